This is an optimization exercise on Yosys and OpenROAD, whose aim is a short achievable clock period and few clock cycles per item, not a production implementation. At most, simulation tests tie the RTL to the original design; equivalence was not proved. The runs stand in the order in which they began. Some may have run side by side, so a run need not build on the results above it, and the first need not be the original design. The series may have gaps, and a smaller design here may also do less where the tests do not look. For runs 3 to 5, 8 to 10, 14 to 21, 25, 26 and 29, only the layout was checked, not whether the RTL still works.

$ cat design/flow/config.mk
export PLATFORM = sky130hd
export DESIGN_NAME = dual_adc_moving_average_scaler_unit
export DESIGN_NICKNAME = dual_adc_moving_average_scaler_unit
export VERILOG_FILES = /design/flow/design.v
export SDC_FILE = /design/flow/constraint.sdc
export NUM_CORES = 4
export LEC_CHECK = 0
export CAP_MARGIN = 20
export CORE_MARGIN = 2
export CORE_UTILIZATION = 40
export SLEW_MARGIN = 20
$ cat design/flow/constraint.sdc
create_clock -name core_clock -period 8.0 [get_ports {clk}]
set_input_delay 1.6000 -clock core_clock [delete_from_list [all_inputs] [get_ports {clk}]]
set_output_delay 1.6000 -clock core_clock [all_outputs]
set_load 0.01 [all_outputs]
$ cat design/flow/design.v
`default_nettype none
package damsu_pkg;
	localparam int unsigned WINDOW_LEN  = 10;
	localparam int unsigned SAMPLE_BITS = 12;
	localparam int unsigned FULL_SCALE  = (1 << SAMPLE_BITS) - 1;
	localparam int unsigned SUM_W  = $clog2(WINDOW_LEN * FULL_SCALE + 1);
	localparam int unsigned SLOT_W = (WINDOW_LEN > 1) ? $clog2(WINDOW_LEN) : 1;
	localparam int unsigned FILL_W = $clog2(WINDOW_LEN + 1);
	localparam int unsigned WORD_W = 2 * SAMPLE_BITS;
	localparam int unsigned VREF_W  = 13;
	localparam int unsigned RATIO_W = 16;
	localparam int unsigned DROP_W  = 10;
	localparam int unsigned OFFS_W  = 10;
	localparam int unsigned RATIO_FRAC = 12;
	localparam logic [VREF_W-1:0]  VREF_RST  = VREF_W'(3300);
	localparam logic [RATIO_W-1:0] RATIO_RST = RATIO_W'(26438);
	localparam logic [DROP_W-1:0]  DROP_RST  = DROP_W'(400);
	localparam logic [OFFS_W-1:0]  OFFS_RST  = OFFS_W'(500);
	localparam int unsigned PADDR_W   = 4;
	localparam int unsigned PDATA_W   = 32;
	localparam int unsigned REG_IDX_W = 2;
	localparam logic [REG_IDX_W-1:0] REG_VREF  = 2'd0;
	localparam logic [REG_IDX_W-1:0] REG_RATIO = 2'd1;
	localparam logic [REG_IDX_W-1:0] REG_DROP  = 2'd2;
	localparam logic [REG_IDX_W-1:0] REG_OFFS  = 2'd3;
	localparam int unsigned DIV_D  = WINDOW_LEN * FULL_SCALE;
	localparam int unsigned HALF_D = DIV_D / 2;
	localparam int unsigned D_W    = $clog2(DIV_D + 1);
	localparam int unsigned P1_W   = SUM_W + VREF_W;
	localparam int unsigned P2_W   = P1_W + RATIO_W;
	localparam int unsigned OFF_W  = OFFS_W + D_W;
	localparam int unsigned X_W    = P1_W + 5;
	localparam int unsigned BR_W   = X_W + RATIO_FRAC;
	localparam longint unsigned BATT_ROUND = longint'(DIV_D) << (RATIO_FRAC - 1);
	localparam int unsigned XS_SH  = D_W - 1;
	localparam int unsigned XS_W   = X_W - XS_SH;
	localparam longint unsigned DIV_M = (64'd1 << X_W) / DIV_D;
	localparam int unsigned M_W    = $clog2(DIV_M + 1);
	localparam int unsigned PR_W   = XS_W + M_W;
	localparam int unsigned Q_W    = XS_W;
	localparam int unsigned QD_W   = Q_W + D_W;
	localparam int unsigned OUT_W      = 17;
	localparam int unsigned BATT_MAX   = 131071;
	localparam int unsigned TEMP_MAX   = 50000;
	localparam int unsigned TEMP_MIN_M = 20000;
	localparam int unsigned TEMP_SCALE = 10;
	typedef struct packed {
		logic [VREF_W-1:0]  vref_mv;
		logic [RATIO_W-1:0] divider_ratio_q12;
		logic [DROP_W-1:0]  diode_drop_mv;
		logic [OFFS_W-1:0]  sensor_offset_mv;
	} cfg_t;
	typedef struct packed {
		logic             valid;
		logic [SUM_W-1:0] bsum;
		logic [SUM_W-1:0] tsum;
		logic             full;
	} win_stat_t;
	typedef struct packed {
		logic           valid;
		logic           tag;
		logic [X_W-1:0] x;
	} div_req_t;
	typedef struct packed {
		logic           valid;
		logic           tag;
		logic [Q_W-1:0] q;
	} div_rsp_t;
endpackage
`default_nettype wire
`default_nettype none
import damsu_pkg::*;
module damsu_regs (
	input  wire logic               clk,
	input  wire logic               arst_n,
	input  wire logic               psel,
	input  wire logic               penable,
	input  wire logic               pwrite,
	input  wire logic [PADDR_W-1:0] paddr,
	input  wire logic [PDATA_W-1:0] pwdata,
	output logic      [PDATA_W-1:0] prdata,
	output logic                    pready,
	output damsu_pkg::cfg_t                    cfg
);
	logic                 wen;
	logic [REG_IDX_W-1:0] idx;
	damsu_pkg::cfg_t                 cfg_q;
	assign wen    = psel & penable & pwrite;
	assign idx    = paddr[PADDR_W-1:2];
	assign pready = 1'b1;
	assign cfg    = cfg_q;
	always_ff @(posedge clk or negedge arst_n) begin
		if (!arst_n) begin
			cfg_q.vref_mv           <= VREF_RST;
			cfg_q.divider_ratio_q12 <= RATIO_RST;
			cfg_q.diode_drop_mv     <= DROP_RST;
			cfg_q.sensor_offset_mv  <= OFFS_RST;
		end else if (wen) begin
			unique case (idx)
				REG_VREF:  cfg_q.vref_mv           <= pwdata[VREF_W-1:0];
				REG_RATIO: cfg_q.divider_ratio_q12 <= pwdata[RATIO_W-1:0];
				REG_DROP:  cfg_q.diode_drop_mv     <= pwdata[DROP_W-1:0];
				REG_OFFS:  cfg_q.sensor_offset_mv  <= pwdata[OFFS_W-1:0];
			endcase
		end
	end
	always_comb begin
		unique case (idx)
			REG_VREF:  prdata = PDATA_W'(cfg_q.vref_mv);
			REG_RATIO: prdata = PDATA_W'(cfg_q.divider_ratio_q12);
			REG_DROP:  prdata = PDATA_W'(cfg_q.diode_drop_mv);
			REG_OFFS:  prdata = PDATA_W'(cfg_q.sensor_offset_mv);
		endcase
	end
endmodule
`default_nettype wire
`default_nettype none
import damsu_pkg::*;
module damsu_window (
	input  wire logic                   clk,
	input  wire logic                   arst_n,
	input  wire logic                   accept,
	input  wire logic [SAMPLE_BITS-1:0] battery_sample,
	input  wire logic [SAMPLE_BITS-1:0] thermistor_sample,
	output damsu_pkg::win_stat_t                   stat
);
	logic [WORD_W-1:0]      ring [WINDOW_LEN];
	logic [WORD_W-1:0]      rd_q;
	logic [SAMPLE_BITS-1:0] bnew_s1;
	logic [SAMPLE_BITS-1:0] tnew_s1;
	logic                   upd_s1;
	logic [SLOT_W-1:0]      slot_q;
	logic [FILL_W-1:0]      fill_q;
	logic [SUM_W-1:0]       bsum_q;
	logic [SUM_W-1:0]       tsum_q;
	logic                   full_q;
	logic                   valid_q;
	logic [SAMPLE_BITS-1:0] bold;
	logic [SAMPLE_BITS-1:0] told;
	logic                   filling;
	logic [FILL_W-1:0]      fill_nxt;
	assign filling  = (fill_q < FILL_W'(WINDOW_LEN));
	assign bold     = filling ? '0 : rd_q[WORD_W-1:SAMPLE_BITS];
	assign told     = filling ? '0 : rd_q[SAMPLE_BITS-1:0];
	assign fill_nxt = filling ? fill_q + 1'b1 : fill_q;
	always_ff @(posedge clk) begin
		if (accept) begin
			rd_q <= ring[slot_q];
		end
		if (upd_s1) begin
			ring[slot_q] <= {bnew_s1, tnew_s1};
		end
	end
	always_ff @(posedge clk) begin
		if (accept) begin
			bnew_s1 <= battery_sample;
			tnew_s1 <= thermistor_sample;
		end
	end
	always_ff @(posedge clk or negedge arst_n) begin
		if (!arst_n) begin
			upd_s1  <= 1'b0;
			valid_q <= 1'b0;
			slot_q  <= '0;
			fill_q  <= '0;
			bsum_q  <= '0;
			tsum_q  <= '0;
			full_q  <= 1'b0;
		end else begin
			upd_s1  <= accept;
			valid_q <= upd_s1;
			if (upd_s1) begin
				bsum_q <= bsum_q - SUM_W'(bold) + SUM_W'(bnew_s1);
				tsum_q <= tsum_q - SUM_W'(told) + SUM_W'(tnew_s1);
				slot_q <= (slot_q == SLOT_W'(WINDOW_LEN - 1)) ? '0 : slot_q + 1'b1;
				fill_q <= fill_nxt;
				full_q <= (fill_nxt == FILL_W'(WINDOW_LEN));
			end
		end
	end
	assign stat.valid = valid_q;
	assign stat.bsum  = bsum_q;
	assign stat.tsum  = tsum_q;
	assign stat.full  = full_q;
endmodule
`default_nettype wire
`default_nettype none
import damsu_pkg::*;
module damsu_cdiv (
	input  wire logic clk,
	input  wire logic arst_n,
	input  damsu_pkg::div_req_t  req,
	output damsu_pkg::div_rsp_t  rsp
);
	localparam logic [M_W-1:0] MUL_C = M_W'(DIV_M);
	localparam logic [X_W-1:0] D1_C  = X_W'(DIV_D);
	localparam logic [X_W-1:0] D2_C  = X_W'(2 * DIV_D);
	logic [PR_W-1:0] prod_s1;
	logic [X_W-1:0]  x_s1;
	logic            tag_s1;
	logic            v_s1;
	logic [Q_W-1:0]  qest_s2;
	logic [QD_W-1:0] qd_s2;
	logic [X_W-1:0]  x_s2;
	logic            tag_s2;
	logic            v_s2;
	logic [Q_W-1:0]  q_s3;
	logic            tag_s3;
	logic            v_s3;
	logic [Q_W-1:0]  qest;
	logic [X_W-1:0]  rem;
	assign qest = prod_s1[XS_W +: Q_W];
	assign rem  = x_s2 - qd_s2[X_W-1:0];
	always_ff @(posedge clk) begin
		prod_s1 <= PR_W'(req.x[X_W-1:XS_SH]) * PR_W'(MUL_C);
		x_s1    <= req.x;
		tag_s1  <= req.tag;
		qest_s2 <= qest;
		qd_s2   <= QD_W'(qest) * QD_W'(DIV_D);
		x_s2    <= x_s1;
		tag_s2  <= tag_s1;
		tag_s3  <= tag_s2;
		if (rem >= D2_C) begin
			q_s3 <= qest_s2 + Q_W'(2);
		end else if (rem >= D1_C) begin
			q_s3 <= qest_s2 + Q_W'(1);
		end else begin
			q_s3 <= qest_s2;
		end
	end
	always_ff @(posedge clk or negedge arst_n) begin
		if (!arst_n) begin
			v_s1 <= 1'b0;
			v_s2 <= 1'b0;
			v_s3 <= 1'b0;
		end else begin
			v_s1 <= req.valid;
			v_s2 <= v_s1;
			v_s3 <= v_s2;
		end
	end
	assign rsp.valid = v_s3;
	assign rsp.tag   = tag_s3;
	assign rsp.q     = q_s3;
endmodule
`default_nettype wire
`default_nettype none
import damsu_pkg::*;
module damsu_scale (
	input  wire logic             clk,
	input  wire logic             arst_n,
	input  damsu_pkg::win_stat_t             stat,
	input  damsu_pkg::cfg_t                  cfg,
	output logic                  res_valid,
	output logic [OUT_W-1:0]      res_batt,
	output logic [OUT_W-1:0]      res_temp
);
	logic [P1_W-1:0]  pb_s1;
	logic [P1_W-1:0]  pt_s1;
	logic [OFF_W-1:0] off_s1;
	logic             v_s1;
	logic [P2_W-1:0]  pb_s2;
	logic [P1_W:0]    d_s2;
	logic             v_s2;
	logic [X_W-1:0]   xb_s3;
	logic [X_W-1:0]   xt_s3;
	logic             neg_s3;
	logic             v_s3;
	logic             v_s4;
	logic [Q_W-1:0]   qb_q;
	logic             res_valid_q;
	logic [OUT_W-1:0] batt_q;
	logic [OUT_W-1:0] temp_q;
	logic [BR_W-1:0]  brnd;
	logic [P1_W:0]    dneg;
	logic [P1_W-1:0]  dmag;
	logic [X_W-1:0]   dmag_x;
	logic [Q_W:0]     bsum;
	logic [Q_W-1:0]   tmag;
	logic [OUT_W-1:0] tmag_o;
	damsu_pkg::div_req_t         dreq;
	damsu_pkg::div_rsp_t         drsp;
	assign brnd   = BR_W'(pb_s2) + BR_W'(BATT_ROUND);
	assign dneg   = -d_s2;
	assign dmag   = d_s2[P1_W] ? dneg[P1_W-1:0] : d_s2[P1_W-1:0];
	assign dmag_x = X_W'(dmag);
	always_ff @(posedge clk) begin
		if (stat.valid) begin
			pb_s1  <= P1_W'(stat.bsum) * P1_W'(cfg.vref_mv);
			pt_s1  <= P1_W'(stat.tsum) * P1_W'(cfg.vref_mv);
			off_s1 <= OFF_W'(cfg.sensor_offset_mv) * OFF_W'(DIV_D);
		end
		if (v_s1) begin
			pb_s2 <= P2_W'(pb_s1) * P2_W'(cfg.divider_ratio_q12);
			d_s2  <= {1'b0, pb_s1[P1_W-1:0] & '0} | ({1'b0, pt_s1} - (P1_W + 1)'(off_s1));
		end
		if (v_s2) begin
			xb_s3  <= brnd[BR_W-1:RATIO_FRAC];
			xt_s3  <= (dmag_x << 3) + (dmag_x << 1) + X_W'(HALF_D);
			neg_s3 <= d_s2[P1_W];
		end
		if (drsp.valid && !drsp.tag) begin
			qb_q <= drsp.q;
		end
		if (drsp.valid && drsp.tag) begin
			batt_q <= (bsum > (Q_W + 1)'(BATT_MAX)) ? OUT_W'(BATT_MAX) : bsum[OUT_W-1:0];
			temp_q <= neg_s3 ? (OUT_W'(0) - tmag_o) : tmag_o;
		end
	end
	always_ff @(posedge clk or negedge arst_n) begin
		if (!arst_n) begin
			v_s1        <= 1'b0;
			v_s2        <= 1'b0;
			v_s3        <= 1'b0;
			v_s4        <= 1'b0;
			res_valid_q <= 1'b0;
		end else begin
			v_s1        <= stat.valid;
			v_s2        <= v_s1;
			v_s3        <= v_s2;
			v_s4        <= v_s3;
			res_valid_q <= drsp.valid & drsp.tag;
		end
	end
	assign dreq.valid = v_s3 | v_s4;
	assign dreq.tag   = v_s4;
	assign dreq.x     = v_s3 ? xb_s3 : xt_s3;
	damsu_cdiv u_cdiv (
		.clk    (clk),
		.arst_n (arst_n),
		.req    (dreq),
		.rsp    (drsp)
	);
	always_comb begin
		bsum = (Q_W + 1)'(qb_q) + (Q_W + 1)'(cfg.diode_drop_mv);
		if (neg_s3) begin
			tmag = (drsp.q > Q_W'(TEMP_MIN_M)) ? Q_W'(TEMP_MIN_M) : drsp.q;
		end else begin
			tmag = (drsp.q > Q_W'(TEMP_MAX)) ? Q_W'(TEMP_MAX) : drsp.q;
		end
		tmag_o = OUT_W'(tmag);
	end
	assign res_valid = res_valid_q;
	assign res_batt  = batt_q;
	assign res_temp  = temp_q;
endmodule
`default_nettype wire
`default_nettype none
import damsu_pkg::*;
module dual_adc_moving_average_scaler_unit (
	input  wire logic                   clk,
	input  wire logic                   arst_n,
	input  wire logic                   psel,
	input  wire logic                   penable,
	input  wire logic                   pwrite,
	input  wire logic [PADDR_W-1:0]     paddr,
	input  wire logic [PDATA_W-1:0]     pwdata,
	output logic      [PDATA_W-1:0]     prdata,
	output logic                        pready,
	input  wire logic                   in_valid,
	output logic                        in_ready,
	input  wire logic [SAMPLE_BITS-1:0] battery_sample,
	input  wire logic [SAMPLE_BITS-1:0] thermistor_sample,
	output logic                        out_valid,
	input  wire logic                   out_ready,
	output logic      [OUT_W-1:0]       battery_mv,
	output logic signed [OUT_W-1:0]     temperature_centi_c,
	output logic                        window_full
);
	damsu_pkg::cfg_t             cfg;
	damsu_pkg::win_stat_t        stat;
	logic             accept;
	logic             busy_q;
	logic             pend_q;
	logic             out_valid_q;
	logic [OUT_W-1:0] batt_q;
	logic [OUT_W-1:0] temp_q;
	logic             full_q;
	logic             res_valid;
	logic [OUT_W-1:0] res_batt;
	logic [OUT_W-1:0] res_temp;
	logic             have_res;
	logic             load;
	assign in_ready = ~busy_q;
	assign accept   = in_valid & in_ready;
	damsu_regs u_regs (
		.clk     (clk),
		.arst_n  (arst_n),
		.psel    (psel),
		.penable (penable),
		.pwrite  (pwrite),
		.paddr   (paddr),
		.pwdata  (pwdata),
		.prdata  (prdata),
		.pready  (pready),
		.cfg     (cfg)
	);
	damsu_window u_window (
		.clk               (clk),
		.arst_n            (arst_n),
		.accept            (accept),
		.battery_sample    (battery_sample),
		.thermistor_sample (thermistor_sample),
		.stat              (stat)
	);
	damsu_scale u_scale (
		.clk       (clk),
		.arst_n    (arst_n),
		.stat      (stat),
		.cfg       (cfg),
		.res_valid (res_valid),
		.res_batt  (res_batt),
		.res_temp  (res_temp)
	);
	assign have_res = res_valid | pend_q;
	assign load     = have_res & (~out_valid_q | out_ready);
	always_ff @(posedge clk or negedge arst_n) begin
		if (!arst_n) begin
			busy_q      <= 1'b0;
			pend_q      <= 1'b0;
			out_valid_q <= 1'b0;
		end else begin
			pend_q <= have_res & ~load;
			if (accept) begin
				busy_q <= 1'b1;
			end else if (load) begin
				busy_q <= 1'b0;
			end
			if (load) begin
				out_valid_q <= 1'b1;
			end else if (out_ready) begin
				out_valid_q <= 1'b0;
			end
		end
	end
	always_ff @(posedge clk) begin
		if (load) begin
			batt_q <= res_batt;
			temp_q <= res_temp;
			full_q <= stat.full;
		end
	end
	assign out_valid           = out_valid_q;
	assign battery_mv          = batt_q;
	assign temperature_centi_c = $signed(temp_q);
	assign window_full         = full_q;
endmodule
`default_nettype wire
$ cat design/flow/run.sh
#!/bin/bash
# synth_recipe.tcl (not shown) runs the flow's synth.tcl, then flattens the netlist and writes it again
# the make line also repeats each setting of config.mk as NAME=value (left out here)
make -C /OpenROAD-flow-scripts/flow DESIGN_CONFIG=/design/flow/config.mk WORK_HOME=/design/flow/orfs CLKGATE_MAP_FILE= SYNTH_SCRIPT=/design/flow/synth_recipe.tcl finish
==> notes.md, run 1 <==
initial antenna violation count=7; ys async rst share=around an eighth; H-tree Lvls=3; Final TNS setup=0 ns; vias in the first global route=between 50k and 60k; nets@finish=between 9k and 10k; critical path arrival=8.08 ns; R2R setup slack=about 0.51 ns; GRT Util Overall=a little under a fifth; number of synthesized flops with an enable pin=~590; Max Slew Vio Count=0; FMAX=133 MHz; Max Used Layer=met5; critical-path maximum fanout=11; wire per inst=between 15 and 20 microns; CTS Sinks=850; clock latency (worst-skew pair)=approximately 0.75 ns; Yosys top cell by area=fa_1; first-pass GRT wire length=288000 microns; reg2reg end=u_scale.u_cdiv.prod_s1[37]$_DFF_P_; CP Class=flip-flop to flip-flop; Slew @ Worst Pin=about 1.0 ns; Crit. End Element=flip-flop; IO Count=137; routed wl met3=between 9000 and 10000 microns; clock root cell=clkbuf_16; final worst path period need=between 7 and 8 ns; total core area=about 190000 sq um; hold buffers post-CTS=0; status=complete, no violations; top cells by area, synth=fa_1 (26%), edfxtp_1 (23%), ha_1 (12%); Slew HR=just over 30%; DRC violations left=0; Yosys reg bits=850; setup violators final=0; GRT overflow=0; drt pass-1 iters=6; Yosys warning total=5; CTS Buffer Depth=3; area share of the largest cell type after synthesis=25.8%; most common cell after layout, fill and taps aside=inv_1; met2 routed WL=86100 microns; die width=447 microns; ys flop type=edfxtp_1; initial DRC count=approximately 2.7k; post-synthesis cell area=just under 80000 sq um; Critical Path Source Type=flip-flop; Max-cap violations=0; largest net degree at the start of global routing=70; floorplan row count=between 150 and 200; PortBufs=around 100; RSZ-0062 raised after global routing=no; commonest cells after routing, fill and taps aside=inv_1 (1418), fa_1 (1012), nand2_1 (774); placed instance area=between 80000 and 90000 sq um; period utilisation layout=roughly 94%; Worst Hold Launch=u_scale.u_cdiv.x_s1[3]$_DFF_P_; Worst R2R Path Depth=25; Hold Violations, Final=0; Hold WC Path Type=flip-flop to flip-flop; proportion of layout cells with a drive suffix above 1=~6.3%; DRT Wirelength=178000 microns; synth-to-layout area growth=9.47%; Die Span Y=447 microns; syn avg cell area=about 11 sq um; effective utilization at floorplan=between 40% and 50%; Placer Congestion=roughly 0.9; Vias=between 50k and 60k; Metal-1 WL=around 77000 microns; DP HPWL=140000 microns; antenna violation net count after detailed routing=0; Hold Path End=u_scale.u_cdiv.x_s2[3]$_DFF_P_; register area share after synthesis=around 30%; clock skew=about 0.058 ns; DIE AREA=200000 sq um; Required @ worst endpoint=about 8.6 ns; TritonCTS clock tree=built; post-route design area=~86000 sq um; Reg clk slew, reported paths=about 0.06 ns; CTS buffer count=93; gate count of the mapped netlist=7333; FF-to-FF Start=u_scale.v_s3$_DFF_PN0_; DR vias/cell=4.99; Hold Path Cell Cnt=0; distinct cell type count after synthesis=slightly below 90
==> flip-flops by register name, summed over array words and instances, names as in the netlist, 30 cells and up <==
signal / flops
u_scale.xt_s3: 33
u_scale.xb_s3: 33
u_scale.u_cdiv.x_s2: 33
u_scale.d_s2: 30
u_regs.cfg_q: 49
u_window.ring: 240
u_scale.u_cdiv.x_s1: 32
u_scale.pb_s2: 33
u_scale.u_cdiv.qd_s2: 32
==> cell families (layout without fill, tap and decap cells) <==
group / count (synthesis) / count (layout) / synth area share, %
flip-flops: 850 / 850 / 29.9
multiplexers: 186 / 186 / 3.41
other: 2 / 19 / 0.00957
AO/OA/AOI/OAI: 770 / 770 / 6.50
AND/OR/NAND/NOR: 1789 / 1789 / 11.0
buffers and inverters: 1664 / 1796 / 8.06
XOR/XNOR: 331 / 331 / 3.69
adder cells (fa/ha/maj): 1741 / 1741 / 37.4
==> critical path, cell delays in order, from the launching register on <==
cell      delay [ns]
dfrtp_1         0.48
buf_4           0.28
mux2i_1         0.51
inv_1           0.29
ha_1            0.35
inv_1           0.05
fa_1            0.52
inv_1           0.06
fa_1            0.47
fa_1            0.49
inv_1           0.07
fa_1            0.53
inv_1           0.05
fa_1            0.49
ha_1            0.32
o2111a_1        0.18
o21ai_0         0.20
o31ai_1         0.59
a31oi_4         0.18
a221oi_2        0.38
a31o_2          0.26
o211a_1         0.17
nor2_1          0.06
a21oi_1         0.18
nor2_1          0.08
xnor2_1         0.12
==> metal layers <==
layer | GRT usage, % | vias to the layer above
li1 | - | 23763
met4 | 5.22 | 4
met1 | 23.9 | 25354
met5 | 0 | -
met3 | 3.06 | 245
met2 | 31.0 | 1038
==> timing repair <==
action,4_1_cts,5_1_grt
setup buffers,0,0
setup endpoints to repair,0,1
gates resized for setup,0,1
==> cell type report <==
cell class	instances	area (sq um)
Multi-Input combinational cell	4835	48800
Timing Repair Buffer	202	1780
Tap cell	2624	3280
Antenna cell	1	2.50
Fill cell	18324	109000
Sequential cell	850	23500
Inverter	1418	5320
Clock buffer	123	2690
Clock inverter	53	552
==> synthesized netlist by cell type (42+ instances only) <==
cell,instances
a211oi_1,54
nand2b_1,42
ha_1,729
and2_1,384
mux2_2,69
clkbuf_1,214
o21a_1,42
xor2_1,103
nor2_1,214
dfrtp_1,80
edfxtp_1,589
mux2i_1,59
a21oi_1,213
mux4_2,58
fa_1,1012
o21ai_0,148
inv_1,1418
xnor2_1,228
nand2_1,774
a21o_1,89
nand3_1,63
dfxtp_1,158
nor3_1,72
nor2b_1,75
==> worst max path at each step <==
| stage | slack (ns) | start | cells past startpoint | end |
|---|---|---|---|---|
| after detailed placement | 0.37 | u_regs.cfg_q[21]$_DFFE_PN1P_ | 24 | u_scale.pb_s2[44]$_DFFE_PP_ |
| after global placement | 0.44 | u_regs.cfg_q[21]$_DFFE_PN1P_ | 24 | u_scale.pb_s2[44]$_DFFE_PP_ |
| after global routing | 0.10 | u_regs.cfg_q[21]$_DFFE_PN1P_ | 24 | u_scale.pb_s2[44]$_DFFE_PP_ |
| final | 0.51 | u_scale.v_s3$_DFF_PN0_ | 25 | u_scale.u_cdiv.prod_s1[37]$_DFF_P_ |
| after floorplan | 0.98 | u_scale.v_s3$_DFF_PN0_ | 26 | u_scale.u_cdiv.prod_s1[36]$_DFF_P_ |
| after CTS | 0.39 | u_regs.cfg_q[21]$_DFFE_PN1P_ | 24 | u_scale.pb_s2[44]$_DFFE_PP_ |
==> through the flow <==
stage / worst slack, ns / util (%) / cells / hold slack (ns)
2_1_floorplan: 0.980 / - / 7349 / 0.310
3_3_place_gp: 0.436 / 42.4 / 9928 / 0.312
3_5_place_dp: 0.375 / 42.4 / 9928 / 0.312
4_1_cts: 0.394 / 44.1 / 10104 / 0.296
5_1_grt: 0.101 / 44.1 / 10106 / 0.314
6_report: 0.506 / 44.1 / 10106 / 0.301
Testbench counts, summed over its fixed seeds: cycles 35,208, items 3,200.
Power of run 1 is left out: the tool's default activity adds up to more than one toggle a clock period on the data nets, which glitch-free logic cannot reach.
==> run 2, diff against run 1 <==
==> design/flow/design.v (replaced) <==
`default_nettype none
package damsu_pkg;
	localparam int unsigned WINDOW_LEN  = 10;
	localparam int unsigned SAMPLE_BITS = 12;
	localparam int unsigned SUM_W       = 16;
	localparam int unsigned VREF_W  = 13;
	localparam int unsigned RATIO_W = 16;
	localparam int unsigned DROP_W  = 10;
	localparam int unsigned OFFS_W  = 10;
	localparam logic [VREF_W-1:0]  VREF_RST  = VREF_W'(3300);
	localparam logic [RATIO_W-1:0] RATIO_RST = RATIO_W'(26438);
	localparam logic [DROP_W-1:0]  DROP_RST  = DROP_W'(400);
	localparam logic [OFFS_W-1:0]  OFFS_RST  = OFFS_W'(500);
	localparam int unsigned PADDR_W   = 4;
	localparam int unsigned PDATA_W   = 32;
	localparam int unsigned REG_IDX_W = 2;
	localparam logic [REG_IDX_W-1:0] REG_VREF  = 2'd0;
	localparam logic [REG_IDX_W-1:0] REG_RATIO = 2'd1;
	localparam logic [REG_IDX_W-1:0] REG_DROP  = 2'd2;
	localparam logic [REG_IDX_W-1:0] REG_OFFS  = 2'd3;
	localparam int unsigned   BSH  = 46;
	localparam int unsigned   G_W  = 48;
	localparam int unsigned   BP_W = 64;
	localparam int unsigned   K_W  = 29;
	localparam int unsigned   ACC_W = 56;
	localparam logic [50:0]   BC   = 51'd1801879762999713;
	localparam int unsigned   TSH  = 41;
	localparam int unsigned   V_W  = 43;
	localparam int unsigned   TP_W = 59;
	localparam logic [39:0]   TC   = 40'd1099243128799;
	localparam int unsigned OUT_W      = 17;
	localparam int unsigned TEMP_MAX   = 50000;
endpackage
`default_nettype wire
`default_nettype none
import damsu_pkg::*;
module damsu_regs (
	input  wire logic               clk,
	input  wire logic               arst_n,
	input  wire logic               psel,
	input  wire logic               penable,
	input  wire logic               pwrite,
	input  wire logic [PADDR_W-1:0] paddr,
	input  wire logic [PDATA_W-1:0] pwdata,
	output logic      [PDATA_W-1:0] prdata,
	output logic                    pready,
	output logic      [VREF_W-1:0]  vref,
	output logic      [RATIO_W-1:0] ratio,
	output logic      [DROP_W-1:0]  drop,
	output logic      [OFFS_W-1:0]  offs,
	output logic                    wr_gain
);
	logic                 wen;
	logic [REG_IDX_W-1:0] idx;
	logic [VREF_W-1:0]    vref_q;
	logic [RATIO_W-1:0]   ratio_q;
	logic [DROP_W-1:0]    drop_q;
	logic [OFFS_W-1:0]    offs_q;
	logic [15:0]          rd_q;
	logic [15:0]          rd_d;
	assign wen     = psel & penable & pwrite;
	assign idx     = paddr[PADDR_W-1:2];
	assign pready  = 1'b1;
	assign wr_gain = wen & ((idx == REG_VREF) | (idx == REG_RATIO));
	always_ff @(posedge clk or negedge arst_n) begin
		if (!arst_n) begin
			vref_q  <= VREF_RST;
			ratio_q <= RATIO_RST;
			drop_q  <= DROP_RST;
			offs_q  <= OFFS_RST;
		end else if (wen) begin
			unique case (idx)
				REG_VREF:  vref_q  <= pwdata[VREF_W-1:0];
				REG_RATIO: ratio_q <= pwdata[RATIO_W-1:0];
				REG_DROP:  drop_q  <= pwdata[DROP_W-1:0];
				REG_OFFS:  offs_q  <= pwdata[OFFS_W-1:0];
			endcase
		end
	end
	always_comb begin
		unique case (idx)
			REG_VREF:  rd_d = 16'(vref_q);
			REG_RATIO: rd_d = ratio_q;
			REG_DROP:  rd_d = 16'(drop_q);
			REG_OFFS:  rd_d = 16'(offs_q);
		endcase
	end
	always_ff @(posedge clk or negedge arst_n) begin
		if (!arst_n) begin
			rd_q <= '0;
		end else begin
			rd_q <= rd_d;
		end
	end
	assign prdata = {16'd0, rd_q};
	assign vref   = vref_q;
	assign ratio  = ratio_q;
	assign drop   = drop_q;
	assign offs   = offs_q;
endmodule
`default_nettype wire
`default_nettype none
import damsu_pkg::*;
module damsu_window (
	input  wire logic                   clk,
	input  wire logic                   arst_n,
	input  wire logic                   accept,
	input  wire logic [SAMPLE_BITS-1:0] battery_sample,
	input  wire logic [SAMPLE_BITS-1:0] thermistor_sample,
	input  wire logic                   pop,
	output logic                        avail,
	output logic      [1:0]             count,
	output logic      [SUM_W-1:0]       bsum,
	output logic      [SUM_W-1:0]       tsum,
	output logic                        full
);
	localparam int unsigned ENT_W = 2 * SUM_W + 1;
	logic [SAMPLE_BITS-1:0] bring [WINDOW_LEN];
	logic [SAMPLE_BITS-1:0] tring [WINDOW_LEN];
	logic [SUM_W-1:0]       bsum_q;
	logic [SUM_W-1:0]       tsum_q;
	logic [3:0]             fill_q;
	logic [SUM_W-1:0]       bsum_d;
	logic [SUM_W-1:0]       tsum_d;
	logic                   full_d;
	logic [ENT_W-1:0]       ent0_q;
	logic [ENT_W-1:0]       ent1_q;
	logic                   wp_q;
	logic                   rp_q;
	logic [1:0]             cnt_q;
	logic [ENT_W-1:0]       head;
	assign bsum_d = bsum_q + SUM_W'(battery_sample) - SUM_W'(bring[WINDOW_LEN-1]);
	assign tsum_d = tsum_q + SUM_W'(thermistor_sample) - SUM_W'(tring[WINDOW_LEN-1]);
	assign full_d = (fill_q >= 4'(WINDOW_LEN - 1));
	always_ff @(posedge clk or negedge arst_n) begin
		if (!arst_n) begin
			for (int i = 0; i < WINDOW_LEN; i++) begin
				bring[i] <= '0;
				tring[i] <= '0;
			end
			bsum_q <= '0;
			tsum_q <= '0;
			fill_q <= '0;
		end else if (accept) begin
			bring[0] <= battery_sample;
			tring[0] <= thermistor_sample;
			for (int i = 1; i < WINDOW_LEN; i++) begin
				bring[i] <= bring[i-1];
				tring[i] <= tring[i-1];
			end
			bsum_q <= bsum_d;
			tsum_q <= tsum_d;
			if (!full_d) begin
				fill_q <= fill_q + 4'd1;
			end
		end
	end
	always_ff @(posedge clk) begin
		if (accept && !wp_q) begin
			ent0_q <= {bsum_d, tsum_d, full_d};
		end
		if (accept && wp_q) begin
			ent1_q <= {bsum_d, tsum_d, full_d};
		end
	end
	always_ff @(posedge clk or negedge arst_n) begin
		if (!arst_n) begin
			wp_q  <= 1'b0;
			rp_q  <= 1'b0;
			cnt_q <= 2'd0;
		end else begin
			if (accept) begin
				wp_q <= ~wp_q;
			end
			if (pop) begin
				rp_q <= ~rp_q;
			end
			cnt_q <= cnt_q + 2'(accept) - 2'(pop);
		end
	end
	assign head  = rp_q ? ent1_q : ent0_q;
	assign avail = (cnt_q != 2'd0);
	assign count = cnt_q;
	assign bsum  = head[ENT_W-1 -: SUM_W];
	assign tsum  = head[1 +: SUM_W];
	assign full  = head[0];
endmodule
`default_nettype wire
`default_nettype none
import damsu_pkg::*;
module damsu_cdiv (
	input  wire logic               clk,
	input  wire logic               arst_n,
	input  wire logic [VREF_W-1:0]  vref,
	input  wire logic [RATIO_W-1:0] ratio,
	input  wire logic [OFFS_W-1:0]  offs,
	input  wire logic               restart,
	output logic                    ready_nxt,
	output logic      [G_W-1:0]     g1,
	output logic      [G_W+1:0]     g3,
	output logic      [V_W-1:0]     v1,
	output logic      [V_W+1:0]     v3,
	output logic      [17:0]        noffs
);
	localparam logic [3:0] ST_WAIT = 4'd0;
	localparam logic [3:0] ST_LOAD = 4'd1;
	localparam logic [3:0] ST_DONE = 4'd10;
	logic [3:0]       st_q;
	logic [3:0]       st_d;
	logic [20:0]      kp_lo_q;
	logic [20:0]      kp_hi_q;
	logic [K_W+2:0]   k_q;
	logic [ACC_W-1:0] acc_q;
	logic [ACC_W-1:0] tmul;
	logic [ACC_W-1:0] acc_sum;
	logic [G_W+1:0]   g3_q;
	logic [V_W-1:0]   v1_q;
	logic [V_W+1:0]   v3_q;
	logic [17:0]      noffs_q;
	always_comb begin
		if (restart) begin
			st_d = ST_WAIT;
		end else if (st_q == ST_DONE) begin
			st_d = ST_DONE;
		end else begin
			st_d = st_q + 4'd1;
		end
	end
	always_ff @(posedge clk or negedge arst_n) begin
		if (!arst_n) begin
			st_q <= ST_WAIT;
		end else begin
			st_q <= st_d;
		end
	end
	assign tmul    = ACC_W'(BC) * ACC_W'(k_q[3:0]);
	assign acc_sum = acc_q + tmul;
	always_ff @(posedge clk) begin
		kp_lo_q <= 21'(vref) * 21'(ratio[7:0]);
		kp_hi_q <= 21'(vref) * 21'(ratio[15:8]);
		if (st_q == ST_LOAD) begin
			k_q   <= (K_W + 3)'(kp_lo_q) + ((K_W + 3)'(kp_hi_q) << 8);
			acc_q <= ACC_W'(1) << 32;
		end else if (st_q != ST_DONE) begin
			k_q   <= k_q >> 4;
			acc_q <= acc_sum >> 4;
		end
		g3_q    <= (G_W + 2)'(acc_q[G_W-1:0]) + ((G_W + 2)'(acc_q[G_W-1:0]) << 1);
		v1_q    <= (V_W)'(vref) + ((V_W)'(vref) << 5) + ((V_W)'(vref) << 17) + ((V_W)'(vref) << 29);
		v3_q    <= (V_W + 2)'(vref) * (V_W + 2)'(3 * ((64'd1 << 29) + (64'd1 << 17) + (64'd1 << 5) + 64'd1));
		noffs_q <= 18'd0 - (18'(offs) * 18'd10);
	end
	assign ready_nxt = (st_d == ST_DONE);
	assign g1    = acc_q[G_W-1:0];
	assign g3    = g3_q;
	assign v1    = v1_q;
	assign v3    = v3_q;
	assign noffs = noffs_q;
endmodule
`default_nettype wire
`default_nettype none
import damsu_pkg::*;
module damsu_scale (
	input  wire logic               clk,
	input  wire logic               arst_n,
	input  wire logic               en,
	input  wire logic               in_v,
	input  wire logic [SUM_W-1:0]   bsum,
	input  wire logic [SUM_W-1:0]   tsum,
	input  wire logic               full,
	input  wire logic [G_W-1:0]     g1,
	input  wire logic [G_W+1:0]     g3,
	input  wire logic [V_W-1:0]     v1,
	input  wire logic [V_W+1:0]     v3,
	input  wire logic [DROP_W-1:0]  drop,
	input  wire logic [17:0]        noffs,
	output logic                    out_v,
	output logic      [OUT_W-1:0]   out_batt,
	output logic      [OUT_W-1:0]   out_temp,
	output logic                    out_full
);
	logic [BP_W-1:0] bpp [9];
	logic [TP_W-1:0] tpp [9];
	logic [BP_W-1:0] ba [6];
	logic [BP_W-1:0] bb [4];
	logic [BP_W-1:0] bc [3];
	logic [BP_W-1:0] bd [2];
	logic [TP_W-1:0] ta [6];
	logic [TP_W-1:0] tb [4];
	logic [TP_W-1:0] tc [3];
	logic [TP_W-1:0] td [2];
	logic [BP_W-1:0] bs_q;
	logic [BP_W-1:0] bc_q;
	logic [TP_W-1:0] ts_q;
	logic [TP_W-1:0] tc_q;
	logic            v_q;
	logic            full_q;
	logic [BP_W-1:0]  bsum_all;
	logic [TP_W-1:0]  tsum_all;
	logic [17:0]      braw;
	logic [17:0]      traw;
	logic [OUT_W-1:0] batt_d;
	logic [OUT_W-1:0] temp_d;
	always_comb begin
		for (int i = 0; i < 8; i++) begin
			unique case (bsum[2*i +: 2])
				2'd0: bpp[i] = '0;
				2'd1: bpp[i] = BP_W'(g1) << (2 * i);
				2'd2: bpp[i] = BP_W'(g1) << (2 * i + 1);
				2'd3: bpp[i] = BP_W'(g3) << (2 * i);
			endcase
			unique case (tsum[2*i +: 2])
				2'd0: tpp[i] = '0;
				2'd1: tpp[i] = TP_W'(v1) << (2 * i);
				2'd2: tpp[i] = TP_W'(v1) << (2 * i + 1);
				2'd3: tpp[i] = TP_W'(v3) << (2 * i);
			endcase
		end
		bpp[8] = (BP_W'(1) << (BSH - 1)) | (BP_W'(drop) << BSH);
		tpp[8] = {noffs, 1'b0, TC};
		for (int j = 0; j < 3; j++) begin
			ba[2*j]   = bpp[3*j] ^ bpp[3*j+1] ^ bpp[3*j+2];
			ba[2*j+1] = ((bpp[3*j] & bpp[3*j+1]) | (bpp[3*j] & bpp[3*j+2]) | (bpp[3*j+1] & bpp[3*j+2])) << 1;
			ta[2*j]   = tpp[3*j] ^ tpp[3*j+1] ^ tpp[3*j+2];
			ta[2*j+1] = ((tpp[3*j] & tpp[3*j+1]) | (tpp[3*j] & tpp[3*j+2]) | (tpp[3*j+1] & tpp[3*j+2])) << 1;
		end
		for (int j = 0; j < 2; j++) begin
			bb[2*j]   = ba[3*j] ^ ba[3*j+1] ^ ba[3*j+2];
			bb[2*j+1] = ((ba[3*j] & ba[3*j+1]) | (ba[3*j] & ba[3*j+2]) | (ba[3*j+1] & ba[3*j+2])) << 1;
			tb[2*j]   = ta[3*j] ^ ta[3*j+1] ^ ta[3*j+2];
			tb[2*j+1] = ((ta[3*j] & ta[3*j+1]) | (ta[3*j] & ta[3*j+2]) | (ta[3*j+1] & ta[3*j+2])) << 1;
		end
		bc[0] = bb[0] ^ bb[1] ^ bb[2];
		bc[1] = ((bb[0] & bb[1]) | (bb[0] & bb[2]) | (bb[1] & bb[2])) << 1;
		bc[2] = bb[3];
		tc[0] = tb[0] ^ tb[1] ^ tb[2];
		tc[1] = ((tb[0] & tb[1]) | (tb[0] & tb[2]) | (tb[1] & tb[2])) << 1;
		tc[2] = tb[3];
		bd[0] = bc[0] ^ bc[1] ^ bc[2];
		bd[1] = ((bc[0] & bc[1]) | (bc[0] & bc[2]) | (bc[1] & bc[2])) << 1;
		td[0] = tc[0] ^ tc[1] ^ tc[2];
		td[1] = ((tc[0] & tc[1]) | (tc[0] & tc[2]) | (tc[1] & tc[2])) << 1;
	end
	always_ff @(posedge clk) begin
		if (en) begin
			bs_q   <= bd[0];
			bc_q   <= bd[1];
			ts_q   <= td[0];
			tc_q   <= td[1];
			full_q <= full;
		end
	end
	always_comb begin
		bsum_all = bs_q + bc_q;
		tsum_all = ts_q + tc_q;
		braw     = bsum_all[BP_W-1 -: 18];
		traw     = tsum_all[TP_W-1 -: 18];
		batt_d   = braw[17] ? OUT_W'(131071) : braw[OUT_W-1:0];
		temp_d   = (!traw[17] && (traw[16:0] > OUT_W'(TEMP_MAX))) ? OUT_W'(TEMP_MAX) : traw[OUT_W-1:0];
	end
	always_ff @(posedge clk) begin
		if (en) begin
			out_batt <= batt_d;
			out_temp <= temp_d;
			out_full <= full_q;
		end
	end
	always_ff @(posedge clk or negedge arst_n) begin
		if (!arst_n) begin
			v_q   <= 1'b0;
			out_v <= 1'b0;
		end else if (en) begin
			v_q   <= in_v;
			out_v <= v_q;
		end
	end
endmodule
`default_nettype wire
`default_nettype none
import damsu_pkg::*;
module dual_adc_moving_average_scaler_unit (
	input  wire logic                   clk,
	input  wire logic                   arst_n,
	input  wire logic                   psel,
	input  wire logic                   penable,
	input  wire logic                   pwrite,
	input  wire logic [PADDR_W-1:0]     paddr,
	input  wire logic [PDATA_W-1:0]     pwdata,
	output logic      [PDATA_W-1:0]     prdata,
	output logic                        pready,
	input  wire logic                   in_valid,
	output logic                        in_ready,
	input  wire logic [SAMPLE_BITS-1:0] battery_sample,
	input  wire logic [SAMPLE_BITS-1:0] thermistor_sample,
	output logic                        out_valid,
	input  wire logic                   out_ready,
	output logic      [OUT_W-1:0]       battery_mv,
	output logic signed [OUT_W-1:0]     temperature_centi_c,
	output logic                        window_full
);
	logic [VREF_W-1:0]  vref;
	logic [RATIO_W-1:0] ratio;
	logic [DROP_W-1:0]  drop;
	logic [OFFS_W-1:0]  offs;
	logic               wr_gain;
	logic               cfg_ready_nxt;
	logic [G_W-1:0]     g1;
	logic [G_W+1:0]     g3;
	logic [V_W-1:0]     v1;
	logic [V_W+1:0]     v3;
	logic [17:0]        noffs;
	logic               in_ready_q;
	logic               accept;
	logic               en;
	logic               pop;
	logic               avail;
	logic [1:0]         qcount;
	logic [SUM_W-1:0]   bsum;
	logic [SUM_W-1:0]   tsum;
	logic               full;
	logic               out_v;
	logic [OUT_W-1:0]   out_batt;
	logic [OUT_W-1:0]   out_temp;
	logic               out_full;
	logic [1:0]         qcount_nxt;
	damsu_regs u_regs (
		.clk     (clk),
		.arst_n  (arst_n),
		.psel    (psel),
		.penable (penable),
		.pwrite  (pwrite),
		.paddr   (paddr),
		.pwdata  (pwdata),
		.prdata  (prdata),
		.pready  (pready),
		.vref    (vref),
		.ratio   (ratio),
		.drop    (drop),
		.offs    (offs),
		.wr_gain (wr_gain)
	);
	damsu_cdiv u_cdiv (
		.clk       (clk),
		.arst_n    (arst_n),
		.vref      (vref),
		.ratio     (ratio),
		.offs      (offs),
		.restart   (wr_gain),
		.ready_nxt (cfg_ready_nxt),
		.g1        (g1),
		.g3        (g3),
		.v1        (v1),
		.v3        (v3),
		.noffs     (noffs)
	);
	assign en     = ~out_v | out_ready;
	assign accept = in_valid & in_ready_q;
	assign pop    = avail & en;
	damsu_window u_window (
		.clk               (clk),
		.arst_n            (arst_n),
		.accept            (accept),
		.battery_sample    (battery_sample),
		.thermistor_sample (thermistor_sample),
		.pop               (pop),
		.avail             (avail),
		.count             (qcount),
		.bsum              (bsum),
		.tsum              (tsum),
		.full              (full)
	);
	damsu_scale u_scale (
		.clk      (clk),
		.arst_n   (arst_n),
		.en       (en),
		.in_v     (avail),
		.bsum     (bsum),
		.tsum     (tsum),
		.full     (full),
		.g1       (g1),
		.g3       (g3),
		.v1       (v1),
		.v3       (v3),
		.drop     (drop),
		.noffs    (noffs),
		.out_v    (out_v),
		.out_batt (out_batt),
		.out_temp (out_temp),
		.out_full (out_full)
	);
	assign qcount_nxt = qcount + 2'(accept) - 2'(pop);
	always_ff @(posedge clk or negedge arst_n) begin
		if (!arst_n) begin
			in_ready_q <= 1'b0;
		end else begin
			in_ready_q <= cfg_ready_nxt & (qcount_nxt != 2'd2);
		end
	end
	assign in_ready            = in_ready_q;
	assign out_valid           = out_v;
	assign battery_mv          = out_batt;
	assign temperature_centi_c = $signed(out_temp);
	assign window_full         = out_full;
endmodule
`default_nettype wire
==> notes.md, run 2 <==
syn avg cell area=8.73 sq um (was 10.7 sq um); critical path arrival=7.70 ns (was 8.08 ns); post-synthesis cell area=85900 sq um (was 78500 sq um); status=complete, no violations (unchanged); floorplan row count=170 (was 162); end of the critical path=u_cdiv.acc_q[50]$_SDFFE_PP0N_ (was u_scale.u_cdiv.prod_s1[37]$_DFF_P_); Yosys warning total=17 (was 5); Hold WC Path Type=flip-flop to flip-flop (unchanged); distinct cell type count after synthesis=97 (was 89); register area share after synthesis=28.7% (was 29.9%); setup bufs post-CTS=0 (unchanged); Final TNS setup=0 ns (unchanged); DP HPWL=179000 microns (was 140000 microns); antenna violation net count after detailed routing=0 (unchanged); largest net degree at the start of global routing=238 (was 70); largest family of logic cells by synthesized area=adder cells (unchanged); IO Count=137 (unchanged); count leader, synth=nand2_1 (was inv_1); Critical Path Start=u_cdiv.k_q[1]$_DFFE_PP_ (was u_scale.v_s3$_DFF_PN0_); adder-cell share of the synthesized area=26.3% (was 37.4%); DIE AREA=218000 sq um (was 200000 sq um); Die Span Y=467 microns (was 447 microns); drt pass-1 iters=6 (unchanged); clock latency (worst-skew pair)=0.80 ns (was 0.75 ns); xor/xnor share of the synthesized area=3.10% (was 3.69%); clock skew=0.0709 ns (was 0.0579 ns); ys flop type=edfxtp_1 (unchanged); GRT Util Overall=22.9% (was 18.2%); gate count of the mapped netlist=9840 (was 7333); DRT Wirelength=254000 microns (was 178000 microns); effective utilization at floorplan=40.1% (was 40.3%); wire per inst=20.5 microns (was 17.6 microns); GRT overflow=0 (unchanged); top cells by area, synth=fa_1 (17%), edfxtp_1 (13%), dfrtp_1 (9.6%) (was fa_1 (26%), edfxtp_1 (23%), ha_1 (12%)); period utilisation layout=88.7% (was 93.7%); RSZ-0062 raised after global routing=no (unchanged); simple logic cell fraction of the synthesized area=14.5% (was 11.0%); most common cell after layout, fill and taps aside=nand2_1 (was inv_1); total core area=214000 sq um (was 195000 sq um); Placer Congestion=0.922 (was 0.885); CTS buffer count=113 (was 93); FMAX=141 MHz (was 133 MHz); initial antenna violation count=2 (was 7); multiplexer share of the synthesized area=6.59% (was 3.41%); Max-cap violations=0 (unchanged); compound-cell area share of the yosys netlist=13.3% (was 6.50%); Hold Violations, Final=0 (unchanged); proportion of layout cells with a drive suffix above 1=5.01% (was 6.32%); Slew @ Worst Pin=1.15 ns (was 1.04 ns); Vias=69.3k (was 50.4k); post-cts sizing count=0 (unchanged); TritonCTS clock tree=built (unchanged); commonest cells after routing, fill and taps aside=nand2_1 (2135), inv_1 (995), a21oi_1 (833) (was inv_1 (1418), fa_1 (1012), nand2_1 (774)); vias in the first global route=69.1k (was 53.0k); number of synthesized flops with an enable pin=362 (was 589); hold buffers post-CTS=0 (unchanged); clock root cell=clkbuf_16 (unchanged); final worst path period need=7.10 ns (was 7.49 ns); Critical Path Source Type=flip-flop (unchanged); Required @ worst endpoint=8.60 ns (was 8.58 ns); first-pass GRT wire length=397000 microns (was 288000 microns); Reg clk slew, reported paths=0.07 ns (was 0.06 ns); Crit. End Element=flip-flop (unchanged); nets@finish=10.9k (was 9208); CTS Buffer Depth=3 (unchanged); FF-to-FF Start=u_cdiv.k_q[1]$_DFFE_PP_ (was u_scale.v_s3$_DFF_PN0_); CP Class=flip-flop to flip-flop (unchanged); CTS Sinks=961 (was 850); Max Slew Vio Count=0 (unchanged); R2R setup slack=0.90 ns (was 0.51 ns); initial DRC count=7267 (was 2727); critical-path maximum fanout=8 (was 11); reg2reg end=u_cdiv.acc_q[50]$_SDFFE_PP0N_ (was u_scale.u_cdiv.prod_s1[37]$_DFF_P_); DRC violations left=0 (unchanged); die width=467 microns (was 447 microns); Yosys reg bits=961 (was 850); commonest cells in the synthesized netlist=nand2_1 (2136), inv_1 (997), a21oi_1 (833), fa_1 (730), o21ai_0 (700) (was inv_1 (1418), fa_1 (1012), nand2_1 (774), ha_1 (729), edfxtp_1 (589)); Largest regs=u_window.bring x120, u_window.tring x120 (was u_window.ring x240, u_regs.cfg_q x49); DR vias/cell=5.58 (was 4.99); PortBufs=101 (unchanged); CP max-delay cell=edfxtp_1 (was o31ai_1); ys async rst share=36.6% (was 12.1%); Worst path max stage delay=0.61 ns (was 0.59 ns); Worst R2R Path Depth=27 (was 25); area share of the largest cell type after synthesis=17.0% (was 25.8%); Yosys top cell by area=fa_1 (unchanged); Slew HR=21.9% (was 30.3%); H-tree Lvls=3 (unchanged); setup violators final=0 (unchanged); synth-to-layout area growth=8.66% (was 9.47%)
## run 2: cell types whose count changed after synthesis, sizes merged, moves of 227 or more
cell,before,now
nand2,774,2136
a21oi,214,834
o21ai,149,702
mux2i,59,488
inv,1418,997
clkbuf,214,599
fa,1012,730
and2,384,134
dfrtp,80,329
edfxtp,589,362
## run 2: area by class of cell
class / count / area, sq um
repair buffers: 213 / 1930
fillers: 20952 / 121000
inverters: 999 / 3760
flip-flops and latches: 961 / 24700
clock inverters: 45 / 618
well taps: 2838 / 3550
multi-input cells: 7191 / 55300
diodes: 1 / 2.50
clock buffers: 170 / 3490
## run 2: logic make-up after synthesis
family	after synthesis
AND/OR/NAND/NOR	2950
multiplexers	547
adder cells (fa/ha/maj)	1371
AO/OA/AOI/OAI	2005
buffers and inverters	1703
flip-flops	961
other	2
XOR/XNOR	301
## run 2: worst min-delay path by stage
stage | start | endpoint | slack [ns] | cells after the start
2_1_floorplan | u_scale.full_q$_DFFE_PN_ | u_scale.out_full$_DFFE_PN_ | 0.40 | 0
3_3_place_gp | u_scale.full_q$_DFFE_PN_ | u_scale.out_full$_DFFE_PN_ | 0.41 | 0
3_5_place_dp | u_scale.full_q$_DFFE_PN_ | u_scale.out_full$_DFFE_PN_ | 0.42 | 0
4_1_cts | u_scale.full_q$_DFFE_PN_ | u_scale.out_full$_DFFE_PN_ | 0.45 | 0
5_1_grt | u_scale.full_q$_DFFE_PN_ | u_scale.out_full$_DFFE_PN_ | 0.45 | 0
6_report | u_scale.full_q$_DFFE_PN_ | u_scale.out_full$_DFFE_PN_ | 0.44 | 0
## run 2: metal layers
layer,GRT usage [%],up-vias,wire (microns)
met5,0,-,0
met4,9.20,0,10200
met1,31.9,33600,111000
met2,34.8,3295,109000
li1,-,31722,-
met3,4.38,635,23100
## run 2: per-stage QoR
stage | setup WS (ns) | util, % | hold WS [ns] | cell area (sq um) | std cells
6_report | 0.901 | 43.6 | 0.442 | 93300 | 12418
3_5_place_dp | 0.956 | 41.7 | 0.418 | 89200 | 12200
3_3_place_gp | 0.932 | 41.7 | 0.405 | 89200 | 12199
4_1_cts | 0.922 | 43.6 | 0.450 | 93300 | 12415
5_1_grt | 0.424 | 43.6 | 0.452 | 93300 | 12418
2_1_floorplan | 0.569 | - | 0.400 | 86000 | 9855
## run 2: worst max-delay path: cells and delay by family, from the launching register on
family,cells,cell delay [ns]
flops,1,0.61
buf+inv,1,0.07
compound gates,12,2.69
xor+xnor,2,0.31
simple gates,7,1.44
fa+ha+maj,5,1.81
Testbench counts for the RTL of run 2, summed over its fixed seeds: cycles 3,224, items 3,200.
Power of run 2 is left out for the same reason.
==> run 3, diff against run 2 <==
--- a/design/flow/design.v
+++ b/design/flow/design.v
@@ -117,20 +117,25 @@
 	localparam int unsigned ENT_W = 2 * SUM_W + 1;
 	logic [SAMPLE_BITS-1:0] bring [WINDOW_LEN];
 	logic [SAMPLE_BITS-1:0] tring [WINDOW_LEN];
-	logic [SUM_W-1:0]       bsum_q;
-	logic [SUM_W-1:0]       tsum_q;
+	logic [SUM_W-1:0]       bpre_q;
+	logic [SUM_W-1:0]       tpre_q;
 	logic [3:0]             fill_q;
 	logic [SUM_W-1:0]       bsum_d;
 	logic [SUM_W-1:0]       tsum_d;
+	logic [SUM_W-1:0]       bpre_d;
+	logic [SUM_W-1:0]       tpre_d;
+	logic [SUM_W-1:0]       bnext;
+	logic [SUM_W-1:0]       tnext;
 	logic                   full_d;
 	logic [ENT_W-1:0]       ent0_q;
 	logic [ENT_W-1:0]       ent1_q;
-	logic                   wp_q;
-	logic                   rp_q;
 	logic [1:0]             cnt_q;
-	logic [ENT_W-1:0]       head;
-	assign bsum_d = bsum_q + SUM_W'(battery_sample) - SUM_W'(bring[WINDOW_LEN-1]);
-	assign tsum_d = tsum_q + SUM_W'(thermistor_sample) - SUM_W'(tring[WINDOW_LEN-1]);
+	assign bnext  = bpre_q - SUM_W'(bring[WINDOW_LEN-2]);
+	assign tnext  = tpre_q - SUM_W'(tring[WINDOW_LEN-2]);
+	assign bsum_d = bpre_q + SUM_W'(battery_sample);
+	assign tsum_d = tpre_q + SUM_W'(thermistor_sample);
+	assign bpre_d = bnext + SUM_W'(battery_sample);
+	assign tpre_d = tnext + SUM_W'(thermistor_sample);
 	assign full_d = (fill_q >= 4'(WINDOW_LEN - 1));
 	always_ff @(posedge clk or negedge arst_n) begin
 		if (!arst_n) begin
@@ -138,8 +143,8 @@
 				bring[i] <= '0;
 				tring[i] <= '0;
 			end
-			bsum_q <= '0;
-			tsum_q <= '0;
+			bpre_q <= '0;
+			tpre_q <= '0;
 			fill_q <= '0;
 		end else if (accept) begin
 			bring[0] <= battery_sample;
@@ -148,42 +153,35 @@
 				bring[i] <= bring[i-1];
 				tring[i] <= tring[i-1];
 			end
-			bsum_q <= bsum_d;
-			tsum_q <= tsum_d;
+			bpre_q <= bpre_d;
+			tpre_q <= tpre_d;
 			if (!full_d) begin
 				fill_q <= fill_q + 4'd1;
 			end
 		end
 	end
 	always_ff @(posedge clk) begin
-		if (accept && !wp_q) begin
+		if ((cnt_q == 2'd0 && accept) || (cnt_q == 2'd1 && accept && pop)) begin
 			ent0_q <= {bsum_d, tsum_d, full_d};
+		end else if (cnt_q == 2'd2 && pop) begin
+			ent0_q <= ent1_q;
 		end
-		if (accept && wp_q) begin
+		if ((cnt_q == 2'd1 && accept && !pop) || (cnt_q == 2'd2 && accept)) begin
 			ent1_q <= {bsum_d, tsum_d, full_d};
 		end
 	end
 	always_ff @(posedge clk or negedge arst_n) begin
 		if (!arst_n) begin
-			wp_q  <= 1'b0;
-			rp_q  <= 1'b0;
 			cnt_q <= 2'd0;
 		end else begin
-			if (accept) begin
-				wp_q <= ~wp_q;
-			end
-			if (pop) begin
-				rp_q <= ~rp_q;
-			end
 			cnt_q <= cnt_q + 2'(accept) - 2'(pop);
 		end
 	end
-	assign head  = rp_q ? ent1_q : ent0_q;
 	assign avail = (cnt_q != 2'd0);
 	assign count = cnt_q;
-	assign bsum  = head[ENT_W-1 -: SUM_W];
-	assign tsum  = head[1 +: SUM_W];
-	assign full  = head[0];
+	assign bsum  = ent0_q[ENT_W-1 -: SUM_W];
+	assign tsum  = ent0_q[1 +: SUM_W];
+	assign full  = ent0_q[0];
 endmodule
 `default_nettype wire
 `default_nettype none
@@ -207,8 +205,8 @@
 	localparam logic [3:0] ST_DONE = 4'd10;
 	logic [3:0]       st_q;
 	logic [3:0]       st_d;
-	logic [20:0]      kp_lo_q;
-	logic [20:0]      kp_hi_q;
+	logic [16:0]      kp_q [4];
+	logic [14:0]      vr3_q;
 	logic [K_W+2:0]   k_q;
 	logic [ACC_W-1:0] acc_q;
 	logic [ACC_W-1:0] tmul;
@@ -233,13 +231,34 @@
 			st_q <= st_d;
 		end
 	end
-	assign tmul    = ACC_W'(BC) * ACC_W'(k_q[3:0]);
+	always_comb begin
+		unique case (k_q[3:0])
+			4'd0:  tmul = '0;
+			4'd1:  tmul = ACC_W'(BC) * ACC_W'(1);
+			4'd2:  tmul = ACC_W'(BC) * ACC_W'(2);
+			4'd3:  tmul = ACC_W'(BC) * ACC_W'(3);
+			4'd4:  tmul = ACC_W'(BC) * ACC_W'(4);
+			4'd5:  tmul = ACC_W'(BC) * ACC_W'(5);
+			4'd6:  tmul = ACC_W'(BC) * ACC_W'(6);
+			4'd7:  tmul = ACC_W'(BC) * ACC_W'(7);
+			4'd8:  tmul = ACC_W'(BC) * ACC_W'(8);
+			4'd9:  tmul = ACC_W'(BC) * ACC_W'(9);
+			4'd10: tmul = ACC_W'(BC) * ACC_W'(10);
+			4'd11: tmul = ACC_W'(BC) * ACC_W'(11);
+			4'd12: tmul = ACC_W'(BC) * ACC_W'(12);
+			4'd13: tmul = ACC_W'(BC) * ACC_W'(13);
+			4'd14: tmul = ACC_W'(BC) * ACC_W'(14);
+			4'd15: tmul = ACC_W'(BC) * ACC_W'(15);
+		endcase
+	end
 	assign acc_sum = acc_q + tmul;
 	always_ff @(posedge clk) begin
-		kp_lo_q <= 21'(vref) * 21'(ratio[7:0]);
-		kp_hi_q <= 21'(vref) * 21'(ratio[15:8]);
+		for (int j = 0; j < 4; j++) begin
+			kp_q[j] <= 17'(vref) * 17'(ratio[4*j +: 4]);
+		end
 		if (st_q == ST_LOAD) begin
-			k_q   <= (K_W + 3)'(kp_lo_q) + ((K_W + 3)'(kp_hi_q) << 8);
+			k_q   <= (K_W + 3)'(kp_q[0]) + ((K_W + 3)'(kp_q[1]) << 4)
+			       + ((K_W + 3)'(kp_q[2]) << 8) + ((K_W + 3)'(kp_q[3]) << 12);
 			acc_q <= ACC_W'(1) << 32;
 		end else if (st_q != ST_DONE) begin
 			k_q   <= k_q >> 4;
@@ -247,7 +266,8 @@
 		end
 		g3_q    <= (G_W + 2)'(acc_q[G_W-1:0]) + ((G_W + 2)'(acc_q[G_W-1:0]) << 1);
 		v1_q    <= (V_W)'(vref) + ((V_W)'(vref) << 5) + ((V_W)'(vref) << 17) + ((V_W)'(vref) << 29);
-		v3_q    <= (V_W + 2)'(vref) * (V_W + 2)'(3 * ((64'd1 << 29) + (64'd1 << 17) + (64'd1 << 5) + 64'd1));
+		vr3_q   <= 15'(vref) + (15'(vref) << 1);
+		v3_q    <= (V_W + 2)'(vr3_q) + ((V_W + 2)'(vr3_q) << 5) + ((V_W + 2)'(vr3_q) << 17) + ((V_W + 2)'(vr3_q) << 29);
 		noffs_q <= 18'd0 - (18'(offs) * 18'd10);
 	end
 	assign ready_nxt = (st_d == ST_DONE);
@@ -284,23 +304,35 @@
 	logic [BP_W-1:0] ba [6];
 	logic [BP_W-1:0] bb [4];
 	logic [BP_W-1:0] bc [3];
-	logic [BP_W-1:0] bd [2];
 	logic [TP_W-1:0] ta [6];
 	logic [TP_W-1:0] tb [4];
 	logic [TP_W-1:0] tc [3];
-	logic [TP_W-1:0] td [2];
-	logic [BP_W-1:0] bs_q;
-	logic [BP_W-1:0] bc_q;
-	logic [TP_W-1:0] ts_q;
-	logic [TP_W-1:0] tc_q;
-	logic            v_q;
-	logic            full_q;
-	logic [BP_W-1:0]  bsum_all;
-	logic [TP_W-1:0]  tsum_all;
+	logic [BP_W-1:0] bx_q [3];
+	logic [TP_W-1:0] tx_q [3];
+	logic            v1_q;
+	logic            f1_q;
+	logic [BP_W-1:0] bs2;
+	logic [BP_W-1:0] bc2;
+	logic [TP_W-1:0] ts2;
+	logic [TP_W-1:0] tc2;
+	logic [BSH:0]    blo;
+	logic [TSH:0]    tlo;
+	logic [17:0]     bh0_q;
+	logic [17:0]     bh1_q;
+	logic            bcy_q;
+	logic [17:0]     th0_q;
+	logic [17:0]     th1_q;
+	logic            tcy_q;
+	logic            v2_q;
+	logic            f2_q;
 	logic [17:0]      braw;
 	logic [17:0]      traw;
 	logic [OUT_W-1:0] batt_d;
 	logic [OUT_W-1:0] temp_d;
+	logic [OUT_W-1:0] batt_q;
+	logic [OUT_W-1:0] temp_q;
+	logic             full_q;
+	logic             ov_q;
 	always_comb begin
 		for (int i = 0; i < 8; i++) begin
 			unique case (bsum[2*i +: 2])
@@ -336,44 +368,61 @@
 		tc[0] = tb[0] ^ tb[1] ^ tb[2];
 		tc[1] = ((tb[0] & tb[1]) | (tb[0] & tb[2]) | (tb[1] & tb[2])) << 1;
 		tc[2] = tb[3];
-		bd[0] = bc[0] ^ bc[1] ^ bc[2];
-		bd[1] = ((bc[0] & bc[1]) | (bc[0] & bc[2]) | (bc[1] & bc[2])) << 1;
-		td[0] = tc[0] ^ tc[1] ^ tc[2];
-		td[1] = ((tc[0] & tc[1]) | (tc[0] & tc[2]) | (tc[1] & tc[2])) << 1;
 	end
 	always_ff @(posedge clk) begin
 		if (en) begin
-			bs_q   <= bd[0];
-			bc_q   <= bd[1];
-			ts_q   <= td[0];
-			tc_q   <= td[1];
-			full_q <= full;
+			for (int j = 0; j < 3; j++) begin
+				bx_q[j] <= bc[j];
+				tx_q[j] <= tc[j];
+			end
+			f1_q <= full;
 		end
 	end
 	always_comb begin
-		bsum_all = bs_q + bc_q;
-		tsum_all = ts_q + tc_q;
-		braw     = bsum_all[BP_W-1 -: 18];
-		traw     = tsum_all[TP_W-1 -: 18];
-		batt_d   = braw[17] ? OUT_W'(131071) : braw[OUT_W-1:0];
-		temp_d   = (!traw[17] && (traw[16:0] > OUT_W'(TEMP_MAX))) ? OUT_W'(TEMP_MAX) : traw[OUT_W-1:0];
+		bs2 = bx_q[0] ^ bx_q[1] ^ bx_q[2];
+		bc2 = ((bx_q[0] & bx_q[1]) | (bx_q[0] & bx_q[2]) | (bx_q[1] & bx_q[2])) << 1;
+		ts2 = tx_q[0] ^ tx_q[1] ^ tx_q[2];
+		tc2 = ((tx_q[0] & tx_q[1]) | (tx_q[0] & tx_q[2]) | (tx_q[1] & tx_q[2])) << 1;
+		blo = (BSH + 1)'(bs2[BSH-1:0]) + (BSH + 1)'(bc2[BSH-1:0]);
+		tlo = (TSH + 1)'(ts2[TSH-1:0]) + (TSH + 1)'(tc2[TSH-1:0]);
 	end
 	always_ff @(posedge clk) begin
 		if (en) begin
-			out_batt <= batt_d;
-			out_temp <= temp_d;
-			out_full <= full_q;
+			bcy_q <= blo[BSH];
+			bh0_q <= bs2[BP_W-1:BSH] + bc2[BP_W-1:BSH];
+			bh1_q <= bs2[BP_W-1:BSH] + bc2[BP_W-1:BSH] + 18'd1;
+			tcy_q <= tlo[TSH];
+			th0_q <= ts2[TP_W-1:TSH] + tc2[TP_W-1:TSH];
+			th1_q <= ts2[TP_W-1:TSH] + tc2[TP_W-1:TSH] + 18'd1;
+			f2_q  <= f1_q;
 		end
 	end
+	always_comb begin
+		braw   = bcy_q ? bh1_q : bh0_q;
+		traw   = tcy_q ? th1_q : th0_q;
+		batt_d = braw[17] ? OUT_W'(131071) : braw[OUT_W-1:0];
+		temp_d = (!traw[17] && (traw[16:0] > OUT_W'(TEMP_MAX))) ? OUT_W'(TEMP_MAX) : traw[OUT_W-1:0];
+	end
+	always_ff @(posedge clk) begin
+		batt_q <= (batt_q & {OUT_W{~en}}) | (batt_d & {OUT_W{en}});
+		temp_q <= (temp_q & {OUT_W{~en}}) | (temp_d & {OUT_W{en}});
+		full_q <= (full_q & ~en) | (f2_q & en);
+	end
 	always_ff @(posedge clk or negedge arst_n) begin
 		if (!arst_n) begin
-			v_q   <= 1'b0;
-			out_v <= 1'b0;
+			v1_q <= 1'b0;
+			v2_q <= 1'b0;
+			ov_q <= 1'b0;
 		end else if (en) begin
-			v_q   <= in_v;
-			out_v <= v_q;
+			v1_q <= in_v;
+			v2_q <= v1_q;
+			ov_q <= v2_q;
 		end
 	end
+	assign out_v    = ov_q;
+	assign out_batt = batt_q;
+	assign out_temp = temp_q;
+	assign out_full = full_q;
 endmodule
 `default_nettype wire
 `default_nettype none
--- a/design/flow/config.mk
+++ b/design/flow/config.mk
@@ -5,7 +5,9 @@
 export SDC_FILE = /design/flow/constraint.sdc
 export NUM_CORES = 4
 export LEC_CHECK = 0
+export ABC_CLOCK_PERIOD_IN_PS = 2000
 export CAP_MARGIN = 20
 export CORE_MARGIN = 2
 export CORE_UTILIZATION = 40
+export SETUP_SLACK_MARGIN = 5
 export SLEW_MARGIN = 20
==> notes.md, run 3 <==
adder-cell share of the synthesized area=23.6% (was 26.3%); Largest regs=u_scale.bx_q x166, u_scale.tx_q x161 (was u_window.bring x120, u_window.tring x120); multiplexer share of the synthesized area=10.2% (was 6.59%); critical-path maximum fanout=4 (was 8); Slew HR=32.5% (was 21.9%); Largest register FFs=about 170; clock root cell=clkbuf_16 (unchanged); first-pass GRT wire length=459000 microns (was 397000 microns); Vias=73.7k (was 69.3k); critical path arrival=5.34 ns (was 7.70 ns); effective utilization at floorplan=40.2% (was 40.1%); DRC violations left=0 (unchanged); IO Count=137 (unchanged); vias in the first global route=73.2k (was 69.1k); ys flop type=edfxtp_1 (unchanged); FMAX=208 MHz (was 141 MHz); count leader, synth=nand2_1 (unchanged); proportion of layout cells with a drive suffix above 1=33.6% (was 5.01%); period utilisation layout=60.1% (was 88.7%); Slew @ Worst Pin=1.01 ns (was 1.15 ns); TritonCTS clock tree=built (unchanged); clock skew=0.0708 ns (was 0.0709 ns); CP Class=flip-flop to flip-flop (unchanged); Worst R2R Path Depth=24 (was 27); DR vias/cell=5.87 (was 5.58); simple logic cell fraction of the synthesized area=9.08% (was 14.5%); Yosys warning total=18 (was 17); post-synthesis cell area=90400 sq um (was 85900 sq um); Hold Violations, Final=0 (unchanged); largest reg by FF count=u_scale.bx_q; final worst path period need=4.81 ns (was 7.10 ns); largest family of logic cells by synthesized area=adder cells (unchanged); antenna violation net count after detailed routing=0 (unchanged); CTS buffer count=141 (was 113); setup violators final=0 (unchanged); R2R setup slack=3.19 ns (was 0.90 ns); distinct cell type count after synthesis=90 (was 97); status=complete, no violations (unchanged); PortBufs=101 (unchanged); FF-to-FF Start=u_cdiv.kp_q[0][4]$_DFF_P_ (was u_cdiv.k_q[1]$_DFFE_PP_); CP max-delay cell=fa_1 (was edfxtp_1); Crit. End Element=flip-flop (unchanged); Placer Congestion=0.854 (was 0.922); hold buffers post-CTS=0 (unchanged); top cells by area, synth=edfxtp_1 (18%), fa_1 (15%), mux2_2 (9.2%) (was fa_1 (17%), edfxtp_1 (13%), dfrtp_1 (9.6%)); DRT Wirelength=324000 microns (was 254000 microns); synth-to-layout area growth=28.9% (was 8.66%); H-tree Lvls=4 (was 3); CTS Buffer Depth=3 (unchanged); initial DRC count=7999 (was 7267); Die Span Y=479 microns (was 467 microns); syn avg cell area=10.3 sq um (was 8.73 sq um); commonest cells in the synthesized netlist=nand2_1 (1145), inv_1 (943), mux2_2 (736), fa_1 (686), ha_1 (609) (was nand2_1 (2136), inv_1 (997), a21oi_1 (833), fa_1 (730), o21ai_0 (700)); Yosys top cell by area=edfxtp_1 (was fa_1); GRT overflow=0 (unchanged); GRT Util Overall=26.1% (was 22.9%); initial antenna violation count=20 (was 2); total core area=225000 sq um (was 214000 sq um); ys async rst share=27.9% (was 36.6%); DIE AREA=230000 sq um (was 218000 sq um); pre-CTS setup slack=2.43 ns (was 0.956 ns); gate count of the mapped netlist=8740 (was 9840); area share of the largest cell type after synthesis=17.7% (was 17.0%); number of synthesized flops with an enable pin=534 (was 362); compound-cell area share of the yosys netlist=13.4% (was 13.3%); Yosys reg bits=1174 (was 961); Worst path max stage delay=0.54 ns (was 0.61 ns); clock latency (worst-skew pair)=0.86 ns (was 0.80 ns); Critical Path Source Type=flip-flop (unchanged); Worst Setup Slack, final=3.19 ns (was 0.901 ns); Hold Path Cell Cnt=0 (unchanged); Hold WC Path Type=flip-flop to flip-flop (unchanged); wire per inst=25.8 microns (was 20.5 microns); most common cell after layout, fill and taps aside=nand2_1 (unchanged); Worst Hold Launch=u_window.ent0_q[0]$_DFFE_PP_ (was u_scale.full_q$_DFFE_PN_); nets@finish=10.8k (was 10.9k); DP HPWL=161000 microns (was 179000 microns); reg2reg end=u_cdiv.k_q[26]$_SDFFCE_PN0N_ (was u_cdiv.acc_q[50]$_SDFFE_PP0N_); die width=479 microns (was 467 microns); worst path cell trace=ha_4, inv_2, fa_2, nor2b_2, o21ai_2, a21boi_2, o21ai_2, a21oi_2, o21ai_2, a21oi_2, o211ai_1, a21boi_2, xnor2_2, fa_1, inv_2, ha_4, and3_4, and3_4, a21oi_4, o211ai_1, a31o_2, a21oi_4, xor2_1, nor2_1; largest net degree at the start of global routing=213 (was 238); drt pass-1 iters=8 (was 6); WHS=0.418 ns (was 0.442 ns); RSZ-0062 raised after global routing=yes (was no); CTS Sinks=1174 (was 961); xor/xnor share of the synthesized area=3.70% (was 3.10%); Hold Path End=u_scale.f1_q$_DFFE_PN_ (was u_scale.out_full$_DFFE_PN_); Required @ worst endpoint=8.53 ns (was 8.60 ns); Reg clk slew, reported paths=0.07 ns (about the same); Max-cap violations=0 (unchanged); register area share after synthesis=33.8% (was 28.7%); Max Slew Vio Count=0 (unchanged); floorplan row count=174 (was 170); commonest cells after routing, fill and taps aside=nand2_1 (1113), inv_1 (746), mux2_2 (719) (was nand2_1 (2135), inv_1 (995), a21oi_1 (833)); most frequent CP cell=o21ai_2
-- run 3: metal layers --
| layer | vias up | wire, microns | GRT usage [%] |
|---|---|---|---|
| met5 | - | 62 | 0 |
| met4 | 8 | 23900 | 14.4 |
| met3 | 1426 | 37100 | 7.61 |
| met2 | 4223 | 138000 | 39.0 |
| met1 | 36435 | 125000 | 33.8 |
| li1 | 31583 | - | - |
-- run 3: layout make-up --
| cell class | instances | area [sq um] |
|---|---|---|
| Multi-Input combinational cell | 6098 | 59900 |
| Inverter | 949 | 3610 |
| Tap cell | 2992 | 3740 |
| Timing Repair Buffer | 1062 | 13700 |
| Clock inverter | 66 | 734 |
| Timing Repair inverter | 1 | 8.76 |
| Antenna cell | 10 | 25.0 |
| Sequential cell | 1174 | 30700 |
| Clock buffer | 192 | 4020 |
| Fill cell | 19105 | 108000 |
-- run 3: worst max-delay path, delay by kind of cell, from the launching register on --
family                     cells  cell delay, ns
xor gates and xnor gates       2            0.28
adders and majority gates      4            1.26
DFF                            1            0.34
AOI/OAI and AO/OA             12            1.98
buffers and inverters          2            0.09
and+or+nand+nor                4            0.56
-- run 3: through the flow --
stage               std cells  setup TNS (ns)  instance area [sq um]  util (%)
finish                  12544               0                 116000      51.8
global route            12538               0                 116000      51.8
CTS                     12281               0                 111000      49.4
detailed placement      11388               0                  94100      41.9
global placement        11388               0                  94100      41.9
floorplan                8755         -465.39                  90700         -
-- run 3: cells by family after synthesis --
kind of cell               count (synthesis)
other                                      2
xor gates and xnor gates                 382
muxes                                    814
AOI/OAI and AO/OA                       1712
DFF                                     1174
buffers and inverters                   1492
and+or+nand+nor                         1869
adders and majority gates               1295
-- run 3: what timing repair did --
item	in CTS	in global routing
setup endpoints to repair	1204	585
gates cloned	132	19
setup buffers	503	234
hold endpoints to repair	0	0
gates resized for setup	1565	714
pin swaps	662	563
-- run 3: worst max-delay path by stage --
stage / start / endpoint / slack [ns]
final: u_cdiv.kp_q[0][4]$_DFF_P_ / u_cdiv.k_q[26]$_SDFFCE_PN0N_ / 3.19
after global routing: u_cdiv.kp_q[0][4]$_DFF_P_ / u_cdiv.k_q[26]$_SDFFCE_PN0N_ / 2.92
after CTS: u_cdiv.kp_q[0][5]$_DFF_P_ / u_cdiv.k_q[26]$_SDFFCE_PN0N_ / 3.31
after detailed placement: thermistor_sample[1] / u_window.tpre_q[14]$_DFFE_PN0P_ / 2.43
after global placement: thermistor_sample[1] / u_window.tpre_q[14]$_DFFE_PN0P_ / 2.49
after floorplan: out_ready / u_window.ent1_q[0]$_DFFE_PP_ / -1.87
Power of run 3 is left out for the same reason.
==> run 4, diff against run 3 <==
--- a/design/flow/config.mk
+++ b/design/flow/config.mk
@@ -8,6 +8,6 @@
 export ABC_CLOCK_PERIOD_IN_PS = 2000
 export CAP_MARGIN = 20
 export CORE_MARGIN = 2
-export CORE_UTILIZATION = 40
+export CORE_UTILIZATION = 50
 export SETUP_SLACK_MARGIN = 5
 export SLEW_MARGIN = 20
==> notes.md, run 4 <==
status=complete, no violations (unchanged); Reg clk slew, reported paths=0.06 ns (was 0.07 ns); area share of the largest cell type after synthesis=17.7% (unchanged); ys flop type=edfxtp_1 (unchanged); Max-cap violations=0 (unchanged); H-tree Lvls=4 (unchanged); CTS Sinks=1174 (unchanged); Critical Path Source Type=flip-flop (unchanged); synth-to-layout area growth=25.5% (was 28.9%); Hold WC Path Type=flip-flop to flip-flop (unchanged); Largest regs=u_scale.bx_q x166, u_scale.tx_q x161 (unchanged); largest net degree at the start of global routing=242 (was 213); Hold Violations, Final=0 (unchanged); final worst path period need=4.70 ns (was 4.81 ns); Hold Path Cell Cnt=0 (unchanged); DP HPWL=162000 microns (was 161000 microns); DIE AREA=184000 sq um (was 230000 sq um); Crit. End Element=flip-flop (unchanged); CP Class=flip-flop to flip-flop (unchanged); Required @ worst endpoint=8.55 ns (was 8.53 ns); post-synthesis cell area=90400 sq um (unchanged); drt pass-1 iters=7 (was 8); die width=429 microns (was 479 microns); proportion of layout cells with a drive suffix above 1=31.8% (was 33.6%); DRT Wirelength=305000 microns (was 324000 microns); count leader, synth=nand2_1 (unchanged); first-pass GRT wire length=443000 microns (was 459000 microns); nets@finish=10.7k (was 10.8k); antenna violation net count after detailed routing=0 (unchanged); CTS buffer count=142 (was 141); GRT overflow=0 (unchanged); IO Count=137 (unchanged); vias in the first global route=72.2k (was 73.2k); syn avg cell area=10.3 sq um (unchanged); clock root cell=clkbuf_16 (unchanged); RSZ-0062 raised after global routing=yes (unchanged); setup violators final=0 (unchanged); initial DRC count=7770 (was 7999); most common cell after layout, fill and taps aside=nand2_1 (unchanged); Cells after DPL=10.8k (was 11.4k); Vias=72.4k (was 73.7k); top cells by area, synth=edfxtp_1 (18%), fa_1 (15%), mux2_2 (9.2%) (unchanged); distinct cell type count after synthesis=90 (unchanged); Slew @ Worst Pin=0.937 ns (was 1.01 ns); commonest cells after routing, fill and taps aside=nand2_1 (1118), inv_1 (743), mux2_2 (713) (was nand2_1 (1113), inv_1 (746), mux2_2 (719)); Worst R2R Path Depth=24 (unchanged); clock latency (worst-skew pair)=0.83 ns (was 0.86 ns); floorplan row count=156 (was 174); CTS Buffer Depth=3 (unchanged); DRC violations left=0 (unchanged); Yosys warning total=18 (unchanged); PortBufs=101 (unchanged); critical path arrival=5.25 ns (was 5.34 ns); FMAX=213 MHz (was 208 MHz); largest reg by FF count=u_scale.bx_q (unchanged); Die Span Y=429 microns (was 479 microns); non-filler instance count after layout=11.8k (was 12.5k); commonest cells in the synthesized netlist=nand2_1 (1145), inv_1 (943), mux2_2 (736), fa_1 (686), ha_1 (609) (unchanged); TritonCTS clock tree=built (unchanged); initial antenna violation count=9 (was 20); Yosys reg bits=1174 (unchanged); total core area=180000 sq um (was 225000 sq um); critical-path maximum fanout=3 (was 4); Largest register FFs=166 (unchanged); effective utilization at floorplan=50.2% (was 40.2%); gate count of the mapped netlist=8740 (unchanged); GRT Util Overall=31.3% (was 26.1%); Yosys top cell by area=edfxtp_1 (unchanged); number of synthesized flops with an enable pin=534 (unchanged); register area share after synthesis=33.8% (unchanged); Slew HR=37.2% (was 32.5%); Layout Utilization=62.9% (was 51.8%); clock skew=0.0458 ns (was 0.0708 ns); period utilisation layout=58.8% (was 60.1%); Placer Congestion=0.890 (was 0.854); Max Slew Vio Count=0 (unchanged); DR vias/cell=6.14 (was 5.87); ys async rst share=27.9% (unchanged); wire per inst=25.9 microns (was 25.8 microns)
run 4: cell counts after synthesis:
No cell type changed its count.
run 4: per-stage QoR:
stage / setup WS, ns / TNS [ns] / cell area, sq um / hold WS [ns]
floorplan: -1.87 / -465.39 / 90700 / 0.375
global placement: 2.51 / 0 / 93400 / 0.404
detailed placement: 2.51 / 0 / 93400 / 0.413
CTS: 3.31 / 0 / 109000 / 0.398
global route: 3.06 / 0 / 113000 / 0.407
finish: 3.30 / 0 / 113000 / 0.408
run 4: worst max-delay path: stages (launching register included):
cell and delay (ns):
dfxtp_2 0.34, ha_4 0.14, inv_2 0.04, fa_2 0.33
nor2b_1 0.12, o21ai_1 0.10, a21boi_1 0.18, o21ai_1 0.11
a21oi_2 0.16, o21ai_2 0.08, a21oi_2 0.19, o211ai_1 0.16
a21oi_1 0.21, xnor2_1 0.21, fa_1 0.48, inv_2 0.08
ha_4 0.20, and3_4 0.20, and3_4 0.18, a21oi_4 0.13
o211ai_1 0.16, a31o_2 0.26, a21oi_4 0.14, xor2_1 0.18
nor2_1 0.05
run 4: final timing paths:
check	from	to	slack, ns
setup / recovery	u_cdiv.kp_q[1][0]$_DFF_P_	u_cdiv.k_q[26]$_SDFFCE_PN0N_	3.30
hold / removal	u_cdiv.vr3_q[1]$_DFF_P_	u_cdiv.v3_q[1]$_DFF_P_	0.41
setup reg to reg	u_cdiv.kp_q[1][0]$_DFF_P_	u_cdiv.k_q[26]$_SDFFCE_PN0N_	3.30
hold reg to reg	u_cdiv.vr3_q[1]$_DFF_P_	u_cdiv.v3_q[1]$_DFF_P_	0.41
max in group asynchronous	arst_n	u_regs.vref_q[0]$_DFFE_PN0P_	5.68
min in group asynchronous	arst_n	u_window.tring[5][5]$_DFFE_PN0P_	0.82
run 4: metal layers:
metal / track usage, % / vias up / wire [microns]
met2: 47.2 / 4005 / 132000
met1: 42.0 / 35887 / 120000
met3: 8.12 / 1196 / 33500
met5: 0 / - / 22
met4: 15.4 / 4 / 19100
li1: - / 31309 / -
run 4: cell families after synthesis:
kind of cell	count (synthesis)	share of synthesized area, %
simple gates	1869	9.08
fa+ha+maj	1295	23.6
compound gates	1712	13.4
flops	1174	33.8
xor+xnor	382	3.70
buf+inv	1492	6.27
mux	814	10.2
other cells	2	0.00831
run 4: layout make-up:
| class | instances | area, sq um |
|---|---|---|
| repair buffers | 926 | 12000 |
| diodes | 9 | 22.5 |
| inverters | 949 | 3620 |
| flip-flops and latches | 1174 | 30700 |
| well taps | 2370 | 2970 |
| fillers | 13963 | 66800 |
| repair inverters | 2 | 13.8 |
| clock inverters | 77 | 825 |
| multi-input cells | 6093 | 59300 |
| clock buffers | 187 | 3980 |
run 4: timing repair:
| item | CTS | global route |
|---|---|---|
| cloned | 114 | 13 |
| hold buffers | 0 | 0 |
| pin swaps | 663 | 515 |
| setup endpoints to repair | 1304 | 687 |
| resized for setup | 1554 | 573 |
| setup buffers | 445 | 171 |
Power of run 4 is left out for the same reason.
==> run 5, diff against run 4 <==
--- a/design/flow/design.v
+++ b/design/flow/design.v
@@ -109,79 +109,100 @@
 	input  wire logic [SAMPLE_BITS-1:0] thermistor_sample,
 	input  wire logic                   pop,
 	output logic                        avail,
-	output logic      [1:0]             count,
+	output logic      [2:0]             inflight,
 	output logic      [SUM_W-1:0]       bsum,
 	output logic      [SUM_W-1:0]       tsum,
 	output logic                        full
 );
 	localparam int unsigned ENT_W = 2 * SUM_W + 1;
-	logic [SAMPLE_BITS-1:0] bring [WINDOW_LEN];
-	logic [SAMPLE_BITS-1:0] tring [WINDOW_LEN];
-	logic [SUM_W-1:0]       bpre_q;
-	logic [SUM_W-1:0]       tpre_q;
+	localparam int unsigned NQ    = 3;
+	logic [SAMPLE_BITS-1:0] bring [WINDOW_LEN-1];
+	logic [SAMPLE_BITS-1:0] tring [WINDOW_LEN-1];
 	logic [3:0]             fill_q;
+	logic                   old_ok;
+	logic [SAMPLE_BITS-1:0] bold;
+	logic [SAMPLE_BITS-1:0] told;
+	logic                   a_q;
+	logic [SAMPLE_BITS-1:0] bin_q;
+	logic [SAMPLE_BITS-1:0] tin_q;
+	logic [SAMPLE_BITS-1:0] bold_q;
+	logic [SAMPLE_BITS-1:0] told_q;
+	logic                   full_q;
+	logic [SUM_W-1:0]       b9_q;
+	logic [SUM_W-1:0]       t9_q;
 	logic [SUM_W-1:0]       bsum_d;
 	logic [SUM_W-1:0]       tsum_d;
-	logic [SUM_W-1:0]       bpre_d;
-	logic [SUM_W-1:0]       tpre_d;
-	logic [SUM_W-1:0]       bnext;
-	logic [SUM_W-1:0]       tnext;
-	logic                   full_d;
-	logic [ENT_W-1:0]       ent0_q;
-	logic [ENT_W-1:0]       ent1_q;
+	logic [ENT_W-1:0]       ent_d;
+	logic [ENT_W-1:0]       ent_q [NQ];
 	logic [1:0]             cnt_q;
-	assign bnext  = bpre_q - SUM_W'(bring[WINDOW_LEN-2]);
-	assign tnext  = tpre_q - SUM_W'(tring[WINDOW_LEN-2]);
-	assign bsum_d = bpre_q + SUM_W'(battery_sample);
-	assign tsum_d = tpre_q + SUM_W'(thermistor_sample);
-	assign bpre_d = bnext + SUM_W'(battery_sample);
-	assign tpre_d = tnext + SUM_W'(thermistor_sample);
-	assign full_d = (fill_q >= 4'(WINDOW_LEN - 1));
+	logic [1:0]             cnt_d;
+	logic [1:0]             wslot;
+	assign old_ok = (fill_q >= 4'(WINDOW_LEN - 1));
+	assign bold   = !old_ok ? '0 : (a_q ? bring[WINDOW_LEN-3] : bring[WINDOW_LEN-2]);
+	assign told   = !old_ok ? '0 : (a_q ? tring[WINDOW_LEN-3] : tring[WINDOW_LEN-2]);
+	always_ff @(posedge clk) begin
+		bin_q  <= battery_sample;
+		tin_q  <= thermistor_sample;
+		bold_q <= bold;
+		told_q <= told;
+		full_q <= old_ok;
+	end
 	always_ff @(posedge clk or negedge arst_n) begin
 		if (!arst_n) begin
-			for (int i = 0; i < WINDOW_LEN; i++) begin
-				bring[i] <= '0;
-				tring[i] <= '0;
-			end
-			bpre_q <= '0;
-			tpre_q <= '0;
+			a_q    <= 1'b0;
 			fill_q <= '0;
-		end else if (accept) begin
-			bring[0] <= battery_sample;
-			tring[0] <= thermistor_sample;
-			for (int i = 1; i < WINDOW_LEN; i++) begin
-				bring[i] <= bring[i-1];
-				tring[i] <= tring[i-1];
-			end
-			bpre_q <= bpre_d;
-			tpre_q <= tpre_d;
-			if (!full_d) begin
+		end else begin
+			a_q <= accept;
+			if (accept && !old_ok) begin
 				fill_q <= fill_q + 4'd1;
 			end
 		end
 	end
 	always_ff @(posedge clk) begin
-		if ((cnt_q == 2'd0 && accept) || (cnt_q == 2'd1 && accept && pop)) begin
-			ent0_q <= {bsum_d, tsum_d, full_d};
-		end else if (cnt_q == 2'd2 && pop) begin
-			ent0_q <= ent1_q;
+		if (a_q) begin
+			bring[0] <= bin_q;
+			tring[0] <= tin_q;
+			for (int i = 1; i < WINDOW_LEN - 1; i++) begin
+				bring[i] <= bring[i-1];
+				tring[i] <= tring[i-1];
+			end
 		end
-		if ((cnt_q == 2'd1 && accept && !pop) || (cnt_q == 2'd2 && accept)) begin
-			ent1_q <= {bsum_d, tsum_d, full_d};
+	end
+	assign bsum_d = b9_q + SUM_W'(bin_q);
+	assign tsum_d = t9_q + SUM_W'(tin_q);
+	assign ent_d  = {bsum_d, tsum_d, full_q};
+	always_ff @(posedge clk or negedge arst_n) begin
+		if (!arst_n) begin
+			b9_q <= '0;
+			t9_q <= '0;
+		end else if (a_q) begin
+			b9_q <= b9_q + SUM_W'(bin_q) - SUM_W'(bold_q);
+			t9_q <= t9_q + SUM_W'(tin_q) - SUM_W'(told_q);
+		end
+	end
+	assign cnt_d = cnt_q + 2'(a_q) - 2'(pop);
+	assign wslot = cnt_q - 2'(pop);
+	always_ff @(posedge clk) begin
+		for (int i = 0; i < NQ; i++) begin
+			if (a_q && wslot == 2'(i)) begin
+				ent_q[i] <= ent_d;
+			end else if (pop && i < NQ - 1) begin
+				ent_q[i] <= ent_q[(i < NQ - 1) ? i + 1 : i];
+			end
 		end
 	end
 	always_ff @(posedge clk or negedge arst_n) begin
 		if (!arst_n) begin
 			cnt_q <= 2'd0;
 		end else begin
-			cnt_q <= cnt_q + 2'(accept) - 2'(pop);
+			cnt_q <= cnt_d;
 		end
 	end
-	assign avail = (cnt_q != 2'd0);
-	assign count = cnt_q;
-	assign bsum  = ent0_q[ENT_W-1 -: SUM_W];
-	assign tsum  = ent0_q[1 +: SUM_W];
-	assign full  = ent0_q[0];
+	assign avail    = (cnt_q != 2'd0);
+	assign inflight = 3'(cnt_q) + 3'(a_q);
+	assign bsum     = ent_q[0][ENT_W-1 -: SUM_W];
+	assign tsum     = ent_q[0][1 +: SUM_W];
+	assign full     = ent_q[0][0];
 endmodule
 `default_nettype wire
 `default_nettype none
@@ -200,24 +221,35 @@
 	output logic      [V_W+1:0]     v3,
 	output logic      [17:0]        noffs
 );
-	localparam logic [3:0] ST_WAIT = 4'd0;
-	localparam logic [3:0] ST_LOAD = 4'd1;
-	localparam logic [3:0] ST_DONE = 4'd10;
+	localparam logic [3:0] ST_READY = 4'd11;
+	localparam logic [3:0] ST_DONE  = 4'd11;
 	logic [3:0]       st_q;
 	logic [3:0]       st_d;
-	logic [16:0]      kp_q [4];
 	logic [14:0]      vr3_q;
-	logic [K_W+2:0]   k_q;
-	logic [ACC_W-1:0] acc_q;
+	logic [13:0]      kacc_q;
+	logic [3:0]       kd_q;
+	logic [3:0]       rdig;
+	logic [15:0]      rsh_q;
+	logic [14:0]      kpa;
+	logic [14:0]      kpb;
+	logic [17:0]      ksum;
+	logic [ACC_W-1:0] tm_q;
 	logic [ACC_W-1:0] tmul;
+	logic [52:0]      acc_q;
 	logic [ACC_W-1:0] acc_sum;
 	logic [G_W+1:0]   g3_q;
+	logic [25:0]      g3lo_q;
+	logic [G_W-1:0]   g1d_q;
 	logic [V_W-1:0]   v1_q;
+	logic [18:0]      vx_q;
+	logic [25:0]      vz_q;
+	logic [20:0]      vx3_q;
+	logic [27:0]      vz3_q;
 	logic [V_W+1:0]   v3_q;
 	logic [17:0]      noffs_q;
 	always_comb begin
 		if (restart) begin
-			st_d = ST_WAIT;
+			st_d = 4'd0;
 		end else if (st_q == ST_DONE) begin
 			st_d = ST_DONE;
 		end else begin
@@ -226,13 +258,30 @@
 	end
 	always_ff @(posedge clk or negedge arst_n) begin
 		if (!arst_n) begin
-			st_q <= ST_WAIT;
+			st_q <= 4'd0;
 		end else begin
 			st_q <= st_d;
 		end
 	end
+	assign ready_nxt = (st_d >= ST_READY);
+	assign rdig = rsh_q[3:0];
 	always_comb begin
-		unique case (k_q[3:0])
+		unique case (rdig[1:0])
+			2'd0: kpa = '0;
+			2'd1: kpa = 15'(vref);
+			2'd2: kpa = 15'(vref) << 1;
+			2'd3: kpa = vr3_q;
+		endcase
+		unique case (rdig[3:2])
+			2'd0: kpb = '0;
+			2'd1: kpb = 15'(vref);
+			2'd2: kpb = 15'(vref) << 1;
+			2'd3: kpb = vr3_q;
+		endcase
+		ksum = 18'(kacc_q) + 18'(kpa) + (18'(kpb) << 2);
+	end
+	always_comb begin
+		unique case (kd_q)
 			4'd0:  tmul = '0;
 			4'd1:  tmul = ACC_W'(BC) * ACC_W'(1);
 			4'd2:  tmul = ACC_W'(BC) * ACC_W'(2);
@@ -251,26 +300,35 @@
 			4'd15: tmul = ACC_W'(BC) * ACC_W'(15);
 		endcase
 	end
-	assign acc_sum = acc_q + tmul;
+	assign acc_sum = ACC_W'(acc_q) + tm_q;
 	always_ff @(posedge clk) begin
-		for (int j = 0; j < 4; j++) begin
-			kp_q[j] <= 17'(vref) * 17'(ratio[4*j +: 4]);
-		end
-		if (st_q == ST_LOAD) begin
-			k_q   <= (K_W + 3)'(kp_q[0]) + ((K_W + 3)'(kp_q[1]) << 4)
-			       + ((K_W + 3)'(kp_q[2]) << 8) + ((K_W + 3)'(kp_q[3]) << 12);
-			acc_q <= ACC_W'(1) << 32;
-		end else if (st_q != ST_DONE) begin
-			k_q   <= k_q >> 4;
-			acc_q <= acc_sum >> 4;
-		end
-		g3_q    <= (G_W + 2)'(acc_q[G_W-1:0]) + ((G_W + 2)'(acc_q[G_W-1:0]) << 1);
-		v1_q    <= (V_W)'(vref) + ((V_W)'(vref) << 5) + ((V_W)'(vref) << 17) + ((V_W)'(vref) << 29);
-		vr3_q   <= 15'(vref) + (15'(vref) << 1);
-		v3_q    <= (V_W + 2)'(vr3_q) + ((V_W + 2)'(vr3_q) << 5) + ((V_W + 2)'(vr3_q) << 17) + ((V_W + 2)'(vr3_q) << 29);
-		noffs_q <= 18'd0 - (18'(offs) * 18'd10);
+		vr3_q <= 15'(vref) + (15'(vref) << 1);
+		if (st_q == 4'd0) begin
+			rsh_q  <= ratio;
+			kacc_q <= '0;
+		end else begin
+			rsh_q  <= rsh_q >> 4;
+			kd_q   <= ksum[3:0];
+			kacc_q <= ksum[17:4];
+		end
+		tm_q <= tmul;
+		if (st_q == 4'd2) begin
+			acc_q <= 53'd1 << 32;
+		end else if (st_q >= 4'd3 && st_q <= 4'd10) begin
+			acc_q <= 53'(acc_sum >> 4);
+		end
+		vx_q  <= 19'(vref) + (19'(vref) << 5);
+		vz_q  <= 26'(vref) + (26'(vref) << 12);
+		v1_q  <= V_W'(vx_q) + (V_W'(vz_q) << 17);
+		vx3_q <= 21'(vr3_q) + (21'(vr3_q) << 5);
+		vz3_q <= 28'(vr3_q) + (28'(vr3_q) << 12);
+		v3_q  <= (V_W + 2)'(vx3_q) + ((V_W + 2)'(vz3_q) << 17);
+		g1d_q   <= acc_q[G_W-1:0];
+		g3lo_q  <= 26'(acc_q[24:0]) + 26'({acc_q[23:0], 1'b0});
+		g3_q    <= {(G_W + 2 - 25)'(g1d_q[G_W-1:25]) + (G_W + 2 - 25)'(g1d_q[G_W-1:24]) + (G_W + 2 - 25)'(g3lo_q[25]),
+		            g3lo_q[24:0]};
+		noffs_q <= 18'd0 - ((18'(offs) << 3) + (18'(offs) << 1));
 	end
-	assign ready_nxt = (st_d == ST_DONE);
 	assign g1    = acc_q[G_W-1:0];
 	assign g3    = g3_q;
 	assign v1    = v1_q;
@@ -303,25 +361,27 @@
 	logic [TP_W-1:0] tpp [9];
 	logic [BP_W-1:0] ba [6];
 	logic [BP_W-1:0] bb [4];
-	logic [BP_W-1:0] bc [3];
 	logic [TP_W-1:0] ta [6];
 	logic [TP_W-1:0] tb [4];
-	logic [TP_W-1:0] tc [3];
-	logic [BP_W-1:0] bx_q [3];
-	logic [TP_W-1:0] tx_q [3];
+	logic [BP_W-1:0] bx_q [4];
+	logic [TP_W-1:0] tx_q [4];
+	logic [BP_W-1:0] bc3 [3];
+	logic [TP_W-1:0] tc3 [3];
+	logic [BP_W-1:0] by_q [2];
+	logic [TP_W-1:0] ty_q [2];
 	logic            v1_q;
 	logic            f1_q;
+	logic            vy_q;
+	logic            fy_q;
 	logic [BP_W-1:0] bs2;
 	logic [BP_W-1:0] bc2;
 	logic [TP_W-1:0] ts2;
 	logic [TP_W-1:0] tc2;
 	logic [BSH:0]    blo;
 	logic [TSH:0]    tlo;
-	logic [17:0]     bh0_q;
-	logic [17:0]     bh1_q;
+	logic [17:0]     bh_q;
 	logic            bcy_q;
-	logic [17:0]     th0_q;
-	logic [17:0]     th1_q;
+	logic [17:0]     th_q;
 	logic            tcy_q;
 	logic            v2_q;
 	logic            f2_q;
@@ -362,44 +422,53 @@
 			tb[2*j]   = ta[3*j] ^ ta[3*j+1] ^ ta[3*j+2];
 			tb[2*j+1] = ((ta[3*j] & ta[3*j+1]) | (ta[3*j] & ta[3*j+2]) | (ta[3*j+1] & ta[3*j+2])) << 1;
 		end
-		bc[0] = bb[0] ^ bb[1] ^ bb[2];
-		bc[1] = ((bb[0] & bb[1]) | (bb[0] & bb[2]) | (bb[1] & bb[2])) << 1;
-		bc[2] = bb[3];
-		tc[0] = tb[0] ^ tb[1] ^ tb[2];
-		tc[1] = ((tb[0] & tb[1]) | (tb[0] & tb[2]) | (tb[1] & tb[2])) << 1;
-		tc[2] = tb[3];
 	end
 	always_ff @(posedge clk) begin
 		if (en) begin
-			for (int j = 0; j < 3; j++) begin
-				bx_q[j] <= bc[j];
-				tx_q[j] <= tc[j];
+			for (int j = 0; j < 4; j++) begin
+				bx_q[j] <= bb[j];
+				tx_q[j] <= tb[j];
 			end
 			f1_q <= full;
 		end
 	end
 	always_comb begin
-		bs2 = bx_q[0] ^ bx_q[1] ^ bx_q[2];
-		bc2 = ((bx_q[0] & bx_q[1]) | (bx_q[0] & bx_q[2]) | (bx_q[1] & bx_q[2])) << 1;
-		ts2 = tx_q[0] ^ tx_q[1] ^ tx_q[2];
-		tc2 = ((tx_q[0] & tx_q[1]) | (tx_q[0] & tx_q[2]) | (tx_q[1] & tx_q[2])) << 1;
+		bc3[0] = bx_q[0] ^ bx_q[1] ^ bx_q[2];
+		bc3[1] = ((bx_q[0] & bx_q[1]) | (bx_q[0] & bx_q[2]) | (bx_q[1] & bx_q[2])) << 1;
+		bc3[2] = bx_q[3];
+		tc3[0] = tx_q[0] ^ tx_q[1] ^ tx_q[2];
+		tc3[1] = ((tx_q[0] & tx_q[1]) | (tx_q[0] & tx_q[2]) | (tx_q[1] & tx_q[2])) << 1;
+		tc3[2] = tx_q[3];
+	end
+	always_ff @(posedge clk) begin
+		if (en) begin
+			by_q[0] <= bc3[0] ^ bc3[1] ^ bc3[2];
+			by_q[1] <= ((bc3[0] & bc3[1]) | (bc3[0] & bc3[2]) | (bc3[1] & bc3[2])) << 1;
+			ty_q[0] <= tc3[0] ^ tc3[1] ^ tc3[2];
+			ty_q[1] <= ((tc3[0] & tc3[1]) | (tc3[0] & tc3[2]) | (tc3[1] & tc3[2])) << 1;
+			fy_q    <= f1_q;
+		end
+	end
+	always_comb begin
+		bs2 = by_q[0];
+		bc2 = by_q[1];
+		ts2 = ty_q[0];
+		tc2 = ty_q[1];
 		blo = (BSH + 1)'(bs2[BSH-1:0]) + (BSH + 1)'(bc2[BSH-1:0]);
 		tlo = (TSH + 1)'(ts2[TSH-1:0]) + (TSH + 1)'(tc2[TSH-1:0]);
 	end
 	always_ff @(posedge clk) begin
 		if (en) begin
 			bcy_q <= blo[BSH];
-			bh0_q <= bs2[BP_W-1:BSH] + bc2[BP_W-1:BSH];
-			bh1_q <= bs2[BP_W-1:BSH] + bc2[BP_W-1:BSH] + 18'd1;
+			bh_q  <= bs2[BP_W-1:BSH] + bc2[BP_W-1:BSH];
 			tcy_q <= tlo[TSH];
-			th0_q <= ts2[TP_W-1:TSH] + tc2[TP_W-1:TSH];
-			th1_q <= ts2[TP_W-1:TSH] + tc2[TP_W-1:TSH] + 18'd1;
-			f2_q  <= f1_q;
+			th_q  <= ts2[TP_W-1:TSH] + tc2[TP_W-1:TSH];
+			f2_q  <= fy_q;
 		end
 	end
 	always_comb begin
-		braw   = bcy_q ? bh1_q : bh0_q;
-		traw   = tcy_q ? th1_q : th0_q;
+		braw   = bh_q + 18'(bcy_q);
+		traw   = th_q + 18'(tcy_q);
 		batt_d = braw[17] ? OUT_W'(131071) : braw[OUT_W-1:0];
 		temp_d = (!traw[17] && (traw[16:0] > OUT_W'(TEMP_MAX))) ? OUT_W'(TEMP_MAX) : traw[OUT_W-1:0];
 	end
@@ -411,11 +480,13 @@
 	always_ff @(posedge clk or negedge arst_n) begin
 		if (!arst_n) begin
 			v1_q <= 1'b0;
+			vy_q <= 1'b0;
 			v2_q <= 1'b0;
 			ov_q <= 1'b0;
 		end else if (en) begin
 			v1_q <= in_v;
-			v2_q <= v1_q;
+			vy_q <= v1_q;
+			v2_q <= vy_q;
 			ov_q <= v2_q;
 		end
 	end
@@ -463,7 +534,7 @@
 	logic               en;
 	logic               pop;
 	logic               avail;
-	logic [1:0]         qcount;
+	logic [2:0]         inflight;
 	logic [SUM_W-1:0]   bsum;
 	logic [SUM_W-1:0]   tsum;
 	logic               full;
@@ -471,7 +542,7 @@
 	logic [OUT_W-1:0]   out_batt;
 	logic [OUT_W-1:0]   out_temp;
 	logic               out_full;
-	logic [1:0]         qcount_nxt;
+	logic [2:0]         inflight_nxt;
 	damsu_regs u_regs (
 		.clk     (clk),
 		.arst_n  (arst_n),
@@ -513,7 +584,7 @@
 		.thermistor_sample (thermistor_sample),
 		.pop               (pop),
 		.avail             (avail),
-		.count             (qcount),
+		.inflight          (inflight),
 		.bsum              (bsum),
 		.tsum              (tsum),
 		.full              (full)
@@ -537,12 +608,12 @@
 		.out_temp (out_temp),
 		.out_full (out_full)
 	);
-	assign qcount_nxt = qcount + 2'(accept) - 2'(pop);
+	assign inflight_nxt = inflight + 3'(accept) - 3'(pop);
 	always_ff @(posedge clk or negedge arst_n) begin
 		if (!arst_n) begin
 			in_ready_q <= 1'b0;
 		end else begin
-			in_ready_q <= cfg_ready_nxt & (qcount_nxt != 2'd2);
+			in_ready_q <= cfg_ready_nxt & (inflight_nxt <= 3'd2);
 		end
 	end
 	assign in_ready            = in_ready_q;
==> notes.md, run 5 <==
clock root cell=clkbuf_16 (unchanged); commonest cells in the synthesized netlist=edfxtp_1 (1013), mux2_2 (804), fa_1 (571), a22o_1 (549), ha_1 (500) (was nand2_1 (1145), inv_1 (943), mux2_2 (736), fa_1 (686), ha_1 (609)); largest net degree at the start of global routing=92 (was 242); clock skew=0.0818 ns (was 0.0458 ns); CP Class=flip-flop to flip-flop (unchanged); H-tree Lvls=4 (unchanged); Worst path max stage delay=0.44 ns (was 0.48 ns); Slew HR=24.4% (was 37.2%); status=complete, no violations (unchanged); total core area=185000 sq um (was 180000 sq um); DRT Wirelength=243000 microns (was 305000 microns); FMAX=241 MHz (was 213 MHz); syn avg cell area=12.6 sq um (was 10.3 sq um); CTS Sinks=1607 (was 1174); GRT overflow=0 (unchanged); worst path cell trace=mux2_4, a22o_4, ha_4, a21o_1, a21oi_2, o21bai_1, a21oi_2, o21bai_1, a21o_1, a21oi_2, nor2b_2, o41ai_2, xnor2_1, ha_1, nand3_1, nand2_1, a41o_1, o41a_1, a31oi_1, xnor2_1, nor2_1 (was ha_4, inv_2, fa_2, nor2b_1, o21ai_1, a21boi_1, o21ai_1, a21oi_2, o21ai_2, a21oi_2, o211ai_1, a21oi_1, xnor2_1, fa_1, inv_2, ha_4, and3_4, and3_4, a21oi_4, o211ai_1, a31o_2, a21oi_4, xor2_1, nor2_1); post-route design area=107000 sq um (was 113000 sq um); Required @ worst endpoint=8.73 ns (was 8.55 ns); final worst path period need=4.15 ns (was 4.70 ns); Vias=60.6k (was 72.4k); DP HPWL=160000 microns (was 162000 microns); Slew @ Worst Pin=1.13 ns (was 0.937 ns); most common cell after layout, fill and taps aside=edfxtp_1 (was nand2_1); placed instance area=96500 sq um (was 93400 sq um); Largest regs=u_scale.bx_q x213, u_scale.tx_q x199, u_scale.by_q x116 (was u_scale.bx_q x166, u_scale.tx_q x161); ys flop type=edfxtp_1 (unchanged); Fill cells=15.0k (was 14.0k); count leader, synth=edfxtp_1 (was nand2_1); top cells by area, synth=edfxtp_1 (33%), fa_1 (12%), dfxtp_1 (10%) (was edfxtp_1 (18%), fa_1 (15%), mux2_2 (9.2%)); clock latency (worst-skew pair)=0.86 ns (was 0.83 ns); floorplan row count=158 (was 156); Yosys top cell by area=edfxtp_1 (unchanged); Max-cap violations=0 (unchanged); initial antenna violation count=4 (was 9); synth-to-layout area growth=14.9% (was 25.5%); Placer Congestion=0.870 (was 0.890); setup violators final=0 (unchanged); CTS Buffer Depth=3 (unchanged); effective utilization at floorplan=50.3% (was 50.2%); Max Slew Vio Count=0 (unchanged); IO Count=137 (unchanged); first-pass GRT wire length=372000 microns (was 443000 microns); most frequent CP cell=a21oi_2; nets@finish=8724 (was 10.7k); CTS buffer count=174 (was 142); DR vias/cell=5.93 (was 6.14); number of synthesized flops with an enable pin=1013 (was 534); gate count of the mapped netlist=7426 (was 8740); Yosys reg bits=1607 (was 1174); antenna violation net count after detailed routing=0 (unchanged); Reg clk slew, reported paths=0.06 ns (about the same); critical-path maximum fanout=4 (was 3); distinct cell type count after synthesis=97 (was 90); Yosys warning total=20 (was 18); RSZ-0062 raised after global routing=yes (unchanged); register area share after synthesis=46.0% (was 33.8%); Worst R2R Path Depth=21 (was 24); CP max-delay cell=dfrtp_2 (was fa_1); Largest register FFs=213 (was 166); Final TNS setup=0 ns (unchanged); drt pass-1 iters=6 (was 7); Die Span Y=436 microns (was 429 microns); DIE AREA=190000 sq um (was 184000 sq um); Hold Violations, Final=0 (unchanged); post-synthesis cell area=93300 sq um (was 90400 sq um); PortBufs=101 (unchanged); Hold WC Path Type=flip-flop to flip-flop (unchanged); die width=436 microns (was 429 microns); TritonCTS clock tree=built (unchanged); proportion of layout cells with a drive suffix above 1=24.9% (was 31.8%); period utilisation layout=51.9% (was 58.8%); Hold Path Cell Cnt=0 (unchanged); largest reg by FF count=u_scale.bx_q (unchanged); GRT Util Overall=25.1% (was 31.3%); commonest cells after routing, fill and taps aside=edfxtp_1 (1013), mux2_2 (795), fa_1 (563) (was nand2_1 (1118), inv_1 (743), mux2_2 (713)); critical path arrival=4.88 ns (was 5.25 ns); DRC violations left=0 (unchanged); ys async rst share=7.03% (was 27.9%); Critical Path Source Type=flip-flop (unchanged); vias in the first global route=62.5k (was 72.2k); Crit. End Element=flip-flop (unchanged); wire per inst=23.7 microns (was 25.9 microns); initial DRC count=4494 (was 7770); area share of the largest cell type after synthesis=32.6% (was 17.7%)
-- run 5: cell types whose count changed in the layout (fill, tap and decap cells not counted), sizes merged, moves of 115 or more --
| cell | change |
|---|---|
| a22o | +117 |
| buf | -479 |
| dfrtp | -214 |
| dfxtp | +168 |
| edfxtp | +479 |
| fa | -115 |
| inv | -491 |
| nand2 | -774 |
-- run 5: worst paths after layout --
kind / start / to / slack, ns
max in group asynchronous: arst_n / u_regs.vref_q[0]$_DFFE_PN0P_ / 5.90
max: u_regs.vref_q[0]$_DFFE_PN0P_ / u_cdiv.kacc_q[12]$_SDFF_PP0_ / 3.85
min: u_cdiv.g3lo_q[11]$_DFF_P_ / u_cdiv.g3_q[11]$_DFF_P_ / 0.26
max reg2reg: u_regs.vref_q[0]$_DFFE_PN0P_ / u_cdiv.kacc_q[12]$_SDFF_PP0_ / 3.85
min in group asynchronous: arst_n / u_window.b9_q[4]$_DFFE_PN0P_ / 0.75
min reg2reg: u_cdiv.g3lo_q[11]$_DFF_P_ / u_cdiv.g3_q[11]$_DFF_P_ / 0.26
-- run 5: metal layers --
layer,global-route usage (%),part of all wire [%],up-vias
met3,4.36,7.0,467
li1,-,-,27387
met1,34.5,43,30495
met2,40.1,47,2202
met5,0,0,-
met4,8.58,3.2,0
-- run 5: layout make-up --
cell class | count | area [sq um] | share of cell area, %
antenna | 2 | 5.00 | 0.00467
clock buffer | 232 | 4840 | 4.51
clock inverter | 94 | 1170 | 1.09
inverter | 462 | 1740 | 1.62
multi-input combinational | 4920 | 49200 | 45.9
sequential | 1607 | 43100 | 40.2
tap | 2480 | 3100 | 2.90
timing repair buffer | 421 | 4010 | 3.74
-- run 5: stage by stage --
stage	util [%]	std cells	setup WS, ns	hold slack, ns
2_1_floorplan	-	7441	-2.05	0.310
3_3_place_gp	52.0	9643	2.14	0.310
3_5_place_dp	52.0	9644	2.03	0.312
4_1_cts	56.8	10128	3.80	0.260
5_1_grt	57.8	10216	3.66	0.278
6_report	57.8	10218	3.85	0.257
-- run 5: repair_timing --
action,4_1_cts,5_1_grt
setup endpoints to repair,1352,434
cloned,14,4
pin swaps,135,144
resized for setup,653,270
setup buffers,144,83
hold buffers,0,0
-- run 5: logic make-up after synthesis --
logic type      Yosys count  synth area share, %
fa+ha+maj              1071                 19.0
mux                     851                 10.3
xor+xnor                352                 3.30
compound gates         1546                 12.1
other cells               2              0.00805
simple gates           1071                 5.54
buf+inv                 926                 3.81
flops                  1607                 46.0
-- run 5: critical path, delay by kind of cell, from the launching register on --
kind	cells	cell delay [ns]
adders and majority gates	2	0.50
DFF	1	0.44
and+or+nand+nor	4	0.26
muxes	1	0.28
AOI/OAI and AO/OA	12	2.25
xor gates and xnor gates	2	0.29
Power of run 5 is not shown: the default activity estimate is doubtful for this run.
==> run 6, diff against run 5 <==
--- a/design/flow/design.v
+++ b/design/flow/design.v
@@ -131,6 +131,14 @@
 	logic [SUM_W-1:0]       b9_q;
 	logic [SUM_W-1:0]       t9_q;
 	logic [SUM_W-1:0]       bsum_d;
+	logic [SUM_W-1:0]       b9_s;
+	logic [SUM_W-1:0]       bnew;
+	logic [SUM_W-1:0]       tnew;
+	logic [SUM_W-1:0]       bneg;
+	logic [SUM_W-1:0]       tneg;
+	logic [SUM_W-1:0]       b9_c;
+	logic [SUM_W-1:0]       t9_s;
+	logic [SUM_W-1:0]       t9_c;
 	logic [SUM_W-1:0]       tsum_d;
 	logic [ENT_W-1:0]       ent_d;
 	logic [ENT_W-1:0]       ent_q [NQ];
@@ -168,6 +176,14 @@
 			end
 		end
 	end
+	assign bnew = {{(SUM_W-SAMPLE_BITS){1'b0}}, bin_q};
+	assign tnew = {{(SUM_W-SAMPLE_BITS){1'b0}}, tin_q};
+	assign bneg = ~{{(SUM_W-SAMPLE_BITS){1'b0}}, bold_q};
+	assign tneg = ~{{(SUM_W-SAMPLE_BITS){1'b0}}, told_q};
+	assign b9_s = b9_q ^ bnew ^ bneg;
+	assign b9_c = {((b9_q[SUM_W-2:0] & bnew[SUM_W-2:0]) | (b9_q[SUM_W-2:0] & bneg[SUM_W-2:0]) | (bnew[SUM_W-2:0] & bneg[SUM_W-2:0])), 1'b1};
+	assign t9_s = t9_q ^ tnew ^ tneg;
+	assign t9_c = {((t9_q[SUM_W-2:0] & tnew[SUM_W-2:0]) | (t9_q[SUM_W-2:0] & tneg[SUM_W-2:0]) | (tnew[SUM_W-2:0] & tneg[SUM_W-2:0])), 1'b1};
 	assign bsum_d = b9_q + SUM_W'(bin_q);
 	assign tsum_d = t9_q + SUM_W'(tin_q);
 	assign ent_d  = {bsum_d, tsum_d, full_q};
@@ -176,8 +192,8 @@
 			b9_q <= '0;
 			t9_q <= '0;
 		end else if (a_q) begin
-			b9_q <= b9_q + SUM_W'(bin_q) - SUM_W'(bold_q);
-			t9_q <= t9_q + SUM_W'(tin_q) - SUM_W'(told_q);
+			b9_q <= b9_s + b9_c;
+			t9_q <= t9_s + t9_c;
 		end
 	end
 	assign cnt_d = cnt_q + 2'(a_q) - 2'(pop);
@@ -221,8 +237,8 @@
 	output logic      [V_W+1:0]     v3,
 	output logic      [17:0]        noffs
 );
-	localparam logic [3:0] ST_READY = 4'd11;
-	localparam logic [3:0] ST_DONE  = 4'd11;
+	localparam logic [3:0] ST_READY = 4'd12;
+	localparam logic [3:0] ST_DONE  = 4'd12;
 	logic [3:0]       st_q;
 	logic [3:0]       st_d;
 	logic [14:0]      vr3_q;
@@ -233,6 +249,7 @@
 	logic [14:0]      kpa;
 	logic [14:0]      kpb;
 	logic [17:0]      ksum;
+	logic [16:0]      mk_q;
 	logic [ACC_W-1:0] tm_q;
 	logic [ACC_W-1:0] tmul;
 	logic [52:0]      acc_q;
@@ -247,6 +264,7 @@
 	logic [27:0]      vz3_q;
 	logic [V_W+1:0]   v3_q;
 	logic [17:0]      noffs_q;
+	logic [13:0]      o10_q;
 	always_comb begin
 		if (restart) begin
 			st_d = 4'd0;
@@ -278,7 +296,7 @@
 			2'd2: kpb = 15'(vref) << 1;
 			2'd3: kpb = vr3_q;
 		endcase
-		ksum = 18'(kacc_q) + 18'(kpa) + (18'(kpb) << 2);
+		ksum = 18'(kacc_q) + 18'(mk_q);
 	end
 	always_comb begin
 		unique case (kd_q)
@@ -303,18 +321,21 @@
 	assign acc_sum = ACC_W'(acc_q) + tm_q;
 	always_ff @(posedge clk) begin
 		vr3_q <= 15'(vref) + (15'(vref) << 1);
+		mk_q <= 17'(kpa) + (17'(kpb) << 2);
 		if (st_q == 4'd0) begin
 			rsh_q  <= ratio;
 			kacc_q <= '0;
 		end else begin
-			rsh_q  <= rsh_q >> 4;
+			rsh_q <= rsh_q >> 4;
+		end
+		if (st_q >= 4'd2) begin
 			kd_q   <= ksum[3:0];
 			kacc_q <= ksum[17:4];
 		end
 		tm_q <= tmul;
-		if (st_q == 4'd2) begin
+		if (st_q == 4'd3) begin
 			acc_q <= 53'd1 << 32;
-		end else if (st_q >= 4'd3 && st_q <= 4'd10) begin
+		end else if (st_q >= 4'd4 && st_q <= 4'd11) begin
 			acc_q <= 53'(acc_sum >> 4);
 		end
 		vx_q  <= 19'(vref) + (19'(vref) << 5);
@@ -327,7 +348,8 @@
 		g3lo_q  <= 26'(acc_q[24:0]) + 26'({acc_q[23:0], 1'b0});
 		g3_q    <= {(G_W + 2 - 25)'(g1d_q[G_W-1:25]) + (G_W + 2 - 25)'(g1d_q[G_W-1:24]) + (G_W + 2 - 25)'(g3lo_q[25]),
 		            g3lo_q[24:0]};
-		noffs_q <= 18'd0 - ((18'(offs) << 3) + (18'(offs) << 1));
+		o10_q   <= (14'(offs) << 3) + (14'(offs) << 1);
+		noffs_q <= 18'd0 - 18'(o10_q);
 	end
 	assign g1    = acc_q[G_W-1:0];
 	assign g3    = g3_q;
--- a/design/flow/config.mk
+++ b/design/flow/config.mk
@@ -8,6 +8,6 @@
 export ABC_CLOCK_PERIOD_IN_PS = 2000
 export CAP_MARGIN = 20
 export CORE_MARGIN = 2
-export CORE_UTILIZATION = 50
+export CORE_UTILIZATION = 60
 export SETUP_SLACK_MARGIN = 5
 export SLEW_MARGIN = 20
==> notes.md, run 6 <==
Die Span Y=402 microns (was 436 microns); TritonCTS clock tree=built (unchanged); antenna violation net count after detailed routing=0 (unchanged); largest net degree at the start of global routing=83 (was 92); distinct cell type count after synthesis=93 (was 97); final worst path period need=3.28 ns (was 4.15 ns); effective utilization at floorplan=60.3% (was 50.3%); synth-to-layout area growth=12.6% (was 14.9%); Yosys warning total=20 (unchanged); Required @ worst endpoint=8.72 ns (was 8.73 ns); Slew @ Worst Pin=1.02 ns (was 1.13 ns); RSZ-0062 raised after global routing=yes (unchanged); top cells by area, synth=edfxtp_1 (32%), fa_1 (13%), dfxtp_1 (10%) (was edfxtp_1 (33%), fa_1 (12%), dfxtp_1 (10%)); syn avg cell area=12.4 sq um (was 12.6 sq um); clock skew=0.0564 ns (was 0.0818 ns); Vias=62.1k (was 60.6k); commonest cells after routing, fill and taps aside=edfxtp_1 (1027), mux2_2 (815), inv_1 (650) (was edfxtp_1 (1013), mux2_2 (795), fa_1 (563)); clock latency (worst-skew pair)=0.82 ns (was 0.86 ns); CTS Sinks=1634 (was 1607); largest reg by FF count=u_scale.bx_q (unchanged); Placer Congestion=0.896 (was 0.870); total core area=158000 sq um (was 185000 sq um); area share of the largest cell type after synthesis=32.4% (was 32.6%); DRC violations left=0 (unchanged); GRT Util Overall=29.8% (was 25.1%); setup violators final=0 (unchanged); first-pass GRT wire length=372000 microns (about the same); die width=402 microns (was 436 microns); period utilisation layout=40.9% (was 51.9%); Largest register FFs=213 (unchanged); CTS buffer count=169 (was 174); most common cell after layout, fill and taps aside=edfxtp_1 (unchanged); Critical Path Source Type=flip-flop (unchanged); clock root cell=clkbuf_16 (unchanged); post-synthesis cell area=95200 sq um (was 93300 sq um); register area share after synthesis=45.8% (was 46.0%); Hold Path Cell Cnt=0 (unchanged); DP HPWL=158000 microns (was 160000 microns); Yosys top cell by area=edfxtp_1 (unchanged); Crit. End Element=flip-flop (unchanged); FMAX=305 MHz (was 241 MHz); critical-path maximum fanout=2 (was 4); wire per inst=24.6 microns (was 23.7 microns); gate count of the mapped netlist=7663 (was 7426); Largest regs=u_scale.bx_q x213, u_scale.tx_q x199, u_scale.by_q x116 (unchanged); Reg clk slew, reported paths=0.06 ns (about the same); critical path arrival=4.00 ns (was 4.88 ns); commonest cells in the synthesized netlist=edfxtp_1 (1027), mux2_2 (815), inv_1 (670), fa_1 (595), ha_1 (508) (was edfxtp_1 (1013), mux2_2 (804), fa_1 (571), a22o_1 (549), ha_1 (500)); drt pass-1 iters=6 (unchanged); CTS Buffer Depth=3 (unchanged); H-tree Lvls=4 (unchanged); Hold Violations, Final=0 (unchanged); Max-cap violations=0 (unchanged); number of synthesized flops with an enable pin=1027 (was 1013); count leader, synth=edfxtp_1 (unchanged); DR vias/cell=6.23 (was 5.93); PortBufs=101 (unchanged); floorplan row count=146 (was 158); DIE AREA=162000 sq um (was 190000 sq um); Max Slew Vio Count=0 (unchanged); WHS=0.314 ns (was 0.257 ns); status=complete, no violations (unchanged); initial DRC count=5633 (was 4494); GRT overflow=0 (unchanged); IO Count=137 (unchanged); vias in the first global route=63.7k (was 62.5k); Yosys reg bits=1634 (was 1607); ys async rst share=6.92% (was 7.03%); ys flop type=edfxtp_1 (unchanged); Worst R2R Path Depth=13 (was 21); Slew HR=32.1% (was 24.4%); Hold WC Path Type=flip-flop to flip-flop (unchanged); proportion of layout cells with a drive suffix above 1=22.7% (was 24.9%); hold buffers post-CTS=0 (unchanged); DRT Wirelength=245000 microns (was 243000 microns); CP Class=flip-flop to flip-flop (unchanged); nets@finish=8922 (was 8724); initial antenna violation count=15 (was 4)
## run 6: changes by cell type in the layout (fill, tap and decap cells not counted), sizes merged, moves of 24 or more
cell,before,now
inv,466,675
nand2,373,317
nor2,216,259
fa,571,595
a22o,549,468
buf,366,295
a21o,115,91
a22oi,188,267
## run 6: path summary, 6_finish.rpt
path,startpoint,to,slack [ns]
setup / recovery,u_window.t9_q[0]$_DFFE_PN0P_,u_window.t9_q[14]$_DFFE_PN0P_,4.72
hold / removal,u_cdiv.vx_q[9]$_DFF_P_,u_cdiv.v1_q[9]$_DFF_P_,0.31
setup reg to reg,u_window.t9_q[0]$_DFFE_PN0P_,u_window.t9_q[14]$_DFFE_PN0P_,4.72
hold reg to reg,u_cdiv.vx_q[9]$_DFF_P_,u_cdiv.v1_q[9]$_DFF_P_,0.31
max in group asynchronous,arst_n,u_regs.rd_q[5]$_DFF_PN0_,5.91
min in group asynchronous,arst_n,u_window.t9_q[0]$_DFFE_PN0P_,0.73
## run 6: per-stage QoR
stage          setup TNS [ns]  cells  setup WS (ns)  utilization (%)  instance area (sq um)
2_1_floorplan         -288.29   7678          -2.05                -                  95300
3_3_place_gp                0   9471           2.14             61.9                  97800
3_5_place_dp                0   9471           2.07             61.9                  97800
4_1_cts                     0   9878           4.69             66.7                 105000
5_1_grt                     0   9971           4.51             67.8                 107000
6_report                    0   9973           4.72             67.8                 107000
## run 6: timing repair
item	CTS	global route
endpoints found under the setup margin	1312	304
setup buffers	76	91
cloned	13	2
resized for setup	553	256
pin swaps	92	143
## run 6: routing by layer
| metal | vias up | track usage (%) | share of wire, % |
|---|---|---|---|
| met1 | 31196 | 40.4 | 42 |
| met4 | 22 | 10.2 | 3.2 |
| met2 | 2567 | 47.3 | 46 |
| li1 | 27758 | - | - |
| met3 | 592 | 7.02 | 8.5 |
| met5 | - | 0 | 0.057 |
## run 6: critical path, cell delays in order, from the launching register on
cell and delay, ns:
dfrtp_1 0.40, fa_1 0.55, inv_2 0.05, fa_2 0.35, nor2b_1 0.13, o21ai_1 0.09, a21boi_1 0.19, o21ai_1 0.11
a21o_1 0.20, a21oi_2 0.17, o221ai_2 0.14, a2111o_1 0.39, and3_1 0.20, o31ai_2 0.21
## run 6: cells by family (layout without fill, tap and decap cells)
family / Yosys count / count (layout) / synth area share, %
simple gates: 1049 / 1057 / 5.27
fa+ha+maj: 1103 / 1103 / 19.2
compound gates: 1515 / 1516 / 11.6
flops: 1634 / 1634 / 45.8
xor+xnor: 345 / 345 / 3.17
mux: 884 / 884 / 10.5
buf+inv: 1131 / 1343 / 4.55
other cells: 2 / 19 / 0.00789
## run 6: final cells by class
class	count	area [sq um]
well taps	2072	2590
flip-flops and latches	1634	43800
repair buffers	354	3320
diodes	2	5.00
clock inverters	89	1140
multi-input cells	4922	49100
fillers	11489	50800
clock buffers	229	4760
inverters	671	2530
Testbench counts for the RTL of run 6, summed over its fixed seeds: cycles 3,248, items 3,200.
Power of run 6 is left out: the tool's default activity adds up to more than one toggle a clock period on the data nets, which glitch-free logic cannot reach.
==> run 7, diff against run 6 <==
--- a/design/flow/config.mk
+++ b/design/flow/config.mk
@@ -8,6 +8,6 @@
 export ABC_CLOCK_PERIOD_IN_PS = 2000
 export CAP_MARGIN = 20
 export CORE_MARGIN = 2
-export CORE_UTILIZATION = 60
+export CORE_UTILIZATION = 50
 export SETUP_SLACK_MARGIN = 5
 export SLEW_MARGIN = 20
==> notes.md, run 7 <==
status=complete, no violations (unchanged); setup violators final=0 (unchanged); ys flop type=edfxtp_1 (unchanged); Max-cap violations=0 (unchanged); distinct cell type count after synthesis=93 (unchanged); CTS buffer count=179 (was 169); antenna violation net count after detailed routing=0 (unchanged); clock latency (worst-skew pair)=0.86 ns (was 0.82 ns); FMAX=305 MHz (about the same); GRT overflow=0 (unchanged); RSZ-0062 raised after global routing=yes (unchanged); total core area=190000 sq um (was 158000 sq um); first-pass GRT wire length=371000 microns (was 372000 microns); die width=440 microns (was 402 microns); vias in the first global route=63.5k (was 63.7k); drt pass-1 iters=6 (unchanged); commonest cells in the synthesized netlist=edfxtp_1 (1027), mux2_2 (815), inv_1 (670), fa_1 (595), ha_1 (508) (unchanged); DRT Wirelength=244000 microns (was 245000 microns); Vias=61.4k (was 62.1k); Yosys reg bits=1634 (unchanged); Buf/Inv on CP=2 (was 1); Worst path max stage delay=0.52 ns (was 0.55 ns); Required @ worst endpoint=8.72 ns (about the same); critical path arrival=4.00 ns (about the same); Die Span Y=440 microns (was 402 microns); CP max-delay cell=fa_1 (unchanged); largest net degree at the start of global routing=153 (was 83); critical-path maximum fanout=3 (was 2); IO Count=137 (unchanged); initial DRC count=4557 (was 5633); wire per inst=23.3 microns (was 24.6 microns); top cells by area, synth=edfxtp_1 (32%), fa_1 (13%), dfxtp_1 (10%) (unchanged); DRC violations left=0 (unchanged); period utilisation layout=41.0% (was 40.9%); register area share after synthesis=45.8% (unchanged); Slew HR=26.5% (was 32.1%); Largest regs=u_scale.bx_q x213, u_scale.tx_q x199, u_scale.by_q x116 (unchanged); synth-to-layout area growth=13.8% (was 12.6%); Max Slew Vio Count=0 (unchanged); H-tree Lvls=4 (unchanged); initial antenna violation count=13 (was 15); worst path cell trace=inv_2, fa_1, inv_1, ha_1, a21o_1, a21oi_2, o21a_1, nor3_2, a311o_1, a31o_1, a21o_1, a2111oi_4, o31ai_2, xnor2_1 (was fa_1, inv_2, fa_2, nor2b_1, o21ai_1, a21boi_1, o21ai_1, a21o_1, a21oi_2, o221ai_2, a2111o_1, and3_1, o31ai_2); area share of the largest cell type after synthesis=32.4% (unchanged); DIE AREA=194000 sq um (was 162000 sq um); final worst path period need=3.28 ns (about the same); Crit. End Element=flip-flop (unchanged); post-synthesis cell area=95200 sq um (unchanged); DR vias/cell=5.87 (was 6.23); Hold WC Path Type=flip-flop to flip-flop (unchanged); TritonCTS clock tree=built (unchanged); largest reg by FF count=u_scale.bx_q (unchanged); count leader, synth=edfxtp_1 (unchanged); most frequent CP cell=a21o_1 (was o21ai_1); ys async rst share=6.92% (unchanged); Largest register FFs=213 (unchanged); Slew @ Worst Pin=1.10 ns (was 1.02 ns); Layout Utilization=57.1% (was 67.8%); clock skew=0.0555 ns (was 0.0564 ns); Hold Violations, Final=0 (unchanged); clock root cell=clkbuf_16 (unchanged); Placer Congestion=0.851 (was 0.896); Reg clk slew, reported paths=0.06 ns (about the same); CTS Buffer Depth=3 (unchanged); effective utilization at floorplan=50.2% (was 60.3%); Yosys top cell by area=edfxtp_1 (unchanged); crit-path leading delay family=compound AO/OA/AOI/OAI gates (unchanged); proportion of layout cells with a drive suffix above 1=23.1% (was 22.7%); WHS=0.322 ns (was 0.314 ns); Critical Path Source Type=flip-flop (unchanged); most common cell after layout, fill and taps aside=edfxtp_1 (unchanged); DP HPWL=158000 microns (about the same); Yosys warning total=20 (unchanged); PortBufs=101 (unchanged); number of synthesized flops with an enable pin=1027 (unchanged); commonest cells after routing, fill and taps aside=edfxtp_1 (1027), mux2_2 (814), inv_1 (653) (was edfxtp_1 (1027), mux2_2 (815), inv_1 (650)); nets@finish=8945 (was 8922); syn avg cell area=12.4 sq um (unchanged); gate count of the mapped netlist=7663 (unchanged); CP Class=flip-flop to flip-flop (unchanged); floorplan row count=160 (was 146); CTS Sinks=1634 (unchanged); GRT Util Overall=24.7% (was 29.8%)
-- run 7: cell counts after synthesis --
Identical to the previous run, type by type.
-- run 7: worst register-to-register path, stage by stage (launching register included) --
cell	delay (ns)
dfrtp_1	0.36
inv_2	0.06
fa_1	0.52
inv_1	0.05
ha_1	0.28
a21o_1	0.18
a21oi_2	0.20
o21a_1	0.15
nor3_2	0.07
a311o_1	0.30
a31o_1	0.18
a21o_1	0.21
a2111oi_4	0.31
o31ai_2	0.12
xnor2_1	0.18
-- run 7: cells by family (layout without fill, tap and decap cells) --
| group | Yosys count | after routing | synth area share [%] |
|---|---|---|---|
| other | 2 | 25 | 0.00789 |
| DFF | 1634 | 1634 | 45.8 |
| muxes | 884 | 884 | 10.5 |
| and+or+nand+nor | 1049 | 1061 | 5.27 |
| adders and majority gates | 1103 | 1103 | 19.2 |
| buffers and inverters | 1131 | 1368 | 4.55 |
| AOI/OAI and AO/OA | 1515 | 1516 | 11.6 |
| xor gates and xnor gates | 345 | 345 | 3.17 |
-- run 7: worst paths after layout --
path                                         startpoint                       endpoint  slack [ns]  cells after the start
min                             u_cdiv.vx3_q[7]$_DFF_P_         u_cdiv.v3_q[7]$_DFF_P_        0.32                      0
min reg2reg                     u_cdiv.vx3_q[7]$_DFF_P_         u_cdiv.v3_q[7]$_DFF_P_        0.32                      0
max in group asynchronous                        arst_n       u_regs.rd_q[0]$_DFF_PN0_        5.87                      2
max                        u_window.b9_q[1]$_DFFE_PN0P_  u_window.b9_q[15]$_DFFE_PN0P_        4.72                     14
min in group asynchronous                        arst_n      u_regs.rd_q[14]$_DFF_PN0_        0.71                      1
max reg2reg                u_window.b9_q[1]$_DFFE_PN0P_  u_window.b9_q[15]$_DFFE_PN0P_        4.72                     14
-- run 7: layout make-up --
type / instances / area (sq um)
clock inverters: 112 / 1340
multi-input cells: 4926 / 49200
diodes: 8 / 20.0
flip-flops and latches: 1634 / 43800
fillers: 15443 / 81400
repair buffers: 363 / 3430
clock buffers: 222 / 4910
inverters: 671 / 2530
well taps: 2511 / 3140
-- run 7: metal layers --
layer | GRT usage [%] | vias to the layer above | routed length (microns)
met2 | 40.2 | 2171 | 116000
met1 | 32.4 | 30719 | 103000
met3 | 4.36 | 627 | 15500
met4 | 10.7 | 2 | 10000
li1 | - | 27834 | -
met5 | 0 | - | 18
-- run 7: per-stage QoR --
| step | std cells | instance area, sq um | setup WS, ns | setup TNS, ns |
|---|---|---|---|---|
| CTS | 10347 | 106000 | 4.66 | 0 |
| detailed placement | 9913 | 98400 | 2.48 | 0 |
| floorplan | 7678 | 95300 | -2.05 | -288.29 |
| global placement | 9913 | 98400 | 2.54 | 0 |
| global route | 10446 | 108000 | 4.58 | 0 |
| finish | 10447 | 108000 | 4.72 | 0 |
-- run 7: repair_timing --
action,CTS,global route
setup buffers,86,89
hold buffers,0,0
pin swaps,111,121
cloned,14,3
setup endpoints to repair,1206,609
gates resized for setup,572,262
Power of run 7 is left out for the same reason.
==> run 8, diff against run 7 <==
--- a/design/flow/design.v
+++ b/design/flow/design.v
@@ -115,92 +115,87 @@
 	output logic                        full
 );
 	localparam int unsigned ENT_W = 2 * SUM_W + 1;
-	localparam int unsigned NQ    = 3;
+	localparam int unsigned NQ    = 4;
 	logic [SAMPLE_BITS-1:0] bring [WINDOW_LEN-1];
 	logic [SAMPLE_BITS-1:0] tring [WINDOW_LEN-1];
 	logic [3:0]             fill_q;
 	logic                   old_ok;
 	logic [SAMPLE_BITS-1:0] bold;
 	logic [SAMPLE_BITS-1:0] told;
-	logic                   a_q;
-	logic [SAMPLE_BITS-1:0] bin_q;
-	logic [SAMPLE_BITS-1:0] tin_q;
-	logic [SAMPLE_BITS-1:0] bold_q;
-	logic [SAMPLE_BITS-1:0] told_q;
-	logic                   full_q;
+	logic                   a0_q;
+	logic [SAMPLE_BITS-1:0] bin0_q;
+	logic [SAMPLE_BITS-1:0] tin0_q;
+	logic                   full0_q;
+	logic                   a1_q;
+	logic [SAMPLE_BITS-1:0] bin1_q;
+	logic [SAMPLE_BITS-1:0] tin1_q;
+	logic [SUM_W-1:0]       bdif1_q;
+	logic [SUM_W-1:0]       tdif1_q;
+	logic                   full1_q;
 	logic [SUM_W-1:0]       b9_q;
 	logic [SUM_W-1:0]       t9_q;
 	logic [SUM_W-1:0]       bsum_d;
-	logic [SUM_W-1:0]       b9_s;
-	logic [SUM_W-1:0]       bnew;
-	logic [SUM_W-1:0]       tnew;
-	logic [SUM_W-1:0]       bneg;
-	logic [SUM_W-1:0]       tneg;
-	logic [SUM_W-1:0]       b9_c;
-	logic [SUM_W-1:0]       t9_s;
-	logic [SUM_W-1:0]       t9_c;
 	logic [SUM_W-1:0]       tsum_d;
 	logic [ENT_W-1:0]       ent_d;
 	logic [ENT_W-1:0]       ent_q [NQ];
-	logic [1:0]             cnt_q;
-	logic [1:0]             cnt_d;
-	logic [1:0]             wslot;
+	logic [2:0]             cnt_q;
+	logic [2:0]             cnt_d;
+	logic [2:0]             wslot;
 	assign old_ok = (fill_q >= 4'(WINDOW_LEN - 1));
-	assign bold   = !old_ok ? '0 : (a_q ? bring[WINDOW_LEN-3] : bring[WINDOW_LEN-2]);
-	assign told   = !old_ok ? '0 : (a_q ? tring[WINDOW_LEN-3] : tring[WINDOW_LEN-2]);
 	always_ff @(posedge clk) begin
-		bin_q  <= battery_sample;
-		tin_q  <= thermistor_sample;
-		bold_q <= bold;
-		told_q <= told;
-		full_q <= old_ok;
+		bin0_q  <= battery_sample;
+		tin0_q  <= thermistor_sample;
+		full0_q <= old_ok;
 	end
 	always_ff @(posedge clk or negedge arst_n) begin
 		if (!arst_n) begin
-			a_q    <= 1'b0;
+			a0_q   <= 1'b0;
+			a1_q   <= 1'b0;
 			fill_q <= '0;
 		end else begin
-			a_q <= accept;
+			a0_q <= accept;
+			a1_q <= a0_q;
 			if (accept && !old_ok) begin
 				fill_q <= fill_q + 4'd1;
 			end
 		end
 	end
+	assign bold = !full0_q ? '0 : (a1_q ? bring[WINDOW_LEN-3] : bring[WINDOW_LEN-2]);
+	assign told = !full0_q ? '0 : (a1_q ? tring[WINDOW_LEN-3] : tring[WINDOW_LEN-2]);
 	always_ff @(posedge clk) begin
-		if (a_q) begin
-			bring[0] <= bin_q;
-			tring[0] <= tin_q;
+		bin1_q  <= bin0_q;
+		tin1_q  <= tin0_q;
+		bdif1_q <= SUM_W'(bin0_q) - SUM_W'(bold);
+		tdif1_q <= SUM_W'(tin0_q) - SUM_W'(told);
+		full1_q <= full0_q;
+	end
+	always_ff @(posedge clk) begin
+		if (a1_q) begin
+			bring[0] <= bin1_q;
+			tring[0] <= tin1_q;
 			for (int i = 1; i < WINDOW_LEN - 1; i++) begin
 				bring[i] <= bring[i-1];
 				tring[i] <= tring[i-1];
 			end
 		end
 	end
-	assign bnew = {{(SUM_W-SAMPLE_BITS){1'b0}}, bin_q};
-	assign tnew = {{(SUM_W-SAMPLE_BITS){1'b0}}, tin_q};
-	assign bneg = ~{{(SUM_W-SAMPLE_BITS){1'b0}}, bold_q};
-	assign tneg = ~{{(SUM_W-SAMPLE_BITS){1'b0}}, told_q};
-	assign b9_s = b9_q ^ bnew ^ bneg;
-	assign b9_c = {((b9_q[SUM_W-2:0] & bnew[SUM_W-2:0]) | (b9_q[SUM_W-2:0] & bneg[SUM_W-2:0]) | (bnew[SUM_W-2:0] & bneg[SUM_W-2:0])), 1'b1};
-	assign t9_s = t9_q ^ tnew ^ tneg;
-	assign t9_c = {((t9_q[SUM_W-2:0] & tnew[SUM_W-2:0]) | (t9_q[SUM_W-2:0] & tneg[SUM_W-2:0]) | (tnew[SUM_W-2:0] & tneg[SUM_W-2:0])), 1'b1};
-	assign bsum_d = b9_q + SUM_W'(bin_q);
-	assign tsum_d = t9_q + SUM_W'(tin_q);
-	assign ent_d  = {bsum_d, tsum_d, full_q};
+	assign bsum_d = b9_q + SUM_W'(bin1_q);
+	assign tsum_d = t9_q + SUM_W'(tin1_q);
+	assign ent_d  = {bsum_d, tsum_d, full1_q};
 	always_ff @(posedge clk or negedge arst_n) begin
 		if (!arst_n) begin
 			b9_q <= '0;
 			t9_q <= '0;
-		end else if (a_q) begin
-			b9_q <= b9_s + b9_c;
-			t9_q <= t9_s + t9_c;
+		end else if (a1_q) begin
+			b9_q <= b9_q + bdif1_q;
+			t9_q <= t9_q + tdif1_q;
 		end
 	end
-	assign cnt_d = cnt_q + 2'(a_q) - 2'(pop);
-	assign wslot = cnt_q - 2'(pop);
+	assign cnt_d = cnt_q + 3'(a1_q) - 3'(pop);
+	assign wslot = cnt_q - 3'(pop);
 	always_ff @(posedge clk) begin
 		for (int i = 0; i < NQ; i++) begin
-			if (a_q && wslot == 2'(i)) begin
+			if (a1_q && wslot == 3'(i)) begin
 				ent_q[i] <= ent_d;
 			end else if (pop && i < NQ - 1) begin
 				ent_q[i] <= ent_q[(i < NQ - 1) ? i + 1 : i];
@@ -209,13 +204,13 @@
 	end
 	always_ff @(posedge clk or negedge arst_n) begin
 		if (!arst_n) begin
-			cnt_q <= 2'd0;
+			cnt_q <= 3'd0;
 		end else begin
 			cnt_q <= cnt_d;
 		end
 	end
-	assign avail    = (cnt_q != 2'd0);
-	assign inflight = 3'(cnt_q) + 3'(a_q);
+	assign avail    = (cnt_q != 3'd0);
+	assign inflight = cnt_q + 3'(a0_q) + 3'(a1_q);
 	assign bsum     = ent_q[0][ENT_W-1 -: SUM_W];
 	assign tsum     = ent_q[0][1 +: SUM_W];
 	assign full     = ent_q[0][0];
@@ -399,8 +394,16 @@
 	logic [BP_W-1:0] bc2;
 	logic [TP_W-1:0] ts2;
 	logic [TP_W-1:0] tc2;
-	logic [BSH:0]    blo;
-	logic [TSH:0]    tlo;
+	localparam int unsigned BLO = 23;
+	localparam int unsigned TLO = 20;
+	logic [BP_W-1:0] by_d [2];
+	logic [TP_W-1:0] ty_d [2];
+	logic [BLO:0]    bll;
+	logic [TLO:0]    tll;
+	logic            bcl_q;
+	logic            tcl_q;
+	logic [BSH-BLO+1:0] blo;
+	logic [TSH-TLO+1:0] tlo;
 	logic [17:0]     bh_q;
 	logic            bcy_q;
 	logic [17:0]     th_q;
@@ -462,12 +465,22 @@
 		tc3[1] = ((tx_q[0] & tx_q[1]) | (tx_q[0] & tx_q[2]) | (tx_q[1] & tx_q[2])) << 1;
 		tc3[2] = tx_q[3];
 	end
+	always_comb begin
+		by_d[0] = bc3[0] ^ bc3[1] ^ bc3[2];
+		by_d[1] = ((bc3[0] & bc3[1]) | (bc3[0] & bc3[2]) | (bc3[1] & bc3[2])) << 1;
+		ty_d[0] = tc3[0] ^ tc3[1] ^ tc3[2];
+		ty_d[1] = ((tc3[0] & tc3[1]) | (tc3[0] & tc3[2]) | (tc3[1] & tc3[2])) << 1;
+		bll     = (BLO + 1)'(by_d[0][BLO-1:0]) + (BLO + 1)'(by_d[1][BLO-1:0]);
+		tll     = (TLO + 1)'(ty_d[0][TLO-1:0]) + (TLO + 1)'(ty_d[1][TLO-1:0]);
+	end
 	always_ff @(posedge clk) begin
 		if (en) begin
-			by_q[0] <= bc3[0] ^ bc3[1] ^ bc3[2];
-			by_q[1] <= ((bc3[0] & bc3[1]) | (bc3[0] & bc3[2]) | (bc3[1] & bc3[2])) << 1;
-			ty_q[0] <= tc3[0] ^ tc3[1] ^ tc3[2];
-			ty_q[1] <= ((tc3[0] & tc3[1]) | (tc3[0] & tc3[2]) | (tc3[1] & tc3[2])) << 1;
+			by_q[0] <= by_d[0];
+			by_q[1] <= by_d[1];
+			ty_q[0] <= ty_d[0];
+			ty_q[1] <= ty_d[1];
+			bcl_q   <= bll[BLO];
+			tcl_q   <= tll[TLO];
 			fy_q    <= f1_q;
 		end
 	end
@@ -476,14 +489,14 @@
 		bc2 = by_q[1];
 		ts2 = ty_q[0];
 		tc2 = ty_q[1];
-		blo = (BSH + 1)'(bs2[BSH-1:0]) + (BSH + 1)'(bc2[BSH-1:0]);
-		tlo = (TSH + 1)'(ts2[TSH-1:0]) + (TSH + 1)'(tc2[TSH-1:0]);
+		blo = {1'b0, bs2[BSH-1:BLO], 1'b1} + {1'b0, bc2[BSH-1:BLO], bcl_q};
+		tlo = {1'b0, ts2[TSH-1:TLO], 1'b1} + {1'b0, tc2[TSH-1:TLO], tcl_q};
 	end
 	always_ff @(posedge clk) begin
 		if (en) begin
-			bcy_q <= blo[BSH];
+			bcy_q <= blo[BSH-BLO+1];
 			bh_q  <= bs2[BP_W-1:BSH] + bc2[BP_W-1:BSH];
-			tcy_q <= tlo[TSH];
+			tcy_q <= tlo[TSH-TLO+1];
 			th_q  <= ts2[TP_W-1:TSH] + tc2[TP_W-1:TSH];
 			f2_q  <= fy_q;
 		end
@@ -635,7 +648,7 @@
 		if (!arst_n) begin
 			in_ready_q <= 1'b0;
 		end else begin
-			in_ready_q <= cfg_ready_nxt & (inflight_nxt <= 3'd2);
+			in_ready_q <= cfg_ready_nxt & (inflight_nxt <= 3'd3);
 		end
 	end
 	assign in_ready            = in_ready_q;
==> notes.md, run 8 <==
Required @ worst endpoint=8.74 ns (was 8.72 ns); final worst path period need=3.20 ns (was 3.28 ns); worst path cell trace=buf_12, buf_6, mux2_2, and2_4, ha_4, fa_2, nor2b_1, o21ai_1, a21boi_1, o21ai_1, a21boi_1, o21a_1, o21ai_2, a211o_1, o311ai_1 (was inv_2, fa_1, inv_1, ha_1, a21o_1, a21oi_2, o21a_1, nor3_2, a311o_1, a31o_1, a21o_1, a2111oi_4, o31ai_2, xnor2_1); IO Count=137 (unchanged); Worst path max stage delay=0.49 ns (was 0.52 ns); count leader, synth=edfxtp_1 (unchanged); WHS=0.307 ns (was 0.322 ns); placed instance area=99200 sq um (was 98400 sq um); Max-cap violations=0 (unchanged); Placer Congestion=0.869 (was 0.851); largest net degree at the start of global routing=165 (was 153); Hold Path Cell Cnt=0 (unchanged); DR vias/cell=5.91 (was 5.87); crit-path leading delay family=compound AO/OA/AOI/OAI gates (unchanged); gate count of the mapped netlist=7816 (was 7663); non-filler instance count after layout=10.5k (was 10.4k); Yosys top cell by area=edfxtp_1 (unchanged); Buf/Inv on CP=2 (unchanged); Vias=62.3k (was 61.4k); initial DRC count=5110 (was 4557); GRT overflow=0 (unchanged); post-synthesis cell area=95900 sq um (was 95200 sq um); Reg clk slew, reported paths=0.06 ns (about the same); clock skew=0.0569 ns (was 0.0555 ns); critical path arrival=3.94 ns (was 4.00 ns); multi-input combinational cell area=50200 sq um (was 49200 sq um); compound-cell area share of the yosys netlist=12.0% (was 11.6%); clock latency (worst-skew pair)=0.84 ns (was 0.86 ns); setup violators final=0 (unchanged); TritonCTS clock tree=built (unchanged); GRT Util Overall=24.3% (was 24.7%); Largest regs=u_scale.bx_q x213, u_scale.tx_q x199, u_window.ent_q x132 (was u_scale.bx_q x213, u_scale.tx_q x199, u_scale.by_q x116); number of synthesized flops with an enable pin=992 (was 1027); synth-to-layout area growth=12.7% (was 13.8%); Yosys reg bits=1628 (was 1634); first-pass GRT wire length=375000 microns (was 371000 microns); floorplan row count=160 (unchanged); adder-cell share of the synthesized area=18.9% (was 19.2%); PortBufs=101 (unchanged); Crit. End Element=flip-flop (unchanged); effective utilization at floorplan=50.4% (was 50.2%); syn avg cell area=12.3 sq um (was 12.4 sq um); ys async rst share=7.06% (was 6.92%); Slew @ Worst Pin=0.941 ns (was 1.10 ns); Yosys warning total=22 (was 20); H-tree Lvls=4 (unchanged); antenna violation net count after detailed routing=0 (unchanged); wire per inst=22.9 microns (was 23.3 microns); area share of the largest cell type after synthesis=31.0% (was 32.4%); CTS buffer count=174 (was 179); die width=442 microns (was 440 microns); hold buffers post-CTS=0 (unchanged); critical-path maximum fanout=4 (was 3); distinct cell type count after synthesis=82 (was 93); top cells by area, synth=edfxtp_1 (31%), fa_1 (12%), dfxtp_1 (11%) (was edfxtp_1 (32%), fa_1 (13%), dfxtp_1 (10%)); vias in the first global route=64.4k (was 63.5k); largest reg by FF count=u_scale.bx_q (unchanged); Worst R2R Path Depth=15 (was 14); CTS Buffer Depth=3 (unchanged); DRT Wirelength=241000 microns (was 244000 microns); commonest cells in the synthesized netlist=edfxtp_1 (992), mux2_2 (854), fa_1 (574), inv_1 (566), a22o_1 (549) (was edfxtp_1 (1027), mux2_2 (815), inv_1 (670), fa_1 (595), ha_1 (508)); FMAX=313 MHz (was 305 MHz); Largest register FFs=213 (unchanged); register area share after synthesis=44.9% (was 45.8%); Slew HR=37.3% (was 26.5%); DRC violations left=0 (unchanged); period utilisation layout=40.0% (was 41.0%); total core area=190000 sq um (about the same); most common cell after layout, fill and taps aside=edfxtp_1 (unchanged); Stages on worst setup path=15 (was 14); Die Span Y=442 microns (was 440 microns); largest family of logic cells by synthesized area=adder cells (unchanged); Storage cell area=43300 sq um (was 43800 sq um); Fill cells=15.6k (was 15.4k); CP Class=flip-flop to flip-flop (unchanged); Max Slew Vio Count=0 (unchanged); Hold Violations, Final=0 (unchanged); simple logic cell fraction of the synthesized area=6.07% (was 5.27%); DIE AREA=195000 sq um (was 194000 sq um); CP max-delay cell=dfrtp_4 (was fa_1); CTS Sinks=1628 (was 1634); Hold WC Path Type=flip-flop to flip-flop (unchanged); ys flop type=edfxtp_1 (unchanged); initial antenna violation count=6 (was 13); Critical Path Source Type=flip-flop (unchanged); clock root cell=clkbuf_16 (unchanged); multiplexer share of the synthesized area=11.0% (was 10.5%); DP HPWL=161000 microns (was 158000 microns); post-route design area=108000 sq um (about the same); status=complete, no violations (unchanged); nets@finish=9047 (was 8945); drt pass-1 iters=6 (unchanged); commonest cells after routing, fill and taps aside=edfxtp_1 (992), mux2_2 (850), fa_1 (566) (was edfxtp_1 (1027), mux2_2 (814), inv_1 (653)); Cells after DPL=10.1k (was 9913); RSZ-0062 raised after global routing=yes (unchanged); xor/xnor share of the synthesized area=2.98% (was 3.17%); proportion of layout cells with a drive suffix above 1=21.9% (was 23.1%)
## run 8: changes by cell type in the layout (fill, tap and decap cells not counted), moves of 36 or more
cell and delta:
nand2_1 +79, a22oi_1 -78, a22o_1 +82, mux2_2 +36, dfxtp_1 +41, inv_1 -101
## run 8: final cells by class
cell class / instances / share of cell area, %
Clock inverter: 87 / 1.01
Antenna cell: 1 / 0.00231
Clock buffer: 235 / 4.58
Multi-Input combinational cell: 5171 / 46.4
Inverter: 568 / 1.99
Sequential cell: 1628 / 40.1
Tap cell: 2511 / 2.91
Timing Repair Buffer: 331 / 3.00
## run 8: logic make-up after synthesis
family	count (synthesis)
flops	1628
compound gates	1563
simple gates	1220
fa+ha+maj	1106
buf+inv	1037
mux	933
xor+xnor	327
other cells	2
## run 8: per-stage QoR
stage / util [%] / setup WS (ns) / setup TNS [ns]
2_1_floorplan: - / -1.56 / -289.74
3_3_place_gp: 52.1 / 2.48 / 0
4_1_cts: 56.1 / 4.85 / 0
3_5_place_dp: 52.1 / 2.40 / 0
6_report: 56.8 / 4.80 / 0
5_1_grt: 56.8 / 4.63 / 0
## run 8: worst paths after layout
path,start,end,slack [ns]
setup / recovery,u_window.a1_q$_DFF_PN0_,u_window.bdif1_q[10]$_DFF_P_,4.80
hold / removal,u_cdiv.vx3_q[8]$_DFF_P_,u_cdiv.v3_q[8]$_DFF_P_,0.31
setup reg to reg,u_window.a1_q$_DFF_PN0_,u_window.bdif1_q[10]$_DFF_P_,4.80
hold reg to reg,u_cdiv.vx3_q[8]$_DFF_P_,u_cdiv.v3_q[8]$_DFF_P_,0.31
max in group asynchronous,arst_n,u_regs.rd_q[8]$_DFF_PN0_,5.89
min in group asynchronous,arst_n,u_scale.ov_q$_DFFE_PN0N_,0.71
## run 8: worst register-to-register path: cells and delay by family, from the launching register on
| kind | cells | cell delay (ns) |
|---|---|---|
| compound gates | 8 | 1.29 |
| fa+ha+maj | 2 | 0.51 |
| flops | 1 | 0.49 |
| buf+inv | 2 | 0.28 |
| simple gates | 2 | 0.28 |
| mux | 1 | 0.27 |
## run 8: layer usage
| layer | vias to the layer above | global-route usage [%] | share of wire [%] |
|---|---|---|---|
| met2 | 2122 | 38.2 | 46 |
| met4 | 2 | 9.21 | 3.8 |
| met3 | 511 | 4.48 | 6.6 |
| li1 | 28472 | - | - |
| met5 | - | 0 | 0.0046 |
| met1 | 31157 | 33.5 | 44 |
## run 8: repair_timing
| item | 4_1_cts | 5_1_grt |
|---|---|---|
| setup buffers | 69 | 54 |
| gates cloned | 8 | 3 |
| pin swaps | 48 | 118 |
| hold endpoints to repair | 0 | 0 |
| resized for setup | 536 | 234 |
| endpoints found under the setup margin | 1237 | 663 |
Power of run 8 is left out for the same reason.
==> run 9, diff against run 8 <==
--- a/design/flow/config.mk
+++ b/design/flow/config.mk
@@ -9,5 +9,6 @@
 export CAP_MARGIN = 20
 export CORE_MARGIN = 2
 export CORE_UTILIZATION = 50
+export PLACE_DENSITY = 0.8
 export SETUP_SLACK_MARGIN = 5
 export SLEW_MARGIN = 20
==> notes.md, run 9 <==
reg2reg end=u_window.tdif1_q[4]$_DFF_P_ (was u_window.bdif1_q[10]$_DFF_P_); initial antenna violation count=13 (was 6); first-pass GRT wire length=367000 microns (was 375000 microns); largest net degree at the start of global routing=101 (was 165); DRT Wirelength=239000 microns (was 241000 microns); clock root cell=clkbuf_16 (unchanged); simple logic cell fraction of the synthesized area=6.07% (unchanged); FMAX=317 MHz (was 313 MHz); CTS Buffer Depth=3 (unchanged); Hold Violations, Final=0 (unchanged); FF-to-FF Start=u_window.a1_q$_DFF_PN0_ (unchanged); largest family of logic cells by synthesized area=adder cells (unchanged); R2R setup slack=4.85 ns (was 4.80 ns); compound-cell area share of the yosys netlist=12.0% (unchanged); post-synthesis cell area=95900 sq um (unchanged); Slew HR=40.3% (was 37.3%); antenna violation net count after detailed routing=0 (unchanged); Fill cells=14.5k (was 15.6k); Required @ worst endpoint=8.71 ns (was 8.74 ns); Storage cell area=43400 sq um (was 43300 sq um); total core area=190000 sq um (unchanged); IO Count=137 (unchanged); Max-cap violations=0 (unchanged); floorplan row count=160 (unchanged); initial DRC count=7377 (was 5110); xor/xnor share of the synthesized area=2.98% (unchanged); Worst Hold Launch=u_cdiv.g3lo_q[11]$_DFF_P_ (was u_cdiv.vx3_q[8]$_DFF_P_); Vias=64.7k (was 62.3k); Reg clk slew, reported paths=0.06 ns (about the same); status=complete, no violations (unchanged); commonest cells after routing, fill and taps aside=edfxtp_1 (992), mux2_2 (849), fa_1 (565) (was edfxtp_1 (992), mux2_2 (850), fa_1 (566)); distinct cell type count after synthesis=82 (unchanged); TritonCTS clock tree=built (unchanged); most common cell after layout, fill and taps aside=edfxtp_1 (unchanged); vias in the first global route=65.7k (was 64.4k); GRT Util Overall=23.6% (was 24.3%); Yosys warning total=22 (unchanged); Hold WC Path Type=flip-flop to flip-flop (unchanged); Slew @ Worst Pin=0.895 ns (was 0.941 ns); DRC violations left=0 (unchanged); register area share after synthesis=44.9% (unchanged); Critical Path Source Type=flip-flop (unchanged); Yosys top cell by area=edfxtp_1 (unchanged); multiplexer share of the synthesized area=11.0% (unchanged); drt pass-1 iters=8 (was 6); PortBufs=101 (unchanged); area share of the largest cell type after synthesis=31.0% (unchanged); Largest regs=u_scale.bx_q x213, u_scale.tx_q x199, u_window.ent_q x132 (unchanged); Hold Path End=u_cdiv.g3_q[11]$_DFF_P_ (was u_cdiv.v3_q[8]$_DFF_P_); wire per inst=22.8 microns (was 22.9 microns); setup violators final=0 (unchanged); final worst path period need=3.15 ns (was 3.20 ns); most frequent CP cell=buf_6; Crit. End Element=flip-flop (unchanged); die width=442 microns (unchanged); Max Slew Vio Count=0 (unchanged); H-tree Lvls=4 (unchanged); number of synthesized flops with an enable pin=992 (unchanged); DIE AREA=195000 sq um (unchanged); syn avg cell area=12.3 sq um (unchanged); count leader, synth=edfxtp_1 (unchanged); Yosys reg bits=1628 (unchanged); critical path arrival=3.86 ns (was 3.94 ns); ys flop type=edfxtp_1 (unchanged); commonest cells in the synthesized netlist=edfxtp_1 (992), mux2_2 (854), fa_1 (574), inv_1 (566), a22o_1 (549) (unchanged); largest reg by FF count=u_scale.bx_q (unchanged); synth-to-layout area growth=12.4% (was 12.7%); clock skew=0.0473 ns (was 0.0569 ns); multi-input combinational cell area=50400 sq um (was 50200 sq um); worst path cell trace=buf_16, mux2_4, and2_4, ha_4, fa_2, nor2b_2, o21ai_2, a21boi_2, buf_4, buf_6, buf_6, buf_6, buf_6, buf_6, buf_6, buf_6, buf_6, buf_6, nor2_2 (was buf_12, buf_6, mux2_2, and2_4, ha_4, fa_2, nor2b_1, o21ai_1, a21boi_1, o21ai_1, a21boi_1, o21a_1, o21ai_2, a211o_1, o311ai_1); RSZ-0062 raised after global routing=yes (unchanged); period utilisation layout=39.4% (was 40.0%); nets@finish=9030 (was 9047); proportion of layout cells with a drive suffix above 1=22.2% (was 21.9%); ys async rst share=7.06% (unchanged); clock latency (worst-skew pair)=0.83 ns (was 0.84 ns); Die Span Y=442 microns (unchanged); critical-path maximum fanout=5 (was 4); Placer Congestion=0.926 (was 0.869); top cells by area, synth=edfxtp_1 (31%), fa_1 (12%), dfxtp_1 (11%) (unchanged); Hold Path Cell Cnt=0 (unchanged); CP Class=flip-flop to flip-flop (unchanged); CTS Sinks=1628 (unchanged); WHS=0.308 ns (was 0.307 ns); adder-cell share of the synthesized area=18.9% (unchanged); GRT overflow=0 (unchanged); DP HPWL=153000 microns (was 161000 microns); Worst R2R Path Depth=19 (was 15); DR vias/cell=6.15 (was 5.91); gate count of the mapped netlist=7816 (unchanged); CTS buffer count=167 (was 174); Worst path max stage delay=0.51 ns (was 0.49 ns); CP max-delay cell=dfrtp_4 (unchanged); Largest register FFs=213 (unchanged); effective utilization at floorplan=50.4% (unchanged); Layout Utilization=56.6% (was 56.8%)
-- run 9: cell count changes in the layout (fill, tap and decap cells not counted), moves of 9 or more --
cell       before  now
buf_4         159  128
buf_6          39   65
clkbuf_8       30   16
dfxtp_1       468  455
clkinv_16      12    2
dfxtp_4        47   56
diode_2         1   10
-- run 9: layout make-up --
cell class	count	share of cell area, %
multi-input cells	5176	46.8
clock buffers	225	4.33
repair buffers	316	2.93
diodes	10	0.0232
flip-flops and latches	1628	40.2
clock inverters	87	0.834
well taps	2511	2.91
inverters	568	1.99
-- run 9: worst max path at each step --
| stage | startpoint | endpoint | slack, ns |
|---|---|---|---|
| after global placement | out_ready | u_window.ent_q[1][18]$_DFFE_PP_ | 2.55 |
| after detailed placement | out_ready | u_window.ent_q[1][19]$_DFFE_PP_ | 2.44 |
| after global routing | u_window.a1_q$_DFF_PN0_ | u_window.tdif1_q[4]$_DFF_P_ | 4.81 |
| after floorplan | out_ready | u_window.ent_q[1][0]$_DFFE_PP_ | -1.56 |
| after CTS | u_regs.rd_q[1]$_DFF_PN0_ | prdata[1] | 4.87 |
| final | u_window.a1_q$_DFF_PN0_ | u_window.tdif1_q[4]$_DFF_P_ | 4.85 |
-- run 9: cell families (layout without fill, tap and decap cells) --
| logic type | Yosys count | after routing |
|---|---|---|
| AOI/OAI and AO/OA | 1563 | 1564 |
| xor gates and xnor gates | 327 | 327 |
| buffers and inverters | 1037 | 1196 |
| DFF | 1628 | 1628 |
| other | 2 | 27 |
| adders and majority gates | 1106 | 1106 |
| muxes | 933 | 933 |
| and+or+nand+nor | 1220 | 1229 |
-- run 9: through the flow --
stage	instances	TNS [ns]	cell area (sq um)	setup WS (ns)
after global routing	10521	0	108000	4.81
after floorplan	7831	-289.74	96100	-1.56
after detailed placement	10050	0	99100	2.44
after CTS	10447	0	106000	4.87
after global placement	10050	0	99100	2.55
final	10521	0	108000	4.85
-- run 9: worst max-delay path: cells and delay by family, from the launching register on --
kind / cells / cell delay (ns)
compound gates: 2 / 0.27
fa+ha+maj: 2 / 0.53
buf+inv: 11 / 1.08
flops: 1 / 0.51
mux: 1 / 0.31
simple gates: 3 / 0.32
-- run 9: per-layer routing --
layer | GRT usage, % | up-vias | wire length (microns)
li1 | - | 28457 | -
met2 | 37.0 | 3606 | 108000
met4 | 13.7 | 4 | 15000
met5 | 0 | - | 67
met1 | 30.1 | 31760 | 92900
met3 | 5.20 | 921 | 23000
-- run 9: repair_timing --
action	CTS	global route
setup buffers	70	59
cloned	15	4
resized for setup	532	293
hold buffers	0	0
endpoints found under the setup margin	1169	480
pin swaps	40	90
Power of run 9 is left out for the same reason.
==> run 10, diff against run 9 <==
--- a/design/flow/design.v
+++ b/design/flow/design.v
@@ -126,6 +126,8 @@
 	logic [SAMPLE_BITS-1:0] bin0_q;
 	logic [SAMPLE_BITS-1:0] tin0_q;
 	logic                   full0_q;
+	logic [SAMPLE_BITS-1:0] bold0_q;
+	logic [SAMPLE_BITS-1:0] told0_q;
 	logic                   a1_q;
 	logic [SAMPLE_BITS-1:0] bin1_q;
 	logic [SAMPLE_BITS-1:0] tin1_q;
@@ -142,10 +144,27 @@
 	logic [2:0]             cnt_d;
 	logic [2:0]             wslot;
 	assign old_ok = (fill_q >= 4'(WINDOW_LEN - 1));
+	always_comb begin
+		if (!old_ok) begin
+			bold = '0;
+			told = '0;
+		end else if (a0_q && a1_q) begin
+			bold = bring[WINDOW_LEN-4];
+			told = tring[WINDOW_LEN-4];
+		end else if (a0_q || a1_q) begin
+			bold = bring[WINDOW_LEN-3];
+			told = tring[WINDOW_LEN-3];
+		end else begin
+			bold = bring[WINDOW_LEN-2];
+			told = tring[WINDOW_LEN-2];
+		end
+	end
 	always_ff @(posedge clk) begin
 		bin0_q  <= battery_sample;
 		tin0_q  <= thermistor_sample;
 		full0_q <= old_ok;
+		bold0_q <= bold;
+		told0_q <= told;
 	end
 	always_ff @(posedge clk or negedge arst_n) begin
 		if (!arst_n) begin
@@ -160,13 +179,11 @@
 			end
 		end
 	end
-	assign bold = !full0_q ? '0 : (a1_q ? bring[WINDOW_LEN-3] : bring[WINDOW_LEN-2]);
-	assign told = !full0_q ? '0 : (a1_q ? tring[WINDOW_LEN-3] : tring[WINDOW_LEN-2]);
 	always_ff @(posedge clk) begin
 		bin1_q  <= bin0_q;
 		tin1_q  <= tin0_q;
-		bdif1_q <= SUM_W'(bin0_q) - SUM_W'(bold);
-		tdif1_q <= SUM_W'(tin0_q) - SUM_W'(told);
+		bdif1_q <= SUM_W'(bin0_q) - SUM_W'(bold0_q);
+		tdif1_q <= SUM_W'(tin0_q) - SUM_W'(told0_q);
 		full1_q <= full0_q;
 	end
 	always_ff @(posedge clk) begin
@@ -577,7 +594,7 @@
 	logic [OUT_W-1:0]   out_batt;
 	logic [OUT_W-1:0]   out_temp;
 	logic               out_full;
-	logic [2:0]         inflight_nxt;
+	logic               room_nxt;
 	damsu_regs u_regs (
 		.clk     (clk),
 		.arst_n  (arst_n),
@@ -643,12 +660,14 @@
 		.out_temp (out_temp),
 		.out_full (out_full)
 	);
-	assign inflight_nxt = inflight + 3'(accept) - 3'(pop);
+	assign room_nxt = (inflight <= 3'd2)
+	                | ((inflight == 3'd3) & ~(accept & ~pop))
+	                | ((inflight == 3'd4) & pop & ~accept);
 	always_ff @(posedge clk or negedge arst_n) begin
 		if (!arst_n) begin
 			in_ready_q <= 1'b0;
 		end else begin
-			in_ready_q <= cfg_ready_nxt & (inflight_nxt <= 3'd3);
+			in_ready_q <= cfg_ready_nxt & room_nxt;
 		end
 	end
 	assign in_ready            = in_ready_q;
--- a/design/flow/config.mk
+++ b/design/flow/config.mk
@@ -9,6 +9,5 @@
 export CAP_MARGIN = 20
 export CORE_MARGIN = 2
 export CORE_UTILIZATION = 50
-export PLACE_DENSITY = 0.8
 export SETUP_SLACK_MARGIN = 5
 export SLEW_MARGIN = 20
==> notes.md, run 10 <==
CTS Sinks=1652 (was 1628); GRT overflow=0 (unchanged); number of synthesized flops with an enable pin=1016 (was 992); Hold WC Path Type=flip-flop to flip-flop (unchanged); final worst path period need=3.10 ns (was 3.15 ns); post-synthesis cell area=97100 sq um (was 95900 sq um); PortBufs=101 (unchanged); Reg clk slew, reported paths=0.06 ns (about the same); post-route design area=110000 sq um (was 108000 sq um); vias in the first global route=64.4k (was 65.7k); Yosys top cell by area=edfxtp_1 (unchanged); initial DRC count=4790 (was 7377); H-tree Lvls=4 (unchanged); effective utilization at floorplan=50.4% (about the same); DRC violations left=0 (unchanged); first-pass GRT wire length=375000 microns (was 367000 microns); Vias=62.8k (was 64.7k); die width=445 microns (was 442 microns); Fill cells=15.8k (was 14.5k); Largest regs=u_scale.bx_q x213, u_scale.tx_q x199, u_window.ent_q x132 (unchanged); Slew HR=38.1% (was 40.3%); synth-to-layout area growth=13.0% (was 12.4%); CTS buffer count=178 (was 167); status=complete, no violations (unchanged); top cells by area, synth=edfxtp_1 (31%), fa_1 (12%), dfxtp_1 (11%) (unchanged); DRT Wirelength=244000 microns (was 239000 microns); proportion of layout cells with a drive suffix above 1=22.2% (about the same); Critical Path Source Type=flip-flop (unchanged); Buf/Inv on CP=0 (was 11); Crit. End Element=flip-flop (unchanged); area share of the largest cell type after synthesis=31.4% (was 31.0%); most common cell after layout, fill and taps aside=edfxtp_1 (unchanged); Die Span Y=445 microns (was 442 microns); CTS Buffer Depth=3 (unchanged); placed instance area=100000 sq um (was 99100 sq um); Required @ worst endpoint=8.55 ns (was 8.71 ns); count leader, synth=edfxtp_1 (unchanged); period utilisation layout=38.7% (was 39.4%); Final TNS setup=0 ns (unchanged); DIE AREA=198000 sq um (was 195000 sq um); register area share after synthesis=45.1% (was 44.9%); Slew @ Worst Pin=0.929 ns (was 0.895 ns); Hold Violations, Final=0 (unchanged); Largest register FFs=213 (unchanged); distinct cell type count after synthesis=97 (was 82); CP max-delay cell=or4b_1 (was dfrtp_4); antenna violation net count after detailed routing=0 (unchanged); commonest cells after routing, fill and taps aside=edfxtp_1 (1016), mux2_2 (851), inv_1 (669) (was edfxtp_1 (992), mux2_2 (849), fa_1 (565)); nets@finish=9157 (was 9030); Max Slew Vio Count=0 (unchanged); crit-path leading delay family=compound AO/OA/AOI/OAI gates (was buffers and inverters); clock root cell=clkbuf_16 (unchanged); critical path arrival=3.65 ns (was 3.86 ns); Yosys warning total=22 (unchanged); Yosys reg bits=1652 (was 1628); DR vias/cell=5.89 (was 6.15); TritonCTS clock tree=built (unchanged); largest net degree at the start of global routing=86 (was 101); wire per inst=22.8 microns (about the same); ys flop type=edfxtp_1 (unchanged); largest reg by FF count=u_scale.bx_q (unchanged); clock latency (worst-skew pair)=0.85 ns (was 0.83 ns); initial antenna violation count=6 (was 13); WHS=0.323 ns (was 0.308 ns); setup violators final=0 (unchanged); most frequent CP cell=a21oi_2 (was buf_6); floorplan row count=161 (was 160); worst path cell trace=ha_1, a21o_1, a21oi_2, o21bai_1, a211o_1, a31oi_4, o21ai_2, or4b_1, a31o_1, a21oi_2, xnor2_2 (was buf_16, mux2_4, and2_4, ha_4, fa_2, nor2b_2, o21ai_2, a21boi_2, buf_4, buf_6, buf_6, buf_6, buf_6, buf_6, buf_6, buf_6, buf_6, buf_6, nor2_2); Worst path max stage delay=0.49 ns (was 0.51 ns); syn avg cell area=12.3 sq um (about the same); IO Count=137 (unchanged); RSZ-0062 raised after global routing=yes (unchanged); total core area=193000 sq um (was 190000 sq um); gate count of the mapped netlist=7899 (was 7816); Max-cap violations=0 (unchanged); GRT Util Overall=24.2% (was 23.6%); CP Class=flip-flop to flip-flop (unchanged); Placer Congestion=0.863 (was 0.926); drt pass-1 iters=6 (was 8); critical-path maximum fanout=3 (was 5); DP HPWL=161000 microns (was 153000 microns); ys async rst share=6.96% (was 7.06%); clock skew=0.0492 ns (was 0.0473 ns); commonest cells in the synthesized netlist=edfxtp_1 (1016), mux2_2 (855), inv_1 (686), fa_1 (573), ha_1 (531) (was edfxtp_1 (992), mux2_2 (854), fa_1 (574), inv_1 (566), a22o_1 (549)); FMAX=323 MHz (was 317 MHz)
## run 10: changes by cell type after synthesis, sizes merged, moves of 20 or more
cell / change
inv: +119
mux2i: +22
clkbuf: +20
and3: -28
xor2: +27
a22o: -81
nand2: -92
edfxtp: +24
o21ai: -28
a211oi: +42
a22oi: +80
## run 10: per-stage QoR
stage / worst slack, ns / util [%] / instances
6_report: 4.90 / 56.9 / 10668
5_1_grt: 4.78 / 56.9 / 10667
4_1_cts: 4.84 / 56.1 / 10590
3_5_place_dp: 1.92 / 52.1 / 10169
3_3_place_gp: 1.92 / 52.1 / 10169
2_1_floorplan: -1.60 / - / 7914
## run 10: what timing repair did
item / in CTS / in global routing
cloned: 17 / 3
gates resized for setup: 509 / 243
setup endpoints to repair: 1303 / 690
pin swaps: 89 / 144
hold buffers: 0 / 0
setup buffers: 70 / 73
## run 10: worst paths after layout
path | startpoint | to | cells after the start | slack [ns]
max in group asynchronous | arst_n | u_regs.vref_q[3]$_DFFE_PN0P_ | 2 | 5.98
setup / recovery | u_scale.by_q[1][47]$_DFFE_PN_ | u_scale.bh_q[17]$_DFFE_PN_ | 11 | 4.90
setup reg to reg | u_scale.by_q[1][47]$_DFFE_PN_ | u_scale.bh_q[17]$_DFFE_PN_ | 11 | 4.90
min in group asynchronous | arst_n | u_window.t9_q[0]$_DFFE_PN0P_ | 1 | 0.78
hold / removal | u_cdiv.vx_q[5]$_DFF_P_ | u_cdiv.v1_q[5]$_DFF_P_ | 0 | 0.32
hold reg to reg | u_cdiv.vx_q[5]$_DFF_P_ | u_cdiv.v1_q[5]$_DFF_P_ | 0 | 0.32
## run 10: logic make-up after synthesis
group,after synthesis,synth area share [%]
compound gates,1567,11.9
xor+xnor,361,3.26
fa+ha+maj,1104,18.7
buf+inv,1161,4.56
flops,1652,45.1
mux,956,11.1
other cells,2,0.00773
simple gates,1096,5.40
## run 10: cell type report
class	instances	area, sq um	share of cell area (%)
Multi-Input combinational cell	5110	50300	45.8
Sequential cell	1652	44000	40.1
Clock buffer	249	5040	4.59
Timing Repair Buffer	357	3610	3.29
Tap cell	2526	3160	2.88
Inverter	686	2600	2.37
Clock inverter	85	1000	0.911
Timing Repair inverter	1	5.00	0.00456
Antenna cell	2	5.00	0.00456
## run 10: routing by layer
layer	up-vias	routed length, microns	global-route usage (%)
met1	31417	105000	32.4
li1	28681	-	-
met4	4	9090	8.95
met3	580	14500	3.99
met2	2109	115000	39.6
met5	-	21	0
Power of run 10 is left out for the same reason.
==> run 11, diff against run 10 <==
--- a/design/flow/design.v
+++ b/design/flow/design.v
@@ -85,12 +85,8 @@
 			REG_OFFS:  rd_d = 16'(offs_q);
 		endcase
 	end
-	always_ff @(posedge clk or negedge arst_n) begin
-		if (!arst_n) begin
-			rd_q <= '0;
-		end else begin
-			rd_q <= rd_d;
-		end
+	always_ff @(posedge clk) begin
+		rd_q <= rd_d;
 	end
 	assign prdata = {16'd0, rd_q};
 	assign vref   = vref_q;
--- a/design/flow/config.mk
+++ b/design/flow/config.mk
@@ -9,5 +9,6 @@
 export CAP_MARGIN = 20
 export CORE_MARGIN = 2
 export CORE_UTILIZATION = 50
+export PLACE_DENSITY = 0.8
 export SETUP_SLACK_MARGIN = 5
 export SLEW_MARGIN = 20
==> notes.md, run 11 <==
status=complete, no violations (unchanged); CP Class=flip-flop to flip-flop (unchanged); PortBufs=101 (unchanged); count leader, synth=edfxtp_1 (unchanged); commonest cells in the synthesized netlist=edfxtp_1 (1016), mux2_2 (855), inv_1 (685), fa_1 (573), dfxtp_1 (537) (was edfxtp_1 (1016), mux2_2 (855), inv_1 (686), fa_1 (573), ha_1 (531)); ys flop type=edfxtp_1 (unchanged); Max Slew Vio Count=0 (unchanged); Hold Violations, Final=0 (unchanged); CTS buffer count=171 (was 178); Fill cells=14.6k (was 15.8k); Reg clk slew, reported paths=0.06 ns (about the same); first-pass GRT wire length=370000 microns (was 375000 microns); ys async rst share=5.99% (was 6.96%); initial DRC count=7301 (was 4790); proportion of layout cells with a drive suffix above 1=21.8% (was 22.2%); clock root cell=clkbuf_16 (unchanged); IO Count=137 (unchanged); DP HPWL=155000 microns (was 161000 microns); RSZ-0062 raised after global routing=yes (unchanged); WHS=0.325 ns (was 0.323 ns); die width=445 microns (about the same); DRC violations left=0 (unchanged); effective utilization at floorplan=50.3% (was 50.4%); adder-cell share of the synthesized area=18.7% (about the same); wire per inst=22.8 microns (about the same); nets@finish=9117 (was 9157); gate count of the mapped netlist=7898 (was 7899); floorplan row count=161 (unchanged); Slew @ Worst Pin=1.01 ns (was 0.929 ns); largest family of logic cells by synthesized area=adder cells (unchanged); vias in the first global route=66.2k (was 64.4k); TritonCTS clock tree=built (unchanged); Yosys reg bits=1652 (unchanged); DR vias/cell=6.14 (was 5.89); multiplexer share of the synthesized area=11.1% (about the same); Yosys warning total=22 (unchanged); setup violators final=0 (unchanged); largest reg by FF count=u_scale.bx_q (unchanged); Yosys top cell by area=edfxtp_1 (unchanged); area share of the largest cell type after synthesis=31.4% (about the same); CTS Sinks=1652 (unchanged); Max-cap violations=0 (unchanged); Worst path max stage delay=0.48 ns (was 0.49 ns); clock skew=0.0539 ns (was 0.0492 ns); final worst path period need=3.13 ns (was 3.10 ns); period utilisation layout=39.2% (was 38.7%); FMAX=319 MHz (was 323 MHz); compound-cell area share of the yosys netlist=11.9% (about the same); Storage cell area=44000 sq um (about the same); Largest register FFs=213 (unchanged); critical-path maximum fanout=4 (was 3); GRT overflow=0 (unchanged); syn avg cell area=12.3 sq um (about the same); commonest cells after routing, fill and taps aside=edfxtp_1 (1016), mux2_2 (853), inv_1 (673) (was edfxtp_1 (1016), mux2_2 (851), inv_1 (669)); Required @ worst endpoint=8.57 ns (was 8.55 ns); worst path cell trace=ha_1, a21o_1, a21oi_2, nand2b_4, a21boi_4, o311a_1, o21a_2, o21a_1, o41a_1, mux2i_4, o31ai_2 (was ha_1, a21o_1, a21oi_2, o21bai_1, a211o_1, a31oi_4, o21ai_2, or4b_1, a31o_1, a21oi_2, xnor2_2); DIE AREA=198000 sq um (about the same); initial antenna violation count=15 (was 6); top cells by area, synth=edfxtp_1 (31%), fa_1 (12%), dfxtp_1 (11%) (unchanged); simple logic cell fraction of the synthesized area=5.41% (was 5.40%); Critical Path Source Type=flip-flop (unchanged); Hold WC Path Type=flip-flop to flip-flop (unchanged); post-route design area=109000 sq um (was 110000 sq um); distinct cell type count after synthesis=97 (unchanged); GRT Util Overall=23.6% (was 24.2%); CTS Buffer Depth=3 (unchanged); clock latency (worst-skew pair)=0.85 ns (about the same); synth-to-layout area growth=12.3% (was 13.0%); register area share after synthesis=45.1% (about the same); H-tree Lvls=4 (unchanged); Placer Congestion=0.911 (was 0.863); total core area=193000 sq um (unchanged); placed instance area=100000 sq um (about the same); most common cell after layout, fill and taps aside=edfxtp_1 (unchanged); Layout Utilization=56.5% (was 56.9%); antenna violation net count after detailed routing=0 (unchanged); drt pass-1 iters=8 (was 6); CP max-delay cell=o41a_1 (was or4b_1); Crit. End Element=flip-flop (unchanged); Vias=65.3k (was 62.8k); DRT Wirelength=243000 microns (was 244000 microns); Die Span Y=445 microns (about the same); largest net degree at the start of global routing=104 (was 86); xor/xnor share of the synthesized area=3.26% (about the same); critical path arrival=3.70 ns (was 3.65 ns); multi-input combinational cell area=50100 sq um (was 50300 sq um); number of synthesized flops with an enable pin=1016 (unchanged); post-synthesis cell area=97000 sq um (was 97100 sq um); Largest regs=u_scale.bx_q x213, u_scale.tx_q x199, u_window.ent_q x132 (unchanged); Slew HR=32.2% (was 38.1%)
## run 11: changes by cell type after synthesis, moves of 2 or more
cell,before,now
nor2_1,307,305
clkbuf_1,393,390
buf_1,57,60
dfxtp_1,521,537
dfrtp_1,92,76
## run 11: metal layers
metal / vias to the layer above / share of wire, % / track usage, %
li1: 28550 / - / -
met1: 32237 / 39 / 30.4
met2: 3610 / 46 / 37.7
met3: 909 / 9.0 / 5.02
met4: 4 / 5.7 / 12.2
met5: - / 0.0091 / 0
## run 11: cells by family (layout without fill, tap and decap cells)
family,count (synthesis),after routing
AOI/OAI and AO/OA,1567,1567
xor gates and xnor gates,361,361
adders and majority gates,1104,1104
buffers and inverters,1160,1336
DFF,1652,1652
muxes,956,956
other,2,27
and+or+nand+nor,1096,1101
## run 11: area by class of cell
cell class | count | share of cell area [%]
sequential | 1652 | 40.4
antenna | 10 | 0.0230
clock buffer | 215 | 4.26
inverter | 685 | 2.37
timing repair buffer | 330 | 2.96
clock inverter | 106 | 1.13
multi-input combinational | 5106 | 46.0
tap | 2526 | 2.90
## run 11: worst paths after layout
check	from	endpoint	slack [ns]	depth (start not counted)
min in group asynchronous	arst_n	u_window.fill_q[2]$_DFFE_PN0P_	0.79	1
max	u_window.t9_q[1]$_DFFE_PN0P_	u_window.ent_q[1][14]$_DFFE_PP_	4.87	11
min	u_cdiv.g3lo_q[13]$_DFF_P_	u_cdiv.g3_q[13]$_DFF_P_	0.32	0
min reg2reg	u_cdiv.g3lo_q[13]$_DFF_P_	u_cdiv.g3_q[13]$_DFF_P_	0.32	0
max reg2reg	u_window.t9_q[1]$_DFFE_PN0P_	u_window.ent_q[1][14]$_DFFE_PP_	4.87	11
max in group asynchronous	arst_n	u_regs.vref_q[1]$_DFFE_PN0P_	5.91	2
## run 11: repair_timing
item                        CTS  global route
gates cloned                 10             4
resized for setup           513           236
setup buffers                74            58
setup endpoints to repair  1347           670
hold buffers                  0             0
pin swaps                    66           122
## run 11: critical path: cells and delay by family (launching register included)
kind	cells	cell delay (ns)
flops	1	0.40
compound gates	8	1.73
mux	1	0.34
fa+ha+maj	1	0.27
simple gates	1	0.15
## run 11: stage by stage
step | worst slack (ns) | TNS (ns) | std cells
4_1_cts | 4.88 | 0 | 10558
5_1_grt | 4.76 | 0 | 10627
6_report | 4.87 | 0 | 10630
3_3_place_gp | 2.01 | 0 | 10153
2_1_floorplan | -1.60 | -289.25 | 7913
3_5_place_dp | 2.27 | 0 | 10153
Testbench counts for the RTL of run 11, summed over its fixed seeds: cycles 3,256, items 3,200.
Power of run 11 is left out for the same reason.
==> run 12, diff against run 11 <==
--- a/design/flow/config.mk
+++ b/design/flow/config.mk
@@ -9,6 +9,5 @@
 export CAP_MARGIN = 20
 export CORE_MARGIN = 2
 export CORE_UTILIZATION = 50
-export PLACE_DENSITY = 0.8
 export SETUP_SLACK_MARGIN = 5
 export SLEW_MARGIN = 20
==> notes.md, run 12 <==
status=complete, no violations (unchanged); CTS Sinks=1652 (unchanged); nets@finish=9191 (was 9117); effective utilization at floorplan=50.3% (unchanged); vias in the first global route=64.4k (was 66.2k); Largest regs=u_scale.bx_q x213, u_scale.tx_q x199, u_window.ent_q x132 (unchanged); Hold Path Cell Cnt=0 (unchanged); Worst Hold Launch=u_cdiv.g3lo_q[5]$_DFF_P_ (was u_cdiv.g3lo_q[13]$_DFF_P_); Hold Path End=u_cdiv.g3_q[5]$_DFF_P_ (was u_cdiv.g3_q[13]$_DFF_P_); Die Span Y=445 microns (unchanged); clock root cell=clkbuf_16 (unchanged); most common cell after layout, fill and taps aside=edfxtp_1 (unchanged); Inserted Diodes=0 (was 10); total core area=193000 sq um (unchanged); proportion of layout cells with a drive suffix above 1=22.6% (was 21.8%); clock latency (worst-skew pair)=0.85 ns (about the same); wire per inst=23.3 microns (was 22.8 microns); Fill cells=15.7k (was 14.6k); die width=445 microns (unchanged); DRT Wirelength=249000 microns (was 243000 microns); FMAX=326 MHz (was 319 MHz); Hold Violations, Final=0 (unchanged); Yosys top cell by area=edfxtp_1 (unchanged); gate count of the mapped netlist=7898 (unchanged); TritonCTS clock tree=built (unchanged); Placer Congestion=0.858 (was 0.911); critical path arrival=3.66 ns (was 3.70 ns); Worst Setup Slack, final=4.93 ns (was 4.87 ns); top cells by area, synth=edfxtp_1 (31%), fa_1 (12%), dfxtp_1 (11%) (unchanged); Critical Path Source Type=flip-flop (unchanged); reg2reg end=u_window.ent_q[2][28]$_DFFE_PP_ (was u_window.ent_q[1][14]$_DFFE_PP_); CP max-delay cell=o41a_1 (unchanged); CTS buffer count=179 (was 171); setup violators final=0 (unchanged); critical-path maximum fanout=4 (unchanged); commonest cells after routing, fill and taps aside=edfxtp_1 (1016), mux2_2 (851), inv_1 (670) (was edfxtp_1 (1016), mux2_2 (853), inv_1 (673)); largest net degree at the start of global routing=162 (was 104); Worst path max stage delay=0.47 ns (was 0.48 ns); Largest register FFs=213 (unchanged); Crit. End Element=flip-flop (unchanged); Worst R2R Path Depth=11 (unchanged); Slew @ Worst Pin=0.910 ns (was 1.01 ns); pre-CTS setup slack=2.34 ns (was 2.27 ns); Storage cell area=44000 sq um (about the same); DP HPWL=162000 microns (was 155000 microns); ys flop type=edfxtp_1 (unchanged); ys async rst share=5.99% (unchanged); DR vias/cell=5.90 (was 6.14); Hold WC Path Type=flip-flop to flip-flop (unchanged); PortBufs=101 (unchanged); syn avg cell area=12.3 sq um (unchanged); floorplan row count=161 (unchanged); GRT overflow=0 (unchanged); CTS Buffer Depth=3 (unchanged); GRT Util Overall=24.4% (was 23.6%); R2R setup slack=4.93 ns (was 4.87 ns); worst path cell trace=ha_1, a21o_1, a21oi_2, nand2b_1, a21boi_2, o311a_1, o21a_2, o21a_1, o41a_1, xnor2_2, o21ai_1 (was ha_1, a21o_1, a21oi_2, nand2b_4, a21boi_4, o311a_1, o21a_2, o21a_1, o41a_1, mux2i_4, o31ai_2); area share of the largest cell type after synthesis=31.4% (unchanged); multi-input combinational cell area=50200 sq um (was 50100 sq um); initial antenna violation count=12 (was 15); Max Slew Vio Count=0 (unchanged); count leader, synth=edfxtp_1 (unchanged); first-pass GRT wire length=378000 microns (was 370000 microns); RSZ-0062 raised after global routing=yes (unchanged); DRC violations left=0 (unchanged); DIE AREA=198000 sq um (unchanged); Slew HR=39.3% (was 32.2%); H-tree Lvls=4 (unchanged); period utilisation layout=38.3% (was 39.2%); antenna violation net count after detailed routing=0 (unchanged); Yosys warning total=22 (unchanged); post-synthesis cell area=97000 sq um (unchanged); Vias=63.1k (was 65.3k); number of synthesized flops with an enable pin=1016 (unchanged); IO Count=137 (unchanged); distinct cell type count after synthesis=97 (unchanged); largest reg by FF count=u_scale.bx_q (unchanged); Yosys reg bits=1652 (unchanged); final worst path period need=3.07 ns (was 3.13 ns); register area share after synthesis=45.1% (unchanged); Max-cap violations=0 (unchanged); clock skew=0.0529 ns (was 0.0539 ns); CP Class=flip-flop to flip-flop (unchanged); drt pass-1 iters=8 (unchanged); commonest cells in the synthesized netlist=edfxtp_1 (1016), mux2_2 (855), inv_1 (685), fa_1 (573), dfxtp_1 (537) (unchanged); Reg clk slew, reported paths=0.06 ns (about the same); Required @ worst endpoint=8.60 ns (was 8.57 ns); FF-to-FF Start=u_window.b9_q[1]$_DFFE_PN0P_ (was u_window.t9_q[1]$_DFFE_PN0P_); synth-to-layout area growth=13.7% (was 12.3%); initial DRC count=5385 (was 7301)
[run 12: final cells by class]
type                            count  share of cell area (%)
Clock buffer                      235                    4.57
Clock inverter                    105                    1.14
Inverter                          685                    2.35
Multi-Input combinational cell   5108                    45.6
Sequential cell                  1652                    39.9
Tap cell                         2526                    2.87
Timing Repair Buffer              394                    3.64
[run 12: metal layers]
layer | part of all wire, % | wire length [microns] | vias up | GRT usage (%)
met5 | 0.010 | 26 | - | 0
met4 | 3.2 | 7880 | 4 | 7.53
met3 | 6.8 | 16900 | 570 | 4.52
met2 | 46 | 115000 | 2350 | 39.2
met1 | 44 | 110000 | 31472 | 33.7
li1 | - | - | 28753 | -
[run 12: how the worst max path moves through the flow]
stage	start	to	slack, ns
global placement	out_ready	u_window.ent_q[2][18]$_DFFE_PP_	2.30
global route	u_regs.vref_q[0]$_DFFE_PN0P_	u_cdiv.mk_q[16]$_DFF_P_	4.75
floorplan	out_ready	u_window.ent_q[1][0]$_DFFE_PP_	-1.60
finish	u_window.b9_q[1]$_DFFE_PN0P_	u_window.ent_q[2][28]$_DFFE_PP_	4.93
CTS	in_ready_q$_DFF_PN0_	in_ready	4.87
detailed placement	out_ready	u_window.ent_q[2][19]$_DFFE_PP_	2.34
[run 12: worst max-delay path: cells and delay by family (launching register included)]
| family | cells | cell delay (ns) |
|---|---|---|
| compound gates | 8 | 1.68 |
| flops | 1 | 0.38 |
| xor+xnor | 1 | 0.34 |
| fa+ha+maj | 1 | 0.29 |
| simple gates | 1 | 0.14 |
[run 12: through the flow]
step	TNS [ns]	utilization, %	area (sq um)	hold WS (ns)	instances
after floorplan	-289.25	-	97100	0.310	7913
after global placement	0	52.0	100000	0.310	10162
after detailed placement	0	52.0	100000	0.312	10162
after CTS	0	56.2	108000	0.324	10614
after global routing	0	57.2	110000	0.326	10705
final	0	57.2	110000	0.324	10705
[run 12: timing repair]
action                     4_1_cts  5_1_grt
hold buffers                     0        0
gates resized for setup        525      233
setup endpoints to repair     1231      575
pin swaps                       80      106
setup buffers                  101       77
cloned                          11       14
[run 12: cells by family (layout without fill, tap and decap cells)]
family	after synthesis	in the layout	synth area share [%]
flops	1652	1652	45.1
compound gates	1567	1567	11.9
buf+inv	1160	1419	4.56
fa+ha+maj	1104	1104	18.7
simple gates	1096	1103	5.41
mux	956	956	11.1
xor+xnor	361	361	3.26
other cells	2	17	0.00774
Power of run 12 is left out for the same reason.
==> run 13, diff against run 12 <==
--- a/design/flow/config.mk
+++ b/design/flow/config.mk
@@ -5,7 +5,7 @@
 export SDC_FILE = /design/flow/constraint.sdc
 export NUM_CORES = 4
 export LEC_CHECK = 0
-export ABC_CLOCK_PERIOD_IN_PS = 2000
+export ABC_CLOCK_PERIOD_IN_PS = 1000
 export CAP_MARGIN = 20
 export CORE_MARGIN = 2
 export CORE_UTILIZATION = 50
==> notes.md, run 13 <==
proportion of layout cells with a drive suffix above 1=22.6% (unchanged); syn avg cell area=12.3 sq um (unchanged); post-synthesis cell area=97000 sq um (unchanged); compound-cell area share of the yosys netlist=11.9% (unchanged); TritonCTS clock tree=built (unchanged); drt pass-1 iters=8 (unchanged); effective utilization at floorplan=50.3% (unchanged); Yosys warning total=22 (unchanged); DRT Wirelength=249000 microns (unchanged); clock skew=0.0529 ns (unchanged); vias in the first global route=64.4k (unchanged); critical path arrival=3.66 ns (about the same); initial antenna violation count=12 (unchanged); GRT overflow=0 (unchanged); Slew HR=39.3% (unchanged); clock root cell=clkbuf_16 (unchanged); CTS Sinks=1652 (unchanged); Vias=63.1k (unchanged); Largest regs=u_scale.bx_q x213, u_scale.tx_q x199, u_window.ent_q x132 (unchanged); Max-cap violations=0 (unchanged); antenna violation net count after detailed routing=0 (unchanged); critical-path maximum fanout=4 (unchanged); DR vias/cell=5.90 (unchanged); setup violators final=0 (unchanged); commonest cells after routing, fill and taps aside=edfxtp_1 (1016), mux2_2 (851), inv_1 (670) (unchanged); worst path cell trace=ha_1, a21o_1, a21oi_2, nand2b_1, a21boi_2, o311a_1, o21a_2, o21a_1, o41a_1, xnor2_2, o21ai_1 (unchanged); Placer Congestion=0.858 (unchanged); area share of the largest cell type after synthesis=31.4% (unchanged); IO Count=137 (unchanged); most common cell after layout, fill and taps aside=edfxtp_1 (unchanged); die width=445 microns (unchanged); largest net degree at the start of global routing=162 (unchanged); count leader, synth=edfxtp_1 (unchanged); distinct cell type count after synthesis=97 (unchanged); first-pass GRT wire length=378000 microns (unchanged); ys async rst share=5.99% (unchanged); largest family of logic cells by synthesized area=adder cells (unchanged); GRT Util Overall=24.4% (unchanged); DRC violations left=0 (unchanged); CTS Buffer Depth=3 (unchanged); Max Slew Vio Count=0 (unchanged); top cells by area, synth=edfxtp_1 (31%), fa_1 (12%), dfxtp_1 (11%) (unchanged); Slew @ Worst Pin=0.910 ns (unchanged); Final TNS setup=0 ns (unchanged); nets@finish=9191 (unchanged); floorplan row count=161 (unchanged); DP HPWL=162000 microns (unchanged); synth-to-layout area growth=13.7% (unchanged); xor/xnor share of the synthesized area=3.26% (unchanged); RSZ-0062 raised after global routing=yes (unchanged); Hold WC Path Type=flip-flop to flip-flop (unchanged); gate count of the mapped netlist=7898 (unchanged); adder-cell share of the synthesized area=18.7% (unchanged); H-tree Lvls=4 (unchanged); clock latency (worst-skew pair)=0.85 ns (about the same); Hold Violations, Final=0 (unchanged); DIE AREA=198000 sq um (unchanged); number of synthesized flops with an enable pin=1016 (unchanged); Yosys top cell by area=edfxtp_1 (unchanged); Required @ worst endpoint=8.60 ns (about the same); total core area=193000 sq um (unchanged); largest reg by FF count=u_scale.bx_q (unchanged); CP max-delay cell=o41a_1 (unchanged); FMAX=326 MHz (unchanged); simple logic cell fraction of the synthesized area=5.41% (unchanged); multiplexer share of the synthesized area=11.1% (unchanged); ys flop type=edfxtp_1 (unchanged); Largest register FFs=213 (unchanged); hold buffers post-CTS=0 (unchanged); Die Span Y=445 microns (unchanged); Crit. End Element=flip-flop (unchanged); commonest cells in the synthesized netlist=edfxtp_1 (1016), mux2_2 (855), inv_1 (685), fa_1 (573), dfxtp_1 (537) (unchanged); status=complete, no violations (unchanged); register area share after synthesis=45.1% (unchanged); initial DRC count=5385 (unchanged); PortBufs=101 (unchanged); Critical Path Source Type=flip-flop (unchanged); Worst path max stage delay=0.47 ns (about the same); Yosys reg bits=1652 (unchanged); wire per inst=23.3 microns (unchanged); CTS buffer count=179 (unchanged); CP Class=flip-flop to flip-flop (unchanged); Inserted Diodes=0 (unchanged); final worst path period need=3.07 ns (unchanged); period utilisation layout=38.3% (unchanged); Reg clk slew, reported paths=0.06 ns (about the same)
==> run 13: cell counts in the layout (fill, tap and decap cells not counted) <==
Identical to the previous run, type by type.
==> run 13: logic make-up (layout without fill, tap and decap cells) <==
logic type	Yosys count	after routing
XOR/XNOR	361	361
AO/OA/AOI/OAI	1567	1567
AND/OR/NAND/NOR	1096	1103
adder cells (fa/ha/maj)	1104	1104
other	2	17
flip-flops	1652	1652
multiplexers	956	956
buffers and inverters	1160	1419
==> run 13: area by class of cell <==
class / instances / area (sq um)
inverter: 685 / 2590
clock buffer: 235 / 5040
multi-input combinational: 5108 / 50200
clock inverter: 105 / 1260
tap: 2526 / 3160
fill: 15658 / 82500
sequential: 1652 / 44000
timing repair buffer: 394 / 4010
==> run 13: worst paths after layout <==
| path | start | depth (start not counted) | to | slack [ns] |
|---|---|---|---|---|
| max | u_window.b9_q[1]$_DFFE_PN0P_ | 11 | u_window.ent_q[2][28]$_DFFE_PP_ | 4.93 |
| min | u_cdiv.g3lo_q[5]$_DFF_P_ | 0 | u_cdiv.g3_q[5]$_DFF_P_ | 0.32 |
| max reg2reg | u_window.b9_q[1]$_DFFE_PN0P_ | 11 | u_window.ent_q[2][28]$_DFFE_PP_ | 4.93 |
| min reg2reg | u_cdiv.g3lo_q[5]$_DFF_P_ | 0 | u_cdiv.g3_q[5]$_DFF_P_ | 0.32 |
| max in group asynchronous | arst_n | 2 | u_regs.vref_q[4]$_DFFE_PN0P_ | 5.90 |
| min in group asynchronous | arst_n | 1 | u_window.fill_q[2]$_DFFE_PN0P_ | 0.77 |
==> run 13: critical path: cells and delay by family (launching register included) <==
| family | cells | cell delay [ns] |
|---|---|---|
| flops | 1 | 0.38 |
| simple gates | 1 | 0.14 |
| compound gates | 8 | 1.68 |
| xor+xnor | 1 | 0.34 |
| fa+ha+maj | 1 | 0.29 |
==> run 13: stage by stage <==
| step | utilization (%) | cell area (sq um) | hold slack, ns | setup WS [ns] | std cells |
|---|---|---|---|---|---|
| floorplan | - | 97100 | 0.310 | -1.60 | 7913 |
| global placement | 52.0 | 100000 | 0.310 | 2.30 | 10162 |
| detailed placement | 52.0 | 100000 | 0.312 | 2.34 | 10162 |
| CTS | 56.2 | 108000 | 0.324 | 4.87 | 10614 |
| global route | 57.2 | 110000 | 0.326 | 4.75 | 10705 |
| finish | 57.2 | 110000 | 0.324 | 4.93 | 10705 |
==> run 13: metal layers <==
metal / track usage (%) / wire (microns) / share of wire (%) / vias to the layer above
met4: 7.53 / 7880 / 3.2 / 4
met3: 4.52 / 16900 / 6.8 / 570
met5: 0 / 26 / 0.010 / -
met2: 39.2 / 115000 / 46 / 2350
li1: - / - / - / 28753
met1: 33.7 / 110000 / 44 / 31472
==> run 13: what timing repair did <==
item / in CTS / in global routing
setup buffers: 101 / 77
resized for setup: 525 / 233
pin swaps: 80 / 106
gates cloned: 11 / 14
setup endpoints to repair: 1231 / 575
Power of run 13 is left out for the same reason.
==> run 14, diff against run 13 <==
--- a/design/flow/design.v
+++ b/design/flow/design.v
@@ -111,10 +111,11 @@
 	output logic                        full
 );
 	localparam int unsigned ENT_W = 2 * SUM_W + 1;
-	localparam int unsigned NQ    = 4;
-	logic [SAMPLE_BITS-1:0] bring [WINDOW_LEN-1];
-	logic [SAMPLE_BITS-1:0] tring [WINDOW_LEN-1];
+	localparam int unsigned NQ    = 5;
+	logic [SAMPLE_BITS-1:0] bring [WINDOW_LEN];
+	logic [SAMPLE_BITS-1:0] tring [WINDOW_LEN];
 	logic [3:0]             fill_q;
+	logic                   full_ok;
 	logic                   old_ok;
 	logic [SAMPLE_BITS-1:0] bold;
 	logic [SAMPLE_BITS-1:0] told;
@@ -130,35 +131,36 @@
 	logic [SUM_W-1:0]       bdif1_q;
 	logic [SUM_W-1:0]       tdif1_q;
 	logic                   full1_q;
-	logic [SUM_W-1:0]       b9_q;
-	logic [SUM_W-1:0]       t9_q;
-	logic [SUM_W-1:0]       bsum_d;
-	logic [SUM_W-1:0]       tsum_d;
+	logic                   a2_q;
+	logic                   full2_q;
+	logic [SUM_W-1:0]       b10_q;
+	logic [SUM_W-1:0]       t10_q;
 	logic [ENT_W-1:0]       ent_d;
 	logic [ENT_W-1:0]       ent_q [NQ];
 	logic [2:0]             cnt_q;
 	logic [2:0]             cnt_d;
 	logic [2:0]             wslot;
-	assign old_ok = (fill_q >= 4'(WINDOW_LEN - 1));
+	assign full_ok = (fill_q >= 4'(WINDOW_LEN - 1));
+	assign old_ok  = (fill_q >= 4'(WINDOW_LEN));
 	always_comb begin
 		if (!old_ok) begin
 			bold = '0;
 			told = '0;
 		end else if (a0_q && a1_q) begin
-			bold = bring[WINDOW_LEN-4];
-			told = tring[WINDOW_LEN-4];
-		end else if (a0_q || a1_q) begin
 			bold = bring[WINDOW_LEN-3];
 			told = tring[WINDOW_LEN-3];
-		end else begin
+		end else if (a0_q || a1_q) begin
 			bold = bring[WINDOW_LEN-2];
 			told = tring[WINDOW_LEN-2];
+		end else begin
+			bold = bring[WINDOW_LEN-1];
+			told = tring[WINDOW_LEN-1];
 		end
 	end
 	always_ff @(posedge clk) begin
 		bin0_q  <= battery_sample;
 		tin0_q  <= thermistor_sample;
-		full0_q <= old_ok;
+		full0_q <= full_ok;
 		bold0_q <= bold;
 		told0_q <= told;
 	end
@@ -166,10 +168,12 @@
 		if (!arst_n) begin
 			a0_q   <= 1'b0;
 			a1_q   <= 1'b0;
+			a2_q   <= 1'b0;
 			fill_q <= '0;
 		end else begin
 			a0_q <= accept;
 			a1_q <= a0_q;
+			a2_q <= a1_q;
 			if (accept && !old_ok) begin
 				fill_q <= fill_q + 4'd1;
 			end
@@ -181,34 +185,33 @@
 		bdif1_q <= SUM_W'(bin0_q) - SUM_W'(bold0_q);
 		tdif1_q <= SUM_W'(tin0_q) - SUM_W'(told0_q);
 		full1_q <= full0_q;
+		full2_q <= full1_q;
 	end
 	always_ff @(posedge clk) begin
 		if (a1_q) begin
 			bring[0] <= bin1_q;
 			tring[0] <= tin1_q;
-			for (int i = 1; i < WINDOW_LEN - 1; i++) begin
+			for (int i = 1; i < WINDOW_LEN; i++) begin
 				bring[i] <= bring[i-1];
 				tring[i] <= tring[i-1];
 			end
 		end
 	end
-	assign bsum_d = b9_q + SUM_W'(bin1_q);
-	assign tsum_d = t9_q + SUM_W'(tin1_q);
-	assign ent_d  = {bsum_d, tsum_d, full1_q};
 	always_ff @(posedge clk or negedge arst_n) begin
 		if (!arst_n) begin
-			b9_q <= '0;
-			t9_q <= '0;
+			b10_q <= '0;
+			t10_q <= '0;
 		end else if (a1_q) begin
-			b9_q <= b9_q + bdif1_q;
-			t9_q <= t9_q + tdif1_q;
+			b10_q <= b10_q + bdif1_q;
+			t10_q <= t10_q + tdif1_q;
 		end
 	end
-	assign cnt_d = cnt_q + 3'(a1_q) - 3'(pop);
+	assign ent_d = {b10_q, t10_q, full2_q};
+	assign cnt_d = cnt_q + 3'(a2_q) - 3'(pop);
 	assign wslot = cnt_q - 3'(pop);
 	always_ff @(posedge clk) begin
 		for (int i = 0; i < NQ; i++) begin
-			if (a1_q && wslot == 3'(i)) begin
+			if (a2_q && wslot == 3'(i)) begin
 				ent_q[i] <= ent_d;
 			end else if (pop && i < NQ - 1) begin
 				ent_q[i] <= ent_q[(i < NQ - 1) ? i + 1 : i];
@@ -223,7 +226,7 @@
 		end
 	end
 	assign avail    = (cnt_q != 3'd0);
-	assign inflight = cnt_q + 3'(a0_q) + 3'(a1_q);
+	assign inflight = cnt_q + 3'(a0_q) + 3'(a1_q) + 3'(a2_q);
 	assign bsum     = ent_q[0][ENT_W-1 -: SUM_W];
 	assign tsum     = ent_q[0][1 +: SUM_W];
 	assign full     = ent_q[0][0];
@@ -656,9 +659,9 @@
 		.out_temp (out_temp),
 		.out_full (out_full)
 	);
-	assign room_nxt = (inflight <= 3'd2)
-	                | ((inflight == 3'd3) & ~(accept & ~pop))
-	                | ((inflight == 3'd4) & pop & ~accept);
+	assign room_nxt = (inflight <= 3'd3)
+	                | ((inflight == 3'd4) & ~(accept & ~pop))
+	                | ((inflight == 3'd5) & pop & ~accept);
 	always_ff @(posedge clk or negedge arst_n) begin
 		if (!arst_n) begin
 			in_ready_q <= 1'b0;
--- a/design/flow/config.mk
+++ b/design/flow/config.mk
@@ -5,7 +5,7 @@
 export SDC_FILE = /design/flow/constraint.sdc
 export NUM_CORES = 4
 export LEC_CHECK = 0
-export ABC_CLOCK_PERIOD_IN_PS = 1000
+export ABC_CLOCK_PERIOD_IN_PS = 2000
 export CAP_MARGIN = 20
 export CORE_MARGIN = 2
 export CORE_UTILIZATION = 50
==> notes.md, run 14 <==
period utilisation layout=40.4% (was 38.3%); WHS=0.288 ns (was 0.324 ns); post-synthesis cell area=97400 sq um (was 97000 sq um); floorplan row count=162 (was 161); GRT busiest layer=met2 (unchanged); Fill cells=15.6k (was 15.7k); critical-path maximum fanout=5 (was 4); Buf/Inv on CP=8 (was 0); Placer Congestion=0.875 (was 0.858); status=complete, no violations (unchanged); synth-to-layout area growth=14.6% (was 13.7%); GRT Util Overall=23.8% (was 24.4%); DRT Wirelength=241000 microns (was 249000 microns); CTS Sinks=1711 (was 1652); first-pass GRT wire length=369000 microns (was 378000 microns); placed instance area=101000 sq um (was 100000 sq um); ys flop type=edfxtp_1 (unchanged); DRC violations left=0 (unchanged); drt pass-1 iters=6 (was 8); gate count of the mapped netlist=7697 (was 7898); TritonCTS clock tree=built (unchanged); most frequent CP cell=buf_6; Cells after DPL=9997 (was 10.2k); Largest regs=u_scale.bx_q x213, u_scale.tx_q x199, u_window.ent_q x165 (was u_scale.bx_q x213, u_scale.tx_q x199, u_window.ent_q x132); count leader, synth=edfxtp_1 (unchanged); DP HPWL=156000 microns (was 162000 microns); Worst path max stage delay=0.20 ns (was 0.47 ns); distinct cell type count after synthesis=83 (was 97); Die Span Y=445 microns (about the same); top cells by area, synth=edfxtp_1 (33%), fa_1 (12%), dfxtp_1 (11%) (was edfxtp_1 (31%), fa_1 (12%), dfxtp_1 (11%)); GR Util met2=38.1% (was 39.2%); number of synthesized flops with an enable pin=1073 (was 1016); clock skew=0.0595 ns (was 0.0529 ns); commonest cells after routing, fill and taps aside=edfxtp_1 (1073), mux2_2 (850), inv_1 (660) (was edfxtp_1 (1016), mux2_2 (851), inv_1 (670)); Slew HR=23.0% (was 39.3%); Yosys warning total=22 (unchanged); largest net degree at the start of global routing=189 (was 162); CP max-delay cell=nor3_4 (was o41a_1); Largest register FFs=213 (unchanged); nets@finish=9002 (was 9191); H-tree Lvls=4 (unchanged); effective utilization at floorplan=50.2% (was 50.3%); worst path cell trace=buf_12, nor2b_4, clkinvlp_4, o31ai_4, inv_2, ha_4, ha_4, xnor2_4, nand2_4, nor3_4, buf_6, buf_6, buf_16, or2_4, buf_6, buf_12 (was ha_1, a21o_1, a21oi_2, nand2b_1, a21boi_2, o311a_1, o21a_2, o21a_1, o41a_1, xnor2_2, o21ai_1); Slew @ Worst Pin=1.15 ns (was 0.910 ns); DR vias/cell=5.80 (was 5.90); Critical Path Source Type=primary input (was flip-flop); Yosys reg bits=1711 (was 1652); clock root cell=clkbuf_16 (unchanged); FMAX=310 MHz (was 326 MHz); wire per inst=22.8 microns (was 23.3 microns); Reg clk slew, reported paths=0.06 ns (about the same); die width=445 microns (about the same); hold buffers post-CTS=0 (unchanged); post-route design area=112000 sq um (was 110000 sq um); largest reg by FF count=u_scale.bx_q (unchanged); crit-path leading delay family=buffers and inverters (was compound AO/OA/AOI/OAI gates); CTS Buffer Depth=3 (unchanged); antenna violation net count after detailed routing=0 (unchanged); IO Count=137 (unchanged); met1 usage=32.2% (was 33.7%); PortBufs=101 (unchanged); clock latency (worst-skew pair)=0.86 ns (was 0.85 ns); CP Class=primary input to flip-flop (was flip-flop to flip-flop); setup violators final=0 (unchanged); CTS buffer count=182 (was 179); register area share after synthesis=46.7% (was 45.1%); Max Slew Vio Count=0 (unchanged); proportion of layout cells with a drive suffix above 1=24.4% (was 22.6%); total core area=194000 sq um (was 193000 sq um); RSZ-0062 raised after global routing=yes (unchanged); ys async rst share=5.84% (was 5.99%); GR met3 Demand/Resource=4.34% (was 4.52%); syn avg cell area=12.7 sq um (was 12.3 sq um); Max-cap violations=0 (unchanged); GRT overflow=0 (unchanged); Crit. End Element=flip-flop (unchanged); initial antenna violation count=6 (was 12); critical path arrival=3.80 ns (was 3.66 ns); area share of the largest cell type after synthesis=33.1% (was 31.4%); non-filler instance count after layout=10.6k (was 10.7k); Required @ worst endpoint=8.57 ns (was 8.60 ns); Hold WC Path Type=flip-flop to flip-flop (unchanged); DIE AREA=198000 sq um (about the same); most common cell after layout, fill and taps aside=edfxtp_1 (unchanged); vias in the first global route=63.4k (was 64.4k); Yosys top cell by area=edfxtp_1 (unchanged); Vias=61.2k (was 63.1k); final worst path period need=3.23 ns (was 3.07 ns); commonest cells in the synthesized netlist=edfxtp_1 (1073), mux2_2 (933), inv_1 (674), fa_1 (572), dfxtp_1 (538) (was edfxtp_1 (1016), mux2_2 (855), inv_1 (685), fa_1 (573), dfxtp_1 (537)); initial DRC count=4544 (was 5385); Hold Violations, Final=0 (unchanged)
-- run 14: routing by layer --
layer | vias up | wire [microns]
met3 | 450 | 14800
li1 | 28028 | -
met4 | 2 | 8580
met1 | 30845 | 105000
met2 | 1923 | 112000
met5 | - | 13
-- run 14: layout make-up --
class	instances	area (sq um)	area share (%)
multi-input cells	4876	49700	44.5
diodes	1	2.50	0.00224
clock buffers	267	5230	4.68
inverters	674	2540	2.28
clock inverters	75	1020	0.912
well taps	2542	3180	2.85
repair buffers	410	4300	3.85
flip-flops and latches	1711	45800	41.0
-- run 14: what timing repair did --
item,4_1_cts,5_1_grt
setup buffers,109,83
endpoints found under the setup margin,1403,722
resized for setup,632,320
pin swaps,97,150
endpoints found under the hold margin,0,0
cloned,14,10
-- run 14: path summary, 6_finish.rpt --
check                                         start                              end  slack (ns)  cells past startpoint
max                                       out_ready  u_window.ent_q[3][30]$_DFFE_PP_        4.77                     16
min                        u_cdiv.g3lo_q[3]$_DFF_P_           u_cdiv.g3_q[3]$_DFF_P_        0.29                      0
max in group asynchronous                    arst_n     u_regs.vref_q[4]$_DFFE_PN0P_        5.80                      2
min in group asynchronous                    arst_n   u_window.fill_q[2]$_DFFE_PN0P_        0.71                      1
min reg2reg                u_cdiv.g3lo_q[3]$_DFF_P_           u_cdiv.g3_q[3]$_DFF_P_        0.29                      0
max reg2reg                u_cdiv.g1d_q[24]$_DFF_P_          u_cdiv.g3_q[45]$_DFF_P_        4.85                     16
-- run 14: kinds of logic after synthesis --
kind of cell	Yosys count	synth area share [%]
multiplexers	1030	11.9
buffers and inverters	1129	4.42
XOR/XNOR	331	2.98
flip-flops	1711	46.7
adder cells (fa/ha/maj)	1081	18.3
AO/OA/AOI/OAI	1439	10.8
AND/OR/NAND/NOR	974	4.87
other	2	0.00771
-- run 14: per-stage QoR --
| stage | setup TNS, ns | setup WS, ns | utilization (%) |
|---|---|---|---|
| 6_report | 0 | 4.77 | 57.5 |
| 5_1_grt | 0 | 4.73 | 57.5 |
| 4_1_cts | 0 | 4.82 | 56.4 |
| 3_5_place_dp | 0 | 2.47 | 52.0 |
| 3_3_place_gp | 0 | 2.48 | 52.0 |
| 2_1_floorplan | -4308.79 | -6.20 | - |
Power of run 14 is left out for the same reason.
==> run 15, diff against run 14 <==
--- a/design/flow/config.mk
+++ b/design/flow/config.mk
@@ -8,6 +8,6 @@
 export ABC_CLOCK_PERIOD_IN_PS = 2000
 export CAP_MARGIN = 20
 export CORE_MARGIN = 2
-export CORE_UTILIZATION = 50
+export CORE_UTILIZATION = 45
 export SETUP_SLACK_MARGIN = 5
 export SLEW_MARGIN = 20
==> notes.md, run 15 <==
status=complete, no violations (unchanged); total core area=215000 sq um (was 194000 sq um); DP HPWL=157000 microns (was 156000 microns); ys async rst share=5.84% (unchanged); top cells by area, synth=edfxtp_1 (33%), fa_1 (12%), dfxtp_1 (11%) (unchanged); critical-path maximum fanout=3 (was 5); Worst Hold Launch=u_cdiv.g3lo_q[13]$_DFF_P_ (was u_cdiv.g3lo_q[3]$_DFF_P_); Worst path max stage delay=0.54 ns (was 0.20 ns); area share of the largest cell type after synthesis=33.1% (unchanged); Yosys warning total=22 (unchanged); Largest register FFs=213 (unchanged); Final TNS setup=0 ns (unchanged); Layout Utilization=52.2% (was 57.5%); synth-to-layout area growth=15.2% (was 14.6%); routed wl met3=16100 microns (was 14800 microns); commonest cells in the synthesized netlist=edfxtp_1 (1073), mux2_2 (933), inv_1 (674), fa_1 (572), dfxtp_1 (538) (unchanged); crit-path leading delay family=compound AO/OA/AOI/OAI gates (was buffers and inverters); Cells after DPL=10.3k (was 9997); DR vias/cell=5.68 (was 5.80); TritonCTS clock tree=built (unchanged); Max Used Layer=met5 (unchanged); GRT Util Overall=21.5% (was 23.8%); Hold Violations, Final=0 (unchanged); count leader, synth=edfxtp_1 (unchanged); Buf/Inv on CP=2 (was 8); FMAX=311 MHz (was 310 MHz); clock latency (worst-skew pair)=0.86 ns (about the same); initial antenna violation count=16 (was 6); floorplan row count=170 (was 162); post-route design area=112000 sq um (about the same); hold buffers post-CTS=0 (unchanged); CTS Sinks=1711 (unchanged); effective utilization at floorplan=45.4% (was 50.2%); DRC violations left=0 (unchanged); Vias=61.6k (was 61.2k); most common cell after layout, fill and taps aside=edfxtp_1 (unchanged); clock root cell=clkbuf_16 (unchanged); Hold Path Cell Cnt=0 (unchanged); reg2reg end=u_cdiv.mk_q[15]$_DFF_P_ (was u_cdiv.g3_q[45]$_DFF_P_); register area share after synthesis=46.7% (unchanged); FF-to-FF Start=u_regs.vref_q[1]$_DFFE_PN0P_ (was u_cdiv.g1d_q[24]$_DFF_P_); Yosys reg bits=1711 (unchanged); Required @ worst endpoint=8.77 ns (was 8.57 ns); Reg clk slew, reported paths=0.07 ns (was 0.06 ns); Largest regs=u_scale.bx_q x213, u_scale.tx_q x199, u_window.ent_q x165 (unchanged); commonest cells after routing, fill and taps aside=edfxtp_1 (1073), mux2_2 (856), inv_1 (663) (was edfxtp_1 (1073), mux2_2 (850), inv_1 (660)); Slew HR=28.7% (was 23.0%); DRT Wirelength=247000 microns (was 241000 microns); number of synthesized flops with an enable pin=1073 (unchanged); Yosys top cell by area=edfxtp_1 (unchanged); non-filler instance count after layout=10.8k (was 10.6k); CP max-delay cell=or4_4 (was nor3_4); CP Class=flip-flop to flip-flop (was primary input to flip-flop); RSZ-0062 raised after global routing=yes (unchanged); PortBufs=101 (unchanged); period utilisation layout=40.2% (was 40.4%); CTS buffer count=183 (was 182); R2R setup slack=4.78 ns (was 4.85 ns); setup violators final=0 (unchanged); Hold WC Path Type=flip-flop to flip-flop (unchanged); post-synthesis cell area=97400 sq um (unchanged); wire per inst=22.8 microns (about the same); largest reg by FF count=u_scale.bx_q (unchanged); syn avg cell area=12.7 sq um (unchanged); Metal-1 WL=108000 microns (was 105000 microns); met2 routed WL=114000 microns (was 112000 microns); ys flop type=edfxtp_1 (unchanged); drt pass-1 iters=7 (was 6); DIE AREA=220000 sq um (was 198000 sq um); initial DRC count=5447 (was 4544); most frequent CP cell=a21oi_2 (was buf_6); antenna violation net count after detailed routing=0 (unchanged); Placer Congestion=0.870 (was 0.875); distinct cell type count after synthesis=83 (unchanged); Die Span Y=469 microns (was 445 microns); CTS Buffer Depth=3 (unchanged); final worst path period need=3.22 ns (was 3.23 ns); Hold Path End=u_cdiv.g3_q[13]$_DFF_P_ (was u_cdiv.g3_q[3]$_DFF_P_); GRT overflow=0 (unchanged); Max Slew Vio Count=0 (unchanged); nets@finish=8987 (was 9002); Slew @ Worst Pin=1.07 ns (was 1.15 ns); worst path cell trace=clkinvlp_4, o21ai_2, a22o_1, ha_2, buf_4, a21o_1, a21oi_2, o21ai_2, a21oi_2, o21bai_1, a21oi_2, o21ai_2, or4_4, a31o_2, a21oi_2, xor2_1 (was buf_12, nor2b_4, clkinvlp_4, o31ai_4, inv_2, ha_4, ha_4, xnor2_4, nand2_4, nor3_4, buf_6, buf_6, buf_16, or2_4, buf_6, buf_12); vias in the first global route=62.5k (was 63.4k); Crit. End Element=flip-flop (unchanged); placed instance area=101000 sq um (about the same); first-pass GRT wire length=371000 microns (was 369000 microns); proportion of layout cells with a drive suffix above 1=24.3% (was 24.4%); H-tree Lvls=4 (unchanged); die width=469 microns (was 445 microns); clock skew=0.0704 ns (was 0.0595 ns); gate count of the mapped netlist=7697 (unchanged); largest net degree at the start of global routing=184 (was 189); Worst R2R Path Depth=16 (unchanged); Critical Path Source Type=flip-flop (was primary input); IO Count=137 (unchanged); Max-cap violations=0 (unchanged); critical path arrival=3.99 ns (was 3.80 ns)
==> run 15: kinds of logic after synthesis <==
logic type / after synthesis / share of synthesized area [%]
flip-flops: 1711 / 46.7
AO/OA/AOI/OAI: 1439 / 10.8
buffers and inverters: 1129 / 4.42
adder cells (fa/ha/maj): 1081 / 18.3
multiplexers: 1030 / 11.9
AND/OR/NAND/NOR: 974 / 4.87
XOR/XNOR: 331 / 2.98
other: 2 / 0.00771
==> run 15: worst max-delay path by stage <==
stage,depth (start not counted),startpoint,end,slack [ns]
floorplan,8,out_ready,u_window.ent_q[0][0]$_DFFE_PP_,-6.20
global placement,12,out_ready,u_window.ent_q[3][26]$_DFFE_PP_,2.66
detailed placement,12,out_ready,u_window.ent_q[3][26]$_DFFE_PP_,2.60
CTS,14,u_scale.bx_q[1][7]$_DFFE_PN_,u_scale.bcl_q$_DFFE_PN_,4.76
global route,16,u_regs.vref_q[1]$_DFFE_PN0P_,u_cdiv.mk_q[15]$_DFF_P_,4.67
finish,16,u_regs.vref_q[1]$_DFFE_PN0P_,u_cdiv.mk_q[15]$_DFF_P_,4.78
==> run 15: what timing repair did <==
action	4_1_cts	5_1_grt
pin swaps	83	116
setup endpoints to repair	1298	691
cloned	18	24
setup buffers	93	70
resized for setup	581	289
==> run 15: per-stage QoR <==
| step | worst slack (ns) | hold slack, ns |
|---|---|---|
| finish | 4.78 | 0.294 |
| global route | 4.67 | 0.320 |
| CTS | 4.76 | 0.303 |
| detailed placement | 2.60 | 0.312 |
| global placement | 2.66 | 0.310 |
| floorplan | -6.20 | 0.310 |
==> run 15: layout make-up <==
cell class                      count  area [sq um]
Fill cell                       18038        103000
Multi-Input combinational cell   4876         49400
Sequential cell                  1711         45700
Clock buffer                      229          5140
Timing Repair Buffer              394          4520
Tap cell                         2838          3550
Inverter                          674          2550
Clock inverter                    114          1270
Antenna cell                        8          20.0
==> run 15: metal layers <==
layer | vias to the layer above | GRT usage, %
met2 | 2135 | 34.1
li1 | 28011 | -
met3 | 499 | 3.66
met1 | 30932 | 29.6
met4 | 2 | 7.70
met5 | - | 0
Power of run 15 is left out for the same reason.
==> run 16, diff against run 15 <==
--- a/design/flow/design.v
+++ b/design/flow/design.v
@@ -139,7 +139,9 @@
 	logic [ENT_W-1:0]       ent_q [NQ];
 	logic [2:0]             cnt_q;
 	logic [2:0]             cnt_d;
-	logic [2:0]             wslot;
+	logic [NQ-1:0]          wr_np;
+	logic [NQ-1:0]          wr_p;
+	logic [NQ-1:0]          we;
 	assign full_ok = (fill_q >= 4'(WINDOW_LEN - 1));
 	assign old_ok  = (fill_q >= 4'(WINDOW_LEN));
 	always_comb begin
@@ -207,11 +209,17 @@
 		end
 	end
 	assign ent_d = {b10_q, t10_q, full2_q};
-	assign cnt_d = cnt_q + 3'(a2_q) - 3'(pop);
-	assign wslot = cnt_q - 3'(pop);
+	assign cnt_d = pop ? (cnt_q + 3'(a2_q) - 3'd1) : (cnt_q + 3'(a2_q));
+	always_comb begin
+		for (int i = 0; i < NQ; i++) begin
+			wr_np[i] = a2_q && (cnt_q == 3'(i));
+			wr_p[i]  = a2_q && (cnt_q == 3'(i + 1));
+			we[i]    = pop ? wr_p[i] : wr_np[i];
+		end
+	end
 	always_ff @(posedge clk) begin
 		for (int i = 0; i < NQ; i++) begin
-			if (a2_q && wslot == 3'(i)) begin
+			if (we[i]) begin
 				ent_q[i] <= ent_d;
 			end else if (pop && i < NQ - 1) begin
 				ent_q[i] <= ent_q[(i < NQ - 1) ? i + 1 : i];
--- a/design/flow/config.mk
+++ b/design/flow/config.mk
@@ -8,6 +8,6 @@
 export ABC_CLOCK_PERIOD_IN_PS = 2000
 export CAP_MARGIN = 20
 export CORE_MARGIN = 2
-export CORE_UTILIZATION = 45
+export CORE_UTILIZATION = 50
 export SETUP_SLACK_MARGIN = 5
 export SLEW_MARGIN = 20
==> notes.md, run 16 <==
Vias=63.3k (was 61.6k); DRT Wirelength=248000 microns (was 247000 microns); hold buffers post-CTS=0 (unchanged); CP max-delay cell=dfrtp_2 (was or4_4); largest net degree at the start of global routing=201 (was 184); Required @ worst endpoint=6.40 ns (was 8.77 ns); CTS Buffer Depth=3 (unchanged); Worst Setup Slack, final=4.88 ns (was 4.78 ns); number of synthesized flops with an enable pin=1073 (unchanged); PortBufs=101 (unchanged); CP Class=flip-flop to primary output (was flip-flop to flip-flop); status=complete, no violations (unchanged); Max Slew Vio Count=0 (unchanged); nets@finish=9108 (was 8987); Max-cap violations=0 (unchanged); total core area=195000 sq um (was 215000 sq um); ys async rst share=5.84% (unchanged); DRC violations left=0 (unchanged); Slew @ Worst Pin=1.21 ns (was 1.07 ns); commonest cells after routing, fill and taps aside=edfxtp_1 (1073), mux2_2 (897), inv_1 (679) (was edfxtp_1 (1073), mux2_2 (856), inv_1 (663)); largest reg by FF count=u_scale.bx_q (unchanged); synth-to-layout area growth=13.0% (was 15.2%); critical path arrival=1.52 ns (was 3.99 ns); effective utilization at floorplan=50.4% (was 45.4%); critical-path maximum fanout=2 (was 3); register area share after synthesis=46.2% (was 46.7%); CTS buffer count=185 (was 183); Final TNS setup=0 ns (unchanged); DIE AREA=200000 sq um (was 220000 sq um); worst path cell trace=buf_6 (was clkinvlp_4, o21ai_2, a22o_1, ha_2, buf_4, a21o_1, a21oi_2, o21ai_2, a21oi_2, o21bai_1, a21oi_2, o21ai_2, or4_4, a31o_2, a21oi_2, xor2_1); Critical Path Start=in_ready_q$_DFF_PN0_ (was u_regs.vref_q[1]$_DFFE_PN0P_); initial antenna violation count=7 (was 16); pre-CTS setup slack=2.43 ns (was 2.60 ns); H-tree Lvls=4 (unchanged); FF-to-FF Start=u_scale.tx_q[1][4]$_DFFE_PN_ (was u_regs.vref_q[1]$_DFFE_PN0P_); Yosys top cell by area=edfxtp_1 (unchanged); DP HPWL=161000 microns (was 157000 microns); drt pass-1 iters=8 (was 7); period utilisation layout=39.0% (was 40.2%); Hold Violations, Final=0 (unchanged); commonest cells in the synthesized netlist=edfxtp_1 (1073), mux2_2 (918), inv_1 (684), fa_1 (571), dfxtp_1 (538) (was edfxtp_1 (1073), mux2_2 (933), inv_1 (674), fa_1 (572), dfxtp_1 (538)); distinct cell type count after synthesis=91 (was 83); Placer Congestion=0.853 (was 0.870); TritonCTS clock tree=built (unchanged); crit-path leading delay family=flip-flops (was compound AO/OA/AOI/OAI gates); floorplan row count=162 (was 170); gate count of the mapped netlist=7894 (was 7697); area share of the largest cell type after synthesis=32.7% (was 33.1%); Largest register FFs=213 (unchanged); antenna violation net count after detailed routing=0 (unchanged); clock latency (worst-skew pair)=0.87 ns (was 0.86 ns); GRT Util Overall=24.5% (was 21.5%); Buf/Inv on CP=1 (was 2); Worst Hold Launch=u_cdiv.vx3_q[12]$_DFF_P_ (was u_cdiv.g3lo_q[13]$_DFF_P_); Reg clk slew, reported paths=0.06 ns (was 0.07 ns); post-synthesis cell area=98500 sq um (was 97400 sq um); vias in the first global route=65.0k (was 62.5k); Die Span Y=448 microns (was 469 microns); Critical Path Source Type=flip-flop (unchanged); proportion of layout cells with a drive suffix above 1=22.1% (was 24.3%); most common cell after layout, fill and taps aside=edfxtp_1 (unchanged); Yosys warning total=22 (unchanged); Yosys reg bits=1711 (unchanged); Largest regs=u_scale.bx_q x213, u_scale.tx_q x199, u_window.ent_q x165 (unchanged); die width=448 microns (was 469 microns); setup violators final=0 (unchanged); top cells by area, synth=edfxtp_1 (33%), fa_1 (12%), dfxtp_1 (11%) (unchanged); Crit. End Element=primary output (was flip-flop); first-pass GRT wire length=381000 microns (was 371000 microns); wire per inst=23.1 microns (was 22.8 microns); Layout Utilization=56.9% (was 52.2%); clock skew=0.0517 ns (was 0.0704 ns); initial DRC count=5136 (was 5447); CTS Sinks=1711 (unchanged); Worst path max stage delay=0.51 ns (was 0.54 ns); RSZ-0062 raised after global routing=yes (unchanged); Slew HR=19.4% (was 28.7%); DR vias/cell=5.88 (was 5.68); count leader, synth=edfxtp_1 (unchanged); final worst path period need=3.12 ns (was 3.22 ns); FMAX=320 MHz (was 311 MHz); clock root cell=clkbuf_16 (unchanged); IO Count=137 (unchanged); Hold WC Path Type=flip-flop to flip-flop (unchanged); GRT overflow=0 (unchanged); ys flop type=edfxtp_1 (unchanged); syn avg cell area=12.5 sq um (was 12.7 sq um)
## run 16: cell count changes after synthesis, sizes merged, moves of 17 or more
cell / change
nor3: +30
o211ai: +17
nand3: +34
nand2: +27
xor2: -21
## run 16: cell type report
type,instances,area [sq um]
Clock buffer,248,5350
Timing Repair inverter,1,8.76
Clock inverter,104,1230
Antenna cell,2,5.00
Fill cell,15980,84200
Multi-Input combinational cell,5048,49800
Timing Repair Buffer,333,3240
Sequential cell,1711,45700
Tap cell,2624,3280
Inverter,684,2590
## run 16: kinds of logic (layout without fill, tap and decap cells)
| logic type | count (synthesis) | after routing | share of synthesized area [%] |
|---|---|---|---|
| AO/OA/AOI/OAI | 1556 | 1556 | 11.6 |
| XOR/XNOR | 302 | 302 | 2.69 |
| adder cells (fa/ha/maj) | 1077 | 1077 | 18.0 |
| buffers and inverters | 1153 | 1370 | 4.48 |
| flip-flops | 1711 | 1711 | 46.2 |
| multiplexers | 1005 | 1006 | 11.5 |
| other | 2 | 19 | 0.00763 |
| AND/OR/NAND/NOR | 1088 | 1090 | 5.43 |
## run 16: worst paths after layout
kind,to,slack (ns),cells after the start
max,in_ready,4.88,1
min reg2reg,u_cdiv.v3_q[12]$_DFF_P_,0.30,0
min,u_cdiv.v3_q[12]$_DFF_P_,0.30,0
max reg2reg,u_scale.tcl_q$_DFFE_PN_,5.00,13
max in group asynchronous,u_regs.vref_q[0]$_DFFE_PN0P_,5.90,2
min in group asynchronous,u_window.cnt_q[2]$_DFF_PN0_,0.71,1
## run 16: stage by stage
stage / hold slack [ns] / std cells / area (sq um)
final: 0.296 / 10755 / 111000
after global routing: 0.294 / 10753 / 111000
after CTS: 0.295 / 10683 / 110000
after detailed placement: 0.312 / 10260 / 102000
after global placement: 0.310 / 10260 / 102000
after floorplan: 0.310 / 7909 / 98800
## run 16: layer usage
metal  up-vias  part of all wire, %  GRT usage (%)
met2      2314                   47           39.8
li1      28812                    -              -
met1     31631                   43           33.4
met4         0                  3.2           8.14
met5         -                    0              0
met3       520                  6.7           4.03
## run 16: timing repair
item	4_1_cts	5_1_grt
setup buffers	64	63
pin swaps	27	77
resized for setup	482	187
cloned	7	7
endpoints found under the setup margin	1126	486
Power of run 16 is left out for the same reason.
==> run 17, diff against run 16 <==
--- a/design/flow/config.mk
+++ b/design/flow/config.mk
@@ -8,6 +8,6 @@
 export ABC_CLOCK_PERIOD_IN_PS = 2000
 export CAP_MARGIN = 20
 export CORE_MARGIN = 2
-export CORE_UTILIZATION = 50
+export CORE_UTILIZATION = 45
 export SETUP_SLACK_MARGIN = 5
 export SLEW_MARGIN = 20
==> notes.md, run 17 <==
status=complete, no violations (unchanged); Reg clk slew, reported paths=0.06 ns (about the same); R2R setup slack=4.97 ns (was 5.00 ns); GRT overflow=0 (unchanged); first-pass GRT wire length=379000 microns (was 381000 microns); setup violators final=0 (unchanged); Hold WC Path Type=flip-flop to flip-flop (unchanged); effective utilization at floorplan=45.3% (was 50.4%); proportion of layout cells with a drive suffix above 1=21.6% (was 22.1%); Max-cap violations=0 (unchanged); largest reg by FF count=u_scale.bx_q (unchanged); FF-to-FF Start=u_cdiv.rsh_q[2]$_DFF_P_ (was u_scale.tx_q[1][4]$_DFFE_PN_); drt pass-1 iters=5 (was 8); Largest regs=u_scale.bx_q x213, u_scale.tx_q x199, u_window.ent_q x165 (unchanged); clock root cell=clkbuf_16 (unchanged); Fill cells=18.4k (was 16.0k); Final TNS setup=0 ns (unchanged); Yosys top cell by area=edfxtp_1 (unchanged); DR vias/cell=5.76 (was 5.88); area share of the largest cell type after synthesis=32.7% (unchanged); worst path cell trace=buf_6 (unchanged); total core area=217000 sq um (was 195000 sq um); Critical Path Source Type=flip-flop (unchanged); register area share after synthesis=46.2% (unchanged); distinct cell type count after synthesis=91 (unchanged); Worst path max stage delay=0.47 ns (was 0.51 ns); Placer Congestion=0.879 (was 0.853); Yosys warning total=22 (unchanged); Worst R2R Path Depth=14 (was 13); Hold Path Cell Cnt=0 (unchanged); RSZ-0062 raised after global routing=yes (unchanged); commonest cells in the synthesized netlist=edfxtp_1 (1073), mux2_2 (918), inv_1 (684), fa_1 (571), dfxtp_1 (538) (unchanged); top cells by area, synth=edfxtp_1 (33%), fa_1 (12%), dfxtp_1 (11%) (unchanged); Layout Utilization=51.3% (was 56.9%); CTS buffer count=188 (was 185); Buf/Inv on CP=1 (unchanged); wire per inst=22.4 microns (was 23.1 microns); Required @ worst endpoint=6.40 ns (about the same); synth-to-layout area growth=13.2% (was 13.0%); crit-path leading delay family=flip-flops (unchanged); largest net degree at the start of global routing=204 (was 201); post-synthesis cell area=98500 sq um (unchanged); number of synthesized flops with an enable pin=1073 (unchanged); TritonCTS clock tree=built (unchanged); Max Slew Vio Count=0 (unchanged); Hold Path End=u_cdiv.g3_q[12]$_DFF_P_ (was u_cdiv.v3_q[12]$_DFF_P_); CTS Buffer Depth=3 (unchanged); critical-path maximum fanout=2 (unchanged); antenna violation net count after detailed routing=0 (unchanged); DP HPWL=162000 microns (was 161000 microns); PortBufs=101 (unchanged); gate count of the mapped netlist=7894 (unchanged); CP max-delay cell=dfrtp_2 (unchanged); clock latency (worst-skew pair)=0.88 ns (was 0.87 ns); die width=472 microns (was 448 microns); Hold Violations, Final=0 (unchanged); CP Class=flip-flop to primary output (unchanged); critical path arrival=1.50 ns (was 1.52 ns); final worst path period need=3.10 ns (was 3.12 ns); vias in the first global route=65.0k (about the same); Die Span Y=472 microns (was 448 microns); most common cell after layout, fill and taps aside=edfxtp_1 (unchanged); multi-input combinational cell area=49700 sq um (was 49800 sq um); hold buffers post-CTS=0 (unchanged); placed instance area=102000 sq um (about the same); CTS Sinks=1711 (unchanged); post-route design area=111000 sq um (about the same); count leader, synth=edfxtp_1 (unchanged); Slew @ Worst Pin=1.23 ns (was 1.21 ns); period utilisation layout=38.8% (was 39.0%); Crit. End Element=primary output (unchanged); DRC violations left=0 (unchanged); DIE AREA=223000 sq um (was 200000 sq um); commonest cells after routing, fill and taps aside=edfxtp_1 (1073), mux2_2 (897), inv_1 (682) (was edfxtp_1 (1073), mux2_2 (897), inv_1 (679)); DRT Wirelength=246000 microns (was 248000 microns); nets@finish=9082 (was 9108); Worst Hold Launch=u_cdiv.g3lo_q[12]$_DFF_P_ (was u_cdiv.vx3_q[12]$_DFF_P_); GRT Util Overall=21.6% (was 24.5%); reg2reg end=u_cdiv.mk_q[15]$_DFF_P_ (was u_scale.tcl_q$_DFFE_PN_); ys async rst share=5.84% (unchanged); Slew HR=18.2% (was 19.4%); Storage cell area=45800 sq um (was 45700 sq um); floorplan row count=171 (was 162); IO Count=137 (unchanged); ys flop type=edfxtp_1 (unchanged); FMAX=322 MHz (was 320 MHz); clock skew=0.0705 ns (was 0.0517 ns); Largest register FFs=213 (unchanged); Vias=63.2k (was 63.3k); syn avg cell area=12.5 sq um (unchanged); H-tree Lvls=4 (unchanged); Yosys reg bits=1711 (unchanged); initial DRC count=5087 (was 5136); initial antenna violation count=8 (was 7)
==> run 17: final cells by class <==
cell class              count  share of cell area, %
clock buffers             258                   4.92
clock inverters            98                   1.13
repair buffers            300                   2.74
inverters                 684                   2.33
well taps                2854                   3.20
repair inverters            2                 0.0180
diodes                     13                 0.0292
multi-input cells        5051                   44.6
flip-flops and latches   1711                   41.1
==> run 17: how the worst max path moves through the flow <==
stage,start,cells past startpoint,slack [ns],end
after floorplan,out_ready,8,3.21,u_window.ent_q[1][10]$_DFFE_PP_
after global placement,out_ready,5,3.15,u_scale.bx_q[3][54]$_DFFE_PN_
after detailed placement,out_ready,5,3.07,u_scale.bx_q[1][52]$_DFFE_PN_
after CTS,u_cdiv.rsh_q[3]$_DFF_P_,14,4.78,u_cdiv.mk_q[15]$_DFF_P_
after global routing,in_ready_q$_DFF_PN0_,1,4.83,in_ready
final,in_ready_q$_DFF_PN0_,1,4.90,in_ready
==> run 17: repair_timing <==
action | 4_1_cts | 5_1_grt
cloned | 11 | 3
resized for setup | 460 | 176
pin swaps | 34 | 52
endpoints found under the setup margin | 1089 | 399
setup buffers | 42 | 60
==> run 17: stage by stage <==
step | hold slack (ns) | setup WS [ns] | std cells
global placement | 0.310 | 3.15 | 10480
CTS | 0.273 | 4.78 | 10893
finish | 0.287 | 4.90 | 10971
detailed placement | 0.312 | 3.07 | 10484
global route | 0.276 | 4.83 | 10965
floorplan | 0.310 | 3.21 | 7909
==> run 17: logic make-up after synthesis <==
logic type / Yosys count / synth area share (%)
buffers and inverters: 1153 / 4.48
AOI/OAI and AO/OA: 1556 / 11.6
xor gates and xnor gates: 302 / 2.69
other: 2 / 0.00763
muxes: 1005 / 11.5
and+or+nand+nor: 1088 / 5.43
DFF: 1711 / 46.2
adders and majority gates: 1077 / 18.0
==> run 17: metal layers <==
metal / global-route usage [%] / vias up / routed length, microns
met5: 0 / - / 29
met4: 8.58 / 2 / 8920
met3: 3.61 / 533 / 15400
met2: 35.2 / 2257 / 116000
met1: 28.9 / 31657 / 106000
li1: - / 28791 / -
Power of run 17 is left out for the same reason.
==> run 18, diff against run 17 <==
--- a/design/flow/design.v
+++ b/design/flow/design.v
@@ -257,7 +257,7 @@
 	output logic      [17:0]        noffs
 );
 	localparam logic [3:0] ST_READY = 4'd12;
-	localparam logic [3:0] ST_DONE  = 4'd12;
+	localparam logic [3:0] ST_DONE  = 4'd13;
 	logic [3:0]       st_q;
 	logic [3:0]       st_d;
 	logic [14:0]      vr3_q;
@@ -269,12 +269,15 @@
 	logic [14:0]      kpb;
 	logic [17:0]      ksum;
 	logic [16:0]      mk_q;
+	logic [14:0]      kpa_q;
+	logic [14:0]      kpb_q;
 	logic [ACC_W-1:0] tm_q;
 	logic [ACC_W-1:0] tmul;
 	logic [52:0]      acc_q;
 	logic [ACC_W-1:0] acc_sum;
 	logic [G_W+1:0]   g3_q;
 	logic [25:0]      g3lo_q;
+	logic [G_W+1-24:0] g3hi;
 	logic [G_W-1:0]   g1d_q;
 	logic [V_W-1:0]   v1_q;
 	logic [18:0]      vx_q;
@@ -338,23 +341,26 @@
 		endcase
 	end
 	assign acc_sum = ACC_W'(acc_q) + tm_q;
+	assign g3hi = {1'b0, g1d_q[G_W-1:25], 1'b1} + {2'b0, g1d_q[G_W-1:24], g3lo_q[25]};
 	always_ff @(posedge clk) begin
 		vr3_q <= 15'(vref) + (15'(vref) << 1);
-		mk_q <= 17'(kpa) + (17'(kpb) << 2);
+		kpa_q <= kpa;
+		kpb_q <= kpb;
+		mk_q  <= 17'(kpa_q) + (17'(kpb_q) << 2);
 		if (st_q == 4'd0) begin
 			rsh_q  <= ratio;
 			kacc_q <= '0;
 		end else begin
 			rsh_q <= rsh_q >> 4;
 		end
-		if (st_q >= 4'd2) begin
+		if (st_q >= 4'd3) begin
 			kd_q   <= ksum[3:0];
 			kacc_q <= ksum[17:4];
 		end
 		tm_q <= tmul;
-		if (st_q == 4'd3) begin
+		if (st_q == 4'd4) begin
 			acc_q <= 53'd1 << 32;
-		end else if (st_q >= 4'd4 && st_q <= 4'd11) begin
+		end else if (st_q >= 4'd5 && st_q <= 4'd12) begin
 			acc_q <= 53'(acc_sum >> 4);
 		end
 		vx_q  <= 19'(vref) + (19'(vref) << 5);
@@ -365,8 +371,7 @@
 		v3_q  <= (V_W + 2)'(vx3_q) + ((V_W + 2)'(vz3_q) << 17);
 		g1d_q   <= acc_q[G_W-1:0];
 		g3lo_q  <= 26'(acc_q[24:0]) + 26'({acc_q[23:0], 1'b0});
-		g3_q    <= {(G_W + 2 - 25)'(g1d_q[G_W-1:25]) + (G_W + 2 - 25)'(g1d_q[G_W-1:24]) + (G_W + 2 - 25)'(g3lo_q[25]),
-		            g3lo_q[24:0]};
+		g3_q    <= {g3hi[G_W+1-25+1:1], g3lo_q[24:0]};
 		o10_q   <= (14'(offs) << 3) + (14'(offs) << 1);
 		noffs_q <= 18'd0 - 18'(o10_q);
 	end
@@ -418,8 +423,8 @@
 	logic [BP_W-1:0] bc2;
 	logic [TP_W-1:0] ts2;
 	logic [TP_W-1:0] tc2;
-	localparam int unsigned BLO = 23;
-	localparam int unsigned TLO = 20;
+	localparam int unsigned BLO = 20;
+	localparam int unsigned TLO = 18;
 	logic [BP_W-1:0] by_d [2];
 	logic [TP_W-1:0] ty_d [2];
 	logic [BLO:0]    bll;
--- a/design/flow/config.mk
+++ b/design/flow/config.mk
@@ -8,6 +8,6 @@
 export ABC_CLOCK_PERIOD_IN_PS = 2000
 export CAP_MARGIN = 20
 export CORE_MARGIN = 2
-export CORE_UTILIZATION = 45
+export CORE_UTILIZATION = 50
 export SETUP_SLACK_MARGIN = 5
 export SLEW_MARGIN = 20
==> notes.md, run 18 <==
area share of the largest cell type after synthesis=32.8% (was 32.7%); Yosys reg bits=1751 (was 1711); clock root cell=clkbuf_16 (unchanged); simple logic cell fraction of the synthesized area=5.19% (was 5.43%); Final TNS setup=0 ns (unchanged); xor/xnor share of the synthesized area=2.72% (was 2.69%); proportion of layout cells with a drive suffix above 1=21.8% (was 21.6%); most common cell after layout, fill and taps aside=edfxtp_1 (unchanged); Critical Path Source Type=flip-flop (unchanged); DP HPWL=160000 microns (was 162000 microns); Slew HR=22.8% (was 18.2%); multiplexer share of the synthesized area=11.3% (was 11.5%); floorplan row count=163 (was 171); die width=449 microns (was 472 microns); CTS Buffer Depth=3 (unchanged); Storage cell area=46600 sq um (was 45800 sq um); Largest register FFs=213 (unchanged); critical-path maximum fanout=2 (unchanged); CP max-delay cell=dfrtp_2 (unchanged); total core area=197000 sq um (was 217000 sq um); commonest cells in the synthesized netlist=edfxtp_1 (1083), mux2_2 (924), inv_1 (643), fa_1 (570), dfxtp_1 (568) (was edfxtp_1 (1073), mux2_2 (918), inv_1 (684), fa_1 (571), dfxtp_1 (538)); final worst path period need=3.14 ns (was 3.10 ns); effective utilization at floorplan=50.3% (was 45.3%); worst path cell trace=buf_6 (unchanged); vias in the first global route=64.8k (was 65.0k); Reg clk slew, reported paths=0.06 ns (about the same); RSZ-0062 raised after global routing=yes (unchanged); largest family of logic cells by synthesized area=adder cells (unchanged); Stages on worst setup path=1 (unchanged); largest reg by FF count=u_scale.bx_q (unchanged); Yosys top cell by area=edfxtp_1 (unchanged); Hold Violations, Final=0 (unchanged); H-tree Lvls=4 (unchanged); period utilisation layout=39.2% (was 38.8%); FMAX=319 MHz (was 322 MHz); Fill cells=16.2k (was 18.4k); CTS Sinks=1751 (was 1711); GRT Util Overall=23.4% (was 21.6%); initial antenna violation count=5 (was 8); ys flop type=edfxtp_1 (unchanged); Hold WC Path Type=flip-flop to flip-flop (unchanged); commonest cells after routing, fill and taps aside=edfxtp_1 (1083), mux2_2 (922), inv_1 (638) (was edfxtp_1 (1073), mux2_2 (897), inv_1 (682)); GRT overflow=0 (unchanged); compound-cell area share of the yosys netlist=11.7% (was 11.6%); number of synthesized flops with an enable pin=1083 (was 1073); top cells by area, synth=edfxtp_1 (33%), fa_1 (12%), dfxtp_1 (11%) (unchanged); critical path arrival=1.54 ns (was 1.50 ns); Die Span Y=449 microns (was 472 microns); DRC violations left=0 (unchanged); CP Class=flip-flop to primary output (unchanged); post-synthesis cell area=99000 sq um (was 98500 sq um); Largest regs=u_scale.bx_q x213, u_scale.tx_q x199, u_window.ent_q x165 (unchanged); synth-to-layout area growth=12.2% (was 13.2%); crit-path leading delay family=flip-flops (unchanged); wire per inst=22.4 microns (about the same); Hold Path Cell Cnt=0 (unchanged); IO Count=137 (unchanged); drt pass-1 iters=6 (was 5); gate count of the mapped netlist=7881 (was 7894); antenna violation net count after detailed routing=0 (unchanged); nets@finish=9034 (was 9082); CTS buffer count=189 (was 188); Worst path max stage delay=0.51 ns (was 0.47 ns); status=complete, no violations (unchanged); clock skew=0.0604 ns (was 0.0705 ns); DIE AREA=202000 sq um (was 223000 sq um); multi-input combinational cell area=49500 sq um (was 49700 sq um); PortBufs=101 (unchanged); Required @ worst endpoint=6.40 ns (about the same); adder-cell share of the synthesized area=17.9% (was 18.0%); setup violators final=0 (unchanged); Max Slew Vio Count=0 (unchanged); Buf/Inv on CP=1 (unchanged); hold buffers post-CTS=0 (unchanged); clock latency (worst-skew pair)=0.87 ns (was 0.88 ns); Crit. End Element=primary output (unchanged); register area share after synthesis=46.9% (was 46.2%); count leader, synth=edfxtp_1 (unchanged); DR vias/cell=5.86 (was 5.76); Max-cap violations=0 (unchanged); first-pass GRT wire length=374000 microns (was 379000 microns); Placer Congestion=0.850 (was 0.879); TritonCTS clock tree=built (unchanged); ys async rst share=5.71% (was 5.84%); distinct cell type count after synthesis=79 (was 91); initial DRC count=4724 (was 5087); Worst R2R Path Depth=10 (was 14); Yosys warning total=22 (unchanged); Slew @ Worst Pin=1.16 ns (was 1.23 ns); Vias=62.8k (was 63.2k); syn avg cell area=12.6 sq um (was 12.5 sq um); largest net degree at the start of global routing=206 (was 204); DRT Wirelength=240000 microns (was 246000 microns)
-- run 18: cell types whose count changed in the layout (fill, tap and decap cells not counted), moves of 14 or more --
cell,delta
inv_1,-44
dfxtp_1,+38
mux2_2,+25
nor2_1,-16
buf_6,-17
nand2_1,-22
o21ai_0,+30
clkinv_2,+14
mux2_4,-19
nand3_1,+29
mux2i_1,-18
dfxtp_4,-14
-- run 18: routing by layer --
layer  vias up  part of all wire, %  track usage, %
met5         -                    0               0
met4         0                  3.0            8.06
met3       494                  6.3            3.89
met2      2159                   47            37.5
met1     31429                   44            32.2
li1      28713                    -               -
-- run 18: final timing paths --
kind | start | to | slack, ns
max | in_ready_q$_DFF_PN0_ | in_ready | 4.86
min | u_cdiv.g3lo_q[10]$_DFF_P_ | u_cdiv.g3_q[10]$_DFF_P_ | 0.31
max reg2reg | u_cdiv.g1d_q[28]$_DFF_P_ | u_cdiv.g3_q[48]$_DFF_P_ | 4.89
min reg2reg | u_cdiv.g3lo_q[10]$_DFF_P_ | u_cdiv.g3_q[10]$_DFF_P_ | 0.31
max in group asynchronous | arst_n | u_regs.vref_q[1]$_DFFE_PN0P_ | 5.89
min in group asynchronous | arst_n | u_window.fill_q[0]$_DFFE_PN0P_ | 0.74
-- run 18: kinds of logic (layout without fill, tap and decap cells) --
| family | Yosys count | in the layout |
|---|---|---|
| xor gates and xnor gates | 308 | 308 |
| and+or+nand+nor | 1050 | 1054 |
| AOI/OAI and AO/OA | 1586 | 1586 |
| adders and majority gates | 1074 | 1074 |
| muxes | 993 | 993 |
| buffers and inverters | 1117 | 1279 |
| other | 2 | 23 |
| DFF | 1751 | 1751 |
-- run 18: cell type report --
type                    count  share of cell area, %
diodes                      6                 0.0135
clock buffers             262                   4.94
well taps                2640                   2.97
inverters                 643                   2.21
repair inverters            1                 0.0101
flip-flops and latches   1751                   42.0
clock inverters            98                   1.10
multi-input cells        5032                   44.5
repair buffers            275                   2.28
-- run 18: stage by stage --
stage          utilization (%)  hold WS [ns]  area (sq um)  cells  worst slack (ns)
2_1_floorplan                -         0.310         99200   7896              3.16
3_5_place_dp              52.0         0.312        102000  10250              3.31
5_1_grt                   56.4         0.314        111000  10707              4.80
6_report                  56.4         0.313        111000  10708              4.86
3_3_place_gp              52.0         0.310        102000  10249              3.34
4_1_cts                   55.9         0.310        110000  10653              4.77
-- run 18: what timing repair did --
item	CTS	global route
resized for setup	447	163
setup buffers	38	47
setup endpoints to repair	1115	566
pin swaps	48	65
gates cloned	5	2
Power of run 18 is left out for the same reason.
==> run 19, diff against run 18 <==
--- a/design/flow/config.mk
+++ b/design/flow/config.mk
@@ -8,6 +8,6 @@
 export ABC_CLOCK_PERIOD_IN_PS = 2000
 export CAP_MARGIN = 20
 export CORE_MARGIN = 2
-export CORE_UTILIZATION = 50
+export CORE_UTILIZATION = 55
 export SETUP_SLACK_MARGIN = 5
 export SLEW_MARGIN = 20
==> notes.md, run 19 <==
area share of the largest cell type after synthesis=32.8% (unchanged); hold buffers post-CTS=0 (unchanged); Largest regs=u_scale.bx_q x213, u_scale.tx_q x199, u_window.ent_q x165 (unchanged); Max Slew Vio Count=0 (unchanged); simple logic cell fraction of the synthesized area=5.19% (unchanged); most common cell after layout, fill and taps aside=edfxtp_1 (unchanged); adder-cell share of the synthesized area=17.9% (unchanged); GRT Util Overall=26.7% (was 23.4%); wire per inst=24.1 microns (was 22.4 microns); antenna violation net count after detailed routing=0 (unchanged); largest net degree at the start of global routing=229 (was 206); synth-to-layout area growth=11.9% (was 12.2%); DR vias/cell=6.11 (was 5.86); multiplexer share of the synthesized area=11.3% (unchanged); Reg clk slew, reported paths=0.06 ns (about the same); drt pass-1 iters=6 (unchanged); largest reg by FF count=u_scale.bx_q (unchanged); Yosys warning total=22 (unchanged); setup violators final=0 (unchanged); effective utilization at floorplan=55.4% (was 50.3%); FF-to-FF Start=u_cdiv.g1d_q[29]$_DFF_P_ (was u_cdiv.g1d_q[28]$_DFF_P_); commonest cells after routing, fill and taps aside=edfxtp_1 (1083), mux2_2 (922), inv_1 (638) (unchanged); Yosys top cell by area=edfxtp_1 (unchanged); distinct cell type count after synthesis=79 (unchanged); commonest cells in the synthesized netlist=edfxtp_1 (1083), mux2_2 (924), inv_1 (643), fa_1 (570), dfxtp_1 (568) (unchanged); total core area=179000 sq um (was 197000 sq um); CP max-delay cell=a221o_1 (was dfrtp_2); die width=428 microns (was 449 microns); Hold Violations, Final=0 (unchanged); compound-cell area share of the yosys netlist=11.7% (unchanged); period utilisation layout=39.0% (was 39.2%); first-pass GRT wire length=386000 microns (was 374000 microns); H-tree Lvls=4 (unchanged); count leader, synth=edfxtp_1 (unchanged); number of synthesized flops with an enable pin=1083 (unchanged); Placer Congestion=0.856 (was 0.850); DRT Wirelength=251000 microns (was 240000 microns); CTS buffer count=187 (was 189); Critical Path Source Type=flip-flop (unchanged); pre-CTS setup slack=3.16 ns (was 3.31 ns); Crit. End Element=flip-flop (was primary output); Cells after DPL=9971 (was 10.3k); nets@finish=9044 (was 9034); Yosys reg bits=1751 (unchanged); Max-cap violations=0 (unchanged); Hold WC Path Type=flip-flop to flip-flop (unchanged); FMAX=320 MHz (was 319 MHz); R2R setup slack=4.88 ns (was 4.89 ns); proportion of layout cells with a drive suffix above 1=21.4% (was 21.8%); Die Span Y=428 microns (was 449 microns); post-route design area=111000 sq um (about the same); initial antenna violation count=4 (was 5); Worst path max stage delay=0.42 ns (was 0.51 ns); Largest register FFs=213 (unchanged); GRT overflow=0 (unchanged); PortBufs=101 (unchanged); clock root cell=clkbuf_16 (unchanged); Worst Setup Slack, final=4.88 ns (was 4.86 ns); CTS Sinks=1751 (unchanged); clock latency (worst-skew pair)=0.84 ns (was 0.87 ns); Critical Path Start=u_cdiv.g1d_q[29]$_DFF_P_ (was in_ready_q$_DFF_PN0_); gate count of the mapped netlist=7881 (unchanged); clock skew=0.0502 ns (was 0.0604 ns); Worst Hold Launch=u_cdiv.g3lo_q[9]$_DFF_P_ (was u_cdiv.g3lo_q[10]$_DFF_P_); Slew @ Worst Pin=1.07 ns (was 1.16 ns); Slew HR=28.9% (was 22.8%); ys flop type=edfxtp_1 (unchanged); critical path arrival=3.79 ns (was 1.54 ns); CP Class=flip-flop to flip-flop (was flip-flop to primary output); RSZ-0062 raised after global routing=yes (unchanged); TritonCTS clock tree=built (unchanged); initial DRC count=4925 (was 4724); non-filler instance count after layout=10.4k (was 10.7k); critical-path maximum fanout=2 (unchanged); CTS Buffer Depth=3 (unchanged); vias in the first global route=65.6k (was 64.8k); Required @ worst endpoint=8.67 ns (was 6.40 ns); worst path cell trace=ha_4, a21o_1, or3_1, o221a_1, o32a_1, a221o_1, a311oi_2, nor3_2, o21a_1, a311o_1 (was buf_6); placed instance area=102000 sq um (about the same); syn avg cell area=12.6 sq um (unchanged); ys async rst share=5.71% (unchanged); Final TNS setup=0 ns (unchanged); register area share after synthesis=46.9% (unchanged); Vias=63.7k (was 62.8k); DIE AREA=183000 sq um (was 202000 sq um); IO Count=137 (unchanged); xor/xnor share of the synthesized area=2.72% (unchanged); DRC violations left=0 (unchanged); status=complete, no violations (unchanged); largest family of logic cells by synthesized area=adder cells (unchanged); top cells by area, synth=edfxtp_1 (33%), fa_1 (12%), dfxtp_1 (11%) (unchanged); post-synthesis cell area=99000 sq um (unchanged); final worst path period need=3.12 ns (was 3.14 ns); floorplan row count=155 (was 163); DP HPWL=161000 microns (was 160000 microns)
[run 19: final cells by class]
| cell class | instances | area (sq um) |
|---|---|---|
| repair inverters | 3 | 26.3 |
| well taps | 2355 | 2950 |
| diodes | 4 | 10.0 |
| multi-input cells | 5029 | 49400 |
| repair buffers | 288 | 3000 |
| clock buffers | 277 | 5500 |
| inverters | 643 | 2440 |
| flip-flops and latches | 1751 | 46600 |
| clock inverters | 71 | 841 |
| fillers | 13928 | 67800 |
[run 19: critical path, delay by kind of cell, from the launching register on]
kind	cells	cell delay, ns
adder cells (fa/ha/maj)	1	0.24
AND/OR/NAND/NOR	2	0.39
flip-flops	1	0.34
AO/OA/AOI/OAI	7	2.01
[run 19: kinds of logic (layout without fill, tap and decap cells)]
family / count (synthesis) / after routing
simple gates: 1050 / 1051
buf+inv: 1117 / 1282
fa+ha+maj: 1074 / 1074
xor+xnor: 308 / 308
flops: 1751 / 1751
other cells: 2 / 21
compound gates: 1586 / 1586
mux: 993 / 993
[run 19: final timing paths]
| check | endpoint | cells past startpoint |
|---|---|---|
| min in group asynchronous | u_window.b10_q[10]$_DFFE_PN0P_ | 1 |
| hold reg to reg | u_cdiv.g3_q[9]$_DFF_P_ | 0 |
| setup reg to reg | u_cdiv.g3_q[48]$_DFF_P_ | 10 |
| setup / recovery | u_cdiv.g3_q[48]$_DFF_P_ | 10 |
| max in group asynchronous | u_regs.vref_q[0]$_DFFE_PN0P_ | 2 |
| hold / removal | u_cdiv.g3_q[9]$_DFF_P_ | 0 |
[run 19: timing repair]
item,in CTS,in global routing
gates resized for setup,483,169
pin swaps,35,49
setup endpoints to repair,1238,433
gates cloned,6,8
setup buffers,31,50
[run 19: per-layer routing]
layer	global-route usage, %	routed length [microns]
met5	0	10
met4	9.29	8330
met3	4.91	17700
met2	43.2	117000
met1	36.4	108000
[run 19: through the flow]
| stage | utilization (%) | hold slack (ns) |
|---|---|---|
| after floorplan | - | 0.310 |
| after global placement | 57.2 | 0.310 |
| after detailed placement | 57.2 | 0.312 |
| after CTS | 61.3 | 0.323 |
| after global routing | 62.0 | 0.328 |
| final | 62.0 | 0.324 |
Power of run 19 is left out for the same reason.
==> run 20, diff against run 19 <==
--- a/design/flow/design.v
+++ b/design/flow/design.v
@@ -675,12 +675,8 @@
 	assign room_nxt = (inflight <= 3'd3)
 	                | ((inflight == 3'd4) & ~(accept & ~pop))
 	                | ((inflight == 3'd5) & pop & ~accept);
-	always_ff @(posedge clk or negedge arst_n) begin
-		if (!arst_n) begin
-			in_ready_q <= 1'b0;
-		end else begin
-			in_ready_q <= cfg_ready_nxt & room_nxt;
-		end
+	always_ff @(posedge clk) begin
+		in_ready_q <= cfg_ready_nxt & room_nxt;
 	end
 	assign in_ready            = in_ready_q;
 	assign out_valid           = out_v;
--- a/design/flow/config.mk
+++ b/design/flow/config.mk
@@ -8,6 +8,6 @@
 export ABC_CLOCK_PERIOD_IN_PS = 2000
 export CAP_MARGIN = 20
 export CORE_MARGIN = 2
-export CORE_UTILIZATION = 55
+export CORE_UTILIZATION = 50
 export SETUP_SLACK_MARGIN = 5
 export SLEW_MARGIN = 20
==> notes.md, run 20 <==
most common cell after layout, fill and taps aside=edfxtp_1 (unchanged); hold buffers post-CTS=0 (unchanged); total core area=197000 sq um (was 179000 sq um); ys flop type=edfxtp_1 (unchanged); area share of the largest cell type after synthesis=32.9% (was 32.8%); effective utilization at floorplan=50.2% (was 55.4%); RSZ-0062 raised after global routing=yes (unchanged); crit-path leading delay family=compound AO/OA/AOI/OAI gates (unchanged); CTS Sinks=1751 (unchanged); Buf/Inv on CP=0 (unchanged); CTS buffer count=189 (was 187); Yosys warning total=22 (unchanged); Hold WC Path Type=flip-flop to flip-flop (unchanged); clock latency (worst-skew pair)=0.86 ns (was 0.84 ns); antenna violation net count after detailed routing=0 (unchanged); register area share after synthesis=46.9% (about the same); Final TNS setup=0 ns (unchanged); DRT Wirelength=242000 microns (was 251000 microns); GRT Util Overall=23.6% (was 26.7%); count leader, synth=edfxtp_1 (unchanged); Reg clk slew, reported paths=0.05 ns (was 0.06 ns); commonest cells after routing, fill and taps aside=edfxtp_1 (1083), mux2_2 (922), inv_1 (638) (unchanged); distinct cell type count after synthesis=79 (unchanged); drt pass-1 iters=6 (unchanged); DIE AREA=202000 sq um (was 183000 sq um); clock root cell=clkbuf_16 (unchanged); Required @ worst endpoint=8.70 ns (was 8.67 ns); Max Slew Vio Count=0 (unchanged); gate count of the mapped netlist=7881 (unchanged); Max-cap violations=0 (unchanged); first-pass GRT wire length=377000 microns (was 386000 microns); DR vias/cell=5.85 (was 6.11); synth-to-layout area growth=12.2% (was 11.9%); status=complete, no violations (unchanged); largest net degree at the start of global routing=163 (was 229); PortBufs=101 (unchanged); ys async rst share=5.65% (was 5.71%); Die Span Y=449 microns (was 428 microns); Largest register FFs=213 (unchanged); Worst path max stage delay=0.37 ns (was 0.42 ns); period utilisation layout=39.0% (about the same); setup violators final=0 (unchanged); Largest regs=u_scale.bx_q x213, u_scale.tx_q x199, u_window.ent_q x165 (unchanged); largest reg by FF count=u_scale.bx_q (unchanged); nets@finish=9033 (was 9044); vias in the first global route=64.7k (was 65.6k); post-synthesis cell area=99000 sq um (about the same); critical-path maximum fanout=2 (unchanged); CP Class=flip-flop to flip-flop (unchanged); floorplan row count=163 (was 155); die width=449 microns (was 428 microns); Crit. End Element=flip-flop (unchanged); syn avg cell area=12.6 sq um (about the same); GRT overflow=0 (unchanged); initial antenna violation count=8 (was 4); number of synthesized flops with an enable pin=1083 (unchanged); initial DRC count=4969 (was 4925); commonest cells in the synthesized netlist=edfxtp_1 (1083), mux2_2 (924), inv_1 (643), fa_1 (570), dfxtp_1 (569) (was edfxtp_1 (1083), mux2_2 (924), inv_1 (643), fa_1 (570), dfxtp_1 (568)); DP HPWL=160000 microns (was 161000 microns); Yosys reg bits=1751 (unchanged); final worst path period need=3.12 ns (about the same); Hold Violations, Final=0 (unchanged); clock skew=0.0676 ns (was 0.0502 ns); DRC violations left=0 (unchanged); worst path cell trace=ha_4, a21o_1, or3_1, o221a_4, o32a_1, a221o_1, a311oi_2, nor3_2, o21a_1, a311o_1 (was ha_4, a21o_1, or3_1, o221a_1, o32a_1, a221o_1, a311oi_2, nor3_2, o21a_1, a311o_1); critical path arrival=3.82 ns (was 3.79 ns); CTS Buffer Depth=3 (unchanged); Placer Congestion=0.850 (was 0.856); wire per inst=22.6 microns (was 24.1 microns); Critical Path Source Type=flip-flop (unchanged); H-tree Lvls=4 (unchanged); IO Count=137 (unchanged); Slew HR=25.1% (was 28.9%); CP max-delay cell=a221o_1 (unchanged); Slew @ Worst Pin=1.12 ns (was 1.07 ns); top cells by area, synth=edfxtp_1 (33%), fa_1 (12%), dfxtp_1 (12%) (was edfxtp_1 (33%), fa_1 (12%), dfxtp_1 (11%)); FMAX=320 MHz (about the same); Yosys top cell by area=edfxtp_1 (unchanged); Vias=62.6k (was 63.7k); TritonCTS clock tree=built (unchanged); proportion of layout cells with a drive suffix above 1=21.4% (about the same)
[run 20: logic make-up after synthesis]
family	share of synthesized area [%]
fa+ha+maj	17.9
compound gates	11.7
xor+xnor	2.72
buf+inv	4.30
mux	11.3
simple gates	5.19
other cells	0.00759
flops	46.9
[run 20: worst paths after layout]
kind	from	to	slack (ns)	depth (start not counted)
worst min-delay path	u_cdiv.g3lo_q[14]$_DFF_P_	u_cdiv.g3_q[14]$_DFF_P_	0.32	0
worst min register to register	u_cdiv.g3lo_q[14]$_DFF_P_	u_cdiv.g3_q[14]$_DFF_P_	0.32	0
worst max register to register	u_cdiv.g1d_q[29]$_DFF_P_	u_cdiv.g3_q[48]$_DFF_P_	4.88	10
max in group asynchronous	arst_n	u_regs.vref_q[1]$_DFFE_PN0P_	5.88	2
min in group asynchronous	arst_n	u_window.fill_q[3]$_DFFE_PN0P_	0.78	1
worst max-delay path	u_cdiv.g1d_q[29]$_DFF_P_	u_cdiv.g3_q[48]$_DFF_P_	4.88	10
[run 20: worst register-to-register path, delay by kind of cell, from the launching register on]
family | cells | cell delay, ns
compound gates | 7 | 1.97
simple gates | 2 | 0.43
flops | 1 | 0.33
fa+ha+maj | 1 | 0.24
[run 20: layout make-up]
class	count	area, sq um
multi-input combinational	5032	49500
tap	2640	3300
timing repair buffer	274	2550
antenna	4	10.0
fill	16250	85900
sequential	1751	46600
inverter	643	2450
clock inverter	111	1490
clock buffer	247	5160
timing repair inverter	1	11.3
[run 20: routing by layer]
metal	vias to the layer above	wire, microns	track usage (%)
li1	28703	-	-
met1	31413	106000	32.0
met5	-	14	0
met3	489	14000	3.68
met2	1973	116000	39.0
met4	2	6920	7.55
[run 20: metrics by stage]
stage	setup WS [ns]	utilization (%)	area (sq um)	hold WS [ns]	cells
3_5_place_dp	3.52	52.0	103000	0.312	10256
4_1_cts	4.89	55.8	110000	0.324	10652
3_3_place_gp	3.59	52.0	103000	0.310	10256
2_1_floorplan	3.16	-	99200	0.310	7896
6_report	4.88	56.4	111000	0.324	10703
5_1_grt	4.81	56.4	111000	0.330	10700
[run 20: repair_timing]
action,4_1_cts,5_1_grt
setup buffers,33,44
gates cloned,5,3
resized for setup,441,188
endpoints found under the setup margin,1180,446
pin swaps,39,52
Power of run 20 is left out for the same reason.
==> run 21, diff against run 20 <==
--- a/design/flow/design.v
+++ b/design/flow/design.v
@@ -257,7 +257,7 @@
 	output logic      [17:0]        noffs
 );
 	localparam logic [3:0] ST_READY = 4'd12;
-	localparam logic [3:0] ST_DONE  = 4'd13;
+	localparam logic [3:0] ST_DONE  = 4'd12;
 	logic [3:0]       st_q;
 	logic [3:0]       st_d;
 	logic [14:0]      vr3_q;
@@ -269,16 +269,15 @@
 	logic [14:0]      kpb;
 	logic [17:0]      ksum;
 	logic [16:0]      mk_q;
-	logic [14:0]      kpa_q;
-	logic [14:0]      kpb_q;
 	logic [ACC_W-1:0] tm_q;
 	logic [ACC_W-1:0] tmul;
 	logic [52:0]      acc_q;
 	logic [ACC_W-1:0] acc_sum;
-	logic [G_W+1:0]   g3_q;
-	logic [25:0]      g3lo_q;
-	logic [G_W+1-24:0] g3hi;
-	logic [G_W-1:0]   g1d_q;
+	logic [17:0]      g3a_q;
+	logic [17:0]      g3b_q;
+	logic [15:0]      g3c_q;
+	logic [18:0]      g3b_d;
+	logic [16:0]      g3c_d;
 	logic [V_W-1:0]   v1_q;
 	logic [18:0]      vx_q;
 	logic [25:0]      vz_q;
@@ -341,26 +340,25 @@
 		endcase
 	end
 	assign acc_sum = ACC_W'(acc_q) + tm_q;
-	assign g3hi = {1'b0, g1d_q[G_W-1:25], 1'b1} + {2'b0, g1d_q[G_W-1:24], g3lo_q[25]};
+	assign g3b_d   = {1'b0, acc_q[33:17], 1'b1} + {1'b0, acc_q[32:16], g3a_q[17]};
+	assign g3c_d   = {1'b0, acc_q[47:34], 1'b1} + {1'b0, acc_q[47:33], g3b_q[17]};
 	always_ff @(posedge clk) begin
 		vr3_q <= 15'(vref) + (15'(vref) << 1);
-		kpa_q <= kpa;
-		kpb_q <= kpb;
-		mk_q  <= 17'(kpa_q) + (17'(kpb_q) << 2);
+		mk_q <= 17'(kpa) + (17'(kpb) << 2);
 		if (st_q == 4'd0) begin
 			rsh_q  <= ratio;
 			kacc_q <= '0;
 		end else begin
 			rsh_q <= rsh_q >> 4;
 		end
-		if (st_q >= 4'd3) begin
+		if (st_q >= 4'd2) begin
 			kd_q   <= ksum[3:0];
 			kacc_q <= ksum[17:4];
 		end
 		tm_q <= tmul;
-		if (st_q == 4'd4) begin
+		if (st_q == 4'd3) begin
 			acc_q <= 53'd1 << 32;
-		end else if (st_q >= 4'd5 && st_q <= 4'd12) begin
+		end else if (st_q >= 4'd4 && st_q <= 4'd11) begin
 			acc_q <= 53'(acc_sum >> 4);
 		end
 		vx_q  <= 19'(vref) + (19'(vref) << 5);
@@ -369,14 +367,14 @@
 		vx3_q <= 21'(vr3_q) + (21'(vr3_q) << 5);
 		vz3_q <= 28'(vr3_q) + (28'(vr3_q) << 12);
 		v3_q  <= (V_W + 2)'(vx3_q) + ((V_W + 2)'(vz3_q) << 17);
-		g1d_q   <= acc_q[G_W-1:0];
-		g3lo_q  <= 26'(acc_q[24:0]) + 26'({acc_q[23:0], 1'b0});
-		g3_q    <= {g3hi[G_W+1-25+1:1], g3lo_q[24:0]};
+		g3a_q <= 18'(acc_q[16:0]) + 18'({acc_q[15:0], 1'b0});
+		g3b_q <= g3b_d[18:1];
+		g3c_q <= g3c_d[16:1];
 		o10_q   <= (14'(offs) << 3) + (14'(offs) << 1);
 		noffs_q <= 18'd0 - 18'(o10_q);
 	end
 	assign g1    = acc_q[G_W-1:0];
-	assign g3    = g3_q;
+	assign g3    = {g3c_q, g3b_q[16:0], g3a_q[16:0]};
 	assign v1    = v1_q;
 	assign v3    = v3_q;
 	assign noffs = noffs_q;
@@ -423,8 +421,8 @@
 	logic [BP_W-1:0] bc2;
 	logic [TP_W-1:0] ts2;
 	logic [TP_W-1:0] tc2;
-	localparam int unsigned BLO = 20;
-	localparam int unsigned TLO = 18;
+	localparam int unsigned BLO = 23;
+	localparam int unsigned TLO = 20;
 	logic [BP_W-1:0] by_d [2];
 	logic [TP_W-1:0] ty_d [2];
 	logic [BLO:0]    bll;
==> notes.md, run 21 <==
status=complete, no violations (unchanged); R2R setup slack=4.91 ns (was 4.88 ns); PortBufs=101 (unchanged); clock root cell=clkbuf_16 (unchanged); antenna violation net count after detailed routing=0 (unchanged); worst path cell trace=buf_6 (was ha_4, a21o_1, or3_1, o221a_4, o32a_1, a221o_1, a311oi_2, nor3_2, o21a_1, a311o_1); effective utilization at floorplan=50.3% (was 50.2%); critical path arrival=1.49 ns (was 3.82 ns); DRC violations left=0 (unchanged); first-pass GRT wire length=368000 microns (was 377000 microns); H-tree Lvls=4 (unchanged); Die Span Y=444 microns (was 449 microns); largest reg by FF count=u_scale.bx_q (unchanged); ys flop type=edfxtp_1 (unchanged); clock latency (worst-skew pair)=0.87 ns (was 0.86 ns); Max Slew Vio Count=0 (unchanged); largest net degree at the start of global routing=175 (was 163); CTS buffer count=178 (was 189); FMAX=324 MHz (was 320 MHz); critical-path maximum fanout=2 (unchanged); Final TNS setup=0 ns (unchanged); vias in the first global route=64.1k (was 64.7k); clock skew=0.0458 ns (was 0.0676 ns); Crit. End Element=primary output (was flip-flop); die width=444 microns (was 449 microns); register area share after synthesis=46.0% (was 46.9%); drt pass-1 iters=6 (unchanged); compound-cell area share of the yosys netlist=11.5% (was 11.7%); floorplan row count=161 (was 163); synth-to-layout area growth=13.5% (was 12.2%); initial DRC count=4662 (was 4969); gate count of the mapped netlist=7804 (was 7881); Max-cap violations=0 (unchanged); Stages on worst setup path=1 (was 10); DRT Wirelength=236000 microns (was 242000 microns); Yosys top cell by area=edfxtp_1 (unchanged); crit-path leading delay family=flip-flops (was compound AO/OA/AOI/OAI gates); Worst R2R Path Depth=13 (was 10); hold buffers post-CTS=0 (unchanged); total core area=192000 sq um (was 197000 sq um); Vias=62.1k (was 62.6k); GRT overflow=0 (unchanged); initial antenna violation count=1 (was 8); Hold Path Cell Cnt=0 (unchanged); Hold Violations, Final=0 (unchanged); DP HPWL=155000 microns (was 160000 microns); simple logic cell fraction of the synthesized area=5.31% (was 5.19%); number of synthesized flops with an enable pin=1073 (was 1083); Worst path max stage delay=0.46 ns (was 0.37 ns); Fill cells=15.6k (was 16.3k); largest family of logic cells by synthesized area=adder cells (unchanged); CTS Sinks=1663 (was 1751); TritonCTS clock tree=built (unchanged); Yosys warning total=22 (unchanged); Yosys reg bits=1663 (was 1751); commonest cells in the synthesized netlist=edfxtp_1 (1073), mux2_2 (876), inv_1 (690), fa_1 (571), ha_1 (508) (was edfxtp_1 (1083), mux2_2 (924), inv_1 (643), fa_1 (570), dfxtp_1 (569)); Hold WC Path Type=flip-flop to flip-flop (unchanged); RSZ-0062 raised after global routing=yes (unchanged); wire per inst=22.3 microns (was 22.6 microns); commonest cells after routing, fill and taps aside=edfxtp_1 (1073), mux2_2 (832), inv_1 (676) (was edfxtp_1 (1083), mux2_2 (922), inv_1 (638)); Critical Path Source Type=flip-flop (unchanged); DIE AREA=197000 sq um (was 202000 sq um); area share of the largest cell type after synthesis=33.3% (was 32.9%); Slew HR=31.2% (was 25.1%); setup violators final=0 (unchanged); Storage cell area=44800 sq um (was 46600 sq um); Largest regs=u_scale.bx_q x213, u_scale.tx_q x199, u_window.ent_q x165 (unchanged); adder-cell share of the synthesized area=18.4% (was 17.9%); final worst path period need=3.09 ns (was 3.12 ns); most common cell after layout, fill and taps aside=edfxtp_1 (unchanged); Required @ worst endpoint=6.40 ns (was 8.70 ns); GRT Util Overall=23.7% (was 23.6%); IO Count=137 (unchanged); multiplexer share of the synthesized area=11.3% (about the same); CTS Buffer Depth=3 (unchanged); count leader, synth=edfxtp_1 (unchanged); ys async rst share=5.95% (was 5.65%); Placer Congestion=0.865 (was 0.850); period utilisation layout=38.6% (was 39.0%); Reg clk slew, reported paths=0.06 ns (was 0.05 ns); post-synthesis cell area=96800 sq um (was 99000 sq um); nets@finish=9043 (was 9033); distinct cell type count after synthesis=92 (was 79); Buf/Inv on CP=1 (was 0); proportion of layout cells with a drive suffix above 1=23.2% (was 21.4%); multi-input combinational cell area=49700 sq um (was 49500 sq um); CP max-delay cell=dfxtp_4 (was a221o_1); syn avg cell area=12.4 sq um (was 12.6 sq um); Slew @ Worst Pin=1.03 ns (was 1.12 ns); top cells by area, synth=edfxtp_1 (33%), fa_1 (12%), mux2_2 (10%) (was edfxtp_1 (33%), fa_1 (12%), dfxtp_1 (12%)); Largest register FFs=213 (unchanged); CP Class=flip-flop to primary output (was flip-flop to flip-flop); DR vias/cell=5.87 (was 5.85); xor/xnor share of the synthesized area=2.89% (was 2.72%)
[run 21: cell count changes after synthesis, sizes merged, moves of 20 or more]
cell / delta
a21o: -21
nor2: +30
inv: +47
nand2: +58
nand3: -69
dfxtp: -78
mux2i: +28
clkbuf: -31
o21ai: +20
buf: +26
mux2: -48
[run 21: final timing paths]
kind	startpoint	to
setup / recovery	in_ready_q$_DFF_P_	in_ready
hold / removal	u_cdiv.vx_q[13]$_DFF_P_	u_cdiv.v1_q[13]$_DFF_P_
setup reg to reg	u_scale.tcy_q$_DFFE_PN_	flip-flop
hold reg to reg	u_cdiv.vx_q[13]$_DFF_P_	u_cdiv.v1_q[13]$_DFF_P_
max in group asynchronous	arst_n	u_regs.vref_q[3]$_DFFE_PN0P_
min in group asynchronous	arst_n	u_window.t10_q[9]$_DFFE_PN0P_
[run 21: timing repair]
item,CTS,global route
hold endpoints to repair,0,0
setup buffers,101,64
gates cloned,5,3
endpoints found under the setup margin,1158,260
resized for setup,593,176
pin swaps,76,98
[run 21: final cells by class]
type	instances	share of cell area (%)
clock inverters	88	0.998
multi-input cells	4999	45.2
diodes	2	0.00456
repair buffers	361	2.97
well taps	2526	2.88
flip-flops and latches	1663	40.8
repair inverters	3	0.0171
clock buffers	249	4.71
inverters	691	2.40
[run 21: worst reg2reg max path: cells and delay by family, from the launching register on]
kind                     cells  cell delay (ns)
buffers and inverters        2             0.28
multiplexers                 1             0.27
AO/OA/AOI/OAI                6             1.27
flip-flops                   1             0.37
AND/OR/NAND/NOR              3             0.46
adder cells (fa/ha/maj)      1             0.19
[run 21: cells by family (layout without fill, tap and decap cells)]
kind of cell | Yosys count | count (layout)
AO/OA/AOI/OAI | 1539 | 1539
XOR/XNOR | 320 | 320
adder cells (fa/ha/maj) | 1079 | 1079
buffers and inverters | 1160 | 1392
flip-flops | 1663 | 1663
multiplexers | 973 | 973
other | 2 | 19
AND/OR/NAND/NOR | 1068 | 1071
[run 21: metal layers]
layer / routed length, microns / GRT usage, %
met1: 103000 / 31.6
met4: 8770 / 9.36
met3: 12000 / 3.44
met5: 0 / 0
met2: 113000 / 39.0
[run 21: per-stage QoR]
step | utilization [%] | hold slack [ns] | worst slack [ns] | std cells | area, sq um
6_report | 57.1 | 0.319 | 4.91 | 10582 | 110000
4_1_cts | 56.5 | 0.319 | 4.83 | 10511 | 109000
5_1_grt | 57.1 | 0.327 | 4.75 | 10580 | 110000
3_3_place_gp | 52.1 | 0.312 | 3.27 | 10068 | 100000
2_1_floorplan | - | 0.310 | 3.23 | 7819 | 97300
3_5_place_dp | 52.1 | 0.312 | 3.20 | 10068 | 100000
Power of run 21 is left out for the same reason.
==> run 22, diff against run 21 <==
--- a/design/flow/design.v
+++ b/design/flow/design.v
@@ -273,11 +273,9 @@
 	logic [ACC_W-1:0] tmul;
 	logic [52:0]      acc_q;
 	logic [ACC_W-1:0] acc_sum;
-	logic [17:0]      g3a_q;
-	logic [17:0]      g3b_q;
-	logic [15:0]      g3c_q;
-	logic [18:0]      g3b_d;
-	logic [16:0]      g3c_d;
+	logic [G_W+1:0]   g3_q;
+	logic [25:0]      g3lo_q;
+	logic [G_W-1:0]   g1d_q;
 	logic [V_W-1:0]   v1_q;
 	logic [18:0]      vx_q;
 	logic [25:0]      vz_q;
@@ -340,8 +338,6 @@
 		endcase
 	end
 	assign acc_sum = ACC_W'(acc_q) + tm_q;
-	assign g3b_d   = {1'b0, acc_q[33:17], 1'b1} + {1'b0, acc_q[32:16], g3a_q[17]};
-	assign g3c_d   = {1'b0, acc_q[47:34], 1'b1} + {1'b0, acc_q[47:33], g3b_q[17]};
 	always_ff @(posedge clk) begin
 		vr3_q <= 15'(vref) + (15'(vref) << 1);
 		mk_q <= 17'(kpa) + (17'(kpb) << 2);
@@ -367,14 +363,15 @@
 		vx3_q <= 21'(vr3_q) + (21'(vr3_q) << 5);
 		vz3_q <= 28'(vr3_q) + (28'(vr3_q) << 12);
 		v3_q  <= (V_W + 2)'(vx3_q) + ((V_W + 2)'(vz3_q) << 17);
-		g3a_q <= 18'(acc_q[16:0]) + 18'({acc_q[15:0], 1'b0});
-		g3b_q <= g3b_d[18:1];
-		g3c_q <= g3c_d[16:1];
+		g1d_q   <= acc_q[G_W-1:0];
+		g3lo_q  <= 26'(acc_q[24:0]) + 26'({acc_q[23:0], 1'b0});
+		g3_q    <= {(G_W + 2 - 25)'(g1d_q[G_W-1:25]) + (G_W + 2 - 25)'(g1d_q[G_W-1:24]) + (G_W + 2 - 25)'(g3lo_q[25]),
+		            g3lo_q[24:0]};
 		o10_q   <= (14'(offs) << 3) + (14'(offs) << 1);
 		noffs_q <= 18'd0 - 18'(o10_q);
 	end
 	assign g1    = acc_q[G_W-1:0];
-	assign g3    = {g3c_q, g3b_q[16:0], g3a_q[16:0]};
+	assign g3    = g3_q;
 	assign v1    = v1_q;
 	assign v3    = v3_q;
 	assign noffs = noffs_q;
==> notes.md, run 22 <==
status=complete, no violations (unchanged); Largest register FFs=213 (unchanged); Slew @ Worst Pin=1.13 ns (was 1.03 ns); clock latency (worst-skew pair)=0.86 ns (was 0.87 ns); area share of the largest cell type after synthesis=32.7% (was 33.3%); period utilisation layout=38.2% (was 38.6%); final worst path period need=3.06 ns (was 3.09 ns); proportion of layout cells with a drive suffix above 1=21.3% (was 23.2%); FMAX=327 MHz (was 324 MHz); Final TNS setup=0 ns (unchanged); number of synthesized flops with an enable pin=1073 (unchanged); PortBufs=101 (unchanged); top cells by area, synth=edfxtp_1 (33%), fa_1 (12%), dfxtp_1 (11%) (was edfxtp_1 (33%), fa_1 (12%), mux2_2 (10%)); CP Class=flip-flop to flip-flop (was flip-flop to primary output); Worst R2R Path Depth=8 (was 13); register area share after synthesis=46.2% (was 46.0%); Vias=63.4k (was 62.1k); Fill cells=16.1k (was 15.6k); IO Count=137 (unchanged); CTS Buffer Depth=3 (unchanged); largest net degree at the start of global routing=192 (was 175); critical-path maximum fanout=23 (was 2); Critical Path Source Type=flip-flop (unchanged); wire per inst=23.2 microns (was 22.3 microns); Reg clk slew, reported paths=0.06 ns (about the same); post-synthesis cell area=98500 sq um (was 96800 sq um); clock skew=0.0781 ns (was 0.0458 ns); die width=448 microns (was 444 microns); distinct cell type count after synthesis=91 (was 92); largest reg by FF count=u_scale.bx_q (unchanged); Slew HR=24.8% (was 31.2%); Hold Violations, Final=0 (unchanged); drt pass-1 iters=6 (unchanged); DP HPWL=161000 microns (was 155000 microns); DRT Wirelength=249000 microns (was 236000 microns); setup violators final=0 (unchanged); ys flop type=edfxtp_1 (unchanged); most common cell after layout, fill and taps aside=edfxtp_1 (unchanged); initial DRC count=5324 (was 4662); initial antenna violation count=8 (was 1); syn avg cell area=12.5 sq um (was 12.4 sq um); first-pass GRT wire length=379000 microns (was 368000 microns); TritonCTS clock tree=built (unchanged); synth-to-layout area growth=12.5% (was 13.5%); Yosys top cell by area=edfxtp_1 (unchanged); gate count of the mapped netlist=7894 (was 7804); Yosys reg bits=1711 (was 1663); effective utilization at floorplan=50.4% (was 50.3%); vias in the first global route=64.6k (was 64.1k); H-tree Lvls=4 (unchanged); CTS buffer count=183 (was 178); Hold Path Cell Cnt=0 (unchanged); ys async rst share=5.79% (was 5.95%); antenna violation net count after detailed routing=0 (unchanged); RSZ-0062 raised after global routing=yes (unchanged); Largest regs=u_scale.bx_q x213, u_scale.tx_q x199, u_window.ent_q x165 (unchanged); DIE AREA=200000 sq um (was 197000 sq um); CTS Sinks=1711 (was 1663); commonest cells in the synthesized netlist=edfxtp_1 (1073), mux2_2 (918), inv_1 (684), fa_1 (571), dfxtp_1 (539) (was edfxtp_1 (1073), mux2_2 (876), inv_1 (690), fa_1 (571), ha_1 (508)); GRT Util Overall=24.2% (was 23.7%); Yosys warning total=22 (unchanged); DR vias/cell=5.92 (was 5.87); Max-cap violations=0 (unchanged); DRC violations left=0 (unchanged); Crit. End Element=flip-flop (was primary output); count leader, synth=edfxtp_1 (unchanged); floorplan row count=162 (was 161); Required @ worst endpoint=8.60 ns (was 6.40 ns); Hold WC Path Type=flip-flop to flip-flop (unchanged); Max Slew Vio Count=0 (unchanged); Die Span Y=448 microns (was 444 microns); Placer Congestion=0.861 (was 0.865); GRT overflow=0 (unchanged); commonest cells after routing, fill and taps aside=edfxtp_1 (1073), mux2_2 (897), inv_1 (680) (was edfxtp_1 (1073), mux2_2 (832), inv_1 (676)); nets@finish=9074 (was 9043); clock root cell=clkbuf_16 (unchanged); total core area=195000 sq um (was 192000 sq um); critical path arrival=3.66 ns (was 1.49 ns)
## run 22: changes by cell type in the layout (fill, tap and decap cells not counted), sizes merged, moves of 37 or more
cell   delta
mux2     +43
nand2    -37
o21ai    -52
dfxtp    +48
buf      -73
nand3    +43
## run 22: final timing paths
check | slack [ns] | end | from
max reg2reg | 4.94 | u_scale.bx_q[0][6]$_DFFE_PN_ | u_window.ent_q[0][18]$_DFFE_PP_
min in group asynchronous | 0.69 | u_scale.ov_q$_DFFE_PN0N_ | arst_n
min | 0.31 | u_cdiv.g3_q[4]$_DFF_P_ | u_cdiv.g3lo_q[4]$_DFF_P_
min reg2reg | 0.31 | u_cdiv.g3_q[4]$_DFF_P_ | u_cdiv.g3lo_q[4]$_DFF_P_
max | 4.94 | u_scale.bx_q[0][6]$_DFFE_PN_ | u_window.ent_q[0][18]$_DFFE_PP_
max in group asynchronous | 5.89 | u_regs.vref_q[0]$_DFFE_PN0P_ | arst_n
## run 22: layer usage
metal / global-route usage [%] / part of all wire, %
met5: 0 / 0
met3: 4.08 / 6.8
met4: 7.77 / 3.1
met2: 39.5 / 47
met1: 33.1 / 43
## run 22: final cells by class
cell class	count	area, sq um	area share (%)
Inverter	684	2610	2.35
Clock buffer	237	5020	4.53
Clock inverter	107	1460	1.32
Multi-Input combinational cell	5048	49600	44.8
Timing Repair Buffer	300	3010	2.72
Sequential cell	1711	45700	41.3
Antenna cell	5	12.5	0.0113
Timing Repair inverter	2	20.0	0.0181
Tap cell	2624	3280	2.96
## run 22: logic make-up (layout without fill, tap and decap cells)
family,after synthesis,count (layout),share of synthesized area (%)
other,2,22,0.00763
multiplexers,1005,1006,11.5
AO/OA/AOI/OAI,1556,1556,11.6
adder cells (fa/ha/maj),1077,1077,18.0
AND/OR/NAND/NOR,1088,1090,5.43
buffers and inverters,1153,1330,4.48
flip-flops,1711,1711,46.2
XOR/XNOR,302,302,2.69
## run 22: worst max-delay path, cell delays in order, from the launching register on
cell      delay, ns
edfxtp_1       0.35
buf_6          0.27
buf_16         0.24
nor2b_4        0.31
buf_8          0.32
a22oi_1        0.17
fa_1           0.56
inv_1          0.06
fa_1           0.47
## run 22: what timing repair did
item                        CTS  global route
resized for setup           463           164
pin swaps                    24            45
setup endpoints to repair  1170           436
gates cloned                  4            12
hold buffers                  0             0
setup buffers                50            44
## run 22: through the flow
stage	setup slack, ns	instances	instance area, sq um	util, %	hold WS (ns)
2_1_floorplan	3.21	7909	98800	-	0.310
3_3_place_gp	3.27	10259	102000	52.2	0.310
3_5_place_dp	3.19	10259	102000	52.2	0.312
4_1_cts	4.89	10657	110000	56.1	0.304
5_1_grt	4.80	10717	111000	56.7	0.314
6_report	4.94	10718	111000	56.7	0.309
Testbench counts for the RTL of run 22, summed over its fixed seeds: cycles 3,264, items 3,200.
Power of run 22 is left out for the same reason.
==> run 23, diff against run 22 <==
--- a/design/flow/config.mk
+++ b/design/flow/config.mk
@@ -9,5 +9,7 @@
 export CAP_MARGIN = 20
 export CORE_MARGIN = 2
 export CORE_UTILIZATION = 50
+export CTS_CLUSTER_DIAMETER = 150
+export CTS_CLUSTER_SIZE = 30
 export SETUP_SLACK_MARGIN = 5
 export SLEW_MARGIN = 20
==> notes.md, run 23 <==
status=complete, no violations (unchanged); Yosys reg bits=1711 (unchanged); CTS buffer count=67 (was 183); GRT Util Overall=24.0% (was 24.2%); Worst Setup Slack, final=4.98 ns (was 4.94 ns); Hold WC Path Type=flip-flop to flip-flop (unchanged); Hold Path End=u_cdiv.g3_q[3]$_DFF_P_ (was u_cdiv.g3_q[4]$_DFF_P_); top cells by area, synth=edfxtp_1 (33%), fa_1 (12%), dfxtp_1 (11%) (unchanged); Required @ worst endpoint=8.52 ns (was 8.60 ns); Slew HR=25.7% (was 24.8%); CTS Buffer Depth=3 (unchanged); Max-cap violations=0 (unchanged); Slew @ Worst Pin=1.11 ns (was 1.13 ns); floorplan row count=162 (unchanged); synth-to-layout area growth=8.29% (was 12.5%); antenna violation net count after detailed routing=0 (unchanged); CP max-delay cell=edfxtp_1 (was fa_1); area share of the largest cell type after synthesis=32.7% (unchanged); GRT overflow=0 (unchanged); initial antenna violation count=6 (was 8); Max Slew Vio Count=0 (unchanged); Reg clk slew, reported paths=0.12 ns (was 0.06 ns); GR Util met2=39.6% (was 39.5%); Worst Hold Launch=u_cdiv.g3lo_q[3]$_DFF_P_ (was u_cdiv.g3lo_q[4]$_DFF_P_); IO Count=137 (unchanged); R2R setup slack=4.98 ns (was 4.94 ns); effective utilization at floorplan=50.4% (unchanged); Layout Utilization=54.6% (was 56.7%); initial DRC count=5329 (was 5324); crit-path leading delay family=adder cells (unchanged); DRT Wirelength=247000 microns (was 249000 microns); die width=448 microns (unchanged); GR met3 Demand/Resource=3.07% (was 4.08%); commonest cells after routing, fill and taps aside=edfxtp_1 (1073), mux2_2 (897), inv_1 (679) (was edfxtp_1 (1073), mux2_2 (897), inv_1 (680)); Worst R2R Path Depth=8 (unchanged); Critical Path Source Type=flip-flop (unchanged); FMAX=331 MHz (was 327 MHz); reg2reg end=u_scale.bx_q[0][52]$_DFFE_PN_ (was u_scale.bx_q[0][6]$_DFFE_PN_); distinct cell type count after synthesis=91 (unchanged); largest net degree at the start of global routing=192 (unchanged); syn avg cell area=12.5 sq um (unchanged); period utilisation layout=37.7% (was 38.2%); Die Span Y=448 microns (unchanged); commonest cells in the synthesized netlist=edfxtp_1 (1073), mux2_2 (918), inv_1 (684), fa_1 (571), dfxtp_1 (539) (unchanged); count leader, synth=edfxtp_1 (unchanged); RSZ-0062 raised after global routing=yes (unchanged); clock latency (worst-skew pair)=0.76 ns (was 0.86 ns); CP Class=flip-flop to flip-flop (unchanged); DIE AREA=200000 sq um (unchanged); GRT busiest layer=met2 (unchanged); met1 usage=33.2% (was 33.1%); Hold Violations, Final=0 (unchanged); Crit. End Element=flip-flop (unchanged); number of synthesized flops with an enable pin=1073 (unchanged); Yosys top cell by area=edfxtp_1 (unchanged); H-tree Lvls=3 (was 4); nets@finish=8981 (was 9074); post-synthesis cell area=98500 sq um (unchanged); register area share after synthesis=46.2% (unchanged); ys flop type=edfxtp_1 (unchanged); most common cell after layout, fill and taps aside=edfxtp_1 (unchanged); DP HPWL=161000 microns (unchanged); gate count of the mapped netlist=7894 (unchanged); critical path arrival=3.54 ns (was 3.66 ns); Worst path max stage delay=0.58 ns (was 0.56 ns); pre-CTS setup slack=3.19 ns (unchanged); Final TNS setup=0 ns (unchanged); CTS Sinks=1711 (unchanged); DRC violations left=0 (unchanged); final worst path period need=3.02 ns (was 3.06 ns); wire per inst=23.5 microns (was 23.2 microns); Vias=62.6k (was 63.4k); largest reg by FF count=u_scale.bx_q (unchanged); vias in the first global route=63.5k (was 64.6k); PortBufs=101 (unchanged); non-filler instance count after layout=10.5k (was 10.7k); Largest register FFs=213 (unchanged); first-pass GRT wire length=375000 microns (was 379000 microns); total core area=195000 sq um (unchanged); Cells after DPL=10.3k (unchanged); hold buffers post-CTS=0 (unchanged); ys async rst share=5.79% (unchanged); clock skew=0.0356 ns (was 0.0781 ns); Buf/Inv on CP=4 (unchanged); setup violators final=0 (unchanged); DR vias/cell=5.95 (was 5.92); Yosys warning total=22 (unchanged); Placer Congestion=0.861 (unchanged); Largest regs=u_scale.bx_q x213, u_scale.tx_q x199, u_window.ent_q x165 (unchanged); FF-to-FF Start=u_window.ent_q[0][24]$_DFFE_PP_ (was u_window.ent_q[0][18]$_DFFE_PP_); clock root cell=clkbuf_16 (unchanged); Hold Path Cell Cnt=0 (unchanged); proportion of layout cells with a drive suffix above 1=19.3% (was 21.3%); worst path cell trace=buf_4, nor2b_4, buf_12, a22o_1, fa_1, inv_1, fa_1, inv_1 (was buf_6, buf_16, nor2b_4, buf_8, a22oi_1, fa_1, inv_1, fa_1); critical-path maximum fanout=47 (was 23); drt pass-1 iters=6 (unchanged); TritonCTS clock tree=built (unchanged)
-- run 23: per-stage QoR --
| step | instance area [sq um] | hold WS (ns) |
|---|---|---|
| 2_1_floorplan | 98800 | 0.310 |
| 3_3_place_gp | 102000 | 0.310 |
| 3_5_place_dp | 102000 | 0.312 |
| 4_1_cts | 105000 | 0.330 |
| 5_1_grt | 107000 | 0.327 |
| 6_report | 107000 | 0.324 |
-- run 23: cells by family (layout without fill, tap and decap cells) --
family	after synthesis	in the layout	share of synthesized area [%]
compound gates	1556	1556	11.6
xor+xnor	302	302	2.69
fa+ha+maj	1077	1077	18.0
buf+inv	1153	1131	4.48
flops	1711	1711	46.2
mux	1005	1006	11.5
other cells	2	20	0.00763
simple gates	1088	1090	5.43
-- run 23: worst max-delay path by stage --
stage / from / endpoint / slack, ns / cells after the start
detailed placement: out_ready / u_window.ent_q[0][30]$_DFFE_PP_ / 3.19 / 7
global placement: out_ready / u_window.ent_q[0][20]$_DFFE_PP_ / 3.27 / 7
finish: u_window.ent_q[0][24]$_DFFE_PP_ / u_scale.bx_q[0][52]$_DFFE_PN_ / 4.98 / 8
floorplan: out_ready / u_window.ent_q[1][10]$_DFFE_PP_ / 3.21 / 8
global route: u_regs.vref_q[2]$_DFFE_PN1P_ / u_cdiv.mk_q[15]$_DFF_P_ / 4.86 / 15
CTS: u_cdiv.rsh_q[2]$_DFF_P_ / u_cdiv.mk_q[15]$_DFF_P_ / 4.94 / 14
-- run 23: area by class of cell --
| class | instances | area [sq um] |
|---|---|---|
| fill | 16457 | 88800 |
| multi-input combinational | 5048 | 49700 |
| sequential | 1711 | 45700 |
| timing repair buffer | 323 | 3340 |
| tap | 2624 | 3280 |
| inverter | 684 | 2590 |
| clock buffer | 114 | 1900 |
| clock inverter | 8 | 91.3 |
| timing repair inverter | 2 | 17.5 |
| antenna | 3 | 7.51 |
-- run 23: metal layers --
| layer | vias up | share of wire, % |
|---|---|---|
| met2 | 2198 | 47 |
| li1 | 28404 | - |
| met5 | - | 0 |
| met1 | 31508 | 44 |
| met4 | 0 | 2.9 |
| met3 | 510 | 6.1 |
-- run 23: timing repair --
| action | in CTS | in global routing |
|---|---|---|
| setup buffers | 64 | 49 |
| gates cloned | 7 | 13 |
| pin swaps | 22 | 45 |
| gates resized for setup | 439 | 176 |
| setup endpoints to repair | 1290 | 425 |
Power of run 23 is left out for the same reason.
==> run 24, diff against run 23 <==
--- a/design/flow/config.mk
+++ b/design/flow/config.mk
@@ -9,7 +9,7 @@
 export CAP_MARGIN = 20
 export CORE_MARGIN = 2
 export CORE_UTILIZATION = 50
-export CTS_CLUSTER_DIAMETER = 150
-export CTS_CLUSTER_SIZE = 30
+export CTS_CLUSTER_DIAMETER = 120
+export CTS_CLUSTER_SIZE = 20
 export SETUP_SLACK_MARGIN = 5
 export SLEW_MARGIN = 20
==> notes.md, run 24 <==
initial antenna violation count=4 (was 6); Critical Path Source Type=flip-flop (unchanged); GRT overflow=0 (unchanged); clock skew=0.0397 ns (was 0.0356 ns); DR vias/cell=5.96 (was 5.95); Largest regs=u_scale.bx_q x213, u_scale.tx_q x199, u_window.ent_q x165 (unchanged); H-tree Lvls=3 (unchanged); Worst Hold Launch=u_cdiv.g3lo_q[11]$_DFF_P_ (was u_cdiv.g3lo_q[3]$_DFF_P_); CTS buffer count=96 (was 67); final worst path period need=3.04 ns (was 3.02 ns); Largest register FFs=213 (unchanged); non-filler instance count after layout=10.6k (was 10.5k); critical path arrival=3.56 ns (was 3.54 ns); Worst path max stage delay=0.56 ns (was 0.58 ns); PortBufs=101 (unchanged); Final TNS setup=0 ns (unchanged); CTS Buffer Depth=3 (unchanged); Fill cells=16.4k (was 16.5k); wire per inst=23.4 microns (was 23.5 microns); DIE AREA=200000 sq um (unchanged); most common cell after layout, fill and taps aside=edfxtp_1 (unchanged); register area share after synthesis=46.2% (unchanged); Slew @ Worst Pin=1.11 ns (about the same); commonest cells after routing, fill and taps aside=edfxtp_1 (1073), mux2_2 (897), inv_1 (679) (unchanged); antenna violation net count after detailed routing=0 (unchanged); Critical Path Start=u_window.ent_q[0][18]$_DFFE_PP_ (was u_window.ent_q[0][24]$_DFFE_PP_); area share of the largest cell type after synthesis=32.7% (unchanged); hold buffers post-CTS=0 (unchanged); RSZ-0062 raised after global routing=yes (unchanged); initial DRC count=5598 (was 5329); Storage cell area=45700 sq um (unchanged); post-synthesis cell area=98500 sq um (unchanged); worst path cell trace=buf_6, buf_16, nor2b_4, buf_8, a22oi_1, fa_1, inv_1, fa_1 (was buf_4, nor2b_4, buf_12, a22o_1, fa_1, inv_1, fa_1, inv_1); Crit. End Element=flip-flop (unchanged); syn avg cell area=12.5 sq um (unchanged); vias in the first global route=63.8k (was 63.5k); period utilisation layout=38.0% (was 37.7%); clock root cell=clkbuf_16 (unchanged); Yosys warning total=22 (unchanged); CP Class=flip-flop to flip-flop (unchanged); drt pass-1 iters=6 (unchanged); floorplan row count=162 (unchanged); Required @ worst endpoint=8.52 ns (about the same); Cells after DPL=10.3k (unchanged); largest reg by FF count=u_scale.bx_q (unchanged); gate count of the mapped netlist=7894 (unchanged); Reg clk slew, reported paths=0.10 ns (was 0.12 ns); count leader, synth=edfxtp_1 (unchanged); CP max-delay cell=fa_1 (was edfxtp_1); GRT Util Overall=24.2% (was 24.0%); largest net degree at the start of global routing=192 (unchanged); top cells by area, synth=edfxtp_1 (33%), fa_1 (12%), dfxtp_1 (11%) (unchanged); most frequent CP cell=fa_1; status=complete, no violations (unchanged); Placer Congestion=0.861 (unchanged); Max Slew Vio Count=0 (unchanged); TritonCTS clock tree=built (unchanged); distinct cell type count after synthesis=91 (unchanged); CTS Sinks=1711 (unchanged); Yosys reg bits=1711 (unchanged); ys async rst share=5.79% (unchanged); Slew HR=26.1% (was 25.7%); nets@finish=9002 (was 8981); FMAX=329 MHz (was 331 MHz); Hold Violations, Final=0 (unchanged); Hold WC Path Type=flip-flop to flip-flop (unchanged); DRC violations left=0 (unchanged); ys flop type=edfxtp_1 (unchanged); IO Count=137 (unchanged); clock latency (worst-skew pair)=0.79 ns (was 0.76 ns); setup violators final=0 (unchanged); synth-to-layout area growth=9.04% (was 8.29%); FF-to-FF Start=u_window.ent_q[0][18]$_DFFE_PP_ (was u_window.ent_q[0][24]$_DFFE_PP_); WHS=0.325 ns (was 0.324 ns); die width=448 microns (unchanged); proportion of layout cells with a drive suffix above 1=19.6% (was 19.3%); multi-input combinational cell area=49700 sq um (about the same); total core area=195000 sq um (unchanged); Yosys top cell by area=edfxtp_1 (unchanged); DRT Wirelength=247000 microns (about the same); commonest cells in the synthesized netlist=edfxtp_1 (1073), mux2_2 (918), inv_1 (684), fa_1 (571), dfxtp_1 (539) (unchanged); Max-cap violations=0 (unchanged); effective utilization at floorplan=50.4% (unchanged); number of synthesized flops with an enable pin=1073 (unchanged); Vias=63.0k (was 62.6k); first-pass GRT wire length=377000 microns (was 375000 microns); DP HPWL=161000 microns (unchanged); critical-path maximum fanout=23 (was 47); Die Span Y=448 microns (unchanged)
## run 24: cell counts after synthesis
Identical to the previous run, type by type.
## run 24: final timing paths
kind / endpoint / slack, ns / cells past startpoint
worst max-delay path: u_scale.bx_q[0][6]$_DFFE_PN_ / 4.96 / 8
worst min register to register: u_cdiv.g3_q[11]$_DFF_P_ / 0.32 / 0
min in group asynchronous: u_scale.ov_q$_DFFE_PN0N_ / 0.78 / 1
worst max register to register: u_scale.bx_q[0][6]$_DFFE_PN_ / 4.96 / 8
worst min-delay path: u_cdiv.g3_q[11]$_DFF_P_ / 0.32 / 0
max in group asynchronous: u_regs.vref_q[3]$_DFFE_PN0P_ / 5.82 / 2
## run 24: cell type report
| cell class | count | share of cell area (%) |
|---|---|---|
| antenna | 2 | 0.00466 |
| clock buffer | 166 | 2.49 |
| clock inverter | 11 | 0.179 |
| inverter | 684 | 2.42 |
| multi-input combinational | 5048 | 46.3 |
| sequential | 1711 | 42.6 |
| tap | 2624 | 3.06 |
| timing repair buffer | 315 | 2.92 |
| timing repair inverter | 2 | 0.0163 |
## run 24: cell families (layout without fill, tap and decap cells)
| logic type | after synthesis | count (layout) | synth area share (%) |
|---|---|---|---|
| adders and majority gates | 1077 | 1077 | 18.0 |
| other | 2 | 19 | 0.00763 |
| buffers and inverters | 1153 | 1178 | 4.48 |
| DFF | 1711 | 1711 | 46.2 |
| xor gates and xnor gates | 302 | 302 | 2.69 |
| AOI/OAI and AO/OA | 1556 | 1556 | 11.6 |
| and+or+nand+nor | 1088 | 1090 | 5.43 |
| muxes | 1005 | 1006 | 11.5 |
## run 24: through the flow
| stage | instance area, sq um | utilization (%) | setup WS [ns] |
|---|---|---|---|
| 6_report | 107000 | 54.9 | 4.96 |
| 4_1_cts | 106000 | 54.3 | 4.93 |
| 5_1_grt | 107000 | 54.9 | 4.84 |
| 2_1_floorplan | 98800 | - | 3.21 |
| 3_5_place_dp | 102000 | 52.2 | 3.19 |
| 3_3_place_gp | 102000 | 52.2 | 3.27 |
## run 24: per-layer routing
layer,vias up,global-route usage (%),routed length [microns]
li1,28511,-,-
met1,31684,33.3,108000
met2,2275,39.6,117000
met3,519,3.51,15700
met4,0,7.35,7310
met5,-,0,0
## run 24: worst max-delay path: cells and delay by family, from the launching register on
kind            cells  cell delay (ns)
fa+ha+maj           2             1.03
buf+inv             4             0.90
flops               1             0.36
simple gates        1             0.30
compound gates      1             0.18
## run 24: repair_timing
action | in CTS | in global routing
setup buffers | 67 | 44
cloned | 7 | 7
endpoints found under the setup margin | 1265 | 381
gates resized for setup | 451 | 181
pin swaps | 23 | 51
Power of run 24 is left out for the same reason.
==> run 25, diff against run 24 <==
--- a/design/flow/design.v
+++ b/design/flow/design.v
@@ -111,7 +111,8 @@
 	output logic                        full
 );
 	localparam int unsigned ENT_W = 2 * SUM_W + 1;
-	localparam int unsigned NQ    = 5;
+	localparam int unsigned NQ    = 4;
+	localparam int unsigned DIF_W = SAMPLE_BITS + 1;
 	logic [SAMPLE_BITS-1:0] bring [WINDOW_LEN];
 	logic [SAMPLE_BITS-1:0] tring [WINDOW_LEN];
 	logic [3:0]             fill_q;
@@ -122,17 +123,11 @@
 	logic                   a0_q;
 	logic [SAMPLE_BITS-1:0] bin0_q;
 	logic [SAMPLE_BITS-1:0] tin0_q;
+	logic [DIF_W-1:0]       bdif0_q;
+	logic [DIF_W-1:0]       tdif0_q;
 	logic                   full0_q;
-	logic [SAMPLE_BITS-1:0] bold0_q;
-	logic [SAMPLE_BITS-1:0] told0_q;
 	logic                   a1_q;
-	logic [SAMPLE_BITS-1:0] bin1_q;
-	logic [SAMPLE_BITS-1:0] tin1_q;
-	logic [SUM_W-1:0]       bdif1_q;
-	logic [SUM_W-1:0]       tdif1_q;
 	logic                   full1_q;
-	logic                   a2_q;
-	logic                   full2_q;
 	logic [SUM_W-1:0]       b10_q;
 	logic [SUM_W-1:0]       t10_q;
 	logic [ENT_W-1:0]       ent_d;
@@ -148,10 +143,7 @@
 		if (!old_ok) begin
 			bold = '0;
 			told = '0;
-		end else if (a0_q && a1_q) begin
-			bold = bring[WINDOW_LEN-3];
-			told = tring[WINDOW_LEN-3];
-		end else if (a0_q || a1_q) begin
+		end else if (a0_q) begin
 			bold = bring[WINDOW_LEN-2];
 			told = tring[WINDOW_LEN-2];
 		end else begin
@@ -162,37 +154,28 @@
 	always_ff @(posedge clk) begin
 		bin0_q  <= battery_sample;
 		tin0_q  <= thermistor_sample;
+		bdif0_q <= DIF_W'(battery_sample) - DIF_W'(bold);
+		tdif0_q <= DIF_W'(thermistor_sample) - DIF_W'(told);
 		full0_q <= full_ok;
-		bold0_q <= bold;
-		told0_q <= told;
+		full1_q <= full0_q;
 	end
 	always_ff @(posedge clk or negedge arst_n) begin
 		if (!arst_n) begin
 			a0_q   <= 1'b0;
 			a1_q   <= 1'b0;
-			a2_q   <= 1'b0;
 			fill_q <= '0;
 		end else begin
 			a0_q <= accept;
 			a1_q <= a0_q;
-			a2_q <= a1_q;
 			if (accept && !old_ok) begin
 				fill_q <= fill_q + 4'd1;
 			end
 		end
 	end
 	always_ff @(posedge clk) begin
-		bin1_q  <= bin0_q;
-		tin1_q  <= tin0_q;
-		bdif1_q <= SUM_W'(bin0_q) - SUM_W'(bold0_q);
-		tdif1_q <= SUM_W'(tin0_q) - SUM_W'(told0_q);
-		full1_q <= full0_q;
-		full2_q <= full1_q;
-	end
-	always_ff @(posedge clk) begin
-		if (a1_q) begin
-			bring[0] <= bin1_q;
-			tring[0] <= tin1_q;
+		if (a0_q) begin
+			bring[0] <= bin0_q;
+			tring[0] <= tin0_q;
 			for (int i = 1; i < WINDOW_LEN; i++) begin
 				bring[i] <= bring[i-1];
 				tring[i] <= tring[i-1];
@@ -203,17 +186,17 @@
 		if (!arst_n) begin
 			b10_q <= '0;
 			t10_q <= '0;
-		end else if (a1_q) begin
-			b10_q <= b10_q + bdif1_q;
-			t10_q <= t10_q + tdif1_q;
+		end else if (a0_q) begin
+			b10_q <= b10_q + {{(SUM_W-DIF_W){bdif0_q[DIF_W-1]}}, bdif0_q};
+			t10_q <= t10_q + {{(SUM_W-DIF_W){tdif0_q[DIF_W-1]}}, tdif0_q};
 		end
 	end
-	assign ent_d = {b10_q, t10_q, full2_q};
-	assign cnt_d = pop ? (cnt_q + 3'(a2_q) - 3'd1) : (cnt_q + 3'(a2_q));
+	assign ent_d = {b10_q, t10_q, full1_q};
+	assign cnt_d = pop ? (cnt_q + 3'(a1_q) - 3'd1) : (cnt_q + 3'(a1_q));
 	always_comb begin
 		for (int i = 0; i < NQ; i++) begin
-			wr_np[i] = a2_q && (cnt_q == 3'(i));
-			wr_p[i]  = a2_q && (cnt_q == 3'(i + 1));
+			wr_np[i] = a1_q && (cnt_q == 3'(i));
+			wr_p[i]  = a1_q && (cnt_q == 3'(i + 1));
 			we[i]    = pop ? wr_p[i] : wr_np[i];
 		end
 	end
@@ -234,7 +217,7 @@
 		end
 	end
 	assign avail    = (cnt_q != 3'd0);
-	assign inflight = cnt_q + 3'(a0_q) + 3'(a1_q) + 3'(a2_q);
+	assign inflight = cnt_q + 3'(a0_q) + 3'(a1_q);
 	assign bsum     = ent_q[0][ENT_W-1 -: SUM_W];
 	assign tsum     = ent_q[0][1 +: SUM_W];
 	assign full     = ent_q[0][0];
@@ -667,9 +650,9 @@
 		.out_temp (out_temp),
 		.out_full (out_full)
 	);
-	assign room_nxt = (inflight <= 3'd3)
-	                | ((inflight == 3'd4) & ~(accept & ~pop))
-	                | ((inflight == 3'd5) & pop & ~accept);
+	assign room_nxt = (inflight <= 3'd2)
+	                | ((inflight == 3'd3) & ~(accept & ~pop))
+	                | ((inflight == 3'd4) & pop & ~accept);
 	always_ff @(posedge clk) begin
 		in_ready_q <= cfg_ready_nxt & room_nxt;
 	end
--- a/design/flow/config.mk
+++ b/design/flow/config.mk
@@ -9,7 +9,5 @@
 export CAP_MARGIN = 20
 export CORE_MARGIN = 2
 export CORE_UTILIZATION = 50
-export CTS_CLUSTER_DIAMETER = 120
-export CTS_CLUSTER_SIZE = 20
 export SETUP_SLACK_MARGIN = 5
 export SLEW_MARGIN = 20
==> notes.md, run 25 <==
status=complete, no violations (unchanged); FF-to-FF Start=u_cdiv.acc_q[5]$_SDFFE_PN0P_ (was u_window.ent_q[0][18]$_DFFE_PP_); crit-path leading delay family=flip-flops (was adder cells); worst path cell trace=buf_6 (was buf_6, buf_16, nor2b_4, buf_8, a22oi_1, fa_1, inv_1, fa_1); Yosys reg bits=1628 (was 1711); IO Count=137 (unchanged); Hold Path End=u_cdiv.g3_q[10]$_DFF_P_ (was u_cdiv.g3_q[11]$_DFF_P_); final worst path period need=3.03 ns (was 3.04 ns); H-tree Lvls=4 (was 3); Worst path max stage delay=0.45 ns (was 0.56 ns); setup violators final=0 (unchanged); period utilisation layout=37.9% (was 38.0%); ys async rst share=6.02% (was 5.79%); commonest cells after routing, fill and taps aside=edfxtp_1 (1016), mux2_2 (897), inv_1 (622) (was edfxtp_1 (1073), mux2_2 (897), inv_1 (679)); DP HPWL=161000 microns (about the same); critical path arrival=1.43 ns (was 3.56 ns); clock latency (worst-skew pair)=0.86 ns (was 0.79 ns); DRT Wirelength=248000 microns (was 247000 microns); Placer Congestion=0.857 (was 0.861); GRT overflow=0 (unchanged); first-pass GRT wire length=379000 microns (was 377000 microns); area share of the largest cell type after synthesis=32.0% (was 32.7%); GRT Util Overall=25.3% (was 24.2%); Largest register FFs=213 (unchanged); reg2reg end=u_cdiv.acc_q[48]$_SDFFE_PN0P_ (was u_scale.bx_q[0][6]$_DFFE_PN_); DRC violations left=0 (unchanged); Vias=61.6k (was 63.0k); drt pass-1 iters=8 (was 6); PortBufs=101 (unchanged); Slew @ Worst Pin=1.02 ns (was 1.11 ns); Final TNS setup=0 ns (unchanged); initial antenna violation count=7 (was 4); die width=441 microns (was 448 microns); RSZ-0062 raised after global routing=yes (unchanged); Hold Path Cell Cnt=0 (unchanged); Largest regs=u_scale.bx_q x213, u_scale.tx_q x199, u_window.ent_q x132 (was u_scale.bx_q x213, u_scale.tx_q x199, u_window.ent_q x165); ys flop type=edfxtp_1 (unchanged); gate count of the mapped netlist=7702 (was 7894); FMAX=330 MHz (was 329 MHz); Buf/Inv on CP=1 (was 4); commonest cells in the synthesized netlist=edfxtp_1 (1016), mux2_2 (924), inv_1 (629), fa_1 (570), dfxtp_1 (514) (was edfxtp_1 (1073), mux2_2 (918), inv_1 (684), fa_1 (571), dfxtp_1 (539)); Worst R2R Path Depth=10 (was 8); most common cell after layout, fill and taps aside=edfxtp_1 (unchanged); Die Span Y=441 microns (was 448 microns); Crit. End Element=primary output (was flip-flop); Stages on worst setup path=1 (was 8); distinct cell type count after synthesis=93 (was 91); count leader, synth=edfxtp_1 (unchanged); post-synthesis cell area=95400 sq um (was 98500 sq um); wire per inst=23.8 microns (was 23.4 microns); Hold Violations, Final=0 (unchanged); largest reg by FF count=u_scale.bx_q (unchanged); largest net degree at the start of global routing=169 (was 192); Worst Hold Launch=u_cdiv.g3lo_q[10]$_DFF_P_ (was u_cdiv.g3lo_q[11]$_DFF_P_); register area share after synthesis=45.3% (was 46.2%); top cells by area, synth=edfxtp_1 (32%), fa_1 (12%), mux2_2 (11%) (was edfxtp_1 (33%), fa_1 (12%), dfxtp_1 (11%)); CTS Buffer Depth=3 (unchanged); total core area=190000 sq um (was 195000 sq um); synth-to-layout area growth=12.6% (was 9.04%); CTS Sinks=1628 (was 1711); CTS buffer count=178 (was 96); critical-path maximum fanout=1 (was 23); Slew HR=31.8% (was 26.1%); proportion of layout cells with a drive suffix above 1=22.5% (was 19.6%); R2R setup slack=4.98 ns (was 4.96 ns); initial DRC count=4795 (was 5598); Max Slew Vio Count=0 (unchanged); Critical Path Source Type=flip-flop (unchanged); Yosys warning total=22 (unchanged); nets@finish=8895 (was 9002); Fill cells=15.5k (was 16.4k); Storage cell area=43500 sq um (was 45700 sq um); Hold WC Path Type=flip-flop to flip-flop (unchanged); vias in the first global route=63.1k (was 63.8k); DR vias/cell=5.92 (was 5.96); Max-cap violations=0 (unchanged); multi-input combinational cell area=49100 sq um (was 49700 sq um); antenna violation net count after detailed routing=0 (unchanged); CP max-delay cell=dfxtp_4 (was fa_1); number of synthesized flops with an enable pin=1016 (was 1073); Required @ worst endpoint=6.40 ns (was 8.52 ns); TritonCTS clock tree=built (unchanged); syn avg cell area=12.4 sq um (was 12.5 sq um); effective utilization at floorplan=50.2% (was 50.4%); clock root cell=clkbuf_16 (unchanged); Yosys top cell by area=edfxtp_1 (unchanged); clock skew=0.0455 ns (was 0.0397 ns); CP Class=flip-flop to primary output (was flip-flop to flip-flop); DIE AREA=194000 sq um (was 200000 sq um); floorplan row count=160 (was 162); Reg clk slew, reported paths=0.07 ns (was 0.10 ns)
[run 25: changes by cell type after synthesis, sizes merged, moves of 15 or more]
cell / before / now
mux2i: 77 / 56
a211oi: 72 / 27
xnor2: 212 / 227
inv: 684 / 629
dfxtp: 539 / 514
nand2: 273 / 300
edfxtp: 1073 / 1016
a21oi: 199 / 232
[run 25: metrics by stage]
| stage | instances | utilization, % | cell area, sq um | hold WS (ns) | worst slack, ns |
|---|---|---|---|---|---|
| CTS | 10371 | 56.1 | 107000 | 0.289 | 4.79 |
| floorplan | 7717 | - | 95800 | 0.310 | 3.57 |
| finish | 10421 | 56.6 | 107000 | 0.298 | 4.97 |
| detailed placement | 9952 | 52.1 | 98900 | 0.312 | 3.24 |
| global route | 10419 | 56.6 | 107000 | 0.306 | 4.80 |
| global placement | 9951 | 52.0 | 98900 | 0.310 | 3.35 |
[run 25: layout make-up]
type	count	share of cell area, %
inverter	631	2.24
antenna	3	0.00699
timing repair buffer	323	2.92
clock inverter	80	0.960
tap	2511	2.92
clock buffer	256	4.84
timing repair inverter	1	0.0151
multi-input combinational	4988	45.6
sequential	1628	40.5
[run 25: cell families after synthesis]
family          synth area share [%]
mux                             11.7
buf+inv                         4.43
fa+ha+maj                       18.6
xor+xnor                        2.95
flops                           45.3
compound gates                  11.5
simple gates                    5.42
other cells                  0.00787
[run 25: routing by layer]
metal  share of wire [%]  vias up  track usage (%)
met5               0.016        -                0
met4                 3.1        6             8.41
met3                 6.9      457             4.99
met2                  46     2130             40.2
met1                  44    31045             34.8
li1                    -    28009                -
[run 25: timing repair]
| item | CTS | global route |
|---|---|---|
| gates cloned | 10 | 1 |
| hold buffers | 0 | 0 |
| gates resized for setup | 465 | 153 |
| hold endpoints to repair | 0 | 0 |
| pin swaps | 54 | 62 |
| endpoints found under the setup margin | 1017 | 366 |
| setup buffers | 73 | 46 |
[run 25: how the worst max path moves through the flow]
stage,startpoint,end
2_1_floorplan,u_window.a0_q$_DFF_PN0_,u_window.tdif0_q[11]$_DFF_P_
3_3_place_gp,out_ready,u_scale.bx_q[3][35]$_DFFE_PN_
3_5_place_dp,out_ready,u_scale.bx_q[3][35]$_DFFE_PN_
4_1_cts,u_window.a0_q$_DFF_PN0_,u_window.tdif0_q[12]$_DFF_P_
5_1_grt,u_window.fill_q[1]$_DFFE_PN0P_,u_window.bdif0_q[10]$_DFF_P_
6_report,u_regs.rd_q[3]$_DFF_P_,prdata[3]
Power of run 25 is left out for the same reason.
==> run 26, diff against run 25 <==
--- a/design/flow/config.mk
+++ b/design/flow/config.mk
@@ -8,6 +8,6 @@
 export ABC_CLOCK_PERIOD_IN_PS = 2000
 export CAP_MARGIN = 20
 export CORE_MARGIN = 2
-export CORE_UTILIZATION = 50
+export CORE_UTILIZATION = 45
 export SETUP_SLACK_MARGIN = 5
 export SLEW_MARGIN = 20
==> notes.md, run 26 <==
nets@finish=8892 (was 8895); first-pass GRT wire length=372000 microns (was 379000 microns); CP max-delay cell=dfrtp_1 (was dfxtp_4); total core area=211000 sq um (was 190000 sq um); reg2reg end=u_cdiv.mk_q[16]$_DFF_P_ (was u_cdiv.acc_q[48]$_SDFFE_PN0P_); post-synthesis cell area=95400 sq um (unchanged); CP Class=flip-flop to flip-flop (was flip-flop to primary output); Placer Congestion=0.872 (was 0.857); DRT Wirelength=241000 microns (was 248000 microns); H-tree Lvls=4 (unchanged); critical path arrival=3.82 ns (was 1.43 ns); IO Count=137 (unchanged); initial antenna violation count=15 (was 7); largest net degree at the start of global routing=164 (was 169); floorplan row count=169 (was 160); die width=465 microns (was 441 microns); initial DRC count=4945 (was 4795); Hold Violations, Final=0 (unchanged); number of synthesized flops with an enable pin=1016 (unchanged); synth-to-layout area growth=13.0% (was 12.6%); proportion of layout cells with a drive suffix above 1=22.8% (was 22.5%); Yosys reg bits=1628 (unchanged); Max-cap violations=0 (unchanged); wire per inst=22.5 microns (was 23.8 microns); effective utilization at floorplan=45.1% (was 50.2%); distinct cell type count after synthesis=93 (unchanged); area share of the largest cell type after synthesis=32.0% (unchanged); ys flop type=edfxtp_1 (unchanged); R2R setup slack=4.92 ns (was 4.98 ns); GRT overflow=0 (unchanged); RSZ-0062 raised after global routing=yes (unchanged); Required @ worst endpoint=8.73 ns (was 6.40 ns); Fill cells=18.1k (was 15.5k); PortBufs=101 (unchanged); TritonCTS clock tree=built (unchanged); Slew @ Worst Pin=1.02 ns (about the same); DIE AREA=216000 sq um (was 194000 sq um); ys async rst share=6.02% (unchanged); Max Slew Vio Count=0 (unchanged); worst path cell trace=mux2_2, a22o_1, ha_1, nor2b_1, o21ai_1, a21boi_1, o21ai_2, a211oi_2, nor3_2, nor4_2, o21bai_1, xor2_1 (was buf_6); syn avg cell area=12.4 sq um (unchanged); Worst path max stage delay=0.57 ns (was 0.45 ns); Worst R2R Path Depth=12 (was 10); Largest register FFs=213 (unchanged); Critical Path Source Type=flip-flop (unchanged); CTS Buffer Depth=3 (unchanged); FMAX=324 MHz (was 330 MHz); Slew HR=31.8% (about the same); Worst Hold Launch=u_cdiv.g3lo_q[16]$_DFF_P_ (was u_cdiv.g3lo_q[10]$_DFF_P_); Largest regs=u_scale.bx_q x213, u_scale.tx_q x199, u_window.ent_q x132 (unchanged); Yosys top cell by area=edfxtp_1 (unchanged); CTS buffer count=177 (was 178); commonest cells after routing, fill and taps aside=edfxtp_1 (1016), mux2_2 (897), inv_1 (620) (was edfxtp_1 (1016), mux2_2 (897), inv_1 (622)); antenna violation net count after detailed routing=0 (unchanged); most common cell after layout, fill and taps aside=edfxtp_1 (unchanged); largest reg by FF count=u_scale.bx_q (unchanged); clock root cell=clkbuf_16 (unchanged); clock skew=0.0656 ns (was 0.0455 ns); DR vias/cell=5.74 (was 5.92); Vias=61.6k (about the same); register area share after synthesis=45.3% (unchanged); clock latency (worst-skew pair)=0.87 ns (was 0.86 ns); vias in the first global route=63.6k (was 63.1k); drt pass-1 iters=6 (was 8); Crit. End Element=flip-flop (was primary output); DP HPWL=160000 microns (was 161000 microns); gate count of the mapped netlist=7702 (unchanged); period utilisation layout=38.6% (was 37.9%); final worst path period need=3.08 ns (was 3.03 ns); setup violators final=0 (unchanged); GRT Util Overall=21.9% (was 25.3%); DRC violations left=0 (unchanged); Hold WC Path Type=flip-flop to flip-flop (unchanged); Reg clk slew, reported paths=0.06 ns (was 0.07 ns); CTS Sinks=1628 (unchanged); top cells by area, synth=edfxtp_1 (32%), fa_1 (12%), mux2_2 (11%) (unchanged); critical-path maximum fanout=11 (was 1); Hold Path Cell Cnt=0 (unchanged); status=complete, no violations (unchanged); Hold Path End=u_cdiv.g3_q[16]$_DFF_P_ (was u_cdiv.g3_q[10]$_DFF_P_); Final TNS setup=0 ns (unchanged); count leader, synth=edfxtp_1 (unchanged); Die Span Y=465 microns (was 441 microns); commonest cells in the synthesized netlist=edfxtp_1 (1016), mux2_2 (924), inv_1 (629), fa_1 (570), dfxtp_1 (514) (unchanged); FF-to-FF Start=u_regs.vref_q[3]$_DFFE_PN0P_ (was u_cdiv.acc_q[5]$_SDFFE_PN0P_); Yosys warning total=22 (unchanged)
## run 26: cell types whose count changed in the layout (fill, tap and decap cells not counted), moves of 6 or more
cell and change:
diode_2 +6, ha_1 -7, buf_6 -21, clkinv_1 +9
clkbuf_1 -11, o21ai_1 -6, buf_4 +12
## run 26: cell families (layout without fill, tap and decap cells)
| kind of cell | count (synthesis) | after routing | synth area share (%) |
|---|---|---|---|
| other | 2 | 26 | 0.00787 |
| buffers and inverters | 1105 | 1287 | 4.43 |
| adders and majority gates | 1077 | 1077 | 18.6 |
| AOI/OAI and AO/OA | 1503 | 1505 | 11.5 |
| xor gates and xnor gates | 322 | 322 | 2.95 |
| muxes | 990 | 990 | 11.7 |
| and+or+nand+nor | 1075 | 1078 | 5.42 |
| DFF | 1628 | 1628 | 45.3 |
## run 26: what timing repair did
action / 4_1_cts / 5_1_grt
gates cloned: 8 / 3
endpoints found under the setup margin: 905 / 382
hold buffers: 0 / 0
setup buffers: 79 / 37
pin swaps: 51 / 79
gates resized for setup: 476 / 169
## run 26: how the worst max path moves through the flow
| stage | startpoint | endpoint | slack [ns] | cells past startpoint |
|---|---|---|---|---|
| 2_1_floorplan | u_window.a0_q$_DFF_PN0_ | u_window.tdif0_q[11]$_DFF_P_ | 3.57 | 14 |
| 3_3_place_gp | out_ready | u_scale.by_q[1][46]$_DFFE_PN_ | 3.25 | 5 |
| 3_5_place_dp | out_ready | u_scale.by_q[1][46]$_DFFE_PN_ | 3.21 | 5 |
| 4_1_cts | u_regs.vref_q[1]$_DFFE_PN0P_ | u_cdiv.mk_q[16]$_DFF_P_ | 4.85 | 15 |
| 5_1_grt | u_regs.vref_q[1]$_DFFE_PN0P_ | u_cdiv.mk_q[16]$_DFF_P_ | 4.75 | 15 |
| 6_report | u_regs.vref_q[3]$_DFFE_PN0P_ | u_cdiv.mk_q[16]$_DFF_P_ | 4.92 | 12 |
## run 26: final cells by class
class                           instances  area (sq um)  area share (%)
Sequential cell                      1628         43500            40.3
Clock inverter                         94          1080            1.00
Tap cell                             2821          3530            3.27
Inverter                              631          2410            2.23
Timing Repair inverter                  1          16.3          0.0151
Timing Repair Buffer                  320          3100            2.88
Antenna cell                            9          22.5          0.0209
Clock buffer                          241          5050            4.68
Multi-Input combinational cell       4989         49200            45.6
## run 26: worst max-delay path, delay by kind of cell (launching register included)
kind	cells	cell delay, ns
AOI/OAI and AO/OA	6	1.08
and+or+nand+nor	3	0.47
muxes	1	0.36
adders and majority gates	1	0.34
DFF	1	0.57
xor gates and xnor gates	1	0.15
## run 26: through the flow
| step | hold WS [ns] | setup WS [ns] | instance area [sq um] | utilization [%] | instances |
|---|---|---|---|---|---|
| 2_1_floorplan | 0.310 | 3.57 | 95800 | - | 7717 |
| 3_3_place_gp | 0.311 | 3.25 | 99300 | 46.9 | 10262 |
| 3_5_place_dp | 0.312 | 3.21 | 99300 | 46.9 | 10262 |
| 4_1_cts | 0.326 | 4.85 | 107000 | 50.5 | 10684 |
| 5_1_grt | 0.330 | 4.75 | 108000 | 51.0 | 10734 |
| 6_report | 0.324 | 4.92 | 108000 | 51.0 | 10734 |
## run 26: per-layer routing
metal / up-vias / track usage [%] / part of all wire (%)
met5: - / 0 / 0.013
met1: 30867 / 29.0 / 43
li1: 28036 / - / -
met4: 4 / 8.20 / 3.6
met2: 2119 / 35.9 / 47
met3: 575 / 3.68 / 6.1
Power of run 26 is left out for the same reason.
==> run 27, diff against run 26 <==
==> design/flow/design.v: back to that of run 22 <==
--- a/design/flow/config.mk
+++ b/design/flow/config.mk
@@ -8,6 +8,7 @@
 export ABC_CLOCK_PERIOD_IN_PS = 2000
 export CAP_MARGIN = 20
 export CORE_MARGIN = 2
-export CORE_UTILIZATION = 45
+export CORE_UTILIZATION = 50
+export GPL_ROUTABILITY_DRIVEN = 0
 export SETUP_SLACK_MARGIN = 5
 export SLEW_MARGIN = 20
==> notes.md, run 27 <==
IO Count=137 (unchanged); commonest cells in the synthesized netlist=edfxtp_1 (1073), mux2_2 (918), inv_1 (684), fa_1 (571), dfxtp_1 (539) (was edfxtp_1 (1016), mux2_2 (924), inv_1 (629), fa_1 (570), dfxtp_1 (514)); vias in the first global route=64.5k (was 63.6k); Vias=63.1k (was 61.6k); CTS Buffer Depth=3 (unchanged); H-tree Lvls=4 (unchanged); status=complete, no violations (unchanged); Required @ worst endpoint=8.54 ns (was 8.73 ns); initial DRC count=5088 (was 4945); wire per inst=23.1 microns (was 22.5 microns); critical path arrival=3.56 ns (was 3.82 ns); PortBufs=101 (unchanged); Hold Violations, Final=0 (unchanged); distinct cell type count after synthesis=91 (was 93); DR vias/cell=5.88 (was 5.74); most common cell after layout, fill and taps aside=edfxtp_1 (unchanged); Yosys warning total=22 (unchanged); area share of the largest cell type after synthesis=32.7% (was 32.0%); total core area=195000 sq um (was 211000 sq um); clock root cell=clkbuf_16 (unchanged); Max-cap violations=0 (unchanged); Yosys reg bits=1711 (was 1628); number of synthesized flops with an enable pin=1073 (was 1016); count leader, synth=edfxtp_1 (unchanged); CTS Sinks=1711 (was 1628); first-pass GRT wire length=376000 microns (was 372000 microns); Slew @ Worst Pin=1.11 ns (was 1.02 ns); effective utilization at floorplan=50.4% (was 45.1%); period utilisation layout=37.7% (was 38.6%); final worst path period need=3.02 ns (was 3.08 ns); synth-to-layout area growth=12.5% (was 13.0%); Critical Path Source Type=flip-flop (unchanged); drt pass-1 iters=6 (unchanged); DP HPWL=160000 microns (about the same); initial antenna violation count=4 (was 15); ys flop type=edfxtp_1 (unchanged); clock skew=0.0498 ns (was 0.0656 ns); gate count of the mapped netlist=7894 (was 7702); post-synthesis cell area=98500 sq um (was 95400 sq um); antenna violation net count after detailed routing=0 (unchanged); DRT Wirelength=248000 microns (was 241000 microns); nets@finish=9093 (was 8892); RSZ-0062 raised after global routing=yes (unchanged); Largest regs=u_scale.bx_q x213, u_scale.tx_q x199, u_window.ent_q x165 (was u_scale.bx_q x213, u_scale.tx_q x199, u_window.ent_q x132); DRC violations left=0 (unchanged); Final TNS setup=0 ns (unchanged); commonest cells after routing, fill and taps aside=edfxtp_1 (1073), mux2_2 (897), inv_1 (678) (was edfxtp_1 (1016), mux2_2 (897), inv_1 (620)); Reg clk slew, reported paths=0.06 ns (about the same); TritonCTS clock tree=built (unchanged); Yosys top cell by area=edfxtp_1 (unchanged); critical-path maximum fanout=1 (was 11); Hold WC Path Type=flip-flop to flip-flop (unchanged); hold buffers post-CTS=0 (unchanged); DIE AREA=200000 sq um (was 216000 sq um); register area share after synthesis=46.2% (was 45.3%); Slew HR=26.1% (was 31.8%); Crit. End Element=flip-flop (unchanged); Max Slew Vio Count=0 (unchanged); top cells by area, synth=edfxtp_1 (33%), fa_1 (12%), dfxtp_1 (11%) (was edfxtp_1 (32%), fa_1 (12%), mux2_2 (11%)); ys async rst share=5.79% (was 6.02%); largest net degree at the start of global routing=106 (was 164); FMAX=331 MHz (was 324 MHz); setup violators final=0 (unchanged); CTS buffer count=178 (was 177); GRT overflow=0 (unchanged); largest reg by FF count=u_scale.bx_q (unchanged); proportion of layout cells with a drive suffix above 1=21.8% (was 22.8%); clock latency (worst-skew pair)=0.85 ns (was 0.87 ns); die width=448 microns (was 465 microns); CP Class=flip-flop to flip-flop (unchanged); GRT Util Overall=24.1% (was 21.9%); Die Span Y=448 microns (was 465 microns); floorplan row count=162 (was 169); Largest register FFs=213 (unchanged); syn avg cell area=12.5 sq um (was 12.4 sq um)
==> run 27: cell count changes in the layout (fill, tap and decap cells not counted), sizes merged, moves of 10 or more <==
cell | before | now
edfxtp | 1016 | 1073
inv | 640 | 689
a211oi | 27 | 72
a21oi | 232 | 199
nand2 | 300 | 273
dfxtp | 514 | 539
mux2i | 56 | 77
xnor2 | 227 | 212
clkbuf | 251 | 264
o21ai | 189 | 202
nor2b | 103 | 114
a21o | 80 | 90
o211ai | 15 | 25
==> run 27: critical path, stage by stage, from the launching register on <==
cell and delay (ns):
edfxtp_1 0.33, inv_1 0.05, ha_1 0.26, inv_1 0.04
ha_1 0.26, ha_1 0.27, o21a_1 0.10, o21a_1 0.17
o21a_1 0.17, o21a_1 0.17, o21a_1 0.17, o211ai_1 0.31
a31oi_2 0.19, o22a_1 0.23
==> run 27: cell families after synthesis <==
| logic type | Yosys count | synth area share [%] |
|---|---|---|
| flip-flops | 1711 | 46.2 |
| AO/OA/AOI/OAI | 1556 | 11.6 |
| buffers and inverters | 1153 | 4.48 |
| AND/OR/NAND/NOR | 1088 | 5.43 |
| adder cells (fa/ha/maj) | 1077 | 18.0 |
| multiplexers | 1005 | 11.5 |
| XOR/XNOR | 302 | 2.69 |
| other | 2 | 0.00763 |
==> run 27: area by class of cell <==
class | count | area [sq um]
fill | 16049 | 84700
clock inverter | 85 | 1010
timing repair inverter | 3 | 33.8
sequential | 1711 | 45700
clock buffer | 251 | 5180
tap | 2624 | 3280
multi-input combinational | 5048 | 49800
antenna | 2 | 5.00
inverter | 684 | 2610
timing repair buffer | 323 | 3090
==> run 27: layer usage <==
layer | global-route usage [%] | routed length [microns]
met1 | 33.1 | 108000
met2 | 39.1 | 115000
met3 | 4.15 | 16600
met4 | 7.34 | 7320
met5 | 0 | 0
==> run 27: final timing paths <==
| path | from | endpoint | slack (ns) | cells past startpoint |
|---|---|---|---|---|
| max | u_scale.tx_q[1][4]$_DFFE_PN_ | u_scale.tcl_q$_DFFE_PN_ | 4.98 | 13 |
| min | u_cdiv.vx_q[6]$_DFF_P_ | u_cdiv.v1_q[6]$_DFF_P_ | 0.32 | 0 |
| max reg2reg | u_scale.tx_q[1][4]$_DFFE_PN_ | u_scale.tcl_q$_DFFE_PN_ | 4.98 | 13 |
| min reg2reg | u_cdiv.vx_q[6]$_DFF_P_ | u_cdiv.v1_q[6]$_DFF_P_ | 0.32 | 0 |
| max in group asynchronous | arst_n | u_regs.vref_q[0]$_DFFE_PN0P_ | 5.93 | 2 |
| min in group asynchronous | arst_n | u_window.cnt_q[1]$_DFF_PN0_ | 0.78 | 1 |
==> run 27: timing repair <==
item,in CTS,in global routing
endpoints found under the setup margin,1120,583
pin swaps,42,75
setup buffers,64,59
cloned,4,9
resized for setup,475,183
==> run 27: metrics by stage <==
step	utilization, %	worst slack (ns)	area, sq um	hold WS (ns)	std cells
2_1_floorplan	-	3.21	98800	0.310	7909
3_3_place_gp	52.2	2.42	102000	0.310	10256
3_5_place_dp	52.2	2.33	102000	0.312	10256
4_1_cts	56.0	4.85	109000	0.315	10660
5_1_grt	56.7	4.84	111000	0.326	10729
6_report	56.7	4.98	111000	0.317	10731
Testbench counts for the RTL of run 27, summed over its fixed seeds: cycles 3,264, items 3,200.
Power of run 27 is left out for the same reason.
==> run 28, diff against run 27 <==
--- a/design/flow/config.mk
+++ b/design/flow/config.mk
@@ -6,9 +6,8 @@
 export NUM_CORES = 4
 export LEC_CHECK = 0
 export ABC_CLOCK_PERIOD_IN_PS = 2000
-export CAP_MARGIN = 20
+export CAP_MARGIN = 40
 export CORE_MARGIN = 2
 export CORE_UTILIZATION = 50
-export GPL_ROUTABILITY_DRIVEN = 0
 export SETUP_SLACK_MARGIN = 5
-export SLEW_MARGIN = 20
+export SLEW_MARGIN = 40
==> notes.md, run 28 <==
TritonCTS clock tree=built (unchanged); commonest cells in the synthesized netlist=edfxtp_1 (1073), mux2_2 (918), inv_1 (684), fa_1 (571), dfxtp_1 (539) (unchanged); largest net degree at the start of global routing=107 (was 106); Placer Congestion=0.861; commonest cells after routing, fill and taps aside=edfxtp_1 (1073), mux2_2 (896), inv_1 (679) (was edfxtp_1 (1073), mux2_2 (897), inv_1 (678)); period utilisation layout=37.6% (was 37.7%); antenna violation net count after detailed routing=0 (unchanged); IO Count=137 (unchanged); Storage cell area=45700 sq um (about the same); DR vias/cell=5.91 (was 5.88); Max Slew Vio Count=0 (unchanged); PortBufs=101 (unchanged); largest reg by FF count=u_scale.bx_q (unchanged); Hold WC Path Type=flip-flop to flip-flop (unchanged); number of synthesized flops with an enable pin=1073 (unchanged); Final TNS setup=0 ns (unchanged); DRT Wirelength=250000 microns (was 248000 microns); DRC violations left=0 (unchanged); GRT overflow=0 (unchanged); Yosys top cell by area=edfxtp_1 (unchanged); die width=448 microns (unchanged); Largest regs=u_scale.bx_q x213, u_scale.tx_q x199, u_window.ent_q x165 (unchanged); routed wl met3=17200 microns (was 16600 microns); wire per inst=23.3 microns (was 23.1 microns); Max-cap violations=0 (unchanged); worst path cell trace=buf_6 (was inv_1, ha_1, inv_1, ha_1, ha_1, o21a_1, o21a_1, o21a_1, o21a_1, o21a_1, o211ai_1, a31oi_2, o22a_1); critical-path maximum fanout=2 (was 1); hold buffers post-CTS=0 (unchanged); Crit. End Element=primary output (was flip-flop); distinct cell type count after synthesis=91 (unchanged); Worst R2R Path Depth=16 (was 13); synth-to-layout area growth=12.8% (was 12.5%); status=complete, no violations (unchanged); setup violators final=0 (unchanged); nets@finish=9098 (was 9093); CTS Sinks=1711 (unchanged); Hold Violations, Final=0 (unchanged); GRT Util Overall=24.3% (was 24.1%); Critical Path Source Type=flip-flop (unchanged); Required @ worst endpoint=6.40 ns (was 8.54 ns); Yosys warning total=22 (unchanged); total core area=195000 sq um (unchanged); gate count of the mapped netlist=7894 (unchanged); floorplan row count=162 (unchanged); CP max-delay cell=dfxtp_4 (was edfxtp_1); clock root cell=clkbuf_16 (unchanged); drt pass-1 iters=5 (was 6); Vias=63.5k (was 63.1k); top cells by area, synth=edfxtp_1 (33%), fa_1 (12%), dfxtp_1 (11%) (unchanged); DP HPWL=162000 microns (was 160000 microns); CTS buffer count=184 (was 178); CTS Buffer Depth=3 (unchanged); non-filler instance count after layout=10.7k (about the same); ys async rst share=5.79% (unchanged); Hold Path Cell Cnt=0 (unchanged); Slew @ Worst Pin=0.916 ns (was 1.11 ns); initial DRC count=5107 (was 5088); Reg clk slew, reported paths=0.06 ns (about the same); critical path arrival=1.41 ns (was 3.56 ns); ys flop type=edfxtp_1 (unchanged); multi-input combinational cell area=49600 sq um (was 49800 sq um); vias in the first global route=65.0k (was 64.5k); Yosys reg bits=1711 (unchanged); count leader, synth=edfxtp_1 (unchanged); Fill cells=16.0k (about the same); effective utilization at floorplan=50.4% (unchanged); Stages on worst setup path=1 (was 13); most common cell after layout, fill and taps aside=edfxtp_1 (unchanged); final worst path period need=3.01 ns (was 3.02 ns); Cells after DPL=10.3k (about the same); proportion of layout cells with a drive suffix above 1=21.4% (was 21.8%); first-pass GRT wire length=379000 microns (was 376000 microns); Metal-1 WL=108000 microns (about the same); Buf/Inv on CP=1 (was 2); clock skew=0.0550 ns (was 0.0498 ns); Slew HR=38.9% (was 26.1%); area share of the largest cell type after synthesis=32.7% (unchanged); Die Span Y=448 microns (unchanged); FMAX=332 MHz (was 331 MHz); syn avg cell area=12.5 sq um (unchanged); clock latency (worst-skew pair)=0.85 ns (about the same); DIE AREA=200000 sq um (unchanged); initial antenna violation count=7 (was 4); RSZ-0062 raised after global routing=yes (unchanged); post-synthesis cell area=98500 sq um (unchanged); H-tree Lvls=4 (unchanged); CP Class=flip-flop to primary output (was flip-flop to flip-flop); register area share after synthesis=46.2% (unchanged); met2 routed WL=117000 microns (was 115000 microns); Worst path max stage delay=0.43 ns (was 0.33 ns); Max Used Layer=met5 (was met4); crit-path leading delay family=flip-flops (was compound AO/OA/AOI/OAI gates); Largest register FFs=213 (unchanged)
-- run 28: layout make-up --
| cell class | count | share of cell area (%) |
|---|---|---|
| timing repair buffer | 325 | 3.17 |
| antenna | 3 | 0.00676 |
| clock buffer | 255 | 4.75 |
| multi-input combinational | 5046 | 44.7 |
| timing repair inverter | 2 | 0.0180 |
| clock inverter | 93 | 0.863 |
| tap | 2624 | 2.96 |
| sequential | 1711 | 41.2 |
| inverter | 684 | 2.34 |
-- run 28: what timing repair did --
item                       in CTS  in global routing
setup buffers                  53                 53
gates resized for setup       449                169
cloned                          4                 15
pin swaps                      20                 54
setup endpoints to repair     927                480
-- run 28: logic make-up (layout without fill, tap and decap cells) --
family | count (synthesis) | in the layout | synth area share [%]
xor gates and xnor gates | 302 | 302 | 2.69
muxes | 1005 | 1006 | 11.5
adders and majority gates | 1077 | 1077 | 18.0
other | 2 | 20 | 0.00763
DFF | 1711 | 1711 | 46.2
and+or+nand+nor | 1088 | 1088 | 5.43
AOI/OAI and AO/OA | 1556 | 1556 | 11.6
buffers and inverters | 1153 | 1359 | 4.48
-- run 28: worst paths after layout --
check / start / endpoint / slack, ns
hold / removal: u_cdiv.g3lo_q[1]$_DFF_P_ / u_cdiv.g3_q[1]$_DFF_P_ / 0.32
setup / recovery: in_ready_q$_DFF_P_ / in_ready / 4.99
max in group asynchronous: arst_n / u_regs.vref_q[1]$_DFFE_PN0P_ / 6.16
min in group asynchronous: arst_n / u_scale.v1_q$_DFFE_PN0N_ / 0.71
setup reg to reg: u_scale.th_q[0]$_DFFE_PN_ / flip-flop / 5.01
hold reg to reg: u_cdiv.g3lo_q[1]$_DFF_P_ / u_cdiv.g3_q[1]$_DFF_P_ / 0.32
-- run 28: metal layers --
metal / vias up / track usage (%)
met1: 31731 / 33.0
met4: 2 / 7.98
met2: 2398 / 39.5
li1: 28823 / -
met3: 579 / 4.17
met5: - / 0
-- run 28: through the flow --
step	setup WS (ns)	utilization, %	hold WS [ns]	area [sq um]
3_3_place_gp	3.27	52.2	0.310	102000
4_1_cts	4.89	56.1	0.310	110000
6_report	4.99	56.8	0.318	111000
3_5_place_dp	3.13	52.3	0.312	102000
2_1_floorplan	3.21	-	0.310	98800
5_1_grt	4.83	56.8	0.328	111000
Power of run 28 is left out for the same reason.
==> run 29, diff against run 28 <==
==> design/flow/design.v: back to that of run 25 <==
==> notes.md, run 29 <==
CTS Buffer Depth=3 (unchanged); largest net degree at the start of global routing=169 (was 107); gate count of the mapped netlist=7702 (was 7894); Final TNS setup=0 ns (unchanged); commonest cells in the synthesized netlist=edfxtp_1 (1016), mux2_2 (924), inv_1 (629), fa_1 (570), dfxtp_1 (514) (was edfxtp_1 (1073), mux2_2 (918), inv_1 (684), fa_1 (571), dfxtp_1 (539)); antenna violation net count after detailed routing=0 (unchanged); syn avg cell area=12.4 sq um (was 12.5 sq um); multi-input combinational cell area=49100 sq um (was 49600 sq um); Buf/Inv on CP=1 (unchanged); ys async rst share=6.02% (was 5.79%); PortBufs=101 (unchanged); Worst Hold Launch=u_cdiv.g3lo_q[7]$_DFF_P_ (was u_cdiv.g3lo_q[1]$_DFF_P_); distinct cell type count after synthesis=93 (was 91); DR vias/cell=5.91 (about the same); Required @ worst endpoint=6.40 ns (about the same); Hold Path Cell Cnt=0 (unchanged); area share of the largest cell type after synthesis=32.0% (was 32.7%); initial DRC count=4518 (was 5107); worst path cell trace=buf_6 (unchanged); Crit. End Element=primary output (unchanged); Hold Path End=u_cdiv.g3_q[7]$_DFF_P_ (was u_cdiv.g3_q[1]$_DFF_P_); Reg clk slew, reported paths=0.06 ns (about the same); die width=441 microns (was 448 microns); period utilisation layout=38.0% (was 37.6%); DIE AREA=194000 sq um (was 200000 sq um); commonest cells after routing, fill and taps aside=edfxtp_1 (1016), mux2_2 (897), inv_1 (622) (was edfxtp_1 (1073), mux2_2 (896), inv_1 (679)); GRT overflow=0 (unchanged); most common cell after layout, fill and taps aside=edfxtp_1 (unchanged); clock latency (worst-skew pair)=0.85 ns (about the same); reg2reg end=u_window.bdif0_q[10]$_DFF_P_; synth-to-layout area growth=12.8% (about the same); number of synthesized flops with an enable pin=1016 (was 1073); Storage cell area=43500 sq um (was 45700 sq um); DRT Wirelength=248000 microns (was 250000 microns); Vias=61.6k (was 63.5k); count leader, synth=edfxtp_1 (unchanged); proportion of layout cells with a drive suffix above 1=22.7% (was 21.4%); FF-to-FF Start=u_window.fill_q[0]$_DFFE_PN0P_ (was u_scale.th_q[0]$_DFFE_PN_); drt pass-1 iters=5 (unchanged); initial antenna violation count=7 (unchanged); first-pass GRT wire length=378000 microns (was 379000 microns); largest reg by FF count=u_scale.bx_q (unchanged); final worst path period need=3.04 ns (was 3.01 ns); Yosys top cell by area=edfxtp_1 (unchanged); clock skew=0.0512 ns (was 0.0550 ns); Die Span Y=441 microns (was 448 microns); register area share after synthesis=45.3% (was 46.2%); CTS buffer count=177 (was 184); R2R setup slack=4.98 ns (was 5.01 ns); Largest register FFs=213 (unchanged); setup violators final=0 (unchanged); Yosys warning total=22 (unchanged); critical-path maximum fanout=1 (was 2); Hold Violations, Final=0 (unchanged); CP max-delay cell=dfxtp_4 (unchanged); Max Slew Vio Count=0 (unchanged); FMAX=329 MHz (was 332 MHz); Hold WC Path Type=flip-flop to flip-flop (unchanged); CTS Sinks=1628 (was 1711); critical path arrival=1.44 ns (was 1.41 ns); ys flop type=edfxtp_1 (unchanged); Slew HR=45.1% (was 38.9%); Placer Congestion=0.857 (was 0.861); Slew @ Worst Pin=0.822 ns (was 0.916 ns); post-synthesis cell area=95400 sq um (was 98500 sq um); Fill cells=15.6k (was 16.0k); total core area=190000 sq um (was 195000 sq um); Largest regs=u_scale.bx_q x213, u_scale.tx_q x199, u_window.ent_q x132 (was u_scale.bx_q x213, u_scale.tx_q x199, u_window.ent_q x165); DP HPWL=162000 microns (about the same); Worst R2R Path Depth=17 (was 16); floorplan row count=160 (was 162); Yosys reg bits=1628 (was 1711); Max-cap violations=0 (unchanged); Critical Path Source Type=flip-flop (unchanged); TritonCTS clock tree=built (unchanged); Worst path max stage delay=0.46 ns (was 0.43 ns); effective utilization at floorplan=50.2% (was 50.4%); wire per inst=23.8 microns (was 23.3 microns); clock root cell=clkbuf_16 (unchanged); nets@finish=8906 (was 9098); RSZ-0062 raised after global routing=yes (unchanged); GRT Util Overall=25.2% (was 24.3%); top cells by area, synth=edfxtp_1 (32%), fa_1 (12%), mux2_2 (11%) (was edfxtp_1 (33%), fa_1 (12%), dfxtp_1 (11%)); DRC violations left=0 (unchanged); crit-path leading delay family=flip-flops (unchanged); hold buffers post-CTS=0 (unchanged); vias in the first global route=63.1k (was 65.0k); CP Class=flip-flop to primary output (unchanged); H-tree Lvls=4 (unchanged); IO Count=137 (unchanged); status=complete, no violations (unchanged)
run 29: cell count changes in the layout (fill, tap and decap cells not counted), moves of 13 or more:
cell | previous run | this run
a211oi_1 | 69 | 24
dfxtp_1 | 482 | 456
xnor2_1 | 212 | 225
clkbuf_16 | 207 | 184
o21ai_0 | 171 | 153
a21oi_1 | 190 | 215
buf_4 | 126 | 157
mux2i_1 | 77 | 56
inv_1 | 679 | 622
nand2_1 | 272 | 292
edfxtp_1 | 1073 | 1016
nor2b_1 | 94 | 78
run 29: per-layer routing:
| metal | global-route usage (%) | wire [microns] | share of wire [%] | vias to the layer above |
|---|---|---|---|---|
| met2 | 39.9 | 114000 | 46 | 2063 |
| met5 | 0 | 0 | 0 | - |
| li1 | - | - | - | 28043 |
| met3 | 4.56 | 16300 | 6.6 | 452 |
| met1 | 34.8 | 109000 | 44 | 31070 |
| met4 | 9.16 | 8360 | 3.4 | 0 |
run 29: how the worst max path moves through the flow:
stage / start / to / slack [ns] / cells past startpoint
floorplan: u_window.a0_q$_DFF_PN0_ / u_window.tdif0_q[11]$_DFF_P_ / 3.57 / 14
global placement: out_ready / u_scale.bx_q[3][35]$_DFFE_PN_ / 3.35 / 5
detailed placement: out_ready / u_window.ent_q[2][27]$_DFFE_PP_ / 3.45 / 7
CTS: u_window.fill_q[1]$_DFFE_PN0P_ / u_window.tdif0_q[12]$_DFF_P_ / 4.83 / 15
global route: u_window.fill_q[0]$_DFFE_PN0P_ / u_window.bdif0_q[10]$_DFF_P_ / 4.77 / 17
finish: u_regs.rd_q[3]$_DFF_P_ / prdata[3] / 4.96 / 1
run 29: cell families (layout without fill, tap and decap cells):
| kind of cell | count (synthesis) | in the layout | synth area share (%) |
|---|---|---|---|
| xor+xnor | 322 | 322 | 2.95 |
| mux | 990 | 990 | 11.7 |
| simple gates | 1075 | 1078 | 5.42 |
| compound gates | 1503 | 1505 | 11.5 |
| other cells | 2 | 21 | 0.00787 |
| flops | 1628 | 1628 | 45.3 |
| buf+inv | 1105 | 1301 | 4.43 |
| fa+ha+maj | 1077 | 1077 | 18.6 |
run 29: worst register-to-register path, delay by kind of cell (launching register included):
family / cells / cell delay (ns)
adder cells (fa/ha/maj): 3 / 0.67
flip-flops: 1 / 0.37
AND/OR/NAND/NOR: 3 / 0.38
XOR/XNOR: 1 / 0.16
buffers and inverters: 3 / 0.32
AO/OA/AOI/OAI: 7 / 1.06
run 29: timing repair:
item / in CTS / in global routing
cloned: 8 / 5
gates resized for setup: 429 / 170
setup endpoints to repair: 873 / 437
setup buffers: 78 / 48
pin swaps: 55 / 58
run 29: layout make-up:
cell class / instances / area share (%)
clock inverters: 101 / 1.19
repair inverters: 1 / 0.0151
flip-flops and latches: 1628 / 40.4
clock buffers: 234 / 4.55
diodes: 4 / 0.00930
well taps: 2511 / 2.92
repair buffers: 334 / 3.04
inverters: 631 / 2.24
multi-input cells: 4989 / 45.6
run 29: metrics by stage:
step | cell area [sq um] | utilization [%] | std cells | setup WS (ns) | hold slack (ns)
floorplan | 95800 | - | 7717 | 3.57 | 0.310
global placement | 98900 | 52.0 | 9951 | 3.35 | 0.310
detailed placement | 99000 | 52.1 | 9954 | 3.45 | 0.312
CTS | 106000 | 56.0 | 10375 | 4.83 | 0.285
global route | 108000 | 56.6 | 10432 | 4.77 | 0.303
finish | 108000 | 56.6 | 10433 | 4.96 | 0.297
Power of run 29 is left out for the same reason.

## what the ideal ports hide
In the flow no input, the clock included, has a driving cell. The finished layouts below were timed again as built, in two steps. Step 1 sets driving cells, clkbuf_16 on the clock port and buf_2 on the other inputs (assumed; they add their load-dependent delay and slew). Step 2 moves the port delays by t, midway between the first and last clock arrival at a register: inputs arrive t later, outputs are due t later. That takes back most of the time a late clock gives input paths. Slacks: ideal ports / drivers / drivers and shift; pairs: ideal ports / drivers.
run	t, ns	setup slack, ns	worst setup path at the end	cell pins on the clock port's net
run 1	0.797	0.506 / 0.506 / 0.506	register to register	1
run 2	0.853	0.901 / 0.901 / 0.901	register to register	1
run 3	0.910	3.190 / 3.190 / 3.190	register to register	1
run 4	0.897	3.299 / 3.299 / 3.299	register to register	1
run 5	0.919	3.852 / 3.852 / 3.852	register to register	1
run 6	0.883	4.725 / 4.725 / 4.130	input to register	1
run 7	0.918	4.719 / 4.719 / 4.110	input to register	1
run 8	0.905	4.801 / 4.801 / 4.054	input to register	1
run 9	0.891	4.847 / 4.831 / 4.064	input to register	1
run 10	0.915	4.902 / 4.846 / 4.147	input to register	1
run 11	0.903	4.866 / 4.866 / 4.177	input to register	1
run 12	0.914	4.933 / 4.879 / 4.133	input to register	1
run 13	0.914	4.933 / 4.879 / 4.133	input to register	1
run 14	0.927	4.770 / 4.801 / 3.874	input to register	1
run 15	0.910	4.784 / 4.766 / 3.984	input to register	1
run 16	0.940	4.879 / 4.788 / 4.157	input to register	1
run 17	0.933	4.899 / 4.810 / 4.144	input to register	1
run 18	0.922	4.864 / 4.778 / 4.148	input to register	1
run 19	0.901	4.876 / 4.802 / 4.186	input to register	1
run 20	0.908	4.878 / 4.878 / 4.094	input to register	1
run 21	0.934	4.911 / 4.821 / 4.155	input to register	1
run 22	0.914	4.940 / 4.896 / 4.211	input to register	1
run 23	0.835	4.980 / 4.973 / 4.252	input to register	1
run 24	0.862	4.959 / 4.959 / 4.211	input to register	1
run 25	0.932	4.966 / 4.875 / 4.102	input to register	1
run 26	0.913	4.916 / 4.902 / 4.071	input to register	1
run 27	0.913	4.983 / 4.912 / 4.208	input to register	1
run 28	0.916	4.992 / 4.897 / 4.177	input to register	1
run 29	0.912	4.964 / 4.878 / 4.128	input to register	1
After both steps setup and hold are still met in every run listed. For run 14, which loses most, drivers alone change the setup slack by +0.031 ns; drivers and shift together by -0.896 ns.
